This is an optimization exercise on Yosys and OpenROAD, whose aim is small area, a short achievable clock period and few clock cycles, not a production implementation. Function was checked by simulation only, so behaviour that the tests miss may differ from the original. Order is by start time. A run may have started before the one above it ended, and the first run may already hold edits. The series may have gaps, and a smaller design here may also do less where the tests do not look.

--- flow/run.sh ---
#!/bin/bash
# synth_recipe.tcl (not shown) runs the flow's synth.tcl, then flattens the netlist and writes it again
# the make line also repeats each setting of config.mk as NAME=value (left out here)
make -C /OpenROAD-flow-scripts/flow DESIGN_CONFIG=/design/flow/config.mk WORK_HOME=/design/flow/orfs CLKGATE_MAP_FILE= SYNTH_SCRIPT=/design/flow/synth_recipe.tcl finish
--- flow/config.mk ---
export PLATFORM = sky130hd
export DESIGN_NAME = backprop_top
export DESIGN_NICKNAME = backprop_top
export VERILOG_FILES = /design/flow/design.v
export SDC_FILE = /design/flow/constraint.sdc
export NUM_CORES = 4
export LEC_CHECK = 0
export ABC_AREA = 1
export CAP_MARGIN = 20
export CORE_MARGIN = 2
export CORE_UTILIZATION = 40
export SLEW_MARGIN = 20
--- flow/constraint.sdc ---
create_clock -name core_clock -period 22.0 [get_ports {dtb}]
set_input_delay 4.4000 -clock core_clock [delete_from_list [all_inputs] [get_ports {dtb}]]
set_output_delay 4.4000 -clock core_clock [all_outputs]
set_load 0.01 [all_outputs]
--- flow/design.v ---
`default_nettype none
module backprop_ctrl (
  input  logic               dtb,
  input  logic               rst_n,
  input  logic               sample_valid,
  input  logic               drain_start,
  output logic               clr1,
  output logic               clr2,
  output logic [4-1:0] cnt,
  output logic               param_valid,
  output logic               busy,
  output logic               drain_done
);
  logic last;
  assign last = busy & (cnt == 4'(((2 * 2 + 2 * 2) + (2 + 2)) - 2));
  always_ff @(posedge dtb or negedge rst_n) begin
    if (!rst_n) begin
      busy        <= 1'b0;
      cnt         <= '0;
      param_valid <= 1'b0;
      drain_done  <= 1'b0;
    end else begin
      if (!busy) begin
        if (drain_start) begin
          busy <= 1'b1;
          cnt  <= 4'(13);
        end
      end else begin
        cnt <= cnt + 4'(1);
        if (cnt == 4'(((2 * 2 + 2 * 2) + (2 + 2)) - 1)) busy <= 1'b0;
      end
      param_valid <= busy & ((cnt == 4'(15)) | (cnt < 4'(((2 * 2 + 2 * 2) + (2 + 2)) - 1)));
      drain_done  <= last;
    end
  end
  always_ff @(posedge dtb or negedge rst_n) begin
    if (!rst_n) begin
      clr1 <= 1'b1;
      clr2 <= 1'b1;
    end else begin
      clr1 <= last;
      clr2 <= clr1;
    end
  end
endmodule
`default_nettype wire
`default_nettype none
module loss_unit (
  input  logic [2*16-1:0] y_out,
  input  logic [2*16-1:0] target,
  output logic [2*16-1:0] diff,
  output logic [2-1:0]       y_neg
);
  always_comb begin
    for (int k = 0; k < 2; k++) begin
      diff[k*16 +: 16] = y_out[k*16 +: 16] - target[k*16 +: 16];
      y_neg[k]               = y_out[k*16 + 16 - 1];
    end
  end
endmodule
`default_nettype wire
`default_nettype none
module bp_fa (
  input  wire a,
  input  wire b,
  input  wire c,
  output wire s,
  output wire co
);
  assign s  = a ^ b ^ c;
  assign co = (a & b) | (a & c) | (b & c);
endmodule
module bp_ha (
  input  wire a,
  input  wire b,
  output wire s,
  output wire co
);
  assign s  = a ^ b;
  assign co = a & b;
endmodule
module bp_bs (
  input  wire one,
  input  wire two,
  input  wire neg,
  input  wire a1,
  input  wire a0,
  output wire e
);
  assign e = ((one & a1) | (two & a0)) ^ neg;
endmodule
module bp_bsn (
  input  wire one,
  input  wire two,
  input  wire neg,
  input  wire a1,
  input  wire a0,
  output wire e
);
  assign e = ~(((one & a1) | (two & a0)) ^ neg);
endmodule
module bp_mac (
  input  wire [15:0] a,
  input  wire [15:0] b,
  input  wire [15:0] acc,
  output wire [15:0] y
);
  wire n1 = (b[0] ^ 1'b0);
  wire n2 = ((b[1] & ~b[0] & ~1'b0) | (~b[1] & b[0] & 1'b0));
  wire n3 = b[1];
  wire n4 = ((n1 & a[0]) | (n2 & 1'b0)) ^ n3;
  wire n5 = ((n1 & a[1]) | (n2 & a[0])) ^ n3;
  wire n6 = ((n1 & a[2]) | (n2 & a[1])) ^ n3;
  wire n7 = ((n1 & a[3]) | (n2 & a[2])) ^ n3;
  wire n8 = ((n1 & a[4]) | (n2 & a[3])) ^ n3;
  wire n9 = ((n1 & a[5]) | (n2 & a[4])) ^ n3;
  wire n10 = ((n1 & a[6]) | (n2 & a[5])) ^ n3;
  wire n11 = ((n1 & a[7]) | (n2 & a[6])) ^ n3;
  wire n12 = ((n1 & a[8]) | (n2 & a[7])) ^ n3;
  wire n13 = ((n1 & a[9]) | (n2 & a[8])) ^ n3;
  wire n14 = ((n1 & a[10]) | (n2 & a[9])) ^ n3;
  wire n15 = ((n1 & a[11]) | (n2 & a[10])) ^ n3;
  wire n16 = ((n1 & a[12]) | (n2 & a[11])) ^ n3;
  wire n17 = ((n1 & a[13]) | (n2 & a[12])) ^ n3;
  wire n18 = ((n1 & a[14]) | (n2 & a[13])) ^ n3;
  wire n19 = ((n1 & a[15]) | (n2 & a[14])) ^ n3;
  wire n20 = ~(((n1 & a[15]) | (n2 & a[15])) ^ n3);
  wire n21 = (b[2] ^ b[1]);
  wire n22 = ((b[3] & ~b[2] & ~b[1]) | (~b[3] & b[2] & b[1]));
  wire n23 = b[3];
  wire n24 = ((n21 & a[0]) | (n22 & 1'b0)) ^ n23;
  wire n25 = ((n21 & a[1]) | (n22 & a[0])) ^ n23;
  wire n26 = ((n21 & a[2]) | (n22 & a[1])) ^ n23;
  wire n27 = ((n21 & a[3]) | (n22 & a[2])) ^ n23;
  wire n28 = ((n21 & a[4]) | (n22 & a[3])) ^ n23;
  wire n29 = ((n21 & a[5]) | (n22 & a[4])) ^ n23;
  wire n30 = ((n21 & a[6]) | (n22 & a[5])) ^ n23;
  wire n31 = ((n21 & a[7]) | (n22 & a[6])) ^ n23;
  wire n32 = ((n21 & a[8]) | (n22 & a[7])) ^ n23;
  wire n33 = ((n21 & a[9]) | (n22 & a[8])) ^ n23;
  wire n34 = ((n21 & a[10]) | (n22 & a[9])) ^ n23;
  wire n35 = ((n21 & a[11]) | (n22 & a[10])) ^ n23;
  wire n36 = ((n21 & a[12]) | (n22 & a[11])) ^ n23;
  wire n37 = ((n21 & a[13]) | (n22 & a[12])) ^ n23;
  wire n38 = ((n21 & a[14]) | (n22 & a[13])) ^ n23;
  wire n39 = ((n21 & a[15]) | (n22 & a[14])) ^ n23;
  wire n40 = ~(((n21 & a[15]) | (n22 & a[15])) ^ n23);
  wire n41 = (b[4] ^ b[3]);
  wire n42 = ((b[5] & ~b[4] & ~b[3]) | (~b[5] & b[4] & b[3]));
  wire n43 = b[5];
  wire n44 = ((n41 & a[0]) | (n42 & 1'b0)) ^ n43;
  wire n45 = ((n41 & a[1]) | (n42 & a[0])) ^ n43;
  wire n46 = ((n41 & a[2]) | (n42 & a[1])) ^ n43;
  wire n47 = ((n41 & a[3]) | (n42 & a[2])) ^ n43;
  wire n48 = ((n41 & a[4]) | (n42 & a[3])) ^ n43;
  wire n49 = ((n41 & a[5]) | (n42 & a[4])) ^ n43;
  wire n50 = ((n41 & a[6]) | (n42 & a[5])) ^ n43;
  wire n51 = ((n41 & a[7]) | (n42 & a[6])) ^ n43;
  wire n52 = ((n41 & a[8]) | (n42 & a[7])) ^ n43;
  wire n53 = ((n41 & a[9]) | (n42 & a[8])) ^ n43;
  wire n54 = ((n41 & a[10]) | (n42 & a[9])) ^ n43;
  wire n55 = ((n41 & a[11]) | (n42 & a[10])) ^ n43;
  wire n56 = ((n41 & a[12]) | (n42 & a[11])) ^ n43;
  wire n57 = ((n41 & a[13]) | (n42 & a[12])) ^ n43;
  wire n58 = ((n41 & a[14]) | (n42 & a[13])) ^ n43;
  wire n59 = ((n41 & a[15]) | (n42 & a[14])) ^ n43;
  wire n60 = ~(((n41 & a[15]) | (n42 & a[15])) ^ n43);
  wire n61 = (b[6] ^ b[5]);
  wire n62 = ((b[7] & ~b[6] & ~b[5]) | (~b[7] & b[6] & b[5]));
  wire n63 = b[7];
  wire n64 = ((n61 & a[0]) | (n62 & 1'b0)) ^ n63;
  wire n65 = ((n61 & a[1]) | (n62 & a[0])) ^ n63;
  wire n66 = ((n61 & a[2]) | (n62 & a[1])) ^ n63;
  wire n67 = ((n61 & a[3]) | (n62 & a[2])) ^ n63;
  wire n68 = ((n61 & a[4]) | (n62 & a[3])) ^ n63;
  wire n69 = ((n61 & a[5]) | (n62 & a[4])) ^ n63;
  wire n70 = ((n61 & a[6]) | (n62 & a[5])) ^ n63;
  wire n71 = ((n61 & a[7]) | (n62 & a[6])) ^ n63;
  wire n72 = ((n61 & a[8]) | (n62 & a[7])) ^ n63;
  wire n73 = ((n61 & a[9]) | (n62 & a[8])) ^ n63;
  wire n74 = ((n61 & a[10]) | (n62 & a[9])) ^ n63;
  wire n75 = ((n61 & a[11]) | (n62 & a[10])) ^ n63;
  wire n76 = ((n61 & a[12]) | (n62 & a[11])) ^ n63;
  wire n77 = ((n61 & a[13]) | (n62 & a[12])) ^ n63;
  wire n78 = ((n61 & a[14]) | (n62 & a[13])) ^ n63;
  wire n79 = ((n61 & a[15]) | (n62 & a[14])) ^ n63;
  wire n80 = ~(((n61 & a[15]) | (n62 & a[15])) ^ n63);
  wire n81 = (b[8] ^ b[7]);
  wire n82 = ((b[9] & ~b[8] & ~b[7]) | (~b[9] & b[8] & b[7]));
  wire n83 = b[9];
  wire n84 = ((n81 & a[0]) | (n82 & 1'b0)) ^ n83;
  wire n85 = ((n81 & a[1]) | (n82 & a[0])) ^ n83;
  wire n86 = ((n81 & a[2]) | (n82 & a[1])) ^ n83;
  wire n87 = ((n81 & a[3]) | (n82 & a[2])) ^ n83;
  wire n88 = ((n81 & a[4]) | (n82 & a[3])) ^ n83;
  wire n89 = ((n81 & a[5]) | (n82 & a[4])) ^ n83;
  wire n90 = ((n81 & a[6]) | (n82 & a[5])) ^ n83;
  wire n91 = ((n81 & a[7]) | (n82 & a[6])) ^ n83;
  wire n92 = ((n81 & a[8]) | (n82 & a[7])) ^ n83;
  wire n93 = ((n81 & a[9]) | (n82 & a[8])) ^ n83;
  wire n94 = ((n81 & a[10]) | (n82 & a[9])) ^ n83;
  wire n95 = ((n81 & a[11]) | (n82 & a[10])) ^ n83;
  wire n96 = ((n81 & a[12]) | (n82 & a[11])) ^ n83;
  wire n97 = ((n81 & a[13]) | (n82 & a[12])) ^ n83;
  wire n98 = ((n81 & a[14]) | (n82 & a[13])) ^ n83;
  wire n99 = ((n81 & a[15]) | (n82 & a[14])) ^ n83;
  wire n100 = (b[10] ^ b[9]);
  wire n101 = ((b[11] & ~b[10] & ~b[9]) | (~b[11] & b[10] & b[9]));
  wire n102 = b[11];
  wire n103 = ((n100 & a[0]) | (n101 & 1'b0)) ^ n102;
  wire n104 = ((n100 & a[1]) | (n101 & a[0])) ^ n102;
  wire n105 = ((n100 & a[2]) | (n101 & a[1])) ^ n102;
  wire n106 = ((n100 & a[3]) | (n101 & a[2])) ^ n102;
  wire n107 = ((n100 & a[4]) | (n101 & a[3])) ^ n102;
  wire n108 = ((n100 & a[5]) | (n101 & a[4])) ^ n102;
  wire n109 = ((n100 & a[6]) | (n101 & a[5])) ^ n102;
  wire n110 = ((n100 & a[7]) | (n101 & a[6])) ^ n102;
  wire n111 = ((n100 & a[8]) | (n101 & a[7])) ^ n102;
  wire n112 = ((n100 & a[9]) | (n101 & a[8])) ^ n102;
  wire n113 = ((n100 & a[10]) | (n101 & a[9])) ^ n102;
  wire n114 = ((n100 & a[11]) | (n101 & a[10])) ^ n102;
  wire n115 = ((n100 & a[12]) | (n101 & a[11])) ^ n102;
  wire n116 = ((n100 & a[13]) | (n101 & a[12])) ^ n102;
  wire n117 = (b[12] ^ b[11]);
  wire n118 = ((b[13] & ~b[12] & ~b[11]) | (~b[13] & b[12] & b[11]));
  wire n119 = b[13];
  wire n120 = ((n117 & a[0]) | (n118 & 1'b0)) ^ n119;
  wire n121 = ((n117 & a[1]) | (n118 & a[0])) ^ n119;
  wire n122 = ((n117 & a[2]) | (n118 & a[1])) ^ n119;
  wire n123 = ((n117 & a[3]) | (n118 & a[2])) ^ n119;
  wire n124 = ((n117 & a[4]) | (n118 & a[3])) ^ n119;
  wire n125 = ((n117 & a[5]) | (n118 & a[4])) ^ n119;
  wire n126 = ((n117 & a[6]) | (n118 & a[5])) ^ n119;
  wire n127 = ((n117 & a[7]) | (n118 & a[6])) ^ n119;
  wire n128 = ((n117 & a[8]) | (n118 & a[7])) ^ n119;
  wire n129 = ((n117 & a[9]) | (n118 & a[8])) ^ n119;
  wire n130 = ((n117 & a[10]) | (n118 & a[9])) ^ n119;
  wire n131 = ((n117 & a[11]) | (n118 & a[10])) ^ n119;
  wire n132 = (b[14] ^ b[13]);
  wire n133 = ((b[15] & ~b[14] & ~b[13]) | (~b[15] & b[14] & b[13]));
  wire n134 = b[15];
  wire n135 = ((n132 & a[0]) | (n133 & 1'b0)) ^ n134;
  wire n136 = ((n132 & a[1]) | (n133 & a[0])) ^ n134;
  wire n137 = ((n132 & a[2]) | (n133 & a[1])) ^ n134;
  wire n138 = ((n132 & a[3]) | (n133 & a[2])) ^ n134;
  wire n139 = ((n132 & a[4]) | (n133 & a[3])) ^ n134;
  wire n140 = ((n132 & a[5]) | (n133 & a[4])) ^ n134;
  wire n141 = ((n132 & a[6]) | (n133 & a[5])) ^ n134;
  wire n142 = ((n132 & a[7]) | (n133 & a[6])) ^ n134;
  wire n143 = ((n132 & a[8]) | (n133 & a[7])) ^ n134;
  wire n144 = ((n132 & a[9]) | (n133 & a[8])) ^ n134;
  wire s145, c145;
  bp_ha u145 (.a(acc[6]), .b(n134), .s(s145), .co(c145));
  wire s146, c146;
  bp_ha u146 (.a(acc[7]), .b(n19), .s(s146), .co(c146));
  wire s147 = acc[8] ^ 1'b1 ^ n20;
  wire c147 = (acc[8] & 1'b1) | (acc[8] & n20) | (1'b1 & n20);
  wire s148 = acc[9] ^ 1'b1;
  wire c148 = acc[9] & 1'b1;
  wire s149, c149;
  bp_ha u149 (.a(acc[0]), .b(n83), .s(s149), .co(c149));
  wire s150, c150;
  bp_ha u150 (.a(acc[1]), .b(n13), .s(s150), .co(c150));
  wire s151, c151;
  bp_fa u151 (.a(acc[2]), .b(n102), .c(n14), .s(s151), .co(c151));
  wire s152, c152;
  bp_ha u152 (.a(n32), .b(n50), .s(s152), .co(c152));
  wire s153, c153;
  bp_fa u153 (.a(acc[3]), .b(n15), .c(n33), .s(s153), .co(c153));
  wire s154, c154;
  bp_ha u154 (.a(n51), .b(n69), .s(s154), .co(c154));
  wire s155, c155;
  bp_fa u155 (.a(acc[4]), .b(n119), .c(n16), .s(s155), .co(c155));
  wire s156, c156;
  bp_fa u156 (.a(n34), .b(n52), .c(n70), .s(s156), .co(c156));
  wire s157, c157;
  bp_ha u157 (.a(n88), .b(n105), .s(s157), .co(c157));
  wire s158, c158;
  bp_fa u158 (.a(acc[5]), .b(n17), .c(n35), .s(s158), .co(c158));
  wire s159, c159;
  bp_fa u159 (.a(n53), .b(n71), .c(n89), .s(s159), .co(c159));
  wire s160, c160;
  bp_ha u160 (.a(n106), .b(n121), .s(s160), .co(c160));
  wire s161, c161;
  bp_fa u161 (.a(n18), .b(n36), .c(n54), .s(s161), .co(c161));
  wire s162, c162;
  bp_fa u162 (.a(n72), .b(n90), .c(n107), .s(s162), .co(c162));
  wire s163, c163;
  bp_fa u163 (.a(n122), .b(n135), .c(s145), .s(s163), .co(c163));
  wire s164, c164;
  bp_fa u164 (.a(n37), .b(n55), .c(n73), .s(s164), .co(c164));
  wire s165, c165;
  bp_fa u165 (.a(n91), .b(n108), .c(n123), .s(s165), .co(c165));
  wire s166, c166;
  bp_fa u166 (.a(n136), .b(c145), .c(s146), .s(s166), .co(c166));
  wire s167, c167;
  bp_fa u167 (.a(n38), .b(n56), .c(n74), .s(s167), .co(c167));
  wire s168, c168;
  bp_fa u168 (.a(n92), .b(n109), .c(n124), .s(s168), .co(c168));
  wire s169, c169;
  bp_fa u169 (.a(n137), .b(c146), .c(s147), .s(s169), .co(c169));
  wire s170, c170;
  bp_fa u170 (.a(s148), .b(n39), .c(n57), .s(s170), .co(c170));
  wire s171, c171;
  bp_fa u171 (.a(n75), .b(n93), .c(n110), .s(s171), .co(c171));
  wire s172, c172;
  bp_fa u172 (.a(n125), .b(n138), .c(c147), .s(s172), .co(c172));
  wire s173, c173;
  bp_fa u173 (.a(acc[10]), .b(c148), .c(n40), .s(s173), .co(c173));
  wire s174, c174;
  bp_fa u174 (.a(n58), .b(n76), .c(n94), .s(s174), .co(c174));
  wire s175, c175;
  bp_fa u175 (.a(n111), .b(n126), .c(n139), .s(s175), .co(c175));
  wire s176 = acc[11] ^ 1'b1 ^ n59;
  wire c176 = (acc[11] & 1'b1) | (acc[11] & n59) | (1'b1 & n59);
  wire s177, c177;
  bp_fa u177 (.a(n77), .b(n95), .c(n112), .s(s177), .co(c177));
  wire s178, c178;
  bp_ha u178 (.a(n127), .b(n140), .s(s178), .co(c178));
  wire s179, c179;
  bp_fa u179 (.a(acc[12]), .b(n60), .c(n78), .s(s179), .co(c179));
  wire s180, c180;
  bp_fa u180 (.a(n96), .b(n113), .c(n128), .s(s180), .co(c180));
  wire s181 = acc[13] ^ 1'b1 ^ n79;
  wire c181 = (acc[13] & 1'b1) | (acc[13] & n79) | (1'b1 & n79);
  wire s182, c182;
  bp_ha u182 (.a(n97), .b(n114), .s(s182), .co(c182));
  wire s183, c183;
  bp_fa u183 (.a(acc[14]), .b(n80), .c(n98), .s(s183), .co(c183));
  wire s184 = acc[15] ^ 1'b1;
  wire c184 = acc[15] & 1'b1;
  wire s185, c185;
  bp_ha u185 (.a(n63), .b(n10), .s(s185), .co(c185));
  wire s186, c186;
  bp_ha u186 (.a(n11), .b(n29), .s(s186), .co(c186));
  wire s187, c187;
  bp_fa u187 (.a(n12), .b(n30), .c(n48), .s(s187), .co(c187));
  wire s188, c188;
  bp_ha u188 (.a(n66), .b(n84), .s(s188), .co(c188));
  wire s189, c189;
  bp_fa u189 (.a(n31), .b(n49), .c(n67), .s(s189), .co(c189));
  wire s190, c190;
  bp_fa u190 (.a(n85), .b(c149), .c(s150), .s(s190), .co(c190));
  wire s191, c191;
  bp_fa u191 (.a(n68), .b(n86), .c(n103), .s(s191), .co(c191));
  wire s192, c192;
  bp_fa u192 (.a(s152), .b(c150), .c(s151), .s(s192), .co(c192));
  wire s193, c193;
  bp_fa u193 (.a(n87), .b(n104), .c(s154), .s(s193), .co(c193));
  wire s194, c194;
  bp_fa u194 (.a(c152), .b(s153), .c(c151), .s(s194), .co(c194));
  wire s195, c195;
  bp_fa u195 (.a(n120), .b(s157), .c(c154), .s(s195), .co(c195));
  wire s196, c196;
  bp_fa u196 (.a(s155), .b(s156), .c(c153), .s(s196), .co(c196));
  wire s197, c197;
  bp_fa u197 (.a(s160), .b(c157), .c(s158), .s(s197), .co(c197));
  wire s198, c198;
  bp_fa u198 (.a(s159), .b(c155), .c(c156), .s(s198), .co(c198));
  wire s199, c199;
  bp_fa u199 (.a(c160), .b(s161), .c(s162), .s(s199), .co(c199));
  wire s200, c200;
  bp_fa u200 (.a(c158), .b(c159), .c(s163), .s(s200), .co(c200));
  wire s201, c201;
  bp_fa u201 (.a(s164), .b(s165), .c(c161), .s(s201), .co(c201));
  wire s202, c202;
  bp_fa u202 (.a(c162), .b(c163), .c(s166), .s(s202), .co(c202));
  wire s203, c203;
  bp_fa u203 (.a(s167), .b(s168), .c(c164), .s(s203), .co(c203));
  wire s204, c204;
  bp_fa u204 (.a(c165), .b(c166), .c(s169), .s(s204), .co(c204));
  wire s205, c205;
  bp_fa u205 (.a(s170), .b(s171), .c(c167), .s(s205), .co(c205));
  wire s206, c206;
  bp_fa u206 (.a(c168), .b(s172), .c(c169), .s(s206), .co(c206));
  wire s207, c207;
  bp_fa u207 (.a(s173), .b(s174), .c(s175), .s(s207), .co(c207));
  wire s208, c208;
  bp_fa u208 (.a(c170), .b(c171), .c(c172), .s(s208), .co(c208));
  wire s209, c209;
  bp_fa u209 (.a(s178), .b(s176), .c(s177), .s(s209), .co(c209));
  wire s210, c210;
  bp_fa u210 (.a(c173), .b(c174), .c(c175), .s(s210), .co(c210));
  wire s211, c211;
  bp_fa u211 (.a(n141), .b(c178), .c(s179), .s(s211), .co(c211));
  wire s212, c212;
  bp_fa u212 (.a(s180), .b(c176), .c(c177), .s(s212), .co(c212));
  wire s213, c213;
  bp_fa u213 (.a(n129), .b(n142), .c(s182), .s(s213), .co(c213));
  wire s214, c214;
  bp_fa u214 (.a(s181), .b(c179), .c(c180), .s(s214), .co(c214));
  wire s215, c215;
  bp_fa u215 (.a(n115), .b(n130), .c(n143), .s(s215), .co(c215));
  wire s216, c216;
  bp_fa u216 (.a(c182), .b(s183), .c(c181), .s(s216), .co(c216));
  wire s217, c217;
  bp_fa u217 (.a(s184), .b(n99), .c(n116), .s(s217), .co(c217));
  wire s218, c218;
  bp_fa u218 (.a(n131), .b(n144), .c(c183), .s(s218), .co(c218));
  wire s219, c219;
  bp_ha u219 (.a(n43), .b(n8), .s(s219), .co(c219));
  wire s220, c220;
  bp_ha u220 (.a(n9), .b(n27), .s(s220), .co(c220));
  wire s221, c221;
  bp_fa u221 (.a(n28), .b(n46), .c(n64), .s(s221), .co(c221));
  wire s222, c222;
  bp_fa u222 (.a(n47), .b(n65), .c(s186), .s(s222), .co(c222));
  wire s223, c223;
  bp_fa u223 (.a(s149), .b(s188), .c(c186), .s(s223), .co(c223));
  wire s224, c224;
  bp_fa u224 (.a(c188), .b(s189), .c(c187), .s(s224), .co(c224));
  wire s225, c225;
  bp_fa u225 (.a(s191), .b(c189), .c(c190), .s(s225), .co(c225));
  wire s226, c226;
  bp_fa u226 (.a(c191), .b(s193), .c(s194), .s(s226), .co(c226));
  wire s227, c227;
  bp_fa u227 (.a(s195), .b(c193), .c(s196), .s(s227), .co(c227));
  wire s228, c228;
  bp_fa u228 (.a(c195), .b(s197), .c(s198), .s(s228), .co(c228));
  wire s229, c229;
  bp_fa u229 (.a(s199), .b(c197), .c(c198), .s(s229), .co(c229));
  wire s230, c230;
  bp_fa u230 (.a(s201), .b(c199), .c(c200), .s(s230), .co(c230));
  wire s231, c231;
  bp_fa u231 (.a(s203), .b(c201), .c(c202), .s(s231), .co(c231));
  wire s232, c232;
  bp_fa u232 (.a(s205), .b(c203), .c(s206), .s(s232), .co(c232));
  wire s233, c233;
  bp_fa u233 (.a(s207), .b(c205), .c(s208), .s(s233), .co(c233));
  wire s234, c234;
  bp_fa u234 (.a(s209), .b(s210), .c(c207), .s(s234), .co(c234));
  wire s235, c235;
  bp_fa u235 (.a(s211), .b(s212), .c(c209), .s(s235), .co(c235));
  wire s236, c236;
  bp_fa u236 (.a(s213), .b(s214), .c(c211), .s(s236), .co(c236));
  wire s237, c237;
  bp_fa u237 (.a(s215), .b(c213), .c(s216), .s(s237), .co(c237));
  wire s238, c238;
  bp_fa u238 (.a(s217), .b(c215), .c(s218), .s(s238), .co(c238));
  wire s239, c239;
  bp_ha u239 (.a(n23), .b(n6), .s(s239), .co(c239));
  wire s240, c240;
  bp_ha u240 (.a(n7), .b(n25), .s(s240), .co(c240));
  wire s241, c241;
  bp_fa u241 (.a(n26), .b(n44), .c(s219), .s(s241), .co(c241));
  wire s242, c242;
  bp_fa u242 (.a(n45), .b(s220), .c(c219), .s(s242), .co(c242));
  wire s243, c243;
  bp_fa u243 (.a(s185), .b(c220), .c(s221), .s(s243), .co(c243));
  wire s244, c244;
  bp_fa u244 (.a(c185), .b(c221), .c(s222), .s(s244), .co(c244));
  wire s245, c245;
  bp_fa u245 (.a(s187), .b(s223), .c(c222), .s(s245), .co(c245));
  wire s246, c246;
  bp_fa u246 (.a(s190), .b(c223), .c(s224), .s(s246), .co(c246));
  wire s247, c247;
  bp_fa u247 (.a(s192), .b(c224), .c(s225), .s(s247), .co(c247));
  wire s248, c248;
  bp_fa u248 (.a(c192), .b(c225), .c(s226), .s(s248), .co(c248));
  wire s249, c249;
  bp_fa u249 (.a(c194), .b(s227), .c(c226), .s(s249), .co(c249));
  wire s250, c250;
  bp_fa u250 (.a(c196), .b(s228), .c(c227), .s(s250), .co(c250));
  wire s251, c251;
  bp_fa u251 (.a(s200), .b(s229), .c(c228), .s(s251), .co(c251));
  wire s252, c252;
  bp_fa u252 (.a(s202), .b(c229), .c(s230), .s(s252), .co(c252));
  wire s253, c253;
  bp_fa u253 (.a(s204), .b(c230), .c(s231), .s(s253), .co(c253));
  wire s254, c254;
  bp_fa u254 (.a(c204), .b(c231), .c(s232), .s(s254), .co(c254));
  wire s255, c255;
  bp_fa u255 (.a(c206), .b(s233), .c(c232), .s(s255), .co(c255));
  wire s256, c256;
  bp_fa u256 (.a(s234), .b(c208), .c(c233), .s(s256), .co(c256));
  wire s257, c257;
  bp_fa u257 (.a(c210), .b(s235), .c(c234), .s(s257), .co(c257));
  wire s258, c258;
  bp_fa u258 (.a(c212), .b(s236), .c(c235), .s(s258), .co(c258));
  wire s259, c259;
  bp_fa u259 (.a(c214), .b(s237), .c(c236), .s(s259), .co(c259));
  wire s260, c260;
  bp_fa u260 (.a(c216), .b(s238), .c(c237), .s(s260), .co(c260));
  wire [23:0] n261 = {s260, s259, s258, s257, s256, s255, c253, c252, c251, s251, s250, s249, c247, c246, c245, s245, c243, c242, s242, c240, s240, n24, n5, n3} + {c259, c258, c257, c256, c255, c254, s254, s253, s252, c250, c249, c248, s248, s247, s246, c244, s244, s243, c241, s241, c239, s239, 1'b0, n4};
  assign y = n261[23:8];
endmodule
module bp_mac2 (
  input  wire [15:0] a0,
  input  wire [15:0] b0,
  input  wire g0,
  input  wire [15:0] a1,
  input  wire [15:0] b1,
  input  wire g1,
  output wire [15:0] y
);
  wire n1 = (b0[0] ^ 1'b0) & g0;
  wire n2 = ((b0[1] & ~b0[0] & ~1'b0) | (~b0[1] & b0[0] & 1'b0)) & g0;
  wire n3 = b0[1] & g0;
  wire n4 = ((n1 & a0[0]) | (n2 & 1'b0)) ^ n3;
  wire n5 = ((n1 & a0[1]) | (n2 & a0[0])) ^ n3;
  wire n6 = ((n1 & a0[2]) | (n2 & a0[1])) ^ n3;
  wire n7 = ((n1 & a0[3]) | (n2 & a0[2])) ^ n3;
  wire n8 = ((n1 & a0[4]) | (n2 & a0[3])) ^ n3;
  wire n9 = ((n1 & a0[5]) | (n2 & a0[4])) ^ n3;
  wire n10 = ((n1 & a0[6]) | (n2 & a0[5])) ^ n3;
  wire n11 = ((n1 & a0[7]) | (n2 & a0[6])) ^ n3;
  wire n12 = ((n1 & a0[8]) | (n2 & a0[7])) ^ n3;
  wire n13 = ((n1 & a0[9]) | (n2 & a0[8])) ^ n3;
  wire n14 = ((n1 & a0[10]) | (n2 & a0[9])) ^ n3;
  wire n15 = ((n1 & a0[11]) | (n2 & a0[10])) ^ n3;
  wire n16 = ((n1 & a0[12]) | (n2 & a0[11])) ^ n3;
  wire n17 = ((n1 & a0[13]) | (n2 & a0[12])) ^ n3;
  wire n18 = ((n1 & a0[14]) | (n2 & a0[13])) ^ n3;
  wire n19 = ((n1 & a0[15]) | (n2 & a0[14])) ^ n3;
  wire n20 = ~(((n1 & a0[15]) | (n2 & a0[15])) ^ n3);
  wire n21 = (b0[2] ^ b0[1]) & g0;
  wire n22 = ((b0[3] & ~b0[2] & ~b0[1]) | (~b0[3] & b0[2] & b0[1])) & g0;
  wire n23 = b0[3] & g0;
  wire n24 = ((n21 & a0[0]) | (n22 & 1'b0)) ^ n23;
  wire n25 = ((n21 & a0[1]) | (n22 & a0[0])) ^ n23;
  wire n26 = ((n21 & a0[2]) | (n22 & a0[1])) ^ n23;
  wire n27 = ((n21 & a0[3]) | (n22 & a0[2])) ^ n23;
  wire n28 = ((n21 & a0[4]) | (n22 & a0[3])) ^ n23;
  wire n29 = ((n21 & a0[5]) | (n22 & a0[4])) ^ n23;
  wire n30 = ((n21 & a0[6]) | (n22 & a0[5])) ^ n23;
  wire n31 = ((n21 & a0[7]) | (n22 & a0[6])) ^ n23;
  wire n32 = ((n21 & a0[8]) | (n22 & a0[7])) ^ n23;
  wire n33 = ((n21 & a0[9]) | (n22 & a0[8])) ^ n23;
  wire n34 = ((n21 & a0[10]) | (n22 & a0[9])) ^ n23;
  wire n35 = ((n21 & a0[11]) | (n22 & a0[10])) ^ n23;
  wire n36 = ((n21 & a0[12]) | (n22 & a0[11])) ^ n23;
  wire n37 = ((n21 & a0[13]) | (n22 & a0[12])) ^ n23;
  wire n38 = ((n21 & a0[14]) | (n22 & a0[13])) ^ n23;
  wire n39 = ((n21 & a0[15]) | (n22 & a0[14])) ^ n23;
  wire n40 = ~(((n21 & a0[15]) | (n22 & a0[15])) ^ n23);
  wire n41 = (b0[4] ^ b0[3]) & g0;
  wire n42 = ((b0[5] & ~b0[4] & ~b0[3]) | (~b0[5] & b0[4] & b0[3])) & g0;
  wire n43 = b0[5] & g0;
  wire n44 = ((n41 & a0[0]) | (n42 & 1'b0)) ^ n43;
  wire n45 = ((n41 & a0[1]) | (n42 & a0[0])) ^ n43;
  wire n46 = ((n41 & a0[2]) | (n42 & a0[1])) ^ n43;
  wire n47 = ((n41 & a0[3]) | (n42 & a0[2])) ^ n43;
  wire n48 = ((n41 & a0[4]) | (n42 & a0[3])) ^ n43;
  wire n49 = ((n41 & a0[5]) | (n42 & a0[4])) ^ n43;
  wire n50 = ((n41 & a0[6]) | (n42 & a0[5])) ^ n43;
  wire n51 = ((n41 & a0[7]) | (n42 & a0[6])) ^ n43;
  wire n52 = ((n41 & a0[8]) | (n42 & a0[7])) ^ n43;
  wire n53 = ((n41 & a0[9]) | (n42 & a0[8])) ^ n43;
  wire n54 = ((n41 & a0[10]) | (n42 & a0[9])) ^ n43;
  wire n55 = ((n41 & a0[11]) | (n42 & a0[10])) ^ n43;
  wire n56 = ((n41 & a0[12]) | (n42 & a0[11])) ^ n43;
  wire n57 = ((n41 & a0[13]) | (n42 & a0[12])) ^ n43;
  wire n58 = ((n41 & a0[14]) | (n42 & a0[13])) ^ n43;
  wire n59 = ((n41 & a0[15]) | (n42 & a0[14])) ^ n43;
  wire n60 = ~(((n41 & a0[15]) | (n42 & a0[15])) ^ n43);
  wire n61 = (b0[6] ^ b0[5]) & g0;
  wire n62 = ((b0[7] & ~b0[6] & ~b0[5]) | (~b0[7] & b0[6] & b0[5])) & g0;
  wire n63 = b0[7] & g0;
  wire n64 = ((n61 & a0[0]) | (n62 & 1'b0)) ^ n63;
  wire n65 = ((n61 & a0[1]) | (n62 & a0[0])) ^ n63;
  wire n66 = ((n61 & a0[2]) | (n62 & a0[1])) ^ n63;
  wire n67 = ((n61 & a0[3]) | (n62 & a0[2])) ^ n63;
  wire n68 = ((n61 & a0[4]) | (n62 & a0[3])) ^ n63;
  wire n69 = ((n61 & a0[5]) | (n62 & a0[4])) ^ n63;
  wire n70 = ((n61 & a0[6]) | (n62 & a0[5])) ^ n63;
  wire n71 = ((n61 & a0[7]) | (n62 & a0[6])) ^ n63;
  wire n72 = ((n61 & a0[8]) | (n62 & a0[7])) ^ n63;
  wire n73 = ((n61 & a0[9]) | (n62 & a0[8])) ^ n63;
  wire n74 = ((n61 & a0[10]) | (n62 & a0[9])) ^ n63;
  wire n75 = ((n61 & a0[11]) | (n62 & a0[10])) ^ n63;
  wire n76 = ((n61 & a0[12]) | (n62 & a0[11])) ^ n63;
  wire n77 = ((n61 & a0[13]) | (n62 & a0[12])) ^ n63;
  wire n78 = ((n61 & a0[14]) | (n62 & a0[13])) ^ n63;
  wire n79 = ((n61 & a0[15]) | (n62 & a0[14])) ^ n63;
  wire n80 = ~(((n61 & a0[15]) | (n62 & a0[15])) ^ n63);
  wire n81 = (b0[8] ^ b0[7]) & g0;
  wire n82 = ((b0[9] & ~b0[8] & ~b0[7]) | (~b0[9] & b0[8] & b0[7])) & g0;
  wire n83 = b0[9] & g0;
  wire n84 = ((n81 & a0[0]) | (n82 & 1'b0)) ^ n83;
  wire n85 = ((n81 & a0[1]) | (n82 & a0[0])) ^ n83;
  wire n86 = ((n81 & a0[2]) | (n82 & a0[1])) ^ n83;
  wire n87 = ((n81 & a0[3]) | (n82 & a0[2])) ^ n83;
  wire n88 = ((n81 & a0[4]) | (n82 & a0[3])) ^ n83;
  wire n89 = ((n81 & a0[5]) | (n82 & a0[4])) ^ n83;
  wire n90 = ((n81 & a0[6]) | (n82 & a0[5])) ^ n83;
  wire n91 = ((n81 & a0[7]) | (n82 & a0[6])) ^ n83;
  wire n92 = ((n81 & a0[8]) | (n82 & a0[7])) ^ n83;
  wire n93 = ((n81 & a0[9]) | (n82 & a0[8])) ^ n83;
  wire n94 = ((n81 & a0[10]) | (n82 & a0[9])) ^ n83;
  wire n95 = ((n81 & a0[11]) | (n82 & a0[10])) ^ n83;
  wire n96 = ((n81 & a0[12]) | (n82 & a0[11])) ^ n83;
  wire n97 = ((n81 & a0[13]) | (n82 & a0[12])) ^ n83;
  wire n98 = ((n81 & a0[14]) | (n82 & a0[13])) ^ n83;
  wire n99 = ((n81 & a0[15]) | (n82 & a0[14])) ^ n83;
  wire n100 = (b0[10] ^ b0[9]) & g0;
  wire n101 = ((b0[11] & ~b0[10] & ~b0[9]) | (~b0[11] & b0[10] & b0[9])) & g0;
  wire n102 = b0[11] & g0;
  wire n103 = ((n100 & a0[0]) | (n101 & 1'b0)) ^ n102;
  wire n104 = ((n100 & a0[1]) | (n101 & a0[0])) ^ n102;
  wire n105 = ((n100 & a0[2]) | (n101 & a0[1])) ^ n102;
  wire n106 = ((n100 & a0[3]) | (n101 & a0[2])) ^ n102;
  wire n107 = ((n100 & a0[4]) | (n101 & a0[3])) ^ n102;
  wire n108 = ((n100 & a0[5]) | (n101 & a0[4])) ^ n102;
  wire n109 = ((n100 & a0[6]) | (n101 & a0[5])) ^ n102;
  wire n110 = ((n100 & a0[7]) | (n101 & a0[6])) ^ n102;
  wire n111 = ((n100 & a0[8]) | (n101 & a0[7])) ^ n102;
  wire n112 = ((n100 & a0[9]) | (n101 & a0[8])) ^ n102;
  wire n113 = ((n100 & a0[10]) | (n101 & a0[9])) ^ n102;
  wire n114 = ((n100 & a0[11]) | (n101 & a0[10])) ^ n102;
  wire n115 = ((n100 & a0[12]) | (n101 & a0[11])) ^ n102;
  wire n116 = ((n100 & a0[13]) | (n101 & a0[12])) ^ n102;
  wire n117 = (b0[12] ^ b0[11]) & g0;
  wire n118 = ((b0[13] & ~b0[12] & ~b0[11]) | (~b0[13] & b0[12] & b0[11])) & g0;
  wire n119 = b0[13] & g0;
  wire n120 = ((n117 & a0[0]) | (n118 & 1'b0)) ^ n119;
  wire n121 = ((n117 & a0[1]) | (n118 & a0[0])) ^ n119;
  wire n122 = ((n117 & a0[2]) | (n118 & a0[1])) ^ n119;
  wire n123 = ((n117 & a0[3]) | (n118 & a0[2])) ^ n119;
  wire n124 = ((n117 & a0[4]) | (n118 & a0[3])) ^ n119;
  wire n125 = ((n117 & a0[5]) | (n118 & a0[4])) ^ n119;
  wire n126 = ((n117 & a0[6]) | (n118 & a0[5])) ^ n119;
  wire n127 = ((n117 & a0[7]) | (n118 & a0[6])) ^ n119;
  wire n128 = ((n117 & a0[8]) | (n118 & a0[7])) ^ n119;
  wire n129 = ((n117 & a0[9]) | (n118 & a0[8])) ^ n119;
  wire n130 = ((n117 & a0[10]) | (n118 & a0[9])) ^ n119;
  wire n131 = ((n117 & a0[11]) | (n118 & a0[10])) ^ n119;
  wire n132 = (b0[14] ^ b0[13]) & g0;
  wire n133 = ((b0[15] & ~b0[14] & ~b0[13]) | (~b0[15] & b0[14] & b0[13])) & g0;
  wire n134 = b0[15] & g0;
  wire n135 = ((n132 & a0[0]) | (n133 & 1'b0)) ^ n134;
  wire n136 = ((n132 & a0[1]) | (n133 & a0[0])) ^ n134;
  wire n137 = ((n132 & a0[2]) | (n133 & a0[1])) ^ n134;
  wire n138 = ((n132 & a0[3]) | (n133 & a0[2])) ^ n134;
  wire n139 = ((n132 & a0[4]) | (n133 & a0[3])) ^ n134;
  wire n140 = ((n132 & a0[5]) | (n133 & a0[4])) ^ n134;
  wire n141 = ((n132 & a0[6]) | (n133 & a0[5])) ^ n134;
  wire n142 = ((n132 & a0[7]) | (n133 & a0[6])) ^ n134;
  wire n143 = ((n132 & a0[8]) | (n133 & a0[7])) ^ n134;
  wire n144 = ((n132 & a0[9]) | (n133 & a0[8])) ^ n134;
  wire n145 = (b1[0] ^ 1'b0) & g1;
  wire n146 = ((b1[1] & ~b1[0] & ~1'b0) | (~b1[1] & b1[0] & 1'b0)) & g1;
  wire n147 = b1[1] & g1;
  wire n148 = ((n145 & a1[0]) | (n146 & 1'b0)) ^ n147;
  wire n149 = ((n145 & a1[1]) | (n146 & a1[0])) ^ n147;
  wire n150 = ((n145 & a1[2]) | (n146 & a1[1])) ^ n147;
  wire n151 = ((n145 & a1[3]) | (n146 & a1[2])) ^ n147;
  wire n152 = ((n145 & a1[4]) | (n146 & a1[3])) ^ n147;
  wire n153 = ((n145 & a1[5]) | (n146 & a1[4])) ^ n147;
  wire n154 = ((n145 & a1[6]) | (n146 & a1[5])) ^ n147;
  wire n155 = ((n145 & a1[7]) | (n146 & a1[6])) ^ n147;
  wire n156 = ((n145 & a1[8]) | (n146 & a1[7])) ^ n147;
  wire n157 = ((n145 & a1[9]) | (n146 & a1[8])) ^ n147;
  wire n158 = ((n145 & a1[10]) | (n146 & a1[9])) ^ n147;
  wire n159 = ((n145 & a1[11]) | (n146 & a1[10])) ^ n147;
  wire n160 = ((n145 & a1[12]) | (n146 & a1[11])) ^ n147;
  wire n161 = ((n145 & a1[13]) | (n146 & a1[12])) ^ n147;
  wire n162 = ((n145 & a1[14]) | (n146 & a1[13])) ^ n147;
  wire n163 = ((n145 & a1[15]) | (n146 & a1[14])) ^ n147;
  wire n164 = ~(((n145 & a1[15]) | (n146 & a1[15])) ^ n147);
  wire n165 = (b1[2] ^ b1[1]) & g1;
  wire n166 = ((b1[3] & ~b1[2] & ~b1[1]) | (~b1[3] & b1[2] & b1[1])) & g1;
  wire n167 = b1[3] & g1;
  wire n168 = ((n165 & a1[0]) | (n166 & 1'b0)) ^ n167;
  wire n169 = ((n165 & a1[1]) | (n166 & a1[0])) ^ n167;
  wire n170 = ((n165 & a1[2]) | (n166 & a1[1])) ^ n167;
  wire n171 = ((n165 & a1[3]) | (n166 & a1[2])) ^ n167;
  wire n172 = ((n165 & a1[4]) | (n166 & a1[3])) ^ n167;
  wire n173 = ((n165 & a1[5]) | (n166 & a1[4])) ^ n167;
  wire n174 = ((n165 & a1[6]) | (n166 & a1[5])) ^ n167;
  wire n175 = ((n165 & a1[7]) | (n166 & a1[6])) ^ n167;
  wire n176 = ((n165 & a1[8]) | (n166 & a1[7])) ^ n167;
  wire n177 = ((n165 & a1[9]) | (n166 & a1[8])) ^ n167;
  wire n178 = ((n165 & a1[10]) | (n166 & a1[9])) ^ n167;
  wire n179 = ((n165 & a1[11]) | (n166 & a1[10])) ^ n167;
  wire n180 = ((n165 & a1[12]) | (n166 & a1[11])) ^ n167;
  wire n181 = ((n165 & a1[13]) | (n166 & a1[12])) ^ n167;
  wire n182 = ((n165 & a1[14]) | (n166 & a1[13])) ^ n167;
  wire n183 = ((n165 & a1[15]) | (n166 & a1[14])) ^ n167;
  wire n184 = ~(((n165 & a1[15]) | (n166 & a1[15])) ^ n167);
  wire n185 = (b1[4] ^ b1[3]) & g1;
  wire n186 = ((b1[5] & ~b1[4] & ~b1[3]) | (~b1[5] & b1[4] & b1[3])) & g1;
  wire n187 = b1[5] & g1;
  wire n188 = ((n185 & a1[0]) | (n186 & 1'b0)) ^ n187;
  wire n189 = ((n185 & a1[1]) | (n186 & a1[0])) ^ n187;
  wire n190 = ((n185 & a1[2]) | (n186 & a1[1])) ^ n187;
  wire n191 = ((n185 & a1[3]) | (n186 & a1[2])) ^ n187;
  wire n192 = ((n185 & a1[4]) | (n186 & a1[3])) ^ n187;
  wire n193 = ((n185 & a1[5]) | (n186 & a1[4])) ^ n187;
  wire n194 = ((n185 & a1[6]) | (n186 & a1[5])) ^ n187;
  wire n195 = ((n185 & a1[7]) | (n186 & a1[6])) ^ n187;
  wire n196 = ((n185 & a1[8]) | (n186 & a1[7])) ^ n187;
  wire n197 = ((n185 & a1[9]) | (n186 & a1[8])) ^ n187;
  wire n198 = ((n185 & a1[10]) | (n186 & a1[9])) ^ n187;
  wire n199 = ((n185 & a1[11]) | (n186 & a1[10])) ^ n187;
  wire n200 = ((n185 & a1[12]) | (n186 & a1[11])) ^ n187;
  wire n201 = ((n185 & a1[13]) | (n186 & a1[12])) ^ n187;
  wire n202 = ((n185 & a1[14]) | (n186 & a1[13])) ^ n187;
  wire n203 = ((n185 & a1[15]) | (n186 & a1[14])) ^ n187;
  wire n204 = ~(((n185 & a1[15]) | (n186 & a1[15])) ^ n187);
  wire n205 = (b1[6] ^ b1[5]) & g1;
  wire n206 = ((b1[7] & ~b1[6] & ~b1[5]) | (~b1[7] & b1[6] & b1[5])) & g1;
  wire n207 = b1[7] & g1;
  wire n208 = ((n205 & a1[0]) | (n206 & 1'b0)) ^ n207;
  wire n209 = ((n205 & a1[1]) | (n206 & a1[0])) ^ n207;
  wire n210 = ((n205 & a1[2]) | (n206 & a1[1])) ^ n207;
  wire n211 = ((n205 & a1[3]) | (n206 & a1[2])) ^ n207;
  wire n212 = ((n205 & a1[4]) | (n206 & a1[3])) ^ n207;
  wire n213 = ((n205 & a1[5]) | (n206 & a1[4])) ^ n207;
  wire n214 = ((n205 & a1[6]) | (n206 & a1[5])) ^ n207;
  wire n215 = ((n205 & a1[7]) | (n206 & a1[6])) ^ n207;
  wire n216 = ((n205 & a1[8]) | (n206 & a1[7])) ^ n207;
  wire n217 = ((n205 & a1[9]) | (n206 & a1[8])) ^ n207;
  wire n218 = ((n205 & a1[10]) | (n206 & a1[9])) ^ n207;
  wire n219 = ((n205 & a1[11]) | (n206 & a1[10])) ^ n207;
  wire n220 = ((n205 & a1[12]) | (n206 & a1[11])) ^ n207;
  wire n221 = ((n205 & a1[13]) | (n206 & a1[12])) ^ n207;
  wire n222 = ((n205 & a1[14]) | (n206 & a1[13])) ^ n207;
  wire n223 = ((n205 & a1[15]) | (n206 & a1[14])) ^ n207;
  wire n224 = ~(((n205 & a1[15]) | (n206 & a1[15])) ^ n207);
  wire n225 = (b1[8] ^ b1[7]) & g1;
  wire n226 = ((b1[9] & ~b1[8] & ~b1[7]) | (~b1[9] & b1[8] & b1[7])) & g1;
  wire n227 = b1[9] & g1;
  wire n228 = ((n225 & a1[0]) | (n226 & 1'b0)) ^ n227;
  wire n229 = ((n225 & a1[1]) | (n226 & a1[0])) ^ n227;
  wire n230 = ((n225 & a1[2]) | (n226 & a1[1])) ^ n227;
  wire n231 = ((n225 & a1[3]) | (n226 & a1[2])) ^ n227;
  wire n232 = ((n225 & a1[4]) | (n226 & a1[3])) ^ n227;
  wire n233 = ((n225 & a1[5]) | (n226 & a1[4])) ^ n227;
  wire n234 = ((n225 & a1[6]) | (n226 & a1[5])) ^ n227;
  wire n235 = ((n225 & a1[7]) | (n226 & a1[6])) ^ n227;
  wire n236 = ((n225 & a1[8]) | (n226 & a1[7])) ^ n227;
  wire n237 = ((n225 & a1[9]) | (n226 & a1[8])) ^ n227;
  wire n238 = ((n225 & a1[10]) | (n226 & a1[9])) ^ n227;
  wire n239 = ((n225 & a1[11]) | (n226 & a1[10])) ^ n227;
  wire n240 = ((n225 & a1[12]) | (n226 & a1[11])) ^ n227;
  wire n241 = ((n225 & a1[13]) | (n226 & a1[12])) ^ n227;
  wire n242 = ((n225 & a1[14]) | (n226 & a1[13])) ^ n227;
  wire n243 = ((n225 & a1[15]) | (n226 & a1[14])) ^ n227;
  wire n244 = (b1[10] ^ b1[9]) & g1;
  wire n245 = ((b1[11] & ~b1[10] & ~b1[9]) | (~b1[11] & b1[10] & b1[9])) & g1;
  wire n246 = b1[11] & g1;
  wire n247 = ((n244 & a1[0]) | (n245 & 1'b0)) ^ n246;
  wire n248 = ((n244 & a1[1]) | (n245 & a1[0])) ^ n246;
  wire n249 = ((n244 & a1[2]) | (n245 & a1[1])) ^ n246;
  wire n250 = ((n244 & a1[3]) | (n245 & a1[2])) ^ n246;
  wire n251 = ((n244 & a1[4]) | (n245 & a1[3])) ^ n246;
  wire n252 = ((n244 & a1[5]) | (n245 & a1[4])) ^ n246;
  wire n253 = ((n244 & a1[6]) | (n245 & a1[5])) ^ n246;
  wire n254 = ((n244 & a1[7]) | (n245 & a1[6])) ^ n246;
  wire n255 = ((n244 & a1[8]) | (n245 & a1[7])) ^ n246;
  wire n256 = ((n244 & a1[9]) | (n245 & a1[8])) ^ n246;
  wire n257 = ((n244 & a1[10]) | (n245 & a1[9])) ^ n246;
  wire n258 = ((n244 & a1[11]) | (n245 & a1[10])) ^ n246;
  wire n259 = ((n244 & a1[12]) | (n245 & a1[11])) ^ n246;
  wire n260 = ((n244 & a1[13]) | (n245 & a1[12])) ^ n246;
  wire n261 = (b1[12] ^ b1[11]) & g1;
  wire n262 = ((b1[13] & ~b1[12] & ~b1[11]) | (~b1[13] & b1[12] & b1[11])) & g1;
  wire n263 = b1[13] & g1;
  wire n264 = ((n261 & a1[0]) | (n262 & 1'b0)) ^ n263;
  wire n265 = ((n261 & a1[1]) | (n262 & a1[0])) ^ n263;
  wire n266 = ((n261 & a1[2]) | (n262 & a1[1])) ^ n263;
  wire n267 = ((n261 & a1[3]) | (n262 & a1[2])) ^ n263;
  wire n268 = ((n261 & a1[4]) | (n262 & a1[3])) ^ n263;
  wire n269 = ((n261 & a1[5]) | (n262 & a1[4])) ^ n263;
  wire n270 = ((n261 & a1[6]) | (n262 & a1[5])) ^ n263;
  wire n271 = ((n261 & a1[7]) | (n262 & a1[6])) ^ n263;
  wire n272 = ((n261 & a1[8]) | (n262 & a1[7])) ^ n263;
  wire n273 = ((n261 & a1[9]) | (n262 & a1[8])) ^ n263;
  wire n274 = ((n261 & a1[10]) | (n262 & a1[9])) ^ n263;
  wire n275 = ((n261 & a1[11]) | (n262 & a1[10])) ^ n263;
  wire n276 = (b1[14] ^ b1[13]) & g1;
  wire n277 = ((b1[15] & ~b1[14] & ~b1[13]) | (~b1[15] & b1[14] & b1[13])) & g1;
  wire n278 = b1[15] & g1;
  wire n279 = ((n276 & a1[0]) | (n277 & 1'b0)) ^ n278;
  wire n280 = ((n276 & a1[1]) | (n277 & a1[0])) ^ n278;
  wire n281 = ((n276 & a1[2]) | (n277 & a1[1])) ^ n278;
  wire n282 = ((n276 & a1[3]) | (n277 & a1[2])) ^ n278;
  wire n283 = ((n276 & a1[4]) | (n277 & a1[3])) ^ n278;
  wire n284 = ((n276 & a1[5]) | (n277 & a1[4])) ^ n278;
  wire n285 = ((n276 & a1[6]) | (n277 & a1[5])) ^ n278;
  wire n286 = ((n276 & a1[7]) | (n277 & a1[6])) ^ n278;
  wire n287 = ((n276 & a1[8]) | (n277 & a1[7])) ^ n278;
  wire n288 = ((n276 & a1[9]) | (n277 & a1[8])) ^ n278;
  wire s289, c289;
  bp_ha u289 (.a(n207), .b(n154), .s(s289), .co(c289));
  wire s290, c290;
  bp_ha u290 (.a(n155), .b(n173), .s(s290), .co(c290));
  wire s291, c291;
  bp_ha u291 (.a(n187), .b(n152), .s(s291), .co(c291));
  wire s292, c292;
  bp_ha u292 (.a(n153), .b(n171), .s(s292), .co(c292));
  wire s293, c293;
  bp_fa u293 (.a(n172), .b(n190), .c(n208), .s(s293), .co(c293));
  wire s294, c294;
  bp_fa u294 (.a(n191), .b(n209), .c(s290), .s(s294), .co(c294));
  wire s295, c295;
  bp_ha u295 (.a(n167), .b(n150), .s(s295), .co(c295));
  wire s296, c296;
  bp_ha u296 (.a(n151), .b(n169), .s(s296), .co(c296));
  wire s297, c297;
  bp_fa u297 (.a(n170), .b(n188), .c(s291), .s(s297), .co(c297));
  wire s298, c298;
  bp_fa u298 (.a(n189), .b(s292), .c(c291), .s(s298), .co(c298));
  wire s299, c299;
  bp_fa u299 (.a(s289), .b(c292), .c(s293), .s(s299), .co(c299));
  wire s300, c300;
  bp_fa u300 (.a(c289), .b(c293), .c(s294), .s(s300), .co(c300));
  wire [8:0] n301 = ({1'b0, {c299, c298, s298, c296, s296, n168, n149, n147}} + {1'b0, {s300, s299, c297, s297, c295, s295, 1'b0, n148}}) >> 8;
  wire s302, c302;
  bp_fa u302 (.a(n83), .b(n227), .c(n12), .s(s302), .co(c302));
  wire s303, c303;
  bp_ha u303 (.a(n30), .b(n48), .s(s303), .co(c303));
  wire s304, c304;
  bp_ha u304 (.a(n102), .b(n246), .s(s304), .co(c304));
  wire s305, c305;
  bp_fa u305 (.a(n119), .b(n263), .c(n16), .s(s305), .co(c305));
  wire s306, c306;
  bp_ha u306 (.a(n34), .b(n52), .s(s306), .co(c306));
  wire s307, c307;
  bp_fa u307 (.a(n17), .b(n35), .c(n53), .s(s307), .co(c307));
  wire s308, c308;
  bp_ha u308 (.a(n71), .b(n89), .s(s308), .co(c308));
  wire s309, c309;
  bp_fa u309 (.a(n134), .b(n278), .c(n18), .s(s309), .co(c309));
  wire s310, c310;
  bp_fa u310 (.a(n36), .b(n54), .c(n72), .s(s310), .co(c310));
  wire s311, c311;
  bp_fa u311 (.a(n90), .b(n107), .c(n122), .s(s311), .co(c311));
  wire s312, c312;
  bp_ha u312 (.a(n135), .b(n162), .s(s312), .co(c312));
  wire s313, c313;
  bp_fa u313 (.a(n19), .b(n37), .c(n55), .s(s313), .co(c313));
  wire s314, c314;
  bp_fa u314 (.a(n73), .b(n91), .c(n108), .s(s314), .co(c314));
  wire s315, c315;
  bp_fa u315 (.a(n123), .b(n136), .c(n163), .s(s315), .co(c315));
  wire s316, c316;
  bp_ha u316 (.a(n181), .b(n199), .s(s316), .co(c316));
  wire s317, c317;
  bp_fa u317 (.a(n20), .b(n38), .c(n56), .s(s317), .co(c317));
  wire s318, c318;
  bp_fa u318 (.a(n74), .b(n92), .c(n109), .s(s318), .co(c318));
  wire s319, c319;
  bp_fa u319 (.a(n124), .b(n137), .c(n164), .s(s319), .co(c319));
  wire s320, c320;
  bp_ha u320 (.a(n182), .b(n200), .s(s320), .co(c320));
  wire s321 = 1'b1 ^ n39 ^ n57;
  wire c321 = (1'b1 & n39) | (1'b1 & n57) | (n39 & n57);
  wire s322, c322;
  bp_fa u322 (.a(n75), .b(n93), .c(n110), .s(s322), .co(c322));
  wire s323, c323;
  bp_fa u323 (.a(n125), .b(n138), .c(n183), .s(s323), .co(c323));
  wire s324 = 1'b1 ^ n40 ^ n58;
  wire c324 = (1'b1 & n40) | (1'b1 & n58) | (n40 & n58);
  wire s325, c325;
  bp_fa u325 (.a(n76), .b(n94), .c(n111), .s(s325), .co(c325));
  wire s326, c326;
  bp_ha u326 (.a(n126), .b(n139), .s(s326), .co(c326));
  wire s327, c327;
  bp_fa u327 (.a(n59), .b(n77), .c(n95), .s(s327), .co(c327));
  wire s328 = 1'b1 ^ n60;
  wire c328 = 1'b1 & n60;
  wire s329, c329;
  bp_fa u329 (.a(n66), .b(n84), .c(n156), .s(s329), .co(c329));
  wire s330, c330;
  bp_fa u330 (.a(n174), .b(n192), .c(n210), .s(s330), .co(c330));
  wire s331, c331;
  bp_fa u331 (.a(n13), .b(n31), .c(n49), .s(s331), .co(c331));
  wire s332, c332;
  bp_fa u332 (.a(n67), .b(n85), .c(n157), .s(s332), .co(c332));
  wire s333, c333;
  bp_ha u333 (.a(n175), .b(n193), .s(s333), .co(c333));
  wire s334, c334;
  bp_fa u334 (.a(n14), .b(n32), .c(n50), .s(s334), .co(c334));
  wire s335, c335;
  bp_fa u335 (.a(n68), .b(n86), .c(n103), .s(s335), .co(c335));
  wire s336, c336;
  bp_fa u336 (.a(n158), .b(n176), .c(n194), .s(s336), .co(c336));
  wire s337, c337;
  bp_ha u337 (.a(n212), .b(n230), .s(s337), .co(c337));
  wire s338, c338;
  bp_fa u338 (.a(n15), .b(n33), .c(n51), .s(s338), .co(c338));
  wire s339, c339;
  bp_fa u339 (.a(n69), .b(n87), .c(n104), .s(s339), .co(c339));
  wire s340, c340;
  bp_fa u340 (.a(n159), .b(n177), .c(n195), .s(s340), .co(c340));
  wire s341, c341;
  bp_fa u341 (.a(n213), .b(n231), .c(n248), .s(s341), .co(c341));
  wire s342, c342;
  bp_fa u342 (.a(n70), .b(n88), .c(n105), .s(s342), .co(c342));
  wire s343, c343;
  bp_fa u343 (.a(n120), .b(n160), .c(n178), .s(s343), .co(c343));
  wire s344, c344;
  bp_fa u344 (.a(n196), .b(n214), .c(n232), .s(s344), .co(c344));
  wire s345, c345;
  bp_fa u345 (.a(n249), .b(n264), .c(s306), .s(s345), .co(c345));
  wire s346, c346;
  bp_fa u346 (.a(n106), .b(n121), .c(n161), .s(s346), .co(c346));
  wire s347, c347;
  bp_fa u347 (.a(n179), .b(n197), .c(n215), .s(s347), .co(c347));
  wire s348, c348;
  bp_fa u348 (.a(n233), .b(n250), .c(n265), .s(s348), .co(c348));
  wire s349, c349;
  bp_fa u349 (.a(s308), .b(c306), .c(s307), .s(s349), .co(c349));
  wire s350, c350;
  bp_fa u350 (.a(n180), .b(n198), .c(n216), .s(s350), .co(c350));
  wire s351, c351;
  bp_fa u351 (.a(n234), .b(n251), .c(n266), .s(s351), .co(c351));
  wire s352, c352;
  bp_fa u352 (.a(n279), .b(s312), .c(c308), .s(s352), .co(c352));
  wire s353, c353;
  bp_fa u353 (.a(s309), .b(s310), .c(s311), .s(s353), .co(c353));
  wire s354, c354;
  bp_fa u354 (.a(n217), .b(n235), .c(n252), .s(s354), .co(c354));
  wire s355, c355;
  bp_fa u355 (.a(n267), .b(n280), .c(s316), .s(s355), .co(c355));
  wire s356, c356;
  bp_fa u356 (.a(c312), .b(s313), .c(s314), .s(s356), .co(c356));
  wire s357, c357;
  bp_fa u357 (.a(s315), .b(c309), .c(c310), .s(s357), .co(c357));
  wire s358, c358;
  bp_fa u358 (.a(n218), .b(n236), .c(n253), .s(s358), .co(c358));
  wire s359, c359;
  bp_fa u359 (.a(n268), .b(n281), .c(s320), .s(s359), .co(c359));
  wire s360, c360;
  bp_fa u360 (.a(c316), .b(s317), .c(s318), .s(s360), .co(c360));
  wire s361, c361;
  bp_fa u361 (.a(s319), .b(c313), .c(c314), .s(s361), .co(c361));
  wire s362, c362;
  bp_fa u362 (.a(n201), .b(n219), .c(n237), .s(s362), .co(c362));
  wire s363, c363;
  bp_fa u363 (.a(n254), .b(n269), .c(n282), .s(s363), .co(c363));
  wire s364, c364;
  bp_fa u364 (.a(c320), .b(s321), .c(s322), .s(s364), .co(c364));
  wire s365, c365;
  bp_fa u365 (.a(s323), .b(c317), .c(c318), .s(s365), .co(c365));
  wire s366, c366;
  bp_fa u366 (.a(n184), .b(n202), .c(n220), .s(s366), .co(c366));
  wire s367, c367;
  bp_fa u367 (.a(n238), .b(n255), .c(n270), .s(s367), .co(c367));
  wire s368, c368;
  bp_fa u368 (.a(n283), .b(s326), .c(s324), .s(s368), .co(c368));
  wire s369, c369;
  bp_fa u369 (.a(s325), .b(c321), .c(c322), .s(s369), .co(c369));
  wire s370, c370;
  bp_fa u370 (.a(n112), .b(n127), .c(n140), .s(s370), .co(c370));
  wire s371, c371;
  bp_fa u371 (.a(n203), .b(n221), .c(n239), .s(s371), .co(c371));
  wire s372, c372;
  bp_fa u372 (.a(n256), .b(n271), .c(n284), .s(s372), .co(c372));
  wire s373, c373;
  bp_fa u373 (.a(c326), .b(s327), .c(c324), .s(s373), .co(c373));
  wire s374, c374;
  bp_fa u374 (.a(n78), .b(n96), .c(n113), .s(s374), .co(c374));
  wire s375, c375;
  bp_fa u375 (.a(n128), .b(n141), .c(n204), .s(s375), .co(c375));
  wire s376, c376;
  bp_fa u376 (.a(n222), .b(n240), .c(n257), .s(s376), .co(c376));
  wire s377, c377;
  bp_fa u377 (.a(n272), .b(n285), .c(s328), .s(s377), .co(c377));
  wire s378, c378;
  bp_fa u378 (.a(n79), .b(n97), .c(n114), .s(s378), .co(c378));
  wire s379, c379;
  bp_fa u379 (.a(n129), .b(n142), .c(n223), .s(s379), .co(c379));
  wire s380, c380;
  bp_fa u380 (.a(n241), .b(n258), .c(n273), .s(s380), .co(c380));
  wire s381 = 1'b1 ^ n80 ^ n98;
  wire c381 = (1'b1 & n80) | (1'b1 & n98) | (n80 & n98);
  wire s382, c382;
  bp_fa u382 (.a(n115), .b(n130), .c(n143), .s(s382), .co(c382));
  wire s383, c383;
  bp_ha u383 (.a(n224), .b(n242), .s(s383), .co(c383));
  wire s384, c384;
  bp_fa u384 (.a(n99), .b(n116), .c(n131), .s(s384), .co(c384));
  wire s385, c385;
  bp_fa u385 (.a(n228), .b(s303), .c(c290), .s(s385), .co(c385));
  wire s386, c386;
  bp_ha u386 (.a(s329), .b(s330), .s(s386), .co(c386));
  wire s387, c387;
  bp_fa u387 (.a(n211), .b(n229), .c(s333), .s(s387), .co(c387));
  wire s388, c388;
  bp_fa u388 (.a(c303), .b(s331), .c(s332), .s(s388), .co(c388));
  wire s389, c389;
  bp_ha u389 (.a(c302), .b(c329), .s(s389), .co(c389));
  wire s390, c390;
  bp_fa u390 (.a(n247), .b(s304), .c(s337), .s(s390), .co(c390));
  wire s391, c391;
  bp_fa u391 (.a(c333), .b(s334), .c(s335), .s(s391), .co(c391));
  wire s392, c392;
  bp_fa u392 (.a(s336), .b(c331), .c(c332), .s(s392), .co(c392));
  wire s393, c393;
  bp_fa u393 (.a(c304), .b(c337), .c(s338), .s(s393), .co(c393));
  wire s394, c394;
  bp_fa u394 (.a(s339), .b(s340), .c(s341), .s(s394), .co(c394));
  wire s395, c395;
  bp_fa u395 (.a(c334), .b(c335), .c(c336), .s(s395), .co(c395));
  wire s396, c396;
  bp_fa u396 (.a(s342), .b(s343), .c(s344), .s(s396), .co(c396));
  wire s397, c397;
  bp_fa u397 (.a(s305), .b(c338), .c(c339), .s(s397), .co(c397));
  wire s398, c398;
  bp_fa u398 (.a(c340), .b(c341), .c(s345), .s(s398), .co(c398));
  wire s399, c399;
  bp_fa u399 (.a(s346), .b(s347), .c(s348), .s(s399), .co(c399));
  wire s400, c400;
  bp_fa u400 (.a(c305), .b(c342), .c(c343), .s(s400), .co(c400));
  wire s401, c401;
  bp_fa u401 (.a(c344), .b(c345), .c(s349), .s(s401), .co(c401));
  wire s402, c402;
  bp_fa u402 (.a(s350), .b(s351), .c(c307), .s(s402), .co(c402));
  wire s403, c403;
  bp_fa u403 (.a(c346), .b(c347), .c(c348), .s(s403), .co(c403));
  wire s404, c404;
  bp_fa u404 (.a(s352), .b(s353), .c(c349), .s(s404), .co(c404));
  wire s405, c405;
  bp_fa u405 (.a(s354), .b(c311), .c(c350), .s(s405), .co(c405));
  wire s406, c406;
  bp_fa u406 (.a(c351), .b(s355), .c(c352), .s(s406), .co(c406));
  wire s407, c407;
  bp_fa u407 (.a(s356), .b(s357), .c(c353), .s(s407), .co(c407));
  wire s408, c408;
  bp_fa u408 (.a(s358), .b(c315), .c(c354), .s(s408), .co(c408));
  wire s409, c409;
  bp_fa u409 (.a(s359), .b(c355), .c(s360), .s(s409), .co(c409));
  wire s410, c410;
  bp_fa u410 (.a(s361), .b(c356), .c(c357), .s(s410), .co(c410));
  wire s411, c411;
  bp_fa u411 (.a(s362), .b(s363), .c(c319), .s(s411), .co(c411));
  wire s412, c412;
  bp_fa u412 (.a(c358), .b(c359), .c(s364), .s(s412), .co(c412));
  wire s413, c413;
  bp_fa u413 (.a(s365), .b(c360), .c(c361), .s(s413), .co(c413));
  wire s414, c414;
  bp_fa u414 (.a(s366), .b(s367), .c(c323), .s(s414), .co(c414));
  wire s415, c415;
  bp_fa u415 (.a(c362), .b(c363), .c(s368), .s(s415), .co(c415));
  wire s416, c416;
  bp_fa u416 (.a(s369), .b(c364), .c(c365), .s(s416), .co(c416));
  wire s417, c417;
  bp_fa u417 (.a(s370), .b(s371), .c(s372), .s(s417), .co(c417));
  wire s418, c418;
  bp_fa u418 (.a(c325), .b(c366), .c(c367), .s(s418), .co(c418));
  wire s419, c419;
  bp_fa u419 (.a(s373), .b(c368), .c(c369), .s(s419), .co(c419));
  wire s420, c420;
  bp_fa u420 (.a(s374), .b(s375), .c(s376), .s(s420), .co(c420));
  wire s421, c421;
  bp_fa u421 (.a(c327), .b(c370), .c(c371), .s(s421), .co(c421));
  wire s422, c422;
  bp_fa u422 (.a(c372), .b(s377), .c(c373), .s(s422), .co(c422));
  wire s423, c423;
  bp_fa u423 (.a(n286), .b(c328), .c(s378), .s(s423), .co(c423));
  wire s424, c424;
  bp_fa u424 (.a(s379), .b(s380), .c(c374), .s(s424), .co(c424));
  wire s425, c425;
  bp_fa u425 (.a(c375), .b(c376), .c(c377), .s(s425), .co(c425));
  wire s426, c426;
  bp_fa u426 (.a(n259), .b(n274), .c(n287), .s(s426), .co(c426));
  wire s427, c427;
  bp_fa u427 (.a(s383), .b(s381), .c(s382), .s(s427), .co(c427));
  wire s428, c428;
  bp_fa u428 (.a(c378), .b(c379), .c(c380), .s(s428), .co(c428));
  wire s429, c429;
  bp_fa u429 (.a(n144), .b(n243), .c(n260), .s(s429), .co(c429));
  wire s430, c430;
  bp_fa u430 (.a(n275), .b(n288), .c(c383), .s(s430), .co(c430));
  wire s431, c431;
  bp_fa u431 (.a(s384), .b(c381), .c(c382), .s(s431), .co(c431));
  wire s432, c432;
  bp_ha u432 (.a(n63), .b(n10), .s(s432), .co(c432));
  wire s433, c433;
  bp_ha u433 (.a(n11), .b(n29), .s(s433), .co(c433));
  wire s434, c434;
  bp_fa u434 (.a(s302), .b(s385), .c(s386), .s(s434), .co(c434));
  wire s435, c435;
  bp_ha u435 (.a(c294), .b(c300), .s(s435), .co(c435));
  wire s436, c436;
  bp_fa u436 (.a(c330), .b(s387), .c(s389), .s(s436), .co(c436));
  wire s437, c437;
  bp_fa u437 (.a(c385), .b(c386), .c(s388), .s(s437), .co(c437));
  wire s438, c438;
  bp_fa u438 (.a(s390), .b(c387), .c(c389), .s(s438), .co(c438));
  wire s439, c439;
  bp_fa u439 (.a(s391), .b(s392), .c(c388), .s(s439), .co(c439));
  wire s440, c440;
  bp_fa u440 (.a(c390), .b(s393), .c(s394), .s(s440), .co(c440));
  wire s441, c441;
  bp_fa u441 (.a(s395), .b(c391), .c(c392), .s(s441), .co(c441));
  wire s442, c442;
  bp_fa u442 (.a(s396), .b(s397), .c(c393), .s(s442), .co(c442));
  wire s443, c443;
  bp_fa u443 (.a(c394), .b(c395), .c(s398), .s(s443), .co(c443));
  wire s444, c444;
  bp_fa u444 (.a(s399), .b(s400), .c(c396), .s(s444), .co(c444));
  wire s445, c445;
  bp_fa u445 (.a(c397), .b(c398), .c(s401), .s(s445), .co(c445));
  wire s446, c446;
  bp_fa u446 (.a(s402), .b(s403), .c(c399), .s(s446), .co(c446));
  wire s447, c447;
  bp_fa u447 (.a(c400), .b(s404), .c(c401), .s(s447), .co(c447));
  wire s448, c448;
  bp_fa u448 (.a(s405), .b(c402), .c(c403), .s(s448), .co(c448));
  wire s449, c449;
  bp_fa u449 (.a(s406), .b(s407), .c(c404), .s(s449), .co(c449));
  wire s450, c450;
  bp_fa u450 (.a(s408), .b(c405), .c(c406), .s(s450), .co(c450));
  wire s451, c451;
  bp_fa u451 (.a(s409), .b(s410), .c(c407), .s(s451), .co(c451));
  wire s452, c452;
  bp_fa u452 (.a(s411), .b(c408), .c(s412), .s(s452), .co(c452));
  wire s453, c453;
  bp_fa u453 (.a(s413), .b(c409), .c(c410), .s(s453), .co(c453));
  wire s454, c454;
  bp_fa u454 (.a(s414), .b(c411), .c(s415), .s(s454), .co(c454));
  wire s455, c455;
  bp_fa u455 (.a(s416), .b(c412), .c(c413), .s(s455), .co(c455));
  wire s456, c456;
  bp_fa u456 (.a(s417), .b(s418), .c(c414), .s(s456), .co(c456));
  wire s457, c457;
  bp_fa u457 (.a(s419), .b(c415), .c(c416), .s(s457), .co(c457));
  wire s458, c458;
  bp_fa u458 (.a(s420), .b(s421), .c(c417), .s(s458), .co(c458));
  wire s459, c459;
  bp_fa u459 (.a(c418), .b(s422), .c(c419), .s(s459), .co(c459));
  wire s460, c460;
  bp_fa u460 (.a(s423), .b(s424), .c(c420), .s(s460), .co(c460));
  wire s461, c461;
  bp_fa u461 (.a(c421), .b(s425), .c(c422), .s(s461), .co(c461));
  wire s462, c462;
  bp_fa u462 (.a(s426), .b(s427), .c(s428), .s(s462), .co(c462));
  wire s463, c463;
  bp_fa u463 (.a(c423), .b(c424), .c(c425), .s(s463), .co(c463));
  wire s464, c464;
  bp_fa u464 (.a(s429), .b(c426), .c(s430), .s(s464), .co(c464));
  wire s465, c465;
  bp_fa u465 (.a(s431), .b(c427), .c(c428), .s(s465), .co(c465));
  wire s466, c466;
  bp_ha u466 (.a(n43), .b(n8), .s(s466), .co(c466));
  wire s467, c467;
  bp_ha u467 (.a(n9), .b(n27), .s(s467), .co(c467));
  wire s468, c468;
  bp_fa u468 (.a(n28), .b(n46), .c(n64), .s(s468), .co(c468));
  wire s469, c469;
  bp_fa u469 (.a(n47), .b(n65), .c(s433), .s(s469), .co(c469));
  wire s470, c470;
  bp_fa u470 (.a(c433), .b(s434), .c(s435), .s(s470), .co(c470));
  wire s471, c471;
  bp_fa u471 (.a(s436), .b(c434), .c(s437), .s(s471), .co(c471));
  wire s472, c472;
  bp_fa u472 (.a(s438), .b(c436), .c(s439), .s(s472), .co(c472));
  wire s473, c473;
  bp_fa u473 (.a(c438), .b(s440), .c(s441), .s(s473), .co(c473));
  wire s474, c474;
  bp_fa u474 (.a(s442), .b(c440), .c(c441), .s(s474), .co(c474));
  wire s475, c475;
  bp_fa u475 (.a(s444), .b(c442), .c(c443), .s(s475), .co(c475));
  wire s476, c476;
  bp_fa u476 (.a(s446), .b(c444), .c(s447), .s(s476), .co(c476));
  wire s477, c477;
  bp_fa u477 (.a(s448), .b(c446), .c(s449), .s(s477), .co(c477));
  wire s478, c478;
  bp_fa u478 (.a(c448), .b(s450), .c(s451), .s(s478), .co(c478));
  wire s479, c479;
  bp_fa u479 (.a(c450), .b(s452), .c(s453), .s(s479), .co(c479));
  wire s480, c480;
  bp_fa u480 (.a(s454), .b(s455), .c(c452), .s(s480), .co(c480));
  wire s481, c481;
  bp_fa u481 (.a(s456), .b(s457), .c(c454), .s(s481), .co(c481));
  wire s482, c482;
  bp_fa u482 (.a(s458), .b(c456), .c(s459), .s(s482), .co(c482));
  wire s483, c483;
  bp_fa u483 (.a(s460), .b(c458), .c(s461), .s(s483), .co(c483));
  wire s484, c484;
  bp_fa u484 (.a(s462), .b(c460), .c(s463), .s(s484), .co(c484));
  wire s485, c485;
  bp_fa u485 (.a(s464), .b(s465), .c(c462), .s(s485), .co(c485));
  wire s486, c486;
  bp_ha u486 (.a(n23), .b(n6), .s(s486), .co(c486));
  wire s487, c487;
  bp_ha u487 (.a(n7), .b(n25), .s(s487), .co(c487));
  wire s488, c488;
  bp_fa u488 (.a(n26), .b(n44), .c(s466), .s(s488), .co(c488));
  wire s489, c489;
  bp_fa u489 (.a(n45), .b(s467), .c(c466), .s(s489), .co(c489));
  wire s490, c490;
  bp_fa u490 (.a(s432), .b(c467), .c(s468), .s(s490), .co(c490));
  wire s491, c491;
  bp_fa u491 (.a(c432), .b(c468), .c(s469), .s(s491), .co(c491));
  wire s492, c492;
  bp_fa u492 (.a(c469), .b(s470), .c(n301[0]), .s(s492), .co(c492));
  wire s493, c493;
  bp_fa u493 (.a(c435), .b(s471), .c(c470), .s(s493), .co(c493));
  wire s494, c494;
  bp_fa u494 (.a(c437), .b(s472), .c(c471), .s(s494), .co(c494));
  wire s495, c495;
  bp_fa u495 (.a(c439), .b(s473), .c(c472), .s(s495), .co(c495));
  wire s496, c496;
  bp_fa u496 (.a(s443), .b(s474), .c(c473), .s(s496), .co(c496));
  wire s497, c497;
  bp_fa u497 (.a(s445), .b(c474), .c(s475), .s(s497), .co(c497));
  wire s498, c498;
  bp_fa u498 (.a(c445), .b(c475), .c(s476), .s(s498), .co(c498));
  wire s499, c499;
  bp_fa u499 (.a(c447), .b(s477), .c(c476), .s(s499), .co(c499));
  wire s500, c500;
  bp_fa u500 (.a(c449), .b(s478), .c(c477), .s(s500), .co(c500));
  wire s501, c501;
  bp_fa u501 (.a(c451), .b(s479), .c(c478), .s(s501), .co(c501));
  wire s502, c502;
  bp_fa u502 (.a(c453), .b(s480), .c(c479), .s(s502), .co(c502));
  wire s503, c503;
  bp_fa u503 (.a(c455), .b(s481), .c(c480), .s(s503), .co(c503));
  wire s504, c504;
  bp_fa u504 (.a(c457), .b(s482), .c(c481), .s(s504), .co(c504));
  wire s505, c505;
  bp_fa u505 (.a(c459), .b(s483), .c(c482), .s(s505), .co(c505));
  wire s506, c506;
  bp_fa u506 (.a(c461), .b(s484), .c(c483), .s(s506), .co(c506));
  wire s507, c507;
  bp_fa u507 (.a(c463), .b(s485), .c(c484), .s(s507), .co(c507));
  wire [23:0] n508 = {s507, s506, s505, s504, s503, s502, s501, s500, s499, c497, c496, s496, s495, s494, s493, c491, c490, c489, s489, c487, s487, n24, n5, n3} + {c506, c505, c504, c503, c502, c501, c500, c499, c498, s498, s497, c495, c494, c493, c492, s492, s491, s490, c488, s488, c486, s486, 1'b0, n4};
  assign y = n508[23:8];
endmodule
module bp_sqacc (
  input  wire [15:0] d,
  input  wire [15:0] q,
  input  wire [15:0] acc,
  output wire [15:0] y
);
  wire n1 = d[0] & d[1];
  wire n2 = d[0] & d[2];
  wire n3 = d[0] & d[3];
  wire n4 = d[0] & d[4];
  wire n5 = d[0] & d[5];
  wire n6 = d[0] & d[6];
  wire n7 = d[0] & d[7];
  wire n8 = d[0] & d[8];
  wire n9 = d[0] & d[9];
  wire n10 = d[0] & d[10];
  wire n11 = d[0] & d[11];
  wire n12 = d[0] & d[12];
  wire n13 = d[0] & d[13];
  wire n14 = d[0] & d[14];
  wire n15 = d[1] & d[2];
  wire n16 = d[1] & d[3];
  wire n17 = d[1] & d[4];
  wire n18 = d[1] & d[5];
  wire n19 = d[1] & d[6];
  wire n20 = d[1] & d[7];
  wire n21 = d[1] & d[8];
  wire n22 = d[1] & d[9];
  wire n23 = d[1] & d[10];
  wire n24 = d[1] & d[11];
  wire n25 = d[1] & d[12];
  wire n26 = d[1] & d[13];
  wire n27 = d[1] & d[14];
  wire n28 = d[2] & d[3];
  wire n29 = d[2] & d[4];
  wire n30 = d[2] & d[5];
  wire n31 = d[2] & d[6];
  wire n32 = d[2] & d[7];
  wire n33 = d[2] & d[8];
  wire n34 = d[2] & d[9];
  wire n35 = d[2] & d[10];
  wire n36 = d[2] & d[11];
  wire n37 = d[2] & d[12];
  wire n38 = d[2] & d[13];
  wire n39 = d[2] & d[14];
  wire n40 = d[3] & d[4];
  wire n41 = d[3] & d[5];
  wire n42 = d[3] & d[6];
  wire n43 = d[3] & d[7];
  wire n44 = d[3] & d[8];
  wire n45 = d[3] & d[9];
  wire n46 = d[3] & d[10];
  wire n47 = d[3] & d[11];
  wire n48 = d[3] & d[12];
  wire n49 = d[3] & d[13];
  wire n50 = d[3] & d[14];
  wire n51 = d[4] & d[5];
  wire n52 = d[4] & d[6];
  wire n53 = d[4] & d[7];
  wire n54 = d[4] & d[8];
  wire n55 = d[4] & d[9];
  wire n56 = d[4] & d[10];
  wire n57 = d[4] & d[11];
  wire n58 = d[4] & d[12];
  wire n59 = d[4] & d[13];
  wire n60 = d[4] & d[14];
  wire n61 = d[5] & d[6];
  wire n62 = d[5] & d[7];
  wire n63 = d[5] & d[8];
  wire n64 = d[5] & d[9];
  wire n65 = d[5] & d[10];
  wire n66 = d[5] & d[11];
  wire n67 = d[5] & d[12];
  wire n68 = d[5] & d[13];
  wire n69 = d[5] & d[14];
  wire n70 = d[6] & d[7];
  wire n71 = d[6] & d[8];
  wire n72 = d[6] & d[9];
  wire n73 = d[6] & d[10];
  wire n74 = d[6] & d[11];
  wire n75 = d[6] & d[12];
  wire n76 = d[6] & d[13];
  wire n77 = d[6] & d[14];
  wire n78 = d[7] & d[8];
  wire n79 = d[7] & d[9];
  wire n80 = d[7] & d[10];
  wire n81 = d[7] & d[11];
  wire n82 = d[7] & d[12];
  wire n83 = d[7] & d[13];
  wire n84 = d[7] & d[14];
  wire n85 = d[8] & d[9];
  wire n86 = d[8] & d[10];
  wire n87 = d[8] & d[11];
  wire n88 = d[8] & d[12];
  wire n89 = d[8] & d[13];
  wire n90 = d[8] & d[14];
  wire n91 = d[9] & d[10];
  wire n92 = d[9] & d[11];
  wire n93 = d[9] & d[12];
  wire n94 = d[9] & d[13];
  wire n95 = d[10] & d[11];
  wire n96 = d[10] & d[12];
  wire n97 = ~(d[0] & d[15]);
  wire n98 = ~(d[1] & d[15]);
  wire n99 = ~(d[2] & d[15]);
  wire n100 = ~(d[3] & d[15]);
  wire n101 = ~(d[4] & d[15]);
  wire n102 = ~(d[5] & d[15]);
  wire n103 = ~(d[6] & d[15]);
  wire n104 = ~(d[7] & d[15]);
  wire s105, c105;
  bp_ha u105 (.a(acc[6]), .b(q[6]), .s(s105), .co(c105));
  wire s106, c106;
  bp_ha u106 (.a(acc[7]), .b(q[7]), .s(s106), .co(c106));
  wire s107 = acc[8] ^ q[8] ^ 1'b1;
  wire c107 = (acc[8] & q[8]) | (acc[8] & 1'b1) | (q[8] & 1'b1);
  wire s108, c108;
  bp_fa u108 (.a(d[8]), .b(n27), .c(n38), .s(s108), .co(c108));
  wire s109, c109;
  bp_fa u109 (.a(acc[9]), .b(q[9]), .c(n39), .s(s109), .co(c109));
  wire s110, c110;
  bp_fa u110 (.a(acc[10]), .b(q[10]), .c(d[9]), .s(s110), .co(c110));
  wire s111, c111;
  bp_ha u111 (.a(acc[0]), .b(q[0]), .s(s111), .co(c111));
  wire s112, c112;
  bp_ha u112 (.a(acc[1]), .b(q[1]), .s(s112), .co(c112));
  wire s113, c113;
  bp_fa u113 (.a(acc[2]), .b(q[2]), .c(d[5]), .s(s113), .co(c113));
  wire s114, c114;
  bp_ha u114 (.a(n9), .b(n21), .s(s114), .co(c114));
  wire s115, c115;
  bp_fa u115 (.a(acc[3]), .b(q[3]), .c(n10), .s(s115), .co(c115));
  wire s116, c116;
  bp_ha u116 (.a(n22), .b(n33), .s(s116), .co(c116));
  wire s117, c117;
  bp_fa u117 (.a(acc[4]), .b(q[4]), .c(d[6]), .s(s117), .co(c117));
  wire s118, c118;
  bp_fa u118 (.a(n11), .b(n23), .c(n34), .s(s118), .co(c118));
  wire s119, c119;
  bp_ha u119 (.a(n44), .b(n53), .s(s119), .co(c119));
  wire s120, c120;
  bp_fa u120 (.a(acc[5]), .b(q[5]), .c(n12), .s(s120), .co(c120));
  wire s121, c121;
  bp_fa u121 (.a(n24), .b(n35), .c(n45), .s(s121), .co(c121));
  wire s122, c122;
  bp_ha u122 (.a(n54), .b(n62), .s(s122), .co(c122));
  wire s123, c123;
  bp_fa u123 (.a(d[7]), .b(n13), .c(n25), .s(s123), .co(c123));
  wire s124, c124;
  bp_fa u124 (.a(n36), .b(n46), .c(n55), .s(s124), .co(c124));
  wire s125, c125;
  bp_fa u125 (.a(n63), .b(n70), .c(s105), .s(s125), .co(c125));
  wire s126, c126;
  bp_fa u126 (.a(n14), .b(n26), .c(n37), .s(s126), .co(c126));
  wire s127, c127;
  bp_fa u127 (.a(n47), .b(n56), .c(n64), .s(s127), .co(c127));
  wire s128, c128;
  bp_fa u128 (.a(n71), .b(s106), .c(c105), .s(s128), .co(c128));
  wire s129, c129;
  bp_fa u129 (.a(n48), .b(n57), .c(n65), .s(s129), .co(c129));
  wire s130, c130;
  bp_fa u130 (.a(n72), .b(n78), .c(n97), .s(s130), .co(c130));
  wire s131, c131;
  bp_fa u131 (.a(c106), .b(s107), .c(s108), .s(s131), .co(c131));
  wire s132, c132;
  bp_fa u132 (.a(n49), .b(n58), .c(n66), .s(s132), .co(c132));
  wire s133, c133;
  bp_fa u133 (.a(n73), .b(n79), .c(n98), .s(s133), .co(c133));
  wire s134, c134;
  bp_fa u134 (.a(c107), .b(s109), .c(c108), .s(s134), .co(c134));
  wire s135, c135;
  bp_fa u135 (.a(n50), .b(n59), .c(n67), .s(s135), .co(c135));
  wire s136, c136;
  bp_fa u136 (.a(n74), .b(n80), .c(n85), .s(s136), .co(c136));
  wire s137, c137;
  bp_fa u137 (.a(n99), .b(s110), .c(c109), .s(s137), .co(c137));
  wire s138, c138;
  bp_fa u138 (.a(acc[11]), .b(q[11]), .c(n60), .s(s138), .co(c138));
  wire s139, c139;
  bp_fa u139 (.a(n68), .b(n75), .c(n81), .s(s139), .co(c139));
  wire s140, c140;
  bp_fa u140 (.a(n86), .b(n100), .c(c110), .s(s140), .co(c140));
  wire s141, c141;
  bp_fa u141 (.a(acc[12]), .b(q[12]), .c(d[10]), .s(s141), .co(c141));
  wire s142, c142;
  bp_fa u142 (.a(n69), .b(n76), .c(n82), .s(s142), .co(c142));
  wire s143, c143;
  bp_fa u143 (.a(n87), .b(n91), .c(n101), .s(s143), .co(c143));
  wire s144, c144;
  bp_fa u144 (.a(acc[13]), .b(q[13]), .c(n77), .s(s144), .co(c144));
  wire s145, c145;
  bp_fa u145 (.a(n83), .b(n88), .c(n92), .s(s145), .co(c145));
  wire s146, c146;
  bp_fa u146 (.a(acc[14]), .b(q[14]), .c(d[11]), .s(s146), .co(c146));
  wire s147, c147;
  bp_fa u147 (.a(n84), .b(n89), .c(n93), .s(s147), .co(c147));
  wire s148, c148;
  bp_fa u148 (.a(acc[15]), .b(q[15]), .c(n90), .s(s148), .co(c148));
  wire s149, c149;
  bp_fa u149 (.a(d[4]), .b(n7), .c(n19), .s(s149), .co(c149));
  wire s150, c150;
  bp_fa u150 (.a(n8), .b(n20), .c(n31), .s(s150), .co(c150));
  wire s151, c151;
  bp_ha u151 (.a(n41), .b(s112), .s(s151), .co(c151));
  wire s152, c152;
  bp_fa u152 (.a(n32), .b(n42), .c(n51), .s(s152), .co(c152));
  wire s153, c153;
  bp_fa u153 (.a(c112), .b(s114), .c(s113), .s(s153), .co(c153));
  wire s154, c154;
  bp_fa u154 (.a(n43), .b(n52), .c(s116), .s(s154), .co(c154));
  wire s155, c155;
  bp_fa u155 (.a(c114), .b(s115), .c(c113), .s(s155), .co(c155));
  wire s156, c156;
  bp_fa u156 (.a(n61), .b(s119), .c(c116), .s(s156), .co(c156));
  wire s157, c157;
  bp_fa u157 (.a(s117), .b(s118), .c(c115), .s(s157), .co(c157));
  wire s158, c158;
  bp_fa u158 (.a(s122), .b(c119), .c(s120), .s(s158), .co(c158));
  wire s159, c159;
  bp_fa u159 (.a(s121), .b(c117), .c(c118), .s(s159), .co(c159));
  wire s160, c160;
  bp_fa u160 (.a(c122), .b(s123), .c(s124), .s(s160), .co(c160));
  wire s161, c161;
  bp_fa u161 (.a(c120), .b(c121), .c(s125), .s(s161), .co(c161));
  wire s162, c162;
  bp_fa u162 (.a(s126), .b(s127), .c(c123), .s(s162), .co(c162));
  wire s163, c163;
  bp_fa u163 (.a(c124), .b(s128), .c(c125), .s(s163), .co(c163));
  wire s164, c164;
  bp_fa u164 (.a(s129), .b(s130), .c(c126), .s(s164), .co(c164));
  wire s165, c165;
  bp_fa u165 (.a(c127), .b(c128), .c(s131), .s(s165), .co(c165));
  wire s166, c166;
  bp_fa u166 (.a(s132), .b(s133), .c(c129), .s(s166), .co(c166));
  wire s167, c167;
  bp_fa u167 (.a(c130), .b(s134), .c(c131), .s(s167), .co(c167));
  wire s168, c168;
  bp_fa u168 (.a(s135), .b(s136), .c(c132), .s(s168), .co(c168));
  wire s169, c169;
  bp_fa u169 (.a(c133), .b(s137), .c(c134), .s(s169), .co(c169));
  wire s170, c170;
  bp_fa u170 (.a(s138), .b(s139), .c(c135), .s(s170), .co(c170));
  wire s171, c171;
  bp_fa u171 (.a(c136), .b(s140), .c(c137), .s(s171), .co(c171));
  wire s172, c172;
  bp_fa u172 (.a(s141), .b(s142), .c(s143), .s(s172), .co(c172));
  wire s173, c173;
  bp_fa u173 (.a(c138), .b(c139), .c(c140), .s(s173), .co(c173));
  wire s174, c174;
  bp_fa u174 (.a(n102), .b(s144), .c(s145), .s(s174), .co(c174));
  wire s175, c175;
  bp_fa u175 (.a(c141), .b(c142), .c(c143), .s(s175), .co(c175));
  wire s176, c176;
  bp_fa u176 (.a(n95), .b(n103), .c(s146), .s(s176), .co(c176));
  wire s177, c177;
  bp_fa u177 (.a(s147), .b(c144), .c(c145), .s(s177), .co(c177));
  wire s178, c178;
  bp_fa u178 (.a(n94), .b(n96), .c(n104), .s(s178), .co(c178));
  wire s179, c179;
  bp_fa u179 (.a(s148), .b(c146), .c(c147), .s(s179), .co(c179));
  wire s180, c180;
  bp_ha u180 (.a(d[3]), .b(n5), .s(s180), .co(c180));
  wire s181, c181;
  bp_ha u181 (.a(n6), .b(n18), .s(s181), .co(c181));
  wire s182, c182;
  bp_fa u182 (.a(n30), .b(n40), .c(s111), .s(s182), .co(c182));
  wire s183, c183;
  bp_fa u183 (.a(c111), .b(s151), .c(s150), .s(s183), .co(c183));
  wire s184, c184;
  bp_fa u184 (.a(c151), .b(s152), .c(c150), .s(s184), .co(c184));
  wire s185, c185;
  bp_fa u185 (.a(c152), .b(s154), .c(s155), .s(s185), .co(c185));
  wire s186, c186;
  bp_fa u186 (.a(s156), .b(c154), .c(s157), .s(s186), .co(c186));
  wire s187, c187;
  bp_fa u187 (.a(c156), .b(s158), .c(s159), .s(s187), .co(c187));
  wire s188, c188;
  bp_fa u188 (.a(s160), .b(c158), .c(c159), .s(s188), .co(c188));
  wire s189, c189;
  bp_fa u189 (.a(s162), .b(c160), .c(s163), .s(s189), .co(c189));
  wire s190, c190;
  bp_fa u190 (.a(s164), .b(c162), .c(c163), .s(s190), .co(c190));
  wire s191, c191;
  bp_fa u191 (.a(s166), .b(c164), .c(s167), .s(s191), .co(c191));
  wire s192, c192;
  bp_fa u192 (.a(s168), .b(c166), .c(s169), .s(s192), .co(c192));
  wire s193, c193;
  bp_fa u193 (.a(s170), .b(c168), .c(s171), .s(s193), .co(c193));
  wire s194, c194;
  bp_fa u194 (.a(s172), .b(c170), .c(s173), .s(s194), .co(c194));
  wire s195, c195;
  bp_fa u195 (.a(s174), .b(s175), .c(c172), .s(s195), .co(c195));
  wire s196, c196;
  bp_fa u196 (.a(s176), .b(s177), .c(c174), .s(s196), .co(c196));
  wire s197, c197;
  bp_fa u197 (.a(s178), .b(s179), .c(c176), .s(s197), .co(c197));
  wire s198, c198;
  bp_ha u198 (.a(d[2]), .b(n3), .s(s198), .co(c198));
  wire s199, c199;
  bp_ha u199 (.a(n4), .b(n16), .s(s199), .co(c199));
  wire s200, c200;
  bp_fa u200 (.a(n17), .b(n28), .c(s180), .s(s200), .co(c200));
  wire s201, c201;
  bp_fa u201 (.a(n29), .b(s181), .c(c180), .s(s201), .co(c201));
  wire s202, c202;
  bp_fa u202 (.a(c181), .b(s149), .c(s182), .s(s202), .co(c202));
  wire s203, c203;
  bp_fa u203 (.a(c149), .b(c182), .c(s183), .s(s203), .co(c203));
  wire s204, c204;
  bp_fa u204 (.a(s184), .b(s153), .c(c183), .s(s204), .co(c204));
  wire s205, c205;
  bp_fa u205 (.a(c153), .b(c184), .c(s185), .s(s205), .co(c205));
  wire s206, c206;
  bp_fa u206 (.a(c155), .b(s186), .c(c185), .s(s206), .co(c206));
  wire s207, c207;
  bp_fa u207 (.a(c157), .b(s187), .c(c186), .s(s207), .co(c207));
  wire s208, c208;
  bp_fa u208 (.a(s161), .b(s188), .c(c187), .s(s208), .co(c208));
  wire s209, c209;
  bp_fa u209 (.a(c161), .b(c188), .c(s189), .s(s209), .co(c209));
  wire s210, c210;
  bp_fa u210 (.a(s165), .b(s190), .c(c189), .s(s210), .co(c210));
  wire s211, c211;
  bp_fa u211 (.a(c165), .b(c190), .c(s191), .s(s211), .co(c211));
  wire s212, c212;
  bp_fa u212 (.a(c167), .b(s192), .c(c191), .s(s212), .co(c212));
  wire s213, c213;
  bp_fa u213 (.a(c169), .b(s193), .c(c192), .s(s213), .co(c213));
  wire s214, c214;
  bp_fa u214 (.a(c171), .b(s194), .c(c193), .s(s214), .co(c214));
  wire s215, c215;
  bp_fa u215 (.a(s195), .b(c173), .c(c194), .s(s215), .co(c215));
  wire s216, c216;
  bp_fa u216 (.a(c175), .b(s196), .c(c195), .s(s216), .co(c216));
  wire s217, c217;
  bp_fa u217 (.a(c177), .b(s197), .c(c196), .s(s217), .co(c217));
  wire [23:0] n218 = {s217, s216, s215, s214, s213, s212, c210, s210, c208, s208, s207, s206, c204, s204, c202, c201, s201, c199, s199, n15, n2, d[1], 1'b0, d[0]} + {c216, c215, c214, c213, c212, c211, s211, c209, s209, c207, c206, c205, s205, c203, s203, s202, c200, s200, c198, s198, 1'b0, n1, 1'b0, 1'b0};
  assign y = n218[23:8];
endmodule
module bp_sq (
  input  wire [15:0] d,
  output wire [15:0] y
);
  wire n1 = d[0] & d[1];
  wire n2 = d[0] & d[2];
  wire n3 = d[0] & d[3];
  wire n4 = d[0] & d[4];
  wire n5 = d[0] & d[5];
  wire n6 = d[0] & d[6];
  wire n7 = d[0] & d[7];
  wire n8 = d[0] & d[8];
  wire n9 = d[0] & d[9];
  wire n10 = d[0] & d[10];
  wire n11 = d[0] & d[11];
  wire n12 = d[0] & d[12];
  wire n13 = d[0] & d[13];
  wire n14 = d[0] & d[14];
  wire n15 = d[1] & d[2];
  wire n16 = d[1] & d[3];
  wire n17 = d[1] & d[4];
  wire n18 = d[1] & d[5];
  wire n19 = d[1] & d[6];
  wire n20 = d[1] & d[7];
  wire n21 = d[1] & d[8];
  wire n22 = d[1] & d[9];
  wire n23 = d[1] & d[10];
  wire n24 = d[1] & d[11];
  wire n25 = d[1] & d[12];
  wire n26 = d[1] & d[13];
  wire n27 = d[1] & d[14];
  wire n28 = d[2] & d[3];
  wire n29 = d[2] & d[4];
  wire n30 = d[2] & d[5];
  wire n31 = d[2] & d[6];
  wire n32 = d[2] & d[7];
  wire n33 = d[2] & d[8];
  wire n34 = d[2] & d[9];
  wire n35 = d[2] & d[10];
  wire n36 = d[2] & d[11];
  wire n37 = d[2] & d[12];
  wire n38 = d[2] & d[13];
  wire n39 = d[2] & d[14];
  wire n40 = d[3] & d[4];
  wire n41 = d[3] & d[5];
  wire n42 = d[3] & d[6];
  wire n43 = d[3] & d[7];
  wire n44 = d[3] & d[8];
  wire n45 = d[3] & d[9];
  wire n46 = d[3] & d[10];
  wire n47 = d[3] & d[11];
  wire n48 = d[3] & d[12];
  wire n49 = d[3] & d[13];
  wire n50 = d[3] & d[14];
  wire n51 = d[4] & d[5];
  wire n52 = d[4] & d[6];
  wire n53 = d[4] & d[7];
  wire n54 = d[4] & d[8];
  wire n55 = d[4] & d[9];
  wire n56 = d[4] & d[10];
  wire n57 = d[4] & d[11];
  wire n58 = d[4] & d[12];
  wire n59 = d[4] & d[13];
  wire n60 = d[4] & d[14];
  wire n61 = d[5] & d[6];
  wire n62 = d[5] & d[7];
  wire n63 = d[5] & d[8];
  wire n64 = d[5] & d[9];
  wire n65 = d[5] & d[10];
  wire n66 = d[5] & d[11];
  wire n67 = d[5] & d[12];
  wire n68 = d[5] & d[13];
  wire n69 = d[5] & d[14];
  wire n70 = d[6] & d[7];
  wire n71 = d[6] & d[8];
  wire n72 = d[6] & d[9];
  wire n73 = d[6] & d[10];
  wire n74 = d[6] & d[11];
  wire n75 = d[6] & d[12];
  wire n76 = d[6] & d[13];
  wire n77 = d[6] & d[14];
  wire n78 = d[7] & d[8];
  wire n79 = d[7] & d[9];
  wire n80 = d[7] & d[10];
  wire n81 = d[7] & d[11];
  wire n82 = d[7] & d[12];
  wire n83 = d[7] & d[13];
  wire n84 = d[7] & d[14];
  wire n85 = d[8] & d[9];
  wire n86 = d[8] & d[10];
  wire n87 = d[8] & d[11];
  wire n88 = d[8] & d[12];
  wire n89 = d[8] & d[13];
  wire n90 = d[8] & d[14];
  wire n91 = d[9] & d[10];
  wire n92 = d[9] & d[11];
  wire n93 = d[9] & d[12];
  wire n94 = d[9] & d[13];
  wire n95 = d[10] & d[11];
  wire n96 = d[10] & d[12];
  wire n97 = ~(d[0] & d[15]);
  wire n98 = ~(d[1] & d[15]);
  wire n99 = ~(d[2] & d[15]);
  wire n100 = ~(d[3] & d[15]);
  wire n101 = ~(d[4] & d[15]);
  wire n102 = ~(d[5] & d[15]);
  wire n103 = ~(d[6] & d[15]);
  wire n104 = ~(d[7] & d[15]);
  wire s105 = 1'b1 ^ d[8];
  wire c105 = 1'b1 & d[8];
  wire s106, c106;
  bp_ha u106 (.a(d[6]), .b(n11), .s(s106), .co(c106));
  wire s107, c107;
  bp_ha u107 (.a(n12), .b(n24), .s(s107), .co(c107));
  wire s108, c108;
  bp_fa u108 (.a(d[7]), .b(n13), .c(n25), .s(s108), .co(c108));
  wire s109, c109;
  bp_ha u109 (.a(n36), .b(n46), .s(s109), .co(c109));
  wire s110, c110;
  bp_fa u110 (.a(n14), .b(n26), .c(n37), .s(s110), .co(c110));
  wire s111, c111;
  bp_ha u111 (.a(n47), .b(n56), .s(s111), .co(c111));
  wire s112, c112;
  bp_fa u112 (.a(n27), .b(n38), .c(n48), .s(s112), .co(c112));
  wire s113, c113;
  bp_fa u113 (.a(n57), .b(n65), .c(n72), .s(s113), .co(c113));
  wire s114, c114;
  bp_ha u114 (.a(n78), .b(n97), .s(s114), .co(c114));
  wire s115, c115;
  bp_fa u115 (.a(n39), .b(n49), .c(n58), .s(s115), .co(c115));
  wire s116, c116;
  bp_fa u116 (.a(n66), .b(n73), .c(n79), .s(s116), .co(c116));
  wire s117, c117;
  bp_ha u117 (.a(n98), .b(c105), .s(s117), .co(c117));
  wire s118, c118;
  bp_fa u118 (.a(d[9]), .b(n50), .c(n59), .s(s118), .co(c118));
  wire s119, c119;
  bp_fa u119 (.a(n67), .b(n74), .c(n80), .s(s119), .co(c119));
  wire s120, c120;
  bp_ha u120 (.a(n85), .b(n99), .s(s120), .co(c120));
  wire s121, c121;
  bp_fa u121 (.a(n60), .b(n68), .c(n75), .s(s121), .co(c121));
  wire s122, c122;
  bp_ha u122 (.a(n81), .b(n86), .s(s122), .co(c122));
  wire s123, c123;
  bp_fa u123 (.a(d[10]), .b(n69), .c(n76), .s(s123), .co(c123));
  wire s124, c124;
  bp_ha u124 (.a(n82), .b(n87), .s(s124), .co(c124));
  wire s125, c125;
  bp_ha u125 (.a(n77), .b(n83), .s(s125), .co(c125));
  wire s126, c126;
  bp_ha u126 (.a(d[11]), .b(n84), .s(s126), .co(c126));
  wire s127, c127;
  bp_ha u127 (.a(d[4]), .b(n7), .s(s127), .co(c127));
  wire s128, c128;
  bp_ha u128 (.a(n8), .b(n20), .s(s128), .co(c128));
  wire s129, c129;
  bp_fa u129 (.a(d[5]), .b(n9), .c(n21), .s(s129), .co(c129));
  wire s130, c130;
  bp_ha u130 (.a(n32), .b(n42), .s(s130), .co(c130));
  wire s131, c131;
  bp_fa u131 (.a(n10), .b(n22), .c(n33), .s(s131), .co(c131));
  wire s132, c132;
  bp_ha u132 (.a(n43), .b(n52), .s(s132), .co(c132));
  wire s133, c133;
  bp_fa u133 (.a(n23), .b(n34), .c(n44), .s(s133), .co(c133));
  wire s134, c134;
  bp_fa u134 (.a(n53), .b(n61), .c(s106), .s(s134), .co(c134));
  wire s135, c135;
  bp_fa u135 (.a(n35), .b(n45), .c(n54), .s(s135), .co(c135));
  wire s136, c136;
  bp_fa u136 (.a(n62), .b(s107), .c(c106), .s(s136), .co(c136));
  wire s137, c137;
  bp_fa u137 (.a(n55), .b(n63), .c(n70), .s(s137), .co(c137));
  wire s138, c138;
  bp_fa u138 (.a(s109), .b(c107), .c(s108), .s(s138), .co(c138));
  wire s139, c139;
  bp_fa u139 (.a(n64), .b(n71), .c(s111), .s(s139), .co(c139));
  wire s140, c140;
  bp_fa u140 (.a(c109), .b(s110), .c(c108), .s(s140), .co(c140));
  wire s141, c141;
  bp_fa u141 (.a(s114), .b(s105), .c(c111), .s(s141), .co(c141));
  wire s142, c142;
  bp_fa u142 (.a(s112), .b(s113), .c(c110), .s(s142), .co(c142));
  wire s143, c143;
  bp_fa u143 (.a(c114), .b(s115), .c(s116), .s(s143), .co(c143));
  wire s144, c144;
  bp_fa u144 (.a(c112), .b(c113), .c(s117), .s(s144), .co(c144));
  wire s145, c145;
  bp_fa u145 (.a(s120), .b(s118), .c(s119), .s(s145), .co(c145));
  wire s146, c146;
  bp_fa u146 (.a(c115), .b(c116), .c(c117), .s(s146), .co(c146));
  wire s147, c147;
  bp_fa u147 (.a(n100), .b(s122), .c(c120), .s(s147), .co(c147));
  wire s148, c148;
  bp_fa u148 (.a(s121), .b(c118), .c(c119), .s(s148), .co(c148));
  wire s149, c149;
  bp_fa u149 (.a(n91), .b(n101), .c(s124), .s(s149), .co(c149));
  wire s150, c150;
  bp_fa u150 (.a(c122), .b(s123), .c(c121), .s(s150), .co(c150));
  wire s151, c151;
  bp_fa u151 (.a(n88), .b(n92), .c(n102), .s(s151), .co(c151));
  wire s152, c152;
  bp_fa u152 (.a(s125), .b(c124), .c(c123), .s(s152), .co(c152));
  wire s153, c153;
  bp_fa u153 (.a(n89), .b(n93), .c(n95), .s(s153), .co(c153));
  wire s154, c154;
  bp_fa u154 (.a(n103), .b(s126), .c(c125), .s(s154), .co(c154));
  wire s155, c155;
  bp_fa u155 (.a(n90), .b(n94), .c(n96), .s(s155), .co(c155));
  wire s156, c156;
  bp_ha u156 (.a(n104), .b(c126), .s(s156), .co(c156));
  wire s157, c157;
  bp_ha u157 (.a(d[3]), .b(n5), .s(s157), .co(c157));
  wire s158, c158;
  bp_ha u158 (.a(n6), .b(n18), .s(s158), .co(c158));
  wire s159, c159;
  bp_fa u159 (.a(n19), .b(n30), .c(n40), .s(s159), .co(c159));
  wire s160, c160;
  bp_fa u160 (.a(n31), .b(n41), .c(s128), .s(s160), .co(c160));
  wire s161, c161;
  bp_fa u161 (.a(n51), .b(s130), .c(c128), .s(s161), .co(c161));
  wire s162, c162;
  bp_fa u162 (.a(s132), .b(c130), .c(s131), .s(s162), .co(c162));
  wire s163, c163;
  bp_fa u163 (.a(c132), .b(s133), .c(c131), .s(s163), .co(c163));
  wire s164, c164;
  bp_fa u164 (.a(s135), .b(c133), .c(s136), .s(s164), .co(c164));
  wire s165, c165;
  bp_fa u165 (.a(s137), .b(c135), .c(c136), .s(s165), .co(c165));
  wire s166, c166;
  bp_fa u166 (.a(c137), .b(s139), .c(s140), .s(s166), .co(c166));
  wire s167, c167;
  bp_fa u167 (.a(s141), .b(c139), .c(s142), .s(s167), .co(c167));
  wire s168, c168;
  bp_fa u168 (.a(c141), .b(s143), .c(c142), .s(s168), .co(c168));
  wire s169, c169;
  bp_fa u169 (.a(s145), .b(c143), .c(s146), .s(s169), .co(c169));
  wire s170, c170;
  bp_fa u170 (.a(s147), .b(s148), .c(c145), .s(s170), .co(c170));
  wire s171, c171;
  bp_fa u171 (.a(s149), .b(c147), .c(s150), .s(s171), .co(c171));
  wire s172, c172;
  bp_fa u172 (.a(s151), .b(c149), .c(s152), .s(s172), .co(c172));
  wire s173, c173;
  bp_fa u173 (.a(s153), .b(c151), .c(s154), .s(s173), .co(c173));
  wire s174, c174;
  bp_fa u174 (.a(s155), .b(c153), .c(s156), .s(s174), .co(c174));
  wire s175, c175;
  bp_ha u175 (.a(d[2]), .b(n3), .s(s175), .co(c175));
  wire s176, c176;
  bp_ha u176 (.a(n4), .b(n16), .s(s176), .co(c176));
  wire s177, c177;
  bp_fa u177 (.a(n17), .b(n28), .c(s157), .s(s177), .co(c177));
  wire s178, c178;
  bp_fa u178 (.a(n29), .b(s158), .c(c157), .s(s178), .co(c178));
  wire s179, c179;
  bp_fa u179 (.a(s127), .b(c158), .c(s159), .s(s179), .co(c179));
  wire s180, c180;
  bp_fa u180 (.a(c127), .b(c159), .c(s160), .s(s180), .co(c180));
  wire s181, c181;
  bp_fa u181 (.a(s129), .b(s161), .c(c160), .s(s181), .co(c181));
  wire s182, c182;
  bp_fa u182 (.a(c129), .b(c161), .c(s162), .s(s182), .co(c182));
  wire s183, c183;
  bp_fa u183 (.a(s134), .b(s163), .c(c162), .s(s183), .co(c183));
  wire s184, c184;
  bp_fa u184 (.a(c134), .b(c163), .c(s164), .s(s184), .co(c184));
  wire s185, c185;
  bp_fa u185 (.a(s138), .b(s165), .c(c164), .s(s185), .co(c185));
  wire s186, c186;
  bp_fa u186 (.a(c138), .b(c165), .c(s166), .s(s186), .co(c186));
  wire s187, c187;
  bp_fa u187 (.a(c140), .b(s167), .c(c166), .s(s187), .co(c187));
  wire s188, c188;
  bp_fa u188 (.a(s144), .b(s168), .c(c167), .s(s188), .co(c188));
  wire s189, c189;
  bp_fa u189 (.a(c144), .b(c168), .c(s169), .s(s189), .co(c189));
  wire s190, c190;
  bp_fa u190 (.a(c146), .b(s170), .c(c169), .s(s190), .co(c190));
  wire s191, c191;
  bp_fa u191 (.a(c148), .b(s171), .c(c170), .s(s191), .co(c191));
  wire s192, c192;
  bp_fa u192 (.a(c150), .b(s172), .c(c171), .s(s192), .co(c192));
  wire s193, c193;
  bp_fa u193 (.a(c152), .b(s173), .c(c172), .s(s193), .co(c193));
  wire s194, c194;
  bp_fa u194 (.a(c154), .b(s174), .c(c173), .s(s194), .co(c194));
  wire [23:0] n195 = {s194, s193, s192, s191, s190, c188, s188, s187, c185, s185, c183, s183, c181, s181, c179, c178, s178, c176, s176, n15, n2, d[1], 1'b0, d[0]} + {c193, c192, c191, c190, c189, s189, c187, c186, s186, c184, s184, c182, s182, c180, s180, s179, c177, s177, c175, s175, 1'b0, n1, 1'b0, 1'b0};
  assign y = n195[23:8];
endmodule
`default_nettype wire
`default_nettype none
module grad_accum (
  input  logic              dtb,
  input  logic              clear,
  input  logic [16-1:0]  term,
  output logic [16-1:0]  sum
);
  always_ff @(posedge dtb) begin
    sum <= (clear ? '0 : sum) + term;
  end
endmodule
`default_nettype wire
`default_nettype none
module param_update (
  input  logic [16-1:0] old_v,
  input  logic [16-1:0] grad_v,
  output logic [16-1:0] param_value
);
  logic [23:0] g24;
  logic [23:0] t;
  assign g24 = {{8{grad_v[16-1]}}, grad_v};
  assign t   = {old_v, 8'hff} - (g24 << 4) - (g24 << 3) - g24;
  assign param_value = t[23:8];
endmodule
`default_nettype wire
`default_nettype none
module backprop_top (
  input  logic                    dtb,
  input  logic                    rst_n,
  input  logic                    sample_valid,
  input  logic                    drain_start,
  input  logic [2*16-1:0] x,
  input  logic [2*16-1:0] y_hid,
  input  logic [2*16-1:0] y_out,
  input  logic [2*16-1:0] target,
  input  logic [(2 * 2 + 2 * 2)*16-1:0] w,
  input  logic [(2 + 2)*16-1:0] b,
  output logic                    param_valid,
  output logic                    busy,
  output logic                    drain_done,
  output logic [4-1:0]      param_index,
  output logic [16-1:0]        param_value,
  output logic [16-1:0]        cost
);
  localparam int N = 16;
  logic clr1, clr2;
  logic [4-1:0] cnt;
  backprop_ctrl u_ctrl (
    .dtb          (dtb),
    .rst_n        (rst_n),
    .sample_valid (sample_valid),
    .drain_start  (drain_start),
    .clr1         (clr1),
    .clr2         (clr2),
    .cnt          (cnt),
    .param_valid  (param_valid),
    .busy         (busy),
    .drain_done   (drain_done)
  );
  assign param_index = cnt;
  logic [2*N-1:0] diff_in;
  logic [2-1:0]   yneg_in;
  logic [N-1:0]        d1 [2];
  logic [2-1:0]   yneg1;
  logic [N-1:0]        x1 [2];
  logic [N-1:0]        h1 [2];
  logic [N-1:0]        w2 [2*2];    
  loss_unit u_loss (
    .y_out  (y_out),
    .target (target),
    .diff   (diff_in),
    .y_neg  (yneg_in)
  );
  logic accept;
  assign accept = sample_valid & ~busy;
  always_ff @(posedge dtb or negedge rst_n) begin
    if (!rst_n) begin
      for (int k = 0; k < 2; k++) d1[k] <= '0;
    end else begin
      for (int k = 0; k < 2; k++) d1[k] <= accept ? diff_in[k*N +: N] : '0;
    end
  end
  always_ff @(posedge dtb) begin
    yneg1 <= yneg_in;
    for (int i = 0; i < 2; i++) x1[i] <= x[i*N +: N];
    for (int j = 0; j < 2; j++) h1[j] <= y_hid[j*N +: N];
    for (int e = 0; e < 2*2; e++) w2[e] <= w[(2*2 + e)*N +: N];
  end
  logic         g_out [2];     
  logic [N-1:0] eo    [2];
  logic [N-1:0] eh_d  [2];
  logic [N-1:0] acc_w2 [2*2];
  logic [N-1:0] acc_w2_in [2*2];
  logic [N-1:0] acc_w2_d  [2*2];
  logic [N-1:0] acc_b2 [2];
  logic [N-1:0] acc_c, acc_c_d, sq1, sq1_d;
  always_comb begin
    for (int k = 0; k < 2; k++) begin
      g_out[k] = ~yneg1[k];
      eo[k]    = g_out[k] ? d1[k] : '0;
    end
    for (int e = 0; e < 2*2; e++) acc_w2_in[e] = clr1 ? '0 : acc_w2[e];
  end
  for (genvar j = 0; j < 2; j++) begin : g_eh
    bp_mac2 u_eh (
      .a0 (d1[0]), .b0 (w2[0*2 + j]), .g0 (g_out[0] & ~h1[j][N-1]),
      .a1 (d1[1]), .b1 (w2[1*2 + j]), .g1 (g_out[1] & ~h1[j][N-1]),
      .y  (eh_d[j])
    );
  end
  for (genvar k = 0; k < 2; k++) begin : g_w2k
    for (genvar j = 0; j < 2; j++) begin : g_w2j
      bp_mac u_mac (
        .a   (eo[k]),
        .b   (h1[j]),
        .acc (acc_w2_in[k*2 + j]),
        .y   (acc_w2_d[k*2 + j])
      );
    end
    grad_accum u_b2 (.dtb(dtb), .clear(clr1), .term(eo[k]), .sum(acc_b2[k]));
  end
  bp_sq u_sq1 (
    .d (d1[1]),
    .y (sq1_d)
  );
  bp_sqacc u_cost (
    .d   (d1[0]),
    .q   (sq1),
    .acc (clr2 ? '0 : acc_c),
    .y   (acc_c_d)
  );
  always_ff @(posedge dtb) begin
    for (int e = 0; e < 2*2; e++) acc_w2[e] <= acc_w2_d[e];
    acc_c <= acc_c_d;
    sq1   <= clr1 ? '0 : sq1_d;
  end
  assign cost = acc_c;
  logic [N-1:0] eh2 [2];
  logic [N-1:0] x2  [2];
  always_ff @(posedge dtb) begin
    for (int j = 0; j < 2; j++) eh2[j] <= eh_d[j];
    for (int i = 0; i < 2; i++) x2[i] <= x1[i];
  end
  logic [N-1:0] acc_w1 [2*2];
  logic [N-1:0] acc_w1_d [2*2];
  logic [N-1:0] acc_b1 [2];
  for (genvar j = 0; j < 2; j++) begin : g_w1j
    for (genvar i = 0; i < 2; i++) begin : g_w1i
      bp_mac u_mac (
        .a   (eh2[j]),
        .b   (x2[i]),
        .acc (clr2 ? '0 : acc_w1[j*2 + i]),
        .y   (acc_w1_d[j*2 + i])
      );
    end
    grad_accum u_b1 (.dtb(dtb), .clear(clr2), .term(eh2[j]), .sum(acc_b1[j]));
  end
  always_ff @(posedge dtb) begin
    for (int e = 0; e < 2*2; e++) acc_w1[e] <= acc_w1_d[e];
  end
  logic [N-1:0] old_sel, old_d, grad_d, upd_d, pv_r;
  always_comb begin
    case (cnt)
      4'd14:   old_d = w[0*N +: N];
      4'd15:   old_d = w[1*N +: N];
      4'd0:    old_d = b[0*N +: N];
      4'd1:    old_d = w[2*N +: N];
      4'd2:    old_d = w[3*N +: N];
      4'd3:    old_d = b[1*N +: N];
      4'd4:    old_d = w[4*N +: N];
      4'd5:    old_d = w[5*N +: N];
      4'd6:    old_d = b[2*N +: N];
      4'd7:    old_d = w[6*N +: N];
      4'd8:    old_d = w[7*N +: N];
      default: old_d = b[3*N +: N];
    endcase
    case (cnt)
      4'd15:   grad_d = acc_w1[0];
      4'd0:    grad_d = acc_w1[1];
      4'd1:    grad_d = acc_b1[0];
      4'd2:    grad_d = acc_w1[2];
      4'd3:    grad_d = acc_w1[3];
      4'd4:    grad_d = acc_b1[1];
      4'd5:    grad_d = acc_w2[0];
      4'd6:    grad_d = acc_w2[1];
      4'd7:    grad_d = acc_b2[0];
      4'd8:    grad_d = acc_w2[2];
      4'd9:    grad_d = acc_w2[3];
      default: grad_d = acc_b2[1];
    endcase
  end
  param_update u_update (
    .old_v       (old_sel),
    .grad_v      (grad_d),
    .param_value (upd_d)
  );
  always_ff @(posedge dtb) begin
    old_sel <= old_d;
    pv_r    <= upd_d;
  end
  assign param_value = pv_r;
endmodule
`default_nettype wire
==> impl.org, run 1 <==
** Status
- Result of the run :: no timing/DRC/antenna violations

** Global routing
- Maximum number of pins on one net before global-route repair :: 60
- Global-route met1 utilization :: 40.7%
- The first global-routing pass estimated 552000 um of wire.
- met2 is the most crowded layer.
- Vias in the first global route :: 86628
- For met3 alone, demand over resource in global routing was 8.12%.
- In the global route stage, met2 resource usage came out at 46.6%.
- Total Routing Usage GR :: 30.9%
- Number of antenna violations at the first check in global routing :: 21
- Overflow left after global routing :: 0

** Final layout
- Number of nets in the finished design :: 13980
- Area growth from synthesis to final layout :: 9.96%
- Share of final-layout standard cells stronger than drive strength 1 :: 4.55%

** Clocking
- At the later pin of the worst-skew pair, clock insertion delay measures 0.77 ns.
- Once the clock tree was built, the setup fixing pass inserted 0 buffers.
- Number of buffers on the longest clock path :: 3
- TritonCTS built the clock tree.
- The cell sitting at the root of the clock tree is a clkbuf_16.
- Cts hold-fix bufs :: 0
- Clock transition at path regs :: 0.06 ns
- Cts bufs inserted :: 72
- Post-cts gate resize count :: 0
- In this run the number of H-tree levels came out at 3.
- Clock sink count :: 491

** STA
- For the final database, setup skew stands at 0.0751 ns.
- Of the available clock period, the critical path in the final layout requires 33.2%.
- At the pin with the least slew margin, the transition time is 1.30 ns.
- Worst max-slew margin expressed relative to the limit :: 12.2%
- Setup violations remaining at the end of the flow were counted as 0.
- Final critical delay including setup and external delays :: 7.29 ns
- Final hold vios :: 0
- Summed over all failing endpoints, the final setup total negative slack is 0 ns.
- The number of pins with negative max-slew slack in the final report came to 0.
- Setup repair after global routing left no endpoint under its margin.
- Static timing analysis puts the maximum clock frequency at 0.137 GHz.

** Yosys
- Most frequent cells after synthesis :: 2194 x inv_1, 1490 x xor2_1, 1401 x nand2_1
- Share of synthesized flip-flops with an asynchronous set or reset :: 8.35%
- Most instantiated flip-flop cell in the synthesis netlist :: dfxtp_1
- Number of enable-type register cells in the synthesized netlist :: 0
- Of the post-synthesis cell area, the dominant cell type holds 27.3%.
- Dominant cells by area after synthesis :: fa_1 27%, xor2_1 14%, dfxtp_1 9.7%, inv_1 8.8%, ha_1 8.7%
- By instance count, the leading cell after synthesis is inv_1.
- Share of synthesized area occupied by flip-flops and latches :: 10.8%
- During synthesis, Yosys emitted a total of 31 warnings.
- Count of state elements after synthesis :: 491
- Synthesis handed over a netlist of 11733 instances.
- Syn Nets :: 13976
- Netlist area before placement :: 0.0933 mm2
- The number of different library cells used by synthesis comes to 62.
- Leading area contributor after synthesis :: fa_1
- Each instance of the synthesized netlist takes up on average 7.95 um2.

** Critical path
- Req. time, crit path :: 22.64 ns
- Setup crit start kind :: register
- The worst setup path is captured at a register.
- Data on the critical path arrives at its endpoint at 7.94 ns.
- Register-to-Register Setup Slack :: 14.71 ns
- The setup path with the least slack is of type reg -> reg.
- Largest driver fanout on the critical path :: 20

** Routing
- Vias :: 84912
- The count of nets left with antenna violations once routing finished came out at 0.
- Via density :: 5.72
- Drt pass-1 iters :: 8
- Total routed wirelength :: 371000 um
- For this run, design rule violations remaining after detail routing come to 0.
- Average routed wire per standard cell :: 25.0 um
- In this run, the number of DRC markers left after iteration 0 of detailed routing was 8684.

** Place
- Placed wire-length estimate :: 286000 um
- Global placer's final weighted congestion :: 0.999
- During placement, the flow inserted port buffers numbering 362.

** Floorplan
- The total area inside the core boundary comes to 0.232 mm2.
- 363 I/O pins were placed.
- The floorplan step set the die width to 487 um.
- Effective utilization at floorplan :: 40.2%
- FP Rows :: 177
- Die footprint :: 0.237 mm2
- Die height :: 487 um

** Flow run
- Number of max-cap violations :: 0

** Min path
- The worst hold path belongs to the class reg -> reg.
## per-layer routing
metal / vias up / part of all wire (%)
met2: 4472 / 43
met4: 10 / 5.8
met3: 932 / 10
li1: 37590 / -
met5: - / 0.018
met1: 41908 / 41
## worst paths after layout
path	start	endpoint	cells past startpoint
setup / recovery	h1[0][15]$_DFF_P_	eh2[0][15]$_DFF_P_	24
hold / removal	x1[0][5]$_DFF_P_	x2[0][5]$_DFF_P_	0
setup reg to reg	h1[0][15]$_DFF_P_	eh2[0][15]$_DFF_P_	24
hold reg to reg	x1[0][5]$_DFF_P_	x2[0][5]$_DFF_P_	0
max in group asynchronous	rst_n	u_ctrl.param_valid$_DFF_PN0_	2
min in group asynchronous	rst_n	d1[0][9]$_DFF_PN0_	2
## critical path: stages (launching register included)
cell	delay (ns)
dfxtp_1	0.29
buf_4	0.26
nor2_2	0.16
buf_4	0.30
nand2_1	0.60
or2_2	0.67
o21ai_0	0.24
xnor2_1	0.12
fa_1	0.56
fa_1	0.42
fa_1	0.55
inv_1	0.05
fa_1	0.52
inv_1	0.07
fa_1	0.56
fa_1	0.44
ha_1	0.37
a21oi_1	0.23
o21ai_0	0.14
nand2_1	0.08
o311ai_0	0.13
a21oi_1	0.20
nand3_1	0.10
nand2_1	0.09
inv_1	0.04
## per-stage QoR
| step | cells | hold WS [ns] | setup WS, ns | area [um2] | utilization [%] |
|---|---|---|---|---|---|
| finish | 14845 | 0.326 | 14.71 | 103000 | 44.2 |
| detailed placement | 14702 | 0.313 | 14.75 | 100000 | 43.1 |
| floorplan | 11733 | 0.310 | 15.83 | 93300 | - |
| global route | 14840 | 0.331 | 14.34 | 103000 | 44.2 |
| CTS | 14833 | 0.327 | 14.74 | 103000 | 44.1 |
| global placement | 14701 | 0.313 | 14.61 | 100000 | 43.1 |
## layout make-up
cell class	count	area, um2
fill	23115	130000
multi-input combinational	8278	72200
sequential	491	10000
inverter	2265	8510
timing repair buffer	629	5640
tap	3043	3810
clock buffer	91	2000
clock inverter	40	443
antenna	8	20.0
## state kept, by name, indices dropped and copies added (netlist names)
signal	flops
g_w2k.u_b2.sum	32
u_ctrl.drain_done	1
h1	32
d1	32
old_sel	16
x1	32
acc_w2	64
eh2	32
yneg1	2
acc_c	16
u_ctrl.cnt	4
u_ctrl.param_valid	1
g_w1j.u_b1.sum	32
u_ctrl.clr1	1
acc_w1	64
sq1	16
x2	32
u_ctrl.busy	1
pv_r	16
w2	64
u_ctrl.clr2	1
## logic make-up after synthesis
logic type / after synthesis / synth area share (%)
buffers and inverters: 2964 / 12.0
XOR/XNOR: 1654 / 15.5
flip-flops: 491 / 10.8
adder cells (fa/ha/maj): 1919 / 36.0
AO/OA/AOI/OAI: 2390 / 15.5
AND/OR/NAND/NOR: 2315 / 10.2
## cells in the final DEF, fill, tap and decap left out, types with 20 or more instances in the layout
cell / instances
a21oi_1: 484
nand4_1: 55
o211ai_1: 23
a221oi_1: 68
or2_2: 26
a21o_1: 29
a22o_1: 31
xor2_1: 1490
inv_1: 2192
nor3_1: 58
o22ai_1: 1268
a21boi_0: 20
nand3_1: 197
clkbuf_16: 73
dfrtp_1: 39
fa_1: 1271
nor2_1: 489
inv_2: 46
xnor2_1: 164
clkdlybuf4s50_1: 361
buf_4: 263
o21bai_1: 35
ha_1: 648
clkinv_1: 24
nand2_1: 1401
o21ai_0: 309
dfxtp_1: 449
Testbench counts, summed over its fixed seeds: cycles 7,332.
Power of run 1 is left out: the tool's default activity adds up to more than one toggle a clock period on the data nets, which glitch-free logic cannot reach.
==> inputs of run 2 (changes only) <==
--- a/flow/config.mk
+++ b/flow/config.mk
@@ -10,3 +10,4 @@
 export CORE_MARGIN = 2
 export CORE_UTILIZATION = 40
 export SLEW_MARGIN = 20
+export SYNTH_HIERARCHICAL = 1
==> run 2 against run 1 <==
  * Register-to-register slack got worse by 0.02 ns
  * Core utilization decreased by 0.81 points
  * Die area is 9.7% higher
  * Largest cell class unchanged
  * Worst hold slack worse by 0.031 ns
  * Synthesized cell count rose by 15%
  * Synthesized area up 9.8%
  * Final cell count is 14% higher
  * Fmax decreased by 0.30%
  * Critical path depth fell by 4
  * Wire length shrank 0.20%
  * Highest routed layer unchanged
==> impl.org, run 2 <==
** Status
- Result of the run :: no timing/DRC/antenna violations (unchanged)

** STA
- Setup repair after global routing missed its margin: no (unchanged).
- Worst setup skew after layout :: 0.0455 ns (was 0.0751 ns)
- The number of endpoints failing setup at the final stage was 0 (unchanged).
- Number of pins with negative max-slew slack in the final report :: 0 (unchanged)
- Worst-margin pin slew :: 1.17 ns (was 1.30 ns)
- The clock period minus worst slack came to 7.32 ns (was 7.29 ns).
- The normalized max-slew margin is 22.2% (was 12.2%).
- The highest clock rate was 0.137 GHz (about the same).
- Final period utilization :: 33.3% (was 33.2%)
- The setup TNS after final layout came to 0 ns (unchanged).
- Final hold vios :: 0 (unchanged)

** Clocking
- Clock transition at path regs :: 0.06 ns (about the same)
- Clock tree root driver cell :: clkbuf_16 (unchanged)
- The clock sink count came to 491 (unchanged).
- The TritonCTS clock tree is built (unchanged).
- The count of hold-fix buffers inserted at cts is 0 (unchanged).
- Number of H-tree levels :: 3 (unchanged)
- Cts bufs inserted :: 71 (was 72)
- Post-cts gate resize count :: 0 (unchanged)
- The buffer levels on the longest clock path was 3 (unchanged).
- The clock latency at the later pin of the worst-skew pair came to 0.74 ns (was 0.77 ns).
- Post-CTS Repair Setup Buffers :: 0 (unchanged)

** Final layout
- The commonest non-fill, non-tap cell in the layout was nand2_1 (was inv_1).
- Area growth from synthesis to final layout :: 7.65% (was 9.96%)
- The filler cell count was 26066 (was 23115).
- The storage element area came to 0.0101 mm2 (was 0.0100 mm2).
- Top library cells by usage in the layout, fill and taps aside: 3162 x nand2_1, 1997 x inv_1, 1465 x xor2_1, 1328 x fa_1, 837 x nor2_1 (was 2192 x inv_1, 1490 x xor2_1, 1401 x nand2_1, 1271 x fa_1, 1268 x o22ai_1).
- The design area was 0.110 mm2 (was 0.103 mm2).
- Core Util, Final :: 43.4% (was 44.2%)
- Number of nets in the finished design :: 15736 (was 13980)
- The combined area of the multi-input logic cells came to 0.0814 mm2 (was 0.0722 mm2).
- Share of final-layout standard cells stronger than drive strength 1 :: 6.27% (was 4.55%)
- Largest registers: acc_w1 (64), acc_w2 (64), w2 (64) (unchanged).

** Critical path
- The endpoint of the lowest-slack register-to-register path is eh2[0][11]$_DFF_P_ (was eh2[0][15]$_DFF_P_).
- Cells along the critical path: buf_4 > nor2_2 > nand2_1 > o21a_1 > o22ai_1 > xor2_1 > fa_1 > fa_1 > fa_1 > fa_1 > fa_1 > fa_1 > ha_1 > nand2_1 > nor2_1 > inv_1 > nor3_1 > nand3_1 > nand4_1 > nand2_1 (was buf_4 > nor2_2 > buf_4 > nand2_1 > or2_2 > o21ai_0 > xnor2_1 > fa_1 > fa_1 > fa_1 > inv_1 > fa_1 > inv_1 > fa_1 > fa_1 > ha_1 > a21oi_1 > o21ai_0 > nand2_1 > o311ai_0 > a21oi_1 > nand3_1 > nand2_1 > inv_1).
- Setup Crit Path Kind :: reg -> reg (unchanged)
- The startpoint kind of the worst setup timing path was a register (unchanged).
- Kind of cell adding the most delay to the critical path :: adder cells (unchanged)
- Register-to-Register Setup Slack :: 14.68 ns (was 14.71 ns)
- The startpoint of the lowest-slack register-to-register path was h1[0][15]$_DFF_P_ (unchanged).
- Req. time, crit path :: 22.62 ns (was 22.64 ns)
- Category of the worst setup path capture point :: register (unchanged)
- The data arrival time at the worst-slack endpoint came to 7.93 ns (was 7.94 ns).
- The worst reg-to-reg path cell count came to 20 (was 24).
- CP max stage delay :: 0.87 ns (was 0.67 ns)
- Most frequent cell on the critical path :: fa_1 (unchanged)
- The critical path buffer and inverter count was 2 (was 5).
- Slowest library cell on the worst path :: nor2_2 (was or2_2)
- Largest driver fanout on the critical path :: 28 (was 20)

** Flow run
- Number of max-cap violations :: 0 (unchanged)

** Global routing
- The remaining global-route overflow came to 0 (unchanged).
- Number of antenna violations at the first check in global routing :: 22 (was 21)
- The pin count of the biggest net entering global routing was 65 (was 60).
- Vias in the first global route :: 88679 (was 86628)
- Total Routing Usage GR :: 28.2% (was 30.9%)
- First-pass GRT wire length :: 560000 um (was 552000 um)

** Yosys
- The most used standard cell by instance count after synthesis was nand2_1 (was inv_1).
- Count of cell types in the netlist :: 49 (was 62)
- Share of synthesized flip-flops with an asynchronous set or reset :: 8.35% (unchanged)
- The number of synthesized flops with an enable pin was 0 (unchanged).
- Number of warnings issued by yosys :: 37 (was 31)
- The number of synthesized register bits came to 491 (unchanged).
- The most frequently used flop master after synthesis is dfxtp_1 (unchanged).
- The top-area cell type share of the netlist area is 25.9% (was 27.3%).
- Dominant cells by area after synthesis :: fa_1 26%, xor2_1 13%, nand2_1 12%, dfxtp_1 8.8%, ha_1 7.9% (was fa_1 27%, xor2_1 14%, dfxtp_1 9.7%, inv_1 8.8%, ha_1 8.7%)
- The synthesized netlist net count came to 15816 (was 13976).
- Most frequent cells after synthesis :: 3162 x nand2_1, 1997 x inv_1, 1465 x xor2_1 (was 2194 x inv_1, 1490 x xor2_1, 1401 x nand2_1)
- Post-Synthesis Cells :: 13515 (was 11733)
- The area of the mapped netlist came to 0.102 mm2 (was 0.0933 mm2).
- The mean instance size in the synthesized netlist was 7.58 um2 (was 7.95 um2).
- Leading area contributor after synthesis :: fa_1 (unchanged)
- Share of synthesized area occupied by flip-flops and latches :: 9.79% (was 10.8%)

** Min path
- Hold Crit Endpoint :: x2[1][8]$_DFF_P_ (was x2[0][5]$_DFF_P_)
- The class of the tightest hold or removal check is reg -> reg (unchanged).
- The hold-critical path depth is 0 (unchanged).
- Worst Hold Launch :: x1[1][8]$_DFF_P_ (was x1[0][5]$_DFF_P_)

** Routing
- Vias :: 90275 (was 84912)
- Drt pass-1 iters :: 6 (was 8)
- The routed wire length was 370000 um (was 371000 um).
- The number of violations reported at the end of detailed-routing iteration 0 came to 7784 (was 8684).
- The mean routed wirelength per cell is 21.9 um (was 25.0 um).
- The remaining routing DRC violations is 0 (unchanged).
- The residual antenna-violating net count after detailed routing was 0 (unchanged).
- Via density :: 5.35 (was 5.72)

** Place
- Placement Cell Area :: 0.108 mm2 (was 0.100 mm2)
- The routability-driven placement congestion ratio came to 0.998 (was 0.999).
- The final HPWL from detailed placement was 288000 um (was 286000 um).
- Buffers added on ports :: 362 (unchanged)

** Floorplan
- The height of the chip is 510 um (was 487 um).
- Die footprint :: 0.260 mm2 (was 0.237 mm2)
- The number of I/O pins was 363 (unchanged).
- The floorplan die width was 510 um (was 487 um).
- Effective utilization at floorplan :: 40.3% (was 40.2%)
- The floorplan row count is 185 (was 177).
- The core area is 0.254 mm2 (was 0.232 mm2).
run 2: cell types whose count changed in the layout (fill, tap and decap cells not counted), sizes merged, moves of 57 or more:
cell | before | now
nand2 | 1425 | 3275
nor2 | 512 | 879
xnor2 | 164 | 50
inv | 2252 | 2062
nand4 | 55 | 118
a221oi | 68 | 0
nand3 | 200 | 580
buf | 267 | 90
o22ai | 1268 | 1064
a21oi | 485 | 302
fa | 1271 | 1328
run 2: stage by stage:
step / cells / setup WS, ns / hold WS, ns
floorplan: 13515 / 16.20 / 0.310
global placement: 16728 / 14.91 / 0.311
detailed placement: 16728 / 14.86 / 0.312
CTS: 16858 / 14.83 / 0.298
global route: 16882 / 14.32 / 0.328
finish: 16885 / 14.68 / 0.294
run 2: metal layers:
| metal | up-vias | GRT usage, % | routed length (um) |
|---|---|---|---|
| li1 | 42451 | - | - |
| met1 | 43343 | 37.0 | 152000 |
| met2 | 3744 | 44.1 | 165000 |
| met3 | 731 | 4.84 | 29800 |
| met4 | 6 | 15.5 | 22700 |
| met5 | - | 0 | 33 |
run 2: cell families (layout without fill, tap and decap cells):
logic type                 after synthesis  after routing  share of synthesized area, %
AOI/OAI and AO/OA                     1795           1795                          12.0
other                                    0             27                             0
and+or+nand+nor                       5044           5044                          20.5
adders and majority gates             1977           1977                          33.9
DFF                                    491            491                          9.79
buffers and inverters                 2689           2666                          10.8
xor gates and xnor gates              1519           1519                          13.0
run 2: final cells by class:
type	instances	area share, %
flip-flops and latches	491	9.14
repair buffers	451	3.89
clock inverters	39	0.425
well taps	3366	3.82
inverters	2085	7.09
clock buffers	91	1.79
diodes	27	0.0612
multi-input cells	10335	73.8
run 2: per-module statistics from Yosys (local to each module, per instance), excerpt:
module | times used | flip-flops and latches | area (um2)
backprop_ctrl | 1 | 9 | 369
grad_accum | 4 | 16 | 1400
param_update | 1 | 0 | 2260
backprop_top | 1 | 418 | 13500
bp_mac | 8 | 0 | 4050
loss_unit | 1 | 0 | 1950
bp_sqacc | 1 | 0 | 2250
run 2: worst max-delay path by stage:
| stage | startpoint | end | slack [ns] | cells past startpoint |
|---|---|---|---|---|
| 2_1_floorplan | yneg1[0]$_DFF_P_ | eh2[0][11]$_DFF_P_ | 16.20 | 24 |
| 3_3_place_gp | h1[0][15]$_DFF_P_ | eh2[0][11]$_DFF_P_ | 14.91 | 20 |
| 3_5_place_dp | h1[0][15]$_DFF_P_ | eh2[0][11]$_DFF_P_ | 14.86 | 20 |
| 4_1_cts | h1[0][15]$_DFF_P_ | eh2[0][11]$_DFF_P_ | 14.83 | 19 |
| 5_1_grt | yneg1[1]$_DFF_P_ | eh2[0][11]$_DFF_P_ | 14.32 | 19 |
| 6_report | h1[0][15]$_DFF_P_ | eh2[0][11]$_DFF_P_ | 14.68 | 20 |
Power of run 2 is left out for the same reason.
==> run 3: too many edits to list; what changed since run 2 <==
flow/design.v: 2057 -> 2027 lines; modules unchanged: 9
  bp_mac2e: new, 687 lines, shown in part
  bp_benc: new, 30 lines
  backprop_top: edited, 176 -> 186 lines
  removed: bp_bs, bp_bsn, bp_mac2
==> module bp_mac2e as of run 3, first 35 of 687 lines <==
module bp_mac2e (
  input  wire [15:0] a0,
  input  wire [23:0] e0,
  input  wire [15:0] a1,
  input  wire [23:0] e1,
  output wire [15:0] y
);
  wire n1 = ((e0[0] & a0[0]) | (e0[1] & 1'b0)) ^ e0[2];
  wire n2 = ((e0[0] & a0[1]) | (e0[1] & a0[0])) ^ e0[2];
  wire n3 = ((e0[0] & a0[2]) | (e0[1] & a0[1])) ^ e0[2];
  wire n4 = ((e0[0] & a0[3]) | (e0[1] & a0[2])) ^ e0[2];
  wire n5 = ((e0[0] & a0[4]) | (e0[1] & a0[3])) ^ e0[2];
  wire n6 = ((e0[0] & a0[5]) | (e0[1] & a0[4])) ^ e0[2];
  wire n7 = ((e0[0] & a0[6]) | (e0[1] & a0[5])) ^ e0[2];
  wire n8 = ((e0[0] & a0[7]) | (e0[1] & a0[6])) ^ e0[2];
  wire n9 = ((e0[0] & a0[8]) | (e0[1] & a0[7])) ^ e0[2];
  wire n10 = ((e0[0] & a0[9]) | (e0[1] & a0[8])) ^ e0[2];
  wire n11 = ((e0[0] & a0[10]) | (e0[1] & a0[9])) ^ e0[2];
  wire n12 = ((e0[0] & a0[11]) | (e0[1] & a0[10])) ^ e0[2];
  wire n13 = ((e0[0] & a0[12]) | (e0[1] & a0[11])) ^ e0[2];
  wire n14 = ((e0[0] & a0[13]) | (e0[1] & a0[12])) ^ e0[2];
  wire n15 = ((e0[0] & a0[14]) | (e0[1] & a0[13])) ^ e0[2];
  wire n16 = ((e0[0] & a0[15]) | (e0[1] & a0[14])) ^ e0[2];
  wire n17 = ~(((e0[0] & a0[15]) | (e0[1] & a0[15])) ^ e0[2]);
  wire n18 = ((e0[3] & a0[0]) | (e0[4] & 1'b0)) ^ e0[5];
  wire n19 = ((e0[3] & a0[1]) | (e0[4] & a0[0])) ^ e0[5];
  wire n20 = ((e0[3] & a0[2]) | (e0[4] & a0[1])) ^ e0[5];
  wire n21 = ((e0[3] & a0[3]) | (e0[4] & a0[2])) ^ e0[5];
  wire n22 = ((e0[3] & a0[4]) | (e0[4] & a0[3])) ^ e0[5];
  wire n23 = ((e0[3] & a0[5]) | (e0[4] & a0[4])) ^ e0[5];
  wire n24 = ((e0[3] & a0[6]) | (e0[4] & a0[5])) ^ e0[5];
  wire n25 = ((e0[3] & a0[7]) | (e0[4] & a0[6])) ^ e0[5];
  wire n26 = ((e0[3] & a0[8]) | (e0[4] & a0[7])) ^ e0[5];
  wire n27 = ((e0[3] & a0[9]) | (e0[4] & a0[8])) ^ e0[5];
  wire n28 = ((e0[3] & a0[10]) | (e0[4] & a0[9])) ^ e0[5];
==> module bp_benc as of run 3 <==
module bp_benc (
  input  wire [15:0] b,
  input  wire g,
  output wire [23:0] e
);
  assign e[0] = (b[0] ^ 1'b0) & g;
  assign e[1] = ((b[1] & ~b[0] & ~1'b0) | (~b[1] & b[0] & 1'b0)) & g;
  assign e[2] = b[1] & g;
  assign e[3] = (b[2] ^ b[1]) & g;
  assign e[4] = ((b[3] & ~b[2] & ~b[1]) | (~b[3] & b[2] & b[1])) & g;
  assign e[5] = b[3] & g;
  assign e[6] = (b[4] ^ b[3]) & g;
  assign e[7] = ((b[5] & ~b[4] & ~b[3]) | (~b[5] & b[4] & b[3])) & g;
  assign e[8] = b[5] & g;
  assign e[9] = (b[6] ^ b[5]) & g;
  assign e[10] = ((b[7] & ~b[6] & ~b[5]) | (~b[7] & b[6] & b[5])) & g;
  assign e[11] = b[7] & g;
  assign e[12] = (b[8] ^ b[7]) & g;
  assign e[13] = ((b[9] & ~b[8] & ~b[7]) | (~b[9] & b[8] & b[7])) & g;
  assign e[14] = b[9] & g;
  assign e[15] = (b[10] ^ b[9]) & g;
  assign e[16] = ((b[11] & ~b[10] & ~b[9]) | (~b[11] & b[10] & b[9])) & g;
  assign e[17] = b[11] & g;
  assign e[18] = (b[12] ^ b[11]) & g;
  assign e[19] = ((b[13] & ~b[12] & ~b[11]) | (~b[13] & b[12] & b[11])) & g;
  assign e[20] = b[13] & g;
  assign e[21] = (b[14] ^ b[13]) & g;
  assign e[22] = ((b[15] & ~b[14] & ~b[13]) | (~b[15] & b[14] & b[13])) & g;
  assign e[23] = b[15] & g;
endmodule
==> module backprop_top, changes in run 3 <==
@@ -38,7 +38,17 @@
   logic [2-1:0]   yneg1;
   logic [N-1:0]        x1 [2];
   logic [N-1:0]        h1 [2];
-  logic [N-1:0]        w2 [2*2];    
+  logic [23:0]         we_in [2*2];
+  logic [23:0]         we1   [2*2];  
+  for (genvar k = 0; k < 2; k++) begin : g_wek
+    for (genvar j = 0; j < 2; j++) begin : g_wej
+      bp_benc u_enc (
+        .b (w[(2*2 + k*2 + j)*N +: N]),
+        .g (~y_out[k*N + N-1] & ~y_hid[j*N + N-1]),
+        .e (we_in[k*2 + j])
+      );
+    end
+  end
   loss_unit u_loss (
     .y_out  (y_out),
     .target (target),
@@ -58,7 +68,7 @@
     yneg1 <= yneg_in;
     for (int i = 0; i < 2; i++) x1[i] <= x[i*N +: N];
     for (int j = 0; j < 2; j++) h1[j] <= y_hid[j*N +: N];
-    for (int e = 0; e < 2*2; e++) w2[e] <= w[(2*2 + e)*N +: N];
+    for (int e = 0; e < 2*2; e++) we1[e] <= we_in[e];
   end
   logic         g_out [2];     
   logic [N-1:0] eo    [2];
@@ -76,9 +86,9 @@
     for (int e = 0; e < 2*2; e++) acc_w2_in[e] = clr1 ? '0 : acc_w2[e];
   end
   for (genvar j = 0; j < 2; j++) begin : g_eh
-    bp_mac2 u_eh (
-      .a0 (d1[0]), .b0 (w2[0*2 + j]), .g0 (g_out[0] & ~h1[j][N-1]),
-      .a1 (d1[1]), .b1 (w2[1*2 + j]), .g1 (g_out[1] & ~h1[j][N-1]),
+    bp_mac2e u_eh (
+      .a0 (d1[0]), .e0 (we1[0*2 + j]),
+      .a1 (d1[1]), .e1 (we1[1*2 + j]),
       .y  (eh_d[j])
     );
   end
--- a/flow/config.mk
+++ b/flow/config.mk
@@ -10,4 +10,3 @@
 export CORE_MARGIN = 2
 export CORE_UTILIZATION = 40
 export SLEW_MARGIN = 20
-export SYNTH_HIERARCHICAL = 1
==> run 3 against run 2 <==
  * Global-route usage rose by 3.1 points
  * Non-clock buffer count rose by 127
  * Wire length rose by 3.3%
  * Worst hold slack improved by 0.029 ns
  * First-iteration DRC count rose by 18%
  * Via count fell by 4.4%
  * Critical path depth rose by 2
  * Clock-buffer cell count rose by 4
  * Final cell count fell by 11%
==> impl.org, run 3 <==
** Status
- Result of the run: no timing/DRC/antenna violations (unchanged).

** Critical path
- Buffers and inverters on the worst path :: 6 (was 2)
- Largest driver fanout on the critical path :: 33 (was 28)
- The endpoint of the lowest-slack register-to-register path is eh2[1][14]$_DFF_P_ (was eh2[0][11]$_DFF_P_).
- The startpoint of the lowest-slack register-to-register path is d1[0][7]$_DFF_PN0_ (was h1[0][15]$_DFF_P_).
- Worst Path Arrival :: 7.64 ns (was 7.93 ns)
- Register-to-Register Setup Slack :: 15.01 ns (was 14.68 ns)
- The capture point of the worst path is eh2[1][14]$_DFF_P_ (was eh2[0][11]$_DFF_P_).
- The data required time at the worst endpoint was 22.64 ns (was 22.62 ns).
- Setup crit start kind :: register (unchanged)
- The worst reg-to-reg path cell count is 22 (was 20).
- CP max stage delay :: 0.66 ns (was 0.87 ns)
- Slowest library cell on the worst path :: dfrtp_1 (was nor2_2)
- The worst setup path startpoint was d1[0][7]$_DFF_PN0_ (was h1[0][15]$_DFF_P_).
- Kind of cell adding the most delay to the critical path :: adder cells (unchanged)
- The kind of critical path was reg -> reg (unchanged).
- Cells along the critical path :: inv_1 > buf_4 > o22ai_1 > xor2_1 > fa_1 > inv_1 > fa_1 > inv_1 > fa_1 > inv_1 > fa_1 > inv_1 > fa_1 > fa_1 > ha_1 > nand2_1 > nor3_1 > nand4_1 > nand3_1 > nand4_1 > nand3_1 > xor2_1 (was buf_4 > nor2_2 > nand2_1 > o21a_1 > o22ai_1 > xor2_1 > fa_1 > fa_1 > fa_1 > fa_1 > fa_1 > fa_1 > ha_1 > nand2_1 > nor2_1 > inv_1 > nor3_1 > nand3_1 > nand4_1 > nand2_1)
- The endpoint type of the worst setup path was a register (unchanged).
- The most numerous cell on the critical path is fa_1 (unchanged).
- Critical path depth :: 22 (was 20)

** Global routing
- The global-route wire length before repair was 564000 um (was 560000 um).
- The remaining global-route overflow is 0 (unchanged).
- The pin count of the biggest net entering global routing was 64 (was 65).
- Vias in the first global route :: 87449 (was 88679)
- Total Routing Usage GR :: 31.3% (was 28.2%)
- Number of antenna violations at the first check in global routing :: 20 (was 22)

** Routing
- The remaining routing DRC violations came to 0 (unchanged).
- Drt pass-1 iters :: 6 (unchanged)
- Residual antenna-violating net count after detailed routing :: 0 (unchanged)
- Vias :: 86262 (was 90275)
- Total routed wirelength :: 382000 um (was 370000 um)
- Average routed wire per standard cell :: 25.6 um (was 21.9 um)
- DR iter-0 viols :: 9179 (was 7784)
- Via density :: 5.77 (was 5.35)

** Yosys
- The share of synthesized registers carrying an async set or reset is 7.84% (was 8.35%).
- Share of synthesized area occupied by flip-flops and latches :: 11.3% (was 9.79%)
- Post-Synthesis Cells :: 11795 (was 13515)
- Synthesized area per cell :: 7.99 um2 (was 7.58 um2)
- Most used standard cell by instance count after synthesis :: inv_1 (was nand2_1)
- Number of enable-type register cells in the synthesized netlist :: 0 (unchanged)
- The synthesized netlist net count came to 14039 (was 15816).
- The number of warnings reported in the yosys synthesis log was 32 (was 37).
- The area of the mapped netlist was 0.0943 mm2 (was 0.102 mm2).
- Count of state elements after synthesis :: 523 (was 491)
- The number of unique standard cell types used by synthesis is 70 (was 49).
- Leading area contributor after synthesis :: fa_1 (unchanged)
- Dominant cells by area after synthesis: fa_1 27%, xor2_1 14%, dfxtp_1 10%, ha_1 8.6%, inv_1 8.5% (was fa_1 26%, xor2_1 13%, nand2_1 12%, dfxtp_1 8.8%, ha_1 7.9%).
- The most frequently used flop master after synthesis is dfxtp_1 (unchanged).
- Most frequent cells after synthesis :: 2146 x inv_1, 1554 x xor2_1, 1381 x nand2_1 (was 3162 x nand2_1, 1997 x inv_1, 1465 x xor2_1)
- The top-area cell type share of the netlist area came to 27.0% (was 25.9%).

** Clocking
- The clock root buffer is clkbuf_16 (unchanged).
- Number of buffers on the longest clock path :: 3 (unchanged)
- Number of H-tree levels :: 3 (unchanged)
- The total clock buffers created by CTS came to 73 (was 71).
- Worst skew pair latency :: 0.74 ns (about the same)
- The count of cells resized by post-cts repair is 0 (unchanged).
- Post-CTS Repair Setup Buffers :: 0 (unchanged)
- Clock transition at path regs :: 0.07 ns (was 0.06 ns)
- Clock sink count :: 523 (was 491)
- Cts hold-fix bufs :: 0 (unchanged)
- The TritonCTS clock tree is built (unchanged).

** STA
- The pin slew with the least headroom to its limit is 1.21 ns (was 1.17 ns).
- Setup repair after global routing missed its margin :: no (unchanged)
- Worst max-slew margin expressed relative to the limit :: 19.1% (was 22.2%)
- The setup TNS after final layout was 0 ns (unchanged).
- The final number of hold-violating endpoints is 0 (unchanged).
- The final clock period utilization by the worst path came to 31.8% (was 33.3%).
- Final count of negative-setup-slack endpoints :: 0 (unchanged)
- Worst setup skew after layout :: 0.0333 ns (was 0.0455 ns)
- The clock period minus worst slack was 6.99 ns (was 7.32 ns).
- The highest clock rate is 0.143 GHz (was 0.137 GHz).
- Number of pins with negative max-slew slack in the final report :: 0 (unchanged)

** Final layout
- The register with the most flip-flops in the layout has 96 of them.
- Share of final-layout standard cells stronger than drive strength 1 :: 4.17% (was 6.27%)
- Largest registers :: we1 (96), acc_w1 (64), acc_w2 (64) (was acc_w1 (64), acc_w2 (64), w2 (64))
- Top library cells by usage in the layout, fill and taps aside: 2140 x inv_1, 1554 x xor2_1, 1378 x nand2_1, 1279 x o22ai_1, 1272 x fa_1 (was 3162 x nand2_1, 1997 x inv_1, 1465 x xor2_1, 1328 x fa_1, 837 x nor2_1).
- Ranked by flip-flop count, first place goes to we1.
- The commonest non-fill, non-tap cell in the layout was inv_1 (was nand2_1).
- Area growth from synthesis to final layout :: 9.68% (was 7.65%)
- The filler cell count came to 23481 (was 26066).
- Number of nets in the finished design :: 13984 (was 15736)

** Floorplan
- The starting utilization of the core area came to 40.2% (was 40.3%).
- The floorplan die width is 489 um (was 510 um).
- The number of I/O pins is 363 (unchanged).
- The floorplan row count was 178 (was 185).
- The height of the chip was 489 um (was 510 um).
- Die footprint :: 0.240 mm2 (was 0.260 mm2)
- Std-Cell Core Area :: 0.235 mm2 (was 0.254 mm2)

** Place
- The routability-driven placement congestion ratio was 1.01 (was 0.998).
- The number of buffers added on ports is 362 (unchanged).
- Placed wire-length estimate :: 292000 um (was 288000 um)

** Min path
- The class of the tightest hold or removal check is reg -> reg (unchanged).
- The hold-critical path depth came to 0 (unchanged).

** Flow run
- The reported max-cap violation count was 0 (unchanged).
[run 3: changes by cell type in the layout (fill, tap and decap cells not counted), sizes merged, moves of 65 or more]
cell	before	now
a21oi	302	484
buf	90	217
inv	2062	2214
nand2	3275	1403
nand3	580	172
nand4	118	53
nor2	879	596
o22ai	1064	1286
xor2	1469	1555
[run 3: metal layers]
layer / wire, um / GRT usage (%) / up-vias / share of wire (%)
li1: - / - / 37724 / -
met1: 147000 / 39.4 / 42168 / 38
met2: 165000 / 47.6 / 5144 / 43
met3: 42500 / 8.77 / 1210 / 11
met4: 27800 / 19.1 / 16 / 7.3
met5: 94 / 0 / - / 0.025
[run 3: cell type report]
cell class	instances	area, um2	area share [%]
Antenna cell	11	27.5	0.0266
Clock buffer	95	2050	1.99
Clock inverter	38	584	0.565
Inverter	2235	8400	8.12
Multi-Input combinational cell	8329	72500	70.1
Sequential cell	523	10700	10.3
Tap cell	3150	3940	3.81
Timing Repair Buffer	578	5250	5.08
[run 3: worst reg2reg max path: stages, from the launching register on]
cell	delay (ns)
dfrtp_1	0.66
inv_1	0.15
buf_4	0.48
o22ai_1	0.28
xor2_1	0.20
fa_1	0.57
inv_1	0.05
fa_1	0.52
inv_1	0.07
fa_1	0.51
inv_1	0.06
fa_1	0.50
inv_1	0.05
fa_1	0.52
fa_1	0.51
ha_1	0.40
nand2_1	0.14
nor3_1	0.43
nand4_1	0.16
nand3_1	0.23
nand4_1	0.12
nand3_1	0.10
xor2_1	0.21
[run 3: worst min-delay path by stage]
stage	slack, ns	end	startpoint
global placement	0.32	x2[1][1]$_DFF_P_	x1[1][1]$_DFF_P_
global route	0.33	x2[1][1]$_DFF_P_	x1[1][1]$_DFF_P_
finish	0.32	x2[1][0]$_DFF_P_	x1[1][0]$_DFF_P_
detailed placement	0.31	x2[1][14]$_DFF_P_	x1[1][14]$_DFF_P_
floorplan	0.31	x2[0][0]$_DFF_P_	x1[0][0]$_DFF_P_
CTS	0.33	x2[1][1]$_DFF_P_	x1[1][1]$_DFF_P_
[run 3: cells by family after synthesis]
| family | Yosys count | share of synthesized area, % |
|---|---|---|
| buffers and inverters | 2943 | 11.9 |
| AO/OA/AOI/OAI | 2376 | 15.3 |
| AND/OR/NAND/NOR | 2364 | 10.3 |
| adder cells (fa/ha/maj) | 1920 | 35.6 |
| XOR/XNOR | 1669 | 15.5 |
| flip-flops | 523 | 11.3 |
[run 3: through the flow]
stage,util [%],hold WS (ns),instances,area [um2],worst slack (ns)
2_1_floorplan,-,0.310,11795,94300,16.06
3_3_place_gp,42.9,0.316,14812,101000,15.08
3_5_place_dp,42.9,0.312,14814,101000,15.09
4_1_cts,44.0,0.327,14947,103000,15.07
5_1_grt,44.0,0.329,14949,103000,14.71
6_report,44.0,0.324,14959,103000,15.01
Testbench counts for the RTL of run 3, summed over its fixed seeds: cycles 7,332.
Power of run 3 is left out for the same reason.
==> inputs of run 4 (changes only) <==
--- a/flow/design.v
+++ b/flow/design.v
@@ -6,6 +6,7 @@
   input  logic               drain_start,
   output logic               clr1,
   output logic               clr2,
+  output logic               clr3,
   output logic [4-1:0] cnt,
   output logic               param_valid,
   output logic               busy,
@@ -23,7 +24,7 @@
       if (!busy) begin
         if (drain_start) begin
           busy <= 1'b1;
-          cnt  <= 4'(13);
+          cnt  <= 4'(12);
         end
       end else begin
         cnt <= cnt + 4'(1);
@@ -37,9 +38,11 @@
     if (!rst_n) begin
       clr1 <= 1'b1;
       clr2 <= 1'b1;
+      clr3 <= 1'b1;
     end else begin
       clr1 <= last;
       clr2 <= clr1;
+      clr3 <= clr2;
     end
   end
 endmodule
@@ -1781,6 +1784,334 @@
   wire [23:0] n460 = {s459, s458, s457, s456, s455, s454, s453, s452, s451, c449, c448, s448, s447, s446, s445, c443, c442, c441, s441, c439, s439, n18, n2, e0[2]} + {c458, c457, c456, c455, c454, c453, c452, c451, c450, s450, s449, c447, c446, c445, c444, s444, s443, s442, c440, s440, c438, s438, 1'b0, n1};
   assign y = n460[23:8];
 endmodule
+module bp_mule (
+  input  wire [15:0] a,
+  input  wire [23:0] e,
+  output wire [15:0] y
+);
+  wire n1 = ((e[0] & a[0]) | (e[1] & 1'b0)) ^ e[2];
+  wire n2 = ((e[0] & a[1]) | (e[1] & a[0])) ^ e[2];
+  wire n3 = ((e[0] & a[2]) | (e[1] & a[1])) ^ e[2];
+  wire n4 = ((e[0] & a[3]) | (e[1] & a[2])) ^ e[2];
+  wire n5 = ((e[0] & a[4]) | (e[1] & a[3])) ^ e[2];
+  wire n6 = ((e[0] & a[5]) | (e[1] & a[4])) ^ e[2];
+  wire n7 = ((e[0] & a[6]) | (e[1] & a[5])) ^ e[2];
+  wire n8 = ((e[0] & a[7]) | (e[1] & a[6])) ^ e[2];
+  wire n9 = ((e[0] & a[8]) | (e[1] & a[7])) ^ e[2];
+  wire n10 = ((e[0] & a[9]) | (e[1] & a[8])) ^ e[2];
+  wire n11 = ((e[0] & a[10]) | (e[1] & a[9])) ^ e[2];
+  wire n12 = ((e[0] & a[11]) | (e[1] & a[10])) ^ e[2];
+  wire n13 = ((e[0] & a[12]) | (e[1] & a[11])) ^ e[2];
+  wire n14 = ((e[0] & a[13]) | (e[1] & a[12])) ^ e[2];
+  wire n15 = ((e[0] & a[14]) | (e[1] & a[13])) ^ e[2];
+  wire n16 = ((e[0] & a[15]) | (e[1] & a[14])) ^ e[2];
+  wire n17 = ~(((e[0] & a[15]) | (e[1] & a[15])) ^ e[2]);
+  wire n18 = ((e[3] & a[0]) | (e[4] & 1'b0)) ^ e[5];
+  wire n19 = ((e[3] & a[1]) | (e[4] & a[0])) ^ e[5];
+  wire n20 = ((e[3] & a[2]) | (e[4] & a[1])) ^ e[5];
+  wire n21 = ((e[3] & a[3]) | (e[4] & a[2])) ^ e[5];
+  wire n22 = ((e[3] & a[4]) | (e[4] & a[3])) ^ e[5];
+  wire n23 = ((e[3] & a[5]) | (e[4] & a[4])) ^ e[5];
+  wire n24 = ((e[3] & a[6]) | (e[4] & a[5])) ^ e[5];
+  wire n25 = ((e[3] & a[7]) | (e[4] & a[6])) ^ e[5];
+  wire n26 = ((e[3] & a[8]) | (e[4] & a[7])) ^ e[5];
+  wire n27 = ((e[3] & a[9]) | (e[4] & a[8])) ^ e[5];
+  wire n28 = ((e[3] & a[10]) | (e[4] & a[9])) ^ e[5];
+  wire n29 = ((e[3] & a[11]) | (e[4] & a[10])) ^ e[5];
+  wire n30 = ((e[3] & a[12]) | (e[4] & a[11])) ^ e[5];
+  wire n31 = ((e[3] & a[13]) | (e[4] & a[12])) ^ e[5];
+  wire n32 = ((e[3] & a[14]) | (e[4] & a[13])) ^ e[5];
+  wire n33 = ((e[3] & a[15]) | (e[4] & a[14])) ^ e[5];
+  wire n34 = ~(((e[3] & a[15]) | (e[4] & a[15])) ^ e[5]);
+  wire n35 = ((e[6] & a[0]) | (e[7] & 1'b0)) ^ e[8];
+  wire n36 = ((e[6] & a[1]) | (e[7] & a[0])) ^ e[8];
+  wire n37 = ((e[6] & a[2]) | (e[7] & a[1])) ^ e[8];
+  wire n38 = ((e[6] & a[3]) | (e[7] & a[2])) ^ e[8];
+  wire n39 = ((e[6] & a[4]) | (e[7] & a[3])) ^ e[8];
+  wire n40 = ((e[6] & a[5]) | (e[7] & a[4])) ^ e[8];
+  wire n41 = ((e[6] & a[6]) | (e[7] & a[5])) ^ e[8];
+  wire n42 = ((e[6] & a[7]) | (e[7] & a[6])) ^ e[8];
+  wire n43 = ((e[6] & a[8]) | (e[7] & a[7])) ^ e[8];
+  wire n44 = ((e[6] & a[9]) | (e[7] & a[8])) ^ e[8];
+  wire n45 = ((e[6] & a[10]) | (e[7] & a[9])) ^ e[8];
+  wire n46 = ((e[6] & a[11]) | (e[7] & a[10])) ^ e[8];
+  wire n47 = ((e[6] & a[12]) | (e[7] & a[11])) ^ e[8];
+  wire n48 = ((e[6] & a[13]) | (e[7] & a[12])) ^ e[8];
+  wire n49 = ((e[6] & a[14]) | (e[7] & a[13])) ^ e[8];
+  wire n50 = ((e[6] & a[15]) | (e[7] & a[14])) ^ e[8];
+  wire n51 = ~(((e[6] & a[15]) | (e[7] & a[15])) ^ e[8]);
+  wire n52 = ((e[9] & a[0]) | (e[10] & 1'b0)) ^ e[11];
+  wire n53 = ((e[9] & a[1]) | (e[10] & a[0])) ^ e[11];
+  wire n54 = ((e[9] & a[2]) | (e[10] & a[1])) ^ e[11];
+  wire n55 = ((e[9] & a[3]) | (e[10] & a[2])) ^ e[11];
+  wire n56 = ((e[9] & a[4]) | (e[10] & a[3])) ^ e[11];
+  wire n57 = ((e[9] & a[5]) | (e[10] & a[4])) ^ e[11];
+  wire n58 = ((e[9] & a[6]) | (e[10] & a[5])) ^ e[11];
+  wire n59 = ((e[9] & a[7]) | (e[10] & a[6])) ^ e[11];
+  wire n60 = ((e[9] & a[8]) | (e[10] & a[7])) ^ e[11];
+  wire n61 = ((e[9] & a[9]) | (e[10] & a[8])) ^ e[11];
+  wire n62 = ((e[9] & a[10]) | (e[10] & a[9])) ^ e[11];
+  wire n63 = ((e[9] & a[11]) | (e[10] & a[10])) ^ e[11];
+  wire n64 = ((e[9] & a[12]) | (e[10] & a[11])) ^ e[11];
+  wire n65 = ((e[9] & a[13]) | (e[10] & a[12])) ^ e[11];
+  wire n66 = ((e[9] & a[14]) | (e[10] & a[13])) ^ e[11];
+  wire n67 = ((e[9] & a[15]) | (e[10] & a[14])) ^ e[11];
+  wire n68 = ~(((e[9] & a[15]) | (e[10] & a[15])) ^ e[11]);
+  wire n69 = ((e[12] & a[0]) | (e[13] & 1'b0)) ^ e[14];
+  wire n70 = ((e[12] & a[1]) | (e[13] & a[0])) ^ e[14];
+  wire n71 = ((e[12] & a[2]) | (e[13] & a[1])) ^ e[14];
+  wire n72 = ((e[12] & a[3]) | (e[13] & a[2])) ^ e[14];
+  wire n73 = ((e[12] & a[4]) | (e[13] & a[3])) ^ e[14];
+  wire n74 = ((e[12] & a[5]) | (e[13] & a[4])) ^ e[14];
+  wire n75 = ((e[12] & a[6]) | (e[13] & a[5])) ^ e[14];
+  wire n76 = ((e[12] & a[7]) | (e[13] & a[6])) ^ e[14];
+  wire n77 = ((e[12] & a[8]) | (e[13] & a[7])) ^ e[14];
+  wire n78 = ((e[12] & a[9]) | (e[13] & a[8])) ^ e[14];
+  wire n79 = ((e[12] & a[10]) | (e[13] & a[9])) ^ e[14];
+  wire n80 = ((e[12] & a[11]) | (e[13] & a[10])) ^ e[14];
+  wire n81 = ((e[12] & a[12]) | (e[13] & a[11])) ^ e[14];
+  wire n82 = ((e[12] & a[13]) | (e[13] & a[12])) ^ e[14];
+  wire n83 = ((e[12] & a[14]) | (e[13] & a[13])) ^ e[14];
+  wire n84 = ((e[12] & a[15]) | (e[13] & a[14])) ^ e[14];
+  wire n85 = ((e[15] & a[0]) | (e[16] & 1'b0)) ^ e[17];
+  wire n86 = ((e[15] & a[1]) | (e[16] & a[0])) ^ e[17];
+  wire n87 = ((e[15] & a[2]) | (e[16] & a[1])) ^ e[17];
+  wire n88 = ((e[15] & a[3]) | (e[16] & a[2])) ^ e[17];
+  wire n89 = ((e[15] & a[4]) | (e[16] & a[3])) ^ e[17];
+  wire n90 = ((e[15] & a[5]) | (e[16] & a[4])) ^ e[17];
+  wire n91 = ((e[15] & a[6]) | (e[16] & a[5])) ^ e[17];
+  wire n92 = ((e[15] & a[7]) | (e[16] & a[6])) ^ e[17];
+  wire n93 = ((e[15] & a[8]) | (e[16] & a[7])) ^ e[17];
+  wire n94 = ((e[15] & a[9]) | (e[16] & a[8])) ^ e[17];
+  wire n95 = ((e[15] & a[10]) | (e[16] & a[9])) ^ e[17];
+  wire n96 = ((e[15] & a[11]) | (e[16] & a[10])) ^ e[17];
+  wire n97 = ((e[15] & a[12]) | (e[16] & a[11])) ^ e[17];
+  wire n98 = ((e[15] & a[13]) | (e[16] & a[12])) ^ e[17];
+  wire n99 = ((e[18] & a[0]) | (e[19] & 1'b0)) ^ e[20];
+  wire n100 = ((e[18] & a[1]) | (e[19] & a[0])) ^ e[20];
+  wire n101 = ((e[18] & a[2]) | (e[19] & a[1])) ^ e[20];
+  wire n102 = ((e[18] & a[3]) | (e[19] & a[2])) ^ e[20];
+  wire n103 = ((e[18] & a[4]) | (e[19] & a[3])) ^ e[20];
+  wire n104 = ((e[18] & a[5]) | (e[19] & a[4])) ^ e[20];
+  wire n105 = ((e[18] & a[6]) | (e[19] & a[5])) ^ e[20];
+  wire n106 = ((e[18] & a[7]) | (e[19] & a[6])) ^ e[20];
+  wire n107 = ((e[18] & a[8]) | (e[19] & a[7])) ^ e[20];
+  wire n108 = ((e[18] & a[9]) | (e[19] & a[8])) ^ e[20];
+  wire n109 = ((e[18] & a[10]) | (e[19] & a[9])) ^ e[20];
+  wire n110 = ((e[18] & a[11]) | (e[19] & a[10])) ^ e[20];
+  wire n111 = ((e[21] & a[0]) | (e[22] & 1'b0)) ^ e[23];
+  wire n112 = ((e[21] & a[1]) | (e[22] & a[0])) ^ e[23];
+  wire n113 = ((e[21] & a[2]) | (e[22] & a[1])) ^ e[23];
+  wire n114 = ((e[21] & a[3]) | (e[22] & a[2])) ^ e[23];
+  wire n115 = ((e[21] & a[4]) | (e[22] & a[3])) ^ e[23];
+  wire n116 = ((e[21] & a[5]) | (e[22] & a[4])) ^ e[23];
+  wire n117 = ((e[21] & a[6]) | (e[22] & a[5])) ^ e[23];
+  wire n118 = ((e[21] & a[7]) | (e[22] & a[6])) ^ e[23];
+  wire n119 = ((e[21] & a[8]) | (e[22] & a[7])) ^ e[23];
+  wire n120 = ((e[21] & a[9]) | (e[22] & a[8])) ^ e[23];
+  wire s121, c121;
+  bp_ha u121 (.a(e[17]), .b(n11), .s(s121), .co(c121));
+  wire s122, c122;
+  bp_ha u122 (.a(n12), .b(n27), .s(s122), .co(c122));
+  wire s123, c123;
+  bp_fa u123 (.a(e[20]), .b(n13), .c(n28), .s(s123), .co(c123));
+  wire s124, c124;
+  bp_ha u124 (.a(n43), .b(n58), .s(s124), .co(c124));
+  wire s125, c125;
+  bp_fa u125 (.a(n14), .b(n29), .c(n44), .s(s125), .co(c125));
+  wire s126, c126;
+  bp_ha u126 (.a(n59), .b(n74), .s(s126), .co(c126));
+  wire s127, c127;
+  bp_fa u127 (.a(e[23]), .b(n15), .c(n30), .s(s127), .co(c127));
+  wire s128, c128;
+  bp_fa u128 (.a(n45), .b(n60), .c(n75), .s(s128), .co(c128));
+  wire s129, c129;
+  bp_ha u129 (.a(n89), .b(n101), .s(s129), .co(c129));
+  wire s130, c130;
+  bp_fa u130 (.a(n16), .b(n31), .c(n46), .s(s130), .co(c130));
+  wire s131, c131;
+  bp_fa u131 (.a(n61), .b(n76), .c(n90), .s(s131), .co(c131));
+  wire s132, c132;
+  bp_ha u132 (.a(n102), .b(n112), .s(s132), .co(c132));
+  wire s133 = 1'b1 ^ n17 ^ n32;
+  wire c133 = (1'b1 & n17) | (1'b1 & n32) | (n17 & n32);
+  wire s134, c134;
+  bp_fa u134 (.a(n47), .b(n62), .c(n77), .s(s134), .co(c134));
+  wire s135, c135;
+  bp_fa u135 (.a(n91), .b(n103), .c(n113), .s(s135), .co(c135));
+  wire s136 = 1'b1 ^ n33 ^ n48;
+  wire c136 = (1'b1 & n33) | (1'b1 & n48) | (n33 & n48);
+  wire s137, c137;
+  bp_fa u137 (.a(n63), .b(n78), .c(n92), .s(s137), .co(c137));
+  wire s138, c138;
+  bp_ha u138 (.a(n104), .b(n114), .s(s138), .co(c138));
+  wire s139, c139;
+  bp_fa u139 (.a(n34), .b(n49), .c(n64), .s(s139), .co(c139));
+  wire s140, c140;
+  bp_fa u140 (.a(n79), .b(n93), .c(n105), .s(s140), .co(c140));
+  wire s141 = 1'b1 ^ n50 ^ n65;
+  wire c141 = (1'b1 & n50) | (1'b1 & n65) | (n50 & n65);
+  wire s142, c142;
+  bp_ha u142 (.a(n80), .b(n94), .s(s142), .co(c142));
+  wire s143, c143;
+  bp_fa u143 (.a(n51), .b(n66), .c(n81), .s(s143), .co(c143));
+  wire s144 = 1'b1 ^ n67;
+  wire c144 = 1'b1 & n67;
+  wire s145, c145;
+  bp_ha u145 (.a(e[11]), .b(n7), .s(s145), .co(c145));
+  wire s146, c146;
+  bp_ha u146 (.a(n8), .b(n23), .s(s146), .co(c146));
+  wire s147, c147;
+  bp_fa u147 (.a(e[14]), .b(n9), .c(n24), .s(s147), .co(c147));
+  wire s148, c148;
+  bp_ha u148 (.a(n39), .b(n54), .s(s148), .co(c148));
+  wire s149, c149;
+  bp_fa u149 (.a(n10), .b(n25), .c(n40), .s(s149), .co(c149));
+  wire s150, c150;
+  bp_ha u150 (.a(n55), .b(n70), .s(s150), .co(c150));
+  wire s151, c151;
+  bp_fa u151 (.a(n26), .b(n41), .c(n56), .s(s151), .co(c151));
+  wire s152, c152;
+  bp_fa u152 (.a(n71), .b(n85), .c(s121), .s(s152), .co(c152));
+  wire s153, c153;
+  bp_fa u153 (.a(n42), .b(n57), .c(n72), .s(s153), .co(c153));
+  wire s154, c154;
+  bp_fa u154 (.a(n86), .b(s122), .c(c121), .s(s154), .co(c154));
+  wire s155, c155;
+  bp_fa u155 (.a(n73), .b(n87), .c(n99), .s(s155), .co(c155));
+  wire s156, c156;
+  bp_fa u156 (.a(s124), .b(c122), .c(s123), .s(s156), .co(c156));
+  wire s157, c157;
+  bp_fa u157 (.a(n88), .b(n100), .c(s126), .s(s157), .co(c157));
+  wire s158, c158;
+  bp_fa u158 (.a(c124), .b(s125), .c(c123), .s(s158), .co(c158));
+  wire s159, c159;
+  bp_fa u159 (.a(n111), .b(s129), .c(c126), .s(s159), .co(c159));
+  wire s160, c160;
+  bp_fa u160 (.a(s127), .b(s128), .c(c125), .s(s160), .co(c160));
+  wire s161, c161;
+  bp_fa u161 (.a(s132), .b(c129), .c(s130), .s(s161), .co(c161));
+  wire s162, c162;
+  bp_fa u162 (.a(s131), .b(c127), .c(c128), .s(s162), .co(c162));
+  wire s163, c163;
+  bp_fa u163 (.a(c132), .b(s133), .c(s134), .s(s163), .co(c163));
+  wire s164, c164;
+  bp_fa u164 (.a(s135), .b(c130), .c(c131), .s(s164), .co(c164));
+  wire s165, c165;
+  bp_fa u165 (.a(s138), .b(s136), .c(s137), .s(s165), .co(c165));
+  wire s166, c166;
+  bp_fa u166 (.a(c133), .b(c134), .c(c135), .s(s166), .co(c166));
+  wire s167, c167;
+  bp_fa u167 (.a(n115), .b(c138), .c(s139), .s(s167), .co(c167));
+  wire s168, c168;
+  bp_fa u168 (.a(s140), .b(c136), .c(c137), .s(s168), .co(c168));
+  wire s169, c169;
+  bp_fa u169 (.a(n106), .b(n116), .c(s142), .s(s169), .co(c169));
+  wire s170, c170;
+  bp_fa u170 (.a(s141), .b(c139), .c(c140), .s(s170), .co(c170));
+  wire s171, c171;
+  bp_fa u171 (.a(n95), .b(n107), .c(n117), .s(s171), .co(c171));
+  wire s172, c172;
+  bp_fa u172 (.a(c142), .b(s143), .c(c141), .s(s172), .co(c172));
+  wire s173, c173;
+  bp_fa u173 (.a(n82), .b(n96), .c(n108), .s(s173), .co(c173));
+  wire s174, c174;
+  bp_fa u174 (.a(n118), .b(s144), .c(c143), .s(s174), .co(c174));
+  wire s175, c175;
+  bp_fa u175 (.a(n68), .b(n83), .c(n97), .s(s175), .co(c175));
+  wire s176, c176;
+  bp_fa u176 (.a(n109), .b(n119), .c(c144), .s(s176), .co(c176));
+  wire s177 = 1'b1 ^ n84 ^ n98;
+  wire c177 = (1'b1 & n84) | (1'b1 & n98) | (n84 & n98);
+  wire s178, c178;
+  bp_ha u178 (.a(n110), .b(n120), .s(s178), .co(c178));
+  wire s179, c179;
+  bp_ha u179 (.a(e[8]), .b(n5), .s(s179), .co(c179));
+  wire s180, c180;
+  bp_ha u180 (.a(n6), .b(n21), .s(s180), .co(c180));
+  wire s181, c181;
+  bp_fa u181 (.a(n22), .b(n37), .c(n52), .s(s181), .co(c181));
+  wire s182, c182;
+  bp_fa u182 (.a(n38), .b(n53), .c(s146), .s(s182), .co(c182));
+  wire s183, c183;
+  bp_fa u183 (.a(n69), .b(s148), .c(c146), .s(s183), .co(c183));
+  wire s184, c184;
+  bp_fa u184 (.a(s150), .b(c148), .c(s149), .s(s184), .co(c184));
+  wire s185, c185;
+  bp_fa u185 (.a(c150), .b(s151), .c(c149), .s(s185), .co(c185));
+  wire s186, c186;
+  bp_fa u186 (.a(s153), .b(c151), .c(s154), .s(s186), .co(c186));
+  wire s187, c187;
+  bp_fa u187 (.a(s155), .b(c153), .c(c154), .s(s187), .co(c187));
+  wire s188, c188;
+  bp_fa u188 (.a(c155), .b(s157), .c(s158), .s(s188), .co(c188));
+  wire s189, c189;
+  bp_fa u189 (.a(s159), .b(c157), .c(s160), .s(s189), .co(c189));
+  wire s190, c190;
+  bp_fa u190 (.a(c159), .b(s161), .c(s162), .s(s190), .co(c190));
+  wire s191, c191;
+  bp_fa u191 (.a(s163), .b(s164), .c(c161), .s(s191), .co(c191));
+  wire s192, c192;
+  bp_fa u192 (.a(s165), .b(s166), .c(c163), .s(s192), .co(c192));
+  wire s193, c193;
+  bp_fa u193 (.a(s167), .b(s168), .c(c165), .s(s193), .co(c193));
+  wire s194, c194;
+  bp_fa u194 (.a(s169), .b(s170), .c(c167), .s(s194), .co(c194));
+  wire s195, c195;
+  bp_fa u195 (.a(s171), .b(c169), .c(s172), .s(s195), .co(c195));
+  wire s196, c196;
+  bp_fa u196 (.a(s173), .b(c171), .c(s174), .s(s196), .co(c196));
+  wire s197, c197;
+  bp_fa u197 (.a(s175), .b(c173), .c(s176), .s(s197), .co(c197));
+  wire s198, c198;
+  bp_fa u198 (.a(s178), .b(s177), .c(c175), .s(s198), .co(c198));
+  wire s199, c199;
+  bp_ha u199 (.a(e[5]), .b(n3), .s(s199), .co(c199));
+  wire s200, c200;
+  bp_ha u200 (.a(n4), .b(n19), .s(s200), .co(c200));
+  wire s201, c201;
+  bp_fa u201 (.a(n20), .b(n35), .c(s179), .s(s201), .co(c201));
+  wire s202, c202;
+  bp_fa u202 (.a(n36), .b(s180), .c(c179), .s(s202), .co(c202));
+  wire s203, c203;
+  bp_fa u203 (.a(s145), .b(c180), .c(s181), .s(s203), .co(c203));
+  wire s204, c204;
+  bp_fa u204 (.a(c145), .b(c181), .c(s182), .s(s204), .co(c204));
+  wire s205, c205;
+  bp_fa u205 (.a(s147), .b(s183), .c(c182), .s(s205), .co(c205));
+  wire s206, c206;
+  bp_fa u206 (.a(c147), .b(c183), .c(s184), .s(s206), .co(c206));
+  wire s207, c207;
+  bp_fa u207 (.a(s152), .b(s185), .c(c184), .s(s207), .co(c207));
+  wire s208, c208;
+  bp_fa u208 (.a(c152), .b(c185), .c(s186), .s(s208), .co(c208));
+  wire s209, c209;
+  bp_fa u209 (.a(s156), .b(s187), .c(c186), .s(s209), .co(c209));
+  wire s210, c210;
+  bp_fa u210 (.a(c156), .b(c187), .c(s188), .s(s210), .co(c210));
+  wire s211, c211;
+  bp_fa u211 (.a(c158), .b(s189), .c(c188), .s(s211), .co(c211));
+  wire s212, c212;
+  bp_fa u212 (.a(c160), .b(s190), .c(c189), .s(s212), .co(c212));
+  wire s213, c213;
+  bp_fa u213 (.a(c162), .b(s191), .c(c190), .s(s213), .co(c213));
+  wire s214, c214;
+  bp_fa u214 (.a(c164), .b(s192), .c(c191), .s(s214), .co(c214));
+  wire s215, c215;
+  bp_fa u215 (.a(c166), .b(s193), .c(c192), .s(s215), .co(c215));
+  wire s216, c216;
+  bp_fa u216 (.a(c168), .b(s194), .c(c193), .s(s216), .co(c216));
+  wire s217, c217;
+  bp_fa u217 (.a(c170), .b(s195), .c(c194), .s(s217), .co(c217));
+  wire s218, c218;
+  bp_fa u218 (.a(c172), .b(s196), .c(c195), .s(s218), .co(c218));
+  wire s219, c219;
+  bp_fa u219 (.a(c174), .b(s197), .c(c196), .s(s219), .co(c219));
+  wire s220, c220;
+  bp_fa u220 (.a(c176), .b(s198), .c(c197), .s(s220), .co(c220));
+  wire [23:0] n221 = {s220, s219, s218, s217, s216, s215, s214, s213, s212, s211, c209, s209, c207, s207, c205, s205, c203, c202, s202, c200, s200, n18, n2, e[2]} + {c219, c218, c217, c216, c215, c214, c213, c212, c211, c210, s210, c208, s208, c206, s206, c204, s204, s203, c201, s201, c199, s199, 1'b0, n1};
+  assign y = n221[23:8];
+endmodule
 module bp_benc (
   input  wire [15:0] b,
   input  wire g,
@@ -1857,7 +2188,7 @@
   output logic [16-1:0]        cost
 );
   localparam int N = 16;
-  logic clr1, clr2;
+  logic clr1, clr2, clr3;
   logic [4-1:0] cnt;
   backprop_ctrl u_ctrl (
     .dtb          (dtb),
@@ -1866,6 +2197,7 @@
     .drain_start  (drain_start),
     .clr1         (clr1),
     .clr2         (clr2),
+    .clr3         (clr3),
     .cnt          (cnt),
     .param_valid  (param_valid),
     .busy         (busy),
@@ -1912,7 +2244,6 @@
   end
   logic         g_out [2];     
   logic [N-1:0] eo    [2];
-  logic [N-1:0] eh_d  [2];
   logic [N-1:0] acc_w2 [2*2];
   logic [N-1:0] acc_w2_in [2*2];
   logic [N-1:0] acc_w2_d  [2*2];
@@ -1925,12 +2256,15 @@
     end
     for (int e = 0; e < 2*2; e++) acc_w2_in[e] = clr1 ? '0 : acc_w2[e];
   end
-  for (genvar j = 0; j < 2; j++) begin : g_eh
-    bp_mac2e u_eh (
-      .a0 (d1[0]), .e0 (we1[0*2 + j]),
-      .a1 (d1[1]), .e1 (we1[1*2 + j]),
-      .y  (eh_d[j])
-    );
+  logic [N-1:0] bp_d [2][2];
+  for (genvar k = 0; k < 2; k++) begin : g_bpk
+    for (genvar j = 0; j < 2; j++) begin : g_bpj
+      bp_mule u_bp (
+        .a (d1[k]),
+        .e (we1[k*2 + j]),
+        .y (bp_d[k][j])
+      );
+    end
   end
   for (genvar k = 0; k < 2; k++) begin : g_w2k
     for (genvar j = 0; j < 2; j++) begin : g_w2j
@@ -1959,25 +2293,36 @@
     sq1   <= clr1 ? '0 : sq1_d;
   end
   assign cost = acc_c;
-  logic [N-1:0] eh2 [2];
+  logic [N-1:0] bp2 [2][2];
   logic [N-1:0] x2  [2];
+  logic [N-1:0] eh_d [2];
   always_ff @(posedge dtb) begin
-    for (int j = 0; j < 2; j++) eh2[j] <= eh_d[j];
+    for (int k = 0; k < 2; k++)
+      for (int j = 0; j < 2; j++) bp2[k][j] <= bp_d[k][j];
     for (int i = 0; i < 2; i++) x2[i] <= x1[i];
   end
+  always_comb begin
+    for (int j = 0; j < 2; j++) eh_d[j] = bp2[0][j] + bp2[1][j];
+  end
+  logic [N-1:0] eh3 [2];
+  logic [N-1:0] x3  [2];
+  always_ff @(posedge dtb) begin
+    for (int j = 0; j < 2; j++) eh3[j] <= eh_d[j];
+    for (int i = 0; i < 2; i++) x3[i] <= x2[i];
+  end
   logic [N-1:0] acc_w1 [2*2];
   logic [N-1:0] acc_w1_d [2*2];
   logic [N-1:0] acc_b1 [2];
   for (genvar j = 0; j < 2; j++) begin : g_w1j
     for (genvar i = 0; i < 2; i++) begin : g_w1i
       bp_mac u_mac (
-        .a   (eh2[j]),
-        .b   (x2[i]),
-        .acc (clr2 ? '0 : acc_w1[j*2 + i]),
+        .a   (eh3[j]),
+        .b   (x3[i]),
+        .acc (clr3 ? '0 : acc_w1[j*2 + i]),
         .y   (acc_w1_d[j*2 + i])
       );
     end
-    grad_accum u_b1 (.dtb(dtb), .clear(clr2), .term(eh2[j]), .sum(acc_b1[j]));
+    grad_accum u_b1 (.dtb(dtb), .clear(clr3), .term(eh3[j]), .sum(acc_b1[j]));
   end
   always_ff @(posedge dtb) begin
     for (int e = 0; e < 2*2; e++) acc_w1[e] <= acc_w1_d[e];
==> run 4 against run 3 <==
  * Flip-flop and latch count increased by 97
  * Global-route usage down 2.4 points
  * Worst hold slack lost 0.0029 ns
  * Wire length fell by 3.4%
  * Via count grew 2.6%
  * Final area increased by 5.1%
  * First-iteration DRC count down 1.6%
  * Die area increased by 5.1%
  * Fmax increased by 2.8%
  * Synthesized area rose by 5.2%
  * Final cell count increased by 6.1%
  * Register-to-register slack improved by 0.19 ns
==> impl.org, run 4 <==
** Floorplan
- Die footprint :: 0.252 mm2 (was 0.240 mm2)
- The floorplan row count was 182 (was 178).
- Die height :: 502 um (was 489 um)
- X dimension of the die :: 502 um (was 489 um)
- Std-Cell Core Area :: 0.246 mm2 (was 0.235 mm2)
- I/O pin count :: 363 (unchanged)
- The starting utilization of the core area was 40.3% (was 40.2%).

** Clocking
- The clock latency at the later pin of the worst-skew pair was 0.77 ns (was 0.74 ns).
- The CTS H-tree depth came to 3 (unchanged).
- The count of hold-fix buffers inserted at cts is 0 (unchanged).
- Post-cts gate resize count :: 0 (unchanged)
- Clock transition at path regs :: 0.07 ns (about the same)
- Cts bufs inserted :: 85 (was 73)
- The clock root buffer is clkbuf_16 (unchanged).
- The clock sink count is 620 (was 523).
- The buffer count from post-CTS setup fixing was 0 (unchanged).
- The TritonCTS clock tree was built (unchanged).
- Number of buffers on the longest clock path :: 3 (unchanged)

** STA
- Final hold vios :: 0 (unchanged)
- Worst setup skew after layout :: 0.0590 ns (was 0.0333 ns)
- Worst max-slew margin expressed relative to the limit :: 22.7% (was 19.1%)
- The number of endpoints failing setup at the final stage came to 0 (unchanged).
- Final critical delay including setup and external delays :: 6.80 ns (was 6.99 ns)
- Achievable Freq :: 0.147 GHz (was 0.143 GHz)
- Setup repair after global routing missed its margin: no (unchanged).
- Total negative slack for setup checks :: 0 ns (unchanged)
- Final period utilization :: 30.9% (was 31.8%)
- The pin slew with the least headroom to its limit was 1.16 ns (was 1.21 ns).
- Number of pins with negative max-slew slack in the final report :: 0 (unchanged)

** Routing
- The routed wire length came to 369000 um (was 382000 um).
- The detailed-route via count came to 88499 (was 86262).
- The residual antenna-violating net count after detailed routing is 0 (unchanged).
- The post-detailed-route via-to-cell ratio was 5.57 (was 5.77).
- DR iter-0 viols :: 9034 (was 9179)
- Average routed wire per standard cell :: 23.3 um (was 25.6 um)
- The remaining routing DRC violations was 0 (unchanged).
- The count of TritonRoute iterations in the first routing pass is 6 (unchanged).

** Critical path
- The register-to-register setup slack was 15.20 ns (was 15.01 ns).
- Number of cells on the worst reg-to-reg path :: 22 (unchanged)
- Buffers and inverters on the worst path :: 1 (was 6)
- Worst Setup SP :: u_ctrl.cnt[3]$_DFFE_PN0P_ (was d1[0][7]$_DFF_PN0_)
- Setup crit start kind :: register (unchanged)
- Req. time, crit path :: 17.60 ns (was 22.64 ns)
- The largest fanout on the critical path is 10 (was 33).
- Slowest library cell on the worst path :: clkdlybuf4s50_1 (was dfrtp_1)
- Worst Path Arrival :: 2.40 ns (was 7.64 ns)
- Cells along the critical path :: clkdlybuf4s50_1 (was inv_1 > buf_4 > o22ai_1 > xor2_1 > fa_1 > inv_1 > fa_1 > inv_1 > fa_1 > inv_1 > fa_1 > inv_1 > fa_1 > fa_1 > ha_1 > nand2_1 > nor3_1 > nand4_1 > nand3_1 > nand4_1 > nand3_1 > xor2_1)
- The delay contributed by the slowest stage of the critical path was 0.97 ns (was 0.66 ns).
- The startpoint of the lowest-slack register-to-register path is u_ctrl.cnt[2]$_DFFE_PN0P_ (was d1[0][7]$_DFF_PN0_).
- The endpoint type of the worst setup path is a primary output (was register).
- Critical path depth :: 1 (was 22)
- Kind of cell adding the most delay to the critical path :: buffers and inverters (was adder cells)
- The endpoint of the lowest-slack register-to-register path is pv_r[15]$_DFF_P_ (was eh2[1][14]$_DFF_P_).
- The kind of critical path was reg -> out (was reg -> reg).

** Final layout
- The ratio of cells with drive above 1 in the final layout is 3.93% (was 4.17%).
- Max reg flops :: 96 (unchanged)
- The commonest non-fill, non-tap cell in the layout is inv_1 (unchanged).
- The area added between synthesis and finish was 9.62% (was 9.68%).
- Top library cells by usage in the layout, fill and taps aside :: 2272 x inv_1, 1594 x xor2_1, 1489 x nand2_1, 1291 x o22ai_1, 1217 x fa_1 (was 2140 x inv_1, 1554 x xor2_1, 1378 x nand2_1, 1279 x o22ai_1, 1272 x fa_1)
- The filler cell count is 25016 (was 23481).
- The largest register by flop count is we1 (unchanged).
- The number of nets in the layout is 14749 (was 13984).

** Yosys
- Most frequent cells after synthesis :: 2278 x inv_1, 1594 x xor2_1, 1491 x nand2_1 (was 2146 x inv_1, 1554 x xor2_1, 1381 x nand2_1)
- The post-synthesis sequential area ratio is 12.7% (was 11.3%).
- The number of warnings reported in the yosys synthesis log is 38 (was 32).
- The number of standard cells after synthesis was 12530 (was 11795).
- Number of enable-type register cells in the synthesized netlist :: 0 (unchanged)
- The synthesized netlist net count came to 14796 (was 14039).
- The most frequently used flop master after synthesis is dfxtp_1 (unchanged).
- The mean instance size in the synthesized netlist came to 7.91 um2 (was 7.99 um2).
- Dominant cells by area after synthesis :: fa_1 25%, xor2_1 14%, dfxtp_1 12%, ha_1 9.1%, inv_1 8.6% (was fa_1 27%, xor2_1 14%, dfxtp_1 10%, ha_1 8.6%, inv_1 8.5%)
- Most used standard cell by instance count after synthesis :: inv_1 (unchanged)
- The cell type with the largest total area after synthesis is fa_1 (unchanged).
- The share of synthesized registers carrying an async set or reset is 6.77% (was 7.84%).
- Count of cell types in the netlist :: 70 (unchanged)
- The number of synthesized register bits was 620 (was 523).
- Post-synth top area share :: 24.6% (was 27.0%)
- Netlist area before placement :: 0.0991 mm2 (was 0.0943 mm2)

** Status
- Result of the run: no timing/DRC/antenna violations (unchanged).

** Global routing
- Vias in the first global route :: 86848 (was 87449)
- Maximum number of pins on one net before global-route repair :: 45 (was 64)
- Number of antenna violations at the first check in global routing :: 34 (was 20)
- The global-route wire length before repair is 551000 um (was 564000 um).
- The overall global routing resource usage is 28.9% (was 31.3%).
- Overflow left after global routing :: 0 (unchanged)

** Min path
- The class of the tightest hold or removal check was reg -> reg (unchanged).
- The hold-critical path depth was 0 (unchanged).
- Worst Hold Launch :: x1[0][13]$_DFF_P_ (was x1[1][0]$_DFF_P_)
- The destination of the worst hold path was x2[0][13]$_DFF_P_ (was x2[1][0]$_DFF_P_).

** Place
- Buffers added on ports :: 362 (unchanged)
- Placed wire-length estimate :: 279000 um (was 292000 um)
- The routability-driven placement congestion ratio was 1.01 (about the same).

** Flow run
- Number of max-cap violations :: 0 (unchanged)
[run 4: worst max path at each step]
stage                                  endpoint  slack, ns
final                            param_index[3]      15.20
after global routing      acc_w1[1][13]$_DFF_P_      14.82
after CTS                        param_index[3]      15.17
after detailed placement    d1[0][14]$_DFF_PN0_      15.31
after global placement      d1[1][14]$_DFF_PN0_      15.29
after floorplan             d1[0][14]$_DFF_PN0_      16.00
[run 4: cell families after synthesis]
kind of cell    share of synthesized area [%]
buf+inv                                  11.8
compound gates                           15.9
simple gates                             10.5
fa+ha+maj                                33.7
xor+xnor                                 15.3
flops                                    12.7
[run 4: per-stage QoR]
stage	hold slack [ns]	util [%]	cell area (um2)	setup slack (ns)	instances
final	0.321	44.1	109000	15.20	15875
after detailed placement	0.312	43.0	106000	15.31	15708
after CTS	0.325	44.1	109000	15.17	15865
after floorplan	0.310	-	99100	16.00	12530
after global routing	0.328	44.1	109000	14.82	15867
after global placement	0.311	43.0	106000	15.29	15708
[run 4: routing by layer]
metal  routed length [um]  part of all wire (%)  GRT usage, %  vias to the layer above
met1               145000                    39          36.4                    42827
met5                  190                 0.051             0                        -
met4                27100                   7.3          18.1                       28
met2               163000                    44          44.8                     4307
li1                     -                     -             -                    40358
met3                33900                   9.2          6.38                      979
[run 4: cell type report]
| type | count | area [um2] | share of cell area, % |
|---|---|---|---|
| clock inverter | 43 | 420 | 0.387 |
| timing repair buffer | 572 | 5190 | 4.78 |
| sequential | 620 | 12600 | 11.6 |
| multi-input combinational | 8837 | 74900 | 69.0 |
| clock buffer | 114 | 2430 | 2.24 |
| inverter | 2367 | 8900 | 8.19 |
| tap | 3312 | 4140 | 3.81 |
| antenna | 10 | 25.0 | 0.0230 |
Testbench counts for the RTL of run 4, summed over its fixed seeds: cycles 7,460.
Power of run 4 is left out for the same reason.
==> inputs of run 5 (changes only) <==
==> flow/flow/run.sh (new file) <==
#!/bin/bash
# The standard layout (standard.sh, with the standard synthesis), made with
# two changes in how timing is repaired; the constraints are the design's:
# - the port buffers that buffer_ports adds are buf_2 cells, not its default
#   choice (a slow delay buffer);
# - repair_timing aims for SETUP_SLACK_MARGIN ns of setup slack beyond the
#   constraint, so that it sizes and buffers the paths that set the period.
# The whole make output goes to standard.log; ORFS keeps its per-step logs
# under orfs/logs.
set -euo pipefail
cd "$(dirname "$0")/.."
export BUFFER_PORTS_ARGS="-buffer_cell sky130_fd_sc_hd__buf_2"
export SETUP_SLACK_MARGIN=15.8
bash standard.sh > standard.log 2>&1
==> flow/standard.sh (new file) <==
#!/bin/bash
# synth_recipe.tcl (not shown) runs the flow's synth.tcl, then flattens the netlist and writes it again
# the make line also repeats each setting of config.mk as NAME=value (left out here)
make -C /OpenROAD-flow-scripts/flow DESIGN_CONFIG=/design/flow/config.mk WORK_HOME=/design/flow/orfs CLKGATE_MAP_FILE= SYNTH_SCRIPT=/design/flow/synth_recipe.tcl "${@:-finish}"
--- a/flow/config.mk
+++ b/flow/config.mk
@@ -6,7 +6,8 @@
 export NUM_CORES = 4
 export LEC_CHECK = 0
 export ABC_AREA = 1
-export CAP_MARGIN = 20
+export CAP_MARGIN = 40
 export CORE_MARGIN = 2
-export CORE_UTILIZATION = 40
-export SLEW_MARGIN = 20
+export CORE_UTILIZATION = 55
+export PLACE_DENSITY = 0.7
+export SLEW_MARGIN = 60
removed: flow/run.sh
==> run 5 against run 4 <==
  * Synthesized area stayed put
  * Non-clock buffer count up 5
  * First-iteration DRC count grew 19%
  * Clock skew down 0.026 ns
==> impl.org, run 5 <==
** Critical path
- The startpoint of the lowest-slack register-to-register path was x3[0][1]$_DFF_P_ (was u_ctrl.cnt[2]$_DFFE_PN0P_).
- The endpoint of the lowest-slack register-to-register path is acc_w1[0][13]$_DFF_P_ (was pv_r[15]$_DFF_P_).
- Setup Crit Path Kind :: reg -> reg (was reg -> out)
- The data arrival time at the worst-slack endpoint is 6.77 ns (was 2.40 ns).
- Category of the worst setup path capture point :: register (was primary output)
- Req. time, crit path :: 22.66 ns (was 17.60 ns)
- Number of cells on the worst reg-to-reg path :: 21 (was 22)
- Setup crit start kind :: register (unchanged)
- Largest driver fanout on the critical path :: 29 (was 10)
- The register-to-register setup slack came to 15.88 ns (was 15.20 ns).

** Min path
- WHS Path Cells :: 0 (unchanged)
- The class of the tightest hold or removal check was reg -> reg (unchanged).
- The origin of the worst min-delay path is x1[0][2]$_DFF_P_ (was x1[0][13]$_DFF_P_).
- Hold Crit Endpoint :: x2[0][2]$_DFF_P_ (was x2[0][13]$_DFF_P_)

** STA
- The number of endpoints failing setup at the final stage came to 0 (unchanged).
- The setup TNS after final layout came to 0 ns (unchanged).
- Setup repair after global routing missed its margin :: yes (was no)
- Achievable Freq :: 0.164 GHz (was 0.147 GHz)
- Worst setup skew after layout :: 0.0327 ns (was 0.0590 ns)
- The final number of hold-violating endpoints is 0 (unchanged).
- The pin slew with the least headroom to its limit was 0.638 ns (was 1.16 ns).
- The clock period minus worst slack was 6.12 ns (was 6.80 ns).
- Final period utilization :: 27.8% (was 30.9%)
- The normalized max-slew margin was 57.3% (was 22.7%).
- Number of pins with negative max-slew slack in the final report :: 0 (unchanged)

** Floorplan
- The floorplan row count came to 155 (was 182).
- The height of the chip came to 429 um (was 502 um).
- Die footprint :: 0.184 mm2 (was 0.252 mm2)
- The core area is 0.179 mm2 (was 0.246 mm2).
- The starting utilization of the core area came to 55.4% (was 40.3%).
- X dimension of the die :: 429 um (was 502 um)
- I/O pin count :: 363 (unchanged)

** Final layout
- Top library cells by usage in the layout, fill and taps aside :: 2238 x inv_1, 1592 x xor2_1, 1476 x nand2_1, 1289 x o22ai_1, 1217 x fa_1 (was 2272 x inv_1, 1594 x xor2_1, 1489 x nand2_1, 1291 x o22ai_1, 1217 x fa_1)
- The commonest non-fill, non-tap cell in the layout was inv_1 (unchanged).
- The ratio of cells with drive above 1 in the final layout is 7.77% (was 3.93%).
- The largest register by flop count is we1 (unchanged).
- The flip-flop count of the largest register after layout came to 96 (unchanged).
- Number of nets in the finished design :: 14751 (was 14749)
- Area growth from synthesis to final layout :: 7.42% (was 9.62%)

** Yosys
- The post-synthesis sequential area ratio came to 12.7% (unchanged).
- Post-Synthesis Cells :: 12530 (unchanged)
- Post-synth top area share :: 24.6% (unchanged)
- The area of the mapped netlist is 0.0991 mm2 (unchanged).
- The mean instance size in the synthesized netlist came to 7.91 um2 (unchanged).
- The most frequently used flop master after synthesis is dfxtp_1 (unchanged).
- Most used standard cell by instance count after synthesis :: inv_1 (unchanged)
- The share of synthesized registers carrying an async set or reset came to 6.77% (unchanged).
- The cell type with the largest total area after synthesis was fa_1 (unchanged).
- Count of state elements after synthesis :: 620 (unchanged)
- The number of unique standard cell types used by synthesis was 70 (unchanged).
- The number of warnings reported in the yosys synthesis log is 38 (unchanged).
- Most frequent cells after synthesis: 2278 x inv_1, 1594 x xor2_1, 1491 x nand2_1 (unchanged).
- Number of enable-type register cells in the synthesized netlist :: 0 (unchanged)
- The synthesized netlist net count was 14796 (unchanged).
- Dominant cells by area after synthesis: fa_1 25%, xor2_1 14%, dfxtp_1 12%, ha_1 9.1%, inv_1 8.6% (unchanged).

** Global routing
- The overall global routing resource usage is 41.7% (was 28.9%).
- Vias in the first global route :: 92558 (was 86848)
- The number of antenna violations at the first check in global routing is 46 (was 34).
- Overflow left after global routing :: 0 (unchanged)
- Maximum number of pins on one net before global-route repair :: 49 (was 45)
- The global-route wire length before repair came to 581000 um (was 551000 um).

** Clocking
- The register clock-pin slew on the reported worst setup and hold paths is 0.07 ns (about the same).
- The TritonCTS clock tree was built (unchanged).
- The count of hold-fix buffers inserted at cts came to 0 (unchanged).
- The clock latency at the later pin of the worst-skew pair was 0.76 ns (was 0.77 ns).
- The clock root buffer is clkbuf_16 (unchanged).
- Cts bufs inserted :: 82 (was 85)
- The CTS H-tree depth was 3 (unchanged).
- Number of buffers on the longest clock path :: 3 (unchanged)
- The clock sink count was 620 (unchanged).

** Routing
- Residual antenna-violating net count after detailed routing :: 0 (unchanged)
- The mean routed wirelength per cell was 26.1 um (was 23.3 um).
- The number of violations reported at the end of detailed-routing iteration 0 was 10756 (was 9034).
- The count of TritonRoute iterations in the first routing pass came to 10 (was 6).
- The detailed-route via count came to 92486 (was 88499).
- # DRC :: 0 (unchanged)
- Total routed wirelength :: 390000 um (was 369000 um)
- The post-detailed-route via-to-cell ratio is 6.19 (was 5.57).

** Flow run
- The reported max-cap violation count was 0 (unchanged).

** Place
- Global placer's final weighted congestion :: 1.03 (was 1.01)
- Placed wire-length estimate :: 302000 um (was 279000 um)
- Buffers added on ports :: 362 (unchanged)

** Status
- Result of the run: no timing/DRC/antenna violations (unchanged).
==> run 5: cell counts after synthesis <==
No cell type changed its count.
==> run 5: final cells by class <==
cell class                 instances  area, um2
antenna                           26       65.1
multi-input combinational       8837      75200
clock buffer                      98       2200
fill                           16322      72300
tap                             2355       2950
inverter                        2367       8970
sequential                       620      12700
clock inverter                    56        867
timing repair buffer             577       3530
==> run 5: per-stage QoR <==
step	hold slack, ns	std cells	instance area, um2	util, %	setup slack (ns)
detailed placement	0.312	14749	103000	57.7	15.57
global placement	0.310	14738	103000	57.4	15.55
CTS	0.304	14903	106000	59.4	15.88
floorplan	0.310	12530	99100	-	16.00
global route	0.309	14923	106000	59.5	15.73
finish	0.305	14936	106000	59.6	15.88
==> run 5: worst max-delay path by stage <==
| stage | startpoint | to |
|---|---|---|
| after CTS | u_ctrl.cnt[3]$_DFFE_PN0P_ | param_index[3] |
| after global routing | x3[0][1]$_DFF_P_ | acc_w1[0][13]$_DFF_P_ |
| final | x3[0][1]$_DFF_P_ | acc_w1[0][13]$_DFF_P_ |
| after floorplan | y_out[0] | d1[0][14]$_DFF_PN0_ |
| after detailed placement | y_out[15] | we1[1][15]$_DFF_P_ |
| after global placement | x3[1][3]$_DFF_P_ | acc_w1[3][15]$_DFF_P_ |
==> run 5: logic make-up (layout without fill, tap and decap cells) <==
kind of cell / after synthesis / after routing / share of synthesized area (%)
other: 0 / 26 / 0
DFF: 620 / 620 / 12.7
adders and majority gates: 1942 / 1942 / 33.7
AOI/OAI and AO/OA: 2619 / 2619 / 15.9
buffers and inverters: 3073 / 3098 / 11.8
xor gates and xnor gates: 1728 / 1728 / 15.3
and+or+nand+nor: 2548 / 2548 / 10.5
==> run 5: worst max-delay path, cell delays in order, from the launching register on <==
cell and delay (ns):
dfxtp_1 0.30, buf_4 0.42, nor2_1 0.21, nor2_2 0.40, inv_4 0.24, o22ai_1 0.24
xor2_1 0.24, fa_1 0.46, fa_1 0.51, inv_1 0.06, fa_1 0.52, inv_1 0.05
fa_1 0.52, inv_1 0.04, ha_1 0.38, nand2_1 0.16, nor2_1 0.17, nand4_1 0.09
o21bai_1 0.30, nand2_1 0.17, o21ai_0 0.31, xor2_1 0.20
==> run 5: timing repair <==
item                                    CTS  global route
gates resized for setup                   1            31
setup buffers                             0             5
endpoints found under the setup margin    1            42
pin swaps                                 0             1
==> run 5: layer usage <==
| layer | vias up | share of wire [%] | global-route usage [%] |
|---|---|---|---|
| met2 | 6025 | 42 | 61.5 |
| met1 | 44745 | 38 | 52.7 |
| met5 | - | 0.080 | 0 |
| met4 | 44 | 8.0 | 27.5 |
| met3 | 1336 | 12 | 12.7 |
| li1 | 40336 | - | - |
Power of run 5 is left out for the same reason.
==> inputs of run 6 (changes only) <==
==> flow/design.v (replaced) <==
`default_nettype none
module backprop_ctrl (
  input  logic               dtb,
  input  logic               rst_n,
  input  logic               sample_valid,
  input  logic               drain_start,
  output logic               clr1,
  output logic               clr2,
  output logic               clr3,
  output logic [4-1:0] cnt,
  output logic               param_valid,
  output logic               busy,
  output logic               drain_done
);
  logic last;
  assign last = busy & (cnt == 4'(((2 * 2 + 2 * 2) + (2 + 2)) - 2));
  always_ff @(posedge dtb or negedge rst_n) begin
    if (!rst_n) begin
      busy        <= 1'b0;
      cnt         <= '0;
      param_valid <= 1'b0;
      drain_done  <= 1'b0;
    end else begin
      if (!busy) begin
        if (drain_start) begin
          busy <= 1'b1;
          cnt  <= 4'(12);
        end
      end else begin
        cnt <= cnt + 4'(1);
        if (cnt == 4'(((2 * 2 + 2 * 2) + (2 + 2)) - 1)) busy <= 1'b0;
      end
      param_valid <= busy & ((cnt == 4'(15)) | (cnt < 4'(((2 * 2 + 2 * 2) + (2 + 2)) - 1)));
      drain_done  <= last;
    end
  end
  always_ff @(posedge dtb or negedge rst_n) begin
    if (!rst_n) begin
      clr1 <= 1'b1;
      clr2 <= 1'b1;
      clr3 <= 1'b1;
    end else begin
      clr1 <= last;
      clr2 <= clr1;
      clr3 <= clr2;
    end
  end
endmodule
`default_nettype wire
`default_nettype none
module loss_unit (
  input  logic [2*16-1:0] y_out,
  input  logic [2*16-1:0] target,
  output logic [2*16-1:0] diff,
  output logic [2-1:0]       y_neg
);
  always_comb begin
    for (int k = 0; k < 2; k++) begin
      diff[k*16 +: 16] = y_out[k*16 +: 16] - target[k*16 +: 16];
      y_neg[k]               = y_out[k*16 + 16 - 1];
    end
  end
endmodule
`default_nettype wire
`default_nettype none
module bp_fa (
  input  wire a,
  input  wire b,
  input  wire c,
  output wire s,
  output wire co
);
  assign s  = a ^ b ^ c;
  assign co = (a & b) | (a & c) | (b & c);
endmodule
module bp_ha (
  input  wire a,
  input  wire b,
  output wire s,
  output wire co
);
  assign s  = a ^ b;
  assign co = a & b;
endmodule
module bp_mace (
  input  wire [15:0] a,
  input  wire [23:0] e,
  input  wire [15:0] acc,
  output wire [15:0] y
);
  wire n1 = ((e[0] & a[0]) | (e[1] & 1'b0)) ^ e[2];
  wire n2 = ((e[0] & a[1]) | (e[1] & a[0])) ^ e[2];
  wire n3 = ((e[0] & a[2]) | (e[1] & a[1])) ^ e[2];
  wire n4 = ((e[0] & a[3]) | (e[1] & a[2])) ^ e[2];
  wire n5 = ((e[0] & a[4]) | (e[1] & a[3])) ^ e[2];
  wire n6 = ((e[0] & a[5]) | (e[1] & a[4])) ^ e[2];
  wire n7 = ((e[0] & a[6]) | (e[1] & a[5])) ^ e[2];
  wire n8 = ((e[0] & a[7]) | (e[1] & a[6])) ^ e[2];
  wire n9 = ((e[0] & a[8]) | (e[1] & a[7])) ^ e[2];
  wire n10 = ((e[0] & a[9]) | (e[1] & a[8])) ^ e[2];
  wire n11 = ((e[0] & a[10]) | (e[1] & a[9])) ^ e[2];
  wire n12 = ((e[0] & a[11]) | (e[1] & a[10])) ^ e[2];
  wire n13 = ((e[0] & a[12]) | (e[1] & a[11])) ^ e[2];
  wire n14 = ((e[0] & a[13]) | (e[1] & a[12])) ^ e[2];
  wire n15 = ((e[0] & a[14]) | (e[1] & a[13])) ^ e[2];
  wire n16 = ((e[0] & a[15]) | (e[1] & a[14])) ^ e[2];
  wire n17 = ~(((e[0] & a[15]) | (e[1] & a[15])) ^ e[2]);
  wire n18 = ((e[3] & a[0]) | (e[4] & 1'b0)) ^ e[5];
  wire n19 = ((e[3] & a[1]) | (e[4] & a[0])) ^ e[5];
  wire n20 = ((e[3] & a[2]) | (e[4] & a[1])) ^ e[5];
  wire n21 = ((e[3] & a[3]) | (e[4] & a[2])) ^ e[5];
  wire n22 = ((e[3] & a[4]) | (e[4] & a[3])) ^ e[5];
  wire n23 = ((e[3] & a[5]) | (e[4] & a[4])) ^ e[5];
  wire n24 = ((e[3] & a[6]) | (e[4] & a[5])) ^ e[5];
  wire n25 = ((e[3] & a[7]) | (e[4] & a[6])) ^ e[5];
  wire n26 = ((e[3] & a[8]) | (e[4] & a[7])) ^ e[5];
  wire n27 = ((e[3] & a[9]) | (e[4] & a[8])) ^ e[5];
  wire n28 = ((e[3] & a[10]) | (e[4] & a[9])) ^ e[5];
  wire n29 = ((e[3] & a[11]) | (e[4] & a[10])) ^ e[5];
  wire n30 = ((e[3] & a[12]) | (e[4] & a[11])) ^ e[5];
  wire n31 = ((e[3] & a[13]) | (e[4] & a[12])) ^ e[5];
  wire n32 = ((e[3] & a[14]) | (e[4] & a[13])) ^ e[5];
  wire n33 = ((e[3] & a[15]) | (e[4] & a[14])) ^ e[5];
  wire n34 = ~(((e[3] & a[15]) | (e[4] & a[15])) ^ e[5]);
  wire n35 = ((e[6] & a[0]) | (e[7] & 1'b0)) ^ e[8];
  wire n36 = ((e[6] & a[1]) | (e[7] & a[0])) ^ e[8];
  wire n37 = ((e[6] & a[2]) | (e[7] & a[1])) ^ e[8];
  wire n38 = ((e[6] & a[3]) | (e[7] & a[2])) ^ e[8];
  wire n39 = ((e[6] & a[4]) | (e[7] & a[3])) ^ e[8];
  wire n40 = ((e[6] & a[5]) | (e[7] & a[4])) ^ e[8];
  wire n41 = ((e[6] & a[6]) | (e[7] & a[5])) ^ e[8];
  wire n42 = ((e[6] & a[7]) | (e[7] & a[6])) ^ e[8];
  wire n43 = ((e[6] & a[8]) | (e[7] & a[7])) ^ e[8];
  wire n44 = ((e[6] & a[9]) | (e[7] & a[8])) ^ e[8];
  wire n45 = ((e[6] & a[10]) | (e[7] & a[9])) ^ e[8];
  wire n46 = ((e[6] & a[11]) | (e[7] & a[10])) ^ e[8];
  wire n47 = ((e[6] & a[12]) | (e[7] & a[11])) ^ e[8];
  wire n48 = ((e[6] & a[13]) | (e[7] & a[12])) ^ e[8];
  wire n49 = ((e[6] & a[14]) | (e[7] & a[13])) ^ e[8];
  wire n50 = ((e[6] & a[15]) | (e[7] & a[14])) ^ e[8];
  wire n51 = ~(((e[6] & a[15]) | (e[7] & a[15])) ^ e[8]);
  wire n52 = ((e[9] & a[0]) | (e[10] & 1'b0)) ^ e[11];
  wire n53 = ((e[9] & a[1]) | (e[10] & a[0])) ^ e[11];
  wire n54 = ((e[9] & a[2]) | (e[10] & a[1])) ^ e[11];
  wire n55 = ((e[9] & a[3]) | (e[10] & a[2])) ^ e[11];
  wire n56 = ((e[9] & a[4]) | (e[10] & a[3])) ^ e[11];
  wire n57 = ((e[9] & a[5]) | (e[10] & a[4])) ^ e[11];
  wire n58 = ((e[9] & a[6]) | (e[10] & a[5])) ^ e[11];
  wire n59 = ((e[9] & a[7]) | (e[10] & a[6])) ^ e[11];
  wire n60 = ((e[9] & a[8]) | (e[10] & a[7])) ^ e[11];
  wire n61 = ((e[9] & a[9]) | (e[10] & a[8])) ^ e[11];
  wire n62 = ((e[9] & a[10]) | (e[10] & a[9])) ^ e[11];
  wire n63 = ((e[9] & a[11]) | (e[10] & a[10])) ^ e[11];
  wire n64 = ((e[9] & a[12]) | (e[10] & a[11])) ^ e[11];
  wire n65 = ((e[9] & a[13]) | (e[10] & a[12])) ^ e[11];
  wire n66 = ((e[9] & a[14]) | (e[10] & a[13])) ^ e[11];
  wire n67 = ((e[9] & a[15]) | (e[10] & a[14])) ^ e[11];
  wire n68 = ~(((e[9] & a[15]) | (e[10] & a[15])) ^ e[11]);
  wire n69 = ((e[12] & a[0]) | (e[13] & 1'b0)) ^ e[14];
  wire n70 = ((e[12] & a[1]) | (e[13] & a[0])) ^ e[14];
  wire n71 = ((e[12] & a[2]) | (e[13] & a[1])) ^ e[14];
  wire n72 = ((e[12] & a[3]) | (e[13] & a[2])) ^ e[14];
  wire n73 = ((e[12] & a[4]) | (e[13] & a[3])) ^ e[14];
  wire n74 = ((e[12] & a[5]) | (e[13] & a[4])) ^ e[14];
  wire n75 = ((e[12] & a[6]) | (e[13] & a[5])) ^ e[14];
  wire n76 = ((e[12] & a[7]) | (e[13] & a[6])) ^ e[14];
  wire n77 = ((e[12] & a[8]) | (e[13] & a[7])) ^ e[14];
  wire n78 = ((e[12] & a[9]) | (e[13] & a[8])) ^ e[14];
  wire n79 = ((e[12] & a[10]) | (e[13] & a[9])) ^ e[14];
  wire n80 = ((e[12] & a[11]) | (e[13] & a[10])) ^ e[14];
  wire n81 = ((e[12] & a[12]) | (e[13] & a[11])) ^ e[14];
  wire n82 = ((e[12] & a[13]) | (e[13] & a[12])) ^ e[14];
  wire n83 = ((e[12] & a[14]) | (e[13] & a[13])) ^ e[14];
  wire n84 = ((e[12] & a[15]) | (e[13] & a[14])) ^ e[14];
  wire n85 = ((e[15] & a[0]) | (e[16] & 1'b0)) ^ e[17];
  wire n86 = ((e[15] & a[1]) | (e[16] & a[0])) ^ e[17];
  wire n87 = ((e[15] & a[2]) | (e[16] & a[1])) ^ e[17];
  wire n88 = ((e[15] & a[3]) | (e[16] & a[2])) ^ e[17];
  wire n89 = ((e[15] & a[4]) | (e[16] & a[3])) ^ e[17];
  wire n90 = ((e[15] & a[5]) | (e[16] & a[4])) ^ e[17];
  wire n91 = ((e[15] & a[6]) | (e[16] & a[5])) ^ e[17];
  wire n92 = ((e[15] & a[7]) | (e[16] & a[6])) ^ e[17];
  wire n93 = ((e[15] & a[8]) | (e[16] & a[7])) ^ e[17];
  wire n94 = ((e[15] & a[9]) | (e[16] & a[8])) ^ e[17];
  wire n95 = ((e[15] & a[10]) | (e[16] & a[9])) ^ e[17];
  wire n96 = ((e[15] & a[11]) | (e[16] & a[10])) ^ e[17];
  wire n97 = ((e[15] & a[12]) | (e[16] & a[11])) ^ e[17];
  wire n98 = ((e[15] & a[13]) | (e[16] & a[12])) ^ e[17];
  wire n99 = ((e[18] & a[0]) | (e[19] & 1'b0)) ^ e[20];
  wire n100 = ((e[18] & a[1]) | (e[19] & a[0])) ^ e[20];
  wire n101 = ((e[18] & a[2]) | (e[19] & a[1])) ^ e[20];
  wire n102 = ((e[18] & a[3]) | (e[19] & a[2])) ^ e[20];
  wire n103 = ((e[18] & a[4]) | (e[19] & a[3])) ^ e[20];
  wire n104 = ((e[18] & a[5]) | (e[19] & a[4])) ^ e[20];
  wire n105 = ((e[18] & a[6]) | (e[19] & a[5])) ^ e[20];
  wire n106 = ((e[18] & a[7]) | (e[19] & a[6])) ^ e[20];
  wire n107 = ((e[18] & a[8]) | (e[19] & a[7])) ^ e[20];
  wire n108 = ((e[18] & a[9]) | (e[19] & a[8])) ^ e[20];
  wire n109 = ((e[18] & a[10]) | (e[19] & a[9])) ^ e[20];
  wire n110 = ((e[18] & a[11]) | (e[19] & a[10])) ^ e[20];
  wire n111 = ((e[21] & a[0]) | (e[22] & 1'b0)) ^ e[23];
  wire n112 = ((e[21] & a[1]) | (e[22] & a[0])) ^ e[23];
  wire n113 = ((e[21] & a[2]) | (e[22] & a[1])) ^ e[23];
  wire n114 = ((e[21] & a[3]) | (e[22] & a[2])) ^ e[23];
  wire n115 = ((e[21] & a[4]) | (e[22] & a[3])) ^ e[23];
  wire n116 = ((e[21] & a[5]) | (e[22] & a[4])) ^ e[23];
  wire n117 = ((e[21] & a[6]) | (e[22] & a[5])) ^ e[23];
  wire n118 = ((e[21] & a[7]) | (e[22] & a[6])) ^ e[23];
  wire n119 = ((e[21] & a[8]) | (e[22] & a[7])) ^ e[23];
  wire n120 = ((e[21] & a[9]) | (e[22] & a[8])) ^ e[23];
  wire s121, c121;
  bp_ha u121 (.a(acc[6]), .b(e[23]), .s(s121), .co(c121));
  wire s122, c122;
  bp_ha u122 (.a(acc[7]), .b(n16), .s(s122), .co(c122));
  wire s123 = acc[8] ^ 1'b1 ^ n17;
  wire c123 = (acc[8] & 1'b1) | (acc[8] & n17) | (1'b1 & n17);
  wire s124 = acc[9] ^ 1'b1;
  wire c124 = acc[9] & 1'b1;
  wire s125, c125;
  bp_ha u125 (.a(acc[0]), .b(e[14]), .s(s125), .co(c125));
  wire s126, c126;
  bp_ha u126 (.a(acc[1]), .b(n10), .s(s126), .co(c126));
  wire s127, c127;
  bp_fa u127 (.a(acc[2]), .b(e[17]), .c(n11), .s(s127), .co(c127));
  wire s128, c128;
  bp_ha u128 (.a(n26), .b(n41), .s(s128), .co(c128));
  wire s129, c129;
  bp_fa u129 (.a(acc[3]), .b(n12), .c(n27), .s(s129), .co(c129));
  wire s130, c130;
  bp_ha u130 (.a(n42), .b(n57), .s(s130), .co(c130));
  wire s131, c131;
  bp_fa u131 (.a(acc[4]), .b(e[20]), .c(n13), .s(s131), .co(c131));
  wire s132, c132;
  bp_fa u132 (.a(n28), .b(n43), .c(n58), .s(s132), .co(c132));
  wire s133, c133;
  bp_ha u133 (.a(n73), .b(n87), .s(s133), .co(c133));
  wire s134, c134;
  bp_fa u134 (.a(acc[5]), .b(n14), .c(n29), .s(s134), .co(c134));
  wire s135, c135;
  bp_fa u135 (.a(n44), .b(n59), .c(n74), .s(s135), .co(c135));
  wire s136, c136;
  bp_ha u136 (.a(n88), .b(n100), .s(s136), .co(c136));
  wire s137, c137;
  bp_fa u137 (.a(n15), .b(n30), .c(n45), .s(s137), .co(c137));
  wire s138, c138;
  bp_fa u138 (.a(n60), .b(n75), .c(n89), .s(s138), .co(c138));
  wire s139, c139;
  bp_fa u139 (.a(n101), .b(n111), .c(s121), .s(s139), .co(c139));
  wire s140, c140;
  bp_fa u140 (.a(n31), .b(n46), .c(n61), .s(s140), .co(c140));
  wire s141, c141;
  bp_fa u141 (.a(n76), .b(n90), .c(n102), .s(s141), .co(c141));
  wire s142, c142;
  bp_fa u142 (.a(n112), .b(c121), .c(s122), .s(s142), .co(c142));
  wire s143, c143;
  bp_fa u143 (.a(n32), .b(n47), .c(n62), .s(s143), .co(c143));
  wire s144, c144;
  bp_fa u144 (.a(n77), .b(n91), .c(n103), .s(s144), .co(c144));
  wire s145, c145;
  bp_fa u145 (.a(n113), .b(c122), .c(s123), .s(s145), .co(c145));
  wire s146, c146;
  bp_fa u146 (.a(s124), .b(n33), .c(n48), .s(s146), .co(c146));
  wire s147, c147;
  bp_fa u147 (.a(n63), .b(n78), .c(n92), .s(s147), .co(c147));
  wire s148, c148;
  bp_fa u148 (.a(n104), .b(n114), .c(c123), .s(s148), .co(c148));
  wire s149, c149;
  bp_fa u149 (.a(acc[10]), .b(c124), .c(n34), .s(s149), .co(c149));
  wire s150, c150;
  bp_fa u150 (.a(n49), .b(n64), .c(n79), .s(s150), .co(c150));
  wire s151, c151;
  bp_fa u151 (.a(n93), .b(n105), .c(n115), .s(s151), .co(c151));
  wire s152 = acc[11] ^ 1'b1 ^ n50;
  wire c152 = (acc[11] & 1'b1) | (acc[11] & n50) | (1'b1 & n50);
  wire s153, c153;
  bp_fa u153 (.a(n65), .b(n80), .c(n94), .s(s153), .co(c153));
  wire s154, c154;
  bp_ha u154 (.a(n106), .b(n116), .s(s154), .co(c154));
  wire s155, c155;
  bp_fa u155 (.a(acc[12]), .b(n51), .c(n66), .s(s155), .co(c155));
  wire s156, c156;
  bp_fa u156 (.a(n81), .b(n95), .c(n107), .s(s156), .co(c156));
  wire s157 = acc[13] ^ 1'b1 ^ n67;
  wire c157 = (acc[13] & 1'b1) | (acc[13] & n67) | (1'b1 & n67);
  wire s158, c158;
  bp_ha u158 (.a(n82), .b(n96), .s(s158), .co(c158));
  wire s159, c159;
  bp_fa u159 (.a(acc[14]), .b(n68), .c(n83), .s(s159), .co(c159));
  wire s160 = acc[15] ^ 1'b1;
  wire c160 = acc[15] & 1'b1;
  wire s161, c161;
  bp_ha u161 (.a(e[11]), .b(n7), .s(s161), .co(c161));
  wire s162, c162;
  bp_ha u162 (.a(n8), .b(n23), .s(s162), .co(c162));
  wire s163, c163;
  bp_fa u163 (.a(n9), .b(n24), .c(n39), .s(s163), .co(c163));
  wire s164, c164;
  bp_ha u164 (.a(n54), .b(n69), .s(s164), .co(c164));
  wire s165, c165;
  bp_fa u165 (.a(n25), .b(n40), .c(n55), .s(s165), .co(c165));
  wire s166, c166;
  bp_fa u166 (.a(n70), .b(c125), .c(s126), .s(s166), .co(c166));
  wire s167, c167;
  bp_fa u167 (.a(n56), .b(n71), .c(n85), .s(s167), .co(c167));
  wire s168, c168;
  bp_fa u168 (.a(s128), .b(c126), .c(s127), .s(s168), .co(c168));
  wire s169, c169;
  bp_fa u169 (.a(n72), .b(n86), .c(s130), .s(s169), .co(c169));
  wire s170, c170;
  bp_fa u170 (.a(c128), .b(s129), .c(c127), .s(s170), .co(c170));
  wire s171, c171;
  bp_fa u171 (.a(n99), .b(s133), .c(c130), .s(s171), .co(c171));
  wire s172, c172;
  bp_fa u172 (.a(s131), .b(s132), .c(c129), .s(s172), .co(c172));
  wire s173, c173;
  bp_fa u173 (.a(s136), .b(c133), .c(s134), .s(s173), .co(c173));
  wire s174, c174;
  bp_fa u174 (.a(s135), .b(c131), .c(c132), .s(s174), .co(c174));
  wire s175, c175;
  bp_fa u175 (.a(c136), .b(s137), .c(s138), .s(s175), .co(c175));
  wire s176, c176;
  bp_fa u176 (.a(c134), .b(c135), .c(s139), .s(s176), .co(c176));
  wire s177, c177;
  bp_fa u177 (.a(s140), .b(s141), .c(c137), .s(s177), .co(c177));
  wire s178, c178;
  bp_fa u178 (.a(c138), .b(c139), .c(s142), .s(s178), .co(c178));
  wire s179, c179;
  bp_fa u179 (.a(s143), .b(s144), .c(c140), .s(s179), .co(c179));
  wire s180, c180;
  bp_fa u180 (.a(c141), .b(c142), .c(s145), .s(s180), .co(c180));
  wire s181, c181;
  bp_fa u181 (.a(s146), .b(s147), .c(c143), .s(s181), .co(c181));
  wire s182, c182;
  bp_fa u182 (.a(c144), .b(s148), .c(c145), .s(s182), .co(c182));
  wire s183, c183;
  bp_fa u183 (.a(s149), .b(s150), .c(s151), .s(s183), .co(c183));
  wire s184, c184;
  bp_fa u184 (.a(c146), .b(c147), .c(c148), .s(s184), .co(c184));
  wire s185, c185;
  bp_fa u185 (.a(s154), .b(s152), .c(s153), .s(s185), .co(c185));
  wire s186, c186;
  bp_fa u186 (.a(c149), .b(c150), .c(c151), .s(s186), .co(c186));
  wire s187, c187;
  bp_fa u187 (.a(n117), .b(c154), .c(s155), .s(s187), .co(c187));
  wire s188, c188;
  bp_fa u188 (.a(s156), .b(c152), .c(c153), .s(s188), .co(c188));
  wire s189, c189;
  bp_fa u189 (.a(n108), .b(n118), .c(s158), .s(s189), .co(c189));
  wire s190, c190;
  bp_fa u190 (.a(s157), .b(c155), .c(c156), .s(s190), .co(c190));
  wire s191, c191;
  bp_fa u191 (.a(n97), .b(n109), .c(n119), .s(s191), .co(c191));
  wire s192, c192;
  bp_fa u192 (.a(c158), .b(s159), .c(c157), .s(s192), .co(c192));
  wire s193, c193;
  bp_fa u193 (.a(s160), .b(n84), .c(n98), .s(s193), .co(c193));
  wire s194, c194;
  bp_fa u194 (.a(n110), .b(n120), .c(c159), .s(s194), .co(c194));
  wire s195, c195;
  bp_ha u195 (.a(e[8]), .b(n5), .s(s195), .co(c195));
  wire s196, c196;
  bp_ha u196 (.a(n6), .b(n21), .s(s196), .co(c196));
  wire s197, c197;
  bp_fa u197 (.a(n22), .b(n37), .c(n52), .s(s197), .co(c197));
  wire s198, c198;
  bp_fa u198 (.a(n38), .b(n53), .c(s162), .s(s198), .co(c198));
  wire s199, c199;
  bp_fa u199 (.a(s125), .b(s164), .c(c162), .s(s199), .co(c199));
  wire s200, c200;
  bp_fa u200 (.a(c164), .b(s165), .c(c163), .s(s200), .co(c200));
  wire s201, c201;
  bp_fa u201 (.a(s167), .b(c165), .c(c166), .s(s201), .co(c201));
  wire s202, c202;
  bp_fa u202 (.a(c167), .b(s169), .c(s170), .s(s202), .co(c202));
  wire s203, c203;
  bp_fa u203 (.a(s171), .b(c169), .c(s172), .s(s203), .co(c203));
  wire s204, c204;
  bp_fa u204 (.a(c171), .b(s173), .c(s174), .s(s204), .co(c204));
  wire s205, c205;
  bp_fa u205 (.a(s175), .b(c173), .c(c174), .s(s205), .co(c205));
  wire s206, c206;
  bp_fa u206 (.a(s177), .b(c175), .c(c176), .s(s206), .co(c206));
  wire s207, c207;
  bp_fa u207 (.a(s179), .b(c177), .c(c178), .s(s207), .co(c207));
  wire s208, c208;
  bp_fa u208 (.a(s181), .b(c179), .c(s182), .s(s208), .co(c208));
  wire s209, c209;
  bp_fa u209 (.a(s183), .b(c181), .c(s184), .s(s209), .co(c209));
  wire s210, c210;
  bp_fa u210 (.a(s185), .b(s186), .c(c183), .s(s210), .co(c210));
  wire s211, c211;
  bp_fa u211 (.a(s187), .b(s188), .c(c185), .s(s211), .co(c211));
  wire s212, c212;
  bp_fa u212 (.a(s189), .b(s190), .c(c187), .s(s212), .co(c212));
  wire s213, c213;
  bp_fa u213 (.a(s191), .b(c189), .c(s192), .s(s213), .co(c213));
  wire s214, c214;
  bp_fa u214 (.a(s193), .b(c191), .c(s194), .s(s214), .co(c214));
  wire s215, c215;
  bp_ha u215 (.a(e[5]), .b(n3), .s(s215), .co(c215));
  wire s216, c216;
  bp_ha u216 (.a(n4), .b(n19), .s(s216), .co(c216));
  wire s217, c217;
  bp_fa u217 (.a(n20), .b(n35), .c(s195), .s(s217), .co(c217));
  wire s218, c218;
  bp_fa u218 (.a(n36), .b(s196), .c(c195), .s(s218), .co(c218));
  wire s219, c219;
  bp_fa u219 (.a(s161), .b(c196), .c(s197), .s(s219), .co(c219));
  wire s220, c220;
  bp_fa u220 (.a(c161), .b(c197), .c(s198), .s(s220), .co(c220));
  wire s221, c221;
  bp_fa u221 (.a(s163), .b(s199), .c(c198), .s(s221), .co(c221));
  wire s222, c222;
  bp_fa u222 (.a(s166), .b(c199), .c(s200), .s(s222), .co(c222));
  wire s223, c223;
  bp_fa u223 (.a(s168), .b(c200), .c(s201), .s(s223), .co(c223));
  wire s224, c224;
  bp_fa u224 (.a(c168), .b(c201), .c(s202), .s(s224), .co(c224));
  wire s225, c225;
  bp_fa u225 (.a(c170), .b(s203), .c(c202), .s(s225), .co(c225));
  wire s226, c226;
  bp_fa u226 (.a(c172), .b(s204), .c(c203), .s(s226), .co(c226));
  wire s227, c227;
  bp_fa u227 (.a(s176), .b(s205), .c(c204), .s(s227), .co(c227));
  wire s228, c228;
  bp_fa u228 (.a(s178), .b(c205), .c(s206), .s(s228), .co(c228));
  wire s229, c229;
  bp_fa u229 (.a(s180), .b(c206), .c(s207), .s(s229), .co(c229));
  wire s230, c230;
  bp_fa u230 (.a(c180), .b(c207), .c(s208), .s(s230), .co(c230));
  wire s231, c231;
  bp_fa u231 (.a(c182), .b(s209), .c(c208), .s(s231), .co(c231));
  wire s232, c232;
  bp_fa u232 (.a(s210), .b(c184), .c(c209), .s(s232), .co(c232));
  wire s233, c233;
  bp_fa u233 (.a(c186), .b(s211), .c(c210), .s(s233), .co(c233));
  wire s234, c234;
  bp_fa u234 (.a(c188), .b(s212), .c(c211), .s(s234), .co(c234));
  wire s235, c235;
  bp_fa u235 (.a(c190), .b(s213), .c(c212), .s(s235), .co(c235));
  wire s236, c236;
  bp_fa u236 (.a(c192), .b(s214), .c(c213), .s(s236), .co(c236));
  wire [23:0] n237 = {s236, s235, s234, s233, s232, s231, c229, c228, c227, s227, s226, s225, c223, c222, c221, s221, c219, c218, s218, c216, s216, n18, n2, e[2]} + {c235, c234, c233, c232, c231, c230, s230, s229, s228, c226, c225, c224, s224, s223, s222, c220, s220, s219, c217, s217, c215, s215, 1'b0, n1};
  assign y = n237[23:8];
endmodule
module bp_sqacc (
  input  wire [15:0] d,
  input  wire [15:0] q,
  input  wire [15:0] acc,
  output wire [15:0] y
);
  wire n1 = d[0] & d[1];
  wire n2 = d[0] & d[2];
  wire n3 = d[0] & d[3];
  wire n4 = d[0] & d[4];
  wire n5 = d[0] & d[5];
  wire n6 = d[0] & d[6];
  wire n7 = d[0] & d[7];
  wire n8 = d[0] & d[8];
  wire n9 = d[0] & d[9];
  wire n10 = d[0] & d[10];
  wire n11 = d[0] & d[11];
  wire n12 = d[0] & d[12];
  wire n13 = d[0] & d[13];
  wire n14 = d[0] & d[14];
  wire n15 = d[1] & d[2];
  wire n16 = d[1] & d[3];
  wire n17 = d[1] & d[4];
  wire n18 = d[1] & d[5];
  wire n19 = d[1] & d[6];
  wire n20 = d[1] & d[7];
  wire n21 = d[1] & d[8];
  wire n22 = d[1] & d[9];
  wire n23 = d[1] & d[10];
  wire n24 = d[1] & d[11];
  wire n25 = d[1] & d[12];
  wire n26 = d[1] & d[13];
  wire n27 = d[1] & d[14];
  wire n28 = d[2] & d[3];
  wire n29 = d[2] & d[4];
  wire n30 = d[2] & d[5];
  wire n31 = d[2] & d[6];
  wire n32 = d[2] & d[7];
  wire n33 = d[2] & d[8];
  wire n34 = d[2] & d[9];
  wire n35 = d[2] & d[10];
  wire n36 = d[2] & d[11];
  wire n37 = d[2] & d[12];
  wire n38 = d[2] & d[13];
  wire n39 = d[2] & d[14];
  wire n40 = d[3] & d[4];
  wire n41 = d[3] & d[5];
  wire n42 = d[3] & d[6];
  wire n43 = d[3] & d[7];
  wire n44 = d[3] & d[8];
  wire n45 = d[3] & d[9];
  wire n46 = d[3] & d[10];
  wire n47 = d[3] & d[11];
  wire n48 = d[3] & d[12];
  wire n49 = d[3] & d[13];
  wire n50 = d[3] & d[14];
  wire n51 = d[4] & d[5];
  wire n52 = d[4] & d[6];
  wire n53 = d[4] & d[7];
  wire n54 = d[4] & d[8];
  wire n55 = d[4] & d[9];
  wire n56 = d[4] & d[10];
  wire n57 = d[4] & d[11];
  wire n58 = d[4] & d[12];
  wire n59 = d[4] & d[13];
  wire n60 = d[4] & d[14];
  wire n61 = d[5] & d[6];
  wire n62 = d[5] & d[7];
  wire n63 = d[5] & d[8];
  wire n64 = d[5] & d[9];
  wire n65 = d[5] & d[10];
  wire n66 = d[5] & d[11];
  wire n67 = d[5] & d[12];
  wire n68 = d[5] & d[13];
  wire n69 = d[5] & d[14];
  wire n70 = d[6] & d[7];
  wire n71 = d[6] & d[8];
  wire n72 = d[6] & d[9];
  wire n73 = d[6] & d[10];
  wire n74 = d[6] & d[11];
  wire n75 = d[6] & d[12];
  wire n76 = d[6] & d[13];
  wire n77 = d[6] & d[14];
  wire n78 = d[7] & d[8];
  wire n79 = d[7] & d[9];
  wire n80 = d[7] & d[10];
  wire n81 = d[7] & d[11];
  wire n82 = d[7] & d[12];
  wire n83 = d[7] & d[13];
  wire n84 = d[7] & d[14];
  wire n85 = d[8] & d[9];
  wire n86 = d[8] & d[10];
  wire n87 = d[8] & d[11];
  wire n88 = d[8] & d[12];
  wire n89 = d[8] & d[13];
  wire n90 = d[8] & d[14];
  wire n91 = d[9] & d[10];
  wire n92 = d[9] & d[11];
  wire n93 = d[9] & d[12];
  wire n94 = d[9] & d[13];
  wire n95 = d[10] & d[11];
  wire n96 = d[10] & d[12];
  wire n97 = ~(d[0] & d[15]);
  wire n98 = ~(d[1] & d[15]);
  wire n99 = ~(d[2] & d[15]);
  wire n100 = ~(d[3] & d[15]);
  wire n101 = ~(d[4] & d[15]);
  wire n102 = ~(d[5] & d[15]);
  wire n103 = ~(d[6] & d[15]);
  wire n104 = ~(d[7] & d[15]);
  wire s105, c105;
  bp_ha u105 (.a(acc[6]), .b(q[6]), .s(s105), .co(c105));
  wire s106, c106;
  bp_ha u106 (.a(acc[7]), .b(q[7]), .s(s106), .co(c106));
  wire s107 = acc[8] ^ q[8] ^ 1'b1;
  wire c107 = (acc[8] & q[8]) | (acc[8] & 1'b1) | (q[8] & 1'b1);
  wire s108, c108;
  bp_fa u108 (.a(d[8]), .b(n27), .c(n38), .s(s108), .co(c108));
  wire s109, c109;
  bp_fa u109 (.a(acc[9]), .b(q[9]), .c(n39), .s(s109), .co(c109));
  wire s110, c110;
  bp_fa u110 (.a(acc[10]), .b(q[10]), .c(d[9]), .s(s110), .co(c110));
  wire s111, c111;
  bp_ha u111 (.a(acc[0]), .b(q[0]), .s(s111), .co(c111));
  wire s112, c112;
  bp_ha u112 (.a(acc[1]), .b(q[1]), .s(s112), .co(c112));
  wire s113, c113;
  bp_fa u113 (.a(acc[2]), .b(q[2]), .c(d[5]), .s(s113), .co(c113));
  wire s114, c114;
  bp_ha u114 (.a(n9), .b(n21), .s(s114), .co(c114));
  wire s115, c115;
  bp_fa u115 (.a(acc[3]), .b(q[3]), .c(n10), .s(s115), .co(c115));
  wire s116, c116;
  bp_ha u116 (.a(n22), .b(n33), .s(s116), .co(c116));
  wire s117, c117;
  bp_fa u117 (.a(acc[4]), .b(q[4]), .c(d[6]), .s(s117), .co(c117));
  wire s118, c118;
  bp_fa u118 (.a(n11), .b(n23), .c(n34), .s(s118), .co(c118));
  wire s119, c119;
  bp_ha u119 (.a(n44), .b(n53), .s(s119), .co(c119));
  wire s120, c120;
  bp_fa u120 (.a(acc[5]), .b(q[5]), .c(n12), .s(s120), .co(c120));
  wire s121, c121;
  bp_fa u121 (.a(n24), .b(n35), .c(n45), .s(s121), .co(c121));
  wire s122, c122;
  bp_ha u122 (.a(n54), .b(n62), .s(s122), .co(c122));
  wire s123, c123;
  bp_fa u123 (.a(d[7]), .b(n13), .c(n25), .s(s123), .co(c123));
  wire s124, c124;
  bp_fa u124 (.a(n36), .b(n46), .c(n55), .s(s124), .co(c124));
  wire s125, c125;
  bp_fa u125 (.a(n63), .b(n70), .c(s105), .s(s125), .co(c125));
  wire s126, c126;
  bp_fa u126 (.a(n14), .b(n26), .c(n37), .s(s126), .co(c126));
  wire s127, c127;
  bp_fa u127 (.a(n47), .b(n56), .c(n64), .s(s127), .co(c127));
  wire s128, c128;
  bp_fa u128 (.a(n71), .b(s106), .c(c105), .s(s128), .co(c128));
  wire s129, c129;
  bp_fa u129 (.a(n48), .b(n57), .c(n65), .s(s129), .co(c129));
  wire s130, c130;
  bp_fa u130 (.a(n72), .b(n78), .c(n97), .s(s130), .co(c130));
  wire s131, c131;
  bp_fa u131 (.a(c106), .b(s107), .c(s108), .s(s131), .co(c131));
  wire s132, c132;
  bp_fa u132 (.a(n49), .b(n58), .c(n66), .s(s132), .co(c132));
  wire s133, c133;
  bp_fa u133 (.a(n73), .b(n79), .c(n98), .s(s133), .co(c133));
  wire s134, c134;
  bp_fa u134 (.a(c107), .b(s109), .c(c108), .s(s134), .co(c134));
  wire s135, c135;
  bp_fa u135 (.a(n50), .b(n59), .c(n67), .s(s135), .co(c135));
  wire s136, c136;
  bp_fa u136 (.a(n74), .b(n80), .c(n85), .s(s136), .co(c136));
  wire s137, c137;
  bp_fa u137 (.a(n99), .b(s110), .c(c109), .s(s137), .co(c137));
  wire s138, c138;
  bp_fa u138 (.a(acc[11]), .b(q[11]), .c(n60), .s(s138), .co(c138));
  wire s139, c139;
  bp_fa u139 (.a(n68), .b(n75), .c(n81), .s(s139), .co(c139));
  wire s140, c140;
  bp_fa u140 (.a(n86), .b(n100), .c(c110), .s(s140), .co(c140));
  wire s141, c141;
  bp_fa u141 (.a(acc[12]), .b(q[12]), .c(d[10]), .s(s141), .co(c141));
  wire s142, c142;
  bp_fa u142 (.a(n69), .b(n76), .c(n82), .s(s142), .co(c142));
  wire s143, c143;
  bp_fa u143 (.a(n87), .b(n91), .c(n101), .s(s143), .co(c143));
  wire s144, c144;
  bp_fa u144 (.a(acc[13]), .b(q[13]), .c(n77), .s(s144), .co(c144));
  wire s145, c145;
  bp_fa u145 (.a(n83), .b(n88), .c(n92), .s(s145), .co(c145));
  wire s146, c146;
  bp_fa u146 (.a(acc[14]), .b(q[14]), .c(d[11]), .s(s146), .co(c146));
  wire s147, c147;
  bp_fa u147 (.a(n84), .b(n89), .c(n93), .s(s147), .co(c147));
  wire s148, c148;
  bp_fa u148 (.a(acc[15]), .b(q[15]), .c(n90), .s(s148), .co(c148));
  wire s149, c149;
  bp_fa u149 (.a(d[4]), .b(n7), .c(n19), .s(s149), .co(c149));
  wire s150, c150;
  bp_fa u150 (.a(n8), .b(n20), .c(n31), .s(s150), .co(c150));
  wire s151, c151;
  bp_ha u151 (.a(n41), .b(s112), .s(s151), .co(c151));
  wire s152, c152;
  bp_fa u152 (.a(n32), .b(n42), .c(n51), .s(s152), .co(c152));
  wire s153, c153;
  bp_fa u153 (.a(c112), .b(s114), .c(s113), .s(s153), .co(c153));
  wire s154, c154;
  bp_fa u154 (.a(n43), .b(n52), .c(s116), .s(s154), .co(c154));
  wire s155, c155;
  bp_fa u155 (.a(c114), .b(s115), .c(c113), .s(s155), .co(c155));
  wire s156, c156;
  bp_fa u156 (.a(n61), .b(s119), .c(c116), .s(s156), .co(c156));
  wire s157, c157;
  bp_fa u157 (.a(s117), .b(s118), .c(c115), .s(s157), .co(c157));
  wire s158, c158;
  bp_fa u158 (.a(s122), .b(c119), .c(s120), .s(s158), .co(c158));
  wire s159, c159;
  bp_fa u159 (.a(s121), .b(c117), .c(c118), .s(s159), .co(c159));
  wire s160, c160;
  bp_fa u160 (.a(c122), .b(s123), .c(s124), .s(s160), .co(c160));
  wire s161, c161;
  bp_fa u161 (.a(c120), .b(c121), .c(s125), .s(s161), .co(c161));
  wire s162, c162;
  bp_fa u162 (.a(s126), .b(s127), .c(c123), .s(s162), .co(c162));
  wire s163, c163;
  bp_fa u163 (.a(c124), .b(s128), .c(c125), .s(s163), .co(c163));
  wire s164, c164;
  bp_fa u164 (.a(s129), .b(s130), .c(c126), .s(s164), .co(c164));
  wire s165, c165;
  bp_fa u165 (.a(c127), .b(c128), .c(s131), .s(s165), .co(c165));
  wire s166, c166;
  bp_fa u166 (.a(s132), .b(s133), .c(c129), .s(s166), .co(c166));
  wire s167, c167;
  bp_fa u167 (.a(c130), .b(s134), .c(c131), .s(s167), .co(c167));
  wire s168, c168;
  bp_fa u168 (.a(s135), .b(s136), .c(c132), .s(s168), .co(c168));
  wire s169, c169;
  bp_fa u169 (.a(c133), .b(s137), .c(c134), .s(s169), .co(c169));
  wire s170, c170;
  bp_fa u170 (.a(s138), .b(s139), .c(c135), .s(s170), .co(c170));
  wire s171, c171;
  bp_fa u171 (.a(c136), .b(s140), .c(c137), .s(s171), .co(c171));
  wire s172, c172;
  bp_fa u172 (.a(s141), .b(s142), .c(s143), .s(s172), .co(c172));
  wire s173, c173;
  bp_fa u173 (.a(c138), .b(c139), .c(c140), .s(s173), .co(c173));
  wire s174, c174;
  bp_fa u174 (.a(n102), .b(s144), .c(s145), .s(s174), .co(c174));
  wire s175, c175;
  bp_fa u175 (.a(c141), .b(c142), .c(c143), .s(s175), .co(c175));
  wire s176, c176;
  bp_fa u176 (.a(n95), .b(n103), .c(s146), .s(s176), .co(c176));
  wire s177, c177;
  bp_fa u177 (.a(s147), .b(c144), .c(c145), .s(s177), .co(c177));
  wire s178, c178;
  bp_fa u178 (.a(n94), .b(n96), .c(n104), .s(s178), .co(c178));
  wire s179, c179;
  bp_fa u179 (.a(s148), .b(c146), .c(c147), .s(s179), .co(c179));
  wire s180, c180;
  bp_ha u180 (.a(d[3]), .b(n5), .s(s180), .co(c180));
  wire s181, c181;
  bp_ha u181 (.a(n6), .b(n18), .s(s181), .co(c181));
  wire s182, c182;
  bp_fa u182 (.a(n30), .b(n40), .c(s111), .s(s182), .co(c182));
  wire s183, c183;
  bp_fa u183 (.a(c111), .b(s151), .c(s150), .s(s183), .co(c183));
  wire s184, c184;
  bp_fa u184 (.a(c151), .b(s152), .c(c150), .s(s184), .co(c184));
  wire s185, c185;
  bp_fa u185 (.a(c152), .b(s154), .c(s155), .s(s185), .co(c185));
  wire s186, c186;
  bp_fa u186 (.a(s156), .b(c154), .c(s157), .s(s186), .co(c186));
  wire s187, c187;
  bp_fa u187 (.a(c156), .b(s158), .c(s159), .s(s187), .co(c187));
  wire s188, c188;
  bp_fa u188 (.a(s160), .b(c158), .c(c159), .s(s188), .co(c188));
  wire s189, c189;
  bp_fa u189 (.a(s162), .b(c160), .c(s163), .s(s189), .co(c189));
  wire s190, c190;
  bp_fa u190 (.a(s164), .b(c162), .c(c163), .s(s190), .co(c190));
  wire s191, c191;
  bp_fa u191 (.a(s166), .b(c164), .c(s167), .s(s191), .co(c191));
  wire s192, c192;
  bp_fa u192 (.a(s168), .b(c166), .c(s169), .s(s192), .co(c192));
  wire s193, c193;
  bp_fa u193 (.a(s170), .b(c168), .c(s171), .s(s193), .co(c193));
  wire s194, c194;
  bp_fa u194 (.a(s172), .b(c170), .c(s173), .s(s194), .co(c194));
  wire s195, c195;
  bp_fa u195 (.a(s174), .b(s175), .c(c172), .s(s195), .co(c195));
  wire s196, c196;
  bp_fa u196 (.a(s176), .b(s177), .c(c174), .s(s196), .co(c196));
  wire s197, c197;
  bp_fa u197 (.a(s178), .b(s179), .c(c176), .s(s197), .co(c197));
  wire s198, c198;
  bp_ha u198 (.a(d[2]), .b(n3), .s(s198), .co(c198));
  wire s199, c199;
  bp_ha u199 (.a(n4), .b(n16), .s(s199), .co(c199));
  wire s200, c200;
  bp_fa u200 (.a(n17), .b(n28), .c(s180), .s(s200), .co(c200));
  wire s201, c201;
  bp_fa u201 (.a(n29), .b(s181), .c(c180), .s(s201), .co(c201));
  wire s202, c202;
  bp_fa u202 (.a(c181), .b(s149), .c(s182), .s(s202), .co(c202));
  wire s203, c203;
  bp_fa u203 (.a(c149), .b(c182), .c(s183), .s(s203), .co(c203));
  wire s204, c204;
  bp_fa u204 (.a(s184), .b(s153), .c(c183), .s(s204), .co(c204));
  wire s205, c205;
  bp_fa u205 (.a(c153), .b(c184), .c(s185), .s(s205), .co(c205));
  wire s206, c206;
  bp_fa u206 (.a(c155), .b(s186), .c(c185), .s(s206), .co(c206));
  wire s207, c207;
  bp_fa u207 (.a(c157), .b(s187), .c(c186), .s(s207), .co(c207));
  wire s208, c208;
  bp_fa u208 (.a(s161), .b(s188), .c(c187), .s(s208), .co(c208));
  wire s209, c209;
  bp_fa u209 (.a(c161), .b(c188), .c(s189), .s(s209), .co(c209));
  wire s210, c210;
  bp_fa u210 (.a(s165), .b(s190), .c(c189), .s(s210), .co(c210));
  wire s211, c211;
  bp_fa u211 (.a(c165), .b(c190), .c(s191), .s(s211), .co(c211));
  wire s212, c212;
  bp_fa u212 (.a(c167), .b(s192), .c(c191), .s(s212), .co(c212));
  wire s213, c213;
  bp_fa u213 (.a(c169), .b(s193), .c(c192), .s(s213), .co(c213));
  wire s214, c214;
  bp_fa u214 (.a(c171), .b(s194), .c(c193), .s(s214), .co(c214));
  wire s215, c215;
  bp_fa u215 (.a(s195), .b(c173), .c(c194), .s(s215), .co(c215));
  wire s216, c216;
  bp_fa u216 (.a(c175), .b(s196), .c(c195), .s(s216), .co(c216));
  wire s217, c217;
  bp_fa u217 (.a(c177), .b(s197), .c(c196), .s(s217), .co(c217));
  wire [23:0] n218 = {s217, s216, s215, s214, s213, s212, c210, s210, c208, s208, s207, s206, c204, s204, c202, c201, s201, c199, s199, n15, n2, d[1], 1'b0, d[0]} + {c216, c215, c214, c213, c212, c211, s211, c209, s209, c207, c206, c205, s205, c203, s203, s202, c200, s200, c198, s198, 1'b0, n1, 1'b0, 1'b0};
  assign y = n218[23:8];
endmodule
module bp_sq (
  input  wire [15:0] d,
  output wire [15:0] y
);
  wire n1 = d[0] & d[1];
  wire n2 = d[0] & d[2];
  wire n3 = d[0] & d[3];
  wire n4 = d[0] & d[4];
  wire n5 = d[0] & d[5];
  wire n6 = d[0] & d[6];
  wire n7 = d[0] & d[7];
  wire n8 = d[0] & d[8];
  wire n9 = d[0] & d[9];
  wire n10 = d[0] & d[10];
  wire n11 = d[0] & d[11];
  wire n12 = d[0] & d[12];
  wire n13 = d[0] & d[13];
  wire n14 = d[0] & d[14];
  wire n15 = d[1] & d[2];
  wire n16 = d[1] & d[3];
  wire n17 = d[1] & d[4];
  wire n18 = d[1] & d[5];
  wire n19 = d[1] & d[6];
  wire n20 = d[1] & d[7];
  wire n21 = d[1] & d[8];
  wire n22 = d[1] & d[9];
  wire n23 = d[1] & d[10];
  wire n24 = d[1] & d[11];
  wire n25 = d[1] & d[12];
  wire n26 = d[1] & d[13];
  wire n27 = d[1] & d[14];
  wire n28 = d[2] & d[3];
  wire n29 = d[2] & d[4];
  wire n30 = d[2] & d[5];
  wire n31 = d[2] & d[6];
  wire n32 = d[2] & d[7];
  wire n33 = d[2] & d[8];
  wire n34 = d[2] & d[9];
  wire n35 = d[2] & d[10];
  wire n36 = d[2] & d[11];
  wire n37 = d[2] & d[12];
  wire n38 = d[2] & d[13];
  wire n39 = d[2] & d[14];
  wire n40 = d[3] & d[4];
  wire n41 = d[3] & d[5];
  wire n42 = d[3] & d[6];
  wire n43 = d[3] & d[7];
  wire n44 = d[3] & d[8];
  wire n45 = d[3] & d[9];
  wire n46 = d[3] & d[10];
  wire n47 = d[3] & d[11];
  wire n48 = d[3] & d[12];
  wire n49 = d[3] & d[13];
  wire n50 = d[3] & d[14];
  wire n51 = d[4] & d[5];
  wire n52 = d[4] & d[6];
  wire n53 = d[4] & d[7];
  wire n54 = d[4] & d[8];
  wire n55 = d[4] & d[9];
  wire n56 = d[4] & d[10];
  wire n57 = d[4] & d[11];
  wire n58 = d[4] & d[12];
  wire n59 = d[4] & d[13];
  wire n60 = d[4] & d[14];
  wire n61 = d[5] & d[6];
  wire n62 = d[5] & d[7];
  wire n63 = d[5] & d[8];
  wire n64 = d[5] & d[9];
  wire n65 = d[5] & d[10];
  wire n66 = d[5] & d[11];
  wire n67 = d[5] & d[12];
  wire n68 = d[5] & d[13];
  wire n69 = d[5] & d[14];
  wire n70 = d[6] & d[7];
  wire n71 = d[6] & d[8];
  wire n72 = d[6] & d[9];
  wire n73 = d[6] & d[10];
  wire n74 = d[6] & d[11];
  wire n75 = d[6] & d[12];
  wire n76 = d[6] & d[13];
  wire n77 = d[6] & d[14];
  wire n78 = d[7] & d[8];
  wire n79 = d[7] & d[9];
  wire n80 = d[7] & d[10];
  wire n81 = d[7] & d[11];
  wire n82 = d[7] & d[12];
  wire n83 = d[7] & d[13];
  wire n84 = d[7] & d[14];
  wire n85 = d[8] & d[9];
  wire n86 = d[8] & d[10];
  wire n87 = d[8] & d[11];
  wire n88 = d[8] & d[12];
  wire n89 = d[8] & d[13];
  wire n90 = d[8] & d[14];
  wire n91 = d[9] & d[10];
  wire n92 = d[9] & d[11];
  wire n93 = d[9] & d[12];
  wire n94 = d[9] & d[13];
  wire n95 = d[10] & d[11];
  wire n96 = d[10] & d[12];
  wire n97 = ~(d[0] & d[15]);
  wire n98 = ~(d[1] & d[15]);
  wire n99 = ~(d[2] & d[15]);
  wire n100 = ~(d[3] & d[15]);
  wire n101 = ~(d[4] & d[15]);
  wire n102 = ~(d[5] & d[15]);
  wire n103 = ~(d[6] & d[15]);
  wire n104 = ~(d[7] & d[15]);
  wire s105 = 1'b1 ^ d[8];
  wire c105 = 1'b1 & d[8];
  wire s106, c106;
  bp_ha u106 (.a(d[6]), .b(n11), .s(s106), .co(c106));
  wire s107, c107;
  bp_ha u107 (.a(n12), .b(n24), .s(s107), .co(c107));
  wire s108, c108;
  bp_fa u108 (.a(d[7]), .b(n13), .c(n25), .s(s108), .co(c108));
  wire s109, c109;
  bp_ha u109 (.a(n36), .b(n46), .s(s109), .co(c109));
  wire s110, c110;
  bp_fa u110 (.a(n14), .b(n26), .c(n37), .s(s110), .co(c110));
  wire s111, c111;
  bp_ha u111 (.a(n47), .b(n56), .s(s111), .co(c111));
  wire s112, c112;
  bp_fa u112 (.a(n27), .b(n38), .c(n48), .s(s112), .co(c112));
  wire s113, c113;
  bp_fa u113 (.a(n57), .b(n65), .c(n72), .s(s113), .co(c113));
  wire s114, c114;
  bp_ha u114 (.a(n78), .b(n97), .s(s114), .co(c114));
  wire s115, c115;
  bp_fa u115 (.a(n39), .b(n49), .c(n58), .s(s115), .co(c115));
  wire s116, c116;
  bp_fa u116 (.a(n66), .b(n73), .c(n79), .s(s116), .co(c116));
  wire s117, c117;
  bp_ha u117 (.a(n98), .b(c105), .s(s117), .co(c117));
  wire s118, c118;
  bp_fa u118 (.a(d[9]), .b(n50), .c(n59), .s(s118), .co(c118));
  wire s119, c119;
  bp_fa u119 (.a(n67), .b(n74), .c(n80), .s(s119), .co(c119));
  wire s120, c120;
  bp_ha u120 (.a(n85), .b(n99), .s(s120), .co(c120));
  wire s121, c121;
  bp_fa u121 (.a(n60), .b(n68), .c(n75), .s(s121), .co(c121));
  wire s122, c122;
  bp_ha u122 (.a(n81), .b(n86), .s(s122), .co(c122));
  wire s123, c123;
  bp_fa u123 (.a(d[10]), .b(n69), .c(n76), .s(s123), .co(c123));
  wire s124, c124;
  bp_ha u124 (.a(n82), .b(n87), .s(s124), .co(c124));
  wire s125, c125;
  bp_ha u125 (.a(n77), .b(n83), .s(s125), .co(c125));
  wire s126, c126;
  bp_ha u126 (.a(d[11]), .b(n84), .s(s126), .co(c126));
  wire s127, c127;
  bp_ha u127 (.a(d[4]), .b(n7), .s(s127), .co(c127));
  wire s128, c128;
  bp_ha u128 (.a(n8), .b(n20), .s(s128), .co(c128));
  wire s129, c129;
  bp_fa u129 (.a(d[5]), .b(n9), .c(n21), .s(s129), .co(c129));
  wire s130, c130;
  bp_ha u130 (.a(n32), .b(n42), .s(s130), .co(c130));
  wire s131, c131;
  bp_fa u131 (.a(n10), .b(n22), .c(n33), .s(s131), .co(c131));
  wire s132, c132;
  bp_ha u132 (.a(n43), .b(n52), .s(s132), .co(c132));
  wire s133, c133;
  bp_fa u133 (.a(n23), .b(n34), .c(n44), .s(s133), .co(c133));
  wire s134, c134;
  bp_fa u134 (.a(n53), .b(n61), .c(s106), .s(s134), .co(c134));
  wire s135, c135;
  bp_fa u135 (.a(n35), .b(n45), .c(n54), .s(s135), .co(c135));
  wire s136, c136;
  bp_fa u136 (.a(n62), .b(s107), .c(c106), .s(s136), .co(c136));
  wire s137, c137;
  bp_fa u137 (.a(n55), .b(n63), .c(n70), .s(s137), .co(c137));
  wire s138, c138;
  bp_fa u138 (.a(s109), .b(c107), .c(s108), .s(s138), .co(c138));
  wire s139, c139;
  bp_fa u139 (.a(n64), .b(n71), .c(s111), .s(s139), .co(c139));
  wire s140, c140;
  bp_fa u140 (.a(c109), .b(s110), .c(c108), .s(s140), .co(c140));
  wire s141, c141;
  bp_fa u141 (.a(s114), .b(s105), .c(c111), .s(s141), .co(c141));
  wire s142, c142;
  bp_fa u142 (.a(s112), .b(s113), .c(c110), .s(s142), .co(c142));
  wire s143, c143;
  bp_fa u143 (.a(c114), .b(s115), .c(s116), .s(s143), .co(c143));
  wire s144, c144;
  bp_fa u144 (.a(c112), .b(c113), .c(s117), .s(s144), .co(c144));
  wire s145, c145;
  bp_fa u145 (.a(s120), .b(s118), .c(s119), .s(s145), .co(c145));
  wire s146, c146;
  bp_fa u146 (.a(c115), .b(c116), .c(c117), .s(s146), .co(c146));
  wire s147, c147;
  bp_fa u147 (.a(n100), .b(s122), .c(c120), .s(s147), .co(c147));
  wire s148, c148;
  bp_fa u148 (.a(s121), .b(c118), .c(c119), .s(s148), .co(c148));
  wire s149, c149;
  bp_fa u149 (.a(n91), .b(n101), .c(s124), .s(s149), .co(c149));
  wire s150, c150;
  bp_fa u150 (.a(c122), .b(s123), .c(c121), .s(s150), .co(c150));
  wire s151, c151;
  bp_fa u151 (.a(n88), .b(n92), .c(n102), .s(s151), .co(c151));
  wire s152, c152;
  bp_fa u152 (.a(s125), .b(c124), .c(c123), .s(s152), .co(c152));
  wire s153, c153;
  bp_fa u153 (.a(n89), .b(n93), .c(n95), .s(s153), .co(c153));
  wire s154, c154;
  bp_fa u154 (.a(n103), .b(s126), .c(c125), .s(s154), .co(c154));
  wire s155, c155;
  bp_fa u155 (.a(n90), .b(n94), .c(n96), .s(s155), .co(c155));
  wire s156, c156;
  bp_ha u156 (.a(n104), .b(c126), .s(s156), .co(c156));
  wire s157, c157;
  bp_ha u157 (.a(d[3]), .b(n5), .s(s157), .co(c157));
  wire s158, c158;
  bp_ha u158 (.a(n6), .b(n18), .s(s158), .co(c158));
  wire s159, c159;
  bp_fa u159 (.a(n19), .b(n30), .c(n40), .s(s159), .co(c159));
  wire s160, c160;
  bp_fa u160 (.a(n31), .b(n41), .c(s128), .s(s160), .co(c160));
  wire s161, c161;
  bp_fa u161 (.a(n51), .b(s130), .c(c128), .s(s161), .co(c161));
  wire s162, c162;
  bp_fa u162 (.a(s132), .b(c130), .c(s131), .s(s162), .co(c162));
  wire s163, c163;
  bp_fa u163 (.a(c132), .b(s133), .c(c131), .s(s163), .co(c163));
  wire s164, c164;
  bp_fa u164 (.a(s135), .b(c133), .c(s136), .s(s164), .co(c164));
  wire s165, c165;
  bp_fa u165 (.a(s137), .b(c135), .c(c136), .s(s165), .co(c165));
  wire s166, c166;
  bp_fa u166 (.a(c137), .b(s139), .c(s140), .s(s166), .co(c166));
  wire s167, c167;
  bp_fa u167 (.a(s141), .b(c139), .c(s142), .s(s167), .co(c167));
  wire s168, c168;
  bp_fa u168 (.a(c141), .b(s143), .c(c142), .s(s168), .co(c168));
  wire s169, c169;
  bp_fa u169 (.a(s145), .b(c143), .c(s146), .s(s169), .co(c169));
  wire s170, c170;
  bp_fa u170 (.a(s147), .b(s148), .c(c145), .s(s170), .co(c170));
  wire s171, c171;
  bp_fa u171 (.a(s149), .b(c147), .c(s150), .s(s171), .co(c171));
  wire s172, c172;
  bp_fa u172 (.a(s151), .b(c149), .c(s152), .s(s172), .co(c172));
  wire s173, c173;
  bp_fa u173 (.a(s153), .b(c151), .c(s154), .s(s173), .co(c173));
  wire s174, c174;
  bp_fa u174 (.a(s155), .b(c153), .c(s156), .s(s174), .co(c174));
  wire s175, c175;
  bp_ha u175 (.a(d[2]), .b(n3), .s(s175), .co(c175));
  wire s176, c176;
  bp_ha u176 (.a(n4), .b(n16), .s(s176), .co(c176));
  wire s177, c177;
  bp_fa u177 (.a(n17), .b(n28), .c(s157), .s(s177), .co(c177));
  wire s178, c178;
  bp_fa u178 (.a(n29), .b(s158), .c(c157), .s(s178), .co(c178));
  wire s179, c179;
  bp_fa u179 (.a(s127), .b(c158), .c(s159), .s(s179), .co(c179));
  wire s180, c180;
  bp_fa u180 (.a(c127), .b(c159), .c(s160), .s(s180), .co(c180));
  wire s181, c181;
  bp_fa u181 (.a(s129), .b(s161), .c(c160), .s(s181), .co(c181));
  wire s182, c182;
  bp_fa u182 (.a(c129), .b(c161), .c(s162), .s(s182), .co(c182));
  wire s183, c183;
  bp_fa u183 (.a(s134), .b(s163), .c(c162), .s(s183), .co(c183));
  wire s184, c184;
  bp_fa u184 (.a(c134), .b(c163), .c(s164), .s(s184), .co(c184));
  wire s185, c185;
  bp_fa u185 (.a(s138), .b(s165), .c(c164), .s(s185), .co(c185));
  wire s186, c186;
  bp_fa u186 (.a(c138), .b(c165), .c(s166), .s(s186), .co(c186));
  wire s187, c187;
  bp_fa u187 (.a(c140), .b(s167), .c(c166), .s(s187), .co(c187));
  wire s188, c188;
  bp_fa u188 (.a(s144), .b(s168), .c(c167), .s(s188), .co(c188));
  wire s189, c189;
  bp_fa u189 (.a(c144), .b(c168), .c(s169), .s(s189), .co(c189));
  wire s190, c190;
  bp_fa u190 (.a(c146), .b(s170), .c(c169), .s(s190), .co(c190));
  wire s191, c191;
  bp_fa u191 (.a(c148), .b(s171), .c(c170), .s(s191), .co(c191));
  wire s192, c192;
  bp_fa u192 (.a(c150), .b(s172), .c(c171), .s(s192), .co(c192));
  wire s193, c193;
  bp_fa u193 (.a(c152), .b(s173), .c(c172), .s(s193), .co(c193));
  wire s194, c194;
  bp_fa u194 (.a(c154), .b(s174), .c(c173), .s(s194), .co(c194));
  wire [23:0] n195 = {s194, s193, s192, s191, s190, c188, s188, s187, c185, s185, c183, s183, c181, s181, c179, c178, s178, c176, s176, n15, n2, d[1], 1'b0, d[0]} + {c193, c192, c191, c190, c189, s189, c187, c186, s186, c184, s184, c182, s182, c180, s180, s179, c177, s177, c175, s175, 1'b0, n1, 1'b0, 1'b0};
  assign y = n195[23:8];
endmodule
module bp_mule (
  input  wire [15:0] a,
  input  wire [23:0] e,
  output wire [15:0] y
);
  wire n1 = ((e[0] & a[0]) | (e[1] & 1'b0)) ^ e[2];
  wire n2 = ((e[0] & a[1]) | (e[1] & a[0])) ^ e[2];
  wire n3 = ((e[0] & a[2]) | (e[1] & a[1])) ^ e[2];
  wire n4 = ((e[0] & a[3]) | (e[1] & a[2])) ^ e[2];
  wire n5 = ((e[0] & a[4]) | (e[1] & a[3])) ^ e[2];
  wire n6 = ((e[0] & a[5]) | (e[1] & a[4])) ^ e[2];
  wire n7 = ((e[0] & a[6]) | (e[1] & a[5])) ^ e[2];
  wire n8 = ((e[0] & a[7]) | (e[1] & a[6])) ^ e[2];
  wire n9 = ((e[0] & a[8]) | (e[1] & a[7])) ^ e[2];
  wire n10 = ((e[0] & a[9]) | (e[1] & a[8])) ^ e[2];
  wire n11 = ((e[0] & a[10]) | (e[1] & a[9])) ^ e[2];
  wire n12 = ((e[0] & a[11]) | (e[1] & a[10])) ^ e[2];
  wire n13 = ((e[0] & a[12]) | (e[1] & a[11])) ^ e[2];
  wire n14 = ((e[0] & a[13]) | (e[1] & a[12])) ^ e[2];
  wire n15 = ((e[0] & a[14]) | (e[1] & a[13])) ^ e[2];
  wire n16 = ((e[0] & a[15]) | (e[1] & a[14])) ^ e[2];
  wire n17 = ~(((e[0] & a[15]) | (e[1] & a[15])) ^ e[2]);
  wire n18 = ((e[3] & a[0]) | (e[4] & 1'b0)) ^ e[5];
  wire n19 = ((e[3] & a[1]) | (e[4] & a[0])) ^ e[5];
  wire n20 = ((e[3] & a[2]) | (e[4] & a[1])) ^ e[5];
  wire n21 = ((e[3] & a[3]) | (e[4] & a[2])) ^ e[5];
  wire n22 = ((e[3] & a[4]) | (e[4] & a[3])) ^ e[5];
  wire n23 = ((e[3] & a[5]) | (e[4] & a[4])) ^ e[5];
  wire n24 = ((e[3] & a[6]) | (e[4] & a[5])) ^ e[5];
  wire n25 = ((e[3] & a[7]) | (e[4] & a[6])) ^ e[5];
  wire n26 = ((e[3] & a[8]) | (e[4] & a[7])) ^ e[5];
  wire n27 = ((e[3] & a[9]) | (e[4] & a[8])) ^ e[5];
  wire n28 = ((e[3] & a[10]) | (e[4] & a[9])) ^ e[5];
  wire n29 = ((e[3] & a[11]) | (e[4] & a[10])) ^ e[5];
  wire n30 = ((e[3] & a[12]) | (e[4] & a[11])) ^ e[5];
  wire n31 = ((e[3] & a[13]) | (e[4] & a[12])) ^ e[5];
  wire n32 = ((e[3] & a[14]) | (e[4] & a[13])) ^ e[5];
  wire n33 = ((e[3] & a[15]) | (e[4] & a[14])) ^ e[5];
  wire n34 = ~(((e[3] & a[15]) | (e[4] & a[15])) ^ e[5]);
  wire n35 = ((e[6] & a[0]) | (e[7] & 1'b0)) ^ e[8];
  wire n36 = ((e[6] & a[1]) | (e[7] & a[0])) ^ e[8];
  wire n37 = ((e[6] & a[2]) | (e[7] & a[1])) ^ e[8];
  wire n38 = ((e[6] & a[3]) | (e[7] & a[2])) ^ e[8];
  wire n39 = ((e[6] & a[4]) | (e[7] & a[3])) ^ e[8];
  wire n40 = ((e[6] & a[5]) | (e[7] & a[4])) ^ e[8];
  wire n41 = ((e[6] & a[6]) | (e[7] & a[5])) ^ e[8];
  wire n42 = ((e[6] & a[7]) | (e[7] & a[6])) ^ e[8];
  wire n43 = ((e[6] & a[8]) | (e[7] & a[7])) ^ e[8];
  wire n44 = ((e[6] & a[9]) | (e[7] & a[8])) ^ e[8];
  wire n45 = ((e[6] & a[10]) | (e[7] & a[9])) ^ e[8];
  wire n46 = ((e[6] & a[11]) | (e[7] & a[10])) ^ e[8];
  wire n47 = ((e[6] & a[12]) | (e[7] & a[11])) ^ e[8];
  wire n48 = ((e[6] & a[13]) | (e[7] & a[12])) ^ e[8];
  wire n49 = ((e[6] & a[14]) | (e[7] & a[13])) ^ e[8];
  wire n50 = ((e[6] & a[15]) | (e[7] & a[14])) ^ e[8];
  wire n51 = ~(((e[6] & a[15]) | (e[7] & a[15])) ^ e[8]);
  wire n52 = ((e[9] & a[0]) | (e[10] & 1'b0)) ^ e[11];
  wire n53 = ((e[9] & a[1]) | (e[10] & a[0])) ^ e[11];
  wire n54 = ((e[9] & a[2]) | (e[10] & a[1])) ^ e[11];
  wire n55 = ((e[9] & a[3]) | (e[10] & a[2])) ^ e[11];
  wire n56 = ((e[9] & a[4]) | (e[10] & a[3])) ^ e[11];
  wire n57 = ((e[9] & a[5]) | (e[10] & a[4])) ^ e[11];
  wire n58 = ((e[9] & a[6]) | (e[10] & a[5])) ^ e[11];
  wire n59 = ((e[9] & a[7]) | (e[10] & a[6])) ^ e[11];
  wire n60 = ((e[9] & a[8]) | (e[10] & a[7])) ^ e[11];
  wire n61 = ((e[9] & a[9]) | (e[10] & a[8])) ^ e[11];
  wire n62 = ((e[9] & a[10]) | (e[10] & a[9])) ^ e[11];
  wire n63 = ((e[9] & a[11]) | (e[10] & a[10])) ^ e[11];
  wire n64 = ((e[9] & a[12]) | (e[10] & a[11])) ^ e[11];
  wire n65 = ((e[9] & a[13]) | (e[10] & a[12])) ^ e[11];
  wire n66 = ((e[9] & a[14]) | (e[10] & a[13])) ^ e[11];
  wire n67 = ((e[9] & a[15]) | (e[10] & a[14])) ^ e[11];
  wire n68 = ~(((e[9] & a[15]) | (e[10] & a[15])) ^ e[11]);
  wire n69 = ((e[12] & a[0]) | (e[13] & 1'b0)) ^ e[14];
  wire n70 = ((e[12] & a[1]) | (e[13] & a[0])) ^ e[14];
  wire n71 = ((e[12] & a[2]) | (e[13] & a[1])) ^ e[14];
  wire n72 = ((e[12] & a[3]) | (e[13] & a[2])) ^ e[14];
  wire n73 = ((e[12] & a[4]) | (e[13] & a[3])) ^ e[14];
  wire n74 = ((e[12] & a[5]) | (e[13] & a[4])) ^ e[14];
  wire n75 = ((e[12] & a[6]) | (e[13] & a[5])) ^ e[14];
  wire n76 = ((e[12] & a[7]) | (e[13] & a[6])) ^ e[14];
  wire n77 = ((e[12] & a[8]) | (e[13] & a[7])) ^ e[14];
  wire n78 = ((e[12] & a[9]) | (e[13] & a[8])) ^ e[14];
  wire n79 = ((e[12] & a[10]) | (e[13] & a[9])) ^ e[14];
  wire n80 = ((e[12] & a[11]) | (e[13] & a[10])) ^ e[14];
  wire n81 = ((e[12] & a[12]) | (e[13] & a[11])) ^ e[14];
  wire n82 = ((e[12] & a[13]) | (e[13] & a[12])) ^ e[14];
  wire n83 = ((e[12] & a[14]) | (e[13] & a[13])) ^ e[14];
  wire n84 = ((e[12] & a[15]) | (e[13] & a[14])) ^ e[14];
  wire n85 = ((e[15] & a[0]) | (e[16] & 1'b0)) ^ e[17];
  wire n86 = ((e[15] & a[1]) | (e[16] & a[0])) ^ e[17];
  wire n87 = ((e[15] & a[2]) | (e[16] & a[1])) ^ e[17];
  wire n88 = ((e[15] & a[3]) | (e[16] & a[2])) ^ e[17];
  wire n89 = ((e[15] & a[4]) | (e[16] & a[3])) ^ e[17];
  wire n90 = ((e[15] & a[5]) | (e[16] & a[4])) ^ e[17];
  wire n91 = ((e[15] & a[6]) | (e[16] & a[5])) ^ e[17];
  wire n92 = ((e[15] & a[7]) | (e[16] & a[6])) ^ e[17];
  wire n93 = ((e[15] & a[8]) | (e[16] & a[7])) ^ e[17];
  wire n94 = ((e[15] & a[9]) | (e[16] & a[8])) ^ e[17];
  wire n95 = ((e[15] & a[10]) | (e[16] & a[9])) ^ e[17];
  wire n96 = ((e[15] & a[11]) | (e[16] & a[10])) ^ e[17];
  wire n97 = ((e[15] & a[12]) | (e[16] & a[11])) ^ e[17];
  wire n98 = ((e[15] & a[13]) | (e[16] & a[12])) ^ e[17];
  wire n99 = ((e[18] & a[0]) | (e[19] & 1'b0)) ^ e[20];
  wire n100 = ((e[18] & a[1]) | (e[19] & a[0])) ^ e[20];
  wire n101 = ((e[18] & a[2]) | (e[19] & a[1])) ^ e[20];
  wire n102 = ((e[18] & a[3]) | (e[19] & a[2])) ^ e[20];
  wire n103 = ((e[18] & a[4]) | (e[19] & a[3])) ^ e[20];
  wire n104 = ((e[18] & a[5]) | (e[19] & a[4])) ^ e[20];
  wire n105 = ((e[18] & a[6]) | (e[19] & a[5])) ^ e[20];
  wire n106 = ((e[18] & a[7]) | (e[19] & a[6])) ^ e[20];
  wire n107 = ((e[18] & a[8]) | (e[19] & a[7])) ^ e[20];
  wire n108 = ((e[18] & a[9]) | (e[19] & a[8])) ^ e[20];
  wire n109 = ((e[18] & a[10]) | (e[19] & a[9])) ^ e[20];
  wire n110 = ((e[18] & a[11]) | (e[19] & a[10])) ^ e[20];
  wire n111 = ((e[21] & a[0]) | (e[22] & 1'b0)) ^ e[23];
  wire n112 = ((e[21] & a[1]) | (e[22] & a[0])) ^ e[23];
  wire n113 = ((e[21] & a[2]) | (e[22] & a[1])) ^ e[23];
  wire n114 = ((e[21] & a[3]) | (e[22] & a[2])) ^ e[23];
  wire n115 = ((e[21] & a[4]) | (e[22] & a[3])) ^ e[23];
  wire n116 = ((e[21] & a[5]) | (e[22] & a[4])) ^ e[23];
  wire n117 = ((e[21] & a[6]) | (e[22] & a[5])) ^ e[23];
  wire n118 = ((e[21] & a[7]) | (e[22] & a[6])) ^ e[23];
  wire n119 = ((e[21] & a[8]) | (e[22] & a[7])) ^ e[23];
  wire n120 = ((e[21] & a[9]) | (e[22] & a[8])) ^ e[23];
  wire s121, c121;
  bp_ha u121 (.a(e[17]), .b(n11), .s(s121), .co(c121));
  wire s122, c122;
  bp_ha u122 (.a(n12), .b(n27), .s(s122), .co(c122));
  wire s123, c123;
  bp_fa u123 (.a(e[20]), .b(n13), .c(n28), .s(s123), .co(c123));
  wire s124, c124;
  bp_ha u124 (.a(n43), .b(n58), .s(s124), .co(c124));
  wire s125, c125;
  bp_fa u125 (.a(n14), .b(n29), .c(n44), .s(s125), .co(c125));
  wire s126, c126;
  bp_ha u126 (.a(n59), .b(n74), .s(s126), .co(c126));
  wire s127, c127;
  bp_fa u127 (.a(e[23]), .b(n15), .c(n30), .s(s127), .co(c127));
  wire s128, c128;
  bp_fa u128 (.a(n45), .b(n60), .c(n75), .s(s128), .co(c128));
  wire s129, c129;
  bp_ha u129 (.a(n89), .b(n101), .s(s129), .co(c129));
  wire s130, c130;
  bp_fa u130 (.a(n16), .b(n31), .c(n46), .s(s130), .co(c130));
  wire s131, c131;
  bp_fa u131 (.a(n61), .b(n76), .c(n90), .s(s131), .co(c131));
  wire s132, c132;
  bp_ha u132 (.a(n102), .b(n112), .s(s132), .co(c132));
  wire s133 = 1'b1 ^ n17 ^ n32;
  wire c133 = (1'b1 & n17) | (1'b1 & n32) | (n17 & n32);
  wire s134, c134;
  bp_fa u134 (.a(n47), .b(n62), .c(n77), .s(s134), .co(c134));
  wire s135, c135;
  bp_fa u135 (.a(n91), .b(n103), .c(n113), .s(s135), .co(c135));
  wire s136 = 1'b1 ^ n33 ^ n48;
  wire c136 = (1'b1 & n33) | (1'b1 & n48) | (n33 & n48);
  wire s137, c137;
  bp_fa u137 (.a(n63), .b(n78), .c(n92), .s(s137), .co(c137));
  wire s138, c138;
  bp_ha u138 (.a(n104), .b(n114), .s(s138), .co(c138));
  wire s139, c139;
  bp_fa u139 (.a(n34), .b(n49), .c(n64), .s(s139), .co(c139));
  wire s140, c140;
  bp_fa u140 (.a(n79), .b(n93), .c(n105), .s(s140), .co(c140));
  wire s141 = 1'b1 ^ n50 ^ n65;
  wire c141 = (1'b1 & n50) | (1'b1 & n65) | (n50 & n65);
  wire s142, c142;
  bp_ha u142 (.a(n80), .b(n94), .s(s142), .co(c142));
  wire s143, c143;
  bp_fa u143 (.a(n51), .b(n66), .c(n81), .s(s143), .co(c143));
  wire s144 = 1'b1 ^ n67;
  wire c144 = 1'b1 & n67;
  wire s145, c145;
  bp_ha u145 (.a(e[11]), .b(n7), .s(s145), .co(c145));
  wire s146, c146;
  bp_ha u146 (.a(n8), .b(n23), .s(s146), .co(c146));
  wire s147, c147;
  bp_fa u147 (.a(e[14]), .b(n9), .c(n24), .s(s147), .co(c147));
  wire s148, c148;
  bp_ha u148 (.a(n39), .b(n54), .s(s148), .co(c148));
  wire s149, c149;
  bp_fa u149 (.a(n10), .b(n25), .c(n40), .s(s149), .co(c149));
  wire s150, c150;
  bp_ha u150 (.a(n55), .b(n70), .s(s150), .co(c150));
  wire s151, c151;
  bp_fa u151 (.a(n26), .b(n41), .c(n56), .s(s151), .co(c151));
  wire s152, c152;
  bp_fa u152 (.a(n71), .b(n85), .c(s121), .s(s152), .co(c152));
  wire s153, c153;
  bp_fa u153 (.a(n42), .b(n57), .c(n72), .s(s153), .co(c153));
  wire s154, c154;
  bp_fa u154 (.a(n86), .b(s122), .c(c121), .s(s154), .co(c154));
  wire s155, c155;
  bp_fa u155 (.a(n73), .b(n87), .c(n99), .s(s155), .co(c155));
  wire s156, c156;
  bp_fa u156 (.a(s124), .b(c122), .c(s123), .s(s156), .co(c156));
  wire s157, c157;
  bp_fa u157 (.a(n88), .b(n100), .c(s126), .s(s157), .co(c157));
  wire s158, c158;
  bp_fa u158 (.a(c124), .b(s125), .c(c123), .s(s158), .co(c158));
  wire s159, c159;
  bp_fa u159 (.a(n111), .b(s129), .c(c126), .s(s159), .co(c159));
  wire s160, c160;
  bp_fa u160 (.a(s127), .b(s128), .c(c125), .s(s160), .co(c160));
  wire s161, c161;
  bp_fa u161 (.a(s132), .b(c129), .c(s130), .s(s161), .co(c161));
  wire s162, c162;
  bp_fa u162 (.a(s131), .b(c127), .c(c128), .s(s162), .co(c162));
  wire s163, c163;
  bp_fa u163 (.a(c132), .b(s133), .c(s134), .s(s163), .co(c163));
  wire s164, c164;
  bp_fa u164 (.a(s135), .b(c130), .c(c131), .s(s164), .co(c164));
  wire s165, c165;
  bp_fa u165 (.a(s138), .b(s136), .c(s137), .s(s165), .co(c165));
  wire s166, c166;
  bp_fa u166 (.a(c133), .b(c134), .c(c135), .s(s166), .co(c166));
  wire s167, c167;
  bp_fa u167 (.a(n115), .b(c138), .c(s139), .s(s167), .co(c167));
  wire s168, c168;
  bp_fa u168 (.a(s140), .b(c136), .c(c137), .s(s168), .co(c168));
  wire s169, c169;
  bp_fa u169 (.a(n106), .b(n116), .c(s142), .s(s169), .co(c169));
  wire s170, c170;
  bp_fa u170 (.a(s141), .b(c139), .c(c140), .s(s170), .co(c170));
  wire s171, c171;
  bp_fa u171 (.a(n95), .b(n107), .c(n117), .s(s171), .co(c171));
  wire s172, c172;
  bp_fa u172 (.a(c142), .b(s143), .c(c141), .s(s172), .co(c172));
  wire s173, c173;
  bp_fa u173 (.a(n82), .b(n96), .c(n108), .s(s173), .co(c173));
  wire s174, c174;
  bp_fa u174 (.a(n118), .b(s144), .c(c143), .s(s174), .co(c174));
  wire s175, c175;
  bp_fa u175 (.a(n68), .b(n83), .c(n97), .s(s175), .co(c175));
  wire s176, c176;
  bp_fa u176 (.a(n109), .b(n119), .c(c144), .s(s176), .co(c176));
  wire s177 = 1'b1 ^ n84 ^ n98;
  wire c177 = (1'b1 & n84) | (1'b1 & n98) | (n84 & n98);
  wire s178, c178;
  bp_ha u178 (.a(n110), .b(n120), .s(s178), .co(c178));
  wire s179, c179;
  bp_ha u179 (.a(e[8]), .b(n5), .s(s179), .co(c179));
  wire s180, c180;
  bp_ha u180 (.a(n6), .b(n21), .s(s180), .co(c180));
  wire s181, c181;
  bp_fa u181 (.a(n22), .b(n37), .c(n52), .s(s181), .co(c181));
  wire s182, c182;
  bp_fa u182 (.a(n38), .b(n53), .c(s146), .s(s182), .co(c182));
  wire s183, c183;
  bp_fa u183 (.a(n69), .b(s148), .c(c146), .s(s183), .co(c183));
  wire s184, c184;
  bp_fa u184 (.a(s150), .b(c148), .c(s149), .s(s184), .co(c184));
  wire s185, c185;
  bp_fa u185 (.a(c150), .b(s151), .c(c149), .s(s185), .co(c185));
  wire s186, c186;
  bp_fa u186 (.a(s153), .b(c151), .c(s154), .s(s186), .co(c186));
  wire s187, c187;
  bp_fa u187 (.a(s155), .b(c153), .c(c154), .s(s187), .co(c187));
  wire s188, c188;
  bp_fa u188 (.a(c155), .b(s157), .c(s158), .s(s188), .co(c188));
  wire s189, c189;
  bp_fa u189 (.a(s159), .b(c157), .c(s160), .s(s189), .co(c189));
  wire s190, c190;
  bp_fa u190 (.a(c159), .b(s161), .c(s162), .s(s190), .co(c190));
  wire s191, c191;
  bp_fa u191 (.a(s163), .b(s164), .c(c161), .s(s191), .co(c191));
  wire s192, c192;
  bp_fa u192 (.a(s165), .b(s166), .c(c163), .s(s192), .co(c192));
  wire s193, c193;
  bp_fa u193 (.a(s167), .b(s168), .c(c165), .s(s193), .co(c193));
  wire s194, c194;
  bp_fa u194 (.a(s169), .b(s170), .c(c167), .s(s194), .co(c194));
  wire s195, c195;
  bp_fa u195 (.a(s171), .b(c169), .c(s172), .s(s195), .co(c195));
  wire s196, c196;
  bp_fa u196 (.a(s173), .b(c171), .c(s174), .s(s196), .co(c196));
  wire s197, c197;
  bp_fa u197 (.a(s175), .b(c173), .c(s176), .s(s197), .co(c197));
  wire s198, c198;
  bp_fa u198 (.a(s178), .b(s177), .c(c175), .s(s198), .co(c198));
  wire s199, c199;
  bp_ha u199 (.a(e[5]), .b(n3), .s(s199), .co(c199));
  wire s200, c200;
  bp_ha u200 (.a(n4), .b(n19), .s(s200), .co(c200));
  wire s201, c201;
  bp_fa u201 (.a(n20), .b(n35), .c(s179), .s(s201), .co(c201));
  wire s202, c202;
  bp_fa u202 (.a(n36), .b(s180), .c(c179), .s(s202), .co(c202));
  wire s203, c203;
  bp_fa u203 (.a(s145), .b(c180), .c(s181), .s(s203), .co(c203));
  wire s204, c204;
  bp_fa u204 (.a(c145), .b(c181), .c(s182), .s(s204), .co(c204));
  wire s205, c205;
  bp_fa u205 (.a(s147), .b(s183), .c(c182), .s(s205), .co(c205));
  wire s206, c206;
  bp_fa u206 (.a(c147), .b(c183), .c(s184), .s(s206), .co(c206));
  wire s207, c207;
  bp_fa u207 (.a(s152), .b(s185), .c(c184), .s(s207), .co(c207));
  wire s208, c208;
  bp_fa u208 (.a(c152), .b(c185), .c(s186), .s(s208), .co(c208));
  wire s209, c209;
  bp_fa u209 (.a(s156), .b(s187), .c(c186), .s(s209), .co(c209));
  wire s210, c210;
  bp_fa u210 (.a(c156), .b(c187), .c(s188), .s(s210), .co(c210));
  wire s211, c211;
  bp_fa u211 (.a(c158), .b(s189), .c(c188), .s(s211), .co(c211));
  wire s212, c212;
  bp_fa u212 (.a(c160), .b(s190), .c(c189), .s(s212), .co(c212));
  wire s213, c213;
  bp_fa u213 (.a(c162), .b(s191), .c(c190), .s(s213), .co(c213));
  wire s214, c214;
  bp_fa u214 (.a(c164), .b(s192), .c(c191), .s(s214), .co(c214));
  wire s215, c215;
  bp_fa u215 (.a(c166), .b(s193), .c(c192), .s(s215), .co(c215));
  wire s216, c216;
  bp_fa u216 (.a(c168), .b(s194), .c(c193), .s(s216), .co(c216));
  wire s217, c217;
  bp_fa u217 (.a(c170), .b(s195), .c(c194), .s(s217), .co(c217));
  wire s218, c218;
  bp_fa u218 (.a(c172), .b(s196), .c(c195), .s(s218), .co(c218));
  wire s219, c219;
  bp_fa u219 (.a(c174), .b(s197), .c(c196), .s(s219), .co(c219));
  wire s220, c220;
  bp_fa u220 (.a(c176), .b(s198), .c(c197), .s(s220), .co(c220));
  wire [23:0] n221 = {s220, s219, s218, s217, s216, s215, s214, s213, s212, s211, c209, s209, c207, s207, c205, s205, c203, c202, s202, c200, s200, n18, n2, e[2]} + {c219, c218, c217, c216, c215, c214, c213, c212, c211, c210, s210, c208, s208, c206, s206, c204, s204, s203, c201, s201, c199, s199, 1'b0, n1};
  assign y = n221[23:8];
endmodule
module bp_benc (
  input  wire [15:0] b,
  input  wire g,
  output wire [23:0] e
);
  assign e[0] = (b[0] ^ 1'b0) & g;
  assign e[1] = ((b[1] & ~b[0] & ~1'b0) | (~b[1] & b[0] & 1'b0)) & g;
  assign e[2] = b[1] & g;
  assign e[3] = (b[2] ^ b[1]) & g;
  assign e[4] = ((b[3] & ~b[2] & ~b[1]) | (~b[3] & b[2] & b[1])) & g;
  assign e[5] = b[3] & g;
  assign e[6] = (b[4] ^ b[3]) & g;
  assign e[7] = ((b[5] & ~b[4] & ~b[3]) | (~b[5] & b[4] & b[3])) & g;
  assign e[8] = b[5] & g;
  assign e[9] = (b[6] ^ b[5]) & g;
  assign e[10] = ((b[7] & ~b[6] & ~b[5]) | (~b[7] & b[6] & b[5])) & g;
  assign e[11] = b[7] & g;
  assign e[12] = (b[8] ^ b[7]) & g;
  assign e[13] = ((b[9] & ~b[8] & ~b[7]) | (~b[9] & b[8] & b[7])) & g;
  assign e[14] = b[9] & g;
  assign e[15] = (b[10] ^ b[9]) & g;
  assign e[16] = ((b[11] & ~b[10] & ~b[9]) | (~b[11] & b[10] & b[9])) & g;
  assign e[17] = b[11] & g;
  assign e[18] = (b[12] ^ b[11]) & g;
  assign e[19] = ((b[13] & ~b[12] & ~b[11]) | (~b[13] & b[12] & b[11])) & g;
  assign e[20] = b[13] & g;
  assign e[21] = (b[14] ^ b[13]) & g;
  assign e[22] = ((b[15] & ~b[14] & ~b[13]) | (~b[15] & b[14] & b[13])) & g;
  assign e[23] = b[15] & g;
endmodule
`default_nettype wire
`default_nettype none
module grad_accum (
  input  logic              dtb,
  input  logic              clear,
  input  logic [16-1:0]  term,
  output logic [16-1:0]  sum
);
  always_ff @(posedge dtb) begin
    sum <= (clear ? '0 : sum) + term;
  end
endmodule
`default_nettype wire
`default_nettype none
module param_update (
  input  logic [16-1:0] old_v,
  input  logic [16-1:0] grad_v,
  output logic [16-1:0] param_value
);
  logic [23:0] g24;
  logic [23:0] t;
  assign g24 = {{8{grad_v[16-1]}}, grad_v};
  assign t   = {old_v, 8'hff} - (g24 << 4) - (g24 << 3) - g24;
  assign param_value = t[23:8];
endmodule
`default_nettype wire
`default_nettype none
module backprop_top (
  input  logic                    dtb,
  input  logic                    rst_n,
  input  logic                    sample_valid,
  input  logic                    drain_start,
  input  logic [2*16-1:0] x,
  input  logic [2*16-1:0] y_hid,
  input  logic [2*16-1:0] y_out,
  input  logic [2*16-1:0] target,
  input  logic [(2 * 2 + 2 * 2)*16-1:0] w,
  input  logic [(2 + 2)*16-1:0] b,
  output logic                    param_valid,
  output logic                    busy,
  output logic                    drain_done,
  output logic [4-1:0]      param_index,
  output logic [16-1:0]        param_value,
  output logic [16-1:0]        cost
);
  localparam int N = 16;
  logic clr1, clr2, clr3;
  logic [4-1:0] cnt;
  backprop_ctrl u_ctrl (
    .dtb          (dtb),
    .rst_n        (rst_n),
    .sample_valid (sample_valid),
    .drain_start  (drain_start),
    .clr1         (clr1),
    .clr2         (clr2),
    .clr3         (clr3),
    .cnt          (cnt),
    .param_valid  (param_valid),
    .busy         (busy),
    .drain_done   (drain_done)
  );
  assign param_index = cnt;
  logic [2*N-1:0] diff_in;
  logic [2-1:0]   yneg_in;
  logic [N-1:0]        d1 [2];
  logic [N-1:0]        eo1 [2];       
  logic [N-1:0]        x1 [2];
  logic [23:0]         h1e_in [2];
  logic [23:0]         h1e [2];        
  logic [23:0]         we_in [2*2];
  logic [23:0]         we1   [2*2];  
  for (genvar j = 0; j < 2; j++) begin : g_hej
    bp_benc u_enc (.b(y_hid[j*N +: N]), .g(1'b1), .e(h1e_in[j]));
  end
  for (genvar k = 0; k < 2; k++) begin : g_wek
    for (genvar j = 0; j < 2; j++) begin : g_wej
      bp_benc u_enc (
        .b (w[(2*2 + k*2 + j)*N +: N]),
        .g (~y_out[k*N + N-1] & ~y_hid[j*N + N-1]),
        .e (we_in[k*2 + j])
      );
    end
  end
  loss_unit u_loss (
    .y_out  (y_out),
    .target (target),
    .diff   (diff_in),
    .y_neg  (yneg_in)
  );
  logic accept;
  assign accept = sample_valid & ~busy;
  always_ff @(posedge dtb or negedge rst_n) begin
    if (!rst_n) begin
      for (int k = 0; k < 2; k++) d1[k] <= '0;
      for (int k = 0; k < 2; k++) eo1[k] <= '0;
    end else begin
      for (int k = 0; k < 2; k++) d1[k] <= accept ? diff_in[k*N +: N] : '0;
      for (int k = 0; k < 2; k++) eo1[k] <= (accept & ~yneg_in[k]) ? diff_in[k*N +: N] : '0;
    end
  end
  always_ff @(posedge dtb) begin
    for (int i = 0; i < 2; i++) x1[i] <= x[i*N +: N];
    for (int j = 0; j < 2; j++) h1e[j] <= h1e_in[j];
    for (int e = 0; e < 2*2; e++) we1[e] <= we_in[e];
  end
  logic [N-1:0] eo    [2];
  logic [N-1:0] acc_w2 [2*2];
  logic [N-1:0] acc_w2_in [2*2];
  logic [N-1:0] acc_w2_d  [2*2];
  logic [N-1:0] acc_b2 [2];
  logic [N-1:0] acc_c, acc_c_d, sq1, sq1_d;
  always_comb begin
    for (int k = 0; k < 2; k++) begin
      eo[k]    = eo1[k];
    end
    for (int e = 0; e < 2*2; e++) acc_w2_in[e] = clr1 ? '0 : acc_w2[e];
  end
  logic [N-1:0] bp_d [2][2];
  for (genvar k = 0; k < 2; k++) begin : g_bpk
    for (genvar j = 0; j < 2; j++) begin : g_bpj
      bp_mule u_bp (
        .a (d1[k]),
        .e (we1[k*2 + j]),
        .y (bp_d[k][j])
      );
    end
  end
  for (genvar k = 0; k < 2; k++) begin : g_w2k
    for (genvar j = 0; j < 2; j++) begin : g_w2j
      bp_mace u_mac (
        .a   (eo[k]),
        .e   (h1e[j]),
        .acc (acc_w2_in[k*2 + j]),
        .y   (acc_w2_d[k*2 + j])
      );
    end
    grad_accum u_b2 (.dtb(dtb), .clear(clr1), .term(eo[k]), .sum(acc_b2[k]));
  end
  bp_sq u_sq1 (
    .d (d1[1]),
    .y (sq1_d)
  );
  bp_sqacc u_cost (
    .d   (d1[0]),
    .q   (sq1),
    .acc (clr2 ? '0 : acc_c),
    .y   (acc_c_d)
  );
  always_ff @(posedge dtb) begin
    for (int e = 0; e < 2*2; e++) acc_w2[e] <= acc_w2_d[e];
    acc_c <= acc_c_d;
    sq1   <= clr1 ? '0 : sq1_d;
  end
  assign cost = acc_c;
  logic [N-1:0] bp2 [2][2];
  logic [23:0]  x2e [2];    
  logic [23:0]  x2e_d [2];
  for (genvar i = 0; i < 2; i++) begin : g_xe
    bp_benc u_enc (.b(x1[i]), .g(1'b1), .e(x2e_d[i]));
  end
  logic [N-1:0] eh_d [2];
  always_ff @(posedge dtb) begin
    for (int k = 0; k < 2; k++)
      for (int j = 0; j < 2; j++) bp2[k][j] <= bp_d[k][j];
    for (int i = 0; i < 2; i++) x2e[i] <= x2e_d[i];
  end
  always_comb begin
    for (int j = 0; j < 2; j++) eh_d[j] = bp2[0][j] + bp2[1][j];
  end
  logic [N-1:0] eh3 [2];
  logic [23:0]  x3e [2];
  always_ff @(posedge dtb) begin
    for (int j = 0; j < 2; j++) eh3[j] <= eh_d[j];
    for (int i = 0; i < 2; i++) x3e[i] <= x2e[i];
  end
  logic [N-1:0] acc_w1 [2*2];
  logic [N-1:0] acc_w1_d [2*2];
  logic [N-1:0] acc_b1 [2];
  for (genvar j = 0; j < 2; j++) begin : g_w1j
    for (genvar i = 0; i < 2; i++) begin : g_w1i
      bp_mace u_mac (
        .a   (eh3[j]),
        .e   (x3e[i]),
        .acc (clr3 ? '0 : acc_w1[j*2 + i]),
        .y   (acc_w1_d[j*2 + i])
      );
    end
    grad_accum u_b1 (.dtb(dtb), .clear(clr3), .term(eh3[j]), .sum(acc_b1[j]));
  end
  always_ff @(posedge dtb) begin
    for (int e = 0; e < 2*2; e++) acc_w1[e] <= acc_w1_d[e];
  end
  logic [N-1:0] old_sel, old_d, grad_d, upd_d, pv_r;
  logic [N-1:0] gsum [((2 * 2 + 2 * 2) + (2 + 2))];      
  logic [((2 * 2 + 2 * 2) + (2 + 2))-1:0] gsel;          
  always_comb begin
    gsum[0]  = acc_w1[0];
    gsum[1]  = acc_w1[1];
    gsum[2]  = acc_b1[0];
    gsum[3]  = acc_w1[2];
    gsum[4]  = acc_w1[3];
    gsum[5]  = acc_b1[1];
    gsum[6]  = acc_w2[0];
    gsum[7]  = acc_w2[1];
    gsum[8]  = acc_b2[0];
    gsum[9]  = acc_w2[2];
    gsum[10] = acc_w2[3];
    gsum[11] = acc_b2[1];
  end
  always_ff @(posedge dtb) begin
    gsel <= '0;
    for (int p = 0; p < ((2 * 2 + 2 * 2) + (2 + 2)); p++)
      if (cnt == 4'(p - 2)) gsel[p] <= 1'b1;
  end
  always_comb begin
    case (cnt)
      4'd14:   old_d = w[0*N +: N];
      4'd15:   old_d = w[1*N +: N];
      4'd0:    old_d = b[0*N +: N];
      4'd1:    old_d = w[2*N +: N];
      4'd2:    old_d = w[3*N +: N];
      4'd3:    old_d = b[1*N +: N];
      4'd4:    old_d = w[4*N +: N];
      4'd5:    old_d = w[5*N +: N];
      4'd6:    old_d = b[2*N +: N];
      4'd7:    old_d = w[6*N +: N];
      4'd8:    old_d = w[7*N +: N];
      default: old_d = b[3*N +: N];
    endcase
    grad_d = '0;
    for (int p = 0; p < ((2 * 2 + 2 * 2) + (2 + 2)); p++) grad_d = grad_d | (gsel[p] ? gsum[p] : '0);
  end
  param_update u_update (
    .old_v       (old_sel),
    .grad_v      (grad_d),
    .param_value (upd_d)
  );
  always_ff @(posedge dtb) begin
    old_sel <= old_d;
    pv_r    <= upd_d;
  end
  assign param_value = pv_r;
endmodule
`default_nettype wire
--- a/flow/flow/run.sh
+++ b/flow/flow/run.sh
@@ -10,5 +10,5 @@
 set -euo pipefail
 cd "$(dirname "$0")/.."
 export BUFFER_PORTS_ARGS="-buffer_cell sky130_fd_sc_hd__buf_2"
-export SETUP_SLACK_MARGIN=15.8
+export SETUP_SLACK_MARGIN=16.3
 bash standard.sh > standard.log 2>&1
==> run 6 against run 5 <==
  * Die area increased by 3.7%
  * Synthesized area increased by 3.7%
  * Final area increased by 3.9%
  * Sequential share of layout area increased by 1.4 points
  * Wire length decreased by 1.1%
  * Non-clock buffer count increased by 11
  * Global-route usage decreased by 1.7 points
  * Still clean
  * Clock-buffer cell count increased by 19
  * Largest cell class unchanged
==> impl.org, run 6 <==
** STA
- The number of endpoints failing setup at the final stage was 0 (unchanged).
- The pin slew with the least headroom to its limit is 0.737 ns (was 0.638 ns).
- Worst setup skew after layout :: 0.0415 ns (was 0.0327 ns)
- The normalized max-slew margin came to 50.3% (was 57.3%).
- The final number of hold-violating endpoints was 0 (unchanged).
- The clock period minus worst slack was 5.75 ns (was 6.12 ns).
- Setup repair after global routing missed its margin: yes (unchanged).
- Final period utilization :: 26.1% (was 27.8%)
- The highest clock rate was 0.174 GHz (was 0.164 GHz).
- The number of pins with negative max-slew slack in the final report was 0 (unchanged).
- The worst hold margin was 0.323 ns (was 0.305 ns).
- The minimum setup slack in the final design was 16.25 ns (was 15.88 ns).
- The setup TNS after final layout came to 0 ns (unchanged).

** Global routing
- Maximum number of pins on one net before global-route repair :: 49 (unchanged)
- The number of global-route vias before repair is 95255 (was 92558).
- First-pass GRT wire length :: 582000 um (was 581000 um)
- Total Routing Usage GR :: 40.0% (was 41.7%)
- Overflow left after global routing :: 0 (unchanged)
- Number of antenna violations at the first check in global routing :: 16 (was 46)

** Routing
- Top layer in use :: met5 (unchanged)
- DR WL met3 :: 41900 um (was 47900 um)
- Average routed wire per standard cell :: 24.9 um (was 26.1 um)
- # DRC :: 0 (unchanged)
- The post-detailed-route via-to-cell ratio came to 6.05 (was 6.19).
- Drt pass-1 iters :: 14 (was 10)
- The met2 wire length is 167000 um (was 164000 um).
- Post-route met1 wirelength :: 144000 um (was 147000 um)
- DR iter-0 viols :: 10783 (was 10756)
- The residual antenna-violating net count after detailed routing is 0 (unchanged).
- The detailed-route via count was 93552 (was 92486).
- The routed wire length came to 386000 um (was 390000 um).

** Clocking
- The clock latency at the later pin of the worst-skew pair is 0.79 ns (was 0.76 ns).
- Clock tree root driver cell :: clkbuf_16 (unchanged)
- Clock transition at path regs :: 0.06 ns (was 0.07 ns)
- Cts bufs inserted :: 89 (was 82)
- The CTS H-tree depth is 3 (unchanged).
- The count of hold-fix buffers inserted at cts was 0 (unchanged).
- Clock sink count :: 710 (was 620)
- The TritonCTS clock tree was built (unchanged).
- The buffer levels on the longest clock path came to 3 (unchanged).

** Yosys
- Dominant cells by area after synthesis :: fa_1 24%, xor2_1 14%, dfxtp_1 12%, inv_1 9.1%, ha_1 8.9% (was fa_1 25%, xor2_1 14%, dfxtp_1 12%, ha_1 9.1%, inv_1 8.6%)
- Number of enable-type register cells in the synthesized netlist :: 0 (unchanged)
- Share of synthesized area occupied by flip-flops and latches :: 14.2% (was 12.7%)
- The share of synthesized registers carrying an async set or reset is 10.4% (was 6.77%).
- The synthesized netlist net count is 15207 (was 14796).
- The synthesized-area fraction occupied by xor and xnor cells was 15.4% (was 15.3%).
- The share of cell area taken by muxes after synthesis was 0.307% (was 0%).
- Number of warnings issued by yosys :: 42 (was 38)
- The most used standard cell by instance count after synthesis was inv_1 (unchanged).
- The largest family of logic cells by synthesized area was adder cells (unchanged).
- Count of cell types in the netlist :: 77 (was 70)
- Leading area contributor after synthesis :: fa_1 (unchanged)
- Most instantiated flip-flop cell in the synthesis netlist :: dfxtp_1 (unchanged)
- The post-synthesis share of cell area spent on full adders, half adders and majority gates was 32.4% (was 33.7%).
- The simple logic cell fraction of the synthesized area is 10.8% (was 10.5%).
- Compound-Gate Fraction of Synth Area :: 14.6% (was 15.9%)
- Count of state elements after synthesis :: 710 (was 620)
- The area of the mapped netlist is 0.103 mm2 (was 0.0991 mm2).
- Most frequent cells after synthesis: 2488 x inv_1, 1666 x xor2_1, 1574 x nand2_1 (was 2278 x inv_1, 1594 x xor2_1, 1491 x nand2_1).
- The number of standard cells after synthesis was 12943 (was 12530).
- Synthesized area per cell :: 7.94 um2 (was 7.91 um2)
- Post-synth top area share :: 23.5% (was 24.6%)

** Critical path
- The slowest cell on the critical path is dfrtp_2 (was fa_1).
- The largest fanout on the critical path was 2 (was 29).
- Cells along the critical path :: buf_6 (was buf_4 > nor2_1 > nor2_2 > inv_4 > o22ai_1 > xor2_1 > fa_1 > fa_1 > inv_1 > fa_1 > inv_1 > fa_1 > inv_1 > ha_1 > nand2_1 > nor2_1 > nand4_1 > o21bai_1 > nand2_1 > o21ai_0 > xor2_1)
- The startpoint of the lowest-slack register-to-register path is eo1[1][4]$_DFF_PN0_ (was x3[0][1]$_DFF_P_).
- The delay contributed by the slowest stage of the critical path came to 0.45 ns (was 0.52 ns).
- Setup Crit Path Kind :: reg -> out (was reg -> reg)
- Worst Setup SP :: u_ctrl.busy$_DFF_PN0_ (was x3[0][1]$_DFF_P_)
- Kind of cell adding the most delay to the critical path :: flip-flops (was adder cells)
- Category of the worst setup path capture point :: primary output (was register)
- Setup crit start kind :: register (unchanged)
- Buffers and inverters on the worst path :: 1 (was 5)
- Req. time, crit path :: 17.60 ns (was 22.66 ns)
- The data arrival time at the worst-slack endpoint is 1.35 ns (was 6.77 ns).

** Min path
- The class of the tightest hold or removal check was reg -> reg (unchanged).
- Worst Hold Launch :: x2e[0][9]$_DFF_P_ (was x1[0][2]$_DFF_P_)

** Floorplan
- Die height :: 436 um (was 429 um)
- The floorplan row count was 158 (was 155).
- Std-Cell Core Area :: 0.186 mm2 (was 0.179 mm2)
- The number of I/O pins is 363 (unchanged).
- Effective utilization at floorplan :: 55.4% (about the same)
- The die area is 0.190 mm2 (was 0.184 mm2).
- X dimension of the die :: 436 um (was 429 um)

** Final layout
- The flip-flop count of the largest register after layout was 96 (unchanged).
- The filler cell count is 16806 (was 16322).
- The number of nets in the layout is 15176 (was 14751).
- The commonest non-fill, non-tap cell in the layout is inv_1 (unchanged).
- Top library cells by usage in the layout, fill and taps aside :: 2422 x inv_1, 1662 x xor2_1, 1568 x nand2_1, 1300 x o22ai_1, 1207 x fa_1 (was 2238 x inv_1, 1592 x xor2_1, 1476 x nand2_1, 1289 x o22ai_1, 1217 x fa_1)
- Share of final-layout standard cells stronger than drive strength 1 :: 8.55% (was 7.77%)
- Most flops, register :: we1 (unchanged)
- The area added between synthesis and finish was 7.59% (was 7.42%).
- Cell area after layout :: 0.111 mm2 (was 0.106 mm2)

** Place
- The total placed instance area is 0.107 mm2 (was 0.103 mm2).
- Global placer's final weighted congestion :: 1.00 (was 1.03)
- The post-placement setup slack was 15.64 ns (was 15.57 ns).
- Buffers added on ports :: 362 (unchanged)
- The final HPWL from detailed placement is 292000 um (was 302000 um).

** Status
- Result of the run :: no timing/DRC/antenna violations (unchanged)

** Flow run
- Number of max-cap violations :: 0 (unchanged)
==> run 6: cell count changes after synthesis, sizes merged, moves of 12 or more <==
cell / delta
o221ai: -13
nor2: +31
dfxtp: +58
nand2: +85
xor2: +69
inv: +210
dfrtp: +32
a21oi: -93
a21o: +17
o22ai: +12
mux2: +28
o21ai: -72
nand3: +57
nand3b: -12
==> run 6: logic make-up after synthesis <==
family / after synthesis
buffers and inverters: 3291
flip-flops: 710
AND/OR/NAND/NOR: 2709
AO/OA/AOI/OAI: 2463
multiplexers: 28
XOR/XNOR: 1801
other: 1
adder cells (fa/ha/maj): 1940
==> run 6: timing repair <==
item,CTS,global route
gates cloned,0,0
gates resized for setup,35,47
pin swaps,0,6
setup buffers,7,20
endpoints found under the setup margin,22,34
==> run 6: final timing paths <==
check                                              to  slack (ns)  cells after the start
worst min register to register      x3e[0][9]$_DFF_P_        0.32                      0
max in group asynchronous       u_ctrl.clr3$_DFF_PN1_       17.89                      2
worst min-delay path                x3e[0][9]$_DFF_P_        0.32                      0
worst max-delay path                             busy       16.25                      1
min in group asynchronous         eo1[0][0]$_DFF_PN0_        3.49                      1
worst max register to register  acc_w2[2][15]$_DFF_P_       16.49                     21
==> run 6: area by class of cell <==
class                   instances  area (um2)  share of cell area, %
inverters                    2581        9860                   8.92
well taps                    2480        3100                   2.81
clock inverters                45         652                  0.589
diodes                         12        30.0                 0.0271
repair buffers                588        3650                   3.30
flip-flops and latches        710       14700                   13.3
multi-input cells            8942       76100                   68.8
clock buffers                 117        2480                   2.25
==> run 6: through the flow <==
stage	std cells	util [%]
2_1_floorplan	12943	-
3_3_place_gp	15268	57.4
3_5_place_dp	15271	57.6
4_1_cts	15440	59.3
5_1_grt	15467	59.6
6_report	15475	59.6
==> run 6: routing by layer <==
| layer | global-route usage (%) | vias up |
|---|---|---|
| met5 | 0 | - |
| met4 | 28.2 | 10 |
| met3 | 8.86 | 1556 |
| met2 | 61.3 | 6028 |
| met1 | 50.0 | 44732 |
| li1 | - | 41226 |
Testbench counts for the RTL of run 6, summed over its fixed seeds: cycles 7,460.
Power of run 6 is left out for the same reason.
==> inputs of run 7 (changes only) <==
==> flow/flow/run.sh (replaced) <==
#!/bin/bash
# The standard layout (standard.sh, with the standard synthesis), made with
# three changes in how it is made; the constraints are the design's:
# - after the standard synthesis, fapol.py removes the inverters between full
#   adders (a full adder with all inputs complemented gives both outputs
#   complemented), which leaves the function unchanged and keeps every register;
# - the port buffers that buffer_ports adds are buf_2 cells, not its default
#   choice (a slow delay buffer);
# - repair_timing aims for SETUP_SLACK_MARGIN ns of setup slack beyond the
#   constraint, so that it sizes and buffers the paths that set the period.
# Each step's whole output goes to a log of its own here; ORFS keeps its
# per-step logs under orfs/logs.
set -euo pipefail
cd "$(dirname "$0")/.."
export BUFFER_PORTS_ARGS="-buffer_cell sky130_fd_sc_hd__buf_2"
export SETUP_SLACK_MARGIN=16.3
R=orfs/results/${FLOW_PLATFORM:-sky130hd}/backprop_top/base
bash standard.sh synth > synth.log 2>&1
cp $R/1_2_yosys.v synth_netlist.v
if python3 flow/fapol.py synth_netlist.v fapol_netlist.v > fapol.log 2>&1; then
  cp fapol_netlist.v $R/1_2_yosys.v
  rm -f $R/1_synth.odb $R/1_synth.sdc
fi
bash standard.sh finish > standard.log 2>&1
==> flow/flow/fapol.py (new file) <==
#!/usr/bin/env python3
"""Removes inverters between full adders in a mapped sky130 netlist.

A full adder is self-dual: with all three inputs complemented it gives both
outputs complemented. Each fa cell gets a polarity flag; a flagged cell is fed
the complements of its inputs and drives the complements of its outputs. The
flags are chosen, by local search, to need as few inverters as possible, then
the inverters are rebuilt: one per signal that some load needs complemented.
The function of the netlist is unchanged. Usage: fapol.py IN.v OUT.v
"""
import re, sys
from collections import defaultdict

src = open(sys.argv[1]).read()
cell_re = re.compile(r'^(\s*)(sky130_fd_sc_hd__\w+)\s+(\S+)\s*\((.*?)\);\n', re.S | re.M)
pin_re = re.compile(r'\.(\w+)\(([^()]*)\)')
OUTS = {'X', 'Y', 'Q', 'Q_N', 'SUM', 'COUT', 'HI', 'LO'}

cells = []  # dict(type, name, pins: {pin: net}, span)
for m in cell_re.finditer(src):
    pins = {p: n.strip() for p, n in pin_re.findall(m.group(4))}
    cells.append(dict(type=m.group(2)[len('sky130_fd_sc_hd__'):], name=m.group(3), pins=pins,
                      span=m.span(), indent=m.group(1)))

def is_inv(c):
    return re.match(r'(clk)?inv_\d+$', c['type']) is not None
def is_fa(c):
    return re.match(r'fa_\d+$', c['type']) is not None

driver = {}
loads = defaultdict(list)  # net -> [(cell index, pin)]
for i, c in enumerate(cells):
    for p, n in c['pins'].items():
        if p in OUTS:
            driver[n] = (i, p)
        else:
            loads[n].append((i, p))

# Ports and nets used outside cells (assign statements, module ports) are kept as they are.
ext_lines = [l for l in cell_re.sub('', src).split('\n')
             if l.strip().startswith(('assign', 'input', 'output'))]
ext_refs = set(re.findall(r'(\\\S+|[A-Za-z_][\w$]*(?:\[\d+\])?)', '\n'.join(ext_lines)))

# The inverters we may remove: input driven by an fa output, or output feeding an fa input,
# and output not referenced outside cells.
def inv_ok(i):
    c = cells[i]
    a, y = c['pins']['A'], c['pins']['Y']
    if y in ext_refs or y.split('[')[0] in ext_refs:
        return False
    d = driver.get(a)
    from_fa = d is not None and is_fa(cells[d[0]])
    to_fa = any(is_fa(cells[j]) for j, _ in loads[y])
    return from_fa or to_fa

rm_inv = {i for i, c in enumerate(cells) if is_inv(c) and inv_ok(i)}

# Loads to account: every load of a removed inverter's output, and every load of an fa
# output net. Each is (cell, pin, source net, parity).
acc = []
for i in rm_inv:
    a, y = cells[i]['pins']['A'], cells[i]['pins']['Y']
    for j, p in loads[y]:
        acc.append((j, p, a, 1))
fa_out_nets = set()
for i, c in enumerate(cells):
    if is_fa(c):
        for p in ('SUM', 'COUT'):
            fa_out_nets.add(c['pins'][p])
for n in fa_out_nets:
    for j, p in loads[n]:
        if j in rm_inv:
            continue
        acc.append((j, p, n, 0))
# every other fa input pin too, since a flipped fa needs all its inputs complemented
covered = {(j, p) for (j, p, s, q) in acc}
for i, c in enumerate(cells):
    if is_fa(c):
        for p in ('A', 'B', 'CIN'):
            if (i, p) not in covered:
                acc.append((i, p, c['pins'][p], 0))
# a removed inverter whose input is itself a removed inverter's output: keep it simple, refuse
for (j, p, s, q) in acc:
    assert j not in rm_inv, "inverter chain"

fa_idx = [i for i, c in enumerate(cells) if is_fa(c)]
flip = {i: 0 for i in fa_idx}
def src_flip(s):
    d = driver.get(s)
    if d is not None and is_fa(cells[d[0]]):
        return flip[d[0]]
    return 0

# need[(s, inv)] counts loads needing source s in polarity inv
by_cell = defaultdict(list)
by_src_fa = defaultdict(list)
for k, (j, p, s, q) in enumerate(acc):
    if is_fa(cells[j]):
        by_cell[j].append(k)
    d = driver.get(s)
    if d is not None and is_fa(cells[d[0]]):
        by_src_fa[d[0]].append(k)

def want_inv(k):
    j, p, s, q = acc[k]
    f = flip[j] if is_fa(cells[j]) else 0
    return q ^ f ^ src_flip(s)

SWAP = {'xor2_1': 'xnor2_1', 'xnor2_1': 'xor2_1', 'xor2_2': 'xnor2_2', 'xnor2_2': 'xor2_2',
        'xor2_4': 'xnor2_4', 'xnor2_4': 'xor2_4'}
tot = defaultdict(int)
for (j, p, s_, q) in acc:
    tot[s_] += 1
def swappable(s_):
    d = driver.get(s_)
    if d is None or cells[d[0]]['type'] not in SWAP:
        return False
    if s_ in ext_refs:
        return False
    # every physical load of s_ (or of a removed inverter of s_) must be in acc
    n_phys = len(loads[s_]) - sum(1 for j, _ in loads[s_] if j in rm_inv)
    n_phys += sum(len(loads[cells[j]['pins']['Y']]) for j, _ in loads[s_] if j in rm_inv)
    return n_phys == tot[s_]
swp = {s_: swappable(s_) for s_ in tot}
def scost(s_, v):
    if v == 0:
        return 0
    if swp[s_] and v == tot[s_]:
        return 0
    return 1
need = defaultdict(int)
for k in range(len(acc)):
    if want_inv(k):
        need[acc[k][2]] += 1
cost = sum(scost(s_, v) for s_, v in need.items())
pass

def delta_flip(i):
    ks = set(by_cell[i]) | set(by_src_fa[i])
    before = {}
    for k in ks:
        s = acc[k][2]
        before.setdefault(s, need[s])
    cur = {s: need[s] for s in before}
    for k in ks:
        if want_inv(k):
            cur[acc[k][2]] -= 1
    flip[i] ^= 1
    for k in ks:
        if want_inv(k):
            cur[acc[k][2]] += 1
    flip[i] ^= 1
    d = sum(scost(s, cur[s]) - scost(s, before[s]) for s in before)
    return d, cur

improved = True
rounds = 0
while improved and rounds < 50:
    improved = False
    rounds += 1
    for i in fa_idx:
        d, cur = delta_flip(i)
        if d < 0:
            flip[i] ^= 1
            for s, v in cur.items():
                need[s] = v
            cost += d
            improved = True
pass

# Rebuild
def vn(n):
    return n + " " if n.startswith("\\") else n
newnet = {}
new_cells = []
cnt = 0
def inv_of(s):
    global cnt
    if s not in newnet:
        cnt += 1
        n = "_fapol_n%d_" % cnt
        newnet[s] = n
        new_cells.append("  sky130_fd_sc_hd__inv_1 _fapol_i%d_ (\n    .A(%s),\n    .Y(%s)\n  );\n" % (cnt, vn(s), n))
    return newnet[s]

conn = defaultdict(dict)  # cell -> pin -> net
swapped = set()
for s_, v in need.items():
    if v and swp[s_] and v == tot[s_]:
        swapped.add(driver[s_][0])
for k, (j, p, s, q) in enumerate(acc):
    d = driver.get(s)
    if d is not None and d[0] in swapped:
        conn[j][p] = s
    else:
        conn[j][p] = inv_of(s) if want_inv(k) else s

out = []
pos = 0
for i, c in enumerate(cells):
    a, b = c['span']
    out.append(src[pos:a])
    pos = b
    if i in rm_inv:
        continue
    text = src[a:b]
    if i in swapped:
        text = text.replace('sky130_fd_sc_hd__' + c['type'], 'sky130_fd_sc_hd__' + SWAP[c['type']], 1)
        if c['type'].startswith('xor'):
            text = text.replace('.X(', '.Y(')
        else:
            text = text.replace('.Y(', '.X(')
    if i in conn:
        def rep(m):
            p = m.group(1)
            if p in conn[i]:
                return ".%s(%s)" % (p, vn(conn[i][p]))
            return m.group(0)
        text = pin_re.sub(rep, text)
    out.append(text)
tail = src[pos:]
# declare new wires after the module header
decl = "".join("  wire %s;\n" % n for n in newnet.values())
res = "".join(out)
res = res + tail
idx = res.index(");\n", res.index("module ")) + 3
res = res[:idx] + decl + res[idx:]
idx = res.rindex("endmodule")
res = res[:idx] + "".join(new_cells) + res[idx:]
open(sys.argv[2], 'w').write(res)
print("inverters after: %d, drivers complemented: %d" % (cnt, len(swapped)), file=sys.stderr)
==> run 7 against run 6 <==
  * Still clean on timing, DRC and antenna
  * Core utilization shrank 0.36 points
  * Flip-flop and latch count is the same
  * Worst hold slack gained 0.00059 ns
  * Fmax shrank 1.0%
==> impl.org, run 7 <==
** Global routing
- The global-route wire length before repair was 556000 um (was 582000 um).
- Maximum number of pins on one net before global-route repair :: 63 (was 49)
- Overflow left after global routing :: 0 (unchanged)
- The number of global-route vias before repair was 89820 (was 95255).
- The overall global routing resource usage is 40.3% (was 40.0%).
- The number of antenna violations at the first check in global routing came to 39 (was 16).

** Final layout
- Share of final-layout standard cells stronger than drive strength 1 :: 9.00% (was 8.55%)
- The flip-flop count of the largest register after layout was 96 (unchanged).
- Top library cells by usage in the layout, fill and taps aside: 1568 x nand2_1, 1304 x o22ai_1, 1225 x inv_1, 1207 x fa_1, 1159 x xor2_1 (was 2422 x inv_1, 1662 x xor2_1, 1568 x nand2_1, 1300 x o22ai_1, 1207 x fa_1).
- Number of nets in the finished design :: 13941 (was 15176)
- Most flops, register :: we1 (unchanged)
- Final standard cell count with taps included and fillers excluded :: 14128 (was 15475)
- The area added between synthesis and finish came to 7.25% (was 7.59%).
- Most frequent standard cell in the layout excluding fill and tap cells :: nand2_1 (was inv_1)
- # fillers :: 15973 (was 16806)

** Routing
- Total routed wirelength :: 371000 um (was 386000 um)
- The number of violations reported at the end of detailed-routing iteration 0 came to 10182 (was 10783).
- The mean routed wirelength per cell came to 26.3 um (was 24.9 um).
- The highest routed metal layer is met5 (unchanged).
- The length of routed met3 wiring came to 39300 um (was 41900 um).
- The residual antenna-violating net count after detailed routing came to 0 (unchanged).
- Wire length on met2 :: 163000 um (was 167000 um)
- The detailed-route via count came to 88820 (was 93552).
- Post-route met1 wirelength :: 137000 um (was 144000 um)
- Via density :: 6.29 (was 6.05)
- Drt pass-1 iters :: 9 (was 14)
- # DRC :: 0 (unchanged)

** STA
- Final count of negative-setup-slack endpoints :: 0 (unchanged)
- The setup TNS after final layout came to 0 ns (unchanged).
- The number of pins with negative max-slew slack in the final report came to 0 (unchanged).
- Final hold vios :: 0 (unchanged)
- The final clock skew is 0.0399 ns (was 0.0415 ns).
- The highest clock rate is 0.172 GHz (was 0.174 GHz).
- The final clock period utilization by the worst path came to 26.4% (was 26.1%).
- Final critical delay including setup and external delays :: 5.81 ns (was 5.75 ns)
- The normalized max-slew margin was 56.7% (was 50.3%).
- The pin slew with the least headroom to its limit was 0.649 ns (was 0.737 ns).
- Setup repair after global routing missed its margin :: yes (unchanged)
- Final Hold Slack :: 0.324 ns (was 0.323 ns)

** Critical path
- CP max stage delay :: 0.50 ns (was 0.45 ns)
- The data arrival time at the worst-slack endpoint was 1.41 ns (was 1.35 ns).
- The critical path buffer and inverter count is 1 (unchanged).
- The cell type group with the largest total delay on the critical path is flip-flops (unchanged).
- Largest driver fanout on the critical path :: 1 (was 2)
- Setup crit start kind :: register (unchanged)
- Slowest library cell on the worst path :: dfrtp_2 (unchanged)
- The endpoint type of the worst setup path was a primary output (unchanged).
- Setup Crit Path Kind :: reg -> out (unchanged)
- The data required time at the worst endpoint was 17.60 ns (about the same).
- Cells along the critical path: buf_6 (unchanged).

** Clocking
- Number of H-tree levels :: 3 (unchanged)
- The buffer levels on the longest clock path was 3 (unchanged).
- Clock tree root driver cell :: clkbuf_16 (unchanged)
- The clock latency at the later pin of the worst-skew pair was 0.78 ns (was 0.79 ns).
- The clock sink count is 710 (unchanged).
- The register clock-pin slew on the reported worst setup and hold paths came to 0.07 ns (was 0.06 ns).
- The TritonCTS clock tree is built (unchanged).
- The count of hold-fix buffers inserted at cts is 0 (unchanged).
- The total clock buffers created by CTS came to 88 (was 89).

** Floorplan
- The die area came to 0.182 mm2 (was 0.190 mm2).
- The floorplan die width is 427 um (was 436 um).
- I/O pin count :: 363 (unchanged)
- The starting utilization of the core area is 55.2% (was 55.4%).
- The floorplan row count is 155 (was 158).
- Die height :: 427 um (was 436 um)
- Std-Cell Core Area :: 0.178 mm2 (was 0.186 mm2)

** Min path
- Worst hold-check path type :: reg -> reg (unchanged)

** Flow run
- The reported max-cap violation count is 0 (unchanged).

** Place
- The cell count after placement is 13932 (was 15271).
- Buffers added on ports :: 362 (unchanged)
- The final HPWL from detailed placement was 282000 um (was 292000 um).
- Global placer's final weighted congestion :: 1.17 (was 1.00)

** Yosys
- Netlist area before placement :: 0.0983 mm2 (was 0.103 mm2)
- The synthesized netlist net count is 14009 (was 15207).
- Number of warnings issued by yosys :: 42 (unchanged)
- Synthesized area per cell :: 8.37 um2 (was 7.94 um2)
- Post-Synthesis Cells :: 11745 (was 12943)

** Status
- Result of the run :: no timing/DRC/antenna violations (unchanged)
==> run 7: cell types whose count changed in the layout (fill, tap and decap cells not counted), moves of 5 or more <==
cell,previous run,this run
a221oi_1,52,60
a221oi_2,10,2
buf_2,354,349
buf_4,211,183
bufinv_16,11,6
clkinv_1,33,24
clkinv_2,17,28
diode_2,12,24
inv_1,2422,1225
xnor2_1,131,635
xor2_1,1662,1159
==> run 7: metal layers <==
metal,vias to the layer above,global-route usage [%]
li1,38768,-
met1,42831,49.9
met2,5715,62.2
met3,1482,9.61
met4,24,27.4
met5,-,0
==> run 7: worst paths after layout <==
kind	start	end	slack (ns)	cells after the start
worst max-delay path	u_ctrl.param_valid$_DFF_PN0_	param_valid	16.19	1
worst min-delay path	x2e[0][21]$_DFF_P_	x3e[0][21]$_DFF_P_	0.32	0
worst max register to register	u_ctrl.clr1$_DFF_PN1_	acc_w2[1][15]$_DFF_P_	16.49	21
worst min register to register	x2e[0][21]$_DFF_P_	x3e[0][21]$_DFF_P_	0.32	0
max in group asynchronous	rst_n	u_ctrl.clr1$_DFF_PN1_	17.69	3
min in group asynchronous	rst_n	d1[0][1]$_DFF_PN0_	3.49	1
==> run 7: worst register-to-register path: cells and delay by family, from the launching register on <==
kind                       cells  cell delay (ns)
DFF                            1             0.53
adders and majority gates      6             2.54
AOI/OAI and AO/OA              3             0.56
and+or+nand+nor                6             0.59
buffers and inverters          6             1.21
==> run 7: what timing repair did <==
item,CTS,global route
setup buffers,5,4
resized for setup,35,16
pin swaps,0,1
setup endpoints to repair,20,23
gates cloned,0,0
==> run 7: final cells by class <==
type | count | area (um2) | share of cell area (%)
multi-input cells | 8942 | 76000 | 72.1
flip-flops and latches | 710 | 14700 | 13.9
inverters | 1383 | 5360 | 5.08
repair buffers | 552 | 3350 | 3.18
well taps | 2355 | 2950 | 2.79
clock buffers | 113 | 2430 | 2.30
clock inverters | 49 | 614 | 0.583
diodes | 24 | 60.1 | 0.0570
==> run 7: stage by stage <==
step / util [%] / instance area [um2] / setup WS [ns]
final: 59.2 / 105000 / 16.19
after global routing: 59.2 / 105000 / 16.16
after CTS: 59.1 / 105000 / 16.15
after detailed placement: 57.3 / 102000 / 15.64
after global placement: 57.2 / 102000 / 15.55
after floorplan: - / 98600 / 16.01
Power of run 7 is left out for the same reason.
==> inputs of run 8 (changes only) <==
--- a/flow/design.v
+++ b/flow/design.v
@@ -1073,333 +1073,696 @@
   wire [23:0] n195 = {s194, s193, s192, s191, s190, c188, s188, s187, c185, s185, c183, s183, c181, s181, c179, c178, s178, c176, s176, n15, n2, d[1], 1'b0, d[0]} + {c193, c192, c191, c190, c189, s189, c187, c186, s186, c184, s184, c182, s182, c180, s180, s179, c177, s177, c175, s175, 1'b0, n1, 1'b0, 1'b0};
   assign y = n195[23:8];
 endmodule
-module bp_mule (
-  input  wire [15:0] a,
-  input  wire [23:0] e,
-  output wire [15:0] y
+module bp_mac2cs (
+  input  wire [15:0] a0,
+  input  wire [23:0] e0,
+  input  wire [15:0] a1,
+  input  wire [23:0] e1,
+  output wire [15:0] ys,
+  output wire [15:0] yc,
+  output wire c
 );
-  wire n1 = ((e[0] & a[0]) | (e[1] & 1'b0)) ^ e[2];
-  wire n2 = ((e[0] & a[1]) | (e[1] & a[0])) ^ e[2];
-  wire n3 = ((e[0] & a[2]) | (e[1] & a[1])) ^ e[2];
-  wire n4 = ((e[0] & a[3]) | (e[1] & a[2])) ^ e[2];
-  wire n5 = ((e[0] & a[4]) | (e[1] & a[3])) ^ e[2];
-  wire n6 = ((e[0] & a[5]) | (e[1] & a[4])) ^ e[2];
-  wire n7 = ((e[0] & a[6]) | (e[1] & a[5])) ^ e[2];
-  wire n8 = ((e[0] & a[7]) | (e[1] & a[6])) ^ e[2];
-  wire n9 = ((e[0] & a[8]) | (e[1] & a[7])) ^ e[2];
-  wire n10 = ((e[0] & a[9]) | (e[1] & a[8])) ^ e[2];
-  wire n11 = ((e[0] & a[10]) | (e[1] & a[9])) ^ e[2];
-  wire n12 = ((e[0] & a[11]) | (e[1] & a[10])) ^ e[2];
-  wire n13 = ((e[0] & a[12]) | (e[1] & a[11])) ^ e[2];
-  wire n14 = ((e[0] & a[13]) | (e[1] & a[12])) ^ e[2];
-  wire n15 = ((e[0] & a[14]) | (e[1] & a[13])) ^ e[2];
-  wire n16 = ((e[0] & a[15]) | (e[1] & a[14])) ^ e[2];
-  wire n17 = ~(((e[0] & a[15]) | (e[1] & a[15])) ^ e[2]);
-  wire n18 = ((e[3] & a[0]) | (e[4] & 1'b0)) ^ e[5];
-  wire n19 = ((e[3] & a[1]) | (e[4] & a[0])) ^ e[5];
-  wire n20 = ((e[3] & a[2]) | (e[4] & a[1])) ^ e[5];
-  wire n21 = ((e[3] & a[3]) | (e[4] & a[2])) ^ e[5];
-  wire n22 = ((e[3] & a[4]) | (e[4] & a[3])) ^ e[5];
-  wire n23 = ((e[3] & a[5]) | (e[4] & a[4])) ^ e[5];
-  wire n24 = ((e[3] & a[6]) | (e[4] & a[5])) ^ e[5];
-  wire n25 = ((e[3] & a[7]) | (e[4] & a[6])) ^ e[5];
-  wire n26 = ((e[3] & a[8]) | (e[4] & a[7])) ^ e[5];
-  wire n27 = ((e[3] & a[9]) | (e[4] & a[8])) ^ e[5];
-  wire n28 = ((e[3] & a[10]) | (e[4] & a[9])) ^ e[5];
-  wire n29 = ((e[3] & a[11]) | (e[4] & a[10])) ^ e[5];
-  wire n30 = ((e[3] & a[12]) | (e[4] & a[11])) ^ e[5];
-  wire n31 = ((e[3] & a[13]) | (e[4] & a[12])) ^ e[5];
-  wire n32 = ((e[3] & a[14]) | (e[4] & a[13])) ^ e[5];
-  wire n33 = ((e[3] & a[15]) | (e[4] & a[14])) ^ e[5];
-  wire n34 = ~(((e[3] & a[15]) | (e[4] & a[15])) ^ e[5]);
-  wire n35 = ((e[6] & a[0]) | (e[7] & 1'b0)) ^ e[8];
-  wire n36 = ((e[6] & a[1]) | (e[7] & a[0])) ^ e[8];
-  wire n37 = ((e[6] & a[2]) | (e[7] & a[1])) ^ e[8];
-  wire n38 = ((e[6] & a[3]) | (e[7] & a[2])) ^ e[8];
-  wire n39 = ((e[6] & a[4]) | (e[7] & a[3])) ^ e[8];
-  wire n40 = ((e[6] & a[5]) | (e[7] & a[4])) ^ e[8];
-  wire n41 = ((e[6] & a[6]) | (e[7] & a[5])) ^ e[8];
-  wire n42 = ((e[6] & a[7]) | (e[7] & a[6])) ^ e[8];
-  wire n43 = ((e[6] & a[8]) | (e[7] & a[7])) ^ e[8];
-  wire n44 = ((e[6] & a[9]) | (e[7] & a[8])) ^ e[8];
-  wire n45 = ((e[6] & a[10]) | (e[7] & a[9])) ^ e[8];
-  wire n46 = ((e[6] & a[11]) | (e[7] & a[10])) ^ e[8];
-  wire n47 = ((e[6] & a[12]) | (e[7] & a[11])) ^ e[8];
-  wire n48 = ((e[6] & a[13]) | (e[7] & a[12])) ^ e[8];
-  wire n49 = ((e[6] & a[14]) | (e[7] & a[13])) ^ e[8];
-  wire n50 = ((e[6] & a[15]) | (e[7] & a[14])) ^ e[8];
-  wire n51 = ~(((e[6] & a[15]) | (e[7] & a[15])) ^ e[8]);
-  wire n52 = ((e[9] & a[0]) | (e[10] & 1'b0)) ^ e[11];
-  wire n53 = ((e[9] & a[1]) | (e[10] & a[0])) ^ e[11];
-  wire n54 = ((e[9] & a[2]) | (e[10] & a[1])) ^ e[11];
-  wire n55 = ((e[9] & a[3]) | (e[10] & a[2])) ^ e[11];
-  wire n56 = ((e[9] & a[4]) | (e[10] & a[3])) ^ e[11];
-  wire n57 = ((e[9] & a[5]) | (e[10] & a[4])) ^ e[11];
-  wire n58 = ((e[9] & a[6]) | (e[10] & a[5])) ^ e[11];
-  wire n59 = ((e[9] & a[7]) | (e[10] & a[6])) ^ e[11];
-  wire n60 = ((e[9] & a[8]) | (e[10] & a[7])) ^ e[11];
-  wire n61 = ((e[9] & a[9]) | (e[10] & a[8])) ^ e[11];
-  wire n62 = ((e[9] & a[10]) | (e[10] & a[9])) ^ e[11];
-  wire n63 = ((e[9] & a[11]) | (e[10] & a[10])) ^ e[11];
-  wire n64 = ((e[9] & a[12]) | (e[10] & a[11])) ^ e[11];
-  wire n65 = ((e[9] & a[13]) | (e[10] & a[12])) ^ e[11];
-  wire n66 = ((e[9] & a[14]) | (e[10] & a[13])) ^ e[11];
-  wire n67 = ((e[9] & a[15]) | (e[10] & a[14])) ^ e[11];
-  wire n68 = ~(((e[9] & a[15]) | (e[10] & a[15])) ^ e[11]);
-  wire n69 = ((e[12] & a[0]) | (e[13] & 1'b0)) ^ e[14];
-  wire n70 = ((e[12] & a[1]) | (e[13] & a[0])) ^ e[14];
-  wire n71 = ((e[12] & a[2]) | (e[13] & a[1])) ^ e[14];
-  wire n72 = ((e[12] & a[3]) | (e[13] & a[2])) ^ e[14];
-  wire n73 = ((e[12] & a[4]) | (e[13] & a[3])) ^ e[14];
-  wire n74 = ((e[12] & a[5]) | (e[13] & a[4])) ^ e[14];
-  wire n75 = ((e[12] & a[6]) | (e[13] & a[5])) ^ e[14];
-  wire n76 = ((e[12] & a[7]) | (e[13] & a[6])) ^ e[14];
-  wire n77 = ((e[12] & a[8]) | (e[13] & a[7])) ^ e[14];
-  wire n78 = ((e[12] & a[9]) | (e[13] & a[8])) ^ e[14];
-  wire n79 = ((e[12] & a[10]) | (e[13] & a[9])) ^ e[14];
-  wire n80 = ((e[12] & a[11]) | (e[13] & a[10])) ^ e[14];
-  wire n81 = ((e[12] & a[12]) | (e[13] & a[11])) ^ e[14];
-  wire n82 = ((e[12] & a[13]) | (e[13] & a[12])) ^ e[14];
-  wire n83 = ((e[12] & a[14]) | (e[13] & a[13])) ^ e[14];
-  wire n84 = ((e[12] & a[15]) | (e[13] & a[14])) ^ e[14];
-  wire n85 = ((e[15] & a[0]) | (e[16] & 1'b0)) ^ e[17];
-  wire n86 = ((e[15] & a[1]) | (e[16] & a[0])) ^ e[17];
-  wire n87 = ((e[15] & a[2]) | (e[16] & a[1])) ^ e[17];
-  wire n88 = ((e[15] & a[3]) | (e[16] & a[2])) ^ e[17];
-  wire n89 = ((e[15] & a[4]) | (e[16] & a[3])) ^ e[17];
-  wire n90 = ((e[15] & a[5]) | (e[16] & a[4])) ^ e[17];
-  wire n91 = ((e[15] & a[6]) | (e[16] & a[5])) ^ e[17];
-  wire n92 = ((e[15] & a[7]) | (e[16] & a[6])) ^ e[17];
-  wire n93 = ((e[15] & a[8]) | (e[16] & a[7])) ^ e[17];
-  wire n94 = ((e[15] & a[9]) | (e[16] & a[8])) ^ e[17];
-  wire n95 = ((e[15] & a[10]) | (e[16] & a[9])) ^ e[17];
-  wire n96 = ((e[15] & a[11]) | (e[16] & a[10])) ^ e[17];
-  wire n97 = ((e[15] & a[12]) | (e[16] & a[11])) ^ e[17];
-  wire n98 = ((e[15] & a[13]) | (e[16] & a[12])) ^ e[17];
-  wire n99 = ((e[18] & a[0]) | (e[19] & 1'b0)) ^ e[20];
-  wire n100 = ((e[18] & a[1]) | (e[19] & a[0])) ^ e[20];
-  wire n101 = ((e[18] & a[2]) | (e[19] & a[1])) ^ e[20];
-  wire n102 = ((e[18] & a[3]) | (e[19] & a[2])) ^ e[20];
-  wire n103 = ((e[18] & a[4]) | (e[19] & a[3])) ^ e[20];
-  wire n104 = ((e[18] & a[5]) | (e[19] & a[4])) ^ e[20];
-  wire n105 = ((e[18] & a[6]) | (e[19] & a[5])) ^ e[20];
-  wire n106 = ((e[18] & a[7]) | (e[19] & a[6])) ^ e[20];
-  wire n107 = ((e[18] & a[8]) | (e[19] & a[7])) ^ e[20];
-  wire n108 = ((e[18] & a[9]) | (e[19] & a[8])) ^ e[20];
-  wire n109 = ((e[18] & a[10]) | (e[19] & a[9])) ^ e[20];
-  wire n110 = ((e[18] & a[11]) | (e[19] & a[10])) ^ e[20];
-  wire n111 = ((e[21] & a[0]) | (e[22] & 1'b0)) ^ e[23];
-  wire n112 = ((e[21] & a[1]) | (e[22] & a[0])) ^ e[23];
-  wire n113 = ((e[21] & a[2]) | (e[22] & a[1])) ^ e[23];
-  wire n114 = ((e[21] & a[3]) | (e[22] & a[2])) ^ e[23];
-  wire n115 = ((e[21] & a[4]) | (e[22] & a[3])) ^ e[23];
-  wire n116 = ((e[21] & a[5]) | (e[22] & a[4])) ^ e[23];
-  wire n117 = ((e[21] & a[6]) | (e[22] & a[5])) ^ e[23];
-  wire n118 = ((e[21] & a[7]) | (e[22] & a[6])) ^ e[23];
-  wire n119 = ((e[21] & a[8]) | (e[22] & a[7])) ^ e[23];
-  wire n120 = ((e[21] & a[9]) | (e[22] & a[8])) ^ e[23];
-  wire s121, c121;
-  bp_ha u121 (.a(e[17]), .b(n11), .s(s121), .co(c121));
-  wire s122, c122;
-  bp_ha u122 (.a(n12), .b(n27), .s(s122), .co(c122));
-  wire s123, c123;
-  bp_fa u123 (.a(e[20]), .b(n13), .c(n28), .s(s123), .co(c123));
-  wire s124, c124;
-  bp_ha u124 (.a(n43), .b(n58), .s(s124), .co(c124));
-  wire s125, c125;
-  bp_fa u125 (.a(n14), .b(n29), .c(n44), .s(s125), .co(c125));
-  wire s126, c126;
-  bp_ha u126 (.a(n59), .b(n74), .s(s126), .co(c126));
-  wire s127, c127;
-  bp_fa u127 (.a(e[23]), .b(n15), .c(n30), .s(s127), .co(c127));
-  wire s128, c128;
-  bp_fa u128 (.a(n45), .b(n60), .c(n75), .s(s128), .co(c128));
-  wire s129, c129;
-  bp_ha u129 (.a(n89), .b(n101), .s(s129), .co(c129));
-  wire s130, c130;
-  bp_fa u130 (.a(n16), .b(n31), .c(n46), .s(s130), .co(c130));
-  wire s131, c131;
-  bp_fa u131 (.a(n61), .b(n76), .c(n90), .s(s131), .co(c131));
-  wire s132, c132;
-  bp_ha u132 (.a(n102), .b(n112), .s(s132), .co(c132));
-  wire s133 = 1'b1 ^ n17 ^ n32;
-  wire c133 = (1'b1 & n17) | (1'b1 & n32) | (n17 & n32);
-  wire s134, c134;
-  bp_fa u134 (.a(n47), .b(n62), .c(n77), .s(s134), .co(c134));
-  wire s135, c135;
-  bp_fa u135 (.a(n91), .b(n103), .c(n113), .s(s135), .co(c135));
-  wire s136 = 1'b1 ^ n33 ^ n48;
-  wire c136 = (1'b1 & n33) | (1'b1 & n48) | (n33 & n48);
-  wire s137, c137;
-  bp_fa u137 (.a(n63), .b(n78), .c(n92), .s(s137), .co(c137));
-  wire s138, c138;
-  bp_ha u138 (.a(n104), .b(n114), .s(s138), .co(c138));
-  wire s139, c139;
-  bp_fa u139 (.a(n34), .b(n49), .c(n64), .s(s139), .co(c139));
-  wire s140, c140;
-  bp_fa u140 (.a(n79), .b(n93), .c(n105), .s(s140), .co(c140));
-  wire s141 = 1'b1 ^ n50 ^ n65;
-  wire c141 = (1'b1 & n50) | (1'b1 & n65) | (n50 & n65);
-  wire s142, c142;
-  bp_ha u142 (.a(n80), .b(n94), .s(s142), .co(c142));
-  wire s143, c143;
-  bp_fa u143 (.a(n51), .b(n66), .c(n81), .s(s143), .co(c143));
-  wire s144 = 1'b1 ^ n67;
-  wire c144 = 1'b1 & n67;
-  wire s145, c145;
-  bp_ha u145 (.a(e[11]), .b(n7), .s(s145), .co(c145));
-  wire s146, c146;
-  bp_ha u146 (.a(n8), .b(n23), .s(s146), .co(c146));
-  wire s147, c147;
-  bp_fa u147 (.a(e[14]), .b(n9), .c(n24), .s(s147), .co(c147));
-  wire s148, c148;
-  bp_ha u148 (.a(n39), .b(n54), .s(s148), .co(c148));
-  wire s149, c149;
-  bp_fa u149 (.a(n10), .b(n25), .c(n40), .s(s149), .co(c149));
-  wire s150, c150;
-  bp_ha u150 (.a(n55), .b(n70), .s(s150), .co(c150));
-  wire s151, c151;
-  bp_fa u151 (.a(n26), .b(n41), .c(n56), .s(s151), .co(c151));
-  wire s152, c152;
-  bp_fa u152 (.a(n71), .b(n85), .c(s121), .s(s152), .co(c152));
-  wire s153, c153;
-  bp_fa u153 (.a(n42), .b(n57), .c(n72), .s(s153), .co(c153));
-  wire s154, c154;
-  bp_fa u154 (.a(n86), .b(s122), .c(c121), .s(s154), .co(c154));
-  wire s155, c155;
-  bp_fa u155 (.a(n73), .b(n87), .c(n99), .s(s155), .co(c155));
-  wire s156, c156;
-  bp_fa u156 (.a(s124), .b(c122), .c(s123), .s(s156), .co(c156));
-  wire s157, c157;
-  bp_fa u157 (.a(n88), .b(n100), .c(s126), .s(s157), .co(c157));
-  wire s158, c158;
-  bp_fa u158 (.a(c124), .b(s125), .c(c123), .s(s158), .co(c158));
-  wire s159, c159;
-  bp_fa u159 (.a(n111), .b(s129), .c(c126), .s(s159), .co(c159));
-  wire s160, c160;
-  bp_fa u160 (.a(s127), .b(s128), .c(c125), .s(s160), .co(c160));
-  wire s161, c161;
-  bp_fa u161 (.a(s132), .b(c129), .c(s130), .s(s161), .co(c161));
-  wire s162, c162;
-  bp_fa u162 (.a(s131), .b(c127), .c(c128), .s(s162), .co(c162));
-  wire s163, c163;
-  bp_fa u163 (.a(c132), .b(s133), .c(s134), .s(s163), .co(c163));
-  wire s164, c164;
-  bp_fa u164 (.a(s135), .b(c130), .c(c131), .s(s164), .co(c164));
-  wire s165, c165;
-  bp_fa u165 (.a(s138), .b(s136), .c(s137), .s(s165), .co(c165));
-  wire s166, c166;
-  bp_fa u166 (.a(c133), .b(c134), .c(c135), .s(s166), .co(c166));
-  wire s167, c167;
-  bp_fa u167 (.a(n115), .b(c138), .c(s139), .s(s167), .co(c167));
-  wire s168, c168;
-  bp_fa u168 (.a(s140), .b(c136), .c(c137), .s(s168), .co(c168));
-  wire s169, c169;
-  bp_fa u169 (.a(n106), .b(n116), .c(s142), .s(s169), .co(c169));
-  wire s170, c170;
-  bp_fa u170 (.a(s141), .b(c139), .c(c140), .s(s170), .co(c170));
-  wire s171, c171;
-  bp_fa u171 (.a(n95), .b(n107), .c(n117), .s(s171), .co(c171));
-  wire s172, c172;
-  bp_fa u172 (.a(c142), .b(s143), .c(c141), .s(s172), .co(c172));
-  wire s173, c173;
-  bp_fa u173 (.a(n82), .b(n96), .c(n108), .s(s173), .co(c173));
-  wire s174, c174;
-  bp_fa u174 (.a(n118), .b(s144), .c(c143), .s(s174), .co(c174));
-  wire s175, c175;
-  bp_fa u175 (.a(n68), .b(n83), .c(n97), .s(s175), .co(c175));
-  wire s176, c176;
-  bp_fa u176 (.a(n109), .b(n119), .c(c144), .s(s176), .co(c176));
-  wire s177 = 1'b1 ^ n84 ^ n98;
-  wire c177 = (1'b1 & n84) | (1'b1 & n98) | (n84 & n98);
-  wire s178, c178;
-  bp_ha u178 (.a(n110), .b(n120), .s(s178), .co(c178));
-  wire s179, c179;
-  bp_ha u179 (.a(e[8]), .b(n5), .s(s179), .co(c179));
-  wire s180, c180;
-  bp_ha u180 (.a(n6), .b(n21), .s(s180), .co(c180));
-  wire s181, c181;
-  bp_fa u181 (.a(n22), .b(n37), .c(n52), .s(s181), .co(c181));
-  wire s182, c182;
-  bp_fa u182 (.a(n38), .b(n53), .c(s146), .s(s182), .co(c182));
-  wire s183, c183;
-  bp_fa u183 (.a(n69), .b(s148), .c(c146), .s(s183), .co(c183));
-  wire s184, c184;
-  bp_fa u184 (.a(s150), .b(c148), .c(s149), .s(s184), .co(c184));
-  wire s185, c185;
-  bp_fa u185 (.a(c150), .b(s151), .c(c149), .s(s185), .co(c185));
-  wire s186, c186;
-  bp_fa u186 (.a(s153), .b(c151), .c(s154), .s(s186), .co(c186));
-  wire s187, c187;
-  bp_fa u187 (.a(s155), .b(c153), .c(c154), .s(s187), .co(c187));
-  wire s188, c188;
-  bp_fa u188 (.a(c155), .b(s157), .c(s158), .s(s188), .co(c188));
-  wire s189, c189;
-  bp_fa u189 (.a(s159), .b(c157), .c(s160), .s(s189), .co(c189));
-  wire s190, c190;
-  bp_fa u190 (.a(c159), .b(s161), .c(s162), .s(s190), .co(c190));
-  wire s191, c191;
-  bp_fa u191 (.a(s163), .b(s164), .c(c161), .s(s191), .co(c191));
-  wire s192, c192;
-  bp_fa u192 (.a(s165), .b(s166), .c(c163), .s(s192), .co(c192));
-  wire s193, c193;
-  bp_fa u193 (.a(s167), .b(s168), .c(c165), .s(s193), .co(c193));
-  wire s194, c194;
-  bp_fa u194 (.a(s169), .b(s170), .c(c167), .s(s194), .co(c194));
-  wire s195, c195;
-  bp_fa u195 (.a(s171), .b(c169), .c(s172), .s(s195), .co(c195));
-  wire s196, c196;
-  bp_fa u196 (.a(s173), .b(c171), .c(s174), .s(s196), .co(c196));
-  wire s197, c197;
-  bp_fa u197 (.a(s175), .b(c173), .c(s176), .s(s197), .co(c197));
-  wire s198, c198;
-  bp_fa u198 (.a(s178), .b(s177), .c(c175), .s(s198), .co(c198));
-  wire s199, c199;
-  bp_ha u199 (.a(e[5]), .b(n3), .s(s199), .co(c199));
-  wire s200, c200;
-  bp_ha u200 (.a(n4), .b(n19), .s(s200), .co(c200));
-  wire s201, c201;
-  bp_fa u201 (.a(n20), .b(n35), .c(s179), .s(s201), .co(c201));
-  wire s202, c202;
-  bp_fa u202 (.a(n36), .b(s180), .c(c179), .s(s202), .co(c202));
-  wire s203, c203;
-  bp_fa u203 (.a(s145), .b(c180), .c(s181), .s(s203), .co(c203));
-  wire s204, c204;
-  bp_fa u204 (.a(c145), .b(c181), .c(s182), .s(s204), .co(c204));
-  wire s205, c205;
-  bp_fa u205 (.a(s147), .b(s183), .c(c182), .s(s205), .co(c205));
-  wire s206, c206;
-  bp_fa u206 (.a(c147), .b(c183), .c(s184), .s(s206), .co(c206));
-  wire s207, c207;
-  bp_fa u207 (.a(s152), .b(s185), .c(c184), .s(s207), .co(c207));
-  wire s208, c208;
-  bp_fa u208 (.a(c152), .b(c185), .c(s186), .s(s208), .co(c208));
-  wire s209, c209;
-  bp_fa u209 (.a(s156), .b(s187), .c(c186), .s(s209), .co(c209));
-  wire s210, c210;
-  bp_fa u210 (.a(c156), .b(c187), .c(s188), .s(s210), .co(c210));
-  wire s211, c211;
-  bp_fa u211 (.a(c158), .b(s189), .c(c188), .s(s211), .co(c211));
-  wire s212, c212;
-  bp_fa u212 (.a(c160), .b(s190), .c(c189), .s(s212), .co(c212));
-  wire s213, c213;
-  bp_fa u213 (.a(c162), .b(s191), .c(c190), .s(s213), .co(c213));
-  wire s214, c214;
-  bp_fa u214 (.a(c164), .b(s192), .c(c191), .s(s214), .co(c214));
-  wire s215, c215;
-  bp_fa u215 (.a(c166), .b(s193), .c(c192), .s(s215), .co(c215));
-  wire s216, c216;
-  bp_fa u216 (.a(c168), .b(s194), .c(c193), .s(s216), .co(c216));
-  wire s217, c217;
-  bp_fa u217 (.a(c170), .b(s195), .c(c194), .s(s217), .co(c217));
-  wire s218, c218;
-  bp_fa u218 (.a(c172), .b(s196), .c(c195), .s(s218), .co(c218));
-  wire s219, c219;
-  bp_fa u219 (.a(c174), .b(s197), .c(c196), .s(s219), .co(c219));
-  wire s220, c220;
-  bp_fa u220 (.a(c176), .b(s198), .c(c197), .s(s220), .co(c220));
-  wire [23:0] n221 = {s220, s219, s218, s217, s216, s215, s214, s213, s212, s211, c209, s209, c207, s207, c205, s205, c203, c202, s202, c200, s200, n18, n2, e[2]} + {c219, c218, c217, c216, c215, c214, c213, c212, c211, c210, s210, c208, s208, c206, s206, c204, s204, s203, c201, s201, c199, s199, 1'b0, n1};
-  assign y = n221[23:8];
+  wire n1 = ((e0[0] & a0[0]) | (e0[1] & 1'b0)) ^ e0[2];
+  wire n2 = ((e0[0] & a0[1]) | (e0[1] & a0[0])) ^ e0[2];
+  wire n3 = ((e0[0] & a0[2]) | (e0[1] & a0[1])) ^ e0[2];
+  wire n4 = ((e0[0] & a0[3]) | (e0[1] & a0[2])) ^ e0[2];
+  wire n5 = ((e0[0] & a0[4]) | (e0[1] & a0[3])) ^ e0[2];
+  wire n6 = ((e0[0] & a0[5]) | (e0[1] & a0[4])) ^ e0[2];
+  wire n7 = ((e0[0] & a0[6]) | (e0[1] & a0[5])) ^ e0[2];
+  wire n8 = ((e0[0] & a0[7]) | (e0[1] & a0[6])) ^ e0[2];
+  wire n9 = ((e0[0] & a0[8]) | (e0[1] & a0[7])) ^ e0[2];
+  wire n10 = ((e0[0] & a0[9]) | (e0[1] & a0[8])) ^ e0[2];
+  wire n11 = ((e0[0] & a0[10]) | (e0[1] & a0[9])) ^ e0[2];
+  wire n12 = ((e0[0] & a0[11]) | (e0[1] & a0[10])) ^ e0[2];
+  wire n13 = ((e0[0] & a0[12]) | (e0[1] & a0[11])) ^ e0[2];
+  wire n14 = ((e0[0] & a0[13]) | (e0[1] & a0[12])) ^ e0[2];
+  wire n15 = ((e0[0] & a0[14]) | (e0[1] & a0[13])) ^ e0[2];
+  wire n16 = ((e0[0] & a0[15]) | (e0[1] & a0[14])) ^ e0[2];
+  wire n17 = ~(((e0[0] & a0[15]) | (e0[1] & a0[15])) ^ e0[2]);
+  wire n18 = ((e0[3] & a0[0]) | (e0[4] & 1'b0)) ^ e0[5];
+  wire n19 = ((e0[3] & a0[1]) | (e0[4] & a0[0])) ^ e0[5];
+  wire n20 = ((e0[3] & a0[2]) | (e0[4] & a0[1])) ^ e0[5];
+  wire n21 = ((e0[3] & a0[3]) | (e0[4] & a0[2])) ^ e0[5];
+  wire n22 = ((e0[3] & a0[4]) | (e0[4] & a0[3])) ^ e0[5];
+  wire n23 = ((e0[3] & a0[5]) | (e0[4] & a0[4])) ^ e0[5];
+  wire n24 = ((e0[3] & a0[6]) | (e0[4] & a0[5])) ^ e0[5];
+  wire n25 = ((e0[3] & a0[7]) | (e0[4] & a0[6])) ^ e0[5];
+  wire n26 = ((e0[3] & a0[8]) | (e0[4] & a0[7])) ^ e0[5];
+  wire n27 = ((e0[3] & a0[9]) | (e0[4] & a0[8])) ^ e0[5];
+  wire n28 = ((e0[3] & a0[10]) | (e0[4] & a0[9])) ^ e0[5];
+  wire n29 = ((e0[3] & a0[11]) | (e0[4] & a0[10])) ^ e0[5];
+  wire n30 = ((e0[3] & a0[12]) | (e0[4] & a0[11])) ^ e0[5];
+  wire n31 = ((e0[3] & a0[13]) | (e0[4] & a0[12])) ^ e0[5];
+  wire n32 = ((e0[3] & a0[14]) | (e0[4] & a0[13])) ^ e0[5];
+  wire n33 = ((e0[3] & a0[15]) | (e0[4] & a0[14])) ^ e0[5];
+  wire n34 = ~(((e0[3] & a0[15]) | (e0[4] & a0[15])) ^ e0[5]);
+  wire n35 = ((e0[6] & a0[0]) | (e0[7] & 1'b0)) ^ e0[8];
+  wire n36 = ((e0[6] & a0[1]) | (e0[7] & a0[0])) ^ e0[8];
+  wire n37 = ((e0[6] & a0[2]) | (e0[7] & a0[1])) ^ e0[8];
+  wire n38 = ((e0[6] & a0[3]) | (e0[7] & a0[2])) ^ e0[8];
+  wire n39 = ((e0[6] & a0[4]) | (e0[7] & a0[3])) ^ e0[8];
+  wire n40 = ((e0[6] & a0[5]) | (e0[7] & a0[4])) ^ e0[8];
+  wire n41 = ((e0[6] & a0[6]) | (e0[7] & a0[5])) ^ e0[8];
+  wire n42 = ((e0[6] & a0[7]) | (e0[7] & a0[6])) ^ e0[8];
+  wire n43 = ((e0[6] & a0[8]) | (e0[7] & a0[7])) ^ e0[8];
+  wire n44 = ((e0[6] & a0[9]) | (e0[7] & a0[8])) ^ e0[8];
+  wire n45 = ((e0[6] & a0[10]) | (e0[7] & a0[9])) ^ e0[8];
+  wire n46 = ((e0[6] & a0[11]) | (e0[7] & a0[10])) ^ e0[8];
+  wire n47 = ((e0[6] & a0[12]) | (e0[7] & a0[11])) ^ e0[8];
+  wire n48 = ((e0[6] & a0[13]) | (e0[7] & a0[12])) ^ e0[8];
+  wire n49 = ((e0[6] & a0[14]) | (e0[7] & a0[13])) ^ e0[8];
+  wire n50 = ((e0[6] & a0[15]) | (e0[7] & a0[14])) ^ e0[8];
+  wire n51 = ~(((e0[6] & a0[15]) | (e0[7] & a0[15])) ^ e0[8]);
+  wire n52 = ((e0[9] & a0[0]) | (e0[10] & 1'b0)) ^ e0[11];
+  wire n53 = ((e0[9] & a0[1]) | (e0[10] & a0[0])) ^ e0[11];
+  wire n54 = ((e0[9] & a0[2]) | (e0[10] & a0[1])) ^ e0[11];
+  wire n55 = ((e0[9] & a0[3]) | (e0[10] & a0[2])) ^ e0[11];
+  wire n56 = ((e0[9] & a0[4]) | (e0[10] & a0[3])) ^ e0[11];
+  wire n57 = ((e0[9] & a0[5]) | (e0[10] & a0[4])) ^ e0[11];
+  wire n58 = ((e0[9] & a0[6]) | (e0[10] & a0[5])) ^ e0[11];
+  wire n59 = ((e0[9] & a0[7]) | (e0[10] & a0[6])) ^ e0[11];
+  wire n60 = ((e0[9] & a0[8]) | (e0[10] & a0[7])) ^ e0[11];
+  wire n61 = ((e0[9] & a0[9]) | (e0[10] & a0[8])) ^ e0[11];
+  wire n62 = ((e0[9] & a0[10]) | (e0[10] & a0[9])) ^ e0[11];
+  wire n63 = ((e0[9] & a0[11]) | (e0[10] & a0[10])) ^ e0[11];
+  wire n64 = ((e0[9] & a0[12]) | (e0[10] & a0[11])) ^ e0[11];
+  wire n65 = ((e0[9] & a0[13]) | (e0[10] & a0[12])) ^ e0[11];
+  wire n66 = ((e0[9] & a0[14]) | (e0[10] & a0[13])) ^ e0[11];
+  wire n67 = ((e0[9] & a0[15]) | (e0[10] & a0[14])) ^ e0[11];
+  wire n68 = ~(((e0[9] & a0[15]) | (e0[10] & a0[15])) ^ e0[11]);
+  wire n69 = ((e0[12] & a0[0]) | (e0[13] & 1'b0)) ^ e0[14];
+  wire n70 = ((e0[12] & a0[1]) | (e0[13] & a0[0])) ^ e0[14];
+  wire n71 = ((e0[12] & a0[2]) | (e0[13] & a0[1])) ^ e0[14];
+  wire n72 = ((e0[12] & a0[3]) | (e0[13] & a0[2])) ^ e0[14];
+  wire n73 = ((e0[12] & a0[4]) | (e0[13] & a0[3])) ^ e0[14];
+  wire n74 = ((e0[12] & a0[5]) | (e0[13] & a0[4])) ^ e0[14];
+  wire n75 = ((e0[12] & a0[6]) | (e0[13] & a0[5])) ^ e0[14];
+  wire n76 = ((e0[12] & a0[7]) | (e0[13] & a0[6])) ^ e0[14];
+  wire n77 = ((e0[12] & a0[8]) | (e0[13] & a0[7])) ^ e0[14];
+  wire n78 = ((e0[12] & a0[9]) | (e0[13] & a0[8])) ^ e0[14];
+  wire n79 = ((e0[12] & a0[10]) | (e0[13] & a0[9])) ^ e0[14];
+  wire n80 = ((e0[12] & a0[11]) | (e0[13] & a0[10])) ^ e0[14];
+  wire n81 = ((e0[12] & a0[12]) | (e0[13] & a0[11])) ^ e0[14];
+  wire n82 = ((e0[12] & a0[13]) | (e0[13] & a0[12])) ^ e0[14];
+  wire n83 = ((e0[12] & a0[14]) | (e0[13] & a0[13])) ^ e0[14];
+  wire n84 = ((e0[12] & a0[15]) | (e0[13] & a0[14])) ^ e0[14];
+  wire n85 = ((e0[15] & a0[0]) | (e0[16] & 1'b0)) ^ e0[17];
+  wire n86 = ((e0[15] & a0[1]) | (e0[16] & a0[0])) ^ e0[17];
+  wire n87 = ((e0[15] & a0[2]) | (e0[16] & a0[1])) ^ e0[17];
+  wire n88 = ((e0[15] & a0[3]) | (e0[16] & a0[2])) ^ e0[17];
+  wire n89 = ((e0[15] & a0[4]) | (e0[16] & a0[3])) ^ e0[17];
+  wire n90 = ((e0[15] & a0[5]) | (e0[16] & a0[4])) ^ e0[17];
+  wire n91 = ((e0[15] & a0[6]) | (e0[16] & a0[5])) ^ e0[17];
+  wire n92 = ((e0[15] & a0[7]) | (e0[16] & a0[6])) ^ e0[17];
+  wire n93 = ((e0[15] & a0[8]) | (e0[16] & a0[7])) ^ e0[17];
+  wire n94 = ((e0[15] & a0[9]) | (e0[16] & a0[8])) ^ e0[17];
+  wire n95 = ((e0[15] & a0[10]) | (e0[16] & a0[9])) ^ e0[17];
+  wire n96 = ((e0[15] & a0[11]) | (e0[16] & a0[10])) ^ e0[17];
+  wire n97 = ((e0[15] & a0[12]) | (e0[16] & a0[11])) ^ e0[17];
+  wire n98 = ((e0[15] & a0[13]) | (e0[16] & a0[12])) ^ e0[17];
+  wire n99 = ((e0[18] & a0[0]) | (e0[19] & 1'b0)) ^ e0[20];
+  wire n100 = ((e0[18] & a0[1]) | (e0[19] & a0[0])) ^ e0[20];
+  wire n101 = ((e0[18] & a0[2]) | (e0[19] & a0[1])) ^ e0[20];
+  wire n102 = ((e0[18] & a0[3]) | (e0[19] & a0[2])) ^ e0[20];
+  wire n103 = ((e0[18] & a0[4]) | (e0[19] & a0[3])) ^ e0[20];
+  wire n104 = ((e0[18] & a0[5]) | (e0[19] & a0[4])) ^ e0[20];
+  wire n105 = ((e0[18] & a0[6]) | (e0[19] & a0[5])) ^ e0[20];
+  wire n106 = ((e0[18] & a0[7]) | (e0[19] & a0[6])) ^ e0[20];
+  wire n107 = ((e0[18] & a0[8]) | (e0[19] & a0[7])) ^ e0[20];
+  wire n108 = ((e0[18] & a0[9]) | (e0[19] & a0[8])) ^ e0[20];
+  wire n109 = ((e0[18] & a0[10]) | (e0[19] & a0[9])) ^ e0[20];
+  wire n110 = ((e0[18] & a0[11]) | (e0[19] & a0[10])) ^ e0[20];
+  wire n111 = ((e0[21] & a0[0]) | (e0[22] & 1'b0)) ^ e0[23];
+  wire n112 = ((e0[21] & a0[1]) | (e0[22] & a0[0])) ^ e0[23];
+  wire n113 = ((e0[21] & a0[2]) | (e0[22] & a0[1])) ^ e0[23];
+  wire n114 = ((e0[21] & a0[3]) | (e0[22] & a0[2])) ^ e0[23];
+  wire n115 = ((e0[21] & a0[4]) | (e0[22] & a0[3])) ^ e0[23];
+  wire n116 = ((e0[21] & a0[5]) | (e0[22] & a0[4])) ^ e0[23];
+  wire n117 = ((e0[21] & a0[6]) | (e0[22] & a0[5])) ^ e0[23];
+  wire n118 = ((e0[21] & a0[7]) | (e0[22] & a0[6])) ^ e0[23];
+  wire n119 = ((e0[21] & a0[8]) | (e0[22] & a0[7])) ^ e0[23];
+  wire n120 = ((e0[21] & a0[9]) | (e0[22] & a0[8])) ^ e0[23];
+  wire n121 = ((e1[0] & a1[0]) | (e1[1] & 1'b0)) ^ e1[2];
+  wire n122 = ((e1[0] & a1[1]) | (e1[1] & a1[0])) ^ e1[2];
+  wire n123 = ((e1[0] & a1[2]) | (e1[1] & a1[1])) ^ e1[2];
+  wire n124 = ((e1[0] & a1[3]) | (e1[1] & a1[2])) ^ e1[2];
+  wire n125 = ((e1[0] & a1[4]) | (e1[1] & a1[3])) ^ e1[2];
+  wire n126 = ((e1[0] & a1[5]) | (e1[1] & a1[4])) ^ e1[2];
+  wire n127 = ((e1[0] & a1[6]) | (e1[1] & a1[5])) ^ e1[2];
+  wire n128 = ((e1[0] & a1[7]) | (e1[1] & a1[6])) ^ e1[2];
+  wire n129 = ((e1[0] & a1[8]) | (e1[1] & a1[7])) ^ e1[2];
+  wire n130 = ((e1[0] & a1[9]) | (e1[1] & a1[8])) ^ e1[2];
+  wire n131 = ((e1[0] & a1[10]) | (e1[1] & a1[9])) ^ e1[2];
+  wire n132 = ((e1[0] & a1[11]) | (e1[1] & a1[10])) ^ e1[2];
+  wire n133 = ((e1[0] & a1[12]) | (e1[1] & a1[11])) ^ e1[2];
+  wire n134 = ((e1[0] & a1[13]) | (e1[1] & a1[12])) ^ e1[2];
+  wire n135 = ((e1[0] & a1[14]) | (e1[1] & a1[13])) ^ e1[2];
+  wire n136 = ((e1[0] & a1[15]) | (e1[1] & a1[14])) ^ e1[2];
+  wire n137 = ~(((e1[0] & a1[15]) | (e1[1] & a1[15])) ^ e1[2]);
+  wire n138 = ((e1[3] & a1[0]) | (e1[4] & 1'b0)) ^ e1[5];
+  wire n139 = ((e1[3] & a1[1]) | (e1[4] & a1[0])) ^ e1[5];
+  wire n140 = ((e1[3] & a1[2]) | (e1[4] & a1[1])) ^ e1[5];
+  wire n141 = ((e1[3] & a1[3]) | (e1[4] & a1[2])) ^ e1[5];
+  wire n142 = ((e1[3] & a1[4]) | (e1[4] & a1[3])) ^ e1[5];
+  wire n143 = ((e1[3] & a1[5]) | (e1[4] & a1[4])) ^ e1[5];
+  wire n144 = ((e1[3] & a1[6]) | (e1[4] & a1[5])) ^ e1[5];
+  wire n145 = ((e1[3] & a1[7]) | (e1[4] & a1[6])) ^ e1[5];
+  wire n146 = ((e1[3] & a1[8]) | (e1[4] & a1[7])) ^ e1[5];
+  wire n147 = ((e1[3] & a1[9]) | (e1[4] & a1[8])) ^ e1[5];
+  wire n148 = ((e1[3] & a1[10]) | (e1[4] & a1[9])) ^ e1[5];
+  wire n149 = ((e1[3] & a1[11]) | (e1[4] & a1[10])) ^ e1[5];
+  wire n150 = ((e1[3] & a1[12]) | (e1[4] & a1[11])) ^ e1[5];
+  wire n151 = ((e1[3] & a1[13]) | (e1[4] & a1[12])) ^ e1[5];
+  wire n152 = ((e1[3] & a1[14]) | (e1[4] & a1[13])) ^ e1[5];
+  wire n153 = ((e1[3] & a1[15]) | (e1[4] & a1[14])) ^ e1[5];
+  wire n154 = ~(((e1[3] & a1[15]) | (e1[4] & a1[15])) ^ e1[5]);
+  wire n155 = ((e1[6] & a1[0]) | (e1[7] & 1'b0)) ^ e1[8];
+  wire n156 = ((e1[6] & a1[1]) | (e1[7] & a1[0])) ^ e1[8];
+  wire n157 = ((e1[6] & a1[2]) | (e1[7] & a1[1])) ^ e1[8];
+  wire n158 = ((e1[6] & a1[3]) | (e1[7] & a1[2])) ^ e1[8];
+  wire n159 = ((e1[6] & a1[4]) | (e1[7] & a1[3])) ^ e1[8];
+  wire n160 = ((e1[6] & a1[5]) | (e1[7] & a1[4])) ^ e1[8];
+  wire n161 = ((e1[6] & a1[6]) | (e1[7] & a1[5])) ^ e1[8];
+  wire n162 = ((e1[6] & a1[7]) | (e1[7] & a1[6])) ^ e1[8];
+  wire n163 = ((e1[6] & a1[8]) | (e1[7] & a1[7])) ^ e1[8];
+  wire n164 = ((e1[6] & a1[9]) | (e1[7] & a1[8])) ^ e1[8];
+  wire n165 = ((e1[6] & a1[10]) | (e1[7] & a1[9])) ^ e1[8];
+  wire n166 = ((e1[6] & a1[11]) | (e1[7] & a1[10])) ^ e1[8];
+  wire n167 = ((e1[6] & a1[12]) | (e1[7] & a1[11])) ^ e1[8];
+  wire n168 = ((e1[6] & a1[13]) | (e1[7] & a1[12])) ^ e1[8];
+  wire n169 = ((e1[6] & a1[14]) | (e1[7] & a1[13])) ^ e1[8];
+  wire n170 = ((e1[6] & a1[15]) | (e1[7] & a1[14])) ^ e1[8];
+  wire n171 = ~(((e1[6] & a1[15]) | (e1[7] & a1[15])) ^ e1[8]);
+  wire n172 = ((e1[9] & a1[0]) | (e1[10] & 1'b0)) ^ e1[11];
+  wire n173 = ((e1[9] & a1[1]) | (e1[10] & a1[0])) ^ e1[11];
+  wire n174 = ((e1[9] & a1[2]) | (e1[10] & a1[1])) ^ e1[11];
+  wire n175 = ((e1[9] & a1[3]) | (e1[10] & a1[2])) ^ e1[11];
+  wire n176 = ((e1[9] & a1[4]) | (e1[10] & a1[3])) ^ e1[11];
+  wire n177 = ((e1[9] & a1[5]) | (e1[10] & a1[4])) ^ e1[11];
+  wire n178 = ((e1[9] & a1[6]) | (e1[10] & a1[5])) ^ e1[11];
+  wire n179 = ((e1[9] & a1[7]) | (e1[10] & a1[6])) ^ e1[11];
+  wire n180 = ((e1[9] & a1[8]) | (e1[10] & a1[7])) ^ e1[11];
+  wire n181 = ((e1[9] & a1[9]) | (e1[10] & a1[8])) ^ e1[11];
+  wire n182 = ((e1[9] & a1[10]) | (e1[10] & a1[9])) ^ e1[11];
+  wire n183 = ((e1[9] & a1[11]) | (e1[10] & a1[10])) ^ e1[11];
+  wire n184 = ((e1[9] & a1[12]) | (e1[10] & a1[11])) ^ e1[11];
+  wire n185 = ((e1[9] & a1[13]) | (e1[10] & a1[12])) ^ e1[11];
+  wire n186 = ((e1[9] & a1[14]) | (e1[10] & a1[13])) ^ e1[11];
+  wire n187 = ((e1[9] & a1[15]) | (e1[10] & a1[14])) ^ e1[11];
+  wire n188 = ~(((e1[9] & a1[15]) | (e1[10] & a1[15])) ^ e1[11]);
+  wire n189 = ((e1[12] & a1[0]) | (e1[13] & 1'b0)) ^ e1[14];
+  wire n190 = ((e1[12] & a1[1]) | (e1[13] & a1[0])) ^ e1[14];
+  wire n191 = ((e1[12] & a1[2]) | (e1[13] & a1[1])) ^ e1[14];
+  wire n192 = ((e1[12] & a1[3]) | (e1[13] & a1[2])) ^ e1[14];
+  wire n193 = ((e1[12] & a1[4]) | (e1[13] & a1[3])) ^ e1[14];
+  wire n194 = ((e1[12] & a1[5]) | (e1[13] & a1[4])) ^ e1[14];
+  wire n195 = ((e1[12] & a1[6]) | (e1[13] & a1[5])) ^ e1[14];
+  wire n196 = ((e1[12] & a1[7]) | (e1[13] & a1[6])) ^ e1[14];
+  wire n197 = ((e1[12] & a1[8]) | (e1[13] & a1[7])) ^ e1[14];
+  wire n198 = ((e1[12] & a1[9]) | (e1[13] & a1[8])) ^ e1[14];
+  wire n199 = ((e1[12] & a1[10]) | (e1[13] & a1[9])) ^ e1[14];
+  wire n200 = ((e1[12] & a1[11]) | (e1[13] & a1[10])) ^ e1[14];
+  wire n201 = ((e1[12] & a1[12]) | (e1[13] & a1[11])) ^ e1[14];
+  wire n202 = ((e1[12] & a1[13]) | (e1[13] & a1[12])) ^ e1[14];
+  wire n203 = ((e1[12] & a1[14]) | (e1[13] & a1[13])) ^ e1[14];
+  wire n204 = ((e1[12] & a1[15]) | (e1[13] & a1[14])) ^ e1[14];
+  wire n205 = ((e1[15] & a1[0]) | (e1[16] & 1'b0)) ^ e1[17];
+  wire n206 = ((e1[15] & a1[1]) | (e1[16] & a1[0])) ^ e1[17];
+  wire n207 = ((e1[15] & a1[2]) | (e1[16] & a1[1])) ^ e1[17];
+  wire n208 = ((e1[15] & a1[3]) | (e1[16] & a1[2])) ^ e1[17];
+  wire n209 = ((e1[15] & a1[4]) | (e1[16] & a1[3])) ^ e1[17];
+  wire n210 = ((e1[15] & a1[5]) | (e1[16] & a1[4])) ^ e1[17];
+  wire n211 = ((e1[15] & a1[6]) | (e1[16] & a1[5])) ^ e1[17];
+  wire n212 = ((e1[15] & a1[7]) | (e1[16] & a1[6])) ^ e1[17];
+  wire n213 = ((e1[15] & a1[8]) | (e1[16] & a1[7])) ^ e1[17];
+  wire n214 = ((e1[15] & a1[9]) | (e1[16] & a1[8])) ^ e1[17];
+  wire n215 = ((e1[15] & a1[10]) | (e1[16] & a1[9])) ^ e1[17];
+  wire n216 = ((e1[15] & a1[11]) | (e1[16] & a1[10])) ^ e1[17];
+  wire n217 = ((e1[15] & a1[12]) | (e1[16] & a1[11])) ^ e1[17];
+  wire n218 = ((e1[15] & a1[13]) | (e1[16] & a1[12])) ^ e1[17];
+  wire n219 = ((e1[18] & a1[0]) | (e1[19] & 1'b0)) ^ e1[20];
+  wire n220 = ((e1[18] & a1[1]) | (e1[19] & a1[0])) ^ e1[20];
+  wire n221 = ((e1[18] & a1[2]) | (e1[19] & a1[1])) ^ e1[20];
+  wire n222 = ((e1[18] & a1[3]) | (e1[19] & a1[2])) ^ e1[20];
+  wire n223 = ((e1[18] & a1[4]) | (e1[19] & a1[3])) ^ e1[20];
+  wire n224 = ((e1[18] & a1[5]) | (e1[19] & a1[4])) ^ e1[20];
+  wire n225 = ((e1[18] & a1[6]) | (e1[19] & a1[5])) ^ e1[20];
+  wire n226 = ((e1[18] & a1[7]) | (e1[19] & a1[6])) ^ e1[20];
+  wire n227 = ((e1[18] & a1[8]) | (e1[19] & a1[7])) ^ e1[20];
+  wire n228 = ((e1[18] & a1[9]) | (e1[19] & a1[8])) ^ e1[20];
+  wire n229 = ((e1[18] & a1[10]) | (e1[19] & a1[9])) ^ e1[20];
+  wire n230 = ((e1[18] & a1[11]) | (e1[19] & a1[10])) ^ e1[20];
+  wire n231 = ((e1[21] & a1[0]) | (e1[22] & 1'b0)) ^ e1[23];
+  wire n232 = ((e1[21] & a1[1]) | (e1[22] & a1[0])) ^ e1[23];
+  wire n233 = ((e1[21] & a1[2]) | (e1[22] & a1[1])) ^ e1[23];
+  wire n234 = ((e1[21] & a1[3]) | (e1[22] & a1[2])) ^ e1[23];
+  wire n235 = ((e1[21] & a1[4]) | (e1[22] & a1[3])) ^ e1[23];
+  wire n236 = ((e1[21] & a1[5]) | (e1[22] & a1[4])) ^ e1[23];
+  wire n237 = ((e1[21] & a1[6]) | (e1[22] & a1[5])) ^ e1[23];
+  wire n238 = ((e1[21] & a1[7]) | (e1[22] & a1[6])) ^ e1[23];
+  wire n239 = ((e1[21] & a1[8]) | (e1[22] & a1[7])) ^ e1[23];
+  wire n240 = ((e1[21] & a1[9]) | (e1[22] & a1[8])) ^ e1[23];
+  wire s241, c241;
+  bp_ha u241 (.a(e1[11]), .b(n127), .s(s241), .co(c241));
+  wire s242, c242;
+  bp_ha u242 (.a(n128), .b(n143), .s(s242), .co(c242));
+  wire s243, c243;
+  bp_ha u243 (.a(e1[8]), .b(n125), .s(s243), .co(c243));
+  wire s244, c244;
+  bp_ha u244 (.a(n126), .b(n141), .s(s244), .co(c244));
+  wire s245, c245;
+  bp_fa u245 (.a(n142), .b(n157), .c(n172), .s(s245), .co(c245));
+  wire s246, c246;
+  bp_fa u246 (.a(n158), .b(n173), .c(s242), .s(s246), .co(c246));
+  wire s247, c247;
+  bp_ha u247 (.a(e1[5]), .b(n123), .s(s247), .co(c247));
+  wire s248, c248;
+  bp_ha u248 (.a(n124), .b(n139), .s(s248), .co(c248));
+  wire s249, c249;
+  bp_fa u249 (.a(n140), .b(n155), .c(s243), .s(s249), .co(c249));
+  wire s250, c250;
+  bp_fa u250 (.a(n156), .b(s244), .c(c243), .s(s250), .co(c250));
+  wire s251, c251;
+  bp_fa u251 (.a(s241), .b(c244), .c(s245), .s(s251), .co(c251));
+  wire s252, c252;
+  bp_fa u252 (.a(c241), .b(c245), .c(s246), .s(s252), .co(c252));
+  wire [8:0] n253 = ({1'b0, {c251, c250, s250, c248, s248, n138, n122, e1[2]}} + {1'b0, {s252, s251, c249, s249, c247, s247, 1'b0, n121}}) >> 8;
+  wire s254, c254;
+  bp_fa u254 (.a(e0[14]), .b(e1[14]), .c(n9), .s(s254), .co(c254));
+  wire s255, c255;
+  bp_ha u255 (.a(n24), .b(n39), .s(s255), .co(c255));
+  wire s256, c256;
+  bp_ha u256 (.a(e0[17]), .b(e1[17]), .s(s256), .co(c256));
+  wire s257, c257;
+  bp_fa u257 (.a(e0[20]), .b(e1[20]), .c(n13), .s(s257), .co(c257));
+  wire s258, c258;
+  bp_ha u258 (.a(n28), .b(n43), .s(s258), .co(c258));
+  wire s259, c259;
+  bp_fa u259 (.a(n14), .b(n29), .c(n44), .s(s259), .co(c259));
+  wire s260, c260;
+  bp_ha u260 (.a(n59), .b(n74), .s(s260), .co(c260));
+  wire s261, c261;
+  bp_fa u261 (.a(e0[23]), .b(e1[23]), .c(n15), .s(s261), .co(c261));
+  wire s262, c262;
+  bp_fa u262 (.a(n30), .b(n45), .c(n60), .s(s262), .co(c262));
+  wire s263, c263;
+  bp_fa u263 (.a(n75), .b(n89), .c(n101), .s(s263), .co(c263));
+  wire s264, c264;
+  bp_ha u264 (.a(n111), .b(n135), .s(s264), .co(c264));
+  wire s265, c265;
+  bp_fa u265 (.a(n16), .b(n31), .c(n46), .s(s265), .co(c265));
+  wire s266, c266;
+  bp_fa u266 (.a(n61), .b(n76), .c(n90), .s(s266), .co(c266));
+  wire s267, c267;
+  bp_fa u267 (.a(n102), .b(n112), .c(n136), .s(s267), .co(c267));
+  wire s268, c268;
+  bp_ha u268 (.a(n151), .b(n166), .s(s268), .co(c268));
+  wire s269, c269;
+  bp_fa u269 (.a(n17), .b(n32), .c(n47), .s(s269), .co(c269));
+  wire s270, c270;
+  bp_fa u270 (.a(n62), .b(n77), .c(n91), .s(s270), .co(c270));
+  wire s271, c271;
+  bp_fa u271 (.a(n103), .b(n113), .c(n137), .s(s271), .co(c271));
+  wire s272, c272;
+  bp_ha u272 (.a(n152), .b(n167), .s(s272), .co(c272));
+  wire s273 = 1'b1 ^ n33 ^ n48;
+  wire c273 = (1'b1 & n33) | (1'b1 & n48) | (n33 & n48);
+  wire s274, c274;
+  bp_fa u274 (.a(n63), .b(n78), .c(n92), .s(s274), .co(c274));
+  wire s275, c275;
+  bp_fa u275 (.a(n104), .b(n114), .c(n153), .s(s275), .co(c275));
+  wire s276 = 1'b1 ^ n34 ^ n49;
+  wire c276 = (1'b1 & n34) | (1'b1 & n49) | (n34 & n49);
+  wire s277, c277;
+  bp_fa u277 (.a(n64), .b(n79), .c(n93), .s(s277), .co(c277));
+  wire s278, c278;
+  bp_ha u278 (.a(n105), .b(n115), .s(s278), .co(c278));
+  wire s279, c279;
+  bp_fa u279 (.a(n50), .b(n65), .c(n80), .s(s279), .co(c279));
+  wire s280 = 1'b1 ^ n51;
+  wire c280 = 1'b1 & n51;
+  wire s281, c281;
+  bp_fa u281 (.a(n54), .b(n69), .c(n129), .s(s281), .co(c281));
+  wire s282, c282;
+  bp_fa u282 (.a(n144), .b(n159), .c(n174), .s(s282), .co(c282));
+  wire s283, c283;
+  bp_fa u283 (.a(n10), .b(n25), .c(n40), .s(s283), .co(c283));
+  wire s284, c284;
+  bp_fa u284 (.a(n55), .b(n70), .c(n130), .s(s284), .co(c284));
+  wire s285, c285;
+  bp_ha u285 (.a(n145), .b(n160), .s(s285), .co(c285));
+  wire s286, c286;
+  bp_fa u286 (.a(n11), .b(n26), .c(n41), .s(s286), .co(c286));
+  wire s287, c287;
+  bp_fa u287 (.a(n56), .b(n71), .c(n85), .s(s287), .co(c287));
+  wire s288, c288;
+  bp_fa u288 (.a(n131), .b(n146), .c(n161), .s(s288), .co(c288));
+  wire s289, c289;
+  bp_ha u289 (.a(n176), .b(n191), .s(s289), .co(c289));
+  wire s290, c290;
+  bp_fa u290 (.a(n12), .b(n27), .c(n42), .s(s290), .co(c290));
+  wire s291, c291;
+  bp_fa u291 (.a(n57), .b(n72), .c(n86), .s(s291), .co(c291));
+  wire s292, c292;
+  bp_fa u292 (.a(n132), .b(n147), .c(n162), .s(s292), .co(c292));
+  wire s293, c293;
+  bp_fa u293 (.a(n177), .b(n192), .c(n206), .s(s293), .co(c293));
+  wire s294, c294;
+  bp_fa u294 (.a(n58), .b(n73), .c(n87), .s(s294), .co(c294));
+  wire s295, c295;
+  bp_fa u295 (.a(n99), .b(n133), .c(n148), .s(s295), .co(c295));
+  wire s296, c296;
+  bp_fa u296 (.a(n163), .b(n178), .c(n193), .s(s296), .co(c296));
+  wire s297, c297;
+  bp_fa u297 (.a(n207), .b(n219), .c(s258), .s(s297), .co(c297));
+  wire s298, c298;
+  bp_fa u298 (.a(n88), .b(n100), .c(n134), .s(s298), .co(c298));
+  wire s299, c299;
+  bp_fa u299 (.a(n149), .b(n164), .c(n179), .s(s299), .co(c299));
+  wire s300, c300;
+  bp_fa u300 (.a(n194), .b(n208), .c(n220), .s(s300), .co(c300));
+  wire s301, c301;
+  bp_fa u301 (.a(s260), .b(c258), .c(s259), .s(s301), .co(c301));
+  wire s302, c302;
+  bp_fa u302 (.a(n150), .b(n165), .c(n180), .s(s302), .co(c302));
+  wire s303, c303;
+  bp_fa u303 (.a(n195), .b(n209), .c(n221), .s(s303), .co(c303));
+  wire s304, c304;
+  bp_fa u304 (.a(n231), .b(s264), .c(c260), .s(s304), .co(c304));
+  wire s305, c305;
+  bp_fa u305 (.a(s261), .b(s262), .c(s263), .s(s305), .co(c305));
+  wire s306, c306;
+  bp_fa u306 (.a(n181), .b(n196), .c(n210), .s(s306), .co(c306));
+  wire s307, c307;
+  bp_fa u307 (.a(n222), .b(n232), .c(s268), .s(s307), .co(c307));
+  wire s308, c308;
+  bp_fa u308 (.a(c264), .b(s265), .c(s266), .s(s308), .co(c308));
+  wire s309, c309;
+  bp_fa u309 (.a(s267), .b(c261), .c(c262), .s(s309), .co(c309));
+  wire s310, c310;
+  bp_fa u310 (.a(n182), .b(n197), .c(n211), .s(s310), .co(c310));
+  wire s311, c311;
+  bp_fa u311 (.a(n223), .b(n233), .c(s272), .s(s311), .co(c311));
+  wire s312, c312;
+  bp_fa u312 (.a(c268), .b(s269), .c(s270), .s(s312), .co(c312));
+  wire s313, c313;
+  bp_fa u313 (.a(s271), .b(c265), .c(c266), .s(s313), .co(c313));
+  wire s314, c314;
+  bp_fa u314 (.a(n168), .b(n183), .c(n198), .s(s314), .co(c314));
+  wire s315, c315;
+  bp_fa u315 (.a(n212), .b(n224), .c(n234), .s(s315), .co(c315));
+  wire s316, c316;
+  bp_fa u316 (.a(c272), .b(s273), .c(s274), .s(s316), .co(c316));
+  wire s317, c317;
+  bp_fa u317 (.a(s275), .b(c269), .c(c270), .s(s317), .co(c317));
+  wire s318, c318;
+  bp_fa u318 (.a(n154), .b(n169), .c(n184), .s(s318), .co(c318));
+  wire s319, c319;
+  bp_fa u319 (.a(n199), .b(n213), .c(n225), .s(s319), .co(c319));
+  wire s320, c320;
+  bp_fa u320 (.a(n235), .b(s278), .c(s276), .s(s320), .co(c320));
+  wire s321, c321;
+  bp_fa u321 (.a(s277), .b(c273), .c(c274), .s(s321), .co(c321));
+  wire s322, c322;
+  bp_fa u322 (.a(n94), .b(n106), .c(n116), .s(s322), .co(c322));
+  wire s323, c323;
+  bp_fa u323 (.a(n170), .b(n185), .c(n200), .s(s323), .co(c323));
+  wire s324, c324;
+  bp_fa u324 (.a(n214), .b(n226), .c(n236), .s(s324), .co(c324));
+  wire s325, c325;
+  bp_fa u325 (.a(c278), .b(s279), .c(c276), .s(s325), .co(c325));
+  wire s326, c326;
+  bp_fa u326 (.a(n66), .b(n81), .c(n95), .s(s326), .co(c326));
+  wire s327, c327;
+  bp_fa u327 (.a(n107), .b(n117), .c(n171), .s(s327), .co(c327));
+  wire s328, c328;
+  bp_fa u328 (.a(n186), .b(n201), .c(n215), .s(s328), .co(c328));
+  wire s329, c329;
+  bp_fa u329 (.a(n227), .b(n237), .c(s280), .s(s329), .co(c329));
+  wire s330, c330;
+  bp_fa u330 (.a(n67), .b(n82), .c(n96), .s(s330), .co(c330));
+  wire s331, c331;
+  bp_fa u331 (.a(n108), .b(n118), .c(n187), .s(s331), .co(c331));
+  wire s332, c332;
+  bp_fa u332 (.a(n202), .b(n216), .c(n228), .s(s332), .co(c332));
+  wire s333 = 1'b1 ^ n68 ^ n83;
+  wire c333 = (1'b1 & n68) | (1'b1 & n83) | (n68 & n83);
+  wire s334, c334;
+  bp_fa u334 (.a(n97), .b(n109), .c(n119), .s(s334), .co(c334));
+  wire s335, c335;
+  bp_ha u335 (.a(n188), .b(n203), .s(s335), .co(c335));
+  wire s336, c336;
+  bp_fa u336 (.a(n84), .b(n98), .c(n110), .s(s336), .co(c336));
+  wire s337, c337;
+  bp_fa u337 (.a(n189), .b(s255), .c(c242), .s(s337), .co(c337));
+  wire s338, c338;
+  bp_ha u338 (.a(s281), .b(s282), .s(s338), .co(c338));
+  wire s339, c339;
+  bp_fa u339 (.a(n175), .b(n190), .c(s285), .s(s339), .co(c339));
+  wire s340, c340;
+  bp_fa u340 (.a(c255), .b(s283), .c(s284), .s(s340), .co(c340));
+  wire s341, c341;
+  bp_ha u341 (.a(c254), .b(c281), .s(s341), .co(c341));
+  wire s342, c342;
+  bp_fa u342 (.a(n205), .b(s256), .c(s289), .s(s342), .co(c342));
+  wire s343, c343;
+  bp_fa u343 (.a(c285), .b(s286), .c(s287), .s(s343), .co(c343));
+  wire s344, c344;
+  bp_fa u344 (.a(s288), .b(c283), .c(c284), .s(s344), .co(c344));
+  wire s345, c345;
+  bp_fa u345 (.a(c256), .b(c289), .c(s290), .s(s345), .co(c345));
+  wire s346, c346;
+  bp_fa u346 (.a(s291), .b(s292), .c(s293), .s(s346), .co(c346));
+  wire s347, c347;
+  bp_fa u347 (.a(c286), .b(c287), .c(c288), .s(s347), .co(c347));
+  wire s348, c348;
+  bp_fa u348 (.a(s294), .b(s295), .c(s296), .s(s348), .co(c348));
+  wire s349, c349;
+  bp_fa u349 (.a(s257), .b(c290), .c(c291), .s(s349), .co(c349));
+  wire s350, c350;
+  bp_fa u350 (.a(c292), .b(c293), .c(s297), .s(s350), .co(c350));
+  wire s351, c351;
+  bp_fa u351 (.a(s298), .b(s299), .c(s300), .s(s351), .co(c351));
+  wire s352, c352;
+  bp_fa u352 (.a(c257), .b(c294), .c(c295), .s(s352), .co(c352));
+  wire s353, c353;
+  bp_fa u353 (.a(c296), .b(c297), .c(s301), .s(s353), .co(c353));
+  wire s354, c354;
+  bp_fa u354 (.a(s302), .b(s303), .c(c259), .s(s354), .co(c354));
+  wire s355, c355;
+  bp_fa u355 (.a(c298), .b(c299), .c(c300), .s(s355), .co(c355));
+  wire s356, c356;
+  bp_fa u356 (.a(s304), .b(s305), .c(c301), .s(s356), .co(c356));
+  wire s357, c357;
+  bp_fa u357 (.a(s306), .b(c263), .c(c302), .s(s357), .co(c357));
+  wire s358, c358;
+  bp_fa u358 (.a(c303), .b(s307), .c(c304), .s(s358), .co(c358));
+  wire s359, c359;
+  bp_fa u359 (.a(s308), .b(s309), .c(c305), .s(s359), .co(c359));
+  wire s360, c360;
+  bp_fa u360 (.a(s310), .b(c267), .c(c306), .s(s360), .co(c360));
+  wire s361, c361;
+  bp_fa u361 (.a(s311), .b(c307), .c(s312), .s(s361), .co(c361));
+  wire s362, c362;
+  bp_fa u362 (.a(s313), .b(c308), .c(c309), .s(s362), .co(c362));
+  wire s363, c363;
+  bp_fa u363 (.a(s314), .b(s315), .c(c271), .s(s363), .co(c363));
+  wire s364, c364;
+  bp_fa u364 (.a(c310), .b(c311), .c(s316), .s(s364), .co(c364));
+  wire s365, c365;
+  bp_fa u365 (.a(s317), .b(c312), .c(c313), .s(s365), .co(c365));
+  wire s366, c366;
+  bp_fa u366 (.a(s318), .b(s319), .c(c275), .s(s366), .co(c366));
+  wire s367, c367;
+  bp_fa u367 (.a(c314), .b(c315), .c(s320), .s(s367), .co(c367));
+  wire s368, c368;
+  bp_fa u368 (.a(s321), .b(c316), .c(c317), .s(s368), .co(c368));
+  wire s369, c369;
+  bp_fa u369 (.a(s322), .b(s323), .c(s324), .s(s369), .co(c369));
+  wire s370, c370;
+  bp_fa u370 (.a(c277), .b(c318), .c(c319), .s(s370), .co(c370));
+  wire s371, c371;
+  bp_fa u371 (.a(s325), .b(c320), .c(c321), .s(s371), .co(c371));
+  wire s372, c372;
+  bp_fa u372 (.a(s326), .b(s327), .c(s328), .s(s372), .co(c372));
+  wire s373, c373;
+  bp_fa u373 (.a(c279), .b(c322), .c(c323), .s(s373), .co(c373));
+  wire s374, c374;
+  bp_fa u374 (.a(c324), .b(s329), .c(c325), .s(s374), .co(c374));
+  wire s375, c375;
+  bp_fa u375 (.a(n238), .b(c280), .c(s330), .s(s375), .co(c375));
+  wire s376, c376;
+  bp_fa u376 (.a(s331), .b(s332), .c(c326), .s(s376), .co(c376));
+  wire s377, c377;
+  bp_fa u377 (.a(c327), .b(c328), .c(c329), .s(s377), .co(c377));
+  wire s378, c378;
+  bp_fa u378 (.a(n217), .b(n229), .c(n239), .s(s378), .co(c378));
+  wire s379, c379;
+  bp_fa u379 (.a(s335), .b(s333), .c(s334), .s(s379), .co(c379));
+  wire s380, c380;
+  bp_fa u380 (.a(c330), .b(c331), .c(c332), .s(s380), .co(c380));
+  wire s381, c381;
+  bp_fa u381 (.a(n120), .b(n204), .c(n218), .s(s381), .co(c381));
+  wire s382, c382;
+  bp_fa u382 (.a(n230), .b(n240), .c(c335), .s(s382), .co(c382));
+  wire s383, c383;
+  bp_fa u383 (.a(s336), .b(c333), .c(c334), .s(s383), .co(c383));
+  wire s384, c384;
+  bp_ha u384 (.a(e0[11]), .b(n7), .s(s384), .co(c384));
+  wire s385, c385;
+  bp_ha u385 (.a(n8), .b(n23), .s(s385), .co(c385));
+  wire s386, c386;
+  bp_fa u386 (.a(s254), .b(s337), .c(s338), .s(s386), .co(c386));
+  wire s387, c387;
+  bp_ha u387 (.a(c246), .b(c252), .s(s387), .co(c387));
+  wire s388, c388;
+  bp_fa u388 (.a(c282), .b(s339), .c(s341), .s(s388), .co(c388));
+  wire s389, c389;
+  bp_fa u389 (.a(c337), .b(c338), .c(s340), .s(s389), .co(c389));
+  wire s390, c390;
+  bp_fa u390 (.a(s342), .b(c339), .c(c341), .s(s390), .co(c390));
+  wire s391, c391;
+  bp_fa u391 (.a(s343), .b(s344), .c(c340), .s(s391), .co(c391));
+  wire s392, c392;
+  bp_fa u392 (.a(c342), .b(s345), .c(s346), .s(s392), .co(c392));
+  wire s393, c393;
+  bp_fa u393 (.a(s347), .b(c343), .c(c344), .s(s393), .co(c393));
+  wire s394, c394;
+  bp_fa u394 (.a(s348), .b(s349), .c(c345), .s(s394), .co(c394));
+  wire s395, c395;
+  bp_fa u395 (.a(c346), .b(c347), .c(s350), .s(s395), .co(c395));
+  wire s396, c396;
+  bp_fa u396 (.a(s351), .b(s352), .c(c348), .s(s396), .co(c396));
+  wire s397, c397;
+  bp_fa u397 (.a(c349), .b(c350), .c(s353), .s(s397), .co(c397));
+  wire s398, c398;
+  bp_fa u398 (.a(s354), .b(s355), .c(c351), .s(s398), .co(c398));
+  wire s399, c399;
+  bp_fa u399 (.a(c352), .b(s356), .c(c353), .s(s399), .co(c399));
+  wire s400, c400;
+  bp_fa u400 (.a(s357), .b(c354), .c(c355), .s(s400), .co(c400));
+  wire s401, c401;
+  bp_fa u401 (.a(s358), .b(s359), .c(c356), .s(s401), .co(c401));
+  wire s402, c402;
+  bp_fa u402 (.a(s360), .b(c357), .c(c358), .s(s402), .co(c402));
+  wire s403, c403;
+  bp_fa u403 (.a(s361), .b(s362), .c(c359), .s(s403), .co(c403));
+  wire s404, c404;
+  bp_fa u404 (.a(s363), .b(c360), .c(s364), .s(s404), .co(c404));
+  wire s405, c405;
+  bp_fa u405 (.a(s365), .b(c361), .c(c362), .s(s405), .co(c405));
+  wire s406, c406;
+  bp_fa u406 (.a(s366), .b(c363), .c(s367), .s(s406), .co(c406));
+  wire s407, c407;
+  bp_fa u407 (.a(s368), .b(c364), .c(c365), .s(s407), .co(c407));
+  wire s408, c408;
+  bp_fa u408 (.a(s369), .b(s370), .c(c366), .s(s408), .co(c408));
+  wire s409, c409;
+  bp_fa u409 (.a(s371), .b(c367), .c(c368), .s(s409), .co(c409));
+  wire s410, c410;
+  bp_fa u410 (.a(s372), .b(s373), .c(c369), .s(s410), .co(c410));
+  wire s411, c411;
+  bp_fa u411 (.a(c370), .b(s374), .c(c371), .s(s411), .co(c411));
+  wire s412, c412;
+  bp_fa u412 (.a(s375), .b(s376), .c(c372), .s(s412), .co(c412));
+  wire s413, c413;
+  bp_fa u413 (.a(c373), .b(s377), .c(c374), .s(s413), .co(c413));
+  wire s414, c414;
+  bp_fa u414 (.a(s378), .b(s379), .c(s380), .s(s414), .co(c414));
+  wire s415, c415;
+  bp_fa u415 (.a(c375), .b(c376), .c(c377), .s(s415), .co(c415));
+  wire s416, c416;
+  bp_fa u416 (.a(s381), .b(c378), .c(s382), .s(s416), .co(c416));
+  wire s417, c417;
+  bp_fa u417 (.a(s383), .b(c379), .c(c380), .s(s417), .co(c417));
+  wire s418, c418;
+  bp_ha u418 (.a(e0[8]), .b(n5), .s(s418), .co(c418));
+  wire s419, c419;
+  bp_ha u419 (.a(n6), .b(n21), .s(s419), .co(c419));
+  wire s420, c420;
+  bp_fa u420 (.a(n22), .b(n37), .c(n52), .s(s420), .co(c420));
+  wire s421, c421;
+  bp_fa u421 (.a(n38), .b(n53), .c(s385), .s(s421), .co(c421));
+  wire s422, c422;
+  bp_fa u422 (.a(c385), .b(s386), .c(s387), .s(s422), .co(c422));
+  wire s423, c423;
+  bp_fa u423 (.a(s388), .b(c386), .c(s389), .s(s423), .co(c423));
+  wire s424, c424;
+  bp_fa u424 (.a(s390), .b(c388), .c(s391), .s(s424), .co(c424));
+  wire s425, c425;
+  bp_fa u425 (.a(c390), .b(s392), .c(s393), .s(s425), .co(c425));
+  wire s426, c426;
+  bp_fa u426 (.a(s394), .b(c392), .c(c393), .s(s426), .co(c426));
+  wire s427, c427;
+  bp_fa u427 (.a(s396), .b(c394), .c(c395), .s(s427), .co(c427));
+  wire s428, c428;
+  bp_fa u428 (.a(s398), .b(c396), .c(s399), .s(s428), .co(c428));
+  wire s429, c429;
+  bp_fa u429 (.a(s400), .b(c398), .c(s401), .s(s429), .co(c429));
+  wire s430, c430;
+  bp_fa u430 (.a(c400), .b(s402), .c(s403), .s(s430), .co(c430));
+  wire s431, c431;
+  bp_fa u431 (.a(c402), .b(s404), .c(s405), .s(s431), .co(c431));
+  wire s432, c432;
+  bp_fa u432 (.a(s406), .b(s407), .c(c404), .s(s432), .co(c432));
+  wire s433, c433;
+  bp_fa u433 (.a(s408), .b(s409), .c(c406), .s(s433), .co(c433));
+  wire s434, c434;
+  bp_fa u434 (.a(s410), .b(c408), .c(s411), .s(s434), .co(c434));
+  wire s435, c435;
+  bp_fa u435 (.a(s412), .b(c410), .c(s413), .s(s435), .co(c435));
+  wire s436, c436;
+  bp_fa u436 (.a(s414), .b(c412), .c(s415), .s(s436), .co(c436));
+  wire s437, c437;
+  bp_fa u437 (.a(s416), .b(s417), .c(c414), .s(s437), .co(c437));
+  wire s438, c438;
+  bp_ha u438 (.a(e0[5]), .b(n3), .s(s438), .co(c438));
+  wire s439, c439;
+  bp_ha u439 (.a(n4), .b(n19), .s(s439), .co(c439));
+  wire s440, c440;
+  bp_fa u440 (.a(n20), .b(n35), .c(s418), .s(s440), .co(c440));
+  wire s441, c441;
+  bp_fa u441 (.a(n36), .b(s419), .c(c418), .s(s441), .co(c441));
+  wire s442, c442;
+  bp_fa u442 (.a(s384), .b(c419), .c(s420), .s(s442), .co(c442));
+  wire s443, c443;
+  bp_fa u443 (.a(c384), .b(c420), .c(s421), .s(s443), .co(c443));
+  wire s444, c444;
+  bp_fa u444 (.a(c421), .b(s422), .c(n253[0]), .s(s444), .co(c444));
+  wire s445, c445;
+  bp_fa u445 (.a(c387), .b(s423), .c(c422), .s(s445), .co(c445));
+  wire s446, c446;
+  bp_fa u446 (.a(c389), .b(s424), .c(c423), .s(s446), .co(c446));
+  wire s447, c447;
+  bp_fa u447 (.a(c391), .b(s425), .c(c424), .s(s447), .co(c447));
+  wire s448, c448;
+  bp_fa u448 (.a(s395), .b(s426), .c(c425), .s(s448), .co(c448));
+  wire s449, c449;
+  bp_fa u449 (.a(s397), .b(c426), .c(s427), .s(s449), .co(c449));
+  wire s450, c450;
+  bp_fa u450 (.a(c397), .b(c427), .c(s428), .s(s450), .co(c450));
+  wire s451, c451;
+  bp_fa u451 (.a(c399), .b(s429), .c(c428), .s(s451), .co(c451));
+  wire s452, c452;
+  bp_fa u452 (.a(c401), .b(s430), .c(c429), .s(s452), .co(c452));
+  wire s453, c453;
+  bp_fa u453 (.a(c403), .b(s431), .c(c430), .s(s453), .co(c453));
+  wire s454, c454;
+  bp_fa u454 (.a(c405), .b(s432), .c(c431), .s(s454), .co(c454));
+  wire s455, c455;
+  bp_fa u455 (.a(c407), .b(s433), .c(c432), .s(s455), .co(c455));
+  wire s456, c456;
+  bp_fa u456 (.a(c409), .b(s434), .c(c433), .s(s456), .co(c456));
+  wire s457, c457;
+  bp_fa u457 (.a(c411), .b(s435), .c(c434), .s(s457), .co(c457));
+  wire s458, c458;
+  bp_fa u458 (.a(c413), .b(s436), .c(c435), .s(s458), .co(c458));
+  wire s459, c459;
+  bp_fa u459 (.a(c415), .b(s437), .c(c436), .s(s459), .co(c459));
+  wire [8:0] n460 = ({1'b0, {c442, c441, s441, c439, s439, n18, n2, e0[2]}} + {1'b0, {s443, s442, c440, s440, c438, s438, 1'b0, n1}}) >> 8;
+  assign ys = {s459, s458, s457, s456, s455, s454, s453, s452, s451, c449, c448, s448, s447, s446, s445, c443};
+  assign yc = {c458, c457, c456, c455, c454, c453, c452, c451, c450, s450, s449, c447, c446, c445, c444, s444};
+  assign c = n460[0];
 endmodule
 module bp_benc (
   input  wire [15:0] b,
@@ -1548,15 +1911,16 @@
     end
     for (int e = 0; e < 2*2; e++) acc_w2_in[e] = clr1 ? '0 : acc_w2[e];
   end
-  logic [N-1:0] bp_d [2][2];
-  for (genvar k = 0; k < 2; k++) begin : g_bpk
-    for (genvar j = 0; j < 2; j++) begin : g_bpj
-      bp_mule u_bp (
-        .a (d1[k]),
-        .e (we1[k*2 + j]),
-        .y (bp_d[k][j])
-      );
-    end
+  logic [N-1:0] ehs_d [2], ehc_d [2];
+  logic         ehcin_d [2];
+  for (genvar j = 0; j < 2; j++) begin : g_eh
+    bp_mac2cs u_eh (
+      .a0 (d1[0]), .e0 (we1[0*2 + j]),
+      .a1 (d1[1]), .e1 (we1[1*2 + j]),
+      .ys (ehs_d[j]),
+      .yc (ehc_d[j]),
+      .c  (ehcin_d[j])
+    );
   end
   for (genvar k = 0; k < 2; k++) begin : g_w2k
     for (genvar j = 0; j < 2; j++) begin : g_w2j
@@ -1585,20 +1949,24 @@
     sq1   <= clr1 ? '0 : sq1_d;
   end
   assign cost = acc_c;
-  logic [N-1:0] bp2 [2][2];
+  logic [N-1:0] ehs2 [2], ehc2 [2];
+  logic         ehcin2 [2];
   logic [23:0]  x2e [2];    
   logic [23:0]  x2e_d [2];
+  logic [N-1:0] eh_d [2];
   for (genvar i = 0; i < 2; i++) begin : g_xe
     bp_benc u_enc (.b(x1[i]), .g(1'b1), .e(x2e_d[i]));
   end
-  logic [N-1:0] eh_d [2];
   always_ff @(posedge dtb) begin
-    for (int k = 0; k < 2; k++)
-      for (int j = 0; j < 2; j++) bp2[k][j] <= bp_d[k][j];
+    for (int j = 0; j < 2; j++) begin
+      ehs2[j]   <= ehs_d[j];
+      ehc2[j]   <= ehc_d[j];
+      ehcin2[j] <= ehcin_d[j];
+    end
     for (int i = 0; i < 2; i++) x2e[i] <= x2e_d[i];
   end
   always_comb begin
-    for (int j = 0; j < 2; j++) eh_d[j] = bp2[0][j] + bp2[1][j];
+    for (int j = 0; j < 2; j++) eh_d[j] = ehs2[j] + ehc2[j] + {{(N-1){1'b0}}, ehcin2[j]};
   end
   logic [N-1:0] eh3 [2];
   logic [23:0]  x3e [2];
==> run 8 against run 7 <==
  * Still clean on timing, DRC and antenna
  * Synthesized cell count shrank 5.7%
  * Worst hold slack got worse by 0.0083 ns
  * Core utilization rose by 0.39 points
  * Die area shrank 3.0%
  * Critical path type unchanged
  * Critical endpoint is now busy
  * Largest cell class unchanged
  * Highest routed layer unchanged
==> impl.org, run 8 <==
** Final layout
- # fillers :: 15303 (was 15973)
- The flip-flop count of the largest register after layout was 96 (unchanged).
- Top library cells by usage in the layout, fill and taps aside :: 1353 x nand2_1, 1299 x o22ai_1, 1265 x fa_1, 1179 x xor2_1, 1155 x inv_1 (was 1568 x nand2_1, 1304 x o22ai_1, 1225 x inv_1, 1207 x fa_1, 1159 x xor2_1)
- Most frequent standard cell in the layout excluding fill and tap cells :: nand2_1 (unchanged)
- The area added between synthesis and finish is 7.50% (was 7.25%).
- The largest register by flop count is we1 (unchanged).
- In the final layout, the registers with the most flip-flops are we1 (96), acc_w1 (64), acc_w2 (64).
- The number of nets in the layout is 13252 (was 13941).
- The ratio of cells with drive above 1 in the final layout came to 9.40% (was 9.00%).

** Clocking
- Clock sink count :: 712 (was 710)
- The TritonCTS clock tree was built (unchanged).
- Clock transition at path regs :: 0.08 ns (was 0.07 ns)
- The buffer levels on the longest clock path is 3 (unchanged).
- The clock root buffer is clkbuf_16 (unchanged).
- The clock latency at the later pin of the worst-skew pair was 0.76 ns (was 0.78 ns).
- Number of H-tree levels :: 3 (unchanged)
- Cts bufs inserted :: 87 (was 88)

** Critical path
- Slowest library cell on the worst path :: dfrtp_2 (unchanged)
- The kind of critical path was reg -> out (unchanged).
- Setup crit start kind :: register (unchanged)
- Largest driver fanout on the critical path :: 2 (was 1)
- The critical path buffer and inverter count was 1 (unchanged).
- Cells along the critical path :: buf_6 (unchanged)
- The cell type group with the largest total delay on the critical path is flip-flops (unchanged).
- The data arrival time at the worst-slack endpoint was 1.32 ns (was 1.41 ns).
- The endpoint type of the worst setup path is a primary output (unchanged).
- The delay contributed by the slowest stage of the critical path came to 0.43 ns (was 0.50 ns).
- Req. time, crit path :: 17.60 ns (about the same)

** STA
- Setup repair after global routing missed its margin :: yes (unchanged)
- Worst-margin pin slew :: 0.664 ns (was 0.649 ns)
- Total negative slack for setup checks :: 0 ns (unchanged)
- The minimum setup slack in the final design came to 16.28 ns (was 16.19 ns).
- The final clock period utilization by the worst path came to 26.0% (was 26.4%).
- The number of endpoints failing setup at the final stage was 0 (unchanged).
- The number of pins with negative max-slew slack in the final report was 0 (unchanged).
- Achievable Freq :: 0.175 GHz (was 0.172 GHz)
- Worst max-slew margin expressed relative to the limit :: 55.7% (was 56.7%)
- Final critical delay including setup and external delays :: 5.72 ns (was 5.81 ns)
- Worst setup skew after layout :: 0.0348 ns (was 0.0399 ns)
- Final hold vios :: 0 (unchanged)

** Global routing
- The pin count of the biggest net entering global routing came to 75 (was 63).
- Total Routing Usage GR :: 40.6% (was 40.3%)
- The number of global-route vias before repair came to 87014 (was 89820).
- Number of antenna violations at the first check in global routing :: 19 (was 39)
- The remaining global-route overflow came to 0 (unchanged).
- First-pass GRT wire length :: 540000 um (was 556000 um)

** Yosys
- The number of standard cells after synthesis was 11073 (was 11745).
- The synthesized netlist net count is 13315 (was 14009).
- Netlist area before placement :: 0.0953 mm2 (was 0.0983 mm2)
- The number of warnings reported in the yosys synthesis log came to 48 (was 42).
- The mean instance size in the synthesized netlist came to 8.61 um2 (was 8.37 um2).

** Place
- The number of buffers added on ports is 362 (unchanged).
- The routability-driven placement congestion ratio is 1.04 (was 1.17).
- The final HPWL from detailed placement is 275000 um (was 282000 um).
- The post-placement setup slack is 15.67 ns (was 15.64 ns).

** Routing
- Via density :: 6.36 (was 6.29)
- The remaining routing DRC violations came to 0 (unchanged).
- The residual antenna-violating net count after detailed routing came to 0 (unchanged).
- Vias :: 85236 (was 88820)
- The count of TritonRoute iterations in the first routing pass is 9 (unchanged).
- Total routed wirelength :: 359000 um (was 371000 um)
- The mean routed wirelength per cell is 26.8 um (was 26.3 um).
- The number of violations reported at the end of detailed-routing iteration 0 came to 10081 (was 10182).

** Flow run
- Number of max-cap violations :: 0 (unchanged)

** Floorplan
- The core area was 0.172 mm2 (was 0.178 mm2).
- Die footprint :: 0.177 mm2 (was 0.182 mm2)
- X dimension of the die :: 420 um (was 427 um)
- The height of the chip came to 420 um (was 427 um).
- Effective utilization at floorplan :: 55.4% (was 55.2%)
- The floorplan row count is 152 (was 155).
- The number of I/O pins was 363 (unchanged).

** Min path
- Worst hold-check path type :: reg -> reg (unchanged)

** Status
- Result of the run: no timing/DRC/antenna violations (unchanged).
-- run 8: what timing repair did --
action                                  4_1_cts  5_1_grt
gates resized for setup                      24       24
hold buffers                                  0        0
endpoints found under the setup margin       17       24
setup buffers                                 6        4
-- run 8: through the flow --
step           area (um2)  util, %  std cells  hold slack [ns]
6_report           102000     59.6      13402            0.315
2_1_floorplan       95500        -      11073            0.310
3_5_place_dp        99000     57.6      13219            0.312
5_1_grt            102000     59.6      13396            0.328
4_1_cts            102000     59.5      13386            0.317
3_3_place_gp        98700     57.4      13213            0.310
-- run 8: final cells by class --
| type | instances | area [um2] | area share, % |
|---|---|---|---|
| sequential | 712 | 14700 | 14.4 |
| timing repair buffer | 550 | 3310 | 3.23 |
| antenna | 10 | 25.0 | 0.0244 |
| inverter | 1322 | 5100 | 4.97 |
| tap | 2310 | 2890 | 2.82 |
| multi-input combinational | 8337 | 73300 | 71.5 |
| clock inverter | 49 | 673 | 0.657 |
| clock buffer | 112 | 2450 | 2.40 |
-- run 8: per-layer routing --
layer | global-route usage, % | vias to the layer above | share of wire [%]
met3 | 11.1 | 1703 | 12
met2 | 61.5 | 5941 | 43
met4 | 29.6 | 18 | 9.3
met1 | 49.6 | 41126 | 36
met5 | 0 | - | 0.032
li1 | - | 36448 | -
-- run 8: path summary, 6_finish.rpt --
check                                 startpoint                    end  slack (ns)  depth (start not counted)
setup / recovery           u_ctrl.busy$_DFF_PN0_                   busy       16.28                          1
hold / removal                x2e[0][20]$_DFF_P_     x3e[0][20]$_DFF_P_        0.32                          0
setup reg to reg           u_ctrl.clr1$_DFF_PN1_  acc_w2[2][15]$_DFF_P_       16.49                         17
hold reg to reg               x2e[0][20]$_DFF_P_     x3e[0][20]$_DFF_P_        0.32                          0
max in group asynchronous                  rst_n  u_ctrl.clr3$_DFF_PN1_       17.91                          2
min in group asynchronous                  rst_n     d1[0][5]$_DFF_PN0_        3.49                          1
-- run 8: worst register-to-register path: cells and delay by family, from the launching register on --
family	cells	cell delay, ns
flops	1	0.60
compound gates	2	0.28
buf+inv	3	0.76
fa+ha+maj	6	2.66
simple gates	6	1.15
Testbench counts for the RTL of run 8, summed over its fixed seeds: cycles 7,460.
Power of run 8 is left out for the same reason.
==> inputs of run 9 (changes only) <==
--- a/flow/design.v
+++ b/flow/design.v
@@ -209,153 +209,153 @@
   wire n119 = ((e[21] & a[8]) | (e[22] & a[7])) ^ e[23];
   wire n120 = ((e[21] & a[9]) | (e[22] & a[8])) ^ e[23];
   wire s121, c121;
-  bp_ha u121 (.a(acc[6]), .b(e[23]), .s(s121), .co(c121));
+  bp_ha u121 (.a(e[23]), .b(n15), .s(s121), .co(c121));
   wire s122, c122;
-  bp_ha u122 (.a(acc[7]), .b(n16), .s(s122), .co(c122));
-  wire s123 = acc[8] ^ 1'b1 ^ n17;
-  wire c123 = (acc[8] & 1'b1) | (acc[8] & n17) | (1'b1 & n17);
-  wire s124 = acc[9] ^ 1'b1;
-  wire c124 = acc[9] & 1'b1;
+  bp_ha u122 (.a(n16), .b(n31), .s(s122), .co(c122));
+  wire s123 = 1'b1 ^ n17 ^ n32;
+  wire c123 = (1'b1 & n17) | (1'b1 & n32) | (n17 & n32);
+  wire s124 = 1'b1 ^ n33;
+  wire c124 = 1'b1 & n33;
   wire s125, c125;
-  bp_ha u125 (.a(acc[0]), .b(e[14]), .s(s125), .co(c125));
+  bp_ha u125 (.a(e[14]), .b(n9), .s(s125), .co(c125));
   wire s126, c126;
-  bp_ha u126 (.a(acc[1]), .b(n10), .s(s126), .co(c126));
+  bp_ha u126 (.a(n10), .b(n25), .s(s126), .co(c126));
   wire s127, c127;
-  bp_fa u127 (.a(acc[2]), .b(e[17]), .c(n11), .s(s127), .co(c127));
+  bp_fa u127 (.a(e[17]), .b(n11), .c(n26), .s(s127), .co(c127));
   wire s128, c128;
-  bp_ha u128 (.a(n26), .b(n41), .s(s128), .co(c128));
+  bp_ha u128 (.a(n41), .b(n56), .s(s128), .co(c128));
   wire s129, c129;
-  bp_fa u129 (.a(acc[3]), .b(n12), .c(n27), .s(s129), .co(c129));
+  bp_fa u129 (.a(n12), .b(n27), .c(n42), .s(s129), .co(c129));
   wire s130, c130;
-  bp_ha u130 (.a(n42), .b(n57), .s(s130), .co(c130));
+  bp_ha u130 (.a(n57), .b(n72), .s(s130), .co(c130));
   wire s131, c131;
-  bp_fa u131 (.a(acc[4]), .b(e[20]), .c(n13), .s(s131), .co(c131));
+  bp_fa u131 (.a(e[20]), .b(n13), .c(n28), .s(s131), .co(c131));
   wire s132, c132;
-  bp_fa u132 (.a(n28), .b(n43), .c(n58), .s(s132), .co(c132));
+  bp_fa u132 (.a(n43), .b(n58), .c(n73), .s(s132), .co(c132));
   wire s133, c133;
-  bp_ha u133 (.a(n73), .b(n87), .s(s133), .co(c133));
+  bp_ha u133 (.a(n87), .b(n99), .s(s133), .co(c133));
   wire s134, c134;
-  bp_fa u134 (.a(acc[5]), .b(n14), .c(n29), .s(s134), .co(c134));
+  bp_fa u134 (.a(n14), .b(n29), .c(n44), .s(s134), .co(c134));
   wire s135, c135;
-  bp_fa u135 (.a(n44), .b(n59), .c(n74), .s(s135), .co(c135));
+  bp_fa u135 (.a(n59), .b(n74), .c(n88), .s(s135), .co(c135));
   wire s136, c136;
-  bp_ha u136 (.a(n88), .b(n100), .s(s136), .co(c136));
+  bp_ha u136 (.a(n100), .b(acc[5]), .s(s136), .co(c136));
   wire s137, c137;
-  bp_fa u137 (.a(n15), .b(n30), .c(n45), .s(s137), .co(c137));
+  bp_fa u137 (.a(n30), .b(n45), .c(n60), .s(s137), .co(c137));
   wire s138, c138;
-  bp_fa u138 (.a(n60), .b(n75), .c(n89), .s(s138), .co(c138));
+  bp_fa u138 (.a(n75), .b(n89), .c(n101), .s(s138), .co(c138));
   wire s139, c139;
-  bp_fa u139 (.a(n101), .b(n111), .c(s121), .s(s139), .co(c139));
+  bp_fa u139 (.a(n111), .b(s121), .c(acc[6]), .s(s139), .co(c139));
   wire s140, c140;
-  bp_fa u140 (.a(n31), .b(n46), .c(n61), .s(s140), .co(c140));
+  bp_fa u140 (.a(n46), .b(n61), .c(n76), .s(s140), .co(c140));
   wire s141, c141;
-  bp_fa u141 (.a(n76), .b(n90), .c(n102), .s(s141), .co(c141));
+  bp_fa u141 (.a(n90), .b(n102), .c(n112), .s(s141), .co(c141));
   wire s142, c142;
-  bp_fa u142 (.a(n112), .b(c121), .c(s122), .s(s142), .co(c142));
+  bp_fa u142 (.a(s122), .b(c121), .c(acc[7]), .s(s142), .co(c142));
   wire s143, c143;
-  bp_fa u143 (.a(n32), .b(n47), .c(n62), .s(s143), .co(c143));
+  bp_fa u143 (.a(n47), .b(n62), .c(n77), .s(s143), .co(c143));
   wire s144, c144;
-  bp_fa u144 (.a(n77), .b(n91), .c(n103), .s(s144), .co(c144));
+  bp_fa u144 (.a(n91), .b(n103), .c(n113), .s(s144), .co(c144));
   wire s145, c145;
-  bp_fa u145 (.a(n113), .b(c122), .c(s123), .s(s145), .co(c145));
+  bp_fa u145 (.a(c122), .b(s123), .c(acc[8]), .s(s145), .co(c145));
   wire s146, c146;
-  bp_fa u146 (.a(s124), .b(n33), .c(n48), .s(s146), .co(c146));
+  bp_fa u146 (.a(n48), .b(n63), .c(n78), .s(s146), .co(c146));
   wire s147, c147;
-  bp_fa u147 (.a(n63), .b(n78), .c(n92), .s(s147), .co(c147));
+  bp_fa u147 (.a(n92), .b(n104), .c(n114), .s(s147), .co(c147));
   wire s148, c148;
-  bp_fa u148 (.a(n104), .b(n114), .c(c123), .s(s148), .co(c148));
+  bp_fa u148 (.a(s124), .b(c123), .c(acc[9]), .s(s148), .co(c148));
   wire s149, c149;
-  bp_fa u149 (.a(acc[10]), .b(c124), .c(n34), .s(s149), .co(c149));
+  bp_fa u149 (.a(n34), .b(n49), .c(n64), .s(s149), .co(c149));
   wire s150, c150;
-  bp_fa u150 (.a(n49), .b(n64), .c(n79), .s(s150), .co(c150));
+  bp_fa u150 (.a(n79), .b(n93), .c(n105), .s(s150), .co(c150));
   wire s151, c151;
-  bp_fa u151 (.a(n93), .b(n105), .c(n115), .s(s151), .co(c151));
-  wire s152 = acc[11] ^ 1'b1 ^ n50;
-  wire c152 = (acc[11] & 1'b1) | (acc[11] & n50) | (1'b1 & n50);
+  bp_fa u151 (.a(n115), .b(c124), .c(acc[10]), .s(s151), .co(c151));
+  wire s152 = 1'b1 ^ n50 ^ n65;
+  wire c152 = (1'b1 & n50) | (1'b1 & n65) | (n50 & n65);
   wire s153, c153;
-  bp_fa u153 (.a(n65), .b(n80), .c(n94), .s(s153), .co(c153));
+  bp_fa u153 (.a(n80), .b(n94), .c(n106), .s(s153), .co(c153));
   wire s154, c154;
-  bp_ha u154 (.a(n106), .b(n116), .s(s154), .co(c154));
+  bp_ha u154 (.a(n116), .b(acc[11]), .s(s154), .co(c154));
   wire s155, c155;
-  bp_fa u155 (.a(acc[12]), .b(n51), .c(n66), .s(s155), .co(c155));
+  bp_fa u155 (.a(n51), .b(n66), .c(n81), .s(s155), .co(c155));
   wire s156, c156;
-  bp_fa u156 (.a(n81), .b(n95), .c(n107), .s(s156), .co(c156));
-  wire s157 = acc[13] ^ 1'b1 ^ n67;
-  wire c157 = (acc[13] & 1'b1) | (acc[13] & n67) | (1'b1 & n67);
+  bp_fa u156 (.a(n95), .b(n107), .c(n117), .s(s156), .co(c156));
+  wire s157 = 1'b1 ^ n67 ^ n82;
+  wire c157 = (1'b1 & n67) | (1'b1 & n82) | (n67 & n82);
   wire s158, c158;
-  bp_ha u158 (.a(n82), .b(n96), .s(s158), .co(c158));
+  bp_ha u158 (.a(n96), .b(n108), .s(s158), .co(c158));
   wire s159, c159;
-  bp_fa u159 (.a(acc[14]), .b(n68), .c(n83), .s(s159), .co(c159));
-  wire s160 = acc[15] ^ 1'b1;
-  wire c160 = acc[15] & 1'b1;
+  bp_fa u159 (.a(n68), .b(n83), .c(n97), .s(s159), .co(c159));
+  wire s160 = 1'b1 ^ n84;
+  wire c160 = 1'b1 & n84;
   wire s161, c161;
   bp_ha u161 (.a(e[11]), .b(n7), .s(s161), .co(c161));
   wire s162, c162;
   bp_ha u162 (.a(n8), .b(n23), .s(s162), .co(c162));
   wire s163, c163;
-  bp_fa u163 (.a(n9), .b(n24), .c(n39), .s(s163), .co(c163));
+  bp_fa u163 (.a(n24), .b(n39), .c(n54), .s(s163), .co(c163));
   wire s164, c164;
-  bp_ha u164 (.a(n54), .b(n69), .s(s164), .co(c164));
+  bp_ha u164 (.a(n69), .b(s125), .s(s164), .co(c164));
   wire s165, c165;
-  bp_fa u165 (.a(n25), .b(n40), .c(n55), .s(s165), .co(c165));
+  bp_fa u165 (.a(n40), .b(n55), .c(n70), .s(s165), .co(c165));
   wire s166, c166;
-  bp_fa u166 (.a(n70), .b(c125), .c(s126), .s(s166), .co(c166));
+  bp_fa u166 (.a(s126), .b(c125), .c(acc[1]), .s(s166), .co(c166));
   wire s167, c167;
-  bp_fa u167 (.a(n56), .b(n71), .c(n85), .s(s167), .co(c167));
+  bp_fa u167 (.a(n71), .b(n85), .c(s128), .s(s167), .co(c167));
   wire s168, c168;
-  bp_fa u168 (.a(s128), .b(c126), .c(s127), .s(s168), .co(c168));
+  bp_fa u168 (.a(c126), .b(s127), .c(acc[2]), .s(s168), .co(c168));
   wire s169, c169;
-  bp_fa u169 (.a(n72), .b(n86), .c(s130), .s(s169), .co(c169));
+  bp_fa u169 (.a(n86), .b(s130), .c(c128), .s(s169), .co(c169));
   wire s170, c170;
-  bp_fa u170 (.a(c128), .b(s129), .c(c127), .s(s170), .co(c170));
+  bp_fa u170 (.a(s129), .b(c127), .c(acc[3]), .s(s170), .co(c170));
   wire s171, c171;
-  bp_fa u171 (.a(n99), .b(s133), .c(c130), .s(s171), .co(c171));
+  bp_fa u171 (.a(s133), .b(c130), .c(s131), .s(s171), .co(c171));
   wire s172, c172;
-  bp_fa u172 (.a(s131), .b(s132), .c(c129), .s(s172), .co(c172));
+  bp_fa u172 (.a(s132), .b(c129), .c(acc[4]), .s(s172), .co(c172));
   wire s173, c173;
-  bp_fa u173 (.a(s136), .b(c133), .c(s134), .s(s173), .co(c173));
+  bp_fa u173 (.a(c133), .b(s134), .c(s135), .s(s173), .co(c173));
   wire s174, c174;
-  bp_fa u174 (.a(s135), .b(c131), .c(c132), .s(s174), .co(c174));
+  bp_fa u174 (.a(c131), .b(c132), .c(s136), .s(s174), .co(c174));
   wire s175, c175;
-  bp_fa u175 (.a(c136), .b(s137), .c(s138), .s(s175), .co(c175));
+  bp_fa u175 (.a(s137), .b(s138), .c(c134), .s(s175), .co(c175));
   wire s176, c176;
-  bp_fa u176 (.a(c134), .b(c135), .c(s139), .s(s176), .co(c176));
+  bp_fa u176 (.a(c135), .b(c136), .c(s139), .s(s176), .co(c176));
   wire s177, c177;
   bp_fa u177 (.a(s140), .b(s141), .c(c137), .s(s177), .co(c177));
   wire s178, c178;
-  bp_fa u178 (.a(c138), .b(c139), .c(s142), .s(s178), .co(c178));
+  bp_fa u178 (.a(c138), .b(s142), .c(c139), .s(s178), .co(c178));
   wire s179, c179;
   bp_fa u179 (.a(s143), .b(s144), .c(c140), .s(s179), .co(c179));
   wire s180, c180;
-  bp_fa u180 (.a(c141), .b(c142), .c(s145), .s(s180), .co(c180));
+  bp_fa u180 (.a(c141), .b(s145), .c(c142), .s(s180), .co(c180));
   wire s181, c181;
   bp_fa u181 (.a(s146), .b(s147), .c(c143), .s(s181), .co(c181));
   wire s182, c182;
   bp_fa u182 (.a(c144), .b(s148), .c(c145), .s(s182), .co(c182));
   wire s183, c183;
-  bp_fa u183 (.a(s149), .b(s150), .c(s151), .s(s183), .co(c183));
+  bp_fa u183 (.a(s149), .b(s150), .c(c146), .s(s183), .co(c183));
   wire s184, c184;
-  bp_fa u184 (.a(c146), .b(c147), .c(c148), .s(s184), .co(c184));
+  bp_fa u184 (.a(c147), .b(s151), .c(c148), .s(s184), .co(c184));
   wire s185, c185;
-  bp_fa u185 (.a(s154), .b(s152), .c(s153), .s(s185), .co(c185));
+  bp_fa u185 (.a(s152), .b(s153), .c(c149), .s(s185), .co(c185));
   wire s186, c186;
-  bp_fa u186 (.a(c149), .b(c150), .c(c151), .s(s186), .co(c186));
+  bp_fa u186 (.a(c150), .b(s154), .c(c151), .s(s186), .co(c186));
   wire s187, c187;
-  bp_fa u187 (.a(n117), .b(c154), .c(s155), .s(s187), .co(c187));
+  bp_fa u187 (.a(s155), .b(s156), .c(c152), .s(s187), .co(c187));
   wire s188, c188;
-  bp_fa u188 (.a(s156), .b(c152), .c(c153), .s(s188), .co(c188));
+  bp_fa u188 (.a(c153), .b(acc[12]), .c(c154), .s(s188), .co(c188));
   wire s189, c189;
-  bp_fa u189 (.a(n108), .b(n118), .c(s158), .s(s189), .co(c189));
+  bp_fa u189 (.a(n118), .b(s158), .c(s157), .s(s189), .co(c189));
   wire s190, c190;
-  bp_fa u190 (.a(s157), .b(c155), .c(c156), .s(s190), .co(c190));
+  bp_fa u190 (.a(c155), .b(c156), .c(acc[13]), .s(s190), .co(c190));
   wire s191, c191;
-  bp_fa u191 (.a(n97), .b(n109), .c(n119), .s(s191), .co(c191));
+  bp_fa u191 (.a(n109), .b(n119), .c(c158), .s(s191), .co(c191));
   wire s192, c192;
-  bp_fa u192 (.a(c158), .b(s159), .c(c157), .s(s192), .co(c192));
+  bp_fa u192 (.a(s159), .b(c157), .c(acc[14]), .s(s192), .co(c192));
   wire s193, c193;
-  bp_fa u193 (.a(s160), .b(n84), .c(n98), .s(s193), .co(c193));
+  bp_fa u193 (.a(n98), .b(n110), .c(n120), .s(s193), .co(c193));
   wire s194, c194;
-  bp_fa u194 (.a(n110), .b(n120), .c(c159), .s(s194), .co(c194));
+  bp_fa u194 (.a(s160), .b(c159), .c(acc[15]), .s(s194), .co(c194));
   wire s195, c195;
   bp_ha u195 (.a(e[8]), .b(n5), .s(s195), .co(c195));
   wire s196, c196;
@@ -365,33 +365,33 @@
   wire s198, c198;
   bp_fa u198 (.a(n38), .b(n53), .c(s162), .s(s198), .co(c198));
   wire s199, c199;
-  bp_fa u199 (.a(s125), .b(s164), .c(c162), .s(s199), .co(c199));
+  bp_fa u199 (.a(c162), .b(s163), .c(s164), .s(s199), .co(c199));
   wire s200, c200;
-  bp_fa u200 (.a(c164), .b(s165), .c(c163), .s(s200), .co(c200));
+  bp_fa u200 (.a(s165), .b(c163), .c(c164), .s(s200), .co(c200));
   wire s201, c201;
-  bp_fa u201 (.a(s167), .b(c165), .c(c166), .s(s201), .co(c201));
+  bp_fa u201 (.a(c165), .b(s167), .c(s168), .s(s201), .co(c201));
   wire s202, c202;
-  bp_fa u202 (.a(c167), .b(s169), .c(s170), .s(s202), .co(c202));
+  bp_fa u202 (.a(s169), .b(c167), .c(s170), .s(s202), .co(c202));
   wire s203, c203;
-  bp_fa u203 (.a(s171), .b(c169), .c(s172), .s(s203), .co(c203));
+  bp_fa u203 (.a(c169), .b(s171), .c(s172), .s(s203), .co(c203));
   wire s204, c204;
-  bp_fa u204 (.a(c171), .b(s173), .c(s174), .s(s204), .co(c204));
+  bp_fa u204 (.a(s173), .b(c171), .c(c172), .s(s204), .co(c204));
   wire s205, c205;
   bp_fa u205 (.a(s175), .b(c173), .c(c174), .s(s205), .co(c205));
   wire s206, c206;
-  bp_fa u206 (.a(s177), .b(c175), .c(c176), .s(s206), .co(c206));
+  bp_fa u206 (.a(s177), .b(c175), .c(s178), .s(s206), .co(c206));
   wire s207, c207;
-  bp_fa u207 (.a(s179), .b(c177), .c(c178), .s(s207), .co(c207));
+  bp_fa u207 (.a(s179), .b(c177), .c(s180), .s(s207), .co(c207));
   wire s208, c208;
   bp_fa u208 (.a(s181), .b(c179), .c(s182), .s(s208), .co(c208));
   wire s209, c209;
   bp_fa u209 (.a(s183), .b(c181), .c(s184), .s(s209), .co(c209));
   wire s210, c210;
-  bp_fa u210 (.a(s185), .b(s186), .c(c183), .s(s210), .co(c210));
+  bp_fa u210 (.a(s185), .b(c183), .c(s186), .s(s210), .co(c210));
   wire s211, c211;
-  bp_fa u211 (.a(s187), .b(s188), .c(c185), .s(s211), .co(c211));
+  bp_fa u211 (.a(s187), .b(c185), .c(s188), .s(s211), .co(c211));
   wire s212, c212;
-  bp_fa u212 (.a(s189), .b(s190), .c(c187), .s(s212), .co(c212));
+  bp_fa u212 (.a(s189), .b(c187), .c(s190), .s(s212), .co(c212));
   wire s213, c213;
   bp_fa u213 (.a(s191), .b(c189), .c(s192), .s(s213), .co(c213));
   wire s214, c214;
@@ -409,29 +409,29 @@
   wire s220, c220;
   bp_fa u220 (.a(c161), .b(c197), .c(s198), .s(s220), .co(c220));
   wire s221, c221;
-  bp_fa u221 (.a(s163), .b(s199), .c(c198), .s(s221), .co(c221));
+  bp_fa u221 (.a(acc[0]), .b(c198), .c(s199), .s(s221), .co(c221));
   wire s222, c222;
-  bp_fa u222 (.a(s166), .b(c199), .c(s200), .s(s222), .co(c222));
+  bp_fa u222 (.a(s200), .b(c199), .c(s166), .s(s222), .co(c222));
   wire s223, c223;
-  bp_fa u223 (.a(s168), .b(c200), .c(s201), .s(s223), .co(c223));
+  bp_fa u223 (.a(c200), .b(c166), .c(s201), .s(s223), .co(c223));
   wire s224, c224;
-  bp_fa u224 (.a(c168), .b(c201), .c(s202), .s(s224), .co(c224));
+  bp_fa u224 (.a(c168), .b(s202), .c(c201), .s(s224), .co(c224));
   wire s225, c225;
   bp_fa u225 (.a(c170), .b(s203), .c(c202), .s(s225), .co(c225));
   wire s226, c226;
-  bp_fa u226 (.a(c172), .b(s204), .c(c203), .s(s226), .co(c226));
+  bp_fa u226 (.a(s174), .b(s204), .c(c203), .s(s226), .co(c226));
   wire s227, c227;
-  bp_fa u227 (.a(s176), .b(s205), .c(c204), .s(s227), .co(c227));
+  bp_fa u227 (.a(s176), .b(c204), .c(s205), .s(s227), .co(c227));
   wire s228, c228;
-  bp_fa u228 (.a(s178), .b(c205), .c(s206), .s(s228), .co(c228));
+  bp_fa u228 (.a(c176), .b(c205), .c(s206), .s(s228), .co(c228));
   wire s229, c229;
-  bp_fa u229 (.a(s180), .b(c206), .c(s207), .s(s229), .co(c229));
+  bp_fa u229 (.a(c178), .b(s207), .c(c206), .s(s229), .co(c229));
   wire s230, c230;
-  bp_fa u230 (.a(c180), .b(c207), .c(s208), .s(s230), .co(c230));
+  bp_fa u230 (.a(c180), .b(s208), .c(c207), .s(s230), .co(c230));
   wire s231, c231;
   bp_fa u231 (.a(c182), .b(s209), .c(c208), .s(s231), .co(c231));
   wire s232, c232;
-  bp_fa u232 (.a(s210), .b(c184), .c(c209), .s(s232), .co(c232));
+  bp_fa u232 (.a(c184), .b(s210), .c(c209), .s(s232), .co(c232));
   wire s233, c233;
   bp_fa u233 (.a(c186), .b(s211), .c(c210), .s(s233), .co(c233));
   wire s234, c234;
@@ -440,7 +440,7 @@
   bp_fa u235 (.a(c190), .b(s213), .c(c212), .s(s235), .co(c235));
   wire s236, c236;
   bp_fa u236 (.a(c192), .b(s214), .c(c213), .s(s236), .co(c236));
-  wire [23:0] n237 = {s236, s235, s234, s233, s232, s231, c229, c228, c227, s227, s226, s225, c223, c222, c221, s221, c219, c218, s218, c216, s216, n18, n2, e[2]} + {c235, c234, c233, c232, c231, c230, s230, s229, s228, c226, c225, c224, s224, s223, s222, c220, s220, s219, c217, s217, c215, s215, 1'b0, n1};
+  wire [23:0] n237 = {s236, s235, s234, s233, s232, s231, s230, s229, c227, c226, s226, s225, s224, c222, c221, c220, c219, c218, s218, c216, s216, n18, n2, e[2]} + {c235, c234, c233, c232, c231, c230, c229, c228, s228, s227, c225, c224, c223, s223, s222, s221, s220, s219, c217, s217, c215, s215, 1'b0, n1};
   assign y = n237[23:8];
 endmodule
 module bp_sqacc (
@@ -554,131 +554,131 @@
   wire n103 = ~(d[6] & d[15]);
   wire n104 = ~(d[7] & d[15]);
   wire s105, c105;
-  bp_ha u105 (.a(acc[6]), .b(q[6]), .s(s105), .co(c105));
+  bp_ha u105 (.a(q[6]), .b(d[7]), .s(s105), .co(c105));
   wire s106, c106;
-  bp_ha u106 (.a(acc[7]), .b(q[7]), .s(s106), .co(c106));
-  wire s107 = acc[8] ^ q[8] ^ 1'b1;
-  wire c107 = (acc[8] & q[8]) | (acc[8] & 1'b1) | (q[8] & 1'b1);
+  bp_ha u106 (.a(q[7]), .b(n14), .s(s106), .co(c106));
+  wire s107 = q[8] ^ 1'b1 ^ d[8];
+  wire c107 = (q[8] & 1'b1) | (q[8] & d[8]) | (1'b1 & d[8]);
   wire s108, c108;
-  bp_fa u108 (.a(d[8]), .b(n27), .c(n38), .s(s108), .co(c108));
+  bp_fa u108 (.a(n27), .b(n38), .c(n48), .s(s108), .co(c108));
   wire s109, c109;
-  bp_fa u109 (.a(acc[9]), .b(q[9]), .c(n39), .s(s109), .co(c109));
+  bp_fa u109 (.a(q[9]), .b(n39), .c(n49), .s(s109), .co(c109));
   wire s110, c110;
-  bp_fa u110 (.a(acc[10]), .b(q[10]), .c(d[9]), .s(s110), .co(c110));
+  bp_fa u110 (.a(q[10]), .b(d[9]), .c(n50), .s(s110), .co(c110));
   wire s111, c111;
-  bp_ha u111 (.a(acc[0]), .b(q[0]), .s(s111), .co(c111));
+  bp_ha u111 (.a(q[0]), .b(d[4]), .s(s111), .co(c111));
   wire s112, c112;
-  bp_ha u112 (.a(acc[1]), .b(q[1]), .s(s112), .co(c112));
+  bp_ha u112 (.a(q[1]), .b(n8), .s(s112), .co(c112));
   wire s113, c113;
-  bp_fa u113 (.a(acc[2]), .b(q[2]), .c(d[5]), .s(s113), .co(c113));
+  bp_fa u113 (.a(q[2]), .b(d[5]), .c(n9), .s(s113), .co(c113));
   wire s114, c114;
-  bp_ha u114 (.a(n9), .b(n21), .s(s114), .co(c114));
+  bp_ha u114 (.a(n21), .b(n32), .s(s114), .co(c114));
   wire s115, c115;
-  bp_fa u115 (.a(acc[3]), .b(q[3]), .c(n10), .s(s115), .co(c115));
+  bp_fa u115 (.a(q[3]), .b(n10), .c(n22), .s(s115), .co(c115));
   wire s116, c116;
-  bp_ha u116 (.a(n22), .b(n33), .s(s116), .co(c116));
+  bp_ha u116 (.a(n33), .b(n43), .s(s116), .co(c116));
   wire s117, c117;
-  bp_fa u117 (.a(acc[4]), .b(q[4]), .c(d[6]), .s(s117), .co(c117));
+  bp_fa u117 (.a(q[4]), .b(d[6]), .c(n11), .s(s117), .co(c117));
   wire s118, c118;
-  bp_fa u118 (.a(n11), .b(n23), .c(n34), .s(s118), .co(c118));
+  bp_fa u118 (.a(n23), .b(n34), .c(n44), .s(s118), .co(c118));
   wire s119, c119;
-  bp_ha u119 (.a(n44), .b(n53), .s(s119), .co(c119));
+  bp_ha u119 (.a(n53), .b(n61), .s(s119), .co(c119));
   wire s120, c120;
-  bp_fa u120 (.a(acc[5]), .b(q[5]), .c(n12), .s(s120), .co(c120));
+  bp_fa u120 (.a(q[5]), .b(n12), .c(n24), .s(s120), .co(c120));
   wire s121, c121;
-  bp_fa u121 (.a(n24), .b(n35), .c(n45), .s(s121), .co(c121));
+  bp_fa u121 (.a(n35), .b(n45), .c(n54), .s(s121), .co(c121));
   wire s122, c122;
-  bp_ha u122 (.a(n54), .b(n62), .s(s122), .co(c122));
+  bp_ha u122 (.a(n62), .b(acc[5]), .s(s122), .co(c122));
   wire s123, c123;
-  bp_fa u123 (.a(d[7]), .b(n13), .c(n25), .s(s123), .co(c123));
+  bp_fa u123 (.a(n13), .b(n25), .c(n36), .s(s123), .co(c123));
   wire s124, c124;
-  bp_fa u124 (.a(n36), .b(n46), .c(n55), .s(s124), .co(c124));
+  bp_fa u124 (.a(n46), .b(n55), .c(n63), .s(s124), .co(c124));
   wire s125, c125;
-  bp_fa u125 (.a(n63), .b(n70), .c(s105), .s(s125), .co(c125));
+  bp_fa u125 (.a(n70), .b(s105), .c(acc[6]), .s(s125), .co(c125));
   wire s126, c126;
-  bp_fa u126 (.a(n14), .b(n26), .c(n37), .s(s126), .co(c126));
+  bp_fa u126 (.a(n26), .b(n37), .c(n47), .s(s126), .co(c126));
   wire s127, c127;
-  bp_fa u127 (.a(n47), .b(n56), .c(n64), .s(s127), .co(c127));
+  bp_fa u127 (.a(n56), .b(n64), .c(n71), .s(s127), .co(c127));
   wire s128, c128;
-  bp_fa u128 (.a(n71), .b(s106), .c(c105), .s(s128), .co(c128));
+  bp_fa u128 (.a(s106), .b(c105), .c(acc[7]), .s(s128), .co(c128));
   wire s129, c129;
-  bp_fa u129 (.a(n48), .b(n57), .c(n65), .s(s129), .co(c129));
+  bp_fa u129 (.a(n57), .b(n65), .c(n72), .s(s129), .co(c129));
   wire s130, c130;
-  bp_fa u130 (.a(n72), .b(n78), .c(n97), .s(s130), .co(c130));
+  bp_fa u130 (.a(n78), .b(n97), .c(c106), .s(s130), .co(c130));
   wire s131, c131;
-  bp_fa u131 (.a(c106), .b(s107), .c(s108), .s(s131), .co(c131));
+  bp_fa u131 (.a(s107), .b(s108), .c(acc[8]), .s(s131), .co(c131));
   wire s132, c132;
-  bp_fa u132 (.a(n49), .b(n58), .c(n66), .s(s132), .co(c132));
+  bp_fa u132 (.a(n58), .b(n66), .c(n73), .s(s132), .co(c132));
   wire s133, c133;
-  bp_fa u133 (.a(n73), .b(n79), .c(n98), .s(s133), .co(c133));
+  bp_fa u133 (.a(n79), .b(n98), .c(s109), .s(s133), .co(c133));
   wire s134, c134;
-  bp_fa u134 (.a(c107), .b(s109), .c(c108), .s(s134), .co(c134));
+  bp_fa u134 (.a(c107), .b(c108), .c(acc[9]), .s(s134), .co(c134));
   wire s135, c135;
-  bp_fa u135 (.a(n50), .b(n59), .c(n67), .s(s135), .co(c135));
+  bp_fa u135 (.a(n59), .b(n67), .c(n74), .s(s135), .co(c135));
   wire s136, c136;
-  bp_fa u136 (.a(n74), .b(n80), .c(n85), .s(s136), .co(c136));
+  bp_fa u136 (.a(n80), .b(n85), .c(n99), .s(s136), .co(c136));
   wire s137, c137;
-  bp_fa u137 (.a(n99), .b(s110), .c(c109), .s(s137), .co(c137));
+  bp_fa u137 (.a(s110), .b(c109), .c(acc[10]), .s(s137), .co(c137));
   wire s138, c138;
-  bp_fa u138 (.a(acc[11]), .b(q[11]), .c(n60), .s(s138), .co(c138));
+  bp_fa u138 (.a(q[11]), .b(n60), .c(n68), .s(s138), .co(c138));
   wire s139, c139;
-  bp_fa u139 (.a(n68), .b(n75), .c(n81), .s(s139), .co(c139));
+  bp_fa u139 (.a(n75), .b(n81), .c(n86), .s(s139), .co(c139));
   wire s140, c140;
-  bp_fa u140 (.a(n86), .b(n100), .c(c110), .s(s140), .co(c140));
+  bp_fa u140 (.a(n100), .b(c110), .c(acc[11]), .s(s140), .co(c140));
   wire s141, c141;
-  bp_fa u141 (.a(acc[12]), .b(q[12]), .c(d[10]), .s(s141), .co(c141));
+  bp_fa u141 (.a(q[12]), .b(d[10]), .c(n69), .s(s141), .co(c141));
   wire s142, c142;
-  bp_fa u142 (.a(n69), .b(n76), .c(n82), .s(s142), .co(c142));
+  bp_fa u142 (.a(n76), .b(n82), .c(n87), .s(s142), .co(c142));
   wire s143, c143;
-  bp_fa u143 (.a(n87), .b(n91), .c(n101), .s(s143), .co(c143));
+  bp_fa u143 (.a(n91), .b(n101), .c(acc[12]), .s(s143), .co(c143));
   wire s144, c144;
-  bp_fa u144 (.a(acc[13]), .b(q[13]), .c(n77), .s(s144), .co(c144));
+  bp_fa u144 (.a(q[13]), .b(n77), .c(n83), .s(s144), .co(c144));
   wire s145, c145;
-  bp_fa u145 (.a(n83), .b(n88), .c(n92), .s(s145), .co(c145));
+  bp_fa u145 (.a(n88), .b(n92), .c(n102), .s(s145), .co(c145));
   wire s146, c146;
-  bp_fa u146 (.a(acc[14]), .b(q[14]), .c(d[11]), .s(s146), .co(c146));
+  bp_fa u146 (.a(q[14]), .b(d[11]), .c(n84), .s(s146), .co(c146));
   wire s147, c147;
-  bp_fa u147 (.a(n84), .b(n89), .c(n93), .s(s147), .co(c147));
+  bp_fa u147 (.a(n89), .b(n93), .c(n95), .s(s147), .co(c147));
   wire s148, c148;
-  bp_fa u148 (.a(acc[15]), .b(q[15]), .c(n90), .s(s148), .co(c148));
+  bp_fa u148 (.a(q[15]), .b(n90), .c(n94), .s(s148), .co(c148));
   wire s149, c149;
-  bp_fa u149 (.a(d[4]), .b(n7), .c(n19), .s(s149), .co(c149));
+  bp_fa u149 (.a(n7), .b(n19), .c(n30), .s(s149), .co(c149));
   wire s150, c150;
-  bp_fa u150 (.a(n8), .b(n20), .c(n31), .s(s150), .co(c150));
+  bp_fa u150 (.a(n20), .b(n31), .c(n41), .s(s150), .co(c150));
   wire s151, c151;
-  bp_ha u151 (.a(n41), .b(s112), .s(s151), .co(c151));
+  bp_ha u151 (.a(s112), .b(c111), .s(s151), .co(c151));
   wire s152, c152;
-  bp_fa u152 (.a(n32), .b(n42), .c(n51), .s(s152), .co(c152));
+  bp_fa u152 (.a(n42), .b(n51), .c(s114), .s(s152), .co(c152));
   wire s153, c153;
-  bp_fa u153 (.a(c112), .b(s114), .c(s113), .s(s153), .co(c153));
+  bp_fa u153 (.a(c112), .b(s113), .c(acc[2]), .s(s153), .co(c153));
   wire s154, c154;
-  bp_fa u154 (.a(n43), .b(n52), .c(s116), .s(s154), .co(c154));
+  bp_fa u154 (.a(n52), .b(s116), .c(c114), .s(s154), .co(c154));
   wire s155, c155;
-  bp_fa u155 (.a(c114), .b(s115), .c(c113), .s(s155), .co(c155));
+  bp_fa u155 (.a(s115), .b(c113), .c(acc[3]), .s(s155), .co(c155));
   wire s156, c156;
-  bp_fa u156 (.a(n61), .b(s119), .c(c116), .s(s156), .co(c156));
+  bp_fa u156 (.a(s119), .b(c116), .c(s117), .s(s156), .co(c156));
   wire s157, c157;
-  bp_fa u157 (.a(s117), .b(s118), .c(c115), .s(s157), .co(c157));
+  bp_fa u157 (.a(s118), .b(c115), .c(acc[4]), .s(s157), .co(c157));
   wire s158, c158;
-  bp_fa u158 (.a(s122), .b(c119), .c(s120), .s(s158), .co(c158));
+  bp_fa u158 (.a(c119), .b(s120), .c(s121), .s(s158), .co(c158));
   wire s159, c159;
-  bp_fa u159 (.a(s121), .b(c117), .c(c118), .s(s159), .co(c159));
+  bp_fa u159 (.a(c117), .b(c118), .c(s122), .s(s159), .co(c159));
   wire s160, c160;
-  bp_fa u160 (.a(c122), .b(s123), .c(s124), .s(s160), .co(c160));
+  bp_fa u160 (.a(s123), .b(s124), .c(c120), .s(s160), .co(c160));
   wire s161, c161;
-  bp_fa u161 (.a(c120), .b(c121), .c(s125), .s(s161), .co(c161));
+  bp_fa u161 (.a(c121), .b(c122), .c(s125), .s(s161), .co(c161));
   wire s162, c162;
   bp_fa u162 (.a(s126), .b(s127), .c(c123), .s(s162), .co(c162));
   wire s163, c163;
   bp_fa u163 (.a(c124), .b(s128), .c(c125), .s(s163), .co(c163));
   wire s164, c164;
-  bp_fa u164 (.a(s129), .b(s130), .c(c126), .s(s164), .co(c164));
+  bp_fa u164 (.a(s129), .b(c126), .c(c127), .s(s164), .co(c164));
   wire s165, c165;
-  bp_fa u165 (.a(c127), .b(c128), .c(s131), .s(s165), .co(c165));
+  bp_fa u165 (.a(s130), .b(s131), .c(c128), .s(s165), .co(c165));
   wire s166, c166;
-  bp_fa u166 (.a(s132), .b(s133), .c(c129), .s(s166), .co(c166));
+  bp_fa u166 (.a(s132), .b(c129), .c(c130), .s(s166), .co(c166));
   wire s167, c167;
-  bp_fa u167 (.a(c130), .b(s134), .c(c131), .s(s167), .co(c167));
+  bp_fa u167 (.a(s133), .b(s134), .c(c131), .s(s167), .co(c167));
   wire s168, c168;
   bp_fa u168 (.a(s135), .b(s136), .c(c132), .s(s168), .co(c168));
   wire s169, c169;
@@ -688,45 +688,45 @@
   wire s171, c171;
   bp_fa u171 (.a(c136), .b(s140), .c(c137), .s(s171), .co(c171));
   wire s172, c172;
-  bp_fa u172 (.a(s141), .b(s142), .c(s143), .s(s172), .co(c172));
+  bp_fa u172 (.a(s141), .b(s142), .c(c138), .s(s172), .co(c172));
   wire s173, c173;
-  bp_fa u173 (.a(c138), .b(c139), .c(c140), .s(s173), .co(c173));
+  bp_fa u173 (.a(c139), .b(s143), .c(c140), .s(s173), .co(c173));
   wire s174, c174;
-  bp_fa u174 (.a(n102), .b(s144), .c(s145), .s(s174), .co(c174));
+  bp_fa u174 (.a(s144), .b(s145), .c(c141), .s(s174), .co(c174));
   wire s175, c175;
-  bp_fa u175 (.a(c141), .b(c142), .c(c143), .s(s175), .co(c175));
+  bp_fa u175 (.a(c142), .b(acc[13]), .c(c143), .s(s175), .co(c175));
   wire s176, c176;
-  bp_fa u176 (.a(n95), .b(n103), .c(s146), .s(s176), .co(c176));
+  bp_fa u176 (.a(n103), .b(s146), .c(s147), .s(s176), .co(c176));
   wire s177, c177;
-  bp_fa u177 (.a(s147), .b(c144), .c(c145), .s(s177), .co(c177));
+  bp_fa u177 (.a(c144), .b(c145), .c(acc[14]), .s(s177), .co(c177));
   wire s178, c178;
-  bp_fa u178 (.a(n94), .b(n96), .c(n104), .s(s178), .co(c178));
+  bp_fa u178 (.a(n96), .b(n104), .c(s148), .s(s178), .co(c178));
   wire s179, c179;
-  bp_fa u179 (.a(s148), .b(c146), .c(c147), .s(s179), .co(c179));
+  bp_fa u179 (.a(c146), .b(c147), .c(acc[15]), .s(s179), .co(c179));
   wire s180, c180;
   bp_ha u180 (.a(d[3]), .b(n5), .s(s180), .co(c180));
   wire s181, c181;
   bp_ha u181 (.a(n6), .b(n18), .s(s181), .co(c181));
   wire s182, c182;
-  bp_fa u182 (.a(n30), .b(n40), .c(s111), .s(s182), .co(c182));
+  bp_fa u182 (.a(n40), .b(s111), .c(s149), .s(s182), .co(c182));
   wire s183, c183;
-  bp_fa u183 (.a(c111), .b(s151), .c(s150), .s(s183), .co(c183));
+  bp_fa u183 (.a(s150), .b(c149), .c(s151), .s(s183), .co(c183));
   wire s184, c184;
-  bp_fa u184 (.a(c151), .b(s152), .c(c150), .s(s184), .co(c184));
+  bp_fa u184 (.a(c150), .b(c151), .c(s152), .s(s184), .co(c184));
   wire s185, c185;
-  bp_fa u185 (.a(c152), .b(s154), .c(s155), .s(s185), .co(c185));
+  bp_fa u185 (.a(s154), .b(c152), .c(s155), .s(s185), .co(c185));
   wire s186, c186;
-  bp_fa u186 (.a(s156), .b(c154), .c(s157), .s(s186), .co(c186));
+  bp_fa u186 (.a(c154), .b(s156), .c(s157), .s(s186), .co(c186));
   wire s187, c187;
-  bp_fa u187 (.a(c156), .b(s158), .c(s159), .s(s187), .co(c187));
+  bp_fa u187 (.a(s158), .b(c156), .c(c157), .s(s187), .co(c187));
   wire s188, c188;
   bp_fa u188 (.a(s160), .b(c158), .c(c159), .s(s188), .co(c188));
   wire s189, c189;
   bp_fa u189 (.a(s162), .b(c160), .c(s163), .s(s189), .co(c189));
   wire s190, c190;
-  bp_fa u190 (.a(s164), .b(c162), .c(c163), .s(s190), .co(c190));
+  bp_fa u190 (.a(s164), .b(c162), .c(s165), .s(s190), .co(c190));
   wire s191, c191;
-  bp_fa u191 (.a(s166), .b(c164), .c(s167), .s(s191), .co(c191));
+  bp_fa u191 (.a(c164), .b(s166), .c(s167), .s(s191), .co(c191));
   wire s192, c192;
   bp_fa u192 (.a(s168), .b(c166), .c(s169), .s(s192), .co(c192));
   wire s193, c193;
@@ -734,11 +734,11 @@
   wire s194, c194;
   bp_fa u194 (.a(s172), .b(c170), .c(s173), .s(s194), .co(c194));
   wire s195, c195;
-  bp_fa u195 (.a(s174), .b(s175), .c(c172), .s(s195), .co(c195));
+  bp_fa u195 (.a(s174), .b(c172), .c(s175), .s(s195), .co(c195));
   wire s196, c196;
-  bp_fa u196 (.a(s176), .b(s177), .c(c174), .s(s196), .co(c196));
+  bp_fa u196 (.a(s176), .b(c174), .c(s177), .s(s196), .co(c196));
   wire s197, c197;
-  bp_fa u197 (.a(s178), .b(s179), .c(c176), .s(s197), .co(c197));
+  bp_fa u197 (.a(s178), .b(c176), .c(s179), .s(s197), .co(c197));
   wire s198, c198;
   bp_ha u198 (.a(d[2]), .b(n3), .s(s198), .co(c198));
   wire s199, c199;
@@ -748,25 +748,25 @@
   wire s201, c201;
   bp_fa u201 (.a(n29), .b(s181), .c(c180), .s(s201), .co(c201));
   wire s202, c202;
-  bp_fa u202 (.a(c181), .b(s149), .c(s182), .s(s202), .co(c202));
+  bp_fa u202 (.a(c181), .b(s182), .c(acc[0]), .s(s202), .co(c202));
   wire s203, c203;
-  bp_fa u203 (.a(c149), .b(c182), .c(s183), .s(s203), .co(c203));
+  bp_fa u203 (.a(c182), .b(s183), .c(acc[1]), .s(s203), .co(c203));
   wire s204, c204;
-  bp_fa u204 (.a(s184), .b(s153), .c(c183), .s(s204), .co(c204));
+  bp_fa u204 (.a(c183), .b(s184), .c(s153), .s(s204), .co(c204));
   wire s205, c205;
-  bp_fa u205 (.a(c153), .b(c184), .c(s185), .s(s205), .co(c205));
+  bp_fa u205 (.a(c184), .b(c153), .c(s185), .s(s205), .co(c205));
   wire s206, c206;
   bp_fa u206 (.a(c155), .b(s186), .c(c185), .s(s206), .co(c206));
   wire s207, c207;
-  bp_fa u207 (.a(c157), .b(s187), .c(c186), .s(s207), .co(c207));
+  bp_fa u207 (.a(s159), .b(s187), .c(c186), .s(s207), .co(c207));
   wire s208, c208;
-  bp_fa u208 (.a(s161), .b(s188), .c(c187), .s(s208), .co(c208));
+  bp_fa u208 (.a(s161), .b(c187), .c(s188), .s(s208), .co(c208));
   wire s209, c209;
   bp_fa u209 (.a(c161), .b(c188), .c(s189), .s(s209), .co(c209));
   wire s210, c210;
-  bp_fa u210 (.a(s165), .b(s190), .c(c189), .s(s210), .co(c210));
+  bp_fa u210 (.a(c163), .b(s190), .c(c189), .s(s210), .co(c210));
   wire s211, c211;
-  bp_fa u211 (.a(c165), .b(c190), .c(s191), .s(s211), .co(c211));
+  bp_fa u211 (.a(c165), .b(s191), .c(c190), .s(s211), .co(c211));
   wire s212, c212;
   bp_fa u212 (.a(c167), .b(s192), .c(c191), .s(s212), .co(c212));
   wire s213, c213;
@@ -774,12 +774,12 @@
   wire s214, c214;
   bp_fa u214 (.a(c171), .b(s194), .c(c193), .s(s214), .co(c214));
   wire s215, c215;
-  bp_fa u215 (.a(s195), .b(c173), .c(c194), .s(s215), .co(c215));
+  bp_fa u215 (.a(c173), .b(s195), .c(c194), .s(s215), .co(c215));
   wire s216, c216;
-  bp_fa u216 (.a(c175), .b(s196), .c(c195), .s(s216), .co(c216));
+  bp_fa u216 (.a(s196), .b(c175), .c(c195), .s(s216), .co(c216));
   wire s217, c217;
   bp_fa u217 (.a(c177), .b(s197), .c(c196), .s(s217), .co(c217));
-  wire [23:0] n218 = {s217, s216, s215, s214, s213, s212, c210, s210, c208, s208, s207, s206, c204, s204, c202, c201, s201, c199, s199, n15, n2, d[1], 1'b0, d[0]} + {c216, c215, c214, c213, c212, c211, s211, c209, s209, c207, c206, c205, s205, c203, s203, s202, c200, s200, c198, s198, 1'b0, n1, 1'b0, 1'b0};
+  wire [23:0] n218 = {s217, s216, s215, s214, s213, s212, s211, s210, c208, c207, s207, s206, c204, c203, s203, c201, s201, c199, s199, n15, n2, d[1], 1'b0, d[0]} + {c216, c215, c214, c213, c212, c211, c210, c209, s209, s208, c206, c205, s205, s204, c202, s202, c200, s200, c198, s198, 1'b0, n1, 1'b0, 1'b0};
   assign y = n218[23:8];
 endmodule
 module bp_sq (
==> run 9 against run 8 <==
  * Global-route usage is 1.3 points higher
  * Still clean on timing, DRC and antenna
  * Synthesized area is 0.21% higher
  * Register-to-register slack worse by 0.06 ns
  * Non-clock buffer count rose by 10
  * Clock skew shrank 0.0082 ns
  * Flip-flop and latch count unchanged
==> impl.org, run 9 <==
** Final layout
- Share of final-layout standard cells stronger than drive strength 1 :: 9.64% (was 9.40%)
- The area added between synthesis and finish was 7.72% (was 7.50%).
- The storage element area came to 0.0147 mm2 (about the same).
- The flip-flop count of the largest register after layout was 96 (unchanged).
- Largest registers :: we1 (96), acc_w1 (64), acc_w2 (64) (unchanged)
- Most flops, register :: we1 (unchanged)
- The filler cell count was 15363 (was 15303).
- Number of nets in the finished design :: 13300 (was 13252)
- Final standard cell count with taps included and fillers excluded :: 13463 (was 13402)
- Area occupied by multi-input gates :: 0.0734 mm2 (was 0.0733 mm2)
- Top library cells by usage in the layout, fill and taps aside: 1325 x nand2_1, 1308 x o22ai_1, 1265 x fa_1, 1174 x inv_1, 1100 x xor2_1 (was 1353 x nand2_1, 1299 x o22ai_1, 1265 x fa_1, 1179 x xor2_1, 1155 x inv_1).
- Most frequent standard cell in the layout excluding fill and tap cells :: nand2_1 (unchanged)

** Min path
- The hold-critical path depth is 0 (unchanged).
- The origin of the worst min-delay path was x2e[1][1]$_DFF_P_ (was x2e[0][20]$_DFF_P_).
- The destination of the worst hold path is x3e[1][1]$_DFF_P_ (was x3e[0][20]$_DFF_P_).
- Worst hold-check path type :: reg -> reg (unchanged)

** Floorplan
- Std-Cell Core Area :: 0.172 mm2 (about the same)
- The die area is 0.177 mm2 (about the same).
- X dimension of the die :: 421 um (was 420 um)
- Effective utilization at floorplan :: 55.5% (was 55.4%)
- The floorplan row count was 152 (unchanged).
- I/O pin count :: 363 (unchanged)
- Die height :: 421 um (was 420 um)

** Place
- Placed wire-length estimate :: 284000 um (was 275000 um)
- The routability-driven placement congestion ratio is 1.03 (was 1.04).
- The cell count after placement is 13263 (was 13219).
- The number of buffers added on ports is 362 (unchanged).

** STA
- The normalized max-slew margin came to 55.4% (was 55.7%).
- Final critical delay including setup and external delays :: 5.76 ns (was 5.72 ns)
- The setup TNS after final layout is 0 ns (unchanged).
- Worst setup skew after layout :: 0.0266 ns (was 0.0348 ns)
- Setup repair after global routing missed its margin: yes (unchanged).
- The final number of hold-violating endpoints is 0 (unchanged).
- The highest clock rate was 0.174 GHz (was 0.175 GHz).
- Number of pins with negative max-slew slack in the final report :: 0 (unchanged)
- The number of endpoints failing setup at the final stage came to 0 (unchanged).
- The final clock period utilization by the worst path was 26.2% (was 26.0%).
- Worst-margin pin slew :: 0.665 ns (was 0.664 ns)

** Clocking
- The CTS H-tree depth is 3 (unchanged).
- The clock sink count is 712 (unchanged).
- The buffer levels on the longest clock path was 3 (unchanged).
- CTS tree :: built (unchanged)
- Cts bufs inserted :: 91 (was 87)
- The register clock-pin slew on the reported worst setup and hold paths came to 0.06 ns (was 0.08 ns).
- Clock tree root driver cell :: clkbuf_16 (unchanged)
- Worst skew pair latency :: 0.75 ns (was 0.76 ns)

** Flow run
- Number of max-cap violations :: 0 (unchanged)

** Global routing
- The remaining global-route overflow is 0 (unchanged).
- Total Routing Usage GR :: 41.8% (was 40.6%)
- The pin count of the biggest net entering global routing is 75 (unchanged).
- The number of antenna violations at the first check in global routing was 27 (was 19).
- The global-route wire length before repair came to 552000 um (was 540000 um).
- Vias in the first global route :: 86567 (was 87014)

** Critical path
- The startpoint kind of the worst setup timing path is a register (unchanged).
- Req. time, crit path :: 17.60 ns (about the same)
- Buffers and inverters on the worst path :: 1 (unchanged)
- Register-to-Register Setup Slack :: 16.43 ns (was 16.49 ns)
- The startpoint of the lowest-slack register-to-register path is h1e[1][11]$_DFF_P_ (was u_ctrl.clr1$_DFF_PN1_).
- Setup Crit Path Kind :: reg -> out (unchanged)
- Category of the worst setup path capture point :: primary output (unchanged)
- The slowest cell on the critical path is dfrtp_2 (unchanged).
- CP max stage delay :: 0.47 ns (was 0.43 ns)
- The endpoint of the lowest-slack register-to-register path is acc_w2[3][15]$_DFF_P_ (was acc_w2[2][15]$_DFF_P_).
- Largest driver fanout on the critical path :: 1 (was 2)
- Number of cells on the worst reg-to-reg path :: 19 (was 17)
- Worst Path Arrival :: 1.36 ns (was 1.32 ns)
- Kind of cell adding the most delay to the critical path :: flip-flops (unchanged)
- Cells along the critical path: buf_6 (unchanged).

** Yosys
- The number of warnings reported in the yosys synthesis log came to 48 (unchanged).
- Netlist area before placement :: 0.0955 mm2 (was 0.0953 mm2)
- Syn Nets :: 13344 (was 13315)
- The mean instance size in the synthesized netlist was 8.60 um2 (was 8.61 um2).
- Post-Synthesis Cells :: 11102 (was 11073)

** Status
- Result of the run: no timing/DRC/antenna violations (unchanged).

** Routing
- Drt pass-1 iters :: 7 (was 9)
- The detailed-route via count was 85235 (was 85236).
- Average routed wire per standard cell :: 27.6 um (was 26.8 um)
- The residual antenna-violating net count after detailed routing is 0 (unchanged).
- Total routed wirelength :: 372000 um (was 359000 um)
- The remaining routing DRC violations is 0 (unchanged).
- The post-detailed-route via-to-cell ratio came to 6.33 (was 6.36).
- DR iter-0 viols :: 10080 (was 10081)
==> run 9: how the worst max path moves through the flow <==
stage                                 start              endpoint  slack [ns]  cells after the start
6_report       u_ctrl.param_valid$_DFF_PN0_           param_valid       16.24                      1
2_1_floorplan                      y_out[0]  eo1[0][12]$_DFF_PN0_       16.09                     14
3_3_place_gp                      y_out[16]   d1[1][12]$_DFF_PN0_       15.60                     16
5_1_grt           u_ctrl.cnt[3]$_DFFE_PN0P_        param_index[3]       16.23                      1
4_1_cts        u_ctrl.param_valid$_DFF_PN0_           param_valid       16.22                      1
3_5_place_dp                      y_out[16]  eo1[1][14]$_DFF_PN0_       15.67                     13
==> run 9: cell type report <==
cell class	count	area share (%)
inverter	1355	5.07
clock inverter	58	0.759
sequential	712	14.3
multi-input combinational	8338	71.3
antenna	18	0.0438
tap	2310	2.81
timing repair buffer	560	3.29
clock buffer	112	2.40
==> run 9: stage by stage <==
step	util [%]	hold slack, ns	setup WS [ns]	cell area [um2]
after floorplan	-	0.310	16.09	95700
after global placement	57.5	0.311	15.60	98900
after detailed placement	57.7	0.312	15.67	99300
after CTS	59.7	0.324	16.22	103000
after global routing	59.8	0.326	16.23	103000
final	59.8	0.313	16.24	103000
==> run 9: repair_timing <==
action,4_1_cts,5_1_grt
setup buffers,5,5
pin swaps,0,1
resized for setup,43,20
endpoints found under the setup margin,30,29
hold buffers,0,0
==> run 9: routing by layer <==
layer  share of wire (%)  wire length [um]  global-route usage [%]
met1                  35            132000                    50.5
met2                  43            161000                    63.1
met3                  12             42900                    11.7
met4                 9.8             36400                    32.9
met5               0.031               116                       0
Testbench counts for the RTL of run 9, summed over its fixed seeds: cycles 7,460.
Power of run 9 is left out for the same reason.
==> inputs of run 10 (changes only) <==
--- a/flow/flow/run.sh
+++ b/flow/flow/run.sh
@@ -13,7 +13,7 @@
 set -euo pipefail
 cd "$(dirname "$0")/.."
 export BUFFER_PORTS_ARGS="-buffer_cell sky130_fd_sc_hd__buf_2"
-export SETUP_SLACK_MARGIN=16.3
+export SETUP_SLACK_MARGIN=16.8
 R=orfs/results/${FLOW_PLATFORM:-sky130hd}/backprop_top/base
 bash standard.sh synth > synth.log 2>&1
 cp $R/1_2_yosys.v synth_netlist.v
==> run 10 against run 9 <==
  * Still clean
  * Clock-buffer cell count increased by 2
  * Die area unchanged
  * Worst setup slack got worse by 0.014 ns
  * Global-route usage decreased by 0.18 points
  * Register-to-register slack improved by 0.47 ns
  * Sequential share of layout area decreased by 0.15 points
  * Flip-flop and latch count unchanged
  * Fmax decreased by 0.24%
  * Synthesized cell count unchanged
  * Via count increased by 0.45%
  * Final area increased by 1.6%
==> impl.org, run 10 <==
** Status
- Result of the run :: no timing/DRC/antenna violations (unchanged)

** Floorplan
- I/O pin count :: 363 (unchanged)
- Die height :: 421 um (unchanged)
- Std-Cell Core Area :: 0.172 mm2 (unchanged)
- The die area was 0.177 mm2 (unchanged).
- FP Rows :: 152 (unchanged)
- X dimension of the die :: 421 um (unchanged)
- Effective utilization at floorplan :: 55.5% (unchanged)

** Final layout
- The largest register by flop count was we1 (unchanged).
- Largest registers :: we1 (96), acc_w1 (64), acc_w2 (64) (unchanged)
- Max reg flops :: 96 (unchanged)
- Most frequent standard cell in the layout excluding fill and tap cells :: nand2_1 (unchanged)
- Top library cells by usage in the layout, fill and taps aside :: 1307 x nand2_1, 1306 x o22ai_1, 1265 x fa_1, 1169 x inv_1, 1089 x xor2_1 (was 1325 x nand2_1, 1308 x o22ai_1, 1265 x fa_1, 1174 x inv_1, 1100 x xor2_1)
- Area growth from synthesis to final layout :: 9.42% (was 7.72%)
- Share of final-layout standard cells stronger than drive strength 1 :: 11.4% (was 9.64%)
- The storage element area was 0.0148 mm2 (was 0.0147 mm2).
- The number of nets in the layout came to 13350 (was 13300).
- The filler cell count came to 15205 (was 15363).
- Area occupied by multi-input gates :: 0.0743 mm2 (was 0.0734 mm2)

** Routing
- Via density :: 6.34 (was 6.33)
- Top layer in use :: met5 (unchanged)
- The met2 wire length was 161000 um (about the same).
- The met1 wire length is 133000 um (was 132000 um).
- DR iter-0 viols :: 10421 (was 10080)
- The count of TritonRoute iterations in the first routing pass came to 7 (unchanged).
- The routed wire length came to 371000 um (was 372000 um).
- The remaining routing DRC violations came to 0 (unchanged).
- The residual antenna-violating net count after detailed routing is 0 (unchanged).
- DR WL met3 :: 41700 um (was 42900 um)
- The detailed-route via count came to 85619 (was 85235).
- Average routed wire per standard cell :: 27.4 um (was 27.6 um)

** Critical path
- Number of cells on the worst reg-to-reg path :: 15 (was 19)
- Category of the worst setup path capture point :: primary output (unchanged)
- CP max stage delay :: 0.46 ns (was 0.47 ns)
- The data arrival time at the worst-slack endpoint came to 1.37 ns (was 1.36 ns).
- The critical path buffer and inverter count came to 1 (unchanged).
- Setup Crit Path Kind :: reg -> out (unchanged)
- The data required time at the worst endpoint came to 17.60 ns (about the same).
- The cell type group with the largest total delay on the critical path is flip-flops (unchanged).
- Cells along the critical path :: buf_6 (unchanged)
- The startpoint kind of the worst setup timing path was a register (unchanged).
- Register-to-Register Setup Slack :: 16.90 ns (was 16.43 ns)
- Reg-to-reg critical path endpoint :: pv_r[14]$_DFF_P_ (was acc_w2[3][15]$_DFF_P_)
- Origin of the critical flop-to-flop path :: gsel[10]$_DFF_P_ (was h1e[1][11]$_DFF_P_)
- Critical path depth :: 1 (unchanged)
- The largest fanout on the critical path is 2 (was 1).
- Slowest library cell on the worst path :: dfrtp_2 (unchanged)

** Clocking
- CTS tree :: built (unchanged)
- Number of buffers on the longest clock path :: 3 (unchanged)
- Number of H-tree levels :: 3 (unchanged)
- Cts bufs inserted :: 88 (was 91)
- Clock sink count :: 712 (unchanged)
- Worst skew pair latency :: 0.78 ns (was 0.75 ns)
- The clock root buffer was clkbuf_16 (unchanged).
- The register clock-pin slew on the reported worst setup and hold paths was 0.08 ns (was 0.06 ns).

** Min path
- The class of the tightest hold or removal check is reg -> reg (unchanged).
- The hold-critical path depth was 0 (unchanged).
- The origin of the worst min-delay path is x2e[0][7]$_DFF_P_ (was x2e[1][1]$_DFF_P_).
- Hold Crit Endpoint :: x3e[0][7]$_DFF_P_ (was x3e[1][1]$_DFF_P_)

** STA
- Setup repair after global routing missed its margin :: yes (unchanged)
- The final clock skew was 0.0417 ns (was 0.0266 ns).
- Achievable Freq :: 0.173 GHz (was 0.174 GHz)
- The number of endpoints failing setup at the final stage is 0 (unchanged).
- Number of pins with negative max-slew slack in the final report :: 0 (unchanged)
- The setup TNS after final layout was 0 ns (unchanged).
- Final hold vios :: 0 (unchanged)
- Final period utilization :: 26.2% (about the same)
- The clock period minus worst slack came to 5.77 ns (was 5.76 ns).
- The pin slew with the least headroom to its limit came to 0.632 ns (was 0.665 ns).
- The normalized max-slew margin is 57.8% (was 55.4%).

** Place
- Placed wire-length estimate :: 282000 um (was 284000 um)
- The routability-driven placement congestion ratio came to 1.01 (was 1.03).
- Buffers added on ports :: 362 (unchanged)

** Yosys
- The synthesized netlist net count came to 13344 (unchanged).
- Post-Synthesis Cells :: 11102 (unchanged)
- The number of warnings reported in the yosys synthesis log is 48 (unchanged).
- Netlist area before placement :: 0.0955 mm2 (unchanged)
- The mean instance size in the synthesized netlist came to 8.60 um2 (unchanged).

** Global routing
- The number of global-route vias before repair was 86564 (was 86567).
- The global-route wire length before repair is 549000 um (was 552000 um).
- Number of antenna violations at the first check in global routing :: 22 (was 27)
- Maximum number of pins on one net before global-route repair :: 75 (unchanged)
- The remaining global-route overflow is 0 (unchanged).
- Total Routing Usage GR :: 41.7% (was 41.8%)

** Flow run
- The reported max-cap violation count came to 0 (unchanged).
-- run 10: layer usage --
metal | track usage, % | vias up
met5 | 0 | -
li1 | - | 36704
met3 | 11.0 | 1553
met2 | 63.2 | 5686
met4 | 32.4 | 14
met1 | 50.5 | 41662
-- run 10: worst max-delay path by stage --
stage	start	end	slack, ns
final	u_ctrl.cnt[3]$_DFFE_PN0P_	param_index[3]	16.23
after global routing	u_ctrl.cnt[3]$_DFFE_PN0P_	param_index[3]	16.21
after CTS	u_ctrl.cnt[3]$_DFFE_PN0P_	param_index[3]	16.20
after detailed placement	y_out[16]	d1[1][12]$_DFF_PN0_	15.71
after global placement	w[84]	old_sel[4]$_DFF_P_	15.08
after floorplan	y_out[0]	d1[0][12]$_DFF_PN0_	16.09
-- run 10: repair_timing --
item / 4_1_cts / 5_1_grt
setup buffers: 27 / 30
gates resized for setup: 198 / 270
hold buffers: 0 / 0
pin swaps: 28 / 46
endpoints found under the setup margin: 123 / 142
hold endpoints to repair: 0 / 0
-- run 10: cell type report --
class	count	area share, %
Antenna cell	19	0.0455
Clock buffer	114	2.30
Clock inverter	50	0.494
Inverter	1355	5.09
Multi-Input combinational cell	8338	71.0
Sequential cell	712	14.2
Tap cell	2310	2.77
Timing Repair Buffer	613	4.10
-- run 10: per-stage QoR --
step / cells / util, % / worst slack (ns) / area [um2] / hold WS [ns]
2_1_floorplan: 11102 / - / 16.09 / 95700 / 0.310
3_3_place_gp: 13259 / 57.5 / 15.08 / 99000 / 0.311
3_5_place_dp: 13268 / 57.7 / 15.71 / 99300 / 0.312
4_1_cts: 13459 / 60.0 / 16.20 / 103000 / 0.325
5_1_grt: 13500 / 60.7 / 16.21 / 104000 / 0.326
6_report: 13511 / 60.7 / 16.23 / 105000 / 0.322
Power of run 10 is left out for the same reason.
==> inputs of run 11 (changes only) <==
==> flow/design.v: back to that of run 8 <==
--- a/flow/flow/run.sh
+++ b/flow/flow/run.sh
@@ -13,7 +13,7 @@
 set -euo pipefail
 cd "$(dirname "$0")/.."
 export BUFFER_PORTS_ARGS="-buffer_cell sky130_fd_sc_hd__buf_2"
-export SETUP_SLACK_MARGIN=16.8
+export SETUP_SLACK_MARGIN=16.3
 R=orfs/results/${FLOW_PLATFORM:-sky130hd}/backprop_top/base
 bash standard.sh synth > synth.log 2>&1
 cp $R/1_2_yosys.v synth_netlist.v
--- a/flow/config.mk
+++ b/flow/config.mk
@@ -6,8 +6,8 @@
 export NUM_CORES = 4
 export LEC_CHECK = 0
 export ABC_AREA = 1
-export CAP_MARGIN = 40
+export CAP_MARGIN = 20
 export CORE_MARGIN = 2
 export CORE_UTILIZATION = 55
 export PLACE_DENSITY = 0.7
-export SLEW_MARGIN = 60
+export SLEW_MARGIN = 20
==> run 11 against run 10 <==
  * Still clean on timing, DRC and antenna
  * Synthesized cell count fell by 0.26%
  * Register-to-register slack got worse by 0.50 ns
  * Clock-buffer cell count fell by 1
  * Non-clock buffer count is 44 lower
  * Worst hold slack gained 0.0021 ns
  * Final area fell by 2.1%
  * Synthesized area down 0.21%
  * Core utilization decreased by 1.2 points
  * Critical endpoint unchanged
==> impl.org, run 11 <==
** Status
- Result of the run :: no timing/DRC/antenna violations (unchanged)

** Final layout
- Share of final-layout standard cells stronger than drive strength 1 :: 8.58% (was 11.4%)
- Area occupied by multi-input gates :: 0.0731 mm2 (was 0.0743 mm2)
- Most frequent standard cell in the layout excluding fill and tap cells :: nand2_1 (unchanged)
- Largest registers :: we1 (96), acc_w1 (64), acc_w2 (64) (unchanged)
- The number of nets in the layout was 13275 (was 13350).
- Area growth from synthesis to final layout :: 7.30% (was 9.42%)
- Most flops, register :: we1 (unchanged)
- # fillers :: 15519 (was 15205)
- Max reg flops :: 96 (unchanged)
- The storage element area was 0.0146 mm2 (was 0.0148 mm2).
- Top library cells by usage in the layout, fill and taps aside :: 1355 x nand2_1, 1299 x o22ai_1, 1265 x fa_1, 1201 x inv_1, 1189 x xor2_1 (was 1307 x nand2_1, 1306 x o22ai_1, 1265 x fa_1, 1169 x inv_1, 1089 x xor2_1)

** Clocking
- Number of buffers on the longest clock path :: 3 (unchanged)
- Worst skew pair latency :: 0.76 ns (was 0.78 ns)
- The clock root buffer is clkbuf_16 (unchanged).
- The count of hold-fix buffers inserted at cts came to 0 (unchanged).
- CTS tree :: built (unchanged)
- The total clock buffers created by CTS is 87 (was 88).
- The register clock-pin slew on the reported worst setup and hold paths came to 0.06 ns (was 0.08 ns).
- The CTS H-tree depth came to 3 (unchanged).
- The clock sink count came to 712 (unchanged).

** STA
- The normalized max-slew margin is 17.7% (was 57.8%).
- Worst setup skew after layout :: 0.0511 ns (was 0.0417 ns)
- Number of pins with negative max-slew slack in the final report :: 0 (unchanged)
- Final period utilization :: 25.9% (was 26.2%)
- Final count of negative-setup-slack endpoints :: 0 (unchanged)
- The final number of hold-violating endpoints is 0 (unchanged).
- The clock period minus worst slack is 5.69 ns (was 5.77 ns).
- The highest clock rate was 0.176 GHz (was 0.173 GHz).
- Worst-margin pin slew :: 1.20 ns (was 0.632 ns)
- Setup repair after global routing missed its margin: yes (unchanged).
- Total negative slack for setup checks :: 0 ns (unchanged)

** Routing
- The post-detailed-route via-to-cell ratio came to 6.28 (was 6.34).
- Average routed wire per standard cell :: 26.5 um (was 27.4 um)
- The routed wire length came to 356000 um (was 371000 um).
- The count of TritonRoute iterations in the first routing pass is 9 (was 7).
- The remaining routing DRC violations was 0 (unchanged).
- Residual antenna-violating net count after detailed routing :: 0 (unchanged)
- DR iter-0 viols :: 9530 (was 10421)
- The detailed-route via count was 84406 (was 85619).

** Global routing
- First-pass GRT wire length :: 534000 um (was 549000 um)
- Total Routing Usage GR :: 40.0% (was 41.7%)
- The pin count of the biggest net entering global routing came to 75 (unchanged).
- The met1 usage in global routing came to 49.3% (was 50.5%).
- Overflow left after global routing :: 0 (unchanged)
- The peak-usage layer in the global routing report was met2 (unchanged).
- The met3 capacity usage during global routing was 11.3% (was 11.0%).
- Number of antenna violations at the first check in global routing :: 31 (was 22)
- Met2 Resource Use GR :: 61.0% (was 63.2%)
- Vias in the first global route :: 85531 (was 86564)

** Yosys
- Netlist area before placement :: 0.0953 mm2 (was 0.0955 mm2)
- Post-Synthesis Cells :: 11073 (was 11102)
- The number of warnings reported in the yosys synthesis log came to 48 (unchanged).
- The synthesized netlist net count is 13315 (was 13344).
- The mean instance size in the synthesized netlist came to 8.61 um2 (was 8.60 um2).

** Critical path
- Largest driver fanout on the critical path :: 2 (unchanged)
- The register-to-register setup slack came to 16.40 ns (was 16.90 ns).
- Kind of cell adding the most delay to the critical path :: flip-flops (unchanged)
- The data arrival time at the worst-slack endpoint was 1.29 ns (was 1.37 ns).
- Number of cells on the worst reg-to-reg path :: 14 (was 15)
- The endpoint type of the worst setup path is a primary output (unchanged).
- The endpoint of the lowest-slack register-to-register path is acc_w2[0][14]$_DFF_P_ (was pv_r[14]$_DFF_P_).
- CP max stage delay :: 0.42 ns (was 0.46 ns)
- The data required time at the worst endpoint came to 17.60 ns (about the same).
- Cells along the critical path: buf_6 (unchanged).
- The startpoint of the lowest-slack register-to-register path was h1e[0][12]$_DFF_P_ (was gsel[10]$_DFF_P_).
- The kind of critical path is reg -> out (unchanged).
- The critical path buffer and inverter count is 1 (unchanged).
- Slowest library cell on the worst path :: dfrtp_2 (unchanged)
- Critical path depth :: 1 (unchanged)
- The startpoint kind of the worst setup timing path is a register (unchanged).

** Floorplan
- The floorplan row count came to 152 (unchanged).
- Die height :: 420 um (was 421 um)
- I/O pin count :: 363 (unchanged)
- The starting utilization of the core area is 55.4% (was 55.5%).
- Die footprint :: 0.177 mm2 (about the same)
- The core area is 0.172 mm2 (about the same).
- X dimension of the die :: 420 um (was 421 um)

** Min path
- Worst hold-check path type :: reg -> reg (unchanged)
- Hold Crit Endpoint :: x3e[1][17]$_DFF_P_ (was x3e[0][7]$_DFF_P_)
- The origin of the worst min-delay path was x2e[1][17]$_DFF_P_ (was x2e[0][7]$_DFF_P_).
- WHS Path Cells :: 0 (unchanged)

** Place
- Placed wire-length estimate :: 273000 um (was 282000 um)
- The routability-driven placement congestion ratio was 1.01 (about the same).
- The number of buffers added on ports came to 362 (unchanged).

** Flow run
- Number of max-cap violations :: 0 (unchanged)
## run 11: cell count changes in the layout (fill, tap and decap cells not counted), moves of 46 or more
cell     delta
xnor2_1    -77
buf_6      -64
xor2_1    +100
nand2_1    +48
dfxtp_1    +62
inv_4      -46
## run 11: cell type report
| cell class | count | share of cell area [%] |
|---|---|---|
| flip-flops and latches | 712 | 14.3 |
| multi-input cells | 8337 | 71.5 |
| clock buffers | 113 | 2.43 |
| clock inverters | 49 | 0.565 |
| inverters | 1322 | 4.94 |
| repair buffers | 569 | 3.39 |
| diodes | 14 | 0.0342 |
| repair inverters | 4 | 0.0245 |
| well taps | 2310 | 2.83 |
## run 11: timing repair
action | in CTS | in global routing
cloned | 1 | 3
hold endpoints to repair | 0 | 0
gates resized for setup | 23 | 38
setup buffers | 5 | 26
pin swaps | 0 | 1
setup endpoints to repair | 13 | 38
## run 11: worst max-delay path by stage
stage | from | endpoint
floorplan | y_out[16] | d1[1][12]$_DFF_PN0_
global placement | y_out[16] | eo1[1][12]$_DFF_PN0_
detailed placement | y_out[0] | eo1[0][12]$_DFF_PN0_
CTS | u_ctrl.cnt[3]$_DFFE_PN0P_ | param_index[3]
global route | h1e[0][2]$_DFF_P_ | acc_w2[2][15]$_DFF_P_
finish | u_ctrl.cnt[3]$_DFFE_PN0P_ | param_index[3]
## run 11: per-stage QoR
step	cell area (um2)	hold slack (ns)	utilization (%)	setup slack (ns)	instances
floorplan	95500	0.310	-	16.09	11073
global placement	98700	0.310	57.4	15.69	13217
detailed placement	98700	0.312	57.4	15.69	13217
CTS	102000	0.315	59.2	16.27	13385
global route	102000	0.329	59.5	16.17	13421
finish	102000	0.324	59.5	16.31	13430
## run 11: per-layer routing
layer,up-vias,share of wire (%)
met5,-,0.051
met4,26,8.6
met3,1527,12
met2,5525,43
met1,40848,36
li1,36480,-
Testbench counts for the RTL of run 11, summed over its fixed seeds: cycles 7,460.
Power of run 11 is left out for the same reason.

## static timing again, ports no longer ideal
The flow's constraints put no driver on any port. The routed layouts listed below were extracted and timed again, unchanged, in two steps.
Step 1, drivers: a clkbuf_16 drives dtb and a buf_2 each remaining input, both assumed.
Step 2, shift: input delay + t, output delay - t, t = (earliest + latest rising clock arrival at the registers) / 2. This alone moves slack from input paths to output paths.
Three values: ideal ports, drivers, drivers and shift; two values: the first two.
run | shift t [ns] | slack for setup (ns) | worst setup path after step 2
run 1 | 0.842 | 14.707 / 14.707 / 14.707 | register to register
run 2 | 0.814 | 14.685 / 14.685 / 14.685 | register to register
run 3 | 0.816 | 15.005 / 15.005 / 15.005 | register to register
run 4 | 0.843 | 15.199 / 15.096 / 15.199 | register to register
run 5 | 0.834 | 15.884 / 15.828 / 15.378 | input to register
run 6 | 0.849 | 16.250 / 16.170 / 15.614 | input to register
run 7 | 0.857 | 16.189 / 16.088 / 15.678 | input to register
run 8 | 0.839 | 16.277 / 16.183 / 15.669 | input to register
run 9 | 0.835 | 16.240 / 16.145 / 15.667 | input to register
run 10 | 0.847 | 16.226 / 16.134 / 15.681 | input to register
run 11 | 0.808 | 16.312 / 16.223 / 15.705 | input to register
After both steps every run listed still meets setup and hold. For run 6, which loses most, drivers alone change the setup slack by -0.080 ns; drivers and shift together by -0.636 ns.
